Context: an optimization exercise on an open-source flow, tuned for small area, a short achievable clock period and few clock cycles per item. The choices shown serve that exercise and are no tape-out recipe. At most, simulation tests tie the RTL to the original design; equivalence was not proved. Order is by start time. A run may have started before the one above it ended, and the first run may already hold edits. The series may have gaps, and a smaller design here may also do less where the tests do not look. For runs 2, 4 and 7, only the layout was checked, not whether the RTL still works.

**flow/run.sh**
```bash
#!/bin/bash
# synth_recipe.tcl (not shown) runs the flow's synth.tcl, then flattens the netlist and writes it again
# the make line also repeats each setting of config.mk as NAME=value (left out here)
make -C /OpenROAD-flow-scripts/flow DESIGN_CONFIG=/design/flow/config.mk WORK_HOME=/design/flow/orfs CLKGATE_MAP_FILE= SYNTH_SCRIPT=/design/flow/synth_recipe.tcl finish
```
**flow/config.mk**
```make
export PLATFORM = sky130hd
export DESIGN_NAME = sliding_window_mean_stddev
export DESIGN_NICKNAME = sliding_window_mean_stddev
export VERILOG_FILES = /design/flow/design.v
export SDC_FILE = /design/flow/constraint.sdc
export NUM_CORES = 4
export LEC_CHECK = 0
export CAP_MARGIN = 20
export CORE_MARGIN = 2
export CORE_UTILIZATION = 40
export SLEW_MARGIN = 20
```
**flow/constraint.sdc**
```tcl
create_clock -name core_clock -period 11.0 [get_ports {clk}]
set_input_delay 2.2000 -clock core_clock [delete_from_list [all_inputs] [get_ports {clk}]]
set_output_delay 2.2000 -clock core_clock [all_outputs]
set_load 0.01 [all_outputs]
```
**flow/design.v**
```verilog
`default_nettype none
package swms_pkg;
    localparam int WINDOW_MAX   = 128;
    localparam int WINDOW_RESET = 100;
    localparam int SAMPLE_W = 16;
    localparam int LEN_W    = 8;
    localparam int PTR_W    = $clog2(WINDOW_MAX);
    localparam int FILL_W   = $clog2(WINDOW_MAX + 1);
    localparam int SUM_W    = SAMPLE_W + PTR_W + 1;
    localparam int SQSUM_W  = 2 * SAMPLE_W + PTR_W - 1;
endpackage
`default_nettype wire
`default_nettype none
module swms_ram #(
    parameter int WIDTH = 16,
    parameter int DEPTH = 128
) (
    input  wire logic                     clk,
    input  wire logic                     we,
    input  wire logic [$clog2(DEPTH)-1:0] waddr,
    input  wire logic [WIDTH-1:0]         wdata,
    input  wire logic                     re,
    input  wire logic [$clog2(DEPTH)-1:0] raddr,
    output logic      [WIDTH-1:0]         rdata
);
    logic [WIDTH-1:0] mem [DEPTH];
    always_ff @(posedge clk)
    begin
        if (we)
        begin
            mem[waddr] <= wdata;
        end
        if (re)
        begin
            rdata <= mem[raddr];
        end
    end
endmodule
`default_nettype wire
`default_nettype none
module sliding_window_mean_stddev (
    input  wire logic                               clk,
    input  wire logic                               rst_n,
    input  wire logic                               sample_valid,
    output logic                                    sample_stall,
    input  wire logic signed [swms_pkg::SAMPLE_W-1:0] sample,
    output logic                                    result_valid,
    input  wire logic                               result_stall,
    output logic signed [swms_pkg::SAMPLE_W-1:0]    mean,
    output logic        [swms_pkg::SAMPLE_W-1:0]    deviation,
    output logic                                    valid_res,
    input  wire logic                               cfg_valid,
    output logic                                    cfg_ready,
    input  wire logic   [swms_pkg::LEN_W-1:0]       window_length
);
    localparam int WINDOW_MAX   = swms_pkg::WINDOW_MAX;
    localparam int WINDOW_RESET = swms_pkg::WINDOW_RESET;
    localparam int SAMPLE_W     = swms_pkg::SAMPLE_W;
    localparam int LEN_W        = swms_pkg::LEN_W;
    localparam int PTR_W        = swms_pkg::PTR_W;
    localparam int FILL_W       = swms_pkg::FILL_W;
    localparam int SUM_W        = swms_pkg::SUM_W;
    localparam int SQSUM_W      = swms_pkg::SQSUM_W;
    localparam int MUL_W  = 24;
    localparam int PROD_W = 2 * MUL_W;
    localparam int MAG_W  = SUM_W - 1;           
    localparam int NUM_W  = 2 * MAG_W;           
    localparam int DVS_W  = 2 * LEN_W - 1;       
    localparam int ROOT_W = NUM_W / 2;
    localparam int SQR_W  = ROOT_W + 1;
    localparam int SUB_W  = ROOT_W + 3;
    localparam int CNT_W  = $clog2(NUM_W + 1);
    typedef enum logic [14:0] {
        ST_IDLE     = 15'b000000000000001,
        ST_OLD_SQ   = 15'b000000000000010,
        ST_OLD_SUB  = 15'b000000000000100,
        ST_NEW_SQ   = 15'b000000000001000,
        ST_NEW_ADD  = 15'b000000000010000,
        ST_SUM_SQ   = 15'b000000000100000,
        ST_A_LO     = 15'b000000001000000,
        ST_A_HI     = 15'b000000010000000,
        ST_A_SUM    = 15'b000000100000000,
        ST_DIFF_NN  = 15'b000001000000000,
        ST_MEAN_DIV = 15'b000010000000000,
        ST_VAR_LOAD = 15'b000100000000000,
        ST_VAR_DIV  = 15'b001000000000000,
        ST_SQRT     = 15'b010000000000000,
        ST_OUT      = 15'b100000000000000
    } state_t;
    function automatic logic [SAMPLE_W-1:0] mag16(input logic [SAMPLE_W-1:0] x);
        mag16 = x[SAMPLE_W-1] ? (~x + 1'b1) : x;
    endfunction
    state_t                 state_reg,   state_next;
    logic [LEN_W-1:0]       n_reg,       n_next;
    logic [FILL_W-1:0]      fill_reg,    fill_next;
    logic [PTR_W-1:0]       ptr_reg,     ptr_next;
    logic [SUM_W-1:0]       sum_reg,     sum_next;
    logic [SQSUM_W-1:0]     sumsq_reg,   sumsq_next;
    logic [CNT_W-1:0]       cnt_reg,     cnt_next;
    logic                   full_reg,    full_next;
    logic                   ok_reg,      ok_next;
    logic                   ovalid_reg,  ovalid_next;
    logic [SAMPLE_W-1:0]    smp_reg,     smp_next;
    logic [PTR_W-1:0]       slot_reg,    slot_next;
    logic [SAMPLE_W-1:0]    old_reg,     old_next;
    logic [PROD_W-1:0]      prod_reg,    prod_next;
    logic [NUM_W-1:0]       acc_reg,     acc_next;
    logic [NUM_W-1:0]       b_reg,       b_next;
    logic [NUM_W-1:0]       quo_reg,     quo_next;
    logic [DVS_W-1:0]       rem_reg,     rem_next;
    logic [DVS_W-1:0]       dvs_reg,     dvs_next;
    logic [ROOT_W-1:0]      root_reg,    root_next;
    logic [SQR_W-1:0]       sqr_reg,     sqr_next;
    logic [SAMPLE_W-1:0]    mres_reg,    mres_next;
    logic [SAMPLE_W-1:0]    omean_reg,   omean_next;
    logic [SAMPLE_W-1:0]    odev_reg,    odev_next;
    logic                   ook_reg,     ook_next;
    logic                   in_xfer, cfg_xfer, out_xfer, idle;
    logic [SAMPLE_W-1:0]    ram_rdata;
    logic                   ram_we;
    logic [MUL_W-1:0]       mul_a, mul_b;
    logic [SUB_W-1:0]       sub_a, sub_b;
    logic [SUB_W:0]         sub_diff;
    logic                   sub_ge;
    logic [SUM_W-1:0]       sum_mag;
    logic [SUM_W-1:0]       smp_ext, old_ext;
    logic [DVS_W:0]         div_shift;
    logic [SQR_W+1:0]       sqr_shift;
    logic [NUM_W:0]         var_diff;
    logic [LEN_W-1:0]       ptr_inc;
    logic [FILL_W-1:0]      fill_inc;
    logic [LEN_W-1:0]       len_clamped;
    assign idle         = (state_reg == ST_IDLE);
    assign cfg_ready    = idle;
    assign sample_stall = !idle || cfg_valid;
    assign in_xfer      = sample_valid && !sample_stall;
    assign cfg_xfer     = cfg_valid && cfg_ready;
    assign out_xfer     = ovalid_reg && !result_stall;
    assign result_valid = ovalid_reg;
    assign mean         = omean_reg;
    assign deviation    = odev_reg;
    assign valid_res    = ook_reg;
    assign sum_mag  = sum_reg[SUM_W-1] ? (~sum_reg + 1'b1) : sum_reg;
    assign smp_ext  = {{(SUM_W-SAMPLE_W){smp_reg[SAMPLE_W-1]}}, smp_reg};
    assign old_ext  = {{(SUM_W-SAMPLE_W){old_reg[SAMPLE_W-1]}}, old_reg};
    assign ptr_inc  = LEN_W'(ptr_reg) + 1'b1;
    assign fill_inc = fill_reg + 1'b1;
    assign var_diff = {1'b0, acc_reg} - {1'b0, b_reg};
    always_comb
    begin
        if (window_length == '0)
        begin
            len_clamped = LEN_W'(1);
        end
        else if (FILL_W'(window_length) > FILL_W'(WINDOW_MAX))
        begin
            len_clamped = LEN_W'(WINDOW_MAX);
        end
        else
        begin
            len_clamped = window_length;
        end
    end
    swms_ram #(
        .WIDTH (SAMPLE_W),
        .DEPTH (WINDOW_MAX)
    ) u_ring (
        .clk   (clk),
        .we    (ram_we),
        .waddr (slot_reg),
        .wdata (smp_reg),
        .re    (in_xfer),
        .raddr (ptr_reg),
        .rdata (ram_rdata)
    );
    assign ram_we = (state_reg == ST_NEW_SQ);
    always_comb
    begin
        mul_a = '0;
        mul_b = '0;
        unique case (state_reg)
            ST_OLD_SQ:
            begin
                mul_a = MUL_W'(mag16(ram_rdata));
                mul_b = MUL_W'(mag16(ram_rdata));
            end
            ST_NEW_SQ:
            begin
                mul_a = MUL_W'(mag16(smp_reg));
                mul_b = MUL_W'(mag16(smp_reg));
            end
            ST_SUM_SQ:
            begin
                mul_a = MUL_W'(sum_mag[MAG_W-1:0]);
                mul_b = MUL_W'(sum_mag[MAG_W-1:0]);
            end
            ST_A_LO:
            begin
                mul_a = MUL_W'(n_reg);
                mul_b = sumsq_reg[MUL_W-1:0];
            end
            ST_A_HI:
            begin
                mul_a = MUL_W'(n_reg);
                mul_b = MUL_W'(sumsq_reg[SQSUM_W-1:MUL_W]);
            end
            ST_DIFF_NN:
            begin
                mul_a = MUL_W'(n_reg);
                mul_b = MUL_W'(n_reg);
            end
            default:
            begin
                mul_a = '0;
                mul_b = '0;
            end
        endcase
    end
    assign div_shift = {rem_reg, quo_reg[NUM_W-1]};
    assign sqr_shift = {sqr_reg, quo_reg[NUM_W-1 -: 2]};
    always_comb
    begin
        if (state_reg == ST_SQRT)
        begin
            sub_a = SUB_W'(sqr_shift);
            sub_b = SUB_W'({root_reg, 2'b01});
        end
        else
        begin
            sub_a = SUB_W'(div_shift);
            sub_b = SUB_W'(dvs_reg);
        end
    end
    assign sub_diff = {1'b0, sub_a} - {1'b0, sub_b};
    assign sub_ge   = !sub_diff[SUB_W];
    always_comb
    begin
        state_next  = state_reg;
        n_next      = n_reg;
        fill_next   = fill_reg;
        ptr_next    = ptr_reg;
        sum_next    = sum_reg;
        sumsq_next  = sumsq_reg;
        cnt_next    = cnt_reg;
        full_next   = full_reg;
        ok_next     = ok_reg;
        ovalid_next = ovalid_reg && !out_xfer;
        smp_next    = smp_reg;
        slot_next   = slot_reg;
        old_next    = old_reg;
        prod_next   = prod_reg;
        acc_next    = acc_reg;
        b_next      = b_reg;
        quo_next    = quo_reg;
        rem_next    = rem_reg;
        dvs_next    = dvs_reg;
        root_next   = root_reg;
        sqr_next    = sqr_reg;
        mres_next   = mres_reg;
        omean_next  = omean_reg;
        odev_next   = odev_reg;
        ook_next    = ook_reg;
        unique case (state_reg)
            ST_IDLE:
            begin
                if (cfg_xfer)
                begin
                    n_next     = len_clamped;
                    fill_next  = '0;
                    ptr_next   = '0;
                    sum_next   = '0;
                    sumsq_next = '0;
                end
                else if (in_xfer)
                begin
                    smp_next  = sample;
                    full_next = (fill_reg >= FILL_W'(n_reg));
                    if (fill_reg >= FILL_W'(n_reg))
                    begin
                        slot_next  = ptr_reg;
                        state_next = ST_OLD_SQ;
                    end
                    else
                    begin
                        slot_next  = fill_reg[PTR_W-1:0];
                        state_next = ST_NEW_SQ;
                    end
                end
            end
            ST_OLD_SQ:
            begin
                old_next   = ram_rdata;
                prod_next  = mul_a * mul_b;
                state_next = ST_OLD_SUB;
            end
            ST_OLD_SUB:
            begin
                sum_next   = sum_reg - old_ext;
                sumsq_next = sumsq_reg - prod_reg[SQSUM_W-1:0];
                ptr_next   = (ptr_inc == n_reg) ? '0 : ptr_inc[PTR_W-1:0];
                state_next = ST_NEW_SQ;
            end
            ST_NEW_SQ:
            begin
                prod_next  = mul_a * mul_b;
                state_next = ST_NEW_ADD;
            end
            ST_NEW_ADD:
            begin
                sum_next   = sum_reg + smp_ext;
                sumsq_next = sumsq_reg + prod_reg[SQSUM_W-1:0];
                if (!full_reg)
                begin
                    fill_next = fill_inc;
                end
                ok_next = full_reg || (fill_inc == FILL_W'(n_reg));
                if (full_reg || (fill_inc == FILL_W'(n_reg)))
                begin
                    state_next = ST_SUM_SQ;
                end
                else
                begin
                    state_next = ST_OUT;
                end
            end
            ST_SUM_SQ:
            begin
                prod_next  = mul_a * mul_b;
                state_next = ST_A_LO;
            end
            ST_A_LO:
            begin
                b_next     = prod_reg[NUM_W-1:0];
                prod_next  = mul_a * mul_b;
                state_next = ST_A_HI;
            end
            ST_A_HI:
            begin
                acc_next   = prod_reg[NUM_W-1:0];
                prod_next  = mul_a * mul_b;
                state_next = ST_A_SUM;
            end
            ST_A_SUM:
            begin
                acc_next   = acc_reg + {prod_reg[NUM_W-MUL_W-1:0], {MUL_W{1'b0}}};
                state_next = ST_DIFF_NN;
            end
            ST_DIFF_NN:
            begin
                acc_next   = var_diff[NUM_W] ? '0 : var_diff[NUM_W-1:0];
                prod_next  = mul_a * mul_b;
                quo_next   = {sum_mag[MAG_W-1:0], {(NUM_W-MAG_W){1'b0}}};
                rem_next   = '0;
                dvs_next   = DVS_W'(n_reg);
                cnt_next   = CNT_W'(MAG_W);
                state_next = ST_MEAN_DIV;
            end
            ST_MEAN_DIV:
            begin
                rem_next = sub_ge ? sub_diff[DVS_W-1:0] : div_shift[DVS_W-1:0];
                quo_next = {quo_reg[NUM_W-2:0], sub_ge};
                cnt_next = cnt_reg - 1'b1;
                if (cnt_reg == CNT_W'(1))
                begin
                    state_next = ST_VAR_LOAD;
                end
            end
            ST_VAR_LOAD:
            begin
                mres_next  = sum_reg[SUM_W-1] ? (~quo_reg[SAMPLE_W-1:0] + 1'b1)
                                              : quo_reg[SAMPLE_W-1:0];
                quo_next   = acc_reg;
                rem_next   = '0;
                dvs_next   = prod_reg[DVS_W-1:0];
                cnt_next   = CNT_W'(NUM_W);
                state_next = ST_VAR_DIV;
            end
            ST_VAR_DIV:
            begin
                rem_next = sub_ge ? sub_diff[DVS_W-1:0] : div_shift[DVS_W-1:0];
                quo_next = {quo_reg[NUM_W-2:0], sub_ge};
                cnt_next = cnt_reg - 1'b1;
                if (cnt_reg == CNT_W'(1))
                begin
                    root_next  = '0;
                    sqr_next   = '0;
                    cnt_next   = CNT_W'(ROOT_W);
                    state_next = ST_SQRT;
                end
            end
            ST_SQRT:
            begin
                sqr_next  = sub_ge ? sub_diff[SQR_W-1:0] : sqr_shift[SQR_W-1:0];
                root_next = {root_reg[ROOT_W-2:0], sub_ge};
                quo_next  = {quo_reg[NUM_W-3:0], 2'b00};
                cnt_next  = cnt_reg - 1'b1;
                if (cnt_reg == CNT_W'(1))
                begin
                    state_next = ST_OUT;
                end
            end
            ST_OUT:
            begin
                if (!ovalid_reg || !result_stall)
                begin
                    ovalid_next = 1'b1;
                    ook_next    = ok_reg;
                    if (ok_reg)
                    begin
                        omean_next = mres_reg;
                        odev_next  = (root_reg[ROOT_W-1:SAMPLE_W] != '0) ? '1
                                                                        : root_reg[SAMPLE_W-1:0];
                    end
                    else
                    begin
                        omean_next = '0;
                        odev_next  = '0;
                    end
                    state_next = ST_IDLE;
                end
            end
            default:
            begin
                state_next = ST_IDLE;
            end
        endcase
    end
    always_ff @(posedge clk or negedge rst_n)
    begin
        if (!rst_n)
        begin
            state_reg  <= ST_IDLE;
            n_reg      <= LEN_W'(WINDOW_RESET);
            fill_reg   <= '0;
            ptr_reg    <= '0;
            sum_reg    <= '0;
            sumsq_reg  <= '0;
            cnt_reg    <= '0;
            full_reg   <= 1'b0;
            ok_reg     <= 1'b0;
            ovalid_reg <= 1'b0;
        end
        else
        begin
            state_reg  <= state_next;
            n_reg      <= n_next;
            fill_reg   <= fill_next;
            ptr_reg    <= ptr_next;
            sum_reg    <= sum_next;
            sumsq_reg  <= sumsq_next;
            cnt_reg    <= cnt_next;
            full_reg   <= full_next;
            ok_reg     <= ok_next;
            ovalid_reg <= ovalid_next;
        end
    end
    always_ff @(posedge clk)
    begin
        smp_reg   <= smp_next;
        slot_reg  <= slot_next;
        old_reg   <= old_next;
        prod_reg  <= prod_next;
        acc_reg   <= acc_next;
        b_reg     <= b_next;
        quo_reg   <= quo_next;
        rem_reg   <= rem_next;
        dvs_reg   <= dvs_next;
        root_reg  <= root_next;
        sqr_reg   <= sqr_next;
        mres_reg  <= mres_next;
        omean_reg <= omean_next;
        odev_reg  <= odev_next;
        ook_reg   <= ook_next;
    end
endmodule
`default_nettype wire
```
==> flow_summary_export.csv, run 1 <==
group,metric,value,unit
critical_path,cp_slowest_cell,"or3b_2",
timing,fmax,94.54,MHz
timing,hold_viol_final,0,
cells_and_area,final_common_cell,"edfxtp_1",
critical_path,path_class,"flop to flop",
timing,finalCritPeriodShare,96.16,%
critical_path,slowest_delay,630,ps
global_routing,antenna_found_initial,23,
timing,rsz0062_at_grt,"yes",
drt,routedWlPerCell,26.52,um
timing,skew,64.74,ps
synthesis,ys_top_cells_by_area,"edfxtp_1, mux4_2, fa_1, ha_1, inv_1",
drt,drc,0,
cells_and_area,top_register,"u_ring.mem",
synthesis,yosysTopAreaCellShare,58.18,%
die,coreArea,309400,sq um
synthesis,synthCells,8049,
synthesis,ys_types,88,
clock_tree,post_cts_hold_buffer_count,0,
clock_tree,cts_inserted_buffers,277,
critical_path,r2r_end,"prod_reg[45]",
die,die_w,562.0,um
die,die_h,562.0,um
clock_tree,clk_path_buf_depth,4,
critical_path,end_kind,"flop",
critical_path,r2r_cells,35,
cells_and_area,nets,9179,
clock_tree,cts_tree,"done",
timing,setup_viol,0,
place,dp_hpwl,221600,um
drt,postRouteAntennaNets,0,
global_routing,grt_pass1_wl,492100,um
global_routing,track_usage,21.09,%
die,start_util,40.26,%
drt,drt_iter0_drc,7952,
global_routing,grt_most_used_layer,"met2",
clock_tree,clkTransAtPathRegs,60,ps
synthesis,yosysSeqAreaShare,60.37,%
clock_tree,clk_latency,860,ps
drt,firstDrtPassIters,8,
critical_path,crit_required,11540,ps
critical_path,timing.rr.start,"state_reg[12]",
min_path,hold_class,"flop to flop",
synthesis,synthArstFlopShare,4.322,%
die,rows,204,
synthesis,synth-edff-count,2413,
synthesis,syn_area,124500,sq um
drt,wl,336400,um
global_routing,grt_overflow,0,
min_path,hp-start,"mres_reg[14]",
min_path,hold_end,"omean_reg[14]",
die,die-area,315800,sq um
drt,vias,71840,
critical_path,cp_data_arrival_time,11120,ps
cells_and_area,largest_reg_flops,2048,
run_status,outcome,"timing/DRC/antenna clean",
synthesis,synth_seq_cells,2522,
critical_path,crit_family,"adder cells",
drt,post_drt_via_cell_ratio,5.664,
cells_and_area,drive_gt1_share,17.17,%
global_routing,groute.layer.met1.usage,30.09,%
clock_tree,clockRootBuffer,"clkbuf_16",
timing,relSlewSlack,29.79,%
cells_and_area,area_growth,12.71,%
synthesis,synth_flop_cell,"edfxtp_1",
global_routing,grt_pass1_vias,72190,
global_routing,grt_util_met2,33.74,%
critical_path,cp-start-kind,"flop",
job,drv_cap,0,
min_path,worstHoldPathCells,1,
timing,slew_viol_final,0,
critical_path,crit_fanout,17,
critical_path,crit_buf_inv,7,
place,io_buffers,64,
timing,worstMarginPinSlew,1053,ps
critical_path,timing.reg2reg.setup_slack,420,ps
cells_and_area,layout_common_cells,"edfxtp_1, inv_1, nand2_1",
synthesis,synth_top_area_cell,"edfxtp_1",
cells_and_area,fillers,26810,
cells_and_area,final_core_util,45.38,%
synthesis,synth.avg_cell_area,15.47,sq um
place,gp_congestion,0.9378,
clock_tree,h-tree-depth,5,
global_routing,met3_usage,3.167,%
synthesis,ys_warn_count,2,
global_routing,grt_max_degree,133,
die,io-pin-count,65,
critical_path,cp_common_cell,"fa_1",
timing,period_minus_slack,10580,ps
clock_tree,cts_sinks,2522,
[cells in the mapped netlist (9+ instances only)]
library cell	number
edfxtp_1	2413
clkbuf_1	280
a222oi_1	47
o21bai_1	22
a211oi_1	27
a22oi_1	34
a21oi_1	265
a22o_1	9
and2_1	79
a31oi_1	14
nor2_1	430
nand2_1	717
xnor2_1	183
nand2b_1	58
o41ai_1	15
mux2_2	24
o21a_1	49
o31ai_1	50
and3_1	17
nor3_1	49
mux4_2	672
or3_1	32
fa_1	463
nor4_1	20
dfrtp_1	105
o211ai_1	13
inv_1	768
or4_1	18
xor2_1	115
buf_1	69
or2_2	19
o21ai_0	266
nor2b_1	31
ha_1	338
nand4_1	22
nand3_1	65
a21o_1	88
o22ai_1	12
[kinds of logic (layout without fill, tap and decap cells)]
logic type | count (synthesis) | count (layout) | share of synthesized area (%)
other | 2 | 23 | 0.006030
DFF | 2522 | 2522 | 60.37
xor gates and xnor gates | 299 | 299 | 2.118
muxes | 703 | 703 | 12.43
adders and majority gates | 801 | 801 | 10.84
and+or+nand+nor | 1594 | 1594 | 5.679
AOI/OAI and AO/OA | 995 | 995 | 5.135
buffers and inverters | 1133 | 1628 | 3.425
[cell type report]
| cell class | count | area (sq um) | share of cell area [%] |
|---|---|---|---|
| diodes | 9 | 22.52 | 0.01604 |
| clock buffers | 345 | 7417 | 5.284 |
| clock inverters | 141 | 1297 | 0.9243 |
| inverters | 779 | 2928 | 2.086 |
| multi-input cells | 4406 | 45330 | 32.29 |
| flip-flops and latches | 2522 | 75210 | 53.58 |
| well taps | 4120 | 5155 | 3.672 |
| repair buffers | 363 | 3015 | 2.148 |
[per-stage QoR]
stage          worst slack, ps  hold slack (ps)  TNS (ps)  instance area (sq um)  std cells
2_1_floorplan            593.7            424.4         0                 124600       8061
3_3_place_gp             238.8            479.8         0                 131500      12190
3_5_place_dp             186.5            499.7         0                 131500      12190
4_1_cts                  140.0            489.4         0                 140200      12670
5_1_grt                 -11.45            508.8    -11.45                 140400      12680
6_report                 422.5            491.2         0                 140400      12690
[worst max-delay path by stage]
stage                  startpoint      endpoint  slack, ps  cells past startpoint
floorplan           state_reg[10]  prod_reg[44]        590                     38
global placement    state_reg[12]  prod_reg[45]        240                     32
detailed placement  state_reg[12]  prod_reg[45]        190                     32
CTS                 state_reg[12]  prod_reg[45]        140                     32
global route        state_reg[12]  prod_reg[44]        -10                     33
finish              state_reg[12]  prod_reg[45]        420                     35
[routing by layer]
metal | vias up | wire length (um)
met5 | - | 122
met2 | 2973 | 158300
met4 | 12 | 9764
li1 | 30690 | -
met3 | 507 | 25500
met1 | 37660 | 142700
[what timing repair did]
action | 4_1_cts | 5_1_grt
gates resized for setup | 0 | 14
setup endpoints to repair | 0 | 5
setup buffers | 0 | 0
Testbench counts, summed over its fixed seeds: cycles 205,000, items 2,400.
Power of run 1 is not shown: the default activity estimate is doubtful for this run.
==> run 2, diff against run 1 <==
==> flow/design.v (replaced) <==
`default_nettype none
package swms_pkg;
    localparam int WINDOW_MAX   = 128;
    localparam int WINDOW_RESET = 100;
    localparam int SAMPLE_W = 16;
    localparam int LEN_W    = 8;
    localparam int PTR_W    = $clog2(WINDOW_MAX);
    localparam int FILL_W   = $clog2(WINDOW_MAX + 1);
    localparam int SUM_W    = SAMPLE_W + PTR_W + 1;
    localparam int SQSUM_W  = 2 * SAMPLE_W + PTR_W - 1;
endpackage
`default_nettype wire
`default_nettype none
module swms_ram #(
    parameter int WIDTH = 16,
    parameter int DEPTH = 128
) (
    input  wire logic                     clk,
    input  wire logic                     we,
    input  wire logic [$clog2(DEPTH)-1:0] waddr,
    input  wire logic [WIDTH-1:0]         wdata,
    input  wire logic                     re,
    input  wire logic [$clog2(DEPTH)-1:0] raddr,
    output logic      [WIDTH-1:0]         rdata
);
    logic [WIDTH-1:0] mem [DEPTH];
    always_ff @(posedge clk)
    begin
        if (we)
        begin
            mem[waddr] <= wdata;
        end
        if (re)
        begin
            rdata <= mem[raddr];
        end
    end
endmodule
`default_nettype wire
`default_nettype none
module sliding_window_mean_stddev (
    input  wire logic                               clk,
    input  wire logic                               rst_n,
    input  wire logic                               sample_valid,
    output logic                                    sample_stall,
    input  wire logic signed [swms_pkg::SAMPLE_W-1:0] sample,
    output logic                                    result_valid,
    input  wire logic                               result_stall,
    output logic signed [swms_pkg::SAMPLE_W-1:0]    mean,
    output logic        [swms_pkg::SAMPLE_W-1:0]    deviation,
    output logic                                    valid_res,
    input  wire logic                               cfg_valid,
    output logic                                    cfg_ready,
    input  wire logic   [swms_pkg::LEN_W-1:0]       window_length
);
    localparam int WINDOW_RESET = swms_pkg::WINDOW_RESET;
    localparam int NS = 22;                        
    localparam logic [NS-1:0] CUT = 22'h2a4924;
    logic [7:0]  n_reg;           
    logic [7:0]  fill_reg;        
    logic [6:0]  c_reg;           
    logic        en;              
    logic        busy;            
    logic        in_xfer, cfg_xfer, aligned;
    logic [7:0]  len_clamped;
    logic [6:0]  nm1;
    assign nm1 = 7'(n_reg - 8'd1);
    always_comb
    begin
        if (window_length == 8'd0)
            len_clamped = 8'd1;
        else if (window_length > 8'd128)
            len_clamped = 8'd128;
        else
            len_clamped = window_length;
    end
    assign aligned      = (fill_reg == 8'd0) || (c_reg == 7'd0);
    assign sample_stall = cfg_valid || !en || !aligned;
    assign in_xfer      = sample_valid && !sample_stall;
    assign cfg_ready    = !busy;
    assign cfg_xfer     = cfg_valid && !busy;
    wire full_b = (fill_reg == n_reg);
    wire full_a = full_b || ((fill_reg + 8'd1) == n_reg);
    always_ff @(posedge clk or negedge rst_n)
    begin
        if (!rst_n)
        begin
            n_reg    <= 8'(WINDOW_RESET);
            fill_reg <= '0;
        end
        else if (cfg_xfer)
        begin
            n_reg    <= len_clamped;
            fill_reg <= '0;
        end
        else if (in_xfer && !full_b)
        begin
            fill_reg <= fill_reg + 8'd1;
        end
    end
    always_ff @(posedge clk)
    begin
        if (in_xfer || c_reg == nm1)
            c_reg <= '0;
        else
            c_reg <= c_reg + 7'd1;
    end
    logic [15:0]        r0;
    logic [63:0][15:0]  s64;
    logic [31:0][15:0]  s32;
    logic [15:0][15:0]  s16;
    logic [7:0][15:0]   s8;
    logic [3:0][15:0]   s4;
    logic [1:0][15:0]   s2;
    logic [15:0]        s1;
    logic [15:0]        t1, t2, t3, t4, t5, t6, fb;
    assign t1 = nm1[6] ? s64[63] : r0;
    assign t2 = nm1[5] ? s32[31] : t1;
    assign t3 = nm1[4] ? s16[15] : t2;
    assign t4 = nm1[3] ? s8[7]   : t3;
    assign t5 = nm1[2] ? s4[3]   : t4;
    assign t6 = nm1[1] ? s2[1]   : t5;
    assign fb = nm1[0] ? s1      : t6;
    always_ff @(posedge clk)
    begin
        r0  <= in_xfer ? sample : fb;
        s64 <= {s64[62:0], r0};
        s32 <= {s32[30:0], t1};
        s16 <= {s16[14:0], t2};
        s8  <= {s8[6:0],   t3};
        s4  <= {s4[2:0],   t4};
        s2  <= {s2[0],     t5};
        s1  <= t6;
    end
    logic               vA, okA, firstA;
    logic signed [16:0] dA, pA;
    wire  signed [15:0] old = full_b ? fb : 16'sd0;
    always_ff @(posedge clk or negedge rst_n)
    begin
        if (!rst_n)
            vA <= 1'b0;
        else if (en)
            vA <= in_xfer;
    end
    always_ff @(posedge clk)
    begin
        if (en)
        begin
            okA    <= full_a;
            firstA <= (fill_reg == 8'd0);
            dA     <= 17'(sample) - 17'(old);
            pA     <= 17'(sample) + 17'(old);
        end
    end
    logic signed [23:0] s_reg;
    logic               vB, okB, firstB;
    logic signed [16:0] dB;
    logic signed [25:0] mB;
    wire  signed [23:0] s_base = firstA ? 24'sd0 : s_reg;
    wire  signed [25:0] np     = $signed({1'b0, n_reg}) * pA;
    always_ff @(posedge clk or negedge rst_n)
    begin
        if (!rst_n)
            vB <= 1'b0;
        else if (en)
            vB <= vA;
    end
    always_ff @(posedge clk)
    begin
        if (en && vA)
            s_reg <= s_base + 24'(dA);
        if (en)
        begin
            okB    <= okA;
            firstB <= firstA;
            dB     <= dA;
            mB     <= np - 26'(s_base) - 26'(s_base) - 26'(dA);
        end
    end
    logic [43:0]        v_reg;
    logic               vC, okC, sgC;
    logic [6:0]         mrC;
    logic [15:0]        mdC;
    wire  [43:0]        v_base = firstB ? 44'd0 : v_reg;
    wire  signed [43:0] dv     = 44'(dB) * 44'(mB);
    wire  [22:0]        s_mag  = s_reg[23] ? 23'(-s_reg) : 23'(s_reg);
    function automatic logic [22:0] mstep(input logic [22:0] st, input logic [7:0] n);
        logic [8:0] t;
        logic [7:0] a;
        a = {st[22:16], st[15]};
        t = {1'b0, a} - {1'b0, n};
        mstep = t[8] ? {a[6:0], st[14:0], 1'b0} : {t[6:0], st[14:0], 1'b1};
    endfunction
    always_ff @(posedge clk or negedge rst_n)
    begin
        if (!rst_n)
            vC <= 1'b0;
        else if (en)
            vC <= vB;
    end
    always_ff @(posedge clk)
    begin
        if (en && vB)
            v_reg <= v_base + 44'(dv);
        if (en)
        begin
            okC          <= okB;
            sgC          <= s_reg[23];
            {mrC, mdC}   <= mstep(mstep(s_mag, n_reg), n_reg);
        end
    end
    logic [NS:0]        bv, bok, bsg;
    logic [NS:0][43:0]  bV;
    logic [NS:0][23:0]  brem;
    logic [NS:0][21:0]  broot;
    logic [NS:0][22:0]  bm;
    logic [NS:0][6:0]   bdr;
    logic [NS:0][14:0]  bdq;
    logic [NS-1:0]        qv;
    logic [NS-1:0]        cv, cok, csg;
    logic [NS-1:0][43:0]  cV;
    logic [NS-1:0][23:0]  crem;
    logic [NS-1:0][21:0]  croot;
    logic [NS-1:0][22:0]  cm;
    logic [NS-1:0][6:0]   cdr;
    logic [NS-1:0][14:0]  cdq;
    assign bv[0]    = vC;
    assign bok[0]   = okC;
    assign bsg[0]   = sgC;
    assign bV[0]    = v_reg;
    assign brem[0]  = '0;
    assign broot[0] = '0;
    assign bm[0]    = {mrC, mdC};
    assign bdr[0]   = '0;
    assign bdq[0]   = '0;
    genvar k;
    generate
        for (k = 0; k < NS; k = k + 1)
        begin : g_step
            localparam int I = NS - 1 - k;    
            wire [k+2:0] rs   = {brem[k][k:0], bV[k][2*I+1 -: 2]};
            wire [k+2:0] tr   = {1'b0, broot[k][k:0], 2'b01};
            wire [k+3:0] diff = {1'b0, rs} - {1'b0, tr};
            wire         ge   = !diff[k+3];
            wire [k+1:0] rn   = ge ? diff[k+1:0] : rs[k+1:0];
            assign cv[k]    = bv[k];
            assign cok[k]   = bok[k];
            assign csg[k]   = bsg[k];
            assign cV[k]    = bV[k];
            assign crem[k]  = 24'(rn);
            assign croot[k] = 22'({broot[k][k:0], ge});
            if (k < 14)
            begin : g_mean
                assign cm[k] = mstep(bm[k], n_reg);
            end
            else
            begin : g_mean_done
                assign cm[k] = bm[k];
            end
            if (k < 6)
            begin : g_div_wait
                assign cdr[k] = '0;
                assign cdq[k] = '0;
            end
            else if (k == 6)
            begin : g_div_init
                assign cdr[k] = croot[k][6:0];
                assign cdq[k] = '0;
            end
            else
            begin : g_div
                wire [7:0] a = {bdr[k], ge};
                wire [8:0] t = {1'b0, a} - {1'b0, n_reg};
                assign cdr[k] = t[8] ? a[6:0] : t[6:0];
                assign cdq[k] = {bdq[k][13:0], !t[8]};
            end
            if (CUT[k])
            begin : g_reg
                logic        rv, rok, rsg;
                logic [43:0] rV;
                logic [23:0] rrem;
                logic [21:0] rroot;
                logic [22:0] rm;
                logic [6:0]  rdr;
                logic [14:0] rdq;
                always_ff @(posedge clk or negedge rst_n)
                begin
                    if (!rst_n)
                        rv <= 1'b0;
                    else if (en)
                        rv <= cv[k];
                end
                if (k == NS - 1)
                begin : g_out
                    always_ff @(posedge clk)
                    begin
                        if (en)
                        begin
                            rok <= cok[k];
                            rm  <= !cok[k] ? 23'd0 :
                                   csg[k] ? 23'(-cm[k][15:0]) : 23'(cm[k][15:0]);
                            rdq <= cok[k] ? cdq[k] : 15'd0;
                        end
                    end
                    assign rsg   = 1'b0;
                    assign rV    = '0;
                    assign rrem  = '0;
                    assign rroot = '0;
                    assign rdr   = '0;
                end
                else
                begin : g_mid
                    always_ff @(posedge clk)
                    begin
                        if (en)
                        begin
                            rok   <= cok[k];
                            rsg   <= csg[k];
                            rV    <= cV[k];
                            rrem  <= crem[k];
                            rroot <= croot[k];
                            rm    <= cm[k];
                            rdr   <= cdr[k];
                            rdq   <= cdq[k];
                        end
                    end
                end
                assign qv[k]      = rv;
                assign bv[k+1]    = rv;
                assign bok[k+1]   = rok;
                assign bsg[k+1]   = rsg;
                assign bV[k+1]    = rV;
                assign brem[k+1]  = rrem;
                assign broot[k+1] = rroot;
                assign bm[k+1]    = rm;
                assign bdr[k+1]   = rdr;
                assign bdq[k+1]   = rdq;
            end
            else
            begin : g_wire
                assign qv[k]      = 1'b0;
                assign bv[k+1]    = cv[k];
                assign bok[k+1]   = cok[k];
                assign bsg[k+1]   = csg[k];
                assign bV[k+1]    = cV[k];
                assign brem[k+1]  = crem[k];
                assign broot[k+1] = croot[k];
                assign bm[k+1]    = cm[k];
                assign bdr[k+1]   = cdr[k];
                assign bdq[k+1]   = cdq[k];
            end
        end
    endgenerate
    assign busy = vA || vB || vC || (|qv[NS-2:0]);
    assign en   = !(bv[NS] && result_stall);
    assign result_valid = bv[NS];
    assign valid_res    = bok[NS];
    assign mean         = bm[NS][15:0];
    assign deviation    = {1'b0, bdq[NS]};
endmodule
`default_nettype wire
==> run 2 against run 1 <==
Still clean on timing, DRC and antenna. Critical path depth grew 2. Sequential share of layout area shrank 4.8 points. Via count shrank 6.5%. Setup slack gained 570 ps. Hold slack lost 210 ps. Area after synthesis shrank 5.8%. Register-to-register slack gained 570 ps. Maximum frequency grew 5.7%. Clock-buffer cell count grew 19. Non-clock buffer count shrank 235. Die area shrank 5.8%. Largest cell class unchanged.
==> flow_summary_export.csv, run 2 <==
group,metric,value,unit
clock_tree,h-tree-depth,5,
drt,drt_iter0_drc,3812,
timing,fmax,99.91,MHz
clock_tree,clk_latency,850,ps
synthesis,synthArstFlopShare,0.9541,%
global_routing,grt_max_degree,170,
global_routing,antenna_found_initial,9,
cells_and_area,top_register,"s64",
synthesis,synth.avg_cell_area,12.11,sq um
place,gp_congestion,0.8832,
die,rows,198,
cells_and_area,layout_common_cells,"dfxtp_1, inv_1, ha_1",
global_routing,track_usage,15.62,%
critical_path,end_kind,"flop",
clock_tree,cts_setup_buffers,0,
critical_path,critPathCapture,"v_reg[43]",
clock_tree,clkTransAtPathRegs,60,ps
timing,finalCritPeriodShare,91.00,%
die,die-area,297600,sq um
min_path,hold_class,"flop to flop",
synthesis,synth-edff-count,748,
synthesis,yosysTopAreaCellShare,35.07,%
cells_and_area,reg.largest.list,"s64 (1024), s32 (512), s16 (256)",
critical_path,cp_slowest_cell,"a221oi_1",
synthesis,synth_seq_cells,2830,
timing,slew_viol_final,0,
cells_and_area,final_common_cell,"dfxtp_1",
timing,rsz0062_at_grt,"no",
die,die_w,545.6,um
critical_path,crit_start,"dB[7]",
drt,vias,67180,
synthesis,synthCells,9690,
drt,routedWlPerCell,16.64,um
global_routing,grt_pass1_wl,378000,um
timing,skew,82.12,ps
timing,setup_viol,0,
clock_tree,cts-resized-gates,0,
drt,postRouteAntennaNets,0,
timing,hold_viol_final,0,
critical_path,r2r_end,"v_reg[43]",
critical_path,r2r_cells,37,
critical_path,crit_buf_inv,5,
die,io-pin-count,65,
cells_and_area,largest_reg_flops,1024,
die,coreArea,291300,sq um
cells_and_area,drive_gt1_share,7.845,%
drt,firstDrtPassIters,6,
critical_path,timing.reg2reg.setup_slack,990,ps
critical_path,cp-start-kind,"flop",
drt,post_drt_via_cell_ratio,4.798,
drt,wl,233000,um
critical_path,crit_fanout,26,
timing,relSlewSlack,19.62,%
clock_tree,post_cts_hold_buffer_count,0,
clock_tree,cts_tree,"done",
critical_path,path_class,"flop to flop",
synthesis,ys_top_cells_by_area,"dfxtp_1, edfxtp_1, fa_1, ha_1, inv_1",
timing,period_minus_slack,10010,ps
synthesis,ys_top_cells_by_count,"dfxtp_1, inv_1, ha_1, edfxtp_1, nand2_1",
critical_path,cp_data_arrival_time,10610,ps
global_routing,grt_overflow,0,
timing,worstMarginPinSlew,1193,ps
clock_tree,cts_inserted_buffers,279,
synthesis,synth_flop_cell,"dfxtp_1",
critical_path,slowest_delay,810,ps
critical_path,crit_family,"adder cells",
drt,drc,0,
min_path,worstHoldPathCells,0,
job,drv_cap,0,
synthesis,yosysSeqAreaShare,54.79,%
die,die_h,545.6,um
cells_and_area,nets,11310,
synthesis,synth_top_area_cell,"dfxtp_1",
place,dp_hpwl,167900,um
critical_path,path_depth,37,
global_routing,grt_pass1_vias,70010,
cells_and_area,area_growth,12.35,%
synthesis,ys_types,98,
critical_path,crit_required,11600,ps
synthesis,syn_area,117300,sq um
critical_path,timing.rr.start,"dB[7]",
synthesis,ys_warn_count,1,
clock_tree,clockRootBuffer,"clkbuf_16",
place,io_buffers,63,
die,start_util,40.27,%
clock_tree,clk_path_buf_depth,4,
timing,setup_tns,0,ps
synthesis,yosysMostFrequentCell,"dfxtp_1",
clock_tree,cts_sinks,2830,
run_status,outcome,"timing/DRC/antenna clean",
run 2: final cells by class:
class                   instances  area, sq um
multi-input cells            5588        48180
well taps                    3900         4880
fillers                     26370       159500
clock buffers                 364         7821
flip-flops and latches       2830        64290
repair buffers                128         1231
diodes                          5        12.51
inverters                    1061         3988
clock inverters               125         1416
run 2: worst reg2reg max path: cells and delay by family (launching register included):
family / cells / cell delay, ps
fa+ha+maj: 8 / 3760
compound gates: 15 / 3420
simple gates: 6 / 1180
flops: 1 / 750
xor+xnor: 3 / 380
buf+inv: 5 / 280
run 2: worst min path at each step:
stage,start,end,slack [ps]
finish,s32[355],s32[371],280
global placement,s32[193],s32[209],310
detailed placement,s16[185],s16[201],310
floorplan,s16[84],s16[100],310
global route,s64[931],s64[947],290
CTS,s32[355],s32[371],270
run 2: layer usage:
metal  vias to the layer above  part of all wire [%]  global-route usage [%]
met5                         -                0.0064                       0
met4                         2                   3.2                   5.354
met3                       414                   3.5                   2.142
met2                      1172                    48                   26.57
met1                     32970                    45                   20.38
li1                      32620                     -                       -
run 2: cells by family after synthesis:
| kind of cell | count (synthesis) | share of synthesized area (%) |
|---|---|---|
| AO/OA/AOI/OAI | 1469 | 7.865 |
| adder cells (fa/ha/maj) | 1394 | 18.84 |
| buffers and inverters | 1272 | 4.204 |
| multiplexers | 249 | 2.355 |
| other | 1 | 0.003196 |
| XOR/XNOR | 543 | 4.054 |
| AND/OR/NAND/NOR | 1932 | 7.887 |
| flip-flops | 2830 | 54.79 |
run 2: per-stage QoR:
stage | hold WS (ps) | cell area, sq um | cells | setup WS, ps | utilization [%]
finish | 280.7 | 131800 | 14000 | 990.5 | 45.24
detailed placement | 312.1 | 122400 | 13500 | 954.5 | 42.03
global route | 291.2 | 131800 | 14000 | 522.7 | 45.24
CTS | 273.9 | 131700 | 13990 | 939.6 | 45.20
floorplan | 309.6 | 117300 | 9690 | 2197 | -
global placement | 309.9 | 122400 | 13500 | 983.5 | 42.03
Power of run 2 is not shown: default switching activity piles up to over one toggle a cycle in this logic, so the estimate is an artifact.
==> run 3, diff against run 2 <==
--- a/flow/design.v
+++ b/flow/design.v
@@ -159,3 +159,4 @@
     wire  signed [23:0] s_base = firstA ? 24'sd0 : s_reg;
-    wire  signed [25:0] np     = $signed({1'b0, n_reg}) * pA;
+    wire  signed [8:0]  n_s    = {1'b0, n_reg};
+    wire  signed [25:0] np     = n_s * pA;
     always_ff @(posedge clk or negedge rst_n)
==> run 3 against run 2 <==
Register-to-register slack is essentially flat. Maximum frequency unchanged. Setup slack did not move. Still clean. Clock skew did not move. Global-route usage stayed put. Utilization did not move. Hold slack is the same. Synthesized cell count is the same. Non-clock buffer count is the same. Critical path depth unchanged. Die area did not move. First-iteration DRC count unchanged.
==> flow_summary_export.csv, run 3 <==
group,metric,value,unit
die,die_w,545.6,um
synthesis,yosysTopAreaCellShare,35.07,%
run_status,outcome,"timing/DRC/antenna clean",
global_routing,grt_max_degree,170,
drt,drc,0,
die,die_h,545.6,um
clock_tree,clk_path_buf_depth,4,
timing,period_minus_slack,10010,ps
synthesis,synthSimpleGateAreaFrac,7.887,%
die,io-pin-count,65,
synthesis,synth-edff-count,748,
synthesis,ys_warn_count,1,
critical_path,end_kind,"flop",
synthesis,synthCells,9690,
synthesis,synth_mux_area_share,2.355,%
clock_tree,cts_sinks,2830,
place,dp_worst_setup_slack,954.5,ps
timing,setup_viol,0,
cells_and_area,final_core_util,45.24,%
clock_tree,h-tree-depth,5,
timing,worst_slack,990.5,ps
synthesis,yosysSeqAreaShare,54.79,%
timing,relSlewSlack,19.62,%
synthesis,synth_flop_cell,"dfxtp_1",
cells_and_area,nets,11310,
critical_path,path_class,"flop to flop",
timing,setup_tns,0,ps
timing,hold_viol_final,0,
clock_tree,clockRootBuffer,"clkbuf_16",
drt,wl,233000,um
synthesis,ys_top_cells_by_area,"dfxtp_1, edfxtp_1, fa_1, ha_1, inv_1",
synthesis,synthArstFlopShare,0.9541,%
synthesis,syn_area,117300,sq um
timing,skew,82.12,ps
critical_path,cp_slowest_cell,"a221oi_1",
clock_tree,clk_latency,850,ps
critical_path,crit_fanout,26,
cells_and_area,reg.largest.list,"s64 (1024), s32 (512), s16 (256)",
synthesis,yosysMostFrequentCell,"dfxtp_1",
place,gp_congestion,0.8832,
synthesis,synth_compound_area_share,7.865,%
global_routing,grt_pass1_wl,378000,um
cells_and_area,area_growth,12.35,%
cells_and_area,layout_common_cells,"dfxtp_1, inv_1, ha_1",
synthesis,synth_comb_area_leader,"adder cells",
drt,drt_iter0_drc,3812,
timing,fmax,99.91,MHz
timing,slew_viol_final,0,
drt,post_drt_via_cell_ratio,4.798,
die,start_util,40.27,%
critical_path,cp_data_arrival_time,10610,ps
global_routing,antenna_found_initial,9,
clock_tree,cts-resized-gates,0,
clock_tree,post_cts_hold_buffer_count,0,
cells_and_area,final_common_cell,"dfxtp_1",
drt,postRouteAntennaNets,0,
critical_path,cp-start-kind,"flop",
synthesis,synth_seq_cells,2830,
min_path,hold_class,"flop to flop",
place,dp_hpwl,167900,um
drt,firstDrtPassIters,6,
global_routing,grt_pass1_vias,70010,
synthesis,synth-xor-area-share,4.054,%
clock_tree,clkTransAtPathRegs,60,ps
synthesis,ys_top_cells_by_count,"dfxtp_1, inv_1, ha_1, edfxtp_1, nand2_1",
synthesis,synth.avg_cell_area,12.11,sq um
clock_tree,cts_tree,"done",
critical_path,crit_required,11600,ps
die,coreArea,291300,sq um
synthesis,synth_top_area_cell,"dfxtp_1",
clock_tree,cts_inserted_buffers,279,
die,die-area,297600,sq um
timing,finalCritPeriodShare,91.00,%
cells_and_area,top_register,"s64",
cells_and_area,largest_reg_flops,1024,
cells_and_area,drive_gt1_share,7.845,%
synthesis,synth_fa_ha_area_share,18.84,%
timing,rsz0062_at_grt,"no",
job,drv_cap,0,
clock_tree,cts_setup_buffers,0,
timing,worstMarginPinSlew,1193,ps
place,io_buffers,63,
drt,routedWlPerCell,16.64,um
drt,vias,67180,
die,rows,198,
synthesis,ys_types,98,
critical_path,slowest_delay,810,ps
global_routing,grt_overflow,0,
global_routing,track_usage,15.62,%
run 3: cell counts after synthesis:
Identical to the previous run, type by type.
run 3: routing by layer:
metal  routed length, um  global-route usage, %  part of all wire, %  up-vias
li1                    -                      -                    -    32620
met1              105000                  20.38                   45    32970
met2              112600                  26.57                   48     1172
met3                8123                  2.142                  3.5      414
met4                7346                  5.354                  3.2        2
met5                  15                      0               0.0064        -
run 3: worst max-delay path, delay by kind of cell, from the launching register on:
kind	cells	cell delay, ps
fa+ha+maj	8	3760
buf+inv	5	280
xor+xnor	3	380
simple gates	6	1140
flops	1	750
compound gates	15	3420
run 3: worst paths after layout:
path	from	endpoint	slack, ps	cells past startpoint
max	dB[7]	v_reg[43]	990	37
min	s32[355]	s32[371]	280	0
max reg2reg	dB[7]	v_reg[43]	990	37
min reg2reg	s32[355]	s32[371]	280	0
max in group asynchronous	rst_n	n_reg[5]	8940	2
min in group asynchronous	rst_n	g_step[21].g_reg.rv	1760	2
run 3: cells by family (layout without fill, tap and decap cells):
family                     Yosys count  in the layout
DFF                               2830           2830
AOI/OAI and AO/OA                 1469           1469
xor gates and xnor gates           543            543
muxes                              249            249
buffers and inverters             1272           1678
adders and majority gates         1394           1394
and+or+nand+nor                   1932           1932
other                                1              6
run 3: cell type report:
type	count	area, sq um
Fill cell	26370	159500
Clock inverter	125	1416
Tap cell	3900	4880
Clock buffer	364	7821
Inverter	1061	3988
Antenna cell	5	12.51
Multi-Input combinational cell	5588	48180
Sequential cell	2830	64290
Timing Repair Buffer	128	1231
run 3: metrics by stage:
step	cell area, sq um	hold WS, ps	cells
global route	131800	291.2	14000
detailed placement	122400	312.1	13500
global placement	122400	309.9	13500
finish	131800	280.7	14000
CTS	131700	273.9	13990
floorplan	117300	309.6	9690
Testbench counts for the RTL of run 3, summed over its fixed seeds: cycles 2,496, items 2,400.
Power of run 3 is left out for the same reason.
==> run 4, diff against run 3 <==
--- a/flow/design.v
+++ b/flow/design.v
@@ -57,3 +57,6 @@
     localparam int NS = 22;                        
-    localparam logic [NS-1:0] CUT = 22'h2a4924;
+    localparam logic [NS-1:0] CUT = (22'd1 << 3) | (22'd1 << 6) | (22'd1 << 9) |
+                                         (22'd1 << 11) | (22'd1 << 13) | (22'd1 << 15) |
+                                         (22'd1 << 17) | (22'd1 << 19) | (22'd1 << 21);
+    localparam int MEAN_IN_SQRT = 11;
     logic [7:0]  n_reg;           
@@ -135,4 +138,3 @@
     logic               vA, okA, firstA;
-    logic signed [16:0] dA, pA;
-    wire  signed [15:0] old = full_b ? fb : 16'sd0;
+    logic signed [15:0] xA, oA;
     always_ff @(posedge clk or negedge rst_n)
@@ -150,4 +152,4 @@
             firstA <= (fill_reg == 8'd0);
-            dA     <= 17'(sample) - 17'(old);
-            pA     <= 17'(sample) + 17'(old);
+            xA     <= sample;
+            oA     <= full_b ? fb : 16'sd0;
         end
@@ -156,7 +158,4 @@
     logic               vB, okB, firstB;
-    logic signed [16:0] dB;
-    logic signed [25:0] mB;
-    wire  signed [23:0] s_base = firstA ? 24'sd0 : s_reg;
-    wire  signed [8:0]  n_s    = {1'b0, n_reg};
-    wire  signed [25:0] np     = n_s * pA;
+    logic signed [16:0] dB, pB;
+    wire  signed [16:0] d_a = 17'(xA) - 17'(oA);
     always_ff @(posedge clk or negedge rst_n)
@@ -171,3 +170,3 @@
         if (en && vA)
-            s_reg <= s_base + 24'(dA);
+            s_reg <= (firstA ? 24'sd0 : s_reg) + 24'(xA) - 24'(oA);
         if (en)
@@ -176,13 +175,6 @@
             firstB <= firstA;
-            dB     <= dA;
-            mB     <= np - 26'(s_base) - 26'(s_base) - 26'(dA);
+            dB     <= d_a;
+            pB     <= 17'(xA) + 17'(oA);
         end
     end
-    logic [43:0]        v_reg;
-    logic               vC, okC, sgC;
-    logic [6:0]         mrC;
-    logic [15:0]        mdC;
-    wire  [43:0]        v_base = firstB ? 44'd0 : v_reg;
-    wire  signed [43:0] dv     = 44'(dB) * 44'(mB);
-    wire  [22:0]        s_mag  = s_reg[23] ? 23'(-s_reg) : 23'(s_reg);
     function automatic logic [22:0] mstep(input logic [22:0] st, input logic [7:0] n);
@@ -194,2 +186,9 @@
     endfunction
+    logic               vC, okC, sgC, firstC;
+    logic signed [16:0] dC;
+    logic signed [25:0] mC;
+    logic [22:0]        mlC;
+    wire  signed [8:0]  n_s   = {1'b0, n_reg};
+    wire  signed [25:0] np    = n_s * pB;
+    wire  [22:0]        s_mag = s_reg[23] ? 23'(-s_reg) : 23'(s_reg);
     always_ff @(posedge clk or negedge rst_n)
@@ -203,9 +202,56 @@
     begin
-        if (en && vB)
-            v_reg <= v_base + 44'(dv);
         if (en)
         begin
-            okC          <= okB;
-            sgC          <= s_reg[23];
-            {mrC, mdC}   <= mstep(mstep(s_mag, n_reg), n_reg);
+            okC    <= okB;
+            firstC <= firstB;
+            sgC    <= s_reg[23];
+            dC     <= dB;
+            mC     <= np - 26'(s_reg) - 26'(s_reg) + 26'(dB);
+            mlC    <= mstep(s_mag, n_reg);
+        end
+    end
+    logic               vD, okD, sgD, firstD;
+    logic signed [29:0] plD;
+    logic signed [29:0] phD;
+    logic [22:0]        mlD;
+    wire  signed [13:0] m_lo = {1'b0, mC[12:0]};
+    wire  signed [12:0] m_hi = mC[25:13];
+    always_ff @(posedge clk or negedge rst_n)
+    begin
+        if (!rst_n)
+            vD <= 1'b0;
+        else if (en)
+            vD <= vC;
+    end
+    always_ff @(posedge clk)
+    begin
+        if (en)
+        begin
+            okD    <= okC;
+            firstD <= firstC;
+            sgD    <= sgC;
+            plD    <= dC * m_lo;
+            phD    <= dC * m_hi;
+            mlD    <= mstep(mstep(mlC, n_reg), n_reg);
+        end
+    end
+    logic [43:0]        v_reg;
+    logic               vE, okE, sgE;
+    logic [22:0]        mlE;
+    always_ff @(posedge clk or negedge rst_n)
+    begin
+        if (!rst_n)
+            vE <= 1'b0;
+        else if (en)
+            vE <= vD;
+    end
+    always_ff @(posedge clk)
+    begin
+        if (en && vD)
+            v_reg <= (firstD ? 44'd0 : v_reg) + 44'(plD) + {44'(phD), 13'd0};
+        if (en)
+        begin
+            okE <= okD;
+            sgE <= sgD;
+            mlE <= mstep(mstep(mlD, n_reg), n_reg);
         end
@@ -227,5 +273,5 @@
     logic [NS-1:0][14:0]  cdq;
-    assign bv[0]    = vC;
-    assign bok[0]   = okC;
-    assign bsg[0]   = sgC;
+    assign bv[0]    = vE;
+    assign bok[0]   = okE;
+    assign bsg[0]   = sgE;
     assign bV[0]    = v_reg;
@@ -233,3 +279,3 @@
     assign broot[0] = '0;
-    assign bm[0]    = {mrC, mdC};
+    assign bm[0]    = mlE;
     assign bdr[0]   = '0;
@@ -250,5 +296,5 @@
             assign cV[k]    = bV[k];
-            assign crem[k]  = 24'(rn);
+            assign crem[k]  = (k == NS - 1) ? 24'd0 : 24'(rn);
             assign croot[k] = 22'({broot[k][k:0], ge});
-            if (k < 14)
+            if (k < MEAN_IN_SQRT)
             begin : g_mean
@@ -260,3 +306,3 @@
             end
-            if (k < 6)
+            if (k < 7)
             begin : g_div_wait
@@ -265,5 +311,5 @@
             end
-            else if (k == 6)
+            else if (k == 7)
             begin : g_div_init
-                assign cdr[k] = croot[k][6:0];
+                assign cdr[k] = broot[k][6:0];
                 assign cdq[k] = '0;
@@ -272,3 +318,3 @@
             begin : g_div
-                wire [7:0] a = {bdr[k], ge};
+                wire [7:0] a = {bdr[k], broot[k][0]};
                 wire [8:0] t = {1'b0, a} - {1'b0, n_reg};
@@ -293,35 +339,14 @@
                 end
-                if (k == NS - 1)
-                begin : g_out
-                    always_ff @(posedge clk)
-                    begin
-                        if (en)
-                        begin
-                            rok <= cok[k];
-                            rm  <= !cok[k] ? 23'd0 :
-                                   csg[k] ? 23'(-cm[k][15:0]) : 23'(cm[k][15:0]);
-                            rdq <= cok[k] ? cdq[k] : 15'd0;
-                        end
-                    end
-                    assign rsg   = 1'b0;
-                    assign rV    = '0;
-                    assign rrem  = '0;
-                    assign rroot = '0;
-                    assign rdr   = '0;
-                end
-                else
-                begin : g_mid
-                    always_ff @(posedge clk)
+                always_ff @(posedge clk)
+                begin
+                    if (en)
                     begin
-                        if (en)
-                        begin
-                            rok   <= cok[k];
-                            rsg   <= csg[k];
-                            rV    <= cV[k];
-                            rrem  <= crem[k];
-                            rroot <= croot[k];
-                            rm    <= cm[k];
-                            rdr   <= cdr[k];
-                            rdq   <= cdq[k];
-                        end
+                        rok   <= cok[k];
+                        rsg   <= csg[k];
+                        rV    <= cV[k];
+                        rrem  <= crem[k];
+                        rroot <= croot[k];
+                        rm    <= cm[k];
+                        rdr   <= cdr[k];
+                        rdq   <= cdq[k];
                     end
@@ -354,8 +379,29 @@
     endgenerate
-    assign busy = vA || vB || vC || (|qv[NS-2:0]);
-    assign en   = !(bv[NS] && result_stall);
-    assign result_valid = bv[NS];
-    assign valid_res    = bok[NS];
-    assign mean         = bm[NS][15:0];
-    assign deviation    = {1'b0, bdq[NS]};
+    logic        vO, okO;
+    logic [15:0] meanO, devO;
+    wire  [7:0]  a_last = {bdr[NS], broot[NS][0]};
+    wire  [8:0]  t_last = {1'b0, a_last} - {1'b0, n_reg};
+    always_ff @(posedge clk or negedge rst_n)
+    begin
+        if (!rst_n)
+            vO <= 1'b0;
+        else if (en)
+            vO <= bv[NS];
+    end
+    always_ff @(posedge clk)
+    begin
+        if (en)
+        begin
+            okO   <= bok[NS];
+            meanO <= !bok[NS] ? 16'd0 :
+                     bsg[NS]  ? 16'(-bm[NS][15:0]) : bm[NS][15:0];
+            devO  <= !bok[NS] ? 16'd0 : {1'b0, bdq[NS][13:0], !t_last[8]};
+        end
+    end
+    assign busy = vA || vB || vC || vD || vE || (|qv);
+    assign en   = !(vO && result_stall);
+    assign result_valid = vO;
+    assign valid_res    = okO;
+    assign mean         = meanO;
+    assign deviation    = devO;
 endmodule
--- a/flow/config.mk
+++ b/flow/config.mk
@@ -7,2 +7,3 @@
 export LEC_CHECK = 0
+export ABC_CLOCK_PERIOD_IN_PS = 5000
 export CAP_MARGIN = 20
@@ -10,2 +11,3 @@
 export CORE_UTILIZATION = 40
+export SETUP_SLACK_MARGIN = 5
 export SLEW_MARGIN = 20
==> run 4 against run 3 <==
Sequential share of layout area is 0.15 points lower. Cell area is 12% higher. Die area is 8.4% higher. Routed wire length is 12% higher. Critical path type unchanged.
==> flow_summary_export.csv, run 4 <==
group,metric,value,unit
timing,relSlewSlack,27.92,%
timing,hold_viol_final,0,
synthesis,synth_flop_cell,"dfxtp_1",
cells_and_area,area_growth,16.19,%
clock_tree,h-tree-depth,5,
critical_path,cp_slowest_cell,"dfstp_4",
min_path,hold_class,"flop to flop",
global_routing,grt_overflow,0,
die,rows,207,
clock_tree,clkTransAtPathRegs,70,ps
clock_tree,clk_latency,890,ps
die,die_h,568.1,um
critical_path,cp_common_cell,"buf_4",
critical_path,crit_start,"n_reg[2]",
synthesis,synth_fa_ha_area_share,18.35,%
clock_tree,clockRootBuffer,"clkbuf_16",
synthesis,synth-xor-area-share,3.819,%
critical_path,end_kind,"flop",
synthesis,yosysTopAreaCellShare,32.32,%
cells_and_area,reg.largest.list,"s64 (1024), s32 (512), s16 (256)",
critical_path,crit_buf_inv,12,
synthesis,syn_area,127300,sq um
critical_path,crit_required,11570,ps
min_path,worstHoldPathCells,0,
drt,post_drt_via_cell_ratio,4.852,
place,gp_congestion,0.8819,
timing,setup_viol,0,
synthesis,synthSimpleGateAreaFrac,7.619,%
drt,routedWlPerCell,17.24,um
synthesis,synth_mux_area_share,2.334,%
global_routing,track_usage,16.00,%
drt,drc,0,
cells_and_area,nets,12220,
global_routing,grt_pass1_wl,415600,um
timing,finalCritPeriodShare,66.62,%
synthesis,ys_warn_count,1,
timing,period_minus_slack,7328,ps
cells_and_area,fillers,27830,
clock_tree,post_cts_hold_buffer_count,0,
cells_and_area,layout_common_cells,"dfxtp_1, inv_1, edfxtp_1",
timing,setup_tns,0,ps
clock_tree,cts_inserted_buffers,302,
clock_tree,cts_tree,"done",
synthesis,synth_top_area_cell,"dfxtp_1",
global_routing,grt_max_degree,179,
drt,firstDrtPassIters,9,
timing,rsz0062_at_grt,"yes",
die,die-area,322800,sq um
synthesis,synth_seq_cells,3084,
critical_path,r2r_end,"g_step[3].g_reg.rm[19]",
timing,fmax,136.5,MHz
synthesis,ys_top_cells_by_count,"dfxtp_1, inv_1, edfxtp_1, ha_1, fa_1",
synthesis,ys_types,95,
place,dp_hpwl,177900,um
critical_path,crit_fanout,5,
critical_path,crit_family,"compound AO/OA/AOI/OAI gates",
drt,wl,260700,um
drt,drt_iter0_drc,3912,
synthesis,synth_compound_area_share,7.584,%
run_status,outcome,"timing/DRC/antenna clean",
synthesis,synthCells,10140,
critical_path,r2r_cells,40,
timing,slew_viol_final,0,
critical_path,slowest_delay,660,ps
clock_tree,clk_path_buf_depth,4,
drt,vias,73380,
critical_path,timing.reg2reg.setup_slack,3670,ps
place,io_buffers,63,
job,drv_cap,0,
drt,postRouteAntennaNets,0,
global_routing,grt_pass1_vias,76570,
critical_path,timing.rr.start,"n_reg[2]",
synthesis,synth.avg_cell_area,12.55,sq um
synthesis,synth-edff-count,998,
die,die_w,568.1,um
cells_and_area,top_register,"s64",
synthesis,ys_top_cells_by_area,"dfxtp_1, edfxtp_1, fa_1, ha_1, inv_1",
synthesis,yosysMostFrequentCell,"dfxtp_1",
min_path,hold_end,"s32[368]",
synthesis,synthArstFlopShare,1.005,%
timing,skew,92.38,ps
cells_and_area,largest_reg_flops,1024,
global_routing,antenna_found_initial,6,
min_path,hp-start,"s32[352]",
synthesis,yosysSeqAreaShare,56.48,%
critical_path,cp-start-kind,"flop",
die,io-pin-count,65,
critical_path,path_class,"flop to flop",
die,coreArea,317300,sq um
synthesis,synth_comb_area_leader,"adder cells",
cells_and_area,final_common_cell,"dfxtp_1",
die,start_util,40.12,%
timing,worstMarginPinSlew,1081,ps
critical_path,cp_data_arrival_time,7890,ps
clock_tree,cts_sinks,3084,
cells_and_area,drive_gt1_share,13.32,%
timing,hold-worst-slack,276.4,ps
-- run 4: cell types whose count changed after synthesis, sizes merged, moves of 34 or more --
cell	previous run	this run
a21o	210	273
edfxtp	748	998
fa	621	655
ha	773	819
nand2	625	581
nor2	471	408
nor2b	113	159
o21ai	311	277
o21bai	93	51
-- run 4: cell families (layout without fill, tap and decap cells) --
kind of cell             count (synthesis)  in the layout
XOR/XNOR                               555            555
AO/OA/AOI/OAI                         1526           1528
flip-flops                            3084           3084
adder cells (fa/ha/maj)               1474           1474
multiplexers                           260            260
buffers and inverters                 1281           2076
other                                    1              3
AND/OR/NAND/NOR                       1960           1964
-- run 4: layout make-up --
type / count / area (sq um) / area share (%)
timing repair buffer: 478 / 4453 / 3.011
tap: 4180 / 5230 / 3.536
antenna: 2 / 5.005 / 0.003384
clock inverter: 135 / 1496 / 1.012
inverter: 1067 / 4049 / 2.738
clock buffer: 396 / 8406 / 5.683
multi-input combinational: 5782 / 52340 / 35.39
sequential: 3084 / 71910 / 48.62
-- run 4: per-stage QoR --
| step | setup WS, ps | instances | utilization, % | instance area [sq um] |
|---|---|---|---|---|
| after global placement | 1819 | 14230 | 41.91 | 133000 |
| after CTS | 3479 | 15000 | 46.03 | 146000 |
| after floorplan | 2473 | 10140 | - | 127500 |
| final | 3672 | 15120 | 46.61 | 147900 |
| after global routing | 3312 | 15120 | 46.61 | 147900 |
| after detailed placement | 2067 | 14230 | 41.91 | 133000 |
-- run 4: what timing repair did --
| item | in CTS | in global routing |
|---|---|---|
| setup buffers | 239 | 119 |
| gates cloned | 4 | 3 |
| resized for setup | 217 | 223 |
| pin swaps | 112 | 179 |
| setup endpoints to repair | 194 | 193 |
-- run 4: how the worst max path moves through the flow --
stage / endpoint / slack, ps / cells after the start
2_1_floorplan: g_step[3].g_reg.rm[18] / 2470 / 41
3_3_place_gp: g_step[3].g_reg.rm[18] / 1820 / 38
3_5_place_dp: g_step[3].g_reg.rm[19] / 2070 / 38
4_1_cts: g_step[3].g_reg.rm[19] / 3480 / 37
5_1_grt: g_step[3].g_reg.rm[19] / 3310 / 39
6_report: g_step[3].g_reg.rm[19] / 3670 / 40
-- run 4: metal layers --
layer | part of all wire (%) | up-vias | GRT usage, %
met4 | 4.1 | 0 | 6.176
met2 | 49 | 1440 | 27.61
met1 | 43 | 36170 | 20.22
met3 | 4.0 | 554 | 2.290
li1 | - | 35210 | -
met5 | 0 | - | 0
Power of run 4 is left out for the same reason.
==> run 5, diff against run 4 <==
--- a/flow/design.v
+++ b/flow/design.v
@@ -57,6 +57,10 @@
     localparam int NS = 22;                        
-    localparam logic [NS-1:0] CUT = (22'd1 << 3) | (22'd1 << 6) | (22'd1 << 9) |
-                                         (22'd1 << 11) | (22'd1 << 13) | (22'd1 << 15) |
-                                         (22'd1 << 17) | (22'd1 << 19) | (22'd1 << 21);
-    localparam int MEAN_IN_SQRT = 11;
+    localparam logic [NS-1:0] CUT = (22'd1 << 3) | (22'd1 << 6) | (22'd1 << 8) |
+                                    (22'd1 << 10) | (22'd1 << 12) | (22'd1 << 14) |
+                                    (22'd1 << 16) | (22'd1 << 18) | (22'd1 << 20);
+    localparam logic [NS-1:0] MEAN_AT = (22'd1 << 0) | (22'd1 << 1) | (22'd1 << 4) |
+                                        (22'd1 << 5) | (22'd1 << 7) | (22'd1 << 8) |
+                                        (22'd1 << 9) | (22'd1 << 10) | (22'd1 << 11) |
+                                        (22'd1 << 12) | (22'd1 << 13) | (22'd1 << 14) |
+                                        (22'd1 << 15);
     logic [7:0]  n_reg;           
@@ -188,7 +192,13 @@
     logic signed [16:0] dC;
-    logic signed [25:0] mC;
+    logic [25:0]        mC;
     logic [22:0]        mlC;
-    wire  signed [8:0]  n_s   = {1'b0, n_reg};
-    wire  signed [25:0] np    = n_s * pB;
+    logic [25:0]        m_sum;
     wire  [22:0]        s_mag = s_reg[23] ? 23'(-s_reg) : 23'(s_reg);
+    swms_csa_m u_csa_m (
+        .n (n_reg),
+        .p (pB),
+        .s (s_reg),
+        .d (dB),
+        .y (m_sum)
+    );
     always_ff @(posedge clk or negedge rst_n)
@@ -208,3 +218,3 @@
             dC     <= dB;
-            mC     <= np - 26'(s_reg) - 26'(s_reg) + 26'(dB);
+            mC     <= m_sum;
             mlC    <= mstep(s_mag, n_reg);
@@ -212,8 +222,12 @@
     end
-    logic               vD, okD, sgD, firstD;
-    logic signed [29:0] plD;
-    logic signed [29:0] phD;
+    logic [43:0]        v_reg;
+    logic               vD, okD, sgD;
     logic [22:0]        mlD;
-    wire  signed [13:0] m_lo = {1'b0, mC[12:0]};
-    wire  signed [12:0] m_hi = mC[25:13];
+    logic [43:0]        v_sum;
+    swms_csa_v u_csa_v (
+        .d (dC),
+        .m (mC),
+        .v (firstC ? 44'd0 : v_reg),
+        .y (v_sum)
+    );
     always_ff @(posedge clk or negedge rst_n)
@@ -227,31 +241,9 @@
     begin
+        if (en && vC)
+            v_reg <= v_sum;
         if (en)
         begin
-            okD    <= okC;
-            firstD <= firstC;
-            sgD    <= sgC;
-            plD    <= dC * m_lo;
-            phD    <= dC * m_hi;
-            mlD    <= mstep(mstep(mlC, n_reg), n_reg);
-        end
-    end
-    logic [43:0]        v_reg;
-    logic               vE, okE, sgE;
-    logic [22:0]        mlE;
-    always_ff @(posedge clk or negedge rst_n)
-    begin
-        if (!rst_n)
-            vE <= 1'b0;
-        else if (en)
-            vE <= vD;
-    end
-    always_ff @(posedge clk)
-    begin
-        if (en && vD)
-            v_reg <= (firstD ? 44'd0 : v_reg) + 44'(plD) + {44'(phD), 13'd0};
-        if (en)
-        begin
-            okE <= okD;
-            sgE <= sgD;
-            mlE <= mstep(mstep(mlD, n_reg), n_reg);
+            okD <= okC;
+            sgD <= sgC;
+            mlD <= mstep(mstep(mlC, n_reg), n_reg);
         end
@@ -273,5 +265,5 @@
     logic [NS-1:0][14:0]  cdq;
-    assign bv[0]    = vE;
-    assign bok[0]   = okE;
-    assign bsg[0]   = sgE;
+    assign bv[0]    = vD;
+    assign bok[0]   = okD;
+    assign bsg[0]   = sgD;
     assign bV[0]    = v_reg;
@@ -279,3 +271,3 @@
     assign broot[0] = '0;
-    assign bm[0]    = mlE;
+    assign bm[0]    = mlD;
     assign bdr[0]   = '0;
@@ -298,3 +290,3 @@
             assign croot[k] = 22'({broot[k][k:0], ge});
-            if (k < MEAN_IN_SQRT)
+            if (MEAN_AT[k])
             begin : g_mean
@@ -400,3 +392,3 @@
     end
-    assign busy = vA || vB || vC || vD || vE || (|qv);
+    assign busy = vA || vB || vC || vD || (|qv);
     assign en   = !(vO && result_stall);
@@ -407,2 +399,1374 @@
 endmodule
+`default_nettype wire
+`default_nettype none
+module swms_csa_m (
+    input  wire logic [7:0]  n,
+    input  wire logic [16:0] p,
+    input  wire logic [23:0] s,
+    input  wire logic [16:0] d,
+    output logic [25:0] y
+);
+    wire w1 = n[0] & p[0];
+    wire w2 = d[0];
+    wire w3 = n[0] & p[1];
+    wire w4 = n[1] & p[0];
+    wire w5 = ~(s[0]);
+    wire w6 = d[1];
+    wire w7 = 1'b1;
+    wire w8 = n[0] & p[2];
+    wire w9 = n[1] & p[1];
+    wire w10 = n[2] & p[0];
+    wire w11 = ~(s[1]);
+    wire w12 = d[2];
+    wire w13 = n[0] & p[3];
+    wire w14 = n[1] & p[2];
+    wire w15 = n[2] & p[1];
+    wire w16 = n[3] & p[0];
+    wire w17 = ~(s[2]);
+    wire w18 = d[3];
+    wire w19 = n[0] & p[4];
+    wire w20 = n[1] & p[3];
+    wire w21 = n[2] & p[2];
+    wire w22 = n[3] & p[1];
+    wire w23 = n[4] & p[0];
+    wire w24 = ~(s[3]);
+    wire w25 = d[4];
+    wire w26 = n[0] & p[5];
+    wire w27 = n[1] & p[4];
+    wire w28 = n[2] & p[3];
+    wire w29 = n[3] & p[2];
+    wire w30 = n[4] & p[1];
+    wire w31 = n[5] & p[0];
+    wire w32 = ~(s[4]);
+    wire w33 = d[5];
+    wire w34 = n[0] & p[6];
+    wire w35 = n[1] & p[5];
+    wire w36 = n[2] & p[4];
+    wire w37 = n[3] & p[3];
+    wire w38 = n[4] & p[2];
+    wire w39 = n[5] & p[1];
+    wire w40 = n[6] & p[0];
+    wire w41 = ~(s[5]);
+    wire w42 = d[6];
+    wire w43 = n[0] & p[7];
+    wire w44 = n[1] & p[6];
+    wire w45 = n[2] & p[5];
+    wire w46 = n[3] & p[4];
+    wire w47 = n[4] & p[3];
+    wire w48 = n[5] & p[2];
+    wire w49 = n[6] & p[1];
+    wire w50 = n[7] & p[0];
+    wire w51 = ~(s[6]);
+    wire w52 = d[7];
+    wire w53 = n[0] & p[8];
+    wire w54 = n[1] & p[7];
+    wire w55 = n[2] & p[6];
+    wire w56 = n[3] & p[5];
+    wire w57 = n[4] & p[4];
+    wire w58 = n[5] & p[3];
+    wire w59 = n[6] & p[2];
+    wire w60 = n[7] & p[1];
+    wire w61 = ~(s[7]);
+    wire w62 = d[8];
+    wire w63 = n[0] & p[9];
+    wire w64 = n[1] & p[8];
+    wire w65 = n[2] & p[7];
+    wire w66 = n[3] & p[6];
+    wire w67 = n[4] & p[5];
+    wire w68 = n[5] & p[4];
+    wire w69 = n[6] & p[3];
+    wire w70 = n[7] & p[2];
+    wire w71 = ~(s[8]);
+    wire w72 = d[9];
+    wire w73 = n[0] & p[10];
+    wire w74 = n[1] & p[9];
+    wire w75 = n[2] & p[8];
+    wire w76 = n[3] & p[7];
+    wire w77 = n[4] & p[6];
+    wire w78 = n[5] & p[5];
+    wire w79 = n[6] & p[4];
+    wire w80 = n[7] & p[3];
+    wire w81 = ~(s[9]);
+    wire w82 = d[10];
+    wire w83 = n[0] & p[11];
+    wire w84 = n[1] & p[10];
+    wire w85 = n[2] & p[9];
+    wire w86 = n[3] & p[8];
+    wire w87 = n[4] & p[7];
+    wire w88 = n[5] & p[6];
+    wire w89 = n[6] & p[5];
+    wire w90 = n[7] & p[4];
+    wire w91 = ~(s[10]);
+    wire w92 = d[11];
+    wire w93 = n[0] & p[12];
+    wire w94 = n[1] & p[11];
+    wire w95 = n[2] & p[10];
+    wire w96 = n[3] & p[9];
+    wire w97 = n[4] & p[8];
+    wire w98 = n[5] & p[7];
+    wire w99 = n[6] & p[6];
+    wire w100 = n[7] & p[5];
+    wire w101 = ~(s[11]);
+    wire w102 = d[12];
+    wire w103 = n[0] & p[13];
+    wire w104 = n[1] & p[12];
+    wire w105 = n[2] & p[11];
+    wire w106 = n[3] & p[10];
+    wire w107 = n[4] & p[9];
+    wire w108 = n[5] & p[8];
+    wire w109 = n[6] & p[7];
+    wire w110 = n[7] & p[6];
+    wire w111 = ~(s[12]);
+    wire w112 = d[13];
+    wire w113 = n[0] & p[14];
+    wire w114 = n[1] & p[13];
+    wire w115 = n[2] & p[12];
+    wire w116 = n[3] & p[11];
+    wire w117 = n[4] & p[10];
+    wire w118 = n[5] & p[9];
+    wire w119 = n[6] & p[8];
+    wire w120 = n[7] & p[7];
+    wire w121 = ~(s[13]);
+    wire w122 = d[14];
+    wire w123 = n[0] & p[15];
+    wire w124 = n[1] & p[14];
+    wire w125 = n[2] & p[13];
+    wire w126 = n[3] & p[12];
+    wire w127 = n[4] & p[11];
+    wire w128 = n[5] & p[10];
+    wire w129 = n[6] & p[9];
+    wire w130 = n[7] & p[8];
+    wire w131 = ~(s[14]);
+    wire w132 = d[15];
+    wire w133 = ~(n[0] & p[16]);
+    wire w134 = n[1] & p[15];
+    wire w135 = n[2] & p[14];
+    wire w136 = n[3] & p[13];
+    wire w137 = n[4] & p[12];
+    wire w138 = n[5] & p[11];
+    wire w139 = n[6] & p[10];
+    wire w140 = n[7] & p[9];
+    wire w141 = ~(s[15]);
+    wire w142 = ~(d[16]);
+    wire w143 = ~(n[1] & p[16]);
+    wire w144 = n[2] & p[15];
+    wire w145 = n[3] & p[14];
+    wire w146 = n[4] & p[13];
+    wire w147 = n[5] & p[12];
+    wire w148 = n[6] & p[11];
+    wire w149 = n[7] & p[10];
+    wire w150 = ~(s[16]);
+    wire w151 = ~(n[2] & p[16]);
+    wire w152 = n[3] & p[15];
+    wire w153 = n[4] & p[14];
+    wire w154 = n[5] & p[13];
+    wire w155 = n[6] & p[12];
+    wire w156 = n[7] & p[11];
+    wire w157 = ~(s[17]);
+    wire w158 = ~(n[3] & p[16]);
+    wire w159 = n[4] & p[15];
+    wire w160 = n[5] & p[14];
+    wire w161 = n[6] & p[13];
+    wire w162 = n[7] & p[12];
+    wire w163 = ~(s[18]);
+    wire w164 = ~(n[4] & p[16]);
+    wire w165 = n[5] & p[15];
+    wire w166 = n[6] & p[14];
+    wire w167 = n[7] & p[13];
+    wire w168 = ~(s[19]);
+    wire w169 = ~(n[5] & p[16]);
+    wire w170 = n[6] & p[15];
+    wire w171 = n[7] & p[14];
+    wire w172 = ~(s[20]);
+    wire w173 = ~(n[6] & p[16]);
+    wire w174 = n[7] & p[15];
+    wire w175 = ~(s[21]);
+    wire w176 = ~(n[7] & p[16]);
+    wire w177 = ~(s[22]);
+    wire w178 = s[23];
+    wire w179 = 1'b1;
+    wire w180 = w3 ^ w4 ^ w5;
+    wire w181 = (w3 & w4) | (w3 & w5) | (w4 & w5);
+    wire w182 = w6 ^ w7;
+    wire w183 = w6 & w7;
+    wire w184 = w8 ^ w9 ^ w10;
+    wire w185 = (w8 & w9) | (w8 & w10) | (w9 & w10);
+    wire w186 = w11 ^ w12;
+    wire w187 = w11 & w12;
+    wire w188 = w13 ^ w14 ^ w15;
+    wire w189 = (w13 & w14) | (w13 & w15) | (w14 & w15);
+    wire w190 = w16 ^ w17 ^ w18;
+    wire w191 = (w16 & w17) | (w16 & w18) | (w17 & w18);
+    wire w192 = w19 ^ w20 ^ w21;
+    wire w193 = (w19 & w20) | (w19 & w21) | (w20 & w21);
+    wire w194 = w22 ^ w23 ^ w24;
+    wire w195 = (w22 & w23) | (w22 & w24) | (w23 & w24);
+    wire w196 = w26 ^ w27 ^ w28;
+    wire w197 = (w26 & w27) | (w26 & w28) | (w27 & w28);
+    wire w198 = w29 ^ w30 ^ w31;
+    wire w199 = (w29 & w30) | (w29 & w31) | (w30 & w31);
+    wire w200 = w32 ^ w33;
+    wire w201 = w32 & w33;
+    wire w202 = w34 ^ w35 ^ w36;
+    wire w203 = (w34 & w35) | (w34 & w36) | (w35 & w36);
+    wire w204 = w37 ^ w38 ^ w39;
+    wire w205 = (w37 & w38) | (w37 & w39) | (w38 & w39);
+    wire w206 = w40 ^ w41 ^ w42;
+    wire w207 = (w40 & w41) | (w40 & w42) | (w41 & w42);
+    wire w208 = w43 ^ w44 ^ w45;
+    wire w209 = (w43 & w44) | (w43 & w45) | (w44 & w45);
+    wire w210 = w46 ^ w47 ^ w48;
+    wire w211 = (w46 & w47) | (w46 & w48) | (w47 & w48);
+    wire w212 = w49 ^ w50 ^ w51;
+    wire w213 = (w49 & w50) | (w49 & w51) | (w50 & w51);
+    wire w214 = w53 ^ w54 ^ w55;
+    wire w215 = (w53 & w54) | (w53 & w55) | (w54 & w55);
+    wire w216 = w56 ^ w57 ^ w58;
+    wire w217 = (w56 & w57) | (w56 & w58) | (w57 & w58);
+    wire w218 = w59 ^ w60 ^ w61;
+    wire w219 = (w59 & w60) | (w59 & w61) | (w60 & w61);
+    wire w220 = w63 ^ w64 ^ w65;
+    wire w221 = (w63 & w64) | (w63 & w65) | (w64 & w65);
+    wire w222 = w66 ^ w67 ^ w68;
+    wire w223 = (w66 & w67) | (w66 & w68) | (w67 & w68);
+    wire w224 = w69 ^ w70 ^ w71;
+    wire w225 = (w69 & w70) | (w69 & w71) | (w70 & w71);
+    wire w226 = w73 ^ w74 ^ w75;
+    wire w227 = (w73 & w74) | (w73 & w75) | (w74 & w75);
+    wire w228 = w76 ^ w77 ^ w78;
+    wire w229 = (w76 & w77) | (w76 & w78) | (w77 & w78);
+    wire w230 = w79 ^ w80 ^ w81;
+    wire w231 = (w79 & w80) | (w79 & w81) | (w80 & w81);
+    wire w232 = w83 ^ w84 ^ w85;
+    wire w233 = (w83 & w84) | (w83 & w85) | (w84 & w85);
+    wire w234 = w86 ^ w87 ^ w88;
+    wire w235 = (w86 & w87) | (w86 & w88) | (w87 & w88);
+    wire w236 = w89 ^ w90 ^ w91;
+    wire w237 = (w89 & w90) | (w89 & w91) | (w90 & w91);
+    wire w238 = w93 ^ w94 ^ w95;
+    wire w239 = (w93 & w94) | (w93 & w95) | (w94 & w95);
+    wire w240 = w96 ^ w97 ^ w98;
+    wire w241 = (w96 & w97) | (w96 & w98) | (w97 & w98);
+    wire w242 = w99 ^ w100 ^ w101;
+    wire w243 = (w99 & w100) | (w99 & w101) | (w100 & w101);
+    wire w244 = w103 ^ w104 ^ w105;
+    wire w245 = (w103 & w104) | (w103 & w105) | (w104 & w105);
+    wire w246 = w106 ^ w107 ^ w108;
+    wire w247 = (w106 & w107) | (w106 & w108) | (w107 & w108);
+    wire w248 = w109 ^ w110 ^ w111;
+    wire w249 = (w109 & w110) | (w109 & w111) | (w110 & w111);
+    wire w250 = w113 ^ w114 ^ w115;
+    wire w251 = (w113 & w114) | (w113 & w115) | (w114 & w115);
+    wire w252 = w116 ^ w117 ^ w118;
+    wire w253 = (w116 & w117) | (w116 & w118) | (w117 & w118);
+    wire w254 = w119 ^ w120 ^ w121;
+    wire w255 = (w119 & w120) | (w119 & w121) | (w120 & w121);
+    wire w256 = w123 ^ w124 ^ w125;
+    wire w257 = (w123 & w124) | (w123 & w125) | (w124 & w125);
+    wire w258 = w126 ^ w127 ^ w128;
+    wire w259 = (w126 & w127) | (w126 & w128) | (w127 & w128);
+    wire w260 = w129 ^ w130 ^ w131;
+    wire w261 = (w129 & w130) | (w129 & w131) | (w130 & w131);
+    wire w262 = w133 ^ w134 ^ w135;
+    wire w263 = (w133 & w134) | (w133 & w135) | (w134 & w135);
+    wire w264 = w136 ^ w137 ^ w138;
+    wire w265 = (w136 & w137) | (w136 & w138) | (w137 & w138);
+    wire w266 = w139 ^ w140 ^ w141;
+    wire w267 = (w139 & w140) | (w139 & w141) | (w140 & w141);
+    wire w268 = w143 ^ w144 ^ w145;
+    wire w269 = (w143 & w144) | (w143 & w145) | (w144 & w145);
+    wire w270 = w146 ^ w147 ^ w148;
+    wire w271 = (w146 & w147) | (w146 & w148) | (w147 & w148);
+    wire w272 = w149 ^ w150;
+    wire w273 = w149 & w150;
+    wire w274 = w151 ^ w152 ^ w153;
+    wire w275 = (w151 & w152) | (w151 & w153) | (w152 & w153);
+    wire w276 = w154 ^ w155 ^ w156;
+    wire w277 = (w154 & w155) | (w154 & w156) | (w155 & w156);
+    wire w278 = w158 ^ w159 ^ w160;
+    wire w279 = (w158 & w159) | (w158 & w160) | (w159 & w160);
+    wire w280 = w161 ^ w162 ^ w163;
+    wire w281 = (w161 & w162) | (w161 & w163) | (w162 & w163);
+    wire w282 = w164 ^ w165 ^ w166;
+    wire w283 = (w164 & w165) | (w164 & w166) | (w165 & w166);
+    wire w284 = w167 ^ w168;
+    wire w285 = w167 & w168;
+    wire w286 = w169 ^ w170 ^ w171;
+    wire w287 = (w169 & w170) | (w169 & w171) | (w170 & w171);
+    wire w288 = w173 ^ w174 ^ w175;
+    wire w289 = (w173 & w174) | (w173 & w175) | (w174 & w175);
+    wire w290 = w181 ^ w183 ^ w184;
+    wire w291 = (w181 & w183) | (w181 & w184) | (w183 & w184);
+    wire w292 = w185 ^ w187 ^ w188;
+    wire w293 = (w185 & w187) | (w185 & w188) | (w187 & w188);
+    wire w294 = w189 ^ w191 ^ w192;
+    wire w295 = (w189 & w191) | (w189 & w192) | (w191 & w192);
+    wire w296 = w194 ^ w25;
+    wire w297 = w194 & w25;
+    wire w298 = w193 ^ w195 ^ w196;
+    wire w299 = (w193 & w195) | (w193 & w196) | (w195 & w196);
+    wire w300 = w198 ^ w200;
+    wire w301 = w198 & w200;
+    wire w302 = w197 ^ w199 ^ w201;
+    wire w303 = (w197 & w199) | (w197 & w201) | (w199 & w201);
+    wire w304 = w202 ^ w204 ^ w206;
+    wire w305 = (w202 & w204) | (w202 & w206) | (w204 & w206);
+    wire w306 = w203 ^ w205 ^ w207;
+    wire w307 = (w203 & w205) | (w203 & w207) | (w205 & w207);
+    wire w308 = w208 ^ w210 ^ w212;
+    wire w309 = (w208 & w210) | (w208 & w212) | (w210 & w212);
+    wire w310 = w209 ^ w211 ^ w213;
+    wire w311 = (w209 & w211) | (w209 & w213) | (w211 & w213);
+    wire w312 = w214 ^ w216 ^ w218;
+    wire w313 = (w214 & w216) | (w214 & w218) | (w216 & w218);
+    wire w314 = w215 ^ w217 ^ w219;
+    wire w315 = (w215 & w217) | (w215 & w219) | (w217 & w219);
+    wire w316 = w220 ^ w222 ^ w224;
+    wire w317 = (w220 & w222) | (w220 & w224) | (w222 & w224);
+    wire w318 = w221 ^ w223 ^ w225;
+    wire w319 = (w221 & w223) | (w221 & w225) | (w223 & w225);
+    wire w320 = w226 ^ w228 ^ w230;
+    wire w321 = (w226 & w228) | (w226 & w230) | (w228 & w230);
+    wire w322 = w227 ^ w229 ^ w231;
+    wire w323 = (w227 & w229) | (w227 & w231) | (w229 & w231);
+    wire w324 = w232 ^ w234 ^ w236;
+    wire w325 = (w232 & w234) | (w232 & w236) | (w234 & w236);
+    wire w326 = w233 ^ w235 ^ w237;
+    wire w327 = (w233 & w235) | (w233 & w237) | (w235 & w237);
+    wire w328 = w238 ^ w240 ^ w242;
+    wire w329 = (w238 & w240) | (w238 & w242) | (w240 & w242);
+    wire w330 = w239 ^ w241 ^ w243;
+    wire w331 = (w239 & w241) | (w239 & w243) | (w241 & w243);
+    wire w332 = w244 ^ w246 ^ w248;
+    wire w333 = (w244 & w246) | (w244 & w248) | (w246 & w248);
+    wire w334 = w245 ^ w247 ^ w249;
+    wire w335 = (w245 & w247) | (w245 & w249) | (w247 & w249);
+    wire w336 = w250 ^ w252 ^ w254;
+    wire w337 = (w250 & w252) | (w250 & w254) | (w252 & w254);
+    wire w338 = w251 ^ w253 ^ w255;
+    wire w339 = (w251 & w253) | (w251 & w255) | (w253 & w255);
+    wire w340 = w256 ^ w258 ^ w260;
+    wire w341 = (w256 & w258) | (w256 & w260) | (w258 & w260);
+    wire w342 = w257 ^ w259 ^ w261;
+    wire w343 = (w257 & w259) | (w257 & w261) | (w259 & w261);
+    wire w344 = w262 ^ w264 ^ w266;
+    wire w345 = (w262 & w264) | (w262 & w266) | (w264 & w266);
+    wire w346 = w263 ^ w265 ^ w267;
+    wire w347 = (w263 & w265) | (w263 & w267) | (w265 & w267);
+    wire w348 = w268 ^ w270 ^ w272;
+    wire w349 = (w268 & w270) | (w268 & w272) | (w270 & w272);
+    wire w350 = w269 ^ w271 ^ w273;
+    wire w351 = (w269 & w271) | (w269 & w273) | (w271 & w273);
+    wire w352 = w274 ^ w276 ^ w157;
+    wire w353 = (w274 & w276) | (w274 & w157) | (w276 & w157);
+    wire w354 = w275 ^ w277 ^ w278;
+    wire w355 = (w275 & w277) | (w275 & w278) | (w277 & w278);
+    wire w356 = w279 ^ w281 ^ w282;
+    wire w357 = (w279 & w281) | (w279 & w282) | (w281 & w282);
+    wire w358 = w283 ^ w285 ^ w286;
+    wire w359 = (w283 & w285) | (w283 & w286) | (w285 & w286);
+    wire w360 = w289 ^ w176 ^ w177;
+    wire w361 = (w289 & w176) | (w289 & w177) | (w176 & w177);
+    wire w362 = w291 ^ w292 ^ w190;
+    wire w363 = (w291 & w292) | (w291 & w190) | (w292 & w190);
+    wire w364 = w293 ^ w294 ^ w296;
+    wire w365 = (w293 & w294) | (w293 & w296) | (w294 & w296);
+    wire w366 = w295 ^ w297 ^ w298;
+    wire w367 = (w295 & w297) | (w295 & w298) | (w297 & w298);
+    wire w368 = w299 ^ w301 ^ w302;
+    wire w369 = (w299 & w301) | (w299 & w302) | (w301 & w302);
+    wire w370 = w303 ^ w305 ^ w306;
+    wire w371 = (w303 & w305) | (w303 & w306) | (w305 & w306);
+    wire w372 = w308 ^ w52;
+    wire w373 = w308 & w52;
+    wire w374 = w307 ^ w309 ^ w310;
+    wire w375 = (w307 & w309) | (w307 & w310) | (w309 & w310);
+    wire w376 = w312 ^ w62;
+    wire w377 = w312 & w62;
+    wire w378 = w311 ^ w313 ^ w314;
+    wire w379 = (w311 & w313) | (w311 & w314) | (w313 & w314);
+    wire w380 = w316 ^ w72;
+    wire w381 = w316 & w72;
+    wire w382 = w315 ^ w317 ^ w318;
+    wire w383 = (w315 & w317) | (w315 & w318) | (w317 & w318);
+    wire w384 = w320 ^ w82;
+    wire w385 = w320 & w82;
+    wire w386 = w319 ^ w321 ^ w322;
+    wire w387 = (w319 & w321) | (w319 & w322) | (w321 & w322);
+    wire w388 = w324 ^ w92;
+    wire w389 = w324 & w92;
+    wire w390 = w323 ^ w325 ^ w326;
+    wire w391 = (w323 & w325) | (w323 & w326) | (w325 & w326);
+    wire w392 = w328 ^ w102;
+    wire w393 = w328 & w102;
+    wire w394 = w327 ^ w329 ^ w330;
+    wire w395 = (w327 & w329) | (w327 & w330) | (w329 & w330);
+    wire w396 = w332 ^ w112;
+    wire w397 = w332 & w112;
+    wire w398 = w331 ^ w333 ^ w334;
+    wire w399 = (w331 & w333) | (w331 & w334) | (w333 & w334);
+    wire w400 = w336 ^ w122;
+    wire w401 = w336 & w122;
+    wire w402 = w335 ^ w337 ^ w338;
+    wire w403 = (w335 & w337) | (w335 & w338) | (w337 & w338);
+    wire w404 = w340 ^ w132;
+    wire w405 = w340 & w132;
+    wire w406 = w339 ^ w341 ^ w342;
+    wire w407 = (w339 & w341) | (w339 & w342) | (w341 & w342);
+    wire w408 = w344 ^ w142;
+    wire w409 = w344 & w142;
+    wire w410 = w343 ^ w345 ^ w346;
+    wire w411 = (w343 & w345) | (w343 & w346) | (w345 & w346);
+    wire w412 = w347 ^ w349 ^ w350;
+    wire w413 = (w347 & w349) | (w347 & w350) | (w349 & w350);
+    wire w414 = w351 ^ w353 ^ w354;
+    wire w415 = (w351 & w353) | (w351 & w354) | (w353 & w354);
+    wire w416 = w355 ^ w356 ^ w284;
+    wire w417 = (w355 & w356) | (w355 & w284) | (w356 & w284);
+    wire w418 = w357 ^ w358 ^ w172;
+    wire w419 = (w357 & w358) | (w357 & w172) | (w358 & w172);
+    wire w420 = w359 ^ w287 ^ w288;
+    wire w421 = (w359 & w287) | (w359 & w288) | (w287 & w288);
+    wire w422 = w365 ^ w366 ^ w300;
+    wire w423 = (w365 & w366) | (w365 & w300) | (w366 & w300);
+    wire w424 = w367 ^ w368 ^ w304;
+    wire w425 = (w367 & w368) | (w367 & w304) | (w368 & w304);
+    wire w426 = w369 ^ w370 ^ w372;
+    wire w427 = (w369 & w370) | (w369 & w372) | (w370 & w372);
+    wire w428 = w371 ^ w373 ^ w374;
+    wire w429 = (w371 & w373) | (w371 & w374) | (w373 & w374);
+    wire w430 = w375 ^ w377 ^ w378;
+    wire w431 = (w375 & w377) | (w375 & w378) | (w377 & w378);
+    wire w432 = w379 ^ w381 ^ w382;
+    wire w433 = (w379 & w381) | (w379 & w382) | (w381 & w382);
+    wire w434 = w383 ^ w385 ^ w386;
+    wire w435 = (w383 & w385) | (w383 & w386) | (w385 & w386);
+    wire w436 = w387 ^ w389 ^ w390;
+    wire w437 = (w387 & w389) | (w387 & w390) | (w389 & w390);
+    wire w438 = w391 ^ w393 ^ w394;
+    wire w439 = (w391 & w393) | (w391 & w394) | (w393 & w394);
+    wire w440 = w395 ^ w397 ^ w398;
+    wire w441 = (w395 & w397) | (w395 & w398) | (w397 & w398);
+    wire w442 = w399 ^ w401 ^ w402;
+    wire w443 = (w399 & w401) | (w399 & w402) | (w401 & w402);
+    wire w444 = w403 ^ w405 ^ w406;
+    wire w445 = (w403 & w405) | (w403 & w406) | (w405 & w406);
+    wire w446 = w407 ^ w409 ^ w410;
+    wire w447 = (w407 & w409) | (w407 & w410) | (w409 & w410);
+    wire w448 = w411 ^ w412 ^ w352;
+    wire w449 = (w411 & w412) | (w411 & w352) | (w412 & w352);
+    wire w450 = w413 ^ w414 ^ w280;
+    wire w451 = (w413 & w414) | (w413 & w280) | (w414 & w280);
+    wire w452 = w427 ^ w428 ^ w376;
+    wire w453 = (w427 & w428) | (w427 & w376) | (w428 & w376);
+    wire w454 = w429 ^ w430 ^ w380;
+    wire w455 = (w429 & w430) | (w429 & w380) | (w430 & w380);
+    wire w456 = w431 ^ w432 ^ w384;
+    wire w457 = (w431 & w432) | (w431 & w384) | (w432 & w384);
+    wire w458 = w433 ^ w434 ^ w388;
+    wire w459 = (w433 & w434) | (w433 & w388) | (w434 & w388);
+    wire w460 = w435 ^ w436 ^ w392;
+    wire w461 = (w435 & w436) | (w435 & w392) | (w436 & w392);
+    wire w462 = w437 ^ w438 ^ w396;
+    wire w463 = (w437 & w438) | (w437 & w396) | (w438 & w396);
+    wire w464 = w439 ^ w440 ^ w400;
+    wire w465 = (w439 & w440) | (w439 & w400) | (w440 & w400);
+    wire w466 = w441 ^ w442 ^ w404;
+    wire w467 = (w441 & w442) | (w441 & w404) | (w442 & w404);
+    wire w468 = w443 ^ w444 ^ w408;
+    wire w469 = (w443 & w444) | (w443 & w408) | (w444 & w408);
+    wire w470 = w445 ^ w446 ^ w348;
+    wire w471 = (w445 & w446) | (w445 & w348) | (w446 & w348);
+    wire w472 = w451 ^ w415 ^ w416;
+    wire w473 = (w451 & w415) | (w451 & w416) | (w415 & w416);
+    wire w474 = w471 ^ w447 ^ w448;
+    wire w475 = (w471 & w447) | (w471 & w448) | (w447 & w448);
+    wire w476 = w473 ^ w417 ^ w418;
+    wire w477 = (w473 & w417) | (w473 & w418) | (w417 & w418);
+    wire w478 = w475 ^ w449 ^ w450;
+    wire w479 = (w475 & w449) | (w475 & w450) | (w449 & w450);
+    wire w480 = w477 ^ w419 ^ w420;
+    wire w481 = (w477 & w419) | (w477 & w420) | (w419 & w420);
+    wire w482 = w481 ^ w421 ^ w360;
+    wire w483 = (w481 & w421) | (w481 & w360) | (w421 & w360);
+    wire w484 = w483 ^ w361 ^ w178;
+    wire w485 = (w483 & w361) | (w483 & w178) | (w361 & w178);
+    wire [25:0] row0 = {w485, w484, w482, w480, w476, w479, w478, w474, w469, w467, w465, w463, w461, w459, w457, w455, w453, w452, w425, w423, w422, w363, w362, w290, w180, w1};
+    wire [25:0] row1 = {w179, 1'b0, 1'b0, 1'b0, 1'b0, w472, 1'b0, 1'b0, w470, w468, w466, w464, w462, w460, w458, w456, w454, 1'b0, w426, w424, 1'b0, w364, 1'b0, w186, w182, w2};
+    assign y = row0 + row1;
+endmodule
+module swms_csa_v (
+    input  wire logic [16:0] d,
+    input  wire logic [25:0] m,
+    input  wire logic [43:0] v,
+    output logic [43:0] y
+);
+    wire w1 = d[0] ^ 1'b0;
+    wire w2 = (d[1] & ~d[0] & ~1'b0) | (~d[1] & d[0] & 1'b0);
+    wire w3 = d[1];
+    wire w4 = d[2] ^ d[1];
+    wire w5 = (d[3] & ~d[2] & ~d[1]) | (~d[3] & d[2] & d[1]);
+    wire w6 = d[3];
+    wire w7 = d[4] ^ d[3];
+    wire w8 = (d[5] & ~d[4] & ~d[3]) | (~d[5] & d[4] & d[3]);
+    wire w9 = d[5];
+    wire w10 = d[6] ^ d[5];
+    wire w11 = (d[7] & ~d[6] & ~d[5]) | (~d[7] & d[6] & d[5]);
+    wire w12 = d[7];
+    wire w13 = d[8] ^ d[7];
+    wire w14 = (d[9] & ~d[8] & ~d[7]) | (~d[9] & d[8] & d[7]);
+    wire w15 = d[9];
+    wire w16 = d[10] ^ d[9];
+    wire w17 = (d[11] & ~d[10] & ~d[9]) | (~d[11] & d[10] & d[9]);
+    wire w18 = d[11];
+    wire w19 = d[12] ^ d[11];
+    wire w20 = (d[13] & ~d[12] & ~d[11]) | (~d[13] & d[12] & d[11]);
+    wire w21 = d[13];
+    wire w22 = d[14] ^ d[13];
+    wire w23 = (d[15] & ~d[14] & ~d[13]) | (~d[15] & d[14] & d[13]);
+    wire w24 = d[15];
+    wire w25 = d[16] ^ d[15];
+    wire w26 = (d[16] & ~d[16] & ~d[15]) | (~d[16] & d[16] & d[15]);
+    wire w27 = d[16];
+    wire w28 = ((w1 & m[0]) | (w2 & 1'b0)) ^ w3;
+    wire w29 = w3;
+    wire w30 = v[0];
+    wire w31 = ((w1 & m[1]) | (w2 & m[0])) ^ w3;
+    wire w32 = v[1];
+    wire w33 = ((w1 & m[2]) | (w2 & m[1])) ^ w3;
+    wire w34 = ((w4 & m[0]) | (w5 & 1'b0)) ^ w6;
+    wire w35 = w6;
+    wire w36 = v[2];
+    wire w37 = ((w1 & m[3]) | (w2 & m[2])) ^ w3;
+    wire w38 = ((w4 & m[1]) | (w5 & m[0])) ^ w6;
+    wire w39 = v[3];
+    wire w40 = ((w1 & m[4]) | (w2 & m[3])) ^ w3;
+    wire w41 = ((w4 & m[2]) | (w5 & m[1])) ^ w6;
+    wire w42 = ((w7 & m[0]) | (w8 & 1'b0)) ^ w9;
+    wire w43 = w9;
+    wire w44 = v[4];
+    wire w45 = ((w1 & m[5]) | (w2 & m[4])) ^ w3;
+    wire w46 = ((w4 & m[3]) | (w5 & m[2])) ^ w6;
+    wire w47 = ((w7 & m[1]) | (w8 & m[0])) ^ w9;
+    wire w48 = v[5];
+    wire w49 = ((w1 & m[6]) | (w2 & m[5])) ^ w3;
+    wire w50 = ((w4 & m[4]) | (w5 & m[3])) ^ w6;
+    wire w51 = ((w7 & m[2]) | (w8 & m[1])) ^ w9;
+    wire w52 = ((w10 & m[0]) | (w11 & 1'b0)) ^ w12;
+    wire w53 = w12;
+    wire w54 = v[6];
+    wire w55 = ((w1 & m[7]) | (w2 & m[6])) ^ w3;
+    wire w56 = ((w4 & m[5]) | (w5 & m[4])) ^ w6;
+    wire w57 = ((w7 & m[3]) | (w8 & m[2])) ^ w9;
+    wire w58 = ((w10 & m[1]) | (w11 & m[0])) ^ w12;
+    wire w59 = v[7];
+    wire w60 = ((w1 & m[8]) | (w2 & m[7])) ^ w3;
+    wire w61 = ((w4 & m[6]) | (w5 & m[5])) ^ w6;
+    wire w62 = ((w7 & m[4]) | (w8 & m[3])) ^ w9;
+    wire w63 = ((w10 & m[2]) | (w11 & m[1])) ^ w12;
+    wire w64 = ((w13 & m[0]) | (w14 & 1'b0)) ^ w15;
+    wire w65 = w15;
+    wire w66 = v[8];
+    wire w67 = ((w1 & m[9]) | (w2 & m[8])) ^ w3;
+    wire w68 = ((w4 & m[7]) | (w5 & m[6])) ^ w6;
+    wire w69 = ((w7 & m[5]) | (w8 & m[4])) ^ w9;
+    wire w70 = ((w10 & m[3]) | (w11 & m[2])) ^ w12;
+    wire w71 = ((w13 & m[1]) | (w14 & m[0])) ^ w15;
+    wire w72 = v[9];
+    wire w73 = ((w1 & m[10]) | (w2 & m[9])) ^ w3;
+    wire w74 = ((w4 & m[8]) | (w5 & m[7])) ^ w6;
+    wire w75 = ((w7 & m[6]) | (w8 & m[5])) ^ w9;
+    wire w76 = ((w10 & m[4]) | (w11 & m[3])) ^ w12;
+    wire w77 = ((w13 & m[2]) | (w14 & m[1])) ^ w15;
+    wire w78 = ((w16 & m[0]) | (w17 & 1'b0)) ^ w18;
+    wire w79 = w18;
+    wire w80 = v[10];
+    wire w81 = ((w1 & m[11]) | (w2 & m[10])) ^ w3;
+    wire w82 = ((w4 & m[9]) | (w5 & m[8])) ^ w6;
+    wire w83 = ((w7 & m[7]) | (w8 & m[6])) ^ w9;
+    wire w84 = ((w10 & m[5]) | (w11 & m[4])) ^ w12;
+    wire w85 = ((w13 & m[3]) | (w14 & m[2])) ^ w15;
+    wire w86 = ((w16 & m[1]) | (w17 & m[0])) ^ w18;
+    wire w87 = v[11];
+    wire w88 = ((w1 & m[12]) | (w2 & m[11])) ^ w3;
+    wire w89 = ((w4 & m[10]) | (w5 & m[9])) ^ w6;
+    wire w90 = ((w7 & m[8]) | (w8 & m[7])) ^ w9;
+    wire w91 = ((w10 & m[6]) | (w11 & m[5])) ^ w12;
+    wire w92 = ((w13 & m[4]) | (w14 & m[3])) ^ w15;
+    wire w93 = ((w16 & m[2]) | (w17 & m[1])) ^ w18;
+    wire w94 = ((w19 & m[0]) | (w20 & 1'b0)) ^ w21;
+    wire w95 = w21;
+    wire w96 = v[12];
+    wire w97 = ((w1 & m[13]) | (w2 & m[12])) ^ w3;
+    wire w98 = ((w4 & m[11]) | (w5 & m[10])) ^ w6;
+    wire w99 = ((w7 & m[9]) | (w8 & m[8])) ^ w9;
+    wire w100 = ((w10 & m[7]) | (w11 & m[6])) ^ w12;
+    wire w101 = ((w13 & m[5]) | (w14 & m[4])) ^ w15;
+    wire w102 = ((w16 & m[3]) | (w17 & m[2])) ^ w18;
+    wire w103 = ((w19 & m[1]) | (w20 & m[0])) ^ w21;
+    wire w104 = v[13];
+    wire w105 = ((w1 & m[14]) | (w2 & m[13])) ^ w3;
+    wire w106 = ((w4 & m[12]) | (w5 & m[11])) ^ w6;
+    wire w107 = ((w7 & m[10]) | (w8 & m[9])) ^ w9;
+    wire w108 = ((w10 & m[8]) | (w11 & m[7])) ^ w12;
+    wire w109 = ((w13 & m[6]) | (w14 & m[5])) ^ w15;
+    wire w110 = ((w16 & m[4]) | (w17 & m[3])) ^ w18;
+    wire w111 = ((w19 & m[2]) | (w20 & m[1])) ^ w21;
+    wire w112 = ((w22 & m[0]) | (w23 & 1'b0)) ^ w24;
+    wire w113 = w24;
+    wire w114 = v[14];
+    wire w115 = ((w1 & m[15]) | (w2 & m[14])) ^ w3;
+    wire w116 = ((w4 & m[13]) | (w5 & m[12])) ^ w6;
+    wire w117 = ((w7 & m[11]) | (w8 & m[10])) ^ w9;
+    wire w118 = ((w10 & m[9]) | (w11 & m[8])) ^ w12;
+    wire w119 = ((w13 & m[7]) | (w14 & m[6])) ^ w15;
+    wire w120 = ((w16 & m[5]) | (w17 & m[4])) ^ w18;
+    wire w121 = ((w19 & m[3]) | (w20 & m[2])) ^ w21;
+    wire w122 = ((w22 & m[1]) | (w23 & m[0])) ^ w24;
+    wire w123 = v[15];
+    wire w124 = ((w1 & m[16]) | (w2 & m[15])) ^ w3;
+    wire w125 = ((w4 & m[14]) | (w5 & m[13])) ^ w6;
+    wire w126 = ((w7 & m[12]) | (w8 & m[11])) ^ w9;
+    wire w127 = ((w10 & m[10]) | (w11 & m[9])) ^ w12;
+    wire w128 = ((w13 & m[8]) | (w14 & m[7])) ^ w15;
+    wire w129 = ((w16 & m[6]) | (w17 & m[5])) ^ w18;
+    wire w130 = ((w19 & m[4]) | (w20 & m[3])) ^ w21;
+    wire w131 = ((w22 & m[2]) | (w23 & m[1])) ^ w24;
+    wire w132 = ((w25 & m[0]) | (w26 & 1'b0)) ^ w27;
+    wire w133 = w27;
+    wire w134 = v[16];
+    wire w135 = ((w1 & m[17]) | (w2 & m[16])) ^ w3;
+    wire w136 = ((w4 & m[15]) | (w5 & m[14])) ^ w6;
+    wire w137 = ((w7 & m[13]) | (w8 & m[12])) ^ w9;
+    wire w138 = ((w10 & m[11]) | (w11 & m[10])) ^ w12;
+    wire w139 = ((w13 & m[9]) | (w14 & m[8])) ^ w15;
+    wire w140 = ((w16 & m[7]) | (w17 & m[6])) ^ w18;
+    wire w141 = ((w19 & m[5]) | (w20 & m[4])) ^ w21;
+    wire w142 = ((w22 & m[3]) | (w23 & m[2])) ^ w24;
+    wire w143 = ((w25 & m[1]) | (w26 & m[0])) ^ w27;
+    wire w144 = v[17];
+    wire w145 = ((w1 & m[18]) | (w2 & m[17])) ^ w3;
+    wire w146 = ((w4 & m[16]) | (w5 & m[15])) ^ w6;
+    wire w147 = ((w7 & m[14]) | (w8 & m[13])) ^ w9;
+    wire w148 = ((w10 & m[12]) | (w11 & m[11])) ^ w12;
+    wire w149 = ((w13 & m[10]) | (w14 & m[9])) ^ w15;
+    wire w150 = ((w16 & m[8]) | (w17 & m[7])) ^ w18;
+    wire w151 = ((w19 & m[6]) | (w20 & m[5])) ^ w21;
+    wire w152 = ((w22 & m[4]) | (w23 & m[3])) ^ w24;
+    wire w153 = ((w25 & m[2]) | (w26 & m[1])) ^ w27;
+    wire w154 = v[18];
+    wire w155 = ((w1 & m[19]) | (w2 & m[18])) ^ w3;
+    wire w156 = ((w4 & m[17]) | (w5 & m[16])) ^ w6;
+    wire w157 = ((w7 & m[15]) | (w8 & m[14])) ^ w9;
+    wire w158 = ((w10 & m[13]) | (w11 & m[12])) ^ w12;
+    wire w159 = ((w13 & m[11]) | (w14 & m[10])) ^ w15;
+    wire w160 = ((w16 & m[9]) | (w17 & m[8])) ^ w18;
+    wire w161 = ((w19 & m[7]) | (w20 & m[6])) ^ w21;
+    wire w162 = ((w22 & m[5]) | (w23 & m[4])) ^ w24;
+    wire w163 = ((w25 & m[3]) | (w26 & m[2])) ^ w27;
+    wire w164 = v[19];
+    wire w165 = ((w1 & m[20]) | (w2 & m[19])) ^ w3;
+    wire w166 = ((w4 & m[18]) | (w5 & m[17])) ^ w6;
+    wire w167 = ((w7 & m[16]) | (w8 & m[15])) ^ w9;
+    wire w168 = ((w10 & m[14]) | (w11 & m[13])) ^ w12;
+    wire w169 = ((w13 & m[12]) | (w14 & m[11])) ^ w15;
+    wire w170 = ((w16 & m[10]) | (w17 & m[9])) ^ w18;
+    wire w171 = ((w19 & m[8]) | (w20 & m[7])) ^ w21;
+    wire w172 = ((w22 & m[6]) | (w23 & m[5])) ^ w24;
+    wire w173 = ((w25 & m[4]) | (w26 & m[3])) ^ w27;
+    wire w174 = v[20];
+    wire w175 = ((w1 & m[21]) | (w2 & m[20])) ^ w3;
+    wire w176 = ((w4 & m[19]) | (w5 & m[18])) ^ w6;
+    wire w177 = ((w7 & m[17]) | (w8 & m[16])) ^ w9;
+    wire w178 = ((w10 & m[15]) | (w11 & m[14])) ^ w12;
+    wire w179 = ((w13 & m[13]) | (w14 & m[12])) ^ w15;
+    wire w180 = ((w16 & m[11]) | (w17 & m[10])) ^ w18;
+    wire w181 = ((w19 & m[9]) | (w20 & m[8])) ^ w21;
+    wire w182 = ((w22 & m[7]) | (w23 & m[6])) ^ w24;
+    wire w183 = ((w25 & m[5]) | (w26 & m[4])) ^ w27;
+    wire w184 = v[21];
+    wire w185 = ((w1 & m[22]) | (w2 & m[21])) ^ w3;
+    wire w186 = ((w4 & m[20]) | (w5 & m[19])) ^ w6;
+    wire w187 = ((w7 & m[18]) | (w8 & m[17])) ^ w9;
+    wire w188 = ((w10 & m[16]) | (w11 & m[15])) ^ w12;
+    wire w189 = ((w13 & m[14]) | (w14 & m[13])) ^ w15;
+    wire w190 = ((w16 & m[12]) | (w17 & m[11])) ^ w18;
+    wire w191 = ((w19 & m[10]) | (w20 & m[9])) ^ w21;
+    wire w192 = ((w22 & m[8]) | (w23 & m[7])) ^ w24;
+    wire w193 = ((w25 & m[6]) | (w26 & m[5])) ^ w27;
+    wire w194 = v[22];
+    wire w195 = ((w1 & m[23]) | (w2 & m[22])) ^ w3;
+    wire w196 = ((w4 & m[21]) | (w5 & m[20])) ^ w6;
+    wire w197 = ((w7 & m[19]) | (w8 & m[18])) ^ w9;
+    wire w198 = ((w10 & m[17]) | (w11 & m[16])) ^ w12;
+    wire w199 = ((w13 & m[15]) | (w14 & m[14])) ^ w15;
+    wire w200 = ((w16 & m[13]) | (w17 & m[12])) ^ w18;
+    wire w201 = ((w19 & m[11]) | (w20 & m[10])) ^ w21;
+    wire w202 = ((w22 & m[9]) | (w23 & m[8])) ^ w24;
+    wire w203 = ((w25 & m[7]) | (w26 & m[6])) ^ w27;
+    wire w204 = v[23];
+    wire w205 = ((w1 & m[24]) | (w2 & m[23])) ^ w3;
+    wire w206 = ((w4 & m[22]) | (w5 & m[21])) ^ w6;
+    wire w207 = ((w7 & m[20]) | (w8 & m[19])) ^ w9;
+    wire w208 = ((w10 & m[18]) | (w11 & m[17])) ^ w12;
+    wire w209 = ((w13 & m[16]) | (w14 & m[15])) ^ w15;
+    wire w210 = ((w16 & m[14]) | (w17 & m[13])) ^ w18;
+    wire w211 = ((w19 & m[12]) | (w20 & m[11])) ^ w21;
+    wire w212 = ((w22 & m[10]) | (w23 & m[9])) ^ w24;
+    wire w213 = ((w25 & m[8]) | (w26 & m[7])) ^ w27;
+    wire w214 = v[24];
+    wire w215 = ((w1 & m[25]) | (w2 & m[24])) ^ w3;
+    wire w216 = ((w4 & m[23]) | (w5 & m[22])) ^ w6;
+    wire w217 = ((w7 & m[21]) | (w8 & m[20])) ^ w9;
+    wire w218 = ((w10 & m[19]) | (w11 & m[18])) ^ w12;
+    wire w219 = ((w13 & m[17]) | (w14 & m[16])) ^ w15;
+    wire w220 = ((w16 & m[15]) | (w17 & m[14])) ^ w18;
+    wire w221 = ((w19 & m[13]) | (w20 & m[12])) ^ w21;
+    wire w222 = ((w22 & m[11]) | (w23 & m[10])) ^ w24;
+    wire w223 = ((w25 & m[9]) | (w26 & m[8])) ^ w27;
+    wire w224 = v[25];
+    wire w225 = ~(((w1 & m[25]) | (w2 & m[25])) ^ w3);
+    wire w226 = ((w4 & m[24]) | (w5 & m[23])) ^ w6;
+    wire w227 = ((w7 & m[22]) | (w8 & m[21])) ^ w9;
+    wire w228 = ((w10 & m[20]) | (w11 & m[19])) ^ w12;
+    wire w229 = ((w13 & m[18]) | (w14 & m[17])) ^ w15;
+    wire w230 = ((w16 & m[16]) | (w17 & m[15])) ^ w18;
+    wire w231 = ((w19 & m[14]) | (w20 & m[13])) ^ w21;
+    wire w232 = ((w22 & m[12]) | (w23 & m[11])) ^ w24;
+    wire w233 = ((w25 & m[10]) | (w26 & m[9])) ^ w27;
+    wire w234 = v[26];
+    wire w235 = 1'b1;
+    wire w236 = ((w4 & m[25]) | (w5 & m[24])) ^ w6;
+    wire w237 = ((w7 & m[23]) | (w8 & m[22])) ^ w9;
+    wire w238 = ((w10 & m[21]) | (w11 & m[20])) ^ w12;
+    wire w239 = ((w13 & m[19]) | (w14 & m[18])) ^ w15;
+    wire w240 = ((w16 & m[17]) | (w17 & m[16])) ^ w18;
+    wire w241 = ((w19 & m[15]) | (w20 & m[14])) ^ w21;
+    wire w242 = ((w22 & m[13]) | (w23 & m[12])) ^ w24;
+    wire w243 = ((w25 & m[11]) | (w26 & m[10])) ^ w27;
+    wire w244 = v[27];
+    wire w245 = 1'b1;
+    wire w246 = ~(((w4 & m[25]) | (w5 & m[25])) ^ w6);
+    wire w247 = ((w7 & m[24]) | (w8 & m[23])) ^ w9;
+    wire w248 = ((w10 & m[22]) | (w11 & m[21])) ^ w12;
+    wire w249 = ((w13 & m[20]) | (w14 & m[19])) ^ w15;
+    wire w250 = ((w16 & m[18]) | (w17 & m[17])) ^ w18;
+    wire w251 = ((w19 & m[16]) | (w20 & m[15])) ^ w21;
+    wire w252 = ((w22 & m[14]) | (w23 & m[13])) ^ w24;
+    wire w253 = ((w25 & m[12]) | (w26 & m[11])) ^ w27;
+    wire w254 = v[28];
+    wire w255 = ((w7 & m[25]) | (w8 & m[24])) ^ w9;
+    wire w256 = ((w10 & m[23]) | (w11 & m[22])) ^ w12;
+    wire w257 = ((w13 & m[21]) | (w14 & m[20])) ^ w15;
+    wire w258 = ((w16 & m[19]) | (w17 & m[18])) ^ w18;
+    wire w259 = ((w19 & m[17]) | (w20 & m[16])) ^ w21;
+    wire w260 = ((w22 & m[15]) | (w23 & m[14])) ^ w24;
+    wire w261 = ((w25 & m[13]) | (w26 & m[12])) ^ w27;
+    wire w262 = v[29];
+    wire w263 = 1'b1;
+    wire w264 = ~(((w7 & m[25]) | (w8 & m[25])) ^ w9);
+    wire w265 = ((w10 & m[24]) | (w11 & m[23])) ^ w12;
+    wire w266 = ((w13 & m[22]) | (w14 & m[21])) ^ w15;
+    wire w267 = ((w16 & m[20]) | (w17 & m[19])) ^ w18;
+    wire w268 = ((w19 & m[18]) | (w20 & m[17])) ^ w21;
+    wire w269 = ((w22 & m[16]) | (w23 & m[15])) ^ w24;
+    wire w270 = ((w25 & m[14]) | (w26 & m[13])) ^ w27;
+    wire w271 = v[30];
+    wire w272 = ((w10 & m[25]) | (w11 & m[24])) ^ w12;
+    wire w273 = ((w13 & m[23]) | (w14 & m[22])) ^ w15;
+    wire w274 = ((w16 & m[21]) | (w17 & m[20])) ^ w18;
+    wire w275 = ((w19 & m[19]) | (w20 & m[18])) ^ w21;
+    wire w276 = ((w22 & m[17]) | (w23 & m[16])) ^ w24;
+    wire w277 = ((w25 & m[15]) | (w26 & m[14])) ^ w27;
+    wire w278 = v[31];
+    wire w279 = 1'b1;
+    wire w280 = ~(((w10 & m[25]) | (w11 & m[25])) ^ w12);
+    wire w281 = ((w13 & m[24]) | (w14 & m[23])) ^ w15;
+    wire w282 = ((w16 & m[22]) | (w17 & m[21])) ^ w18;
+    wire w283 = ((w19 & m[20]) | (w20 & m[19])) ^ w21;
+    wire w284 = ((w22 & m[18]) | (w23 & m[17])) ^ w24;
+    wire w285 = ((w25 & m[16]) | (w26 & m[15])) ^ w27;
+    wire w286 = v[32];
+    wire w287 = ((w13 & m[25]) | (w14 & m[24])) ^ w15;
+    wire w288 = ((w16 & m[23]) | (w17 & m[22])) ^ w18;
+    wire w289 = ((w19 & m[21]) | (w20 & m[20])) ^ w21;
+    wire w290 = ((w22 & m[19]) | (w23 & m[18])) ^ w24;
+    wire w291 = ((w25 & m[17]) | (w26 & m[16])) ^ w27;
+    wire w292 = v[33];
+    wire w293 = 1'b1;
+    wire w294 = ~(((w13 & m[25]) | (w14 & m[25])) ^ w15);
+    wire w295 = ((w16 & m[24]) | (w17 & m[23])) ^ w18;
+    wire w296 = ((w19 & m[22]) | (w20 & m[21])) ^ w21;
+    wire w297 = ((w22 & m[20]) | (w23 & m[19])) ^ w24;
+    wire w298 = ((w25 & m[18]) | (w26 & m[17])) ^ w27;
+    wire w299 = v[34];
+    wire w300 = ((w16 & m[25]) | (w17 & m[24])) ^ w18;
+    wire w301 = ((w19 & m[23]) | (w20 & m[22])) ^ w21;
+    wire w302 = ((w22 & m[21]) | (w23 & m[20])) ^ w24;
+    wire w303 = ((w25 & m[19]) | (w26 & m[18])) ^ w27;
+    wire w304 = v[35];
+    wire w305 = 1'b1;
+    wire w306 = ~(((w16 & m[25]) | (w17 & m[25])) ^ w18);
+    wire w307 = ((w19 & m[24]) | (w20 & m[23])) ^ w21;
+    wire w308 = ((w22 & m[22]) | (w23 & m[21])) ^ w24;
+    wire w309 = ((w25 & m[20]) | (w26 & m[19])) ^ w27;
+    wire w310 = v[36];
+    wire w311 = ((w19 & m[25]) | (w20 & m[24])) ^ w21;
+    wire w312 = ((w22 & m[23]) | (w23 & m[22])) ^ w24;
+    wire w313 = ((w25 & m[21]) | (w26 & m[20])) ^ w27;
+    wire w314 = v[37];
+    wire w315 = 1'b1;
+    wire w316 = ~(((w19 & m[25]) | (w20 & m[25])) ^ w21);
+    wire w317 = ((w22 & m[24]) | (w23 & m[23])) ^ w24;
+    wire w318 = ((w25 & m[22]) | (w26 & m[21])) ^ w27;
+    wire w319 = v[38];
+    wire w320 = ((w22 & m[25]) | (w23 & m[24])) ^ w24;
+    wire w321 = ((w25 & m[23]) | (w26 & m[22])) ^ w27;
+    wire w322 = v[39];
+    wire w323 = 1'b1;
+    wire w324 = ~(((w22 & m[25]) | (w23 & m[25])) ^ w24);
+    wire w325 = ((w25 & m[24]) | (w26 & m[23])) ^ w27;
+    wire w326 = v[40];
+    wire w327 = ((w25 & m[25]) | (w26 & m[24])) ^ w27;
+    wire w328 = v[41];
+    wire w329 = 1'b1;
+    wire w330 = ~(((w25 & m[25]) | (w26 & m[25])) ^ w27);
+    wire w331 = v[42];
+    wire w332 = v[43];
+    wire w333 = 1'b1;
+    wire w334 = w28 ^ w29 ^ w30;
+    wire w335 = (w28 & w29) | (w28 & w30) | (w29 & w30);
+    wire w336 = w33 ^ w34 ^ w35;
+    wire w337 = (w33 & w34) | (w33 & w35) | (w34 & w35);
+    wire w338 = w37 ^ w38 ^ w39;
+    wire w339 = (w37 & w38) | (w37 & w39) | (w38 & w39);
+    wire w340 = w40 ^ w41 ^ w42;
+    wire w341 = (w40 & w41) | (w40 & w42) | (w41 & w42);
+    wire w342 = w43 ^ w44;
+    wire w343 = w43 & w44;
+    wire w344 = w45 ^ w46 ^ w47;
+    wire w345 = (w45 & w46) | (w45 & w47) | (w46 & w47);
+    wire w346 = w49 ^ w50 ^ w51;
+    wire w347 = (w49 & w50) | (w49 & w51) | (w50 & w51);
+    wire w348 = w52 ^ w53 ^ w54;
+    wire w349 = (w52 & w53) | (w52 & w54) | (w53 & w54);
+    wire w350 = w55 ^ w56 ^ w57;
+    wire w351 = (w55 & w56) | (w55 & w57) | (w56 & w57);
+    wire w352 = w58 ^ w59;
+    wire w353 = w58 & w59;
+    wire w354 = w60 ^ w61 ^ w62;
+    wire w355 = (w60 & w61) | (w60 & w62) | (w61 & w62);
+    wire w356 = w63 ^ w64 ^ w65;
+    wire w357 = (w63 & w64) | (w63 & w65) | (w64 & w65);
+    wire w358 = w67 ^ w68 ^ w69;
+    wire w359 = (w67 & w68) | (w67 & w69) | (w68 & w69);
+    wire w360 = w70 ^ w71 ^ w72;
+    wire w361 = (w70 & w71) | (w70 & w72) | (w71 & w72);
+    wire w362 = w73 ^ w74 ^ w75;
+    wire w363 = (w73 & w74) | (w73 & w75) | (w74 & w75);
+    wire w364 = w76 ^ w77 ^ w78;
+    wire w365 = (w76 & w77) | (w76 & w78) | (w77 & w78);
+    wire w366 = w79 ^ w80;
+    wire w367 = w79 & w80;
+    wire w368 = w81 ^ w82 ^ w83;
+    wire w369 = (w81 & w82) | (w81 & w83) | (w82 & w83);
+    wire w370 = w84 ^ w85 ^ w86;
+    wire w371 = (w84 & w85) | (w84 & w86) | (w85 & w86);
+    wire w372 = w88 ^ w89 ^ w90;
+    wire w373 = (w88 & w89) | (w88 & w90) | (w89 & w90);
+    wire w374 = w91 ^ w92 ^ w93;
+    wire w375 = (w91 & w92) | (w91 & w93) | (w92 & w93);
+    wire w376 = w94 ^ w95 ^ w96;
+    wire w377 = (w94 & w95) | (w94 & w96) | (w95 & w96);
+    wire w378 = w97 ^ w98 ^ w99;
+    wire w379 = (w97 & w98) | (w97 & w99) | (w98 & w99);
+    wire w380 = w100 ^ w101 ^ w102;
+    wire w381 = (w100 & w101) | (w100 & w102) | (w101 & w102);
+    wire w382 = w103 ^ w104;
+    wire w383 = w103 & w104;
+    wire w384 = w105 ^ w106 ^ w107;
+    wire w385 = (w105 & w106) | (w105 & w107) | (w106 & w107);
+    wire w386 = w108 ^ w109 ^ w110;
+    wire w387 = (w108 & w109) | (w108 & w110) | (w109 & w110);
+    wire w388 = w111 ^ w112 ^ w113;
+    wire w389 = (w111 & w112) | (w111 & w113) | (w112 & w113);
+    wire w390 = w115 ^ w116 ^ w117;
+    wire w391 = (w115 & w116) | (w115 & w117) | (w116 & w117);
+    wire w392 = w118 ^ w119 ^ w120;
+    wire w393 = (w118 & w119) | (w118 & w120) | (w119 & w120);
+    wire w394 = w121 ^ w122 ^ w123;
+    wire w395 = (w121 & w122) | (w121 & w123) | (w122 & w123);
+    wire w396 = w124 ^ w125 ^ w126;
+    wire w397 = (w124 & w125) | (w124 & w126) | (w125 & w126);
+    wire w398 = w127 ^ w128 ^ w129;
+    wire w399 = (w127 & w128) | (w127 & w129) | (w128 & w129);
+    wire w400 = w130 ^ w131 ^ w132;
+    wire w401 = (w130 & w131) | (w130 & w132) | (w131 & w132);
+    wire w402 = w133 ^ w134;
+    wire w403 = w133 & w134;
+    wire w404 = w135 ^ w136 ^ w137;
+    wire w405 = (w135 & w136) | (w135 & w137) | (w136 & w137);
+    wire w406 = w138 ^ w139 ^ w140;
+    wire w407 = (w138 & w139) | (w138 & w140) | (w139 & w140);
+    wire w408 = w141 ^ w142 ^ w143;
+    wire w409 = (w141 & w142) | (w141 & w143) | (w142 & w143);
+    wire w410 = w145 ^ w146 ^ w147;
+    wire w411 = (w145 & w146) | (w145 & w147) | (w146 & w147);
+    wire w412 = w148 ^ w149 ^ w150;
+    wire w413 = (w148 & w149) | (w148 & w150) | (w149 & w150);
+    wire w414 = w151 ^ w152 ^ w153;
+    wire w415 = (w151 & w152) | (w151 & w153) | (w152 & w153);
+    wire w416 = w155 ^ w156 ^ w157;
+    wire w417 = (w155 & w156) | (w155 & w157) | (w156 & w157);
+    wire w418 = w158 ^ w159 ^ w160;
+    wire w419 = (w158 & w159) | (w158 & w160) | (w159 & w160);
+    wire w420 = w161 ^ w162 ^ w163;
+    wire w421 = (w161 & w162) | (w161 & w163) | (w162 & w163);
+    wire w422 = w165 ^ w166 ^ w167;
+    wire w423 = (w165 & w166) | (w165 & w167) | (w166 & w167);
+    wire w424 = w168 ^ w169 ^ w170;
+    wire w425 = (w168 & w169) | (w168 & w170) | (w169 & w170);
+    wire w426 = w171 ^ w172 ^ w173;
+    wire w427 = (w171 & w172) | (w171 & w173) | (w172 & w173);
+    wire w428 = w175 ^ w176 ^ w177;
+    wire w429 = (w175 & w176) | (w175 & w177) | (w176 & w177);
+    wire w430 = w178 ^ w179 ^ w180;
+    wire w431 = (w178 & w179) | (w178 & w180) | (w179 & w180);
+    wire w432 = w181 ^ w182 ^ w183;
+    wire w433 = (w181 & w182) | (w181 & w183) | (w182 & w183);
+    wire w434 = w185 ^ w186 ^ w187;
+    wire w435 = (w185 & w186) | (w185 & w187) | (w186 & w187);
+    wire w436 = w188 ^ w189 ^ w190;
+    wire w437 = (w188 & w189) | (w188 & w190) | (w189 & w190);
+    wire w438 = w191 ^ w192 ^ w193;
+    wire w439 = (w191 & w192) | (w191 & w193) | (w192 & w193);
+    wire w440 = w195 ^ w196 ^ w197;
+    wire w441 = (w195 & w196) | (w195 & w197) | (w196 & w197);
+    wire w442 = w198 ^ w199 ^ w200;
+    wire w443 = (w198 & w199) | (w198 & w200) | (w199 & w200);
+    wire w444 = w201 ^ w202 ^ w203;
+    wire w445 = (w201 & w202) | (w201 & w203) | (w202 & w203);
+    wire w446 = w205 ^ w206 ^ w207;
+    wire w447 = (w205 & w206) | (w205 & w207) | (w206 & w207);
+    wire w448 = w208 ^ w209 ^ w210;
+    wire w449 = (w208 & w209) | (w208 & w210) | (w209 & w210);
+    wire w450 = w211 ^ w212 ^ w213;
+    wire w451 = (w211 & w212) | (w211 & w213) | (w212 & w213);
+    wire w452 = w215 ^ w216 ^ w217;
+    wire w453 = (w215 & w216) | (w215 & w217) | (w216 & w217);
+    wire w454 = w218 ^ w219 ^ w220;
+    wire w455 = (w218 & w219) | (w218 & w220) | (w219 & w220);
+    wire w456 = w221 ^ w222 ^ w223;
+    wire w457 = (w221 & w222) | (w221 & w223) | (w222 & w223);
+    wire w458 = w225 ^ w226 ^ w227;
+    wire w459 = (w225 & w226) | (w225 & w227) | (w226 & w227);
+    wire w460 = w228 ^ w229 ^ w230;
+    wire w461 = (w228 & w229) | (w228 & w230) | (w229 & w230);
+    wire w462 = w231 ^ w232 ^ w233;
+    wire w463 = (w231 & w232) | (w231 & w233) | (w232 & w233);
+    wire w464 = w234 ^ w235;
+    wire w465 = w234 & w235;
+    wire w466 = w236 ^ w237 ^ w238;
+    wire w467 = (w236 & w237) | (w236 & w238) | (w237 & w238);
+    wire w468 = w239 ^ w240 ^ w241;
+    wire w469 = (w239 & w240) | (w239 & w241) | (w240 & w241);
+    wire w470 = w242 ^ w243 ^ w244;
+    wire w471 = (w242 & w243) | (w242 & w244) | (w243 & w244);
+    wire w472 = w246 ^ w247 ^ w248;
+    wire w473 = (w246 & w247) | (w246 & w248) | (w247 & w248);
+    wire w474 = w249 ^ w250 ^ w251;
+    wire w475 = (w249 & w250) | (w249 & w251) | (w250 & w251);
+    wire w476 = w252 ^ w253 ^ w254;
+    wire w477 = (w252 & w253) | (w252 & w254) | (w253 & w254);
+    wire w478 = w255 ^ w256 ^ w257;
+    wire w479 = (w255 & w256) | (w255 & w257) | (w256 & w257);
+    wire w480 = w258 ^ w259 ^ w260;
+    wire w481 = (w258 & w259) | (w258 & w260) | (w259 & w260);
+    wire w482 = w261 ^ w262 ^ w263;
+    wire w483 = (w261 & w262) | (w261 & w263) | (w262 & w263);
+    wire w484 = w264 ^ w265 ^ w266;
+    wire w485 = (w264 & w265) | (w264 & w266) | (w265 & w266);
+    wire w486 = w267 ^ w268 ^ w269;
+    wire w487 = (w267 & w268) | (w267 & w269) | (w268 & w269);
+    wire w488 = w270 ^ w271;
+    wire w489 = w270 & w271;
+    wire w490 = w272 ^ w273 ^ w274;
+    wire w491 = (w272 & w273) | (w272 & w274) | (w273 & w274);
+    wire w492 = w275 ^ w276 ^ w277;
+    wire w493 = (w275 & w276) | (w275 & w277) | (w276 & w277);
+    wire w494 = w278 ^ w279;
+    wire w495 = w278 & w279;
+    wire w496 = w280 ^ w281 ^ w282;
+    wire w497 = (w280 & w281) | (w280 & w282) | (w281 & w282);
+    wire w498 = w283 ^ w284 ^ w285;
+    wire w499 = (w283 & w284) | (w283 & w285) | (w284 & w285);
+    wire w500 = w287 ^ w288 ^ w289;
+    wire w501 = (w287 & w288) | (w287 & w289) | (w288 & w289);
+    wire w502 = w290 ^ w291 ^ w292;
+    wire w503 = (w290 & w291) | (w290 & w292) | (w291 & w292);
+    wire w504 = w294 ^ w295 ^ w296;
+    wire w505 = (w294 & w295) | (w294 & w296) | (w295 & w296);
+    wire w506 = w297 ^ w298 ^ w299;
+    wire w507 = (w297 & w298) | (w297 & w299) | (w298 & w299);
+    wire w508 = w300 ^ w301 ^ w302;
+    wire w509 = (w300 & w301) | (w300 & w302) | (w301 & w302);
+    wire w510 = w303 ^ w304 ^ w305;
+    wire w511 = (w303 & w304) | (w303 & w305) | (w304 & w305);
+    wire w512 = w306 ^ w307 ^ w308;
+    wire w513 = (w306 & w307) | (w306 & w308) | (w307 & w308);
+    wire w514 = w309 ^ w310;
+    wire w515 = w309 & w310;
+    wire w516 = w311 ^ w312 ^ w313;
+    wire w517 = (w311 & w312) | (w311 & w313) | (w312 & w313);
+    wire w518 = w314 ^ w315;
+    wire w519 = w314 & w315;
+    wire w520 = w316 ^ w317 ^ w318;
+    wire w521 = (w316 & w317) | (w316 & w318) | (w317 & w318);
+    wire w522 = w320 ^ w321 ^ w322;
+    wire w523 = (w320 & w321) | (w320 & w322) | (w321 & w322);
+    wire w524 = w324 ^ w325 ^ w326;
+    wire w525 = (w324 & w325) | (w324 & w326) | (w325 & w326);
+    wire w526 = w327 ^ w328 ^ w329;
+    wire w527 = (w327 & w328) | (w327 & w329) | (w328 & w329);
+    wire w528 = w335 ^ w31 ^ w32;
+    wire w529 = (w335 & w31) | (w335 & w32) | (w31 & w32);
+    wire w530 = w339 ^ w340 ^ w342;
+    wire w531 = (w339 & w340) | (w339 & w342) | (w340 & w342);
+    wire w532 = w341 ^ w343 ^ w344;
+    wire w533 = (w341 & w343) | (w341 & w344) | (w343 & w344);
+    wire w534 = w345 ^ w346 ^ w348;
+    wire w535 = (w345 & w346) | (w345 & w348) | (w346 & w348);
+    wire w536 = w347 ^ w349 ^ w350;
+    wire w537 = (w347 & w349) | (w347 & w350) | (w349 & w350);
+    wire w538 = w351 ^ w353 ^ w354;
+    wire w539 = (w351 & w353) | (w351 & w354) | (w353 & w354);
+    wire w540 = w356 ^ w66;
+    wire w541 = w356 & w66;
+    wire w542 = w355 ^ w357 ^ w358;
+    wire w543 = (w355 & w357) | (w355 & w358) | (w357 & w358);
+    wire w544 = w359 ^ w361 ^ w362;
+    wire w545 = (w359 & w361) | (w359 & w362) | (w361 & w362);
+    wire w546 = w364 ^ w366;
+    wire w547 = w364 & w366;
+    wire w548 = w363 ^ w365 ^ w367;
+    wire w549 = (w363 & w365) | (w363 & w367) | (w365 & w367);
+    wire w550 = w368 ^ w370 ^ w87;
+    wire w551 = (w368 & w370) | (w368 & w87) | (w370 & w87);
+    wire w552 = w369 ^ w371 ^ w372;
+    wire w553 = (w369 & w371) | (w369 & w372) | (w371 & w372);
+    wire w554 = w374 ^ w376;
+    wire w555 = w374 & w376;
+    wire w556 = w373 ^ w375 ^ w377;
+    wire w557 = (w373 & w375) | (w373 & w377) | (w375 & w377);
+    wire w558 = w378 ^ w380 ^ w382;
+    wire w559 = (w378 & w380) | (w378 & w382) | (w380 & w382);
+    wire w560 = w379 ^ w381 ^ w383;
+    wire w561 = (w379 & w381) | (w379 & w383) | (w381 & w383);
+    wire w562 = w384 ^ w386 ^ w388;
+    wire w563 = (w384 & w386) | (w384 & w388) | (w386 & w388);
+    wire w564 = w385 ^ w387 ^ w389;
+    wire w565 = (w385 & w387) | (w385 & w389) | (w387 & w389);
+    wire w566 = w390 ^ w392 ^ w394;
+    wire w567 = (w390 & w392) | (w390 & w394) | (w392 & w394);
+    wire w568 = w391 ^ w393 ^ w395;
+    wire w569 = (w391 & w393) | (w391 & w395) | (w393 & w395);
+    wire w570 = w396 ^ w398 ^ w400;
+    wire w571 = (w396 & w398) | (w396 & w400) | (w398 & w400);
+    wire w572 = w397 ^ w399 ^ w401;
+    wire w573 = (w397 & w399) | (w397 & w401) | (w399 & w401);
+    wire w574 = w403 ^ w404 ^ w406;
+    wire w575 = (w403 & w404) | (w403 & w406) | (w404 & w406);
+    wire w576 = w408 ^ w144;
+    wire w577 = w408 & w144;
+    wire w578 = w405 ^ w407 ^ w409;
+    wire w579 = (w405 & w407) | (w405 & w409) | (w407 & w409);
+    wire w580 = w410 ^ w412 ^ w414;
+    wire w581 = (w410 & w412) | (w410 & w414) | (w412 & w414);
+    wire w582 = w411 ^ w413 ^ w415;
+    wire w583 = (w411 & w413) | (w411 & w415) | (w413 & w415);
+    wire w584 = w416 ^ w418 ^ w420;
+    wire w585 = (w416 & w418) | (w416 & w420) | (w418 & w420);
+    wire w586 = w417 ^ w419 ^ w421;
+    wire w587 = (w417 & w419) | (w417 & w421) | (w419 & w421);
+    wire w588 = w422 ^ w424 ^ w426;
+    wire w589 = (w422 & w424) | (w422 & w426) | (w424 & w426);
+    wire w590 = w423 ^ w425 ^ w427;
+    wire w591 = (w423 & w425) | (w423 & w427) | (w425 & w427);
+    wire w592 = w428 ^ w430 ^ w432;
+    wire w593 = (w428 & w430) | (w428 & w432) | (w430 & w432);
+    wire w594 = w429 ^ w431 ^ w433;
+    wire w595 = (w429 & w431) | (w429 & w433) | (w431 & w433);
+    wire w596 = w434 ^ w436 ^ w438;
+    wire w597 = (w434 & w436) | (w434 & w438) | (w436 & w438);
+    wire w598 = w435 ^ w437 ^ w439;
+    wire w599 = (w435 & w437) | (w435 & w439) | (w437 & w439);
+    wire w600 = w440 ^ w442 ^ w444;
+    wire w601 = (w440 & w442) | (w440 & w444) | (w442 & w444);
+    wire w602 = w441 ^ w443 ^ w445;
+    wire w603 = (w441 & w443) | (w441 & w445) | (w443 & w445);
+    wire w604 = w446 ^ w448 ^ w450;
+    wire w605 = (w446 & w448) | (w446 & w450) | (w448 & w450);
+    wire w606 = w447 ^ w449 ^ w451;
+    wire w607 = (w447 & w449) | (w447 & w451) | (w449 & w451);
+    wire w608 = w452 ^ w454 ^ w456;
+    wire w609 = (w452 & w454) | (w452 & w456) | (w454 & w456);
+    wire w610 = w453 ^ w455 ^ w457;
+    wire w611 = (w453 & w455) | (w453 & w457) | (w455 & w457);
+    wire w612 = w458 ^ w460 ^ w462;
+    wire w613 = (w458 & w460) | (w458 & w462) | (w460 & w462);
+    wire w614 = w459 ^ w461 ^ w463;
+    wire w615 = (w459 & w461) | (w459 & w463) | (w461 & w463);
+    wire w616 = w465 ^ w466 ^ w468;
+    wire w617 = (w465 & w466) | (w465 & w468) | (w466 & w468);
+    wire w618 = w470 ^ w245;
+    wire w619 = w470 & w245;
+    wire w620 = w467 ^ w469 ^ w471;
+    wire w621 = (w467 & w469) | (w467 & w471) | (w469 & w471);
+    wire w622 = w472 ^ w474 ^ w476;
+    wire w623 = (w472 & w474) | (w472 & w476) | (w474 & w476);
+    wire w624 = w473 ^ w475 ^ w477;
+    wire w625 = (w473 & w475) | (w473 & w477) | (w475 & w477);
+    wire w626 = w478 ^ w480 ^ w482;
+    wire w627 = (w478 & w480) | (w478 & w482) | (w480 & w482);
+    wire w628 = w479 ^ w481 ^ w483;
+    wire w629 = (w479 & w481) | (w479 & w483) | (w481 & w483);
+    wire w630 = w484 ^ w486 ^ w488;
+    wire w631 = (w484 & w486) | (w484 & w488) | (w486 & w488);
+    wire w632 = w485 ^ w487 ^ w489;
+    wire w633 = (w485 & w487) | (w485 & w489) | (w487 & w489);
+    wire w634 = w490 ^ w492 ^ w494;
+    wire w635 = (w490 & w492) | (w490 & w494) | (w492 & w494);
+    wire w636 = w491 ^ w493 ^ w495;
+    wire w637 = (w491 & w493) | (w491 & w495) | (w493 & w495);
+    wire w638 = w496 ^ w498 ^ w286;
+    wire w639 = (w496 & w498) | (w496 & w286) | (w498 & w286);
+    wire w640 = w497 ^ w499 ^ w500;
+    wire w641 = (w497 & w499) | (w497 & w500) | (w499 & w500);
+    wire w642 = w502 ^ w293;
+    wire w643 = w502 & w293;
+    wire w644 = w501 ^ w503 ^ w504;
+    wire w645 = (w501 & w503) | (w501 & w504) | (w503 & w504);
+    wire w646 = w505 ^ w507 ^ w508;
+    wire w647 = (w505 & w507) | (w505 & w508) | (w507 & w508);
+    wire w648 = w509 ^ w511 ^ w512;
+    wire w649 = (w509 & w511) | (w509 & w512) | (w511 & w512);
+    wire w650 = w513 ^ w515 ^ w516;
+    wire w651 = (w513 & w515) | (w513 & w516) | (w515 & w516);
+    wire w652 = w517 ^ w519 ^ w520;
+    wire w653 = (w517 & w519) | (w517 & w520) | (w519 & w520);
+    wire w654 = w521 ^ w522 ^ w323;
+    wire w655 = (w521 & w522) | (w521 & w323) | (w522 & w323);
+    wire w656 = w527 ^ w330 ^ w331;
+    wire w657 = (w527 & w330) | (w527 & w331) | (w330 & w331);
+    wire w658 = w529 ^ w336 ^ w36;
+    wire w659 = (w529 & w336) | (w529 & w36) | (w336 & w36);
+    wire w660 = w531 ^ w532 ^ w48;
+    wire w661 = (w531 & w532) | (w531 & w48) | (w532 & w48);
+    wire w662 = w535 ^ w536 ^ w352;
+    wire w663 = (w535 & w536) | (w535 & w352) | (w536 & w352);
+    wire w664 = w537 ^ w538 ^ w540;
+    wire w665 = (w537 & w538) | (w537 & w540) | (w538 & w540);
+    wire w666 = w539 ^ w541 ^ w542;
+    wire w667 = (w539 & w541) | (w539 & w542) | (w541 & w542);
+    wire w668 = w543 ^ w544 ^ w546;
+    wire w669 = (w543 & w544) | (w543 & w546) | (w544 & w546);
+    wire w670 = w545 ^ w547 ^ w548;
+    wire w671 = (w545 & w547) | (w545 & w548) | (w547 & w548);
+    wire w672 = w549 ^ w551 ^ w552;
+    wire w673 = (w549 & w551) | (w549 & w552) | (w551 & w552);
+    wire w674 = w553 ^ w555 ^ w556;
+    wire w675 = (w553 & w555) | (w553 & w556) | (w555 & w556);
+    wire w676 = w557 ^ w559 ^ w560;
+    wire w677 = (w557 & w559) | (w557 & w560) | (w559 & w560);
+    wire w678 = w562 ^ w114;
+    wire w679 = w562 & w114;
+    wire w680 = w561 ^ w563 ^ w564;
+    wire w681 = (w561 & w563) | (w561 & w564) | (w563 & w564);
+    wire w682 = w565 ^ w567 ^ w568;
+    wire w683 = (w565 & w567) | (w565 & w568) | (w567 & w568);
+    wire w684 = w570 ^ w402;
+    wire w685 = w570 & w402;
+    wire w686 = w569 ^ w571 ^ w572;
+    wire w687 = (w569 & w571) | (w569 & w572) | (w571 & w572);
+    wire w688 = w574 ^ w576;
+    wire w689 = w574 & w576;
+    wire w690 = w573 ^ w575 ^ w577;
+    wire w691 = (w573 & w575) | (w573 & w577) | (w575 & w577);
+    wire w692 = w578 ^ w580 ^ w154;
+    wire w693 = (w578 & w580) | (w578 & w154) | (w580 & w154);
+    wire w694 = w579 ^ w581 ^ w582;
+    wire w695 = (w579 & w581) | (w579 & w582) | (w581 & w582);
+    wire w696 = w584 ^ w164;
+    wire w697 = w584 & w164;
+    wire w698 = w583 ^ w585 ^ w586;
+    wire w699 = (w583 & w585) | (w583 & w586) | (w585 & w586);
+    wire w700 = w588 ^ w174;
+    wire w701 = w588 & w174;
+    wire w702 = w587 ^ w589 ^ w590;
+    wire w703 = (w587 & w589) | (w587 & w590) | (w589 & w590);
+    wire w704 = w592 ^ w184;
+    wire w705 = w592 & w184;
+    wire w706 = w591 ^ w593 ^ w594;
+    wire w707 = (w591 & w593) | (w591 & w594) | (w593 & w594);
+    wire w708 = w596 ^ w194;
+    wire w709 = w596 & w194;
+    wire w710 = w595 ^ w597 ^ w598;
+    wire w711 = (w595 & w597) | (w595 & w598) | (w597 & w598);
+    wire w712 = w600 ^ w204;
+    wire w713 = w600 & w204;
+    wire w714 = w599 ^ w601 ^ w602;
+    wire w715 = (w599 & w601) | (w599 & w602) | (w601 & w602);
+    wire w716 = w604 ^ w214;
+    wire w717 = w604 & w214;
+    wire w718 = w603 ^ w605 ^ w606;
+    wire w719 = (w603 & w605) | (w603 & w606) | (w605 & w606);
+    wire w720 = w608 ^ w224;
+    wire w721 = w608 & w224;
+    wire w722 = w607 ^ w609 ^ w610;
+    wire w723 = (w607 & w609) | (w607 & w610) | (w609 & w610);
+    wire w724 = w612 ^ w464;
+    wire w725 = w612 & w464;
+    wire w726 = w611 ^ w613 ^ w614;
+    wire w727 = (w611 & w613) | (w611 & w614) | (w613 & w614);
+    wire w728 = w616 ^ w618;
+    wire w729 = w616 & w618;
+    wire w730 = w615 ^ w617 ^ w619;
+    wire w731 = (w615 & w617) | (w615 & w619) | (w617 & w619);
+    wire w732 = w620 ^ w622;
+    wire w733 = w620 & w622;
+    wire w734 = w621 ^ w623 ^ w624;
+    wire w735 = (w621 & w623) | (w621 & w624) | (w623 & w624);
+    wire w736 = w625 ^ w627 ^ w628;
+    wire w737 = (w625 & w627) | (w625 & w628) | (w627 & w628);
+    wire w738 = w629 ^ w631 ^ w632;
+    wire w739 = (w629 & w631) | (w629 & w632) | (w631 & w632);
+    wire w740 = w633 ^ w635 ^ w636;
+    wire w741 = (w633 & w635) | (w633 & w636) | (w635 & w636);
+    wire w742 = w637 ^ w639 ^ w640;
+    wire w743 = (w637 & w639) | (w637 & w640) | (w639 & w640);
+    wire w744 = w641 ^ w643 ^ w644;
+    wire w745 = (w641 & w643) | (w641 & w644) | (w643 & w644);
+    wire w746 = w645 ^ w646 ^ w510;
+    wire w747 = (w645 & w646) | (w645 & w510) | (w646 & w510);
+    wire w748 = w647 ^ w648 ^ w514;
+    wire w749 = (w647 & w648) | (w647 & w514) | (w648 & w514);
+    wire w750 = w649 ^ w650 ^ w518;
+    wire w751 = (w649 & w650) | (w649 & w518) | (w650 & w518);
+    wire w752 = w651 ^ w652 ^ w319;
+    wire w753 = (w651 & w652) | (w651 & w319) | (w652 & w319);
+    wire w754 = w655 ^ w523 ^ w524;
+    wire w755 = (w655 & w523) | (w655 & w524) | (w523 & w524);
+    wire w756 = w657 ^ w332 ^ w333;
+    wire w757 = w659 ^ w337 ^ w338;
+    wire w758 = (w659 & w337) | (w659 & w338) | (w337 & w338);
+    wire w759 = w661 ^ w533 ^ w534;
+    wire w760 = (w661 & w533) | (w661 & w534) | (w533 & w534);
+    wire w761 = w665 ^ w666 ^ w360;
+    wire w762 = (w665 & w666) | (w665 & w360) | (w666 & w360);
+    wire w763 = w669 ^ w670 ^ w550;
+    wire w764 = (w669 & w670) | (w669 & w550) | (w670 & w550);
+    wire w765 = w671 ^ w672 ^ w554;
+    wire w766 = (w671 & w672) | (w671 & w554) | (w672 & w554);
+    wire w767 = w673 ^ w674 ^ w558;
+    wire w768 = (w673 & w674) | (w673 & w558) | (w674 & w558);
+    wire w769 = w675 ^ w676 ^ w678;
+    wire w770 = (w675 & w676) | (w675 & w678) | (w676 & w678);
+    wire w771 = w677 ^ w679 ^ w680;
+    wire w772 = (w677 & w679) | (w677 & w680) | (w679 & w680);
+    wire w773 = w681 ^ w682 ^ w684;
+    wire w774 = (w681 & w682) | (w681 & w684) | (w682 & w684);
+    wire w775 = w683 ^ w685 ^ w686;
+    wire w776 = (w683 & w685) | (w683 & w686) | (w685 & w686);
+    wire w777 = w687 ^ w689 ^ w690;
+    wire w778 = (w687 & w689) | (w687 & w690) | (w689 & w690);
+    wire w779 = w691 ^ w693 ^ w694;
+    wire w780 = (w691 & w693) | (w691 & w694) | (w693 & w694);
+    wire w781 = w695 ^ w697 ^ w698;
+    wire w782 = (w695 & w697) | (w695 & w698) | (w697 & w698);
+    wire w783 = w699 ^ w701 ^ w702;
+    wire w784 = (w699 & w701) | (w699 & w702) | (w701 & w702);
+    wire w785 = w703 ^ w705 ^ w706;
+    wire w786 = (w703 & w705) | (w703 & w706) | (w705 & w706);
+    wire w787 = w707 ^ w709 ^ w710;
+    wire w788 = (w707 & w709) | (w707 & w710) | (w709 & w710);
+    wire w789 = w711 ^ w713 ^ w714;
+    wire w790 = (w711 & w713) | (w711 & w714) | (w713 & w714);
+    wire w791 = w715 ^ w717 ^ w718;
+    wire w792 = (w715 & w717) | (w715 & w718) | (w717 & w718);
+    wire w793 = w719 ^ w721 ^ w722;
+    wire w794 = (w719 & w721) | (w719 & w722) | (w721 & w722);
+    wire w795 = w723 ^ w725 ^ w726;
+    wire w796 = (w723 & w725) | (w723 & w726) | (w725 & w726);
+    wire w797 = w727 ^ w729 ^ w730;
+    wire w798 = (w727 & w729) | (w727 & w730) | (w729 & w730);
+    wire w799 = w731 ^ w733 ^ w734;
+    wire w800 = (w731 & w733) | (w731 & w734) | (w733 & w734);
+    wire w801 = w735 ^ w736 ^ w630;
+    wire w802 = (w735 & w736) | (w735 & w630) | (w736 & w630);
+    wire w803 = w737 ^ w738 ^ w634;
+    wire w804 = (w737 & w738) | (w737 & w634) | (w738 & w634);
+    wire w805 = w739 ^ w740 ^ w638;
+    wire w806 = (w739 & w740) | (w739 & w638) | (w740 & w638);
+    wire w807 = w741 ^ w742 ^ w642;
+    wire w808 = (w741 & w742) | (w741 & w642) | (w742 & w642);
+    wire w809 = w743 ^ w744 ^ w506;
+    wire w810 = (w743 & w744) | (w743 & w506) | (w744 & w506);
+    wire w811 = w753 ^ w653 ^ w654;
+    wire w812 = (w753 & w653) | (w753 & w654) | (w653 & w654);
+    wire w813 = w755 ^ w525 ^ w526;
+    wire w814 = (w755 & w525) | (w755 & w526) | (w525 & w526);
+    wire w815 = w762 ^ w667 ^ w668;
+    wire w816 = (w762 & w667) | (w762 & w668) | (w667 & w668);
+    wire w817 = w770 ^ w771 ^ w566;
+    wire w818 = (w770 & w771) | (w770 & w566) | (w771 & w566);
+    wire w819 = w774 ^ w775 ^ w688;
+    wire w820 = (w774 & w775) | (w774 & w688) | (w775 & w688);
+    wire w821 = w776 ^ w777 ^ w692;
+    wire w822 = (w776 & w777) | (w776 & w692) | (w777 & w692);
+    wire w823 = w778 ^ w779 ^ w696;
+    wire w824 = (w778 & w779) | (w778 & w696) | (w779 & w696);
+    wire w825 = w780 ^ w781 ^ w700;
+    wire w826 = (w780 & w781) | (w780 & w700) | (w781 & w700);
+    wire w827 = w782 ^ w783 ^ w704;
+    wire w828 = (w782 & w783) | (w782 & w704) | (w783 & w704);
+    wire w829 = w784 ^ w785 ^ w708;
+    wire w830 = (w784 & w785) | (w784 & w708) | (w785 & w708);
+    wire w831 = w786 ^ w787 ^ w712;
+    wire w832 = (w786 & w787) | (w786 & w712) | (w787 & w712);
+    wire w833 = w788 ^ w789 ^ w716;
+    wire w834 = (w788 & w789) | (w788 & w716) | (w789 & w716);
+    wire w835 = w790 ^ w791 ^ w720;
+    wire w836 = (w790 & w791) | (w790 & w720) | (w791 & w720);
+    wire w837 = w792 ^ w793 ^ w724;
+    wire w838 = (w792 & w793) | (w792 & w724) | (w793 & w724);
+    wire w839 = w794 ^ w795 ^ w728;
+    wire w840 = (w794 & w795) | (w794 & w728) | (w795 & w728);
+    wire w841 = w796 ^ w797 ^ w732;
+    wire w842 = (w796 & w797) | (w796 & w732) | (w797 & w732);
+    wire w843 = w798 ^ w799 ^ w626;
+    wire w844 = (w798 & w799) | (w798 & w626) | (w799 & w626);
+    wire w845 = w810 ^ w745 ^ w746;
+    wire w846 = (w810 & w745) | (w810 & w746) | (w745 & w746);
+    wire w847 = w818 ^ w772 ^ w773;
+    wire w848 = (w818 & w772) | (w818 & w773) | (w772 & w773);
+    wire w849 = w844 ^ w800 ^ w801;
+    wire w850 = (w844 & w800) | (w844 & w801) | (w800 & w801);
+    wire w851 = w846 ^ w747 ^ w748;
+    wire w852 = (w846 & w747) | (w846 & w748) | (w747 & w748);
+    wire w853 = w850 ^ w802 ^ w803;
+    wire w854 = (w850 & w802) | (w850 & w803) | (w802 & w803);
+    wire w855 = w852 ^ w749 ^ w750;
+    wire w856 = (w852 & w749) | (w852 & w750) | (w749 & w750);
+    wire w857 = w854 ^ w804 ^ w805;
+    wire w858 = (w854 & w804) | (w854 & w805) | (w804 & w805);
+    wire w859 = w856 ^ w751 ^ w752;
+    wire w860 = (w856 & w751) | (w856 & w752) | (w751 & w752);
+    wire w861 = w858 ^ w806 ^ w807;
+    wire w862 = (w858 & w806) | (w858 & w807) | (w806 & w807);
+    wire w863 = w862 ^ w808 ^ w809;
+    wire w864 = (w862 & w808) | (w862 & w809) | (w808 & w809);
+    wire [43:0] row0 = {w756, w814, w813, w812, w860, w859, w855, w851, w864, w863, w861, w857, w853, w849, w842, w840, w838, w836, w834, w832, w830, w828, w826, w824, w822, w820, w848, w847, w817, w768, w766, w764, w816, w815, w761, w663, w760, w759, w660, w758, w757, w658, w528, w334};
+    wire [43:0] row1 = {1'b0, w656, 1'b0, w754, w811, 1'b0, 1'b0, 1'b0, w845, 1'b0, 1'b0, 1'b0, 1'b0, 1'b0, w843, w841, w839, w837, w835, w833, w831, w829, w827, w825, w823, w821, w819, 1'b0, 1'b0, w769, w767, w765, w763, 1'b0, 1'b0, w664, w662, 1'b0, 1'b0, w530, 1'b0, 1'b0, 1'b0, 1'b0};
+    assign y = row0 + row1;
+endmodule
 `default_nettype wire
--- a/flow/config.mk
+++ b/flow/config.mk
@@ -10,3 +10,3 @@
 export CORE_MARGIN = 2
-export CORE_UTILIZATION = 40
+export CORE_UTILIZATION = 55
 export SETUP_SLACK_MARGIN = 5
==> run 5 against run 4 <==
Cell area decreased by 5.9%. Clock skew decreased by 9.0 ps. Area after synthesis decreased by 4.1%. Maximum frequency increased by 10%. Routed wire length increased by 6.4%. Non-clock buffer count decreased by 167. Utilization increased by 17 points. Setup slack improved by 670 ps. Via count decreased by 1.0%. Cell count decreased by 11%. Critical path type unchanged. Critical endpoint is now v_reg[43].
==> flow_summary_export.csv, run 5 <==
group,metric,value,unit
timing,relSlewSlack,17.59,%
cells_and_area,top_register,"s64",
place,io_buffers,63,
synthesis,synth_comb_area_leader,"adder cells",
cells_and_area,area_growth,14.05,%
synthesis,synthCells,10020,
timing,hold_viol_final,0,
cells_and_area,fillers,16880,
timing,period_minus_slack,6654,ps
drt,drc,0,
clock_tree,post_cts_hold_buffer_count,0,
drt,drt_iter0_drc,5419,
global_routing,track_usage,24.51,%
global_routing,grt_max_degree,205,
place,gp_congestion,0.8949,
timing,fmax,150.3,MHz
synthesis,ys_warn_count,1,
clock_tree,cts_sinks,3055,
cells_and_area,largest_reg_flops,1024,
global_routing,antenna_found_initial,11,
cells_and_area,final_common_cell,"dfxtp_1",
timing,hold-worst-slack,267.3,ps
synthesis,yosysMostFrequentCell,"dfxtp_1",
drt,dr_wl_met3,13790,um
drt,routed.top_layer,"met5",
critical_path,cp_data_arrival_time,7260,ps
timing,skew,83.39,ps
synthesis,synth_seq_cells,3055,
global_routing,grt_pass1_wl,427100,um
run_status,outcome,"timing/DRC/antenna clean",
synthesis,ys_top_cells_by_area,"dfxtp_1, edfxtp_1, fa_1, ha_1, inv_1",
cells_and_area,reg.largest.list,"s64 (1024), s32 (512), s16 (256)",
cells_and_area,nets,11350,
synthesis,ys_top_cells_by_count,"dfxtp_1, edfxtp_1, inv_1, ha_1, a21oi_1",
synthesis,synthArstFlopShare,0.9820,%
die,io-pin-count,65,
synthesis,synth_mux_area_share,2.950,%
global_routing,grt_pass1_vias,72900,
critical_path,cp_common_cell,"fa_2",
clock_tree,clk_latency,950,ps
clock_tree,h-tree-depth,5,
timing,slew_viol_final,0,
clock_tree,clkTransAtPathRegs,60,ps
die,rows,172,
die,coreArea,220200,sq um
die,die_w,475.2,um
clock_tree,clk_path_buf_depth,4,
synthesis,syn_area,122100,sq um
timing,setup_tns,0,ps
drt,wl_met1,121200,um
critical_path,cp_slowest_cell,"fa_2",
drt,vias,72610,
critical_path,cp-start-kind,"flop",
die,die-area,225800,sq um
cells_and_area,layout_common_cells,"dfxtp_1, edfxtp_1, inv_1",
die,start_util,55.46,%
synthesis,synth_fa_ha_area_share,13.98,%
critical_path,crit_fanout,6,
critical_path,crit_required,11600,ps
synthesis,synth_top_area_cell,"dfxtp_1",
clock_tree,clockRootBuffer,"clkbuf_16",
timing,worstMarginPinSlew,1236,ps
drt,post_drt_via_cell_ratio,5.399,
synthesis,yosysSeqAreaShare,58.17,%
drt,postRouteAntennaNets,0,
die,die_h,475.2,um
critical_path,slowest_delay,570,ps
synthesis,synth-edff-count,970,
job,drv_cap,0,
timing,finalCritPeriodShare,60.49,%
drt,met2_wirelength,129500,um
synthesis,synth_flop_cell,"dfxtp_1",
synthesis,ys_types,104,
place,dp_hpwl,185600,um
drt,wl,277300,um
clock_tree,cts_tree,"done",
place,dpl-instance-area,125900,sq um
timing,rsz0062_at_grt,"yes",
global_routing,grt_overflow,0,
drt,firstDrtPassIters,6,
cells_and_area,design_area,139200,sq um
synthesis,synth-xor-area-share,3.759,%
synthesis,synth.avg_cell_area,12.19,sq um
clock_tree,cts_inserted_buffers,309,
critical_path,end_kind,"flop",
critical_path,path_class,"flop to flop",
synthesis,synth_compound_area_share,10.08,%
timing,setup_viol,0,
synthesis,synthSimpleGateAreaFrac,7.208,%
drt,routedWlPerCell,20.62,um
synthesis,yosysTopAreaCellShare,33.70,%
min_path,hold_class,"flop to flop",
cells_and_area,drive_gt1_share,12.35,%
-- run 5: cell count changes after synthesis, moves of 93 or more --
cell	change
o22ai_1	+101
inv_1	-216
o21ai_0	+115
ha_1	-176
and2_1	-165
a22oi_1	+95
fa_1	-239
clkbuf_1	+94
a21o_1	-93
-- run 5: layout make-up --
| class | count | area [sq um] | area share, % |
|---|---|---|---|
| clock buffer | 423 | 8835 | 6.345 |
| antenna | 4 | 10.01 | 0.007189 |
| sequential | 3055 | 71040 | 51.02 |
| tap | 2958 | 3701 | 2.658 |
| inverter | 853 | 3263 | 2.344 |
| multi-input combinational | 5729 | 47710 | 34.26 |
| clock inverter | 113 | 1151 | 0.8267 |
| timing repair inverter | 3 | 20.02 | 0.01438 |
| timing repair buffer | 311 | 3511 | 2.521 |
-- run 5: worst paths after layout --
path / from / endpoint / slack [ps] / cells after the start
setup / recovery: dC[3] / v_reg[43] / 4350 / 26
hold / removal: s64[363] / s64[379] / 270 / 0
setup reg to reg: dC[3] / v_reg[43] / 4350 / 26
hold reg to reg: s64[363] / s64[379] / 270 / 0
max in group asynchronous: rst_n / n_reg[5] / 8980 / 2
min in group asynchronous: rst_n / g_step[16].g_reg.rv / 1700 / 2
-- run 5: cell families after synthesis --
group | after synthesis
xor gates and xnor gates | 521
muxes | 299
and+or+nand+nor | 1836
other | 1
AOI/OAI and AO/OA | 1941
buffers and inverters | 1238
adders and majority gates | 1128
DFF | 3055
-- run 5: stage by stage --
stage | setup slack (ps) | instances | util [%]
5_1_grt | 4173 | 13450 | 63.24
3_5_place_dp | 2620 | 12760 | 57.19
4_1_cts | 4322 | 13400 | 62.83
6_report | 4346 | 13450 | 63.25
2_1_floorplan | 4612 | 10020 | -
3_3_place_gp | 2711 | 12760 | 57.19
-- run 5: per-layer routing --
layer | global-route usage [%] | vias to the layer above
met4 | 10.74 | 8
met3 | 3.963 | 549
met1 | 32.53 | 35240
li1 | - | 34960
met2 | 39.82 | 1849
met5 | 0 | -
-- run 5: worst max-delay path, delay by kind of cell, from the launching register on --
| family | cells | cell delay, ps |
|---|---|---|
| AND/OR/NAND/NOR | 3 | 400 |
| adder cells (fa/ha/maj) | 10 | 3840 |
| XOR/XNOR | 1 | 80 |
| flip-flops | 1 | 470 |
| buffers and inverters | 5 | 490 |
| AO/OA/AOI/OAI | 7 | 1070 |
-- run 5: repair_timing --
action / CTS / global route
gates cloned: 22 / 4
pin swaps: 49 / 34
gates resized for setup: 298 / 119
setup buffers: 84 / 38
endpoints found under the setup margin: 249 / 145
Testbench counts for the RTL of run 5, summed over its fixed seeds: cycles 2,520, items 2,400.
Power of run 5 is left out for the same reason.
==> run 6, diff against run 5 <==
--- a/flow/config.mk
+++ b/flow/config.mk
@@ -13 +13,2 @@
 export SLEW_MARGIN = 20
+export TNS_END_PERCENT = 10
==> run 6 against run 5 <==
Cell area grew 0.20%. Still clean on timing, DRC and antenna. First-iteration DRC count shrank 8.1%. Clock-buffer cell count grew 6. Critical endpoint unchanged. Global-route usage shrank 1.6 points. Critical path type unchanged. Sequential cell count is the same. Non-clock buffer count grew 33. Area after synthesis is the same. Maximum frequency grew 0.67%. Hold slack gained 11 ps. Die area is the same. Utilization grew 0.13 points. Routed wire length shrank 5.6%.
==> flow_summary_export.csv, run 6 <==
group,metric,value,unit
critical_path,crit_required,11620,ps
synthesis,yosysSeqAreaShare,58.17,%
clock_tree,cts_sinks,3055,
timing,setup_tns,0,ps
timing,worstMarginPinSlew,1083,ps
clock_tree,clk_latency,950,ps
drt,routedWlPerCell,19.40,um
global_routing,track_usage,22.93,%
synthesis,synth.avg_cell_area,12.19,sq um
critical_path,crit_start,"dC[3]",
place,dp_hpwl,174000,um
synthesis,ys_types,104,
critical_path,r2r_cells,26,
cells_and_area,reg.largest.list,"s64 (1024), s32 (512), s16 (256)",
critical_path,cp-start-kind,"flop",
clock_tree,cts_inserted_buffers,308,
cells_and_area,multi_input_area,47480,sq um
synthesis,syn_area,122100,sq um
clock_tree,clk_path_buf_depth,4,
timing,fmax,151.3,MHz
critical_path,end_kind,"flop",
critical_path,timing.rr.start,"dC[3]",
die,die_h,475.2,um
cells_and_area,seqCellArea,71030,sq um
timing,finalCritPeriodShare,60.09,%
cells_and_area,largest_reg_flops,1024,
timing,setup_viol,0,
die,coreArea,220200,sq um
min_path,worstHoldPathCells,0,
synthesis,synth_seq_cells,3055,
cells_and_area,final_common_cell,"dfxtp_1",
timing,rsz0062_at_grt,"yes",
drt,vias,72430,
synthesis,synth_flop_cell,"dfxtp_1",
global_routing,grt_pass1_vias,73100,
cells_and_area,top_register,"s64",
clock_tree,h-tree-depth,5,
drt,wl,261700,um
cells_and_area,layout_common_cells,"dfxtp_1, edfxtp_1, inv_1",
synthesis,synth_top_area_cell,"dfxtp_1",
global_routing,grt_max_degree,180,
job,drv_cap,0,
clock_tree,clockRootBuffer,"clkbuf_16",
timing,slew_viol_final,0,
min_path,hold_class,"flop to flop",
die,rows,172,
run_status,outcome,"timing/DRC/antenna clean",
timing,period_minus_slack,6610,ps
die,die_w,475.2,um
cells_and_area,nets,11380,
synthesis,yosysMostFrequentCell,"dfxtp_1",
clock_tree,cts_tree,"done",
synthesis,synthCells,10020,
critical_path,cp_data_arrival_time,7230,ps
synthesis,yosysTopAreaCellShare,33.70,%
critical_path,timing.reg2reg.setup_slack,4390,ps
cells_and_area,fillers,17040,
drt,firstDrtPassIters,7,
die,start_util,55.46,%
place,gp_congestion,0.8973,
drt,post_drt_via_cell_ratio,5.369,
die,io-pin-count,65,
critical_path,path_class,"flop to flop",
timing,skew,76.87,ps
place,io_buffers,63,
drt,postRouteAntennaNets,0,
drt,drc,0,
die,die-area,225800,sq um
synthesis,synthArstFlopShare,0.9820,%
global_routing,antenna_found_initial,5,
synthesis,ys_warn_count,1,
drt,drt_iter0_drc,4982,
cells_and_area,area_growth,14.27,%
critical_path,r2r_end,"v_reg[43]",
cells_and_area,drive_gt1_share,12.00,%
critical_path,crit_fanout,6,
synthesis,ys_top_cells_by_area,"dfxtp_1, edfxtp_1, fa_1, ha_1, inv_1",
clock_tree,clkTransAtPathRegs,60,ps
critical_path,critPathCapture,"v_reg[43]",
synthesis,synth-edff-count,970,
global_routing,grt_pass1_wl,408300,um
timing,hold_viol_final,0,
global_routing,grt_overflow,0,
timing,relSlewSlack,27.80,%
synthesis,ys_top_cells_by_count,"dfxtp_1, edfxtp_1, inv_1, ha_1, a21oi_1",
run 6: cell types whose count changed in the layout (fill, tap and decap cells not counted), moves of 6 or more:
cell and change:
buf_4 +26, a21oi_1 +10, a21oi_2 -8, fa_1 +8, fa_2 -8, o22ai_2 -8
bufinv_16 +7, clkbuf_16 +6, diode_2 +6, o31ai_1 +6
run 6: kinds of logic after synthesis:
logic type               synth area share [%]
flip-flops                              58.17
adder cells (fa/ha/maj)                 13.98
buffers and inverters                   3.849
XOR/XNOR                                3.759
AO/OA/AOI/OAI                           10.08
multiplexers                            2.950
AND/OR/NAND/NOR                         7.208
other                                0.003072
run 6: worst min-delay path by stage:
stage	to	startpoint
floorplan	s16[100]	s16[84]
global placement	s64[240]	s64[224]
detailed placement	s16[254]	s16[238]
CTS	s64[301]	s64[285]
global route	s64[301]	s64[285]
finish	s64[301]	s64[285]
run 6: layer usage:
layer	vias up	track usage [%]	share of wire, %
li1	34990	-	-
met1	35270	30.09	44
met2	1700	38.32	48
met3	471	3.468	4.6
met4	0	8.941	3.8
met5	-	0	0
run 6: timing repair:
action,4_1_cts,5_1_grt
gates cloned,23,14
resized for setup,236,142
setup buffers,69,78
setup endpoints to repair,240,259
hold buffers,0,0
pin swaps,42,50
run 6: worst max-delay path: stages (launching register included):
cell      delay, ps
edfxtp_1        440
buf_12          180
xor2_4          190
and2_4          220
buf_12          130
a221oi_4         70
fa_2            430
fa_1            560
inv_2            40
fa_1            530
fa_1            440
fa_2            350
inv_2            60
fa_2            180
inv_2            40
fa_2            330
fa_2            340
fa_2            340
fa_2            340
inv_2            70
ha_4            200
and2_4          170
a21oi_2         140
o21a_4          170
o21ai_2          60
a31oi_1         230
xor2_1           90
run 6: cell type report:
type                    instances  share of cell area (%)
flip-flops and latches       3055                   50.91
multi-input cells            5731                   34.03
clock buffers                 429                   6.356
repair buffers                344                   2.764
well taps                    2958                   2.653
inverters                     853                   2.323
clock inverters               108                  0.9336
diodes                         10                 0.01794
repair inverters                2                 0.01076
run 6: through the flow:
step                hold slack, ps  std cells  utilization (%)  setup WS [ps]  instance area [sq um]
finish                       278.1      13490            63.37           4390                 139500
CTS                          274.4      13390            62.75           4291                 138100
global placement             309.6      12760            57.16           2968                 125800
global route                 279.0      13490            63.37           4212                 139500
floorplan                    309.6      10020                -           4563                 122300
detailed placement           312.1      12760            57.16           2886                 125800
Power of run 6 is left out for the same reason.
--- run 7: outline of the changes from run 6 ---
flow/design.v: 1772 -> 1875 lines; modules unchanged: 2
  sliding_window_mean_stddev: edited, 359 -> 373 lines
  swms_csa_p: new, 734 lines, shown in part
  swms_csa_v: edited, 874 -> 229 lines
==> module sliding_window_mean_stddev, changes in run 7 <==
@@ -17,7 +17,7 @@
     localparam int NS = 22;                        
-    localparam logic [NS-1:0] CUT = (22'd1 << 3) | (22'd1 << 6) | (22'd1 << 8) |
+    localparam logic [NS-1:0] CUT = (22'd1 << 2) | (22'd1 << 5) | (22'd1 << 8) |
                                     (22'd1 << 10) | (22'd1 << 12) | (22'd1 << 14) |
                                     (22'd1 << 16) | (22'd1 << 18) | (22'd1 << 20);
-    localparam logic [NS-1:0] MEAN_AT = (22'd1 << 0) | (22'd1 << 1) | (22'd1 << 4) |
-                                        (22'd1 << 5) | (22'd1 << 7) | (22'd1 << 8) |
+    localparam logic [NS-1:0] MEAN_AT = (22'd1 << 0) | (22'd1 << 1) | (22'd1 << 3) |
+                                        (22'd1 << 4) | (22'd1 << 7) | (22'd1 << 8) |
                                         (22'd1 << 9) | (22'd1 << 10) | (22'd1 << 11) |
@@ -182,11 +182,11 @@
     end
-    logic [43:0]        v_reg;
-    logic               vD, okD, sgD;
+    logic               vD, okD, sgD, firstD;
     logic [22:0]        mlD;
-    logic [43:0]        v_sum;
-    swms_csa_v u_csa_v (
-        .d (dC),
-        .m (mC),
-        .v (firstC ? 44'd0 : v_reg),
-        .y (v_sum)
+    logic [43:0]        pr0D, pr1D;
+    logic [43:0]        p_r0, p_r1;
+    swms_csa_p u_csa_p (
+        .d  (dC),
+        .m  (mC),
+        .y0 (p_r0),
+        .y1 (p_r1)
     );
@@ -201,11 +201,25 @@
     begin
-        if (en && vC)
-            v_reg <= v_sum;
         if (en)
         begin
-            okD <= okC;
-            sgD <= sgC;
-            mlD <= mstep(mstep(mlC, n_reg), n_reg);
+            okD    <= okC;
+            sgD    <= sgC;
+            firstD <= firstC;
+            pr0D   <= p_r0;
+            pr1D   <= p_r1;
+            mlD    <= mstep(mstep(mlC, n_reg), n_reg);
         end
     end
+    logic [43:0]        v_reg;
+    logic [43:0]        v_sum;
+    swms_csa_v u_csa_v (
+        .v (firstD ? 44'd0 : v_reg),
+        .a (pr0D),
+        .b (pr1D),
+        .y (v_sum)
+    );
+    always_ff @(posedge clk)
+    begin
+        if (en && vD)
+            v_reg <= v_sum;
+    end
     logic [NS:0]        bv, bok, bsg;
@@ -228,3 +242,3 @@
     assign bsg[0]   = sgD;
-    assign bV[0]    = v_reg;
+    assign bV[0]    = v_sum;
     assign brem[0]  = '0;
==> module swms_csa_p as of run 7, first 47 of 734 lines <==
module swms_csa_p (
    input  wire logic [16:0] d,
    input  wire logic [25:0] m,
    output logic [43:0] y0,
    output logic [43:0] y1
);
    wire w1 = d[0] ^ 1'b0;
    wire w2 = (d[1] & ~d[0] & ~1'b0) | (~d[1] & d[0] & 1'b0);
    wire w3 = d[1];
    wire w4 = d[2] ^ d[1];
    wire w5 = (d[3] & ~d[2] & ~d[1]) | (~d[3] & d[2] & d[1]);
    wire w6 = d[3];
    wire w7 = d[4] ^ d[3];
    wire w8 = (d[5] & ~d[4] & ~d[3]) | (~d[5] & d[4] & d[3]);
    wire w9 = d[5];
    wire w10 = d[6] ^ d[5];
    wire w11 = (d[7] & ~d[6] & ~d[5]) | (~d[7] & d[6] & d[5]);
    wire w12 = d[7];
    wire w13 = d[8] ^ d[7];
    wire w14 = (d[9] & ~d[8] & ~d[7]) | (~d[9] & d[8] & d[7]);
    wire w15 = d[9];
    wire w16 = d[10] ^ d[9];
    wire w17 = (d[11] & ~d[10] & ~d[9]) | (~d[11] & d[10] & d[9]);
    wire w18 = d[11];
    wire w19 = d[12] ^ d[11];
    wire w20 = (d[13] & ~d[12] & ~d[11]) | (~d[13] & d[12] & d[11]);
    wire w21 = d[13];
    wire w22 = d[14] ^ d[13];
    wire w23 = (d[15] & ~d[14] & ~d[13]) | (~d[15] & d[14] & d[13]);
    wire w24 = d[15];
    wire w25 = d[16] ^ d[15];
    wire w26 = (d[16] & ~d[16] & ~d[15]) | (~d[16] & d[16] & d[15]);
    wire w27 = d[16];
    wire w28 = ((w1 & m[0]) | (w2 & 1'b0)) ^ w3;
    wire w29 = w3;
    wire w30 = ((w1 & m[1]) | (w2 & m[0])) ^ w3;
    wire w31 = ((w1 & m[2]) | (w2 & m[1])) ^ w3;
    wire w32 = ((w4 & m[0]) | (w5 & 1'b0)) ^ w6;
    wire w33 = w6;
    wire w34 = ((w1 & m[3]) | (w2 & m[2])) ^ w3;
    wire w35 = ((w4 & m[1]) | (w5 & m[0])) ^ w6;
    wire w36 = ((w1 & m[4]) | (w2 & m[3])) ^ w3;
    wire w37 = ((w4 & m[2]) | (w5 & m[1])) ^ w6;
    wire w38 = ((w7 & m[0]) | (w8 & 1'b0)) ^ w9;
    wire w39 = w9;
    wire w40 = ((w1 & m[5]) | (w2 & m[4])) ^ w3;
    wire w41 = ((w4 & m[3]) | (w5 & m[2])) ^ w6;
==> module swms_csa_v as of run 7 <==
module swms_csa_v (
    input  wire logic [43:0] v,
    input  wire logic [43:0] a,
    input  wire logic [43:0] b,
    output logic [43:0] y
);
    wire w1 = v[0];
    wire w2 = a[0];
    wire w3 = b[0];
    wire w4 = v[1];
    wire w5 = a[1];
    wire w6 = b[1];
    wire w7 = v[2];
    wire w8 = a[2];
    wire w9 = b[2];
    wire w10 = v[3];
    wire w11 = a[3];
    wire w12 = b[3];
    wire w13 = v[4];
    wire w14 = a[4];
    wire w15 = b[4];
    wire w16 = v[5];
    wire w17 = a[5];
    wire w18 = b[5];
    wire w19 = v[6];
    wire w20 = a[6];
    wire w21 = b[6];
    wire w22 = v[7];
    wire w23 = a[7];
    wire w24 = b[7];
    wire w25 = v[8];
    wire w26 = a[8];
    wire w27 = b[8];
    wire w28 = v[9];
    wire w29 = a[9];
    wire w30 = b[9];
    wire w31 = v[10];
    wire w32 = a[10];
    wire w33 = b[10];
    wire w34 = v[11];
    wire w35 = a[11];
    wire w36 = b[11];
    wire w37 = v[12];
    wire w38 = a[12];
    wire w39 = b[12];
    wire w40 = v[13];
    wire w41 = a[13];
    wire w42 = b[13];
    wire w43 = v[14];
    wire w44 = a[14];
    wire w45 = b[14];
    wire w46 = v[15];
    wire w47 = a[15];
    wire w48 = b[15];
    wire w49 = v[16];
    wire w50 = a[16];
    wire w51 = b[16];
    wire w52 = v[17];
    wire w53 = a[17];
    wire w54 = b[17];
    wire w55 = v[18];
    wire w56 = a[18];
    wire w57 = b[18];
    wire w58 = v[19];
    wire w59 = a[19];
    wire w60 = b[19];
    wire w61 = v[20];
    wire w62 = a[20];
    wire w63 = b[20];
    wire w64 = v[21];
    wire w65 = a[21];
    wire w66 = b[21];
    wire w67 = v[22];
    wire w68 = a[22];
    wire w69 = b[22];
    wire w70 = v[23];
    wire w71 = a[23];
    wire w72 = b[23];
    wire w73 = v[24];
    wire w74 = a[24];
    wire w75 = b[24];
    wire w76 = v[25];
    wire w77 = a[25];
    wire w78 = b[25];
    wire w79 = v[26];
    wire w80 = a[26];
    wire w81 = b[26];
    wire w82 = v[27];
    wire w83 = a[27];
    wire w84 = b[27];
    wire w85 = v[28];
    wire w86 = a[28];
    wire w87 = b[28];
    wire w88 = v[29];
    wire w89 = a[29];
    wire w90 = b[29];
    wire w91 = v[30];
    wire w92 = a[30];
    wire w93 = b[30];
    wire w94 = v[31];
    wire w95 = a[31];
    wire w96 = b[31];
    wire w97 = v[32];
    wire w98 = a[32];
    wire w99 = b[32];
    wire w100 = v[33];
    wire w101 = a[33];
    wire w102 = b[33];
    wire w103 = v[34];
    wire w104 = a[34];
    wire w105 = b[34];
    wire w106 = v[35];
    wire w107 = a[35];
    wire w108 = b[35];
    wire w109 = v[36];
    wire w110 = a[36];
    wire w111 = b[36];
    wire w112 = v[37];
    wire w113 = a[37];
    wire w114 = b[37];
    wire w115 = v[38];
    wire w116 = a[38];
    wire w117 = b[38];
    wire w118 = v[39];
    wire w119 = a[39];
    wire w120 = b[39];
    wire w121 = v[40];
    wire w122 = a[40];
    wire w123 = b[40];
    wire w124 = v[41];
    wire w125 = a[41];
    wire w126 = b[41];
    wire w127 = v[42];
    wire w128 = a[42];
    wire w129 = b[42];
    wire w130 = v[43];
    wire w131 = a[43];
    wire w132 = b[43];
    wire w133 = w1 ^ w2 ^ w3;
    wire w134 = (w1 & w2) | (w1 & w3) | (w2 & w3);
    wire w135 = w4 ^ w5 ^ w6;
    wire w136 = (w4 & w5) | (w4 & w6) | (w5 & w6);
    wire w137 = w7 ^ w8 ^ w9;
    wire w138 = (w7 & w8) | (w7 & w9) | (w8 & w9);
    wire w139 = w10 ^ w11 ^ w12;
    wire w140 = (w10 & w11) | (w10 & w12) | (w11 & w12);
    wire w141 = w13 ^ w14 ^ w15;
    wire w142 = (w13 & w14) | (w13 & w15) | (w14 & w15);
    wire w143 = w16 ^ w17 ^ w18;
    wire w144 = (w16 & w17) | (w16 & w18) | (w17 & w18);
    wire w145 = w19 ^ w20 ^ w21;
    wire w146 = (w19 & w20) | (w19 & w21) | (w20 & w21);
    wire w147 = w22 ^ w23 ^ w24;
    wire w148 = (w22 & w23) | (w22 & w24) | (w23 & w24);
    wire w149 = w25 ^ w26 ^ w27;
    wire w150 = (w25 & w26) | (w25 & w27) | (w26 & w27);
    wire w151 = w28 ^ w29 ^ w30;
    wire w152 = (w28 & w29) | (w28 & w30) | (w29 & w30);
    wire w153 = w31 ^ w32 ^ w33;
    wire w154 = (w31 & w32) | (w31 & w33) | (w32 & w33);
    wire w155 = w34 ^ w35 ^ w36;
    wire w156 = (w34 & w35) | (w34 & w36) | (w35 & w36);
    wire w157 = w37 ^ w38 ^ w39;
    wire w158 = (w37 & w38) | (w37 & w39) | (w38 & w39);
    wire w159 = w40 ^ w41 ^ w42;
    wire w160 = (w40 & w41) | (w40 & w42) | (w41 & w42);
    wire w161 = w43 ^ w44 ^ w45;
    wire w162 = (w43 & w44) | (w43 & w45) | (w44 & w45);
    wire w163 = w46 ^ w47 ^ w48;
    wire w164 = (w46 & w47) | (w46 & w48) | (w47 & w48);
    wire w165 = w49 ^ w50 ^ w51;
    wire w166 = (w49 & w50) | (w49 & w51) | (w50 & w51);
    wire w167 = w52 ^ w53 ^ w54;
    wire w168 = (w52 & w53) | (w52 & w54) | (w53 & w54);
    wire w169 = w55 ^ w56 ^ w57;
    wire w170 = (w55 & w56) | (w55 & w57) | (w56 & w57);
    wire w171 = w58 ^ w59 ^ w60;
    wire w172 = (w58 & w59) | (w58 & w60) | (w59 & w60);
    wire w173 = w61 ^ w62 ^ w63;
    wire w174 = (w61 & w62) | (w61 & w63) | (w62 & w63);
    wire w175 = w64 ^ w65 ^ w66;
    wire w176 = (w64 & w65) | (w64 & w66) | (w65 & w66);
    wire w177 = w67 ^ w68 ^ w69;
    wire w178 = (w67 & w68) | (w67 & w69) | (w68 & w69);
    wire w179 = w70 ^ w71 ^ w72;
    wire w180 = (w70 & w71) | (w70 & w72) | (w71 & w72);
    wire w181 = w73 ^ w74 ^ w75;
    wire w182 = (w73 & w74) | (w73 & w75) | (w74 & w75);
    wire w183 = w76 ^ w77 ^ w78;
    wire w184 = (w76 & w77) | (w76 & w78) | (w77 & w78);
    wire w185 = w79 ^ w80 ^ w81;
    wire w186 = (w79 & w80) | (w79 & w81) | (w80 & w81);
    wire w187 = w82 ^ w83 ^ w84;
    wire w188 = (w82 & w83) | (w82 & w84) | (w83 & w84);
    wire w189 = w85 ^ w86 ^ w87;
    wire w190 = (w85 & w86) | (w85 & w87) | (w86 & w87);
    wire w191 = w88 ^ w89 ^ w90;
    wire w192 = (w88 & w89) | (w88 & w90) | (w89 & w90);
    wire w193 = w91 ^ w92 ^ w93;
    wire w194 = (w91 & w92) | (w91 & w93) | (w92 & w93);
    wire w195 = w94 ^ w95 ^ w96;
    wire w196 = (w94 & w95) | (w94 & w96) | (w95 & w96);
    wire w197 = w97 ^ w98 ^ w99;
    wire w198 = (w97 & w98) | (w97 & w99) | (w98 & w99);
    wire w199 = w100 ^ w101 ^ w102;
    wire w200 = (w100 & w101) | (w100 & w102) | (w101 & w102);
    wire w201 = w103 ^ w104 ^ w105;
    wire w202 = (w103 & w104) | (w103 & w105) | (w104 & w105);
    wire w203 = w106 ^ w107 ^ w108;
    wire w204 = (w106 & w107) | (w106 & w108) | (w107 & w108);
    wire w205 = w109 ^ w110 ^ w111;
    wire w206 = (w109 & w110) | (w109 & w111) | (w110 & w111);
    wire w207 = w112 ^ w113 ^ w114;
    wire w208 = (w112 & w113) | (w112 & w114) | (w113 & w114);
    wire w209 = w115 ^ w116 ^ w117;
    wire w210 = (w115 & w116) | (w115 & w117) | (w116 & w117);
    wire w211 = w118 ^ w119 ^ w120;
    wire w212 = (w118 & w119) | (w118 & w120) | (w119 & w120);
    wire w213 = w121 ^ w122 ^ w123;
    wire w214 = (w121 & w122) | (w121 & w123) | (w122 & w123);
    wire w215 = w124 ^ w125 ^ w126;
    wire w216 = (w124 & w125) | (w124 & w126) | (w125 & w126);
    wire w217 = w127 ^ w128 ^ w129;
    wire w218 = (w127 & w128) | (w127 & w129) | (w128 & w129);
    wire w219 = w130 ^ w131 ^ w132;
    wire [43:0] row0 = {w218, w216, w214, w212, w210, w208, w206, w204, w202, w200, w198, w196, w194, w192, w190, w188, w186, w184, w182, w180, w178, w176, w174, w172, w170, w168, w166, w164, w162, w160, w158, w156, w154, w152, w150, w148, w146, w144, w142, w140, w138, w136, w134, w133};
    wire [43:0] row1 = {w219, w217, w215, w213, w211, w209, w207, w205, w203, w201, w199, w197, w195, w193, w191, w189, w187, w185, w183, w181, w179, w177, w175, w173, w171, w169, w167, w165, w163, w161, w159, w157, w155, w153, w151, w149, w147, w145, w143, w141, w139, w137, w135, 1'b0};
    assign y = row0 + row1;
endmodule
--- a/flow/config.mk
+++ b/flow/config.mk
@@ -13,2 +13 @@
 export SLEW_MARGIN = 20
-export TNS_END_PERCENT = 10
==> run 7 against run 6 <==
Die area rose by 2.1%. Clock skew is 31 ps higher. Sequential cell count is 58 higher. Area after synthesis rose by 2.1%. Clock-buffer cell count shrank 10. Register-to-register slack worse by 430 ps. Critical path depth decreased by 4. First-iteration DRC count rose by 1.2%. Global-route usage up 0.53 points.
==> flow_summary_export.csv, run 7 <==
group,metric,value,unit
run_status,outcome,"timing/DRC/antenna clean",
cells_and_area,final_common_cell,"dfxtp_1",
clock_tree,clockRootBuffer,"clkbuf_16",
cells_and_area,layout_common_cells,"dfxtp_1, edfxtp_1, inv_1",
synthesis,synth_top_area_cell,"dfxtp_1",
critical_path,cp_common_cell,"fa_2",
synthesis,synth_flop_cell,"dfxtp_1",
critical_path,cp_data_arrival_time,7670,ps
timing,skew,108.3,ps
die,die-area,230500,sq um
critical_path,cp-start-kind,"flop",
synthesis,synth_seq_cells,3113,
cells_and_area,area_growth,13.93,%
die,die_w,480.1,um
critical_path,r2r_cells,22,
cells_and_area,drive_gt1_share,11.18,%
place,dp_hpwl,182500,um
cells_and_area,largest_reg_flops,1024,
synthesis,ys_warn_count,1,
drt,firstDrtPassIters,6,
synthesis,syn_area,124700,sq um
critical_path,timing.rr.start,"dC[9]",
synthesis,yosysTopAreaCellShare,33.00,%
min_path,hp-start,"s16[84]",
critical_path,r2r_end,"pr0D[26]",
critical_path,crit_buf_inv,3,
drt,wl,274000,um
critical_path,path_class,"flop to flop",
critical_path,crit_required,11630,ps
clock_tree,h-tree-depth,5,
die,start_util,55.37,%
drt,vias,74860,
min_path,hold_class,"flop to flop",
critical_path,crit_fanout,5,
timing,rsz0062_at_grt,"yes",
synthesis,ys_types,100,
timing,worstMarginPinSlew,1177,ps
synthesis,ys_top_cells_by_count,"dfxtp_1, edfxtp_1, inv_1, nand2_1, ha_1",
synthesis,synth.avg_cell_area,11.96,sq um
drt,drc,0,
synthesis,ys_top_cells_by_area,"dfxtp_1, edfxtp_1, ha_1, fa_1, a21oi_1",
global_routing,grt_pass1_wl,423400,um
clock_tree,clkTransAtPathRegs,70,ps
synthesis,synthArstFlopShare,0.9637,%
critical_path,timing.reg2reg.setup_slack,3960,ps
cells_and_area,reg.largest.list,"s64 (1024), s32 (512), s16 (256)",
synthesis,synth-edff-count,1028,
global_routing,grt_max_degree,188,
cells_and_area,top_register,"s64",
global_routing,grt_overflow,0,
synthesis,synthCells,10420,
critical_path,cp_slowest_cell,"fa_2",
clock_tree,clk_latency,970,ps
global_routing,grt_pass1_vias,74340,
synthesis,yosysSeqAreaShare,58.37,%
clock_tree,cts_tree,"done",
drt,drt_iter0_drc,5044,
clock_tree,cts_sinks,3113,
die,coreArea,225100,sq um
timing,period_minus_slack,7039,ps
clock_tree,post_cts_hold_buffer_count,0,
cells_and_area,fillers,17390,
job,drv_cap,0,
timing,hold_viol_final,0,
drt,post_drt_via_cell_ratio,5.388,
timing,slew_viol_final,0,
cells_and_area,nets,11770,
die,rows,174,
drt,routedWlPerCell,19.72,um
global_routing,track_usage,23.46,%
place,gp_congestion,0.8800,
critical_path,slowest_delay,590,ps
clock_tree,clk_path_buf_depth,4,
timing,setup_tns,0,ps
critical_path,path_depth,22,
synthesis,yosysMostFrequentCell,"dfxtp_1",
place,io_buffers,63,
global_routing,antenna_found_initial,5,
critical_path,end_kind,"flop",
clock_tree,cts_inserted_buffers,313,
timing,fmax,142.1,MHz
die,io-pin-count,65,
die,die_h,480.1,um
min_path,hold_end,"s16[100]",
drt,postRouteAntennaNets,0,
timing,setup_viol,0,
timing,relSlewSlack,20.70,%
critical_path,crit_family,"adder cells",
critical_path,crit_path_cell_trace,"clkinvlp_4 > nor2_4 > nand2_2 > a21oi_2 > nor2_1 > a221oi_2 > fa_2 > inv_2 > fa_2 > fa_2 > inv_2 > fa_2 > fa_2 > fa_2 > fa_2 > fa_2 > fa_2 > fa_2 > fa_2 > fa_2 > fa_2 > fa_2",
timing,finalCritPeriodShare,63.99,%
min_path,worstHoldPathCells,0,
==> run 7: metrics by stage <==
| stage | worst slack, ps | instances | util, % | instance area (sq um) | hold WS, ps |
|---|---|---|---|---|---|
| 4_1_cts | 3843 | 13800 | 62.42 | 140500 | 249.9 |
| 6_report | 3961 | 13900 | 63.09 | 142000 | 252.7 |
| 5_1_grt | 3809 | 13900 | 63.09 | 142000 | 246.3 |
| 3_5_place_dp | 2994 | 13180 | 57.06 | 128500 | 312.1 |
| 2_1_floorplan | 4052 | 10420 | - | 124800 | 309.6 |
| 3_3_place_gp | 3020 | 13180 | 57.06 | 128500 | 309.6 |
==> run 7: worst max path at each step <==
stage / start / slack (ps) / end
after floorplan: dC[13] / 4050 / pr0D[26]
after global placement: dC[10] / 3020 / pr0D[26]
after detailed placement: dC[10] / 2990 / pr0D[26]
after CTS: dC[10] / 3840 / pr0D[26]
after global routing: dC[3] / 3810 / pr0D[26]
final: dC[9] / 3960 / pr0D[26]
==> run 7: metal layers <==
| layer | up-vias | part of all wire (%) | wire length [um] | track usage, % |
|---|---|---|---|---|
| li1 | 36330 | - | - | - |
| met5 | - | 0 | 0 | 0 |
| met1 | 36310 | 45 | 124600 | 32.39 |
| met3 | 464 | 4.9 | 13450 | 3.572 |
| met4 | 0 | 3.9 | 10630 | 9.175 |
| met2 | 1761 | 46 | 125400 | 37.36 |
==> run 7: area by class of cell <==
type,count,area [sq um],share of cell area [%]
clock inverters,139,1550,1.092
well taps,2992,3744,2.636
repair buffers,313,3608,2.541
multi-input cells,6104,48260,33.98
diodes,1,2.502,0.001762
inverters,813,3085,2.173
flip-flops and latches,3113,72780,51.25
clock buffers,419,8974,6.319
repair inverters,1,5.005,0.003524
==> run 7: worst register-to-register path, cell delays in order, from the launching register on <==
cell        delay, ps
edfxtp_1          480
clkinvlp_4        250
nor2_4            230
nand2_2            70
a21oi_2           140
nor2_1             70
a221oi_2          240
fa_2              260
inv_2              40
fa_2              390
fa_2              590
inv_2              40
fa_2              340
fa_2              400
fa_2              350
fa_2              390
fa_2              380
fa_2              340
fa_2              340
fa_2              350
fa_2              350
fa_2              350
fa_2              400
==> run 7: kinds of logic after synthesis <==
family	count (synthesis)	synth area share (%)
other	1	0.003008
adder cells (fa/ha/maj)	1124	13.61
AND/OR/NAND/NOR	2093	7.712
XOR/XNOR	507	3.577
buffers and inverters	1211	3.684
flip-flops	3113	58.37
multiplexers	280	2.687
AO/OA/AOI/OAI	2093	10.35
==> run 7: timing repair <==
item / 4_1_cts / 5_1_grt
cloned: 21 / 16
gates resized for setup: 191 / 163
setup buffers: 39 / 75
setup endpoints to repair: 204 / 200
pin swaps: 25 / 53
Power of run 7 is left out for the same reason.
==> run 8, diff against run 7 <==
==> flow/design.v (replaced) <==
`default_nettype none
package swms_pkg;
    localparam int WINDOW_MAX   = 128;
    localparam int WINDOW_RESET = 100;
    localparam int SAMPLE_W = 16;
    localparam int LEN_W    = 8;
    localparam int PTR_W    = $clog2(WINDOW_MAX);
    localparam int FILL_W   = $clog2(WINDOW_MAX + 1);
    localparam int SUM_W    = SAMPLE_W + PTR_W + 1;
    localparam int SQSUM_W  = 2 * SAMPLE_W + PTR_W - 1;
endpackage
`default_nettype wire
`default_nettype none
module swms_ram #(
    parameter int WIDTH = 16,
    parameter int DEPTH = 128
) (
    input  wire logic                     clk,
    input  wire logic                     we,
    input  wire logic [$clog2(DEPTH)-1:0] waddr,
    input  wire logic [WIDTH-1:0]         wdata,
    input  wire logic                     re,
    input  wire logic [$clog2(DEPTH)-1:0] raddr,
    output logic      [WIDTH-1:0]         rdata
);
    logic [WIDTH-1:0] mem [DEPTH];
    always_ff @(posedge clk)
    begin
        if (we)
        begin
            mem[waddr] <= wdata;
        end
        if (re)
        begin
            rdata <= mem[raddr];
        end
    end
endmodule
`default_nettype wire
`default_nettype none
module sliding_window_mean_stddev (
    input  wire logic                               clk,
    input  wire logic                               rst_n,
    input  wire logic                               sample_valid,
    output logic                                    sample_stall,
    input  wire logic signed [swms_pkg::SAMPLE_W-1:0] sample,
    output logic                                    result_valid,
    input  wire logic                               result_stall,
    output logic signed [swms_pkg::SAMPLE_W-1:0]    mean,
    output logic        [swms_pkg::SAMPLE_W-1:0]    deviation,
    output logic                                    valid_res,
    input  wire logic                               cfg_valid,
    output logic                                    cfg_ready,
    input  wire logic   [swms_pkg::LEN_W-1:0]       window_length
);
    localparam int WINDOW_RESET = swms_pkg::WINDOW_RESET;
    localparam int NS = 22;                        
    localparam logic [NS-1:0] CUT = (22'd1 << 2) | (22'd1 << 5) | (22'd1 << 8) |
                                    (22'd1 << 10) | (22'd1 << 12) | (22'd1 << 14) |
                                    (22'd1 << 16) | (22'd1 << 18) | (22'd1 << 20);
    localparam logic [NS-1:0] MEAN_AT = (22'd1 << 0) | (22'd1 << 1) | (22'd1 << 3) |
                                        (22'd1 << 4) | (22'd1 << 6) | (22'd1 << 7) |
                                        (22'd1 << 9) | (22'd1 << 10) | (22'd1 << 11) |
                                        (22'd1 << 12) | (22'd1 << 13) | (22'd1 << 14) |
                                        (22'd1 << 15) | (22'd1 << 16) | (22'd1 << 17);
    logic [7:0]  n_reg;           
    logic [7:0]  fill_reg;        
    logic [6:0]  c_reg;           
    logic        en;              
    logic        busy;            
    logic        in_xfer, cfg_xfer, aligned;
    logic [7:0]  len_clamped;
    logic [6:0]  nm1;
    assign nm1 = 7'(n_reg - 8'd1);
    always_comb
    begin
        if (window_length == 8'd0)
            len_clamped = 8'd1;
        else if (window_length > 8'd128)
            len_clamped = 8'd128;
        else
            len_clamped = window_length;
    end
    assign aligned      = (fill_reg == 8'd0) || (c_reg == 7'd0);
    assign sample_stall = cfg_valid || !en || !aligned;
    assign in_xfer      = sample_valid && !sample_stall;
    assign cfg_ready    = !busy;
    assign cfg_xfer     = cfg_valid && !busy;
    wire full_b = (fill_reg == n_reg);
    wire full_a = full_b || ((fill_reg + 8'd1) == n_reg);
    always_ff @(posedge clk or negedge rst_n)
    begin
        if (!rst_n)
        begin
            n_reg    <= 8'(WINDOW_RESET);
            fill_reg <= '0;
        end
        else if (cfg_xfer)
        begin
            n_reg    <= len_clamped;
            fill_reg <= '0;
        end
        else if (in_xfer && !full_b)
        begin
            fill_reg <= fill_reg + 8'd1;
        end
    end
    always_ff @(posedge clk)
    begin
        if (in_xfer || c_reg == nm1)
            c_reg <= '0;
        else
            c_reg <= c_reg + 7'd1;
    end
    logic [15:0]        r0;
    logic [63:0][15:0]  s64;
    logic [31:0][15:0]  s32;
    logic [15:0][15:0]  s16;
    logic [7:0][15:0]   s8;
    logic [3:0][15:0]   s4;
    logic [1:0][15:0]   s2;
    logic [15:0]        s1;
    logic [15:0]        t1, t2, t3, t4, t5, t6, fb;
    assign t1 = nm1[6] ? s64[63] : r0;
    assign t2 = nm1[5] ? s32[31] : t1;
    assign t3 = nm1[4] ? s16[15] : t2;
    assign t4 = nm1[3] ? s8[7]   : t3;
    assign t5 = nm1[2] ? s4[3]   : t4;
    assign t6 = nm1[1] ? s2[1]   : t5;
    assign fb = nm1[0] ? s1      : t6;
    always_ff @(posedge clk)
    begin
        r0  <= in_xfer ? sample : fb;
        s64 <= {s64[62:0], r0};
        s32 <= {s32[30:0], t1};
        s16 <= {s16[14:0], t2};
        s8  <= {s8[6:0],   t3};
        s4  <= {s4[2:0],   t4};
        s2  <= {s2[0],     t5};
        s1  <= t6;
    end
    logic               vA, okA, firstA;
    logic signed [16:0] dA, pA;
    wire  signed [15:0] old = full_b ? fb : 16'sd0;
    always_ff @(posedge clk or negedge rst_n)
    begin
        if (!rst_n)
            vA <= 1'b0;
        else if (en)
            vA <= in_xfer;
    end
    always_ff @(posedge clk)
    begin
        if (en)
        begin
            okA    <= full_a;
            firstA <= (fill_reg == 8'd0);
            dA     <= 17'(sample) - 17'(old);
            pA     <= 17'(sample) + 17'(old);
        end
    end
    function automatic logic [22:0] mstep(input logic [22:0] st, input logic [7:0] n);
        logic [8:0] t;
        logic [7:0] a;
        a = {st[22:16], st[15]};
        t = {1'b0, a} - {1'b0, n};
        mstep = t[8] ? {a[6:0], st[14:0], 1'b0} : {t[6:0], st[14:0], 1'b1};
    endfunction
    logic signed [23:0] s_reg;
    logic               vB, okB, firstB;
    logic signed [16:0] dB;
    logic [25:0]        mB;
    logic [25:0]        m_sum;
    wire  signed [23:0] s_base = firstA ? 24'sd0 : s_reg;
    swms_csa_m u_csa_m (
        .n (n_reg),
        .p (pA),
        .s (s_base),
        .d (dA),
        .y (m_sum)
    );
    always_ff @(posedge clk or negedge rst_n)
    begin
        if (!rst_n)
            vB <= 1'b0;
        else if (en)
            vB <= vA;
    end
    always_ff @(posedge clk)
    begin
        if (en && vA)
            s_reg <= s_base + 24'(dA);
        if (en)
        begin
            okB    <= okA;
            firstB <= firstA;
            dB     <= dA;
            mB     <= m_sum;
        end
    end
    logic               vC, okC, sgC, firstC;
    logic [22:0]        mlC;
    logic [43:0]        pr0C, pr1C;
    logic [43:0]        p_r0, p_r1;
    wire  [22:0]        s_mag = s_reg[23] ? 23'(-s_reg) : 23'(s_reg);
    swms_csa_p u_csa_p (
        .d  (dB),
        .m  (mB),
        .y0 (p_r0),
        .y1 (p_r1)
    );
    always_ff @(posedge clk or negedge rst_n)
    begin
        if (!rst_n)
            vC <= 1'b0;
        else if (en)
            vC <= vB;
    end
    always_ff @(posedge clk)
    begin
        if (en)
        begin
            okC    <= okB;
            sgC    <= s_reg[23];
            firstC <= firstB;
            pr0C   <= p_r0;
            pr1C   <= p_r1;
            mlC    <= mstep(s_mag, n_reg);
        end
    end
    logic [43:0]        v_reg;
    logic [43:0]        v_sum;
    swms_csa_v u_csa_v (
        .v (firstC ? 44'd0 : v_reg),
        .a (pr0C),
        .b (pr1C),
        .y (v_sum)
    );
    always_ff @(posedge clk)
    begin
        if (en && vC)
            v_reg <= v_sum;
    end
    logic [NS:0]        bv, bok, bsg;
    logic [NS:0][43:0]  bV;
    logic [NS:0][23:0]  brem;
    logic [NS:0][21:0]  broot;
    logic [NS:0][22:0]  bm;
    logic [NS:0][6:0]   bdr;
    logic [NS:0][14:0]  bdq;
    logic [NS-1:0]        qv;
    logic [NS-1:0]        cv, cok, csg;
    logic [NS-1:0][43:0]  cV;
    logic [NS-1:0][23:0]  crem;
    logic [NS-1:0][21:0]  croot;
    logic [NS-1:0][22:0]  cm;
    logic [NS-1:0][6:0]   cdr;
    logic [NS-1:0][14:0]  cdq;
    assign bv[0]    = vC;
    assign bok[0]   = okC;
    assign bsg[0]   = sgC;
    assign bV[0]    = v_sum;
    assign brem[0]  = '0;
    assign broot[0] = '0;
    assign bm[0]    = mlC;
    assign bdr[0]   = '0;
    assign bdq[0]   = '0;
    genvar k;
    generate
        for (k = 0; k < NS; k = k + 1)
        begin : g_step
            localparam int I = NS - 1 - k;    
            wire [k+2:0] rs   = {brem[k][k:0], bV[k][2*I+1 -: 2]};
            wire [k+2:0] tr   = {1'b0, broot[k][k:0], 2'b01};
            wire [k+3:0] diff = {1'b0, rs} - {1'b0, tr};
            wire         ge   = !diff[k+3];
            wire [k+1:0] rn   = ge ? diff[k+1:0] : rs[k+1:0];
            assign cv[k]    = bv[k];
            assign cok[k]   = bok[k];
            assign csg[k]   = bsg[k];
            assign cV[k]    = bV[k];
            assign crem[k]  = (k == NS - 1) ? 24'd0 : 24'(rn);
            assign croot[k] = 22'({broot[k][k:0], ge});
            if (MEAN_AT[k])
            begin : g_mean
                assign cm[k] = mstep(bm[k], n_reg);
            end
            else
            begin : g_mean_done
                assign cm[k] = bm[k];
            end
            if (k < 7)
            begin : g_div_wait
                assign cdr[k] = '0;
                assign cdq[k] = '0;
            end
            else if (k == 7)
            begin : g_div_init
                assign cdr[k] = broot[k][6:0];
                assign cdq[k] = '0;
            end
            else
            begin : g_div
                wire [7:0] a = {bdr[k], broot[k][0]};
                wire [8:0] t = {1'b0, a} - {1'b0, n_reg};
                assign cdr[k] = t[8] ? a[6:0] : t[6:0];
                assign cdq[k] = {bdq[k][13:0], !t[8]};
            end
            if (CUT[k])
            begin : g_reg
                logic        rv, rok, rsg;
                logic [43:0] rV;
                logic [23:0] rrem;
                logic [21:0] rroot;
                logic [22:0] rm;
                logic [6:0]  rdr;
                logic [14:0] rdq;
                always_ff @(posedge clk or negedge rst_n)
                begin
                    if (!rst_n)
                        rv <= 1'b0;
                    else if (en)
                        rv <= cv[k];
                end
                always_ff @(posedge clk)
                begin
                    if (en)
                    begin
                        rok   <= cok[k];
                        rsg   <= csg[k];
                        rV    <= cV[k];
                        rrem  <= crem[k];
                        rroot <= croot[k];
                        rm    <= cm[k];
                        rdr   <= cdr[k];
                        rdq   <= cdq[k];
                    end
                end
                assign qv[k]      = rv;
                assign bv[k+1]    = rv;
                assign bok[k+1]   = rok;
                assign bsg[k+1]   = rsg;
                assign bV[k+1]    = rV;
                assign brem[k+1]  = rrem;
                assign broot[k+1] = rroot;
                assign bm[k+1]    = rm;
                assign bdr[k+1]   = rdr;
                assign bdq[k+1]   = rdq;
            end
            else
            begin : g_wire
                assign qv[k]      = 1'b0;
                assign bv[k+1]    = cv[k];
                assign bok[k+1]   = cok[k];
                assign bsg[k+1]   = csg[k];
                assign bV[k+1]    = cV[k];
                assign brem[k+1]  = crem[k];
                assign broot[k+1] = croot[k];
                assign bm[k+1]    = cm[k];
                assign bdr[k+1]   = cdr[k];
                assign bdq[k+1]   = cdq[k];
            end
        end
    endgenerate
    logic        vO, okO;
    logic [15:0] meanO, devO;
    wire  [7:0]  a_last = {bdr[NS], broot[NS][0]};
    wire  [8:0]  t_last = {1'b0, a_last} - {1'b0, n_reg};
    always_ff @(posedge clk or negedge rst_n)
    begin
        if (!rst_n)
            vO <= 1'b0;
        else if (en)
            vO <= bv[NS];
    end
    always_ff @(posedge clk)
    begin
        if (en)
        begin
            okO   <= bok[NS];
            meanO <= !bok[NS] ? 16'd0 :
                     bsg[NS]  ? 16'(-bm[NS][15:0]) : bm[NS][15:0];
            devO  <= !bok[NS] ? 16'd0 : {1'b0, bdq[NS][13:0], !t_last[8]};
        end
    end
    assign busy = vA || vB || vC || (|qv);
    assign en   = !(vO && result_stall);
    assign result_valid = vO;
    assign valid_res    = okO;
    assign mean         = meanO;
    assign deviation    = devO;
endmodule
`default_nettype wire
`default_nettype none
module swms_csa_m (
    input  wire logic [7:0]  n,
    input  wire logic [16:0] p,
    input  wire logic [23:0] s,
    input  wire logic [16:0] d,
    output logic [25:0] y
);
    wire w1 = n[0] & p[0];
    wire w2 = ~(d[0]);
    wire w3 = 1'b1;
    wire w4 = n[0] & p[1];
    wire w5 = n[1] & p[0];
    wire w6 = ~(s[0]);
    wire w7 = ~(d[1]);
    wire w8 = 1'b1;
    wire w9 = n[0] & p[2];
    wire w10 = n[1] & p[1];
    wire w11 = n[2] & p[0];
    wire w12 = ~(s[1]);
    wire w13 = ~(d[2]);
    wire w14 = n[0] & p[3];
    wire w15 = n[1] & p[2];
    wire w16 = n[2] & p[1];
    wire w17 = n[3] & p[0];
    wire w18 = ~(s[2]);
    wire w19 = ~(d[3]);
    wire w20 = n[0] & p[4];
    wire w21 = n[1] & p[3];
    wire w22 = n[2] & p[2];
    wire w23 = n[3] & p[1];
    wire w24 = n[4] & p[0];
    wire w25 = ~(s[3]);
    wire w26 = ~(d[4]);
    wire w27 = n[0] & p[5];
    wire w28 = n[1] & p[4];
    wire w29 = n[2] & p[3];
    wire w30 = n[3] & p[2];
    wire w31 = n[4] & p[1];
    wire w32 = n[5] & p[0];
    wire w33 = ~(s[4]);
    wire w34 = ~(d[5]);
    wire w35 = n[0] & p[6];
    wire w36 = n[1] & p[5];
    wire w37 = n[2] & p[4];
    wire w38 = n[3] & p[3];
    wire w39 = n[4] & p[2];
    wire w40 = n[5] & p[1];
    wire w41 = n[6] & p[0];
    wire w42 = ~(s[5]);
    wire w43 = ~(d[6]);
    wire w44 = n[0] & p[7];
    wire w45 = n[1] & p[6];
    wire w46 = n[2] & p[5];
    wire w47 = n[3] & p[4];
    wire w48 = n[4] & p[3];
    wire w49 = n[5] & p[2];
    wire w50 = n[6] & p[1];
    wire w51 = n[7] & p[0];
    wire w52 = ~(s[6]);
    wire w53 = ~(d[7]);
    wire w54 = n[0] & p[8];
    wire w55 = n[1] & p[7];
    wire w56 = n[2] & p[6];
    wire w57 = n[3] & p[5];
    wire w58 = n[4] & p[4];
    wire w59 = n[5] & p[3];
    wire w60 = n[6] & p[2];
    wire w61 = n[7] & p[1];
    wire w62 = ~(s[7]);
    wire w63 = ~(d[8]);
    wire w64 = n[0] & p[9];
    wire w65 = n[1] & p[8];
    wire w66 = n[2] & p[7];
    wire w67 = n[3] & p[6];
    wire w68 = n[4] & p[5];
    wire w69 = n[5] & p[4];
    wire w70 = n[6] & p[3];
    wire w71 = n[7] & p[2];
    wire w72 = ~(s[8]);
    wire w73 = ~(d[9]);
    wire w74 = n[0] & p[10];
    wire w75 = n[1] & p[9];
    wire w76 = n[2] & p[8];
    wire w77 = n[3] & p[7];
    wire w78 = n[4] & p[6];
    wire w79 = n[5] & p[5];
    wire w80 = n[6] & p[4];
    wire w81 = n[7] & p[3];
    wire w82 = ~(s[9]);
    wire w83 = ~(d[10]);
    wire w84 = n[0] & p[11];
    wire w85 = n[1] & p[10];
    wire w86 = n[2] & p[9];
    wire w87 = n[3] & p[8];
    wire w88 = n[4] & p[7];
    wire w89 = n[5] & p[6];
    wire w90 = n[6] & p[5];
    wire w91 = n[7] & p[4];
    wire w92 = ~(s[10]);
    wire w93 = ~(d[11]);
    wire w94 = n[0] & p[12];
    wire w95 = n[1] & p[11];
    wire w96 = n[2] & p[10];
    wire w97 = n[3] & p[9];
    wire w98 = n[4] & p[8];
    wire w99 = n[5] & p[7];
    wire w100 = n[6] & p[6];
    wire w101 = n[7] & p[5];
    wire w102 = ~(s[11]);
    wire w103 = ~(d[12]);
    wire w104 = n[0] & p[13];
    wire w105 = n[1] & p[12];
    wire w106 = n[2] & p[11];
    wire w107 = n[3] & p[10];
    wire w108 = n[4] & p[9];
    wire w109 = n[5] & p[8];
    wire w110 = n[6] & p[7];
    wire w111 = n[7] & p[6];
    wire w112 = ~(s[12]);
    wire w113 = ~(d[13]);
    wire w114 = n[0] & p[14];
    wire w115 = n[1] & p[13];
    wire w116 = n[2] & p[12];
    wire w117 = n[3] & p[11];
    wire w118 = n[4] & p[10];
    wire w119 = n[5] & p[9];
    wire w120 = n[6] & p[8];
    wire w121 = n[7] & p[7];
    wire w122 = ~(s[13]);
    wire w123 = ~(d[14]);
    wire w124 = n[0] & p[15];
    wire w125 = n[1] & p[14];
    wire w126 = n[2] & p[13];
    wire w127 = n[3] & p[12];
    wire w128 = n[4] & p[11];
    wire w129 = n[5] & p[10];
    wire w130 = n[6] & p[9];
    wire w131 = n[7] & p[8];
    wire w132 = ~(s[14]);
    wire w133 = ~(d[15]);
    wire w134 = ~(n[0] & p[16]);
    wire w135 = n[1] & p[15];
    wire w136 = n[2] & p[14];
    wire w137 = n[3] & p[13];
    wire w138 = n[4] & p[12];
    wire w139 = n[5] & p[11];
    wire w140 = n[6] & p[10];
    wire w141 = n[7] & p[9];
    wire w142 = ~(s[15]);
    wire w143 = d[16];
    wire w144 = ~(n[1] & p[16]);
    wire w145 = n[2] & p[15];
    wire w146 = n[3] & p[14];
    wire w147 = n[4] & p[13];
    wire w148 = n[5] & p[12];
    wire w149 = n[6] & p[11];
    wire w150 = n[7] & p[10];
    wire w151 = ~(s[16]);
    wire w152 = ~(n[2] & p[16]);
    wire w153 = n[3] & p[15];
    wire w154 = n[4] & p[14];
    wire w155 = n[5] & p[13];
    wire w156 = n[6] & p[12];
    wire w157 = n[7] & p[11];
    wire w158 = ~(s[17]);
    wire w159 = ~(n[3] & p[16]);
    wire w160 = n[4] & p[15];
    wire w161 = n[5] & p[14];
    wire w162 = n[6] & p[13];
    wire w163 = n[7] & p[12];
    wire w164 = ~(s[18]);
    wire w165 = ~(n[4] & p[16]);
    wire w166 = n[5] & p[15];
    wire w167 = n[6] & p[14];
    wire w168 = n[7] & p[13];
    wire w169 = ~(s[19]);
    wire w170 = ~(n[5] & p[16]);
    wire w171 = n[6] & p[15];
    wire w172 = n[7] & p[14];
    wire w173 = ~(s[20]);
    wire w174 = ~(n[6] & p[16]);
    wire w175 = n[7] & p[15];
    wire w176 = ~(s[21]);
    wire w177 = ~(n[7] & p[16]);
    wire w178 = ~(s[22]);
    wire w179 = s[23];
    wire w180 = 1'b1;
    wire w181 = w44 ^ w45;
    wire w182 = w44 & w45;
    wire w183 = w54 ^ w55 ^ w56;
    wire w184 = (w54 & w55) | (w54 & w56) | (w55 & w56);
    wire w185 = w64 ^ w65 ^ w66;
    wire w186 = (w64 & w65) | (w64 & w66) | (w65 & w66);
    wire w187 = w74 ^ w75 ^ w76;
    wire w188 = (w74 & w75) | (w74 & w76) | (w75 & w76);
    wire w189 = w84 ^ w85 ^ w86;
    wire w190 = (w84 & w85) | (w84 & w86) | (w85 & w86);
    wire w191 = w94 ^ w95 ^ w96;
    wire w192 = (w94 & w95) | (w94 & w96) | (w95 & w96);
    wire w193 = w104 ^ w105 ^ w106;
    wire w194 = (w104 & w105) | (w104 & w106) | (w105 & w106);
    wire w195 = w114 ^ w115 ^ w116;
    wire w196 = (w114 & w115) | (w114 & w116) | (w115 & w116);
    wire w197 = w124 ^ w125 ^ w126;
    wire w198 = (w124 & w125) | (w124 & w126) | (w125 & w126);
    wire w199 = w134 ^ w135 ^ w136;
    wire w200 = (w134 & w135) | (w134 & w136) | (w135 & w136);
    wire w201 = w20 ^ w21;
    wire w202 = w20 & w21;
    wire w203 = w27 ^ w28 ^ w29;
    wire w204 = (w27 & w28) | (w27 & w29) | (w28 & w29);
    wire w205 = w30 ^ w31;
    wire w206 = w30 & w31;
    wire w207 = w35 ^ w36 ^ w37;
    wire w208 = (w35 & w36) | (w35 & w37) | (w36 & w37);
    wire w209 = w38 ^ w39 ^ w40;
    wire w210 = (w38 & w39) | (w38 & w40) | (w39 & w40);
    wire w211 = w41 ^ w42;
    wire w212 = w41 & w42;
    wire w213 = w181 ^ w46 ^ w47;
    wire w214 = (w181 & w46) | (w181 & w47) | (w46 & w47);
    wire w215 = w48 ^ w49 ^ w50;
    wire w216 = (w48 & w49) | (w48 & w50) | (w49 & w50);
    wire w217 = w51 ^ w52 ^ w53;
    wire w218 = (w51 & w52) | (w51 & w53) | (w52 & w53);
    wire w219 = w183 ^ w57 ^ w58;
    wire w220 = (w183 & w57) | (w183 & w58) | (w57 & w58);
    wire w221 = w59 ^ w60 ^ w61;
    wire w222 = (w59 & w60) | (w59 & w61) | (w60 & w61);
    wire w223 = w62 ^ w63 ^ w182;
    wire w224 = (w62 & w63) | (w62 & w182) | (w63 & w182);
    wire w225 = w185 ^ w67 ^ w68;
    wire w226 = (w185 & w67) | (w185 & w68) | (w67 & w68);
    wire w227 = w69 ^ w70 ^ w71;
    wire w228 = (w69 & w70) | (w69 & w71) | (w70 & w71);
    wire w229 = w72 ^ w73 ^ w184;
    wire w230 = (w72 & w73) | (w72 & w184) | (w73 & w184);
    wire w231 = w187 ^ w77 ^ w78;
    wire w232 = (w187 & w77) | (w187 & w78) | (w77 & w78);
    wire w233 = w79 ^ w80 ^ w81;
    wire w234 = (w79 & w80) | (w79 & w81) | (w80 & w81);
    wire w235 = w82 ^ w83 ^ w186;
    wire w236 = (w82 & w83) | (w82 & w186) | (w83 & w186);
    wire w237 = w189 ^ w87 ^ w88;
    wire w238 = (w189 & w87) | (w189 & w88) | (w87 & w88);
    wire w239 = w89 ^ w90 ^ w91;
    wire w240 = (w89 & w90) | (w89 & w91) | (w90 & w91);
    wire w241 = w92 ^ w93 ^ w188;
    wire w242 = (w92 & w93) | (w92 & w188) | (w93 & w188);
    wire w243 = w191 ^ w97 ^ w98;
    wire w244 = (w191 & w97) | (w191 & w98) | (w97 & w98);
    wire w245 = w99 ^ w100 ^ w101;
    wire w246 = (w99 & w100) | (w99 & w101) | (w100 & w101);
    wire w247 = w102 ^ w103 ^ w190;
    wire w248 = (w102 & w103) | (w102 & w190) | (w103 & w190);
    wire w249 = w193 ^ w107 ^ w108;
    wire w250 = (w193 & w107) | (w193 & w108) | (w107 & w108);
    wire w251 = w109 ^ w110 ^ w111;
    wire w252 = (w109 & w110) | (w109 & w111) | (w110 & w111);
    wire w253 = w112 ^ w113 ^ w192;
    wire w254 = (w112 & w113) | (w112 & w192) | (w113 & w192);
    wire w255 = w195 ^ w117 ^ w118;
    wire w256 = (w195 & w117) | (w195 & w118) | (w117 & w118);
    wire w257 = w119 ^ w120 ^ w121;
    wire w258 = (w119 & w120) | (w119 & w121) | (w120 & w121);
    wire w259 = w122 ^ w123 ^ w194;
    wire w260 = (w122 & w123) | (w122 & w194) | (w123 & w194);
    wire w261 = w197 ^ w127 ^ w128;
    wire w262 = (w197 & w127) | (w197 & w128) | (w127 & w128);
    wire w263 = w129 ^ w130 ^ w131;
    wire w264 = (w129 & w130) | (w129 & w131) | (w130 & w131);
    wire w265 = w132 ^ w133 ^ w196;
    wire w266 = (w132 & w133) | (w132 & w196) | (w133 & w196);
    wire w267 = w199 ^ w137 ^ w138;
    wire w268 = (w199 & w137) | (w199 & w138) | (w137 & w138);
    wire w269 = w139 ^ w140 ^ w141;
    wire w270 = (w139 & w140) | (w139 & w141) | (w140 & w141);
    wire w271 = w142 ^ w143 ^ w198;
    wire w272 = (w142 & w143) | (w142 & w198) | (w143 & w198);
    wire w273 = w144 ^ w145 ^ w146;
    wire w274 = (w144 & w145) | (w144 & w146) | (w145 & w146);
    wire w275 = w147 ^ w148 ^ w149;
    wire w276 = (w147 & w148) | (w147 & w149) | (w148 & w149);
    wire w277 = w150 ^ w151 ^ w200;
    wire w278 = (w150 & w151) | (w150 & w200) | (w151 & w200);
    wire w279 = w152 ^ w153 ^ w154;
    wire w280 = (w152 & w153) | (w152 & w154) | (w153 & w154);
    wire w281 = w155 ^ w156 ^ w157;
    wire w282 = (w155 & w156) | (w155 & w157) | (w156 & w157);
    wire w283 = w159 ^ w160 ^ w161;
    wire w284 = (w159 & w160) | (w159 & w161) | (w160 & w161);
    wire w285 = w4 ^ w5;
    wire w286 = w4 & w5;
    wire w287 = w9 ^ w10 ^ w11;
    wire w288 = (w9 & w10) | (w9 & w11) | (w10 & w11);
    wire w289 = w14 ^ w15 ^ w16;
    wire w290 = (w14 & w15) | (w14 & w16) | (w15 & w16);
    wire w291 = w17 ^ w18;
    wire w292 = w17 & w18;
    wire w293 = w201 ^ w22 ^ w23;
    wire w294 = (w201 & w22) | (w201 & w23) | (w22 & w23);
    wire w295 = w24 ^ w25 ^ w26;
    wire w296 = (w24 & w25) | (w24 & w26) | (w25 & w26);
    wire w297 = w203 ^ w205 ^ w32;
    wire w298 = (w203 & w205) | (w203 & w32) | (w205 & w32);
    wire w299 = w33 ^ w34 ^ w202;
    wire w300 = (w33 & w34) | (w33 & w202) | (w34 & w202);
    wire w301 = w207 ^ w209 ^ w211;
    wire w302 = (w207 & w209) | (w207 & w211) | (w209 & w211);
    wire w303 = w43 ^ w204 ^ w206;
    wire w304 = (w43 & w204) | (w43 & w206) | (w204 & w206);
    wire w305 = w213 ^ w215 ^ w217;
    wire w306 = (w213 & w215) | (w213 & w217) | (w215 & w217);
    wire w307 = w208 ^ w210 ^ w212;
    wire w308 = (w208 & w210) | (w208 & w212) | (w210 & w212);
    wire w309 = w219 ^ w221 ^ w223;
    wire w310 = (w219 & w221) | (w219 & w223) | (w221 & w223);
    wire w311 = w214 ^ w216 ^ w218;
    wire w312 = (w214 & w216) | (w214 & w218) | (w216 & w218);
    wire w313 = w225 ^ w227 ^ w229;
    wire w314 = (w225 & w227) | (w225 & w229) | (w227 & w229);
    wire w315 = w220 ^ w222 ^ w224;
    wire w316 = (w220 & w222) | (w220 & w224) | (w222 & w224);
    wire w317 = w231 ^ w233 ^ w235;
    wire w318 = (w231 & w233) | (w231 & w235) | (w233 & w235);
    wire w319 = w226 ^ w228 ^ w230;
    wire w320 = (w226 & w228) | (w226 & w230) | (w228 & w230);
    wire w321 = w237 ^ w239 ^ w241;
    wire w322 = (w237 & w239) | (w237 & w241) | (w239 & w241);
    wire w323 = w232 ^ w234 ^ w236;
    wire w324 = (w232 & w234) | (w232 & w236) | (w234 & w236);
    wire w325 = w243 ^ w245 ^ w247;
    wire w326 = (w243 & w245) | (w243 & w247) | (w245 & w247);
    wire w327 = w238 ^ w240 ^ w242;
    wire w328 = (w238 & w240) | (w238 & w242) | (w240 & w242);
    wire w329 = w249 ^ w251 ^ w253;
    wire w330 = (w249 & w251) | (w249 & w253) | (w251 & w253);
    wire w331 = w244 ^ w246 ^ w248;
    wire w332 = (w244 & w246) | (w244 & w248) | (w246 & w248);
    wire w333 = w255 ^ w257 ^ w259;
    wire w334 = (w255 & w257) | (w255 & w259) | (w257 & w259);
    wire w335 = w250 ^ w252 ^ w254;
    wire w336 = (w250 & w252) | (w250 & w254) | (w252 & w254);
    wire w337 = w261 ^ w263 ^ w265;
    wire w338 = (w261 & w263) | (w261 & w265) | (w263 & w265);
    wire w339 = w256 ^ w258 ^ w260;
    wire w340 = (w256 & w258) | (w256 & w260) | (w258 & w260);
    wire w341 = w267 ^ w269 ^ w271;
    wire w342 = (w267 & w269) | (w267 & w271) | (w269 & w271);
    wire w343 = w262 ^ w264 ^ w266;
    wire w344 = (w262 & w264) | (w262 & w266) | (w264 & w266);
    wire w345 = w273 ^ w275 ^ w277;
    wire w346 = (w273 & w275) | (w273 & w277) | (w275 & w277);
    wire w347 = w268 ^ w270 ^ w272;
    wire w348 = (w268 & w270) | (w268 & w272) | (w270 & w272);
    wire w349 = w279 ^ w281 ^ w158;
    wire w350 = (w279 & w281) | (w279 & w158) | (w281 & w158);
    wire w351 = w274 ^ w276 ^ w278;
    wire w352 = (w274 & w276) | (w274 & w278) | (w276 & w278);
    wire w353 = w283 ^ w162 ^ w163;
    wire w354 = (w283 & w162) | (w283 & w163) | (w162 & w163);
    wire w355 = w164 ^ w280 ^ w282;
    wire w356 = (w164 & w280) | (w164 & w282) | (w280 & w282);
    wire w357 = w165 ^ w166 ^ w167;
    wire w358 = (w165 & w166) | (w165 & w167) | (w166 & w167);
    wire w359 = w168 ^ w169 ^ w284;
    wire w360 = (w168 & w169) | (w168 & w284) | (w169 & w284);
    wire w361 = w170 ^ w171 ^ w172;
    wire w362 = (w170 & w171) | (w170 & w172) | (w171 & w172);
    wire w363 = w285 ^ w6;
    wire w364 = w285 & w6;
    wire w365 = w287 ^ w12 ^ w13;
    wire w366 = (w287 & w12) | (w287 & w13) | (w12 & w13);
    wire w367 = w289 ^ w291 ^ w19;
    wire w368 = (w289 & w291) | (w289 & w19) | (w291 & w19);
    wire w369 = w293 ^ w295 ^ w290;
    wire w370 = (w293 & w295) | (w293 & w290) | (w295 & w290);
    wire w371 = w297 ^ w299 ^ w294;
    wire w372 = (w297 & w299) | (w297 & w294) | (w299 & w294);
    wire w373 = w301 ^ w303 ^ w298;
    wire w374 = (w301 & w303) | (w301 & w298) | (w303 & w298);
    wire w375 = w305 ^ w307 ^ w302;
    wire w376 = (w305 & w307) | (w305 & w302) | (w307 & w302);
    wire w377 = w309 ^ w311 ^ w306;
    wire w378 = (w309 & w311) | (w309 & w306) | (w311 & w306);
    wire w379 = w313 ^ w315 ^ w310;
    wire w380 = (w313 & w315) | (w313 & w310) | (w315 & w310);
    wire w381 = w317 ^ w319 ^ w314;
    wire w382 = (w317 & w319) | (w317 & w314) | (w319 & w314);
    wire w383 = w321 ^ w323 ^ w318;
    wire w384 = (w321 & w323) | (w321 & w318) | (w323 & w318);
    wire w385 = w325 ^ w327 ^ w322;
    wire w386 = (w325 & w327) | (w325 & w322) | (w327 & w322);
    wire w387 = w329 ^ w331 ^ w326;
    wire w388 = (w329 & w331) | (w329 & w326) | (w331 & w326);
    wire w389 = w333 ^ w335 ^ w330;
    wire w390 = (w333 & w335) | (w333 & w330) | (w335 & w330);
    wire w391 = w337 ^ w339 ^ w334;
    wire w392 = (w337 & w339) | (w337 & w334) | (w339 & w334);
    wire w393 = w341 ^ w343 ^ w338;
    wire w394 = (w341 & w343) | (w341 & w338) | (w343 & w338);
    wire w395 = w345 ^ w347 ^ w342;
    wire w396 = (w345 & w347) | (w345 & w342) | (w347 & w342);
    wire w397 = w349 ^ w351 ^ w346;
    wire w398 = (w349 & w351) | (w349 & w346) | (w351 & w346);
    wire w399 = w353 ^ w355 ^ w350;
    wire w400 = (w353 & w355) | (w353 & w350) | (w355 & w350);
    wire w401 = w357 ^ w359 ^ w354;
    wire w402 = (w357 & w359) | (w357 & w354) | (w359 & w354);
    wire w403 = w361 ^ w173 ^ w358;
    wire w404 = (w361 & w173) | (w361 & w358) | (w173 & w358);
    wire w405 = w174 ^ w175 ^ w176;
    wire w406 = (w174 & w175) | (w174 & w176) | (w175 & w176);
    wire w407 = w1 ^ w2;
    wire w408 = w1 & w2;
    wire w409 = w363 ^ w7 ^ w8;
    wire w410 = (w363 & w7) | (w363 & w8) | (w7 & w8);
    wire w411 = w365 ^ w286 ^ w364;
    wire w412 = (w365 & w286) | (w365 & w364) | (w286 & w364);
    wire w413 = w367 ^ w288 ^ w366;
    wire w414 = (w367 & w288) | (w367 & w366) | (w288 & w366);
    wire w415 = w369 ^ w292 ^ w368;
    wire w416 = (w369 & w292) | (w369 & w368) | (w292 & w368);
    wire w417 = w371 ^ w296 ^ w370;
    wire w418 = (w371 & w296) | (w371 & w370) | (w296 & w370);
    wire w419 = w373 ^ w300 ^ w372;
    wire w420 = (w373 & w300) | (w373 & w372) | (w300 & w372);
    wire w421 = w375 ^ w304 ^ w374;
    wire w422 = (w375 & w304) | (w375 & w374) | (w304 & w374);
    wire w423 = w377 ^ w308 ^ w376;
    wire w424 = (w377 & w308) | (w377 & w376) | (w308 & w376);
    wire w425 = w379 ^ w312 ^ w378;
    wire w426 = (w379 & w312) | (w379 & w378) | (w312 & w378);
    wire w427 = w381 ^ w316 ^ w380;
    wire w428 = (w381 & w316) | (w381 & w380) | (w316 & w380);
    wire w429 = w383 ^ w320 ^ w382;
    wire w430 = (w383 & w320) | (w383 & w382) | (w320 & w382);
    wire w431 = w385 ^ w324 ^ w384;
    wire w432 = (w385 & w324) | (w385 & w384) | (w324 & w384);
    wire w433 = w387 ^ w328 ^ w386;
    wire w434 = (w387 & w328) | (w387 & w386) | (w328 & w386);
    wire w435 = w389 ^ w332 ^ w388;
    wire w436 = (w389 & w332) | (w389 & w388) | (w332 & w388);
    wire w437 = w391 ^ w336 ^ w390;
    wire w438 = (w391 & w336) | (w391 & w390) | (w336 & w390);
    wire w439 = w393 ^ w340 ^ w392;
    wire w440 = (w393 & w340) | (w393 & w392) | (w340 & w392);
    wire w441 = w395 ^ w344 ^ w394;
    wire w442 = (w395 & w344) | (w395 & w394) | (w344 & w394);
    wire w443 = w397 ^ w348 ^ w396;
    wire w444 = (w397 & w348) | (w397 & w396) | (w348 & w396);
    wire w445 = w399 ^ w352 ^ w398;
    wire w446 = (w399 & w352) | (w399 & w398) | (w352 & w398);
    wire w447 = w401 ^ w356 ^ w400;
    wire w448 = (w401 & w356) | (w401 & w400) | (w356 & w400);
    wire w449 = w403 ^ w360 ^ w402;
    wire w450 = (w403 & w360) | (w403 & w402) | (w360 & w402);
    wire w451 = w405 ^ w362 ^ w404;
    wire w452 = (w405 & w362) | (w405 & w404) | (w362 & w404);
    wire w453 = w177 ^ w178 ^ w406;
    wire w454 = (w177 & w178) | (w177 & w406) | (w178 & w406);
    wire [25:0] row0 = {w180, w179, w453, w451, w449, w447, w445, w443, w441, w439, w437, w435, w433, w431, w429, w427, w425, w423, w421, w419, w417, w415, w413, w411, w409, w407};
    wire [25:0] row1 = {1'b0, w454, w452, w450, w448, w446, w444, w442, w440, w438, w436, w434, w432, w430, w428, w426, w424, w422, w420, w418, w416, w414, w412, w410, w408, w3};
    assign y = row0 + row1;
endmodule
module swms_csa_p (
    input  wire logic [16:0] d,
    input  wire logic [25:0] m,
    output logic [43:0] y0,
    output logic [43:0] y1
);
    wire w1 = d[0] ^ 1'b0;
    wire w2 = (d[1] & ~d[0] & ~1'b0) | (~d[1] & d[0] & 1'b0);
    wire w3 = d[1];
    wire w4 = d[2] ^ d[1];
    wire w5 = (d[3] & ~d[2] & ~d[1]) | (~d[3] & d[2] & d[1]);
    wire w6 = d[3];
    wire w7 = d[4] ^ d[3];
    wire w8 = (d[5] & ~d[4] & ~d[3]) | (~d[5] & d[4] & d[3]);
    wire w9 = d[5];
    wire w10 = d[6] ^ d[5];
    wire w11 = (d[7] & ~d[6] & ~d[5]) | (~d[7] & d[6] & d[5]);
    wire w12 = d[7];
    wire w13 = d[8] ^ d[7];
    wire w14 = (d[9] & ~d[8] & ~d[7]) | (~d[9] & d[8] & d[7]);
    wire w15 = d[9];
    wire w16 = d[10] ^ d[9];
    wire w17 = (d[11] & ~d[10] & ~d[9]) | (~d[11] & d[10] & d[9]);
    wire w18 = d[11];
    wire w19 = d[12] ^ d[11];
    wire w20 = (d[13] & ~d[12] & ~d[11]) | (~d[13] & d[12] & d[11]);
    wire w21 = d[13];
    wire w22 = d[14] ^ d[13];
    wire w23 = (d[15] & ~d[14] & ~d[13]) | (~d[15] & d[14] & d[13]);
    wire w24 = d[15];
    wire w25 = d[16] ^ d[15];
    wire w26 = (d[16] & ~d[16] & ~d[15]) | (~d[16] & d[16] & d[15]);
    wire w27 = d[16];
    wire w28 = ((w1 & m[0]) | (w2 & 1'b0)) ^ w3;
    wire w29 = w3;
    wire w30 = ((w1 & m[1]) | (w2 & m[0])) ^ w3;
    wire w31 = ((w1 & m[2]) | (w2 & m[1])) ^ w3;
    wire w32 = ((w4 & m[0]) | (w5 & 1'b0)) ^ w6;
    wire w33 = w6;
    wire w34 = ((w1 & m[3]) | (w2 & m[2])) ^ w3;
    wire w35 = ((w4 & m[1]) | (w5 & m[0])) ^ w6;
    wire w36 = ((w1 & m[4]) | (w2 & m[3])) ^ w3;
    wire w37 = ((w4 & m[2]) | (w5 & m[1])) ^ w6;
    wire w38 = ((w7 & m[0]) | (w8 & 1'b0)) ^ w9;
    wire w39 = w9;
    wire w40 = ((w1 & m[5]) | (w2 & m[4])) ^ w3;
    wire w41 = ((w4 & m[3]) | (w5 & m[2])) ^ w6;
    wire w42 = ((w7 & m[1]) | (w8 & m[0])) ^ w9;
    wire w43 = ((w1 & m[6]) | (w2 & m[5])) ^ w3;
    wire w44 = ((w4 & m[4]) | (w5 & m[3])) ^ w6;
    wire w45 = ((w7 & m[2]) | (w8 & m[1])) ^ w9;
    wire w46 = ((w10 & m[0]) | (w11 & 1'b0)) ^ w12;
    wire w47 = w12;
    wire w48 = ((w1 & m[7]) | (w2 & m[6])) ^ w3;
    wire w49 = ((w4 & m[5]) | (w5 & m[4])) ^ w6;
    wire w50 = ((w7 & m[3]) | (w8 & m[2])) ^ w9;
    wire w51 = ((w10 & m[1]) | (w11 & m[0])) ^ w12;
    wire w52 = ((w1 & m[8]) | (w2 & m[7])) ^ w3;
    wire w53 = ((w4 & m[6]) | (w5 & m[5])) ^ w6;
    wire w54 = ((w7 & m[4]) | (w8 & m[3])) ^ w9;
    wire w55 = ((w10 & m[2]) | (w11 & m[1])) ^ w12;
    wire w56 = ((w13 & m[0]) | (w14 & 1'b0)) ^ w15;
    wire w57 = w15;
    wire w58 = ((w1 & m[9]) | (w2 & m[8])) ^ w3;
    wire w59 = ((w4 & m[7]) | (w5 & m[6])) ^ w6;
    wire w60 = ((w7 & m[5]) | (w8 & m[4])) ^ w9;
    wire w61 = ((w10 & m[3]) | (w11 & m[2])) ^ w12;
    wire w62 = ((w13 & m[1]) | (w14 & m[0])) ^ w15;
    wire w63 = ((w1 & m[10]) | (w2 & m[9])) ^ w3;
    wire w64 = ((w4 & m[8]) | (w5 & m[7])) ^ w6;
    wire w65 = ((w7 & m[6]) | (w8 & m[5])) ^ w9;
    wire w66 = ((w10 & m[4]) | (w11 & m[3])) ^ w12;
    wire w67 = ((w13 & m[2]) | (w14 & m[1])) ^ w15;
    wire w68 = ((w16 & m[0]) | (w17 & 1'b0)) ^ w18;
    wire w69 = w18;
    wire w70 = ((w1 & m[11]) | (w2 & m[10])) ^ w3;
    wire w71 = ((w4 & m[9]) | (w5 & m[8])) ^ w6;
    wire w72 = ((w7 & m[7]) | (w8 & m[6])) ^ w9;
    wire w73 = ((w10 & m[5]) | (w11 & m[4])) ^ w12;
    wire w74 = ((w13 & m[3]) | (w14 & m[2])) ^ w15;
    wire w75 = ((w16 & m[1]) | (w17 & m[0])) ^ w18;
    wire w76 = ((w1 & m[12]) | (w2 & m[11])) ^ w3;
    wire w77 = ((w4 & m[10]) | (w5 & m[9])) ^ w6;
    wire w78 = ((w7 & m[8]) | (w8 & m[7])) ^ w9;
    wire w79 = ((w10 & m[6]) | (w11 & m[5])) ^ w12;
    wire w80 = ((w13 & m[4]) | (w14 & m[3])) ^ w15;
    wire w81 = ((w16 & m[2]) | (w17 & m[1])) ^ w18;
    wire w82 = ((w19 & m[0]) | (w20 & 1'b0)) ^ w21;
    wire w83 = w21;
    wire w84 = ((w1 & m[13]) | (w2 & m[12])) ^ w3;
    wire w85 = ((w4 & m[11]) | (w5 & m[10])) ^ w6;
    wire w86 = ((w7 & m[9]) | (w8 & m[8])) ^ w9;
    wire w87 = ((w10 & m[7]) | (w11 & m[6])) ^ w12;
    wire w88 = ((w13 & m[5]) | (w14 & m[4])) ^ w15;
    wire w89 = ((w16 & m[3]) | (w17 & m[2])) ^ w18;
    wire w90 = ((w19 & m[1]) | (w20 & m[0])) ^ w21;
    wire w91 = ((w1 & m[14]) | (w2 & m[13])) ^ w3;
    wire w92 = ((w4 & m[12]) | (w5 & m[11])) ^ w6;
    wire w93 = ((w7 & m[10]) | (w8 & m[9])) ^ w9;
    wire w94 = ((w10 & m[8]) | (w11 & m[7])) ^ w12;
    wire w95 = ((w13 & m[6]) | (w14 & m[5])) ^ w15;
    wire w96 = ((w16 & m[4]) | (w17 & m[3])) ^ w18;
    wire w97 = ((w19 & m[2]) | (w20 & m[1])) ^ w21;
    wire w98 = ((w22 & m[0]) | (w23 & 1'b0)) ^ w24;
    wire w99 = w24;
    wire w100 = ((w1 & m[15]) | (w2 & m[14])) ^ w3;
    wire w101 = ((w4 & m[13]) | (w5 & m[12])) ^ w6;
    wire w102 = ((w7 & m[11]) | (w8 & m[10])) ^ w9;
    wire w103 = ((w10 & m[9]) | (w11 & m[8])) ^ w12;
    wire w104 = ((w13 & m[7]) | (w14 & m[6])) ^ w15;
    wire w105 = ((w16 & m[5]) | (w17 & m[4])) ^ w18;
    wire w106 = ((w19 & m[3]) | (w20 & m[2])) ^ w21;
    wire w107 = ((w22 & m[1]) | (w23 & m[0])) ^ w24;
    wire w108 = ((w1 & m[16]) | (w2 & m[15])) ^ w3;
    wire w109 = ((w4 & m[14]) | (w5 & m[13])) ^ w6;
    wire w110 = ((w7 & m[12]) | (w8 & m[11])) ^ w9;
    wire w111 = ((w10 & m[10]) | (w11 & m[9])) ^ w12;
    wire w112 = ((w13 & m[8]) | (w14 & m[7])) ^ w15;
    wire w113 = ((w16 & m[6]) | (w17 & m[5])) ^ w18;
    wire w114 = ((w19 & m[4]) | (w20 & m[3])) ^ w21;
    wire w115 = ((w22 & m[2]) | (w23 & m[1])) ^ w24;
    wire w116 = ((w25 & m[0]) | (w26 & 1'b0)) ^ w27;
    wire w117 = w27;
    wire w118 = ((w1 & m[17]) | (w2 & m[16])) ^ w3;
    wire w119 = ((w4 & m[15]) | (w5 & m[14])) ^ w6;
    wire w120 = ((w7 & m[13]) | (w8 & m[12])) ^ w9;
    wire w121 = ((w10 & m[11]) | (w11 & m[10])) ^ w12;
    wire w122 = ((w13 & m[9]) | (w14 & m[8])) ^ w15;
    wire w123 = ((w16 & m[7]) | (w17 & m[6])) ^ w18;
    wire w124 = ((w19 & m[5]) | (w20 & m[4])) ^ w21;
    wire w125 = ((w22 & m[3]) | (w23 & m[2])) ^ w24;
    wire w126 = ((w25 & m[1]) | (w26 & m[0])) ^ w27;
    wire w127 = ((w1 & m[18]) | (w2 & m[17])) ^ w3;
    wire w128 = ((w4 & m[16]) | (w5 & m[15])) ^ w6;
    wire w129 = ((w7 & m[14]) | (w8 & m[13])) ^ w9;
    wire w130 = ((w10 & m[12]) | (w11 & m[11])) ^ w12;
    wire w131 = ((w13 & m[10]) | (w14 & m[9])) ^ w15;
    wire w132 = ((w16 & m[8]) | (w17 & m[7])) ^ w18;
    wire w133 = ((w19 & m[6]) | (w20 & m[5])) ^ w21;
    wire w134 = ((w22 & m[4]) | (w23 & m[3])) ^ w24;
    wire w135 = ((w25 & m[2]) | (w26 & m[1])) ^ w27;
    wire w136 = ((w1 & m[19]) | (w2 & m[18])) ^ w3;
    wire w137 = ((w4 & m[17]) | (w5 & m[16])) ^ w6;
    wire w138 = ((w7 & m[15]) | (w8 & m[14])) ^ w9;
    wire w139 = ((w10 & m[13]) | (w11 & m[12])) ^ w12;
    wire w140 = ((w13 & m[11]) | (w14 & m[10])) ^ w15;
    wire w141 = ((w16 & m[9]) | (w17 & m[8])) ^ w18;
    wire w142 = ((w19 & m[7]) | (w20 & m[6])) ^ w21;
    wire w143 = ((w22 & m[5]) | (w23 & m[4])) ^ w24;
    wire w144 = ((w25 & m[3]) | (w26 & m[2])) ^ w27;
    wire w145 = ((w1 & m[20]) | (w2 & m[19])) ^ w3;
    wire w146 = ((w4 & m[18]) | (w5 & m[17])) ^ w6;
    wire w147 = ((w7 & m[16]) | (w8 & m[15])) ^ w9;
    wire w148 = ((w10 & m[14]) | (w11 & m[13])) ^ w12;
    wire w149 = ((w13 & m[12]) | (w14 & m[11])) ^ w15;
    wire w150 = ((w16 & m[10]) | (w17 & m[9])) ^ w18;
    wire w151 = ((w19 & m[8]) | (w20 & m[7])) ^ w21;
    wire w152 = ((w22 & m[6]) | (w23 & m[5])) ^ w24;
    wire w153 = ((w25 & m[4]) | (w26 & m[3])) ^ w27;
    wire w154 = ((w1 & m[21]) | (w2 & m[20])) ^ w3;
    wire w155 = ((w4 & m[19]) | (w5 & m[18])) ^ w6;
    wire w156 = ((w7 & m[17]) | (w8 & m[16])) ^ w9;
    wire w157 = ((w10 & m[15]) | (w11 & m[14])) ^ w12;
    wire w158 = ((w13 & m[13]) | (w14 & m[12])) ^ w15;
    wire w159 = ((w16 & m[11]) | (w17 & m[10])) ^ w18;
    wire w160 = ((w19 & m[9]) | (w20 & m[8])) ^ w21;
    wire w161 = ((w22 & m[7]) | (w23 & m[6])) ^ w24;
    wire w162 = ((w25 & m[5]) | (w26 & m[4])) ^ w27;
    wire w163 = ((w1 & m[22]) | (w2 & m[21])) ^ w3;
    wire w164 = ((w4 & m[20]) | (w5 & m[19])) ^ w6;
    wire w165 = ((w7 & m[18]) | (w8 & m[17])) ^ w9;
    wire w166 = ((w10 & m[16]) | (w11 & m[15])) ^ w12;
    wire w167 = ((w13 & m[14]) | (w14 & m[13])) ^ w15;
    wire w168 = ((w16 & m[12]) | (w17 & m[11])) ^ w18;
    wire w169 = ((w19 & m[10]) | (w20 & m[9])) ^ w21;
    wire w170 = ((w22 & m[8]) | (w23 & m[7])) ^ w24;
    wire w171 = ((w25 & m[6]) | (w26 & m[5])) ^ w27;
    wire w172 = ((w1 & m[23]) | (w2 & m[22])) ^ w3;
    wire w173 = ((w4 & m[21]) | (w5 & m[20])) ^ w6;
    wire w174 = ((w7 & m[19]) | (w8 & m[18])) ^ w9;
    wire w175 = ((w10 & m[17]) | (w11 & m[16])) ^ w12;
    wire w176 = ((w13 & m[15]) | (w14 & m[14])) ^ w15;
    wire w177 = ((w16 & m[13]) | (w17 & m[12])) ^ w18;
    wire w178 = ((w19 & m[11]) | (w20 & m[10])) ^ w21;
    wire w179 = ((w22 & m[9]) | (w23 & m[8])) ^ w24;
    wire w180 = ((w25 & m[7]) | (w26 & m[6])) ^ w27;
    wire w181 = ((w1 & m[24]) | (w2 & m[23])) ^ w3;
    wire w182 = ((w4 & m[22]) | (w5 & m[21])) ^ w6;
    wire w183 = ((w7 & m[20]) | (w8 & m[19])) ^ w9;
    wire w184 = ((w10 & m[18]) | (w11 & m[17])) ^ w12;
    wire w185 = ((w13 & m[16]) | (w14 & m[15])) ^ w15;
    wire w186 = ((w16 & m[14]) | (w17 & m[13])) ^ w18;
    wire w187 = ((w19 & m[12]) | (w20 & m[11])) ^ w21;
    wire w188 = ((w22 & m[10]) | (w23 & m[9])) ^ w24;
    wire w189 = ((w25 & m[8]) | (w26 & m[7])) ^ w27;
    wire w190 = ((w1 & m[25]) | (w2 & m[24])) ^ w3;
    wire w191 = ((w4 & m[23]) | (w5 & m[22])) ^ w6;
    wire w192 = ((w7 & m[21]) | (w8 & m[20])) ^ w9;
    wire w193 = ((w10 & m[19]) | (w11 & m[18])) ^ w12;
    wire w194 = ((w13 & m[17]) | (w14 & m[16])) ^ w15;
    wire w195 = ((w16 & m[15]) | (w17 & m[14])) ^ w18;
    wire w196 = ((w19 & m[13]) | (w20 & m[12])) ^ w21;
    wire w197 = ((w22 & m[11]) | (w23 & m[10])) ^ w24;
    wire w198 = ((w25 & m[9]) | (w26 & m[8])) ^ w27;
    wire w199 = ~(((w1 & m[25]) | (w2 & m[25])) ^ w3);
    wire w200 = ((w4 & m[24]) | (w5 & m[23])) ^ w6;
    wire w201 = ((w7 & m[22]) | (w8 & m[21])) ^ w9;
    wire w202 = ((w10 & m[20]) | (w11 & m[19])) ^ w12;
    wire w203 = ((w13 & m[18]) | (w14 & m[17])) ^ w15;
    wire w204 = ((w16 & m[16]) | (w17 & m[15])) ^ w18;
    wire w205 = ((w19 & m[14]) | (w20 & m[13])) ^ w21;
    wire w206 = ((w22 & m[12]) | (w23 & m[11])) ^ w24;
    wire w207 = ((w25 & m[10]) | (w26 & m[9])) ^ w27;
    wire w208 = 1'b1;
    wire w209 = ((w4 & m[25]) | (w5 & m[24])) ^ w6;
    wire w210 = ((w7 & m[23]) | (w8 & m[22])) ^ w9;
    wire w211 = ((w10 & m[21]) | (w11 & m[20])) ^ w12;
    wire w212 = ((w13 & m[19]) | (w14 & m[18])) ^ w15;
    wire w213 = ((w16 & m[17]) | (w17 & m[16])) ^ w18;
    wire w214 = ((w19 & m[15]) | (w20 & m[14])) ^ w21;
    wire w215 = ((w22 & m[13]) | (w23 & m[12])) ^ w24;
    wire w216 = ((w25 & m[11]) | (w26 & m[10])) ^ w27;
    wire w217 = 1'b1;
    wire w218 = ~(((w4 & m[25]) | (w5 & m[25])) ^ w6);
    wire w219 = ((w7 & m[24]) | (w8 & m[23])) ^ w9;
    wire w220 = ((w10 & m[22]) | (w11 & m[21])) ^ w12;
    wire w221 = ((w13 & m[20]) | (w14 & m[19])) ^ w15;
    wire w222 = ((w16 & m[18]) | (w17 & m[17])) ^ w18;
    wire w223 = ((w19 & m[16]) | (w20 & m[15])) ^ w21;
    wire w224 = ((w22 & m[14]) | (w23 & m[13])) ^ w24;
    wire w225 = ((w25 & m[12]) | (w26 & m[11])) ^ w27;
    wire w226 = ((w7 & m[25]) | (w8 & m[24])) ^ w9;
    wire w227 = ((w10 & m[23]) | (w11 & m[22])) ^ w12;
    wire w228 = ((w13 & m[21]) | (w14 & m[20])) ^ w15;
    wire w229 = ((w16 & m[19]) | (w17 & m[18])) ^ w18;
    wire w230 = ((w19 & m[17]) | (w20 & m[16])) ^ w21;
    wire w231 = ((w22 & m[15]) | (w23 & m[14])) ^ w24;
    wire w232 = ((w25 & m[13]) | (w26 & m[12])) ^ w27;
    wire w233 = 1'b1;
    wire w234 = ~(((w7 & m[25]) | (w8 & m[25])) ^ w9);
    wire w235 = ((w10 & m[24]) | (w11 & m[23])) ^ w12;
    wire w236 = ((w13 & m[22]) | (w14 & m[21])) ^ w15;
    wire w237 = ((w16 & m[20]) | (w17 & m[19])) ^ w18;
    wire w238 = ((w19 & m[18]) | (w20 & m[17])) ^ w21;
    wire w239 = ((w22 & m[16]) | (w23 & m[15])) ^ w24;
    wire w240 = ((w25 & m[14]) | (w26 & m[13])) ^ w27;
    wire w241 = ((w10 & m[25]) | (w11 & m[24])) ^ w12;
    wire w242 = ((w13 & m[23]) | (w14 & m[22])) ^ w15;
    wire w243 = ((w16 & m[21]) | (w17 & m[20])) ^ w18;
    wire w244 = ((w19 & m[19]) | (w20 & m[18])) ^ w21;
    wire w245 = ((w22 & m[17]) | (w23 & m[16])) ^ w24;
    wire w246 = ((w25 & m[15]) | (w26 & m[14])) ^ w27;
    wire w247 = 1'b1;
    wire w248 = ~(((w10 & m[25]) | (w11 & m[25])) ^ w12);
    wire w249 = ((w13 & m[24]) | (w14 & m[23])) ^ w15;
    wire w250 = ((w16 & m[22]) | (w17 & m[21])) ^ w18;
    wire w251 = ((w19 & m[20]) | (w20 & m[19])) ^ w21;
    wire w252 = ((w22 & m[18]) | (w23 & m[17])) ^ w24;
    wire w253 = ((w25 & m[16]) | (w26 & m[15])) ^ w27;
    wire w254 = ((w13 & m[25]) | (w14 & m[24])) ^ w15;
    wire w255 = ((w16 & m[23]) | (w17 & m[22])) ^ w18;
    wire w256 = ((w19 & m[21]) | (w20 & m[20])) ^ w21;
    wire w257 = ((w22 & m[19]) | (w23 & m[18])) ^ w24;
    wire w258 = ((w25 & m[17]) | (w26 & m[16])) ^ w27;
    wire w259 = 1'b1;
    wire w260 = ~(((w13 & m[25]) | (w14 & m[25])) ^ w15);
    wire w261 = ((w16 & m[24]) | (w17 & m[23])) ^ w18;
    wire w262 = ((w19 & m[22]) | (w20 & m[21])) ^ w21;
    wire w263 = ((w22 & m[20]) | (w23 & m[19])) ^ w24;
    wire w264 = ((w25 & m[18]) | (w26 & m[17])) ^ w27;
    wire w265 = ((w16 & m[25]) | (w17 & m[24])) ^ w18;
    wire w266 = ((w19 & m[23]) | (w20 & m[22])) ^ w21;
    wire w267 = ((w22 & m[21]) | (w23 & m[20])) ^ w24;
    wire w268 = ((w25 & m[19]) | (w26 & m[18])) ^ w27;
    wire w269 = 1'b1;
    wire w270 = ~(((w16 & m[25]) | (w17 & m[25])) ^ w18);
    wire w271 = ((w19 & m[24]) | (w20 & m[23])) ^ w21;
    wire w272 = ((w22 & m[22]) | (w23 & m[21])) ^ w24;
    wire w273 = ((w25 & m[20]) | (w26 & m[19])) ^ w27;
    wire w274 = ((w19 & m[25]) | (w20 & m[24])) ^ w21;
    wire w275 = ((w22 & m[23]) | (w23 & m[22])) ^ w24;
    wire w276 = ((w25 & m[21]) | (w26 & m[20])) ^ w27;
    wire w277 = 1'b1;
    wire w278 = ~(((w19 & m[25]) | (w20 & m[25])) ^ w21);
    wire w279 = ((w22 & m[24]) | (w23 & m[23])) ^ w24;
    wire w280 = ((w25 & m[22]) | (w26 & m[21])) ^ w27;
    wire w281 = ((w22 & m[25]) | (w23 & m[24])) ^ w24;
    wire w282 = ((w25 & m[23]) | (w26 & m[22])) ^ w27;
    wire w283 = 1'b1;
    wire w284 = ~(((w22 & m[25]) | (w23 & m[25])) ^ w24);
    wire w285 = ((w25 & m[24]) | (w26 & m[23])) ^ w27;
    wire w286 = ((w25 & m[25]) | (w26 & m[24])) ^ w27;
    wire w287 = 1'b1;
    wire w288 = ~(((w25 & m[25]) | (w26 & m[25])) ^ w27);
    wire w289 = 1'b1;
    wire w290 = w108 ^ w109;
    wire w291 = w108 & w109;
    wire w292 = w118 ^ w119;
    wire w293 = w118 & w119;
    wire w294 = w127 ^ w128;
    wire w295 = w127 & w128;
    wire w296 = w136 ^ w137;
    wire w297 = w136 & w137;
    wire w298 = w145 ^ w146;
    wire w299 = w145 & w146;
    wire w300 = w154 ^ w155;
    wire w301 = w154 & w155;
    wire w302 = w163 ^ w164;
    wire w303 = w163 & w164;
    wire w304 = w172 ^ w173;
    wire w305 = w172 & w173;
    wire w306 = w181 ^ w182;
    wire w307 = w181 & w182;
    wire w308 = w190 ^ w191;
    wire w309 = w190 & w191;
    wire w310 = w199 ^ w200 ^ w201;
    wire w311 = (w199 & w200) | (w199 & w201) | (w200 & w201);
    wire w312 = w209 ^ w210;
    wire w313 = w209 & w210;
    wire w314 = w63 ^ w64;
    wire w315 = w63 & w64;
    wire w316 = w70 ^ w71;
    wire w317 = w70 & w71;
    wire w318 = w76 ^ w77 ^ w78;
    wire w319 = (w76 & w77) | (w76 & w78) | (w77 & w78);
    wire w320 = w79 ^ w80;
    wire w321 = w79 & w80;
    wire w322 = w84 ^ w85 ^ w86;
    wire w323 = (w84 & w85) | (w84 & w86) | (w85 & w86);
    wire w324 = w87 ^ w88;
    wire w325 = w87 & w88;
    wire w326 = w91 ^ w92 ^ w93;
    wire w327 = (w91 & w92) | (w91 & w93) | (w92 & w93);
    wire w328 = w94 ^ w95 ^ w96;
    wire w329 = (w94 & w95) | (w94 & w96) | (w95 & w96);
    wire w330 = w97 ^ w98;
    wire w331 = w97 & w98;
    wire w332 = w100 ^ w101 ^ w102;
    wire w333 = (w100 & w101) | (w100 & w102) | (w101 & w102);
    wire w334 = w103 ^ w104 ^ w105;
    wire w335 = (w103 & w104) | (w103 & w105) | (w104 & w105);
    wire w336 = w106 ^ w107;
    wire w337 = w106 & w107;
    wire w338 = w290 ^ w110 ^ w111;
    wire w339 = (w290 & w110) | (w290 & w111) | (w110 & w111);
    wire w340 = w112 ^ w113 ^ w114;
    wire w341 = (w112 & w113) | (w112 & w114) | (w113 & w114);
    wire w342 = w115 ^ w116 ^ w117;
    wire w343 = (w115 & w116) | (w115 & w117) | (w116 & w117);
    wire w344 = w292 ^ w120 ^ w121;
    wire w345 = (w292 & w120) | (w292 & w121) | (w120 & w121);
    wire w346 = w122 ^ w123 ^ w124;
    wire w347 = (w122 & w123) | (w122 & w124) | (w123 & w124);
    wire w348 = w125 ^ w126 ^ w291;
    wire w349 = (w125 & w126) | (w125 & w291) | (w126 & w291);
    wire w350 = w294 ^ w129 ^ w130;
    wire w351 = (w294 & w129) | (w294 & w130) | (w129 & w130);
    wire w352 = w131 ^ w132 ^ w133;
    wire w353 = (w131 & w132) | (w131 & w133) | (w132 & w133);
    wire w354 = w134 ^ w135 ^ w293;
    wire w355 = (w134 & w135) | (w134 & w293) | (w135 & w293);
    wire w356 = w296 ^ w138 ^ w139;
    wire w357 = (w296 & w138) | (w296 & w139) | (w138 & w139);
    wire w358 = w140 ^ w141 ^ w142;
    wire w359 = (w140 & w141) | (w140 & w142) | (w141 & w142);
    wire w360 = w143 ^ w144 ^ w295;
    wire w361 = (w143 & w144) | (w143 & w295) | (w144 & w295);
    wire w362 = w298 ^ w147 ^ w148;
    wire w363 = (w298 & w147) | (w298 & w148) | (w147 & w148);
    wire w364 = w149 ^ w150 ^ w151;
    wire w365 = (w149 & w150) | (w149 & w151) | (w150 & w151);
    wire w366 = w152 ^ w153 ^ w297;
    wire w367 = (w152 & w153) | (w152 & w297) | (w153 & w297);
    wire w368 = w300 ^ w156 ^ w157;
    wire w369 = (w300 & w156) | (w300 & w157) | (w156 & w157);
    wire w370 = w158 ^ w159 ^ w160;
    wire w371 = (w158 & w159) | (w158 & w160) | (w159 & w160);
    wire w372 = w161 ^ w162 ^ w299;
    wire w373 = (w161 & w162) | (w161 & w299) | (w162 & w299);
    wire w374 = w302 ^ w165 ^ w166;
    wire w375 = (w302 & w165) | (w302 & w166) | (w165 & w166);
    wire w376 = w167 ^ w168 ^ w169;
    wire w377 = (w167 & w168) | (w167 & w169) | (w168 & w169);
    wire w378 = w170 ^ w171 ^ w301;
    wire w379 = (w170 & w171) | (w170 & w301) | (w171 & w301);
    wire w380 = w304 ^ w174 ^ w175;
    wire w381 = (w304 & w174) | (w304 & w175) | (w174 & w175);
    wire w382 = w176 ^ w177 ^ w178;
    wire w383 = (w176 & w177) | (w176 & w178) | (w177 & w178);
    wire w384 = w179 ^ w180 ^ w303;
    wire w385 = (w179 & w180) | (w179 & w303) | (w180 & w303);
    wire w386 = w306 ^ w183 ^ w184;
    wire w387 = (w306 & w183) | (w306 & w184) | (w183 & w184);
    wire w388 = w185 ^ w186 ^ w187;
    wire w389 = (w185 & w186) | (w185 & w187) | (w186 & w187);
    wire w390 = w188 ^ w189 ^ w305;
    wire w391 = (w188 & w189) | (w188 & w305) | (w189 & w305);
    wire w392 = w308 ^ w192 ^ w193;
    wire w393 = (w308 & w192) | (w308 & w193) | (w192 & w193);
    wire w394 = w194 ^ w195 ^ w196;
    wire w395 = (w194 & w195) | (w194 & w196) | (w195 & w196);
    wire w396 = w197 ^ w198 ^ w307;
    wire w397 = (w197 & w198) | (w197 & w307) | (w198 & w307);
    wire w398 = w310 ^ w202 ^ w203;
    wire w399 = (w310 & w202) | (w310 & w203) | (w202 & w203);
    wire w400 = w204 ^ w205 ^ w206;
    wire w401 = (w204 & w205) | (w204 & w206) | (w205 & w206);
    wire w402 = w207 ^ w208 ^ w309;
    wire w403 = (w207 & w208) | (w207 & w309) | (w208 & w309);
    wire w404 = w312 ^ w211 ^ w212;
    wire w405 = (w312 & w211) | (w312 & w212) | (w211 & w212);
    wire w406 = w213 ^ w214 ^ w215;
    wire w407 = (w213 & w214) | (w213 & w215) | (w214 & w215);
    wire w408 = w216 ^ w217 ^ w311;
    wire w409 = (w216 & w217) | (w216 & w311) | (w217 & w311);
    wire w410 = w218 ^ w219 ^ w220;
    wire w411 = (w218 & w219) | (w218 & w220) | (w219 & w220);
    wire w412 = w221 ^ w222 ^ w223;
    wire w413 = (w221 & w222) | (w221 & w223) | (w222 & w223);
    wire w414 = w224 ^ w225 ^ w313;
    wire w415 = (w224 & w225) | (w224 & w313) | (w225 & w313);
    wire w416 = w226 ^ w227 ^ w228;
    wire w417 = (w226 & w227) | (w226 & w228) | (w227 & w228);
    wire w418 = w229 ^ w230 ^ w231;
    wire w419 = (w229 & w230) | (w229 & w231) | (w230 & w231);
    wire w420 = w232 ^ w233;
    wire w421 = w232 & w233;
    wire w422 = w234 ^ w235 ^ w236;
    wire w423 = (w234 & w235) | (w234 & w236) | (w235 & w236);
    wire w424 = w237 ^ w238 ^ w239;
    wire w425 = (w237 & w238) | (w237 & w239) | (w238 & w239);
    wire w426 = w241 ^ w242 ^ w243;
    wire w427 = (w241 & w242) | (w241 & w243) | (w242 & w243);
    wire w428 = w244 ^ w245;
    wire w429 = w244 & w245;
    wire w430 = w248 ^ w249 ^ w250;
    wire w431 = (w248 & w249) | (w248 & w250) | (w249 & w250);
    wire w432 = w254 ^ w255;
    wire w433 = w254 & w255;
    wire w434 = w43 ^ w44;
    wire w435 = w43 & w44;
    wire w436 = w48 ^ w49;
    wire w437 = w48 & w49;
    wire w438 = w52 ^ w53 ^ w54;
    wire w439 = (w52 & w53) | (w52 & w54) | (w53 & w54);
    wire w440 = w55 ^ w56;
    wire w441 = w55 & w56;
    wire w442 = w58 ^ w59 ^ w60;
    wire w443 = (w58 & w59) | (w58 & w60) | (w59 & w60);
    wire w444 = w61 ^ w62;
    wire w445 = w61 & w62;
    wire w446 = w314 ^ w65 ^ w66;
    wire w447 = (w314 & w65) | (w314 & w66) | (w65 & w66);
    wire w448 = w67 ^ w68 ^ w69;
    wire w449 = (w67 & w68) | (w67 & w69) | (w68 & w69);
    wire w450 = w316 ^ w72 ^ w73;
    wire w451 = (w316 & w72) | (w316 & w73) | (w72 & w73);
    wire w452 = w74 ^ w75 ^ w315;
    wire w453 = (w74 & w75) | (w74 & w315) | (w75 & w315);
    wire w454 = w318 ^ w320 ^ w81;
    wire w455 = (w318 & w320) | (w318 & w81) | (w320 & w81);
    wire w456 = w82 ^ w83 ^ w317;
    wire w457 = (w82 & w83) | (w82 & w317) | (w83 & w317);
    wire w458 = w322 ^ w324 ^ w89;
    wire w459 = (w322 & w324) | (w322 & w89) | (w324 & w89);
    wire w460 = w90 ^ w319 ^ w321;
    wire w461 = (w90 & w319) | (w90 & w321) | (w319 & w321);
    wire w462 = w326 ^ w328 ^ w330;
    wire w463 = (w326 & w328) | (w326 & w330) | (w328 & w330);
    wire w464 = w99 ^ w323 ^ w325;
    wire w465 = (w99 & w323) | (w99 & w325) | (w323 & w325);
    wire w466 = w332 ^ w334 ^ w336;
    wire w467 = (w332 & w334) | (w332 & w336) | (w334 & w336);
    wire w468 = w327 ^ w329 ^ w331;
    wire w469 = (w327 & w329) | (w327 & w331) | (w329 & w331);
    wire w470 = w338 ^ w340 ^ w342;
    wire w471 = (w338 & w340) | (w338 & w342) | (w340 & w342);
    wire w472 = w333 ^ w335 ^ w337;
    wire w473 = (w333 & w335) | (w333 & w337) | (w335 & w337);
    wire w474 = w344 ^ w346 ^ w348;
    wire w475 = (w344 & w346) | (w344 & w348) | (w346 & w348);
    wire w476 = w339 ^ w341 ^ w343;
    wire w477 = (w339 & w341) | (w339 & w343) | (w341 & w343);
    wire w478 = w350 ^ w352 ^ w354;
    wire w479 = (w350 & w352) | (w350 & w354) | (w352 & w354);
    wire w480 = w345 ^ w347 ^ w349;
    wire w481 = (w345 & w347) | (w345 & w349) | (w347 & w349);
    wire w482 = w356 ^ w358 ^ w360;
    wire w483 = (w356 & w358) | (w356 & w360) | (w358 & w360);
    wire w484 = w351 ^ w353 ^ w355;
    wire w485 = (w351 & w353) | (w351 & w355) | (w353 & w355);
    wire w486 = w362 ^ w364 ^ w366;
    wire w487 = (w362 & w364) | (w362 & w366) | (w364 & w366);
    wire w488 = w357 ^ w359 ^ w361;
    wire w489 = (w357 & w359) | (w357 & w361) | (w359 & w361);
    wire w490 = w368 ^ w370 ^ w372;
    wire w491 = (w368 & w370) | (w368 & w372) | (w370 & w372);
    wire w492 = w363 ^ w365 ^ w367;
    wire w493 = (w363 & w365) | (w363 & w367) | (w365 & w367);
    wire w494 = w374 ^ w376 ^ w378;
    wire w495 = (w374 & w376) | (w374 & w378) | (w376 & w378);
    wire w496 = w369 ^ w371 ^ w373;
    wire w497 = (w369 & w371) | (w369 & w373) | (w371 & w373);
    wire w498 = w380 ^ w382 ^ w384;
    wire w499 = (w380 & w382) | (w380 & w384) | (w382 & w384);
    wire w500 = w375 ^ w377 ^ w379;
    wire w501 = (w375 & w377) | (w375 & w379) | (w377 & w379);
    wire w502 = w386 ^ w388 ^ w390;
    wire w503 = (w386 & w388) | (w386 & w390) | (w388 & w390);
    wire w504 = w381 ^ w383 ^ w385;
    wire w505 = (w381 & w383) | (w381 & w385) | (w383 & w385);
    wire w506 = w392 ^ w394 ^ w396;
    wire w507 = (w392 & w394) | (w392 & w396) | (w394 & w396);
    wire w508 = w387 ^ w389 ^ w391;
    wire w509 = (w387 & w389) | (w387 & w391) | (w389 & w391);
    wire w510 = w398 ^ w400 ^ w402;
    wire w511 = (w398 & w400) | (w398 & w402) | (w400 & w402);
    wire w512 = w393 ^ w395 ^ w397;
    wire w513 = (w393 & w395) | (w393 & w397) | (w395 & w397);
    wire w514 = w404 ^ w406 ^ w408;
    wire w515 = (w404 & w406) | (w404 & w408) | (w406 & w408);
    wire w516 = w399 ^ w401 ^ w403;
    wire w517 = (w399 & w401) | (w399 & w403) | (w401 & w403);
    wire w518 = w410 ^ w412 ^ w414;
    wire w519 = (w410 & w412) | (w410 & w414) | (w412 & w414);
    wire w520 = w405 ^ w407 ^ w409;
    wire w521 = (w405 & w407) | (w405 & w409) | (w407 & w409);
    wire w522 = w416 ^ w418 ^ w420;
    wire w523 = (w416 & w418) | (w416 & w420) | (w418 & w420);
    wire w524 = w411 ^ w413 ^ w415;
    wire w525 = (w411 & w413) | (w411 & w415) | (w413 & w415);
    wire w526 = w422 ^ w424 ^ w240;
    wire w527 = (w422 & w424) | (w422 & w240) | (w424 & w240);
    wire w528 = w417 ^ w419 ^ w421;
    wire w529 = (w417 & w419) | (w417 & w421) | (w419 & w421);
    wire w530 = w426 ^ w428 ^ w246;
    wire w531 = (w426 & w428) | (w426 & w246) | (w428 & w246);
    wire w532 = w247 ^ w423 ^ w425;
    wire w533 = (w247 & w423) | (w247 & w425) | (w423 & w425);
    wire w534 = w430 ^ w251 ^ w252;
    wire w535 = (w430 & w251) | (w430 & w252) | (w251 & w252);
    wire w536 = w253 ^ w427 ^ w429;
    wire w537 = (w253 & w427) | (w253 & w429) | (w427 & w429);
    wire w538 = w432 ^ w256 ^ w257;
    wire w539 = (w432 & w256) | (w432 & w257) | (w256 & w257);
    wire w540 = w258 ^ w259 ^ w431;
    wire w541 = (w258 & w259) | (w258 & w431) | (w259 & w431);
    wire w542 = w260 ^ w261 ^ w262;
    wire w543 = (w260 & w261) | (w260 & w262) | (w261 & w262);
    wire w544 = w263 ^ w264 ^ w433;
    wire w545 = (w263 & w264) | (w263 & w433) | (w264 & w433);
    wire w546 = w265 ^ w266 ^ w267;
    wire w547 = (w265 & w266) | (w265 & w267) | (w266 & w267);
    wire w548 = w268 ^ w269;
    wire w549 = w268 & w269;
    wire w550 = w270 ^ w271 ^ w272;
    wire w551 = (w270 & w271) | (w270 & w272) | (w271 & w272);
    wire w552 = w274 ^ w275;
    wire w553 = w274 & w275;
    wire w554 = w36 ^ w37;
    wire w555 = w36 & w37;
    wire w556 = w40 ^ w41;
    wire w557 = w40 & w41;
    wire w558 = w434 ^ w45 ^ w46;
    wire w559 = (w434 & w45) | (w434 & w46) | (w45 & w46);
    wire w560 = w436 ^ w50 ^ w51;
    wire w561 = (w436 & w50) | (w436 & w51) | (w50 & w51);
    wire w562 = w438 ^ w440 ^ w57;
    wire w563 = (w438 & w440) | (w438 & w57) | (w440 & w57);
    wire w564 = w442 ^ w444 ^ w439;
    wire w565 = (w442 & w444) | (w442 & w439) | (w444 & w439);
    wire w566 = w446 ^ w448 ^ w443;
    wire w567 = (w446 & w448) | (w446 & w443) | (w448 & w443);
    wire w568 = w450 ^ w452 ^ w447;
    wire w569 = (w450 & w452) | (w450 & w447) | (w452 & w447);
    wire w570 = w454 ^ w456 ^ w451;
    wire w571 = (w454 & w456) | (w454 & w451) | (w456 & w451);
    wire w572 = w458 ^ w460 ^ w455;
    wire w573 = (w458 & w460) | (w458 & w455) | (w460 & w455);
    wire w574 = w462 ^ w464 ^ w459;
    wire w575 = (w462 & w464) | (w462 & w459) | (w464 & w459);
    wire w576 = w466 ^ w468 ^ w463;
    wire w577 = (w466 & w468) | (w466 & w463) | (w468 & w463);
    wire w578 = w470 ^ w472 ^ w467;
    wire w579 = (w470 & w472) | (w470 & w467) | (w472 & w467);
    wire w580 = w474 ^ w476 ^ w471;
    wire w581 = (w474 & w476) | (w474 & w471) | (w476 & w471);
    wire w582 = w478 ^ w480 ^ w475;
    wire w583 = (w478 & w480) | (w478 & w475) | (w480 & w475);
    wire w584 = w482 ^ w484 ^ w479;
    wire w585 = (w482 & w484) | (w482 & w479) | (w484 & w479);
    wire w586 = w486 ^ w488 ^ w483;
    wire w587 = (w486 & w488) | (w486 & w483) | (w488 & w483);
    wire w588 = w490 ^ w492 ^ w487;
    wire w589 = (w490 & w492) | (w490 & w487) | (w492 & w487);
    wire w590 = w494 ^ w496 ^ w491;
    wire w591 = (w494 & w496) | (w494 & w491) | (w496 & w491);
    wire w592 = w498 ^ w500 ^ w495;
    wire w593 = (w498 & w500) | (w498 & w495) | (w500 & w495);
    wire w594 = w502 ^ w504 ^ w499;
    wire w595 = (w502 & w504) | (w502 & w499) | (w504 & w499);
    wire w596 = w506 ^ w508 ^ w503;
    wire w597 = (w506 & w508) | (w506 & w503) | (w508 & w503);
    wire w598 = w510 ^ w512 ^ w507;
    wire w599 = (w510 & w512) | (w510 & w507) | (w512 & w507);
    wire w600 = w514 ^ w516 ^ w511;
    wire w601 = (w514 & w516) | (w514 & w511) | (w516 & w511);
    wire w602 = w518 ^ w520 ^ w515;
    wire w603 = (w518 & w520) | (w518 & w515) | (w520 & w515);
    wire w604 = w522 ^ w524 ^ w519;
    wire w605 = (w522 & w524) | (w522 & w519) | (w524 & w519);
    wire w606 = w526 ^ w528 ^ w523;
    wire w607 = (w526 & w528) | (w526 & w523) | (w528 & w523);
    wire w608 = w530 ^ w532 ^ w527;
    wire w609 = (w530 & w532) | (w530 & w527) | (w532 & w527);
    wire w610 = w534 ^ w536 ^ w531;
    wire w611 = (w534 & w536) | (w534 & w531) | (w536 & w531);
    wire w612 = w538 ^ w540 ^ w535;
    wire w613 = (w538 & w540) | (w538 & w535) | (w540 & w535);
    wire w614 = w542 ^ w544 ^ w539;
    wire w615 = (w542 & w544) | (w542 & w539) | (w544 & w539);
    wire w616 = w546 ^ w548 ^ w543;
    wire w617 = (w546 & w548) | (w546 & w543) | (w548 & w543);
    wire w618 = w550 ^ w273 ^ w547;
    wire w619 = (w550 & w273) | (w550 & w547) | (w273 & w547);
    wire w620 = w552 ^ w276 ^ w277;
    wire w621 = (w552 & w276) | (w552 & w277) | (w276 & w277);
    wire w622 = w278 ^ w279 ^ w280;
    wire w623 = (w278 & w279) | (w278 & w280) | (w279 & w280);
    wire w624 = w281 ^ w282;
    wire w625 = w281 & w282;
    wire w626 = w31 ^ w32;
    wire w627 = w31 & w32;
    wire w628 = w34 ^ w35;
    wire w629 = w34 & w35;
    wire w630 = w554 ^ w38 ^ w39;
    wire w631 = (w554 & w38) | (w554 & w39) | (w38 & w39);
    wire w632 = w556 ^ w42 ^ w555;
    wire w633 = (w556 & w42) | (w556 & w555) | (w42 & w555);
    wire w634 = w558 ^ w47 ^ w557;
    wire w635 = (w558 & w47) | (w558 & w557) | (w47 & w557);
    wire w636 = w560 ^ w435 ^ w559;
    wire w637 = (w560 & w435) | (w560 & w559) | (w435 & w559);
    wire w638 = w562 ^ w437 ^ w561;
    wire w639 = (w562 & w437) | (w562 & w561) | (w437 & w561);
    wire w640 = w564 ^ w441 ^ w563;
    wire w641 = (w564 & w441) | (w564 & w563) | (w441 & w563);
    wire w642 = w566 ^ w445 ^ w565;
    wire w643 = (w566 & w445) | (w566 & w565) | (w445 & w565);
    wire w644 = w568 ^ w449 ^ w567;
    wire w645 = (w568 & w449) | (w568 & w567) | (w449 & w567);
    wire w646 = w570 ^ w453 ^ w569;
    wire w647 = (w570 & w453) | (w570 & w569) | (w453 & w569);
    wire w648 = w572 ^ w457 ^ w571;
    wire w649 = (w572 & w457) | (w572 & w571) | (w457 & w571);
    wire w650 = w574 ^ w461 ^ w573;
    wire w651 = (w574 & w461) | (w574 & w573) | (w461 & w573);
    wire w652 = w576 ^ w465 ^ w575;
    wire w653 = (w576 & w465) | (w576 & w575) | (w465 & w575);
    wire w654 = w578 ^ w469 ^ w577;
    wire w655 = (w578 & w469) | (w578 & w577) | (w469 & w577);
    wire w656 = w580 ^ w473 ^ w579;
    wire w657 = (w580 & w473) | (w580 & w579) | (w473 & w579);
    wire w658 = w582 ^ w477 ^ w581;
    wire w659 = (w582 & w477) | (w582 & w581) | (w477 & w581);
    wire w660 = w584 ^ w481 ^ w583;
    wire w661 = (w584 & w481) | (w584 & w583) | (w481 & w583);
    wire w662 = w586 ^ w485 ^ w585;
    wire w663 = (w586 & w485) | (w586 & w585) | (w485 & w585);
    wire w664 = w588 ^ w489 ^ w587;
    wire w665 = (w588 & w489) | (w588 & w587) | (w489 & w587);
    wire w666 = w590 ^ w493 ^ w589;
    wire w667 = (w590 & w493) | (w590 & w589) | (w493 & w589);
    wire w668 = w592 ^ w497 ^ w591;
    wire w669 = (w592 & w497) | (w592 & w591) | (w497 & w591);
    wire w670 = w594 ^ w501 ^ w593;
    wire w671 = (w594 & w501) | (w594 & w593) | (w501 & w593);
    wire w672 = w596 ^ w505 ^ w595;
    wire w673 = (w596 & w505) | (w596 & w595) | (w505 & w595);
    wire w674 = w598 ^ w509 ^ w597;
    wire w675 = (w598 & w509) | (w598 & w597) | (w509 & w597);
    wire w676 = w600 ^ w513 ^ w599;
    wire w677 = (w600 & w513) | (w600 & w599) | (w513 & w599);
    wire w678 = w602 ^ w517 ^ w601;
    wire w679 = (w602 & w517) | (w602 & w601) | (w517 & w601);
    wire w680 = w604 ^ w521 ^ w603;
    wire w681 = (w604 & w521) | (w604 & w603) | (w521 & w603);
    wire w682 = w606 ^ w525 ^ w605;
    wire w683 = (w606 & w525) | (w606 & w605) | (w525 & w605);
    wire w684 = w608 ^ w529 ^ w607;
    wire w685 = (w608 & w529) | (w608 & w607) | (w529 & w607);
    wire w686 = w610 ^ w533 ^ w609;
    wire w687 = (w610 & w533) | (w610 & w609) | (w533 & w609);
    wire w688 = w612 ^ w537 ^ w611;
    wire w689 = (w612 & w537) | (w612 & w611) | (w537 & w611);
    wire w690 = w614 ^ w541 ^ w613;
    wire w691 = (w614 & w541) | (w614 & w613) | (w541 & w613);
    wire w692 = w616 ^ w545 ^ w615;
    wire w693 = (w616 & w545) | (w616 & w615) | (w545 & w615);
    wire w694 = w618 ^ w549 ^ w617;
    wire w695 = (w618 & w549) | (w618 & w617) | (w549 & w617);
    wire w696 = w620 ^ w551 ^ w619;
    wire w697 = (w620 & w551) | (w620 & w619) | (w551 & w619);
    wire w698 = w622 ^ w553 ^ w621;
    wire w699 = (w622 & w553) | (w622 & w621) | (w553 & w621);
    wire w700 = w624 ^ w283 ^ w623;
    wire w701 = (w624 & w283) | (w624 & w623) | (w283 & w623);
    wire w702 = w284 ^ w285 ^ w625;
    wire w703 = (w284 & w285) | (w284 & w625) | (w285 & w625);
    wire w704 = w286 ^ w287;
    wire w705 = w286 & w287;
    assign y0 = {w289, w288, w704, w702, w700, w698, w696, w694, w692, w690, w688, w686, w684, w682, w680, w678, w676, w674, w672, w670, w668, w666, w664, w662, w660, w658, w656, w654, w652, w650, w648, w646, w644, w642, w640, w638, w636, w634, w632, w630, w628, w626, w30, w28};
    assign y1 = {1'b0, w705, w703, w701, w699, w697, w695, w693, w691, w689, w687, w685, w683, w681, w679, w677, w675, w673, w671, w669, w667, w665, w663, w661, w659, w657, w655, w653, w651, w649, w647, w645, w643, w641, w639, w637, w635, w633, w631, w629, w627, w33, 1'b0, w29};
endmodule
module swms_csa_v (
    input  wire logic [43:0] v,
    input  wire logic [43:0] a,
    input  wire logic [43:0] b,
    output logic [43:0] y
);
    wire w1 = v[0];
    wire w2 = a[0];
    wire w3 = b[0];
    wire w4 = v[1];
    wire w5 = a[1];
    wire w6 = b[1];
    wire w7 = v[2];
    wire w8 = a[2];
    wire w9 = b[2];
    wire w10 = v[3];
    wire w11 = a[3];
    wire w12 = b[3];
    wire w13 = v[4];
    wire w14 = a[4];
    wire w15 = b[4];
    wire w16 = v[5];
    wire w17 = a[5];
    wire w18 = b[5];
    wire w19 = v[6];
    wire w20 = a[6];
    wire w21 = b[6];
    wire w22 = v[7];
    wire w23 = a[7];
    wire w24 = b[7];
    wire w25 = v[8];
    wire w26 = a[8];
    wire w27 = b[8];
    wire w28 = v[9];
    wire w29 = a[9];
    wire w30 = b[9];
    wire w31 = v[10];
    wire w32 = a[10];
    wire w33 = b[10];
    wire w34 = v[11];
    wire w35 = a[11];
    wire w36 = b[11];
    wire w37 = v[12];
    wire w38 = a[12];
    wire w39 = b[12];
    wire w40 = v[13];
    wire w41 = a[13];
    wire w42 = b[13];
    wire w43 = v[14];
    wire w44 = a[14];
    wire w45 = b[14];
    wire w46 = v[15];
    wire w47 = a[15];
    wire w48 = b[15];
    wire w49 = v[16];
    wire w50 = a[16];
    wire w51 = b[16];
    wire w52 = v[17];
    wire w53 = a[17];
    wire w54 = b[17];
    wire w55 = v[18];
    wire w56 = a[18];
    wire w57 = b[18];
    wire w58 = v[19];
    wire w59 = a[19];
    wire w60 = b[19];
    wire w61 = v[20];
    wire w62 = a[20];
    wire w63 = b[20];
    wire w64 = v[21];
    wire w65 = a[21];
    wire w66 = b[21];
    wire w67 = v[22];
    wire w68 = a[22];
    wire w69 = b[22];
    wire w70 = v[23];
    wire w71 = a[23];
    wire w72 = b[23];
    wire w73 = v[24];
    wire w74 = a[24];
    wire w75 = b[24];
    wire w76 = v[25];
    wire w77 = a[25];
    wire w78 = b[25];
    wire w79 = v[26];
    wire w80 = a[26];
    wire w81 = b[26];
    wire w82 = v[27];
    wire w83 = a[27];
    wire w84 = b[27];
    wire w85 = v[28];
    wire w86 = a[28];
    wire w87 = b[28];
    wire w88 = v[29];
    wire w89 = a[29];
    wire w90 = b[29];
    wire w91 = v[30];
    wire w92 = a[30];
    wire w93 = b[30];
    wire w94 = v[31];
    wire w95 = a[31];
    wire w96 = b[31];
    wire w97 = v[32];
    wire w98 = a[32];
    wire w99 = b[32];
    wire w100 = v[33];
    wire w101 = a[33];
    wire w102 = b[33];
    wire w103 = v[34];
    wire w104 = a[34];
    wire w105 = b[34];
    wire w106 = v[35];
    wire w107 = a[35];
    wire w108 = b[35];
    wire w109 = v[36];
    wire w110 = a[36];
    wire w111 = b[36];
    wire w112 = v[37];
    wire w113 = a[37];
    wire w114 = b[37];
    wire w115 = v[38];
    wire w116 = a[38];
    wire w117 = b[38];
    wire w118 = v[39];
    wire w119 = a[39];
    wire w120 = b[39];
    wire w121 = v[40];
    wire w122 = a[40];
    wire w123 = b[40];
    wire w124 = v[41];
    wire w125 = a[41];
    wire w126 = b[41];
    wire w127 = v[42];
    wire w128 = a[42];
    wire w129 = b[42];
    wire w130 = v[43];
    wire w131 = a[43];
    wire w132 = b[43];
    wire w133 = w1 ^ w2;
    wire w134 = w1 & w2;
    wire w135 = w4 ^ w5 ^ w6;
    wire w136 = (w4 & w5) | (w4 & w6) | (w5 & w6);
    wire w137 = w7 ^ w8 ^ w9;
    wire w138 = (w7 & w8) | (w7 & w9) | (w8 & w9);
    wire w139 = w10 ^ w11 ^ w12;
    wire w140 = (w10 & w11) | (w10 & w12) | (w11 & w12);
    wire w141 = w13 ^ w14 ^ w15;
    wire w142 = (w13 & w14) | (w13 & w15) | (w14 & w15);
    wire w143 = w16 ^ w17 ^ w18;
    wire w144 = (w16 & w17) | (w16 & w18) | (w17 & w18);
    wire w145 = w19 ^ w20 ^ w21;
    wire w146 = (w19 & w20) | (w19 & w21) | (w20 & w21);
    wire w147 = w22 ^ w23 ^ w24;
    wire w148 = (w22 & w23) | (w22 & w24) | (w23 & w24);
    wire w149 = w25 ^ w26 ^ w27;
    wire w150 = (w25 & w26) | (w25 & w27) | (w26 & w27);
    wire w151 = w28 ^ w29 ^ w30;
    wire w152 = (w28 & w29) | (w28 & w30) | (w29 & w30);
    wire w153 = w31 ^ w32 ^ w33;
    wire w154 = (w31 & w32) | (w31 & w33) | (w32 & w33);
    wire w155 = w34 ^ w35 ^ w36;
    wire w156 = (w34 & w35) | (w34 & w36) | (w35 & w36);
    wire w157 = w37 ^ w38 ^ w39;
    wire w158 = (w37 & w38) | (w37 & w39) | (w38 & w39);
    wire w159 = w40 ^ w41 ^ w42;
    wire w160 = (w40 & w41) | (w40 & w42) | (w41 & w42);
    wire w161 = w43 ^ w44 ^ w45;
    wire w162 = (w43 & w44) | (w43 & w45) | (w44 & w45);
    wire w163 = w46 ^ w47 ^ w48;
    wire w164 = (w46 & w47) | (w46 & w48) | (w47 & w48);
    wire w165 = w49 ^ w50 ^ w51;
    wire w166 = (w49 & w50) | (w49 & w51) | (w50 & w51);
    wire w167 = w52 ^ w53 ^ w54;
    wire w168 = (w52 & w53) | (w52 & w54) | (w53 & w54);
    wire w169 = w55 ^ w56 ^ w57;
    wire w170 = (w55 & w56) | (w55 & w57) | (w56 & w57);
    wire w171 = w58 ^ w59 ^ w60;
    wire w172 = (w58 & w59) | (w58 & w60) | (w59 & w60);
    wire w173 = w61 ^ w62 ^ w63;
    wire w174 = (w61 & w62) | (w61 & w63) | (w62 & w63);
    wire w175 = w64 ^ w65 ^ w66;
    wire w176 = (w64 & w65) | (w64 & w66) | (w65 & w66);
    wire w177 = w67 ^ w68 ^ w69;
    wire w178 = (w67 & w68) | (w67 & w69) | (w68 & w69);
    wire w179 = w70 ^ w71 ^ w72;
    wire w180 = (w70 & w71) | (w70 & w72) | (w71 & w72);
    wire w181 = w73 ^ w74 ^ w75;
    wire w182 = (w73 & w74) | (w73 & w75) | (w74 & w75);
    wire w183 = w76 ^ w77 ^ w78;
    wire w184 = (w76 & w77) | (w76 & w78) | (w77 & w78);
    wire w185 = w79 ^ w80 ^ w81;
    wire w186 = (w79 & w80) | (w79 & w81) | (w80 & w81);
    wire w187 = w82 ^ w83 ^ w84;
    wire w188 = (w82 & w83) | (w82 & w84) | (w83 & w84);
    wire w189 = w85 ^ w86 ^ w87;
    wire w190 = (w85 & w86) | (w85 & w87) | (w86 & w87);
    wire w191 = w88 ^ w89 ^ w90;
    wire w192 = (w88 & w89) | (w88 & w90) | (w89 & w90);
    wire w193 = w91 ^ w92 ^ w93;
    wire w194 = (w91 & w92) | (w91 & w93) | (w92 & w93);
    wire w195 = w94 ^ w95 ^ w96;
    wire w196 = (w94 & w95) | (w94 & w96) | (w95 & w96);
    wire w197 = w97 ^ w98 ^ w99;
    wire w198 = (w97 & w98) | (w97 & w99) | (w98 & w99);
    wire w199 = w100 ^ w101 ^ w102;
    wire w200 = (w100 & w101) | (w100 & w102) | (w101 & w102);
    wire w201 = w103 ^ w104 ^ w105;
    wire w202 = (w103 & w104) | (w103 & w105) | (w104 & w105);
    wire w203 = w106 ^ w107 ^ w108;
    wire w204 = (w106 & w107) | (w106 & w108) | (w107 & w108);
    wire w205 = w109 ^ w110 ^ w111;
    wire w206 = (w109 & w110) | (w109 & w111) | (w110 & w111);
    wire w207 = w112 ^ w113 ^ w114;
    wire w208 = (w112 & w113) | (w112 & w114) | (w113 & w114);
    wire w209 = w115 ^ w116 ^ w117;
    wire w210 = (w115 & w116) | (w115 & w117) | (w116 & w117);
    wire w211 = w118 ^ w119 ^ w120;
    wire w212 = (w118 & w119) | (w118 & w120) | (w119 & w120);
    wire w213 = w121 ^ w122 ^ w123;
    wire w214 = (w121 & w122) | (w121 & w123) | (w122 & w123);
    wire w215 = w124 ^ w125 ^ w126;
    wire w216 = (w124 & w125) | (w124 & w126) | (w125 & w126);
    wire w217 = w127 ^ w128 ^ w129;
    wire w218 = (w127 & w128) | (w127 & w129) | (w128 & w129);
    wire w219 = w130 ^ w131 ^ w132;
    wire w220 = (w130 & w131) | (w130 & w132) | (w131 & w132);
    wire [43:0] row0 = {w219, w217, w215, w213, w211, w209, w207, w205, w203, w201, w199, w197, w195, w193, w191, w189, w187, w185, w183, w181, w179, w177, w175, w173, w171, w169, w167, w165, w163, w161, w159, w157, w155, w153, w151, w149, w147, w145, w143, w141, w139, w137, w135, w133};
    wire [43:0] row1 = {w218, w216, w214, w212, w210, w208, w206, w204, w202, w200, w198, w196, w194, w192, w190, w188, w186, w184, w182, w180, w178, w176, w174, w172, w170, w168, w166, w164, w162, w160, w158, w156, w154, w152, w150, w148, w146, w144, w142, w140, w138, w136, w134, w3};
    assign y = row0 + row1;
endmodule
`default_nettype wire
--- a/flow/config.mk
+++ b/flow/config.mk
@@ -11,2 +11,3 @@
 export CORE_UTILIZATION = 55
+export CTS_BUF_LIST = sky130_fd_sc_hd__clkbuf_4 sky130_fd_sc_hd__clkbuf_8
 export SETUP_SLACK_MARGIN = 5
==> run 8 against run 7 <==
Routed wire length fell by 5.7%. Via count fell by 0.47%. First-iteration DRC count fell by 2.2%. Setup slack improved by 1100 ps. Register-to-register slack improved by 1100 ps. Critical path depth rose by 6. Largest cell class unchanged. Clock skew rose by 45 ps. Global-route usage fell by 1.0 points. Sequential share of layout area rose by 0.57 points. Cell area fell by 2.1%. Utilization fell by 0.61 points. Non-clock buffer count fell by 42.
==> flow_summary_export.csv, run 8 <==
group,metric,value,unit
synthesis,ys_top_cells_by_count,"dfxtp_1, edfxtp_1, inv_1, a21oi_1, ha_1",
cells_and_area,top_register,"s64",
critical_path,slowest_delay,560,ps
cells_and_area,largest_reg_flops,1024,
clock_tree,clkTransAtPathRegs,70,ps
synthesis,synthArstFlopShare,0.9391,%
cells_and_area,drive_gt1_share,13.17,%
synthesis,synthSimpleGateAreaFrac,7.167,%
drt,drc,0,
cells_and_area,area_growth,12.73,%
job,drv_cap,0,
synthesis,yosysMostFrequentCell,"dfxtp_1",
clock_tree,clk_latency,1170,ps
global_routing,grt_pass1_vias,75820,
timing,period_minus_slack,5926,ps
synthesis,synth_mux_area_share,2.641,%
drt,firstDrtPassIters,6,
timing,fmax,168.8,MHz
die,io-pin-count,65,
critical_path,cp_slowest_cell,"dfrtp_4",
critical_path,cp_common_cell,"mux2_4",
synthesis,synth_seq_cells,3088,
global_routing,track_usage,22.45,%
timing,relSlewSlack,20.00,%
timing,slew_viol_final,0,
synthesis,synth_flop_cell,"dfxtp_1",
timing,finalCritPeriodShare,53.87,%
synthesis,ys_warn_count,1,
min_path,hp-start,"s64[510]",
global_routing,antenna_found_initial,11,
die,rows,173,
critical_path,timing.reg2reg.setup_slack,5070,ps
synthesis,synth_comb_area_leader,"adder cells",
synthesis,yosysSeqAreaShare,58.40,%
drt,routedWlPerCell,18.44,um
global_routing,grt_overflow,0,
synthesis,synth-xor-area-share,3.827,%
die,die_w,477.5,um
run_status,outcome,"timing/DRC/antenna clean",
synthesis,synth_compound_area_share,10.91,%
synthesis,synth_top_area_cell,"dfxtp_1",
timing,hold_viol_final,0,
critical_path,path_class,"flop to flop",
min_path,hold_class,"flop to flop",
drt,postRouteAntennaNets,0,
critical_path,crit_required,11780,ps
clock_tree,cts_sinks,3088,
clock_tree,clk_path_buf_depth,4,
global_routing,grt_max_degree,160,
synthesis,yosysTopAreaCellShare,33.36,%
synthesis,syn_area,123300,sq um
synthesis,synth_fa_ha_area_share,13.11,%
timing,skew,153.4,ps
critical_path,crit_start,"n_reg[1]",
critical_path,cp-start-kind,"flop",
place,io_buffers,63,
critical_path,crit_fanout,7,
die,die-area,228000,sq um
synthesis,synth.avg_cell_area,11.93,sq um
synthesis,synth-edff-count,1004,
timing,setup_viol,0,
cells_and_area,nets,11740,
cells_and_area,layout_common_cells,"dfxtp_1, edfxtp_1, inv_1",
drt,vias,74510,
drt,drt_iter0_drc,4931,
drt,wl,258400,um
die,start_util,55.42,%
timing,worstMarginPinSlew,1196,ps
drt,post_drt_via_cell_ratio,5.319,
clock_tree,cts_inserted_buffers,466,
cells_and_area,reg.largest.list,"s64 (1024), s32 (512), s16 (256)",
critical_path,cp_data_arrival_time,6700,ps
timing,rsz0062_at_grt,"yes",
die,coreArea,222500,sq um
clock_tree,clockRootBuffer,"clkbuf_8",
clock_tree,cts_tree,"done",
clock_tree,h-tree-depth,5,
die,die_h,477.5,um
global_routing,grt_pass1_wl,409800,um
synthesis,ys_top_cells_by_area,"dfxtp_1, edfxtp_1, ha_1, fa_1, a21oi_1",
synthesis,ys_types,100,
place,dp_hpwl,175100,um
critical_path,end_kind,"flop",
place,gp_congestion,0.9336,
synthesis,synthCells,10340,
cells_and_area,final_common_cell,"dfxtp_1",
timing,setup_tns,0,ps
critical_path,timing.rr.start,"n_reg[1]",
[run 8: changes by cell type in the layout (fill, tap and decap cells not counted), moves of 37 or more]
cell and delta:
nor2b_1 -49, o22ai_1 +42, a211oi_1 +37, clkbuf_8 +497, a21oi_1 +108, inv_1 +60, clkbuf_4 +125, nor2_1 -41
clkbuf_16 -330, clkbuf_1 -43, nand2_1 -167
[run 8: cell families (layout without fill, tap and decap cells)]
kind of cell	Yosys count	after routing
flip-flops	3088	3088
AO/OA/AOI/OAI	2189	2189
AND/OR/NAND/NOR	1883	1885
buffers and inverters	1286	1974
adder cells (fa/ha/maj)	1078	1078
XOR/XNOR	538	538
multiplexers	273	273
other	1	10
[run 8: critical path: cells and delay by family (launching register included)]
kind	cells	cell delay [ps]
and+or+nand+nor	5	750
xor gates and xnor gates	1	160
buffers and inverters	3	390
AOI/OAI and AO/OA	10	1550
muxes	7	1810
DFF	1	560
adders and majority gates	2	390
[run 8: area by class of cell]
cell class              instances  area, sq um
flip-flops and latches       3088        72040
well taps                    2975         3722
clock inverters               147         1316
diodes                          9        22.52
repair buffers                271         2501
clock buffers                 676         8522
inverters                     877         3309
fillers                     17600        83490
repair inverters                3        17.52
multi-input cells            5964        47580
[run 8: path summary, 6_finish.rpt]
| path | endpoint | cells past startpoint |
|---|---|---|
| max | pA[16] | 28 |
| min | s64[526] | 0 |
| max reg2reg | pA[16] | 28 |
| min reg2reg | s64[526] | 0 |
| max in group asynchronous | n_reg[2] | 2 |
| min in group asynchronous | n_reg[4] | 2 |
[run 8: metal layers]
| metal | vias up | global-route usage, % | part of all wire [%] |
|---|---|---|---|
| li1 | 36340 | - | - |
| met1 | 35880 | 29.67 | 45 |
| met2 | 1778 | 37.08 | 47 |
| met3 | 510 | 3.849 | 4.6 |
| met4 | 8 | 8.377 | 3.4 |
| met5 | - | 0 | 0.019 |
[run 8: through the flow]
step                      utilization [%]  instances  instance area, sq um  hold WS, ps  setup WS (ps)
after floorplan                         -      10340                123500        309.6           4168
after global placement              57.18      13090                127200        309.6           3586
after detailed placement            57.18      13090                127200        312.1           3580
after CTS                           61.87      13940                137700        209.0           5002
after global routing                62.48      14010                139000        223.2           4849
final                               62.48      14010                139000        226.4           5074
[run 8: timing repair]
action | CTS | global route
setup endpoints to repair | 232 | 161
setup buffers | 28 | 55
resized for setup | 69 | 178
hold endpoints to repair | 0 | 0
gates cloned | 6 | 4
hold buffers | 0 | 0
pin swaps | 17 | 96
Testbench counts for the RTL of run 8, summed over its fixed seeds: cycles 2,512, items 2,400.
Power of run 8 is left out for the same reason.
==> run 9, diff against run 8 <==
--- a/flow/config.mk
+++ b/flow/config.mk
@@ -11,3 +11,2 @@
 export CORE_UTILIZATION = 55
-export CTS_BUF_LIST = sky130_fd_sc_hd__clkbuf_4 sky130_fd_sc_hd__clkbuf_8
 export SETUP_SLACK_MARGIN = 5
==> run 9 against run 8 <==
Still clean. Hold slack better by 23 ps. Routed wire length is 1.0% lower. Sequential cell count is the same. Global-route usage decreased by 0.12 points. Non-clock buffer count down 14. Via count shrank 1.4%.
==> flow_summary_export.csv, run 9 <==
group,metric,value,unit
min_path,hp-start,"s64[284]",
drt,postRouteAntennaNets,0,
synthesis,ys_warn_count,1,
critical_path,r2r_cells,29,
clock_tree,post_cts_hold_buffer_count,0,
synthesis,synth_comb_area_leader,"adder cells",
clock_tree,cts_inserted_buffers,312,
global_routing,grt_pass1_vias,74530,
cells_and_area,reg.largest.list,"s64 (1024), s32 (512), s16 (256)",
synthesis,synthArstFlopShare,0.9391,%
timing,worstMarginPinSlew,1199,ps
critical_path,timing.reg2reg.setup_slack,5120,ps
global_routing,grt_pass1_wl,407200,um
synthesis,synth_compound_area_share,10.91,%
die,io-pin-count,65,
die,die-area,228000,sq um
synthesis,syn_area,123300,sq um
min_path,hold_end,"s64[300]",
global_routing,grt_overflow,0,
die,start_util,55.42,%
synthesis,synth_fa_ha_area_share,13.11,%
synthesis,synth-edff-count,1004,
die,die_w,477.5,um
global_routing,antenna_found_initial,11,
synthesis,synth_mux_area_share,2.641,%
die,coreArea,222500,sq um
place,gp_congestion,0.9336,
clock_tree,h-tree-depth,5,
cells_and_area,nets,11570,
critical_path,r2r_end,"pA[16]",
min_path,worstHoldPathCells,0,
drt,drc,0,
synthesis,yosysSeqAreaShare,58.40,%
timing,setup_tns,0,ps
critical_path,crit_fanout,6,
timing,fmax,169.7,MHz
timing,setup_viol,0,
die,die_h,477.5,um
synthesis,yosysTopAreaCellShare,33.36,%
synthesis,synth.avg_cell_area,11.93,sq um
place,io_buffers,63,
timing,skew,101.1,ps
clock_tree,cts_sinks,3088,
timing,slew_viol_final,0,
timing,rsz0062_at_grt,"yes",
cells_and_area,area_growth,12.63,%
synthesis,synth-xor-area-share,3.827,%
clock_tree,clk_latency,960,ps
synthesis,ys_types,100,
critical_path,timing.rr.start,"n_reg[1]",
drt,wl,255700,um
place,dp_hpwl,175100,um
place,dpl-instance-area,127200,sq um
drt,post_drt_via_cell_ratio,5.362,
synthesis,ys_top_cells_by_count,"dfxtp_1, edfxtp_1, inv_1, a21oi_1, ha_1",
timing,hold_viol_final,0,
timing,finalCritPeriodShare,53.58,%
synthesis,synth_seq_cells,3088,
run_status,outcome,"timing/DRC/antenna clean",
synthesis,synthSimpleGateAreaFrac,7.167,%
cells_and_area,top_register,"s64",
synthesis,synthCells,10340,
synthesis,yosysMostFrequentCell,"dfxtp_1",
global_routing,track_usage,22.33,%
critical_path,cp_data_arrival_time,3690,ps
clock_tree,clockRootBuffer,"clkbuf_16",
cells_and_area,largest_reg_flops,1024,
drt,firstDrtPassIters,6,
drt,drt_iter0_drc,4689,
cells_and_area,design_area,138900,sq um
die,rows,173,
cells_and_area,final_common_cell,"dfxtp_1",
timing,period_minus_slack,5894,ps
global_routing,grt_max_degree,160,
min_path,hold_class,"flop to flop",
cells_and_area,drive_gt1_share,10.20,%
synthesis,synth_flop_cell,"dfxtp_1",
drt,vias,73500,
job,drv_cap,0,
drt,routedWlPerCell,18.65,um
synthesis,ys_top_cells_by_area,"dfxtp_1, edfxtp_1, ha_1, fa_1, a21oi_1",
timing,relSlewSlack,19.79,%
critical_path,cp-start-kind,"primary input",
critical_path,crit_required,8800,ps
critical_path,path_class,"primary input to output pin",
cells_and_area,layout_common_cells,"dfxtp_1, edfxtp_1, inv_1",
clock_tree,cts_tree,"done",
synthesis,synth_top_area_cell,"dfxtp_1",
clock_tree,clkTransAtPathRegs,60,ps
clock_tree,clk_path_buf_depth,4,
critical_path,end_kind,"output pin",
-- run 9: cell counts after synthesis --
Identical to the previous run, type by type.
-- run 9: worst max path at each step --
stage                   start           end
floorplan            n_reg[1]        pA[16]
global placement     n_reg[1]        pA[14]
detailed placement   n_reg[1]        pA[14]
CTS                  n_reg[1]        dA[16]
global route         n_reg[1]        pA[16]
finish              cfg_valid  sample_stall
-- run 9: repair_timing --
action | CTS | global route
setup buffers | 26 | 45
pin swaps | 13 | 58
resized for setup | 61 | 141
setup endpoints to repair | 228 | 161
gates cloned | 6 | 2
-- run 9: kinds of logic after synthesis --
family / count (synthesis)
compound gates: 2189
flops: 3088
xor+xnor: 538
other cells: 1
mux: 273
simple gates: 1883
fa+ha+maj: 1078
buf+inv: 1286
-- run 9: layout make-up --
cell class	instances	area, sq um
diodes	6	15.01
clock buffers	433	8830
clock inverters	106	1285
multi-input cells	5964	47350
repair buffers	257	2332
inverters	877	3309
flip-flops and latches	3088	72040
well taps	2975	3722
fillers	17440	83620
repair inverters	3	17.52
-- run 9: worst max-delay path, stage by stage --
cell	delay [ps]
clkdlybuf4s50_1	580
nor3b_2	340
inv_1	90
clkdlybuf4s50_1	480
-- run 9: layer usage --
layer / global-route usage (%) / vias to the layer above / routed length, um
met5: 0 / - / 48
met4: 8.102 / 8 / 8600
met3: 3.363 / 476 / 11690
met2: 37.07 / 1674 / 120800
met1: 29.76 / 35410 / 114600
li1: - / 35940 / -
-- run 9: per-stage QoR --
| step | cells | hold slack [ps] | worst slack (ps) | util (%) |
|---|---|---|---|---|
| 6_report | 13710 | 249.1 | 5106 | 62.42 |
| 2_1_floorplan | 10340 | 309.6 | 4168 | - |
| 4_1_cts | 13660 | 238.3 | 4999 | 61.98 |
| 5_1_grt | 13710 | 241.8 | 4891 | 62.42 |
| 3_5_place_dp | 13090 | 312.1 | 3580 | 57.18 |
| 3_3_place_gp | 13090 | 309.6 | 3586 | 57.18 |
Power of run 9 is left out for the same reason.
==> run 10, diff against run 9 <==
--- a/flow/design.v
+++ b/flow/design.v
@@ -401,458 +401,380 @@
 );
-    wire w1 = n[0] & p[0];
-    wire w2 = ~(d[0]);
-    wire w3 = 1'b1;
-    wire w4 = n[0] & p[1];
-    wire w5 = n[1] & p[0];
-    wire w6 = ~(s[0]);
-    wire w7 = ~(d[1]);
-    wire w8 = 1'b1;
-    wire w9 = n[0] & p[2];
-    wire w10 = n[1] & p[1];
-    wire w11 = n[2] & p[0];
-    wire w12 = ~(s[1]);
-    wire w13 = ~(d[2]);
-    wire w14 = n[0] & p[3];
-    wire w15 = n[1] & p[2];
-    wire w16 = n[2] & p[1];
-    wire w17 = n[3] & p[0];
-    wire w18 = ~(s[2]);
-    wire w19 = ~(d[3]);
-    wire w20 = n[0] & p[4];
-    wire w21 = n[1] & p[3];
-    wire w22 = n[2] & p[2];
-    wire w23 = n[3] & p[1];
-    wire w24 = n[4] & p[0];
-    wire w25 = ~(s[3]);
-    wire w26 = ~(d[4]);
-    wire w27 = n[0] & p[5];
-    wire w28 = n[1] & p[4];
-    wire w29 = n[2] & p[3];
-    wire w30 = n[3] & p[2];
-    wire w31 = n[4] & p[1];
-    wire w32 = n[5] & p[0];
-    wire w33 = ~(s[4]);
-    wire w34 = ~(d[5]);
-    wire w35 = n[0] & p[6];
-    wire w36 = n[1] & p[5];
-    wire w37 = n[2] & p[4];
-    wire w38 = n[3] & p[3];
-    wire w39 = n[4] & p[2];
-    wire w40 = n[5] & p[1];
-    wire w41 = n[6] & p[0];
-    wire w42 = ~(s[5]);
-    wire w43 = ~(d[6]);
-    wire w44 = n[0] & p[7];
-    wire w45 = n[1] & p[6];
-    wire w46 = n[2] & p[5];
-    wire w47 = n[3] & p[4];
-    wire w48 = n[4] & p[3];
-    wire w49 = n[5] & p[2];
-    wire w50 = n[6] & p[1];
-    wire w51 = n[7] & p[0];
-    wire w52 = ~(s[6]);
-    wire w53 = ~(d[7]);
-    wire w54 = n[0] & p[8];
-    wire w55 = n[1] & p[7];
-    wire w56 = n[2] & p[6];
-    wire w57 = n[3] & p[5];
-    wire w58 = n[4] & p[4];
-    wire w59 = n[5] & p[3];
-    wire w60 = n[6] & p[2];
-    wire w61 = n[7] & p[1];
-    wire w62 = ~(s[7]);
-    wire w63 = ~(d[8]);
-    wire w64 = n[0] & p[9];
-    wire w65 = n[1] & p[8];
-    wire w66 = n[2] & p[7];
-    wire w67 = n[3] & p[6];
-    wire w68 = n[4] & p[5];
-    wire w69 = n[5] & p[4];
-    wire w70 = n[6] & p[3];
-    wire w71 = n[7] & p[2];
-    wire w72 = ~(s[8]);
-    wire w73 = ~(d[9]);
-    wire w74 = n[0] & p[10];
-    wire w75 = n[1] & p[9];
-    wire w76 = n[2] & p[8];
-    wire w77 = n[3] & p[7];
-    wire w78 = n[4] & p[6];
-    wire w79 = n[5] & p[5];
-    wire w80 = n[6] & p[4];
-    wire w81 = n[7] & p[3];
-    wire w82 = ~(s[9]);
-    wire w83 = ~(d[10]);
-    wire w84 = n[0] & p[11];
-    wire w85 = n[1] & p[10];
-    wire w86 = n[2] & p[9];
-    wire w87 = n[3] & p[8];
-    wire w88 = n[4] & p[7];
-    wire w89 = n[5] & p[6];
-    wire w90 = n[6] & p[5];
-    wire w91 = n[7] & p[4];
-    wire w92 = ~(s[10]);
-    wire w93 = ~(d[11]);
-    wire w94 = n[0] & p[12];
-    wire w95 = n[1] & p[11];
-    wire w96 = n[2] & p[10];
-    wire w97 = n[3] & p[9];
-    wire w98 = n[4] & p[8];
-    wire w99 = n[5] & p[7];
-    wire w100 = n[6] & p[6];
-    wire w101 = n[7] & p[5];
-    wire w102 = ~(s[11]);
-    wire w103 = ~(d[12]);
-    wire w104 = n[0] & p[13];
-    wire w105 = n[1] & p[12];
-    wire w106 = n[2] & p[11];
-    wire w107 = n[3] & p[10];
-    wire w108 = n[4] & p[9];
-    wire w109 = n[5] & p[8];
-    wire w110 = n[6] & p[7];
-    wire w111 = n[7] & p[6];
-    wire w112 = ~(s[12]);
-    wire w113 = ~(d[13]);
-    wire w114 = n[0] & p[14];
-    wire w115 = n[1] & p[13];
-    wire w116 = n[2] & p[12];
-    wire w117 = n[3] & p[11];
-    wire w118 = n[4] & p[10];
-    wire w119 = n[5] & p[9];
-    wire w120 = n[6] & p[8];
-    wire w121 = n[7] & p[7];
-    wire w122 = ~(s[13]);
-    wire w123 = ~(d[14]);
-    wire w124 = n[0] & p[15];
-    wire w125 = n[1] & p[14];
-    wire w126 = n[2] & p[13];
-    wire w127 = n[3] & p[12];
-    wire w128 = n[4] & p[11];
-    wire w129 = n[5] & p[10];
-    wire w130 = n[6] & p[9];
-    wire w131 = n[7] & p[8];
-    wire w132 = ~(s[14]);
-    wire w133 = ~(d[15]);
-    wire w134 = ~(n[0] & p[16]);
-    wire w135 = n[1] & p[15];
-    wire w136 = n[2] & p[14];
-    wire w137 = n[3] & p[13];
-    wire w138 = n[4] & p[12];
-    wire w139 = n[5] & p[11];
-    wire w140 = n[6] & p[10];
-    wire w141 = n[7] & p[9];
-    wire w142 = ~(s[15]);
-    wire w143 = d[16];
-    wire w144 = ~(n[1] & p[16]);
-    wire w145 = n[2] & p[15];
-    wire w146 = n[3] & p[14];
-    wire w147 = n[4] & p[13];
-    wire w148 = n[5] & p[12];
-    wire w149 = n[6] & p[11];
-    wire w150 = n[7] & p[10];
-    wire w151 = ~(s[16]);
-    wire w152 = ~(n[2] & p[16]);
-    wire w153 = n[3] & p[15];
-    wire w154 = n[4] & p[14];
-    wire w155 = n[5] & p[13];
-    wire w156 = n[6] & p[12];
-    wire w157 = n[7] & p[11];
-    wire w158 = ~(s[17]);
-    wire w159 = ~(n[3] & p[16]);
-    wire w160 = n[4] & p[15];
-    wire w161 = n[5] & p[14];
-    wire w162 = n[6] & p[13];
-    wire w163 = n[7] & p[12];
-    wire w164 = ~(s[18]);
-    wire w165 = ~(n[4] & p[16]);
-    wire w166 = n[5] & p[15];
-    wire w167 = n[6] & p[14];
-    wire w168 = n[7] & p[13];
-    wire w169 = ~(s[19]);
-    wire w170 = ~(n[5] & p[16]);
-    wire w171 = n[6] & p[15];
-    wire w172 = n[7] & p[14];
-    wire w173 = ~(s[20]);
-    wire w174 = ~(n[6] & p[16]);
-    wire w175 = n[7] & p[15];
-    wire w176 = ~(s[21]);
-    wire w177 = ~(n[7] & p[16]);
-    wire w178 = ~(s[22]);
-    wire w179 = s[23];
-    wire w180 = 1'b1;
-    wire w181 = w44 ^ w45;
-    wire w182 = w44 & w45;
-    wire w183 = w54 ^ w55 ^ w56;
-    wire w184 = (w54 & w55) | (w54 & w56) | (w55 & w56);
-    wire w185 = w64 ^ w65 ^ w66;
-    wire w186 = (w64 & w65) | (w64 & w66) | (w65 & w66);
-    wire w187 = w74 ^ w75 ^ w76;
-    wire w188 = (w74 & w75) | (w74 & w76) | (w75 & w76);
-    wire w189 = w84 ^ w85 ^ w86;
-    wire w190 = (w84 & w85) | (w84 & w86) | (w85 & w86);
-    wire w191 = w94 ^ w95 ^ w96;
-    wire w192 = (w94 & w95) | (w94 & w96) | (w95 & w96);
-    wire w193 = w104 ^ w105 ^ w106;
-    wire w194 = (w104 & w105) | (w104 & w106) | (w105 & w106);
-    wire w195 = w114 ^ w115 ^ w116;
-    wire w196 = (w114 & w115) | (w114 & w116) | (w115 & w116);
-    wire w197 = w124 ^ w125 ^ w126;
-    wire w198 = (w124 & w125) | (w124 & w126) | (w125 & w126);
-    wire w199 = w134 ^ w135 ^ w136;
-    wire w200 = (w134 & w135) | (w134 & w136) | (w135 & w136);
-    wire w201 = w20 ^ w21;
-    wire w202 = w20 & w21;
-    wire w203 = w27 ^ w28 ^ w29;
-    wire w204 = (w27 & w28) | (w27 & w29) | (w28 & w29);
-    wire w205 = w30 ^ w31;
-    wire w206 = w30 & w31;
-    wire w207 = w35 ^ w36 ^ w37;
-    wire w208 = (w35 & w36) | (w35 & w37) | (w36 & w37);
-    wire w209 = w38 ^ w39 ^ w40;
-    wire w210 = (w38 & w39) | (w38 & w40) | (w39 & w40);
-    wire w211 = w41 ^ w42;
-    wire w212 = w41 & w42;
-    wire w213 = w181 ^ w46 ^ w47;
-    wire w214 = (w181 & w46) | (w181 & w47) | (w46 & w47);
-    wire w215 = w48 ^ w49 ^ w50;
-    wire w216 = (w48 & w49) | (w48 & w50) | (w49 & w50);
-    wire w217 = w51 ^ w52 ^ w53;
-    wire w218 = (w51 & w52) | (w51 & w53) | (w52 & w53);
-    wire w219 = w183 ^ w57 ^ w58;
-    wire w220 = (w183 & w57) | (w183 & w58) | (w57 & w58);
-    wire w221 = w59 ^ w60 ^ w61;
-    wire w222 = (w59 & w60) | (w59 & w61) | (w60 & w61);
-    wire w223 = w62 ^ w63 ^ w182;
-    wire w224 = (w62 & w63) | (w62 & w182) | (w63 & w182);
-    wire w225 = w185 ^ w67 ^ w68;
-    wire w226 = (w185 & w67) | (w185 & w68) | (w67 & w68);
-    wire w227 = w69 ^ w70 ^ w71;
-    wire w228 = (w69 & w70) | (w69 & w71) | (w70 & w71);
-    wire w229 = w72 ^ w73 ^ w184;
-    wire w230 = (w72 & w73) | (w72 & w184) | (w73 & w184);
-    wire w231 = w187 ^ w77 ^ w78;
-    wire w232 = (w187 & w77) | (w187 & w78) | (w77 & w78);
-    wire w233 = w79 ^ w80 ^ w81;
-    wire w234 = (w79 & w80) | (w79 & w81) | (w80 & w81);
-    wire w235 = w82 ^ w83 ^ w186;
-    wire w236 = (w82 & w83) | (w82 & w186) | (w83 & w186);
-    wire w237 = w189 ^ w87 ^ w88;
-    wire w238 = (w189 & w87) | (w189 & w88) | (w87 & w88);
-    wire w239 = w89 ^ w90 ^ w91;
-    wire w240 = (w89 & w90) | (w89 & w91) | (w90 & w91);
-    wire w241 = w92 ^ w93 ^ w188;
-    wire w242 = (w92 & w93) | (w92 & w188) | (w93 & w188);
-    wire w243 = w191 ^ w97 ^ w98;
-    wire w244 = (w191 & w97) | (w191 & w98) | (w97 & w98);
-    wire w245 = w99 ^ w100 ^ w101;
-    wire w246 = (w99 & w100) | (w99 & w101) | (w100 & w101);
-    wire w247 = w102 ^ w103 ^ w190;
-    wire w248 = (w102 & w103) | (w102 & w190) | (w103 & w190);
-    wire w249 = w193 ^ w107 ^ w108;
-    wire w250 = (w193 & w107) | (w193 & w108) | (w107 & w108);
-    wire w251 = w109 ^ w110 ^ w111;
-    wire w252 = (w109 & w110) | (w109 & w111) | (w110 & w111);
-    wire w253 = w112 ^ w113 ^ w192;
-    wire w254 = (w112 & w113) | (w112 & w192) | (w113 & w192);
-    wire w255 = w195 ^ w117 ^ w118;
-    wire w256 = (w195 & w117) | (w195 & w118) | (w117 & w118);
-    wire w257 = w119 ^ w120 ^ w121;
-    wire w258 = (w119 & w120) | (w119 & w121) | (w120 & w121);
-    wire w259 = w122 ^ w123 ^ w194;
-    wire w260 = (w122 & w123) | (w122 & w194) | (w123 & w194);
-    wire w261 = w197 ^ w127 ^ w128;
-    wire w262 = (w197 & w127) | (w197 & w128) | (w127 & w128);
-    wire w263 = w129 ^ w130 ^ w131;
-    wire w264 = (w129 & w130) | (w129 & w131) | (w130 & w131);
-    wire w265 = w132 ^ w133 ^ w196;
-    wire w266 = (w132 & w133) | (w132 & w196) | (w133 & w196);
-    wire w267 = w199 ^ w137 ^ w138;
-    wire w268 = (w199 & w137) | (w199 & w138) | (w137 & w138);
-    wire w269 = w139 ^ w140 ^ w141;
-    wire w270 = (w139 & w140) | (w139 & w141) | (w140 & w141);
-    wire w271 = w142 ^ w143 ^ w198;
-    wire w272 = (w142 & w143) | (w142 & w198) | (w143 & w198);
-    wire w273 = w144 ^ w145 ^ w146;
-    wire w274 = (w144 & w145) | (w144 & w146) | (w145 & w146);
-    wire w275 = w147 ^ w148 ^ w149;
-    wire w276 = (w147 & w148) | (w147 & w149) | (w148 & w149);
-    wire w277 = w150 ^ w151 ^ w200;
-    wire w278 = (w150 & w151) | (w150 & w200) | (w151 & w200);
-    wire w279 = w152 ^ w153 ^ w154;
-    wire w280 = (w152 & w153) | (w152 & w154) | (w153 & w154);
-    wire w281 = w155 ^ w156 ^ w157;
-    wire w282 = (w155 & w156) | (w155 & w157) | (w156 & w157);
-    wire w283 = w159 ^ w160 ^ w161;
-    wire w284 = (w159 & w160) | (w159 & w161) | (w160 & w161);
-    wire w285 = w4 ^ w5;
-    wire w286 = w4 & w5;
-    wire w287 = w9 ^ w10 ^ w11;
-    wire w288 = (w9 & w10) | (w9 & w11) | (w10 & w11);
-    wire w289 = w14 ^ w15 ^ w16;
-    wire w290 = (w14 & w15) | (w14 & w16) | (w15 & w16);
-    wire w291 = w17 ^ w18;
-    wire w292 = w17 & w18;
-    wire w293 = w201 ^ w22 ^ w23;
-    wire w294 = (w201 & w22) | (w201 & w23) | (w22 & w23);
-    wire w295 = w24 ^ w25 ^ w26;
-    wire w296 = (w24 & w25) | (w24 & w26) | (w25 & w26);
-    wire w297 = w203 ^ w205 ^ w32;
-    wire w298 = (w203 & w205) | (w203 & w32) | (w205 & w32);
-    wire w299 = w33 ^ w34 ^ w202;
-    wire w300 = (w33 & w34) | (w33 & w202) | (w34 & w202);
-    wire w301 = w207 ^ w209 ^ w211;
-    wire w302 = (w207 & w209) | (w207 & w211) | (w209 & w211);
-    wire w303 = w43 ^ w204 ^ w206;
-    wire w304 = (w43 & w204) | (w43 & w206) | (w204 & w206);
-    wire w305 = w213 ^ w215 ^ w217;
-    wire w306 = (w213 & w215) | (w213 & w217) | (w215 & w217);
-    wire w307 = w208 ^ w210 ^ w212;
-    wire w308 = (w208 & w210) | (w208 & w212) | (w210 & w212);
-    wire w309 = w219 ^ w221 ^ w223;
-    wire w310 = (w219 & w221) | (w219 & w223) | (w221 & w223);
-    wire w311 = w214 ^ w216 ^ w218;
-    wire w312 = (w214 & w216) | (w214 & w218) | (w216 & w218);
-    wire w313 = w225 ^ w227 ^ w229;
-    wire w314 = (w225 & w227) | (w225 & w229) | (w227 & w229);
-    wire w315 = w220 ^ w222 ^ w224;
-    wire w316 = (w220 & w222) | (w220 & w224) | (w222 & w224);
-    wire w317 = w231 ^ w233 ^ w235;
-    wire w318 = (w231 & w233) | (w231 & w235) | (w233 & w235);
-    wire w319 = w226 ^ w228 ^ w230;
-    wire w320 = (w226 & w228) | (w226 & w230) | (w228 & w230);
-    wire w321 = w237 ^ w239 ^ w241;
-    wire w322 = (w237 & w239) | (w237 & w241) | (w239 & w241);
-    wire w323 = w232 ^ w234 ^ w236;
-    wire w324 = (w232 & w234) | (w232 & w236) | (w234 & w236);
-    wire w325 = w243 ^ w245 ^ w247;
-    wire w326 = (w243 & w245) | (w243 & w247) | (w245 & w247);
-    wire w327 = w238 ^ w240 ^ w242;
-    wire w328 = (w238 & w240) | (w238 & w242) | (w240 & w242);
-    wire w329 = w249 ^ w251 ^ w253;
-    wire w330 = (w249 & w251) | (w249 & w253) | (w251 & w253);
-    wire w331 = w244 ^ w246 ^ w248;
-    wire w332 = (w244 & w246) | (w244 & w248) | (w246 & w248);
-    wire w333 = w255 ^ w257 ^ w259;
-    wire w334 = (w255 & w257) | (w255 & w259) | (w257 & w259);
-    wire w335 = w250 ^ w252 ^ w254;
-    wire w336 = (w250 & w252) | (w250 & w254) | (w252 & w254);
-    wire w337 = w261 ^ w263 ^ w265;
-    wire w338 = (w261 & w263) | (w261 & w265) | (w263 & w265);
-    wire w339 = w256 ^ w258 ^ w260;
-    wire w340 = (w256 & w258) | (w256 & w260) | (w258 & w260);
-    wire w341 = w267 ^ w269 ^ w271;
-    wire w342 = (w267 & w269) | (w267 & w271) | (w269 & w271);
-    wire w343 = w262 ^ w264 ^ w266;
-    wire w344 = (w262 & w264) | (w262 & w266) | (w264 & w266);
-    wire w345 = w273 ^ w275 ^ w277;
-    wire w346 = (w273 & w275) | (w273 & w277) | (w275 & w277);
-    wire w347 = w268 ^ w270 ^ w272;
-    wire w348 = (w268 & w270) | (w268 & w272) | (w270 & w272);
-    wire w349 = w279 ^ w281 ^ w158;
-    wire w350 = (w279 & w281) | (w279 & w158) | (w281 & w158);
-    wire w351 = w274 ^ w276 ^ w278;
-    wire w352 = (w274 & w276) | (w274 & w278) | (w276 & w278);
-    wire w353 = w283 ^ w162 ^ w163;
-    wire w354 = (w283 & w162) | (w283 & w163) | (w162 & w163);
-    wire w355 = w164 ^ w280 ^ w282;
-    wire w356 = (w164 & w280) | (w164 & w282) | (w280 & w282);
-    wire w357 = w165 ^ w166 ^ w167;
-    wire w358 = (w165 & w166) | (w165 & w167) | (w166 & w167);
-    wire w359 = w168 ^ w169 ^ w284;
-    wire w360 = (w168 & w169) | (w168 & w284) | (w169 & w284);
-    wire w361 = w170 ^ w171 ^ w172;
-    wire w362 = (w170 & w171) | (w170 & w172) | (w171 & w172);
-    wire w363 = w285 ^ w6;
-    wire w364 = w285 & w6;
-    wire w365 = w287 ^ w12 ^ w13;
-    wire w366 = (w287 & w12) | (w287 & w13) | (w12 & w13);
-    wire w367 = w289 ^ w291 ^ w19;
-    wire w368 = (w289 & w291) | (w289 & w19) | (w291 & w19);
-    wire w369 = w293 ^ w295 ^ w290;
-    wire w370 = (w293 & w295) | (w293 & w290) | (w295 & w290);
-    wire w371 = w297 ^ w299 ^ w294;
-    wire w372 = (w297 & w299) | (w297 & w294) | (w299 & w294);
-    wire w373 = w301 ^ w303 ^ w298;
-    wire w374 = (w301 & w303) | (w301 & w298) | (w303 & w298);
-    wire w375 = w305 ^ w307 ^ w302;
-    wire w376 = (w305 & w307) | (w305 & w302) | (w307 & w302);
-    wire w377 = w309 ^ w311 ^ w306;
-    wire w378 = (w309 & w311) | (w309 & w306) | (w311 & w306);
-    wire w379 = w313 ^ w315 ^ w310;
-    wire w380 = (w313 & w315) | (w313 & w310) | (w315 & w310);
-    wire w381 = w317 ^ w319 ^ w314;
-    wire w382 = (w317 & w319) | (w317 & w314) | (w319 & w314);
-    wire w383 = w321 ^ w323 ^ w318;
-    wire w384 = (w321 & w323) | (w321 & w318) | (w323 & w318);
-    wire w385 = w325 ^ w327 ^ w322;
-    wire w386 = (w325 & w327) | (w325 & w322) | (w327 & w322);
-    wire w387 = w329 ^ w331 ^ w326;
-    wire w388 = (w329 & w331) | (w329 & w326) | (w331 & w326);
-    wire w389 = w333 ^ w335 ^ w330;
-    wire w390 = (w333 & w335) | (w333 & w330) | (w335 & w330);
-    wire w391 = w337 ^ w339 ^ w334;
-    wire w392 = (w337 & w339) | (w337 & w334) | (w339 & w334);
-    wire w393 = w341 ^ w343 ^ w338;
-    wire w394 = (w341 & w343) | (w341 & w338) | (w343 & w338);
-    wire w395 = w345 ^ w347 ^ w342;
-    wire w396 = (w345 & w347) | (w345 & w342) | (w347 & w342);
-    wire w397 = w349 ^ w351 ^ w346;
-    wire w398 = (w349 & w351) | (w349 & w346) | (w351 & w346);
-    wire w399 = w353 ^ w355 ^ w350;
-    wire w400 = (w353 & w355) | (w353 & w350) | (w355 & w350);
-    wire w401 = w357 ^ w359 ^ w354;
-    wire w402 = (w357 & w359) | (w357 & w354) | (w359 & w354);
-    wire w403 = w361 ^ w173 ^ w358;
-    wire w404 = (w361 & w173) | (w361 & w358) | (w173 & w358);
-    wire w405 = w174 ^ w175 ^ w176;
-    wire w406 = (w174 & w175) | (w174 & w176) | (w175 & w176);
-    wire w407 = w1 ^ w2;
-    wire w408 = w1 & w2;
-    wire w409 = w363 ^ w7 ^ w8;
-    wire w410 = (w363 & w7) | (w363 & w8) | (w7 & w8);
-    wire w411 = w365 ^ w286 ^ w364;
-    wire w412 = (w365 & w286) | (w365 & w364) | (w286 & w364);
-    wire w413 = w367 ^ w288 ^ w366;
-    wire w414 = (w367 & w288) | (w367 & w366) | (w288 & w366);
-    wire w415 = w369 ^ w292 ^ w368;
-    wire w416 = (w369 & w292) | (w369 & w368) | (w292 & w368);
-    wire w417 = w371 ^ w296 ^ w370;
-    wire w418 = (w371 & w296) | (w371 & w370) | (w296 & w370);
-    wire w419 = w373 ^ w300 ^ w372;
-    wire w420 = (w373 & w300) | (w373 & w372) | (w300 & w372);
-    wire w421 = w375 ^ w304 ^ w374;
-    wire w422 = (w375 & w304) | (w375 & w374) | (w304 & w374);
-    wire w423 = w377 ^ w308 ^ w376;
-    wire w424 = (w377 & w308) | (w377 & w376) | (w308 & w376);
-    wire w425 = w379 ^ w312 ^ w378;
-    wire w426 = (w379 & w312) | (w379 & w378) | (w312 & w378);
-    wire w427 = w381 ^ w316 ^ w380;
-    wire w428 = (w381 & w316) | (w381 & w380) | (w316 & w380);
-    wire w429 = w383 ^ w320 ^ w382;
-    wire w430 = (w383 & w320) | (w383 & w382) | (w320 & w382);
-    wire w431 = w385 ^ w324 ^ w384;
-    wire w432 = (w385 & w324) | (w385 & w384) | (w324 & w384);
-    wire w433 = w387 ^ w328 ^ w386;
-    wire w434 = (w387 & w328) | (w387 & w386) | (w328 & w386);
-    wire w435 = w389 ^ w332 ^ w388;
-    wire w436 = (w389 & w332) | (w389 & w388) | (w332 & w388);
-    wire w437 = w391 ^ w336 ^ w390;
-    wire w438 = (w391 & w336) | (w391 & w390) | (w336 & w390);
-    wire w439 = w393 ^ w340 ^ w392;
-    wire w440 = (w393 & w340) | (w393 & w392) | (w340 & w392);
-    wire w441 = w395 ^ w344 ^ w394;
-    wire w442 = (w395 & w344) | (w395 & w394) | (w344 & w394);
-    wire w443 = w397 ^ w348 ^ w396;
-    wire w444 = (w397 & w348) | (w397 & w396) | (w348 & w396);
-    wire w445 = w399 ^ w352 ^ w398;
-    wire w446 = (w399 & w352) | (w399 & w398) | (w352 & w398);
-    wire w447 = w401 ^ w356 ^ w400;
-    wire w448 = (w401 & w356) | (w401 & w400) | (w356 & w400);
-    wire w449 = w403 ^ w360 ^ w402;
-    wire w450 = (w403 & w360) | (w403 & w402) | (w360 & w402);
-    wire w451 = w405 ^ w362 ^ w404;
-    wire w452 = (w405 & w362) | (w405 & w404) | (w362 & w404);
-    wire w453 = w177 ^ w178 ^ w406;
-    wire w454 = (w177 & w178) | (w177 & w406) | (w178 & w406);
-    wire [25:0] row0 = {w180, w179, w453, w451, w449, w447, w445, w443, w441, w439, w437, w435, w433, w431, w429, w427, w425, w423, w421, w419, w417, w415, w413, w411, w409, w407};
-    wire [25:0] row1 = {1'b0, w454, w452, w450, w448, w446, w444, w442, w440, w438, w436, w434, w432, w430, w428, w426, w424, w422, w420, w418, w416, w414, w412, w410, w408, w3};
+    wire [8:0] n9 = {1'b0, n};
+    wire w1 = n9[0] ^ 1'b0;
+    wire w2 = (n9[1] & ~n9[0] & ~1'b0) | (~n9[1] & n9[0] & 1'b0);
+    wire w3 = n9[1];
+    wire w4 = n9[2] ^ n9[1];
+    wire w5 = (n9[3] & ~n9[2] & ~n9[1]) | (~n9[3] & n9[2] & n9[1]);
+    wire w6 = n9[3];
+    wire w7 = n9[4] ^ n9[3];
+    wire w8 = (n9[5] & ~n9[4] & ~n9[3]) | (~n9[5] & n9[4] & n9[3]);
+    wire w9 = n9[5];
+    wire w10 = n9[6] ^ n9[5];
+    wire w11 = (n9[7] & ~n9[6] & ~n9[5]) | (~n9[7] & n9[6] & n9[5]);
+    wire w12 = n9[7];
+    wire w13 = n9[8] ^ n9[7];
+    wire w14 = (n9[8] & ~n9[8] & ~n9[7]) | (~n9[8] & n9[8] & n9[7]);
+    wire w15 = n9[8];
+    wire w16 = ((w1 & p[0]) | (w2 & 1'b0)) ^ w3;
+    wire w17 = w3;
+    wire w18 = ~(d[0]);
+    wire w19 = 1'b1;
+    wire w20 = ((w1 & p[1]) | (w2 & p[0])) ^ w3;
+    wire w21 = ~(s[0]);
+    wire w22 = ~(d[1]);
+    wire w23 = 1'b1;
+    wire w24 = ((w1 & p[2]) | (w2 & p[1])) ^ w3;
+    wire w25 = ((w4 & p[0]) | (w5 & 1'b0)) ^ w6;
+    wire w26 = w6;
+    wire w27 = ~(s[1]);
+    wire w28 = ~(d[2]);
+    wire w29 = ((w1 & p[3]) | (w2 & p[2])) ^ w3;
+    wire w30 = ((w4 & p[1]) | (w5 & p[0])) ^ w6;
+    wire w31 = ~(s[2]);
+    wire w32 = ~(d[3]);
+    wire w33 = ((w1 & p[4]) | (w2 & p[3])) ^ w3;
+    wire w34 = ((w4 & p[2]) | (w5 & p[1])) ^ w6;
+    wire w35 = ((w7 & p[0]) | (w8 & 1'b0)) ^ w9;
+    wire w36 = w9;
+    wire w37 = ~(s[3]);
+    wire w38 = ~(d[4]);
+    wire w39 = ((w1 & p[5]) | (w2 & p[4])) ^ w3;
+    wire w40 = ((w4 & p[3]) | (w5 & p[2])) ^ w6;
+    wire w41 = ((w7 & p[1]) | (w8 & p[0])) ^ w9;
+    wire w42 = ~(s[4]);
+    wire w43 = ~(d[5]);
+    wire w44 = ((w1 & p[6]) | (w2 & p[5])) ^ w3;
+    wire w45 = ((w4 & p[4]) | (w5 & p[3])) ^ w6;
+    wire w46 = ((w7 & p[2]) | (w8 & p[1])) ^ w9;
+    wire w47 = ((w10 & p[0]) | (w11 & 1'b0)) ^ w12;
+    wire w48 = w12;
+    wire w49 = ~(s[5]);
+    wire w50 = ~(d[6]);
+    wire w51 = ((w1 & p[7]) | (w2 & p[6])) ^ w3;
+    wire w52 = ((w4 & p[5]) | (w5 & p[4])) ^ w6;
+    wire w53 = ((w7 & p[3]) | (w8 & p[2])) ^ w9;
+    wire w54 = ((w10 & p[1]) | (w11 & p[0])) ^ w12;
+    wire w55 = ~(s[6]);
+    wire w56 = ~(d[7]);
+    wire w57 = ((w1 & p[8]) | (w2 & p[7])) ^ w3;
+    wire w58 = ((w4 & p[6]) | (w5 & p[5])) ^ w6;
+    wire w59 = ((w7 & p[4]) | (w8 & p[3])) ^ w9;
+    wire w60 = ((w10 & p[2]) | (w11 & p[1])) ^ w12;
+    wire w61 = ((w13 & p[0]) | (w14 & 1'b0)) ^ w15;
+    wire w62 = w15;
+    wire w63 = ~(s[7]);
+    wire w64 = ~(d[8]);
+    wire w65 = ((w1 & p[9]) | (w2 & p[8])) ^ w3;
+    wire w66 = ((w4 & p[7]) | (w5 & p[6])) ^ w6;
+    wire w67 = ((w7 & p[5]) | (w8 & p[4])) ^ w9;
+    wire w68 = ((w10 & p[3]) | (w11 & p[2])) ^ w12;
+    wire w69 = ((w13 & p[1]) | (w14 & p[0])) ^ w15;
+    wire w70 = ~(s[8]);
+    wire w71 = ~(d[9]);
+    wire w72 = ((w1 & p[10]) | (w2 & p[9])) ^ w3;
+    wire w73 = ((w4 & p[8]) | (w5 & p[7])) ^ w6;
+    wire w74 = ((w7 & p[6]) | (w8 & p[5])) ^ w9;
+    wire w75 = ((w10 & p[4]) | (w11 & p[3])) ^ w12;
+    wire w76 = ((w13 & p[2]) | (w14 & p[1])) ^ w15;
+    wire w77 = ~(s[9]);
+    wire w78 = ~(d[10]);
+    wire w79 = ((w1 & p[11]) | (w2 & p[10])) ^ w3;
+    wire w80 = ((w4 & p[9]) | (w5 & p[8])) ^ w6;
+    wire w81 = ((w7 & p[7]) | (w8 & p[6])) ^ w9;
+    wire w82 = ((w10 & p[5]) | (w11 & p[4])) ^ w12;
+    wire w83 = ((w13 & p[3]) | (w14 & p[2])) ^ w15;
+    wire w84 = ~(s[10]);
+    wire w85 = ~(d[11]);
+    wire w86 = ((w1 & p[12]) | (w2 & p[11])) ^ w3;
+    wire w87 = ((w4 & p[10]) | (w5 & p[9])) ^ w6;
+    wire w88 = ((w7 & p[8]) | (w8 & p[7])) ^ w9;
+    wire w89 = ((w10 & p[6]) | (w11 & p[5])) ^ w12;
+    wire w90 = ((w13 & p[4]) | (w14 & p[3])) ^ w15;
+    wire w91 = ~(s[11]);
+    wire w92 = ~(d[12]);
+    wire w93 = ((w1 & p[13]) | (w2 & p[12])) ^ w3;
+    wire w94 = ((w4 & p[11]) | (w5 & p[10])) ^ w6;
+    wire w95 = ((w7 & p[9]) | (w8 & p[8])) ^ w9;
+    wire w96 = ((w10 & p[7]) | (w11 & p[6])) ^ w12;
+    wire w97 = ((w13 & p[5]) | (w14 & p[4])) ^ w15;
+    wire w98 = ~(s[12]);
+    wire w99 = ~(d[13]);
+    wire w100 = ((w1 & p[14]) | (w2 & p[13])) ^ w3;
+    wire w101 = ((w4 & p[12]) | (w5 & p[11])) ^ w6;
+    wire w102 = ((w7 & p[10]) | (w8 & p[9])) ^ w9;
+    wire w103 = ((w10 & p[8]) | (w11 & p[7])) ^ w12;
+    wire w104 = ((w13 & p[6]) | (w14 & p[5])) ^ w15;
+    wire w105 = ~(s[13]);
+    wire w106 = ~(d[14]);
+    wire w107 = ((w1 & p[15]) | (w2 & p[14])) ^ w3;
+    wire w108 = ((w4 & p[13]) | (w5 & p[12])) ^ w6;
+    wire w109 = ((w7 & p[11]) | (w8 & p[10])) ^ w9;
+    wire w110 = ((w10 & p[9]) | (w11 & p[8])) ^ w12;
+    wire w111 = ((w13 & p[7]) | (w14 & p[6])) ^ w15;
+    wire w112 = ~(s[14]);
+    wire w113 = ~(d[15]);
+    wire w114 = ((w1 & p[16]) | (w2 & p[15])) ^ w3;
+    wire w115 = ((w4 & p[14]) | (w5 & p[13])) ^ w6;
+    wire w116 = ((w7 & p[12]) | (w8 & p[11])) ^ w9;
+    wire w117 = ((w10 & p[10]) | (w11 & p[9])) ^ w12;
+    wire w118 = ((w13 & p[8]) | (w14 & p[7])) ^ w15;
+    wire w119 = ~(s[15]);
+    wire w120 = d[16];
+    wire w121 = 1'b1;
+    wire w122 = ~(((w1 & p[16]) | (w2 & p[16])) ^ w3);
+    wire w123 = ((w4 & p[15]) | (w5 & p[14])) ^ w6;
+    wire w124 = ((w7 & p[13]) | (w8 & p[12])) ^ w9;
+    wire w125 = ((w10 & p[11]) | (w11 & p[10])) ^ w12;
+    wire w126 = ((w13 & p[9]) | (w14 & p[8])) ^ w15;
+    wire w127 = ~(s[16]);
+    wire w128 = ((w4 & p[16]) | (w5 & p[15])) ^ w6;
+    wire w129 = ((w7 & p[14]) | (w8 & p[13])) ^ w9;
+    wire w130 = ((w10 & p[12]) | (w11 & p[11])) ^ w12;
+    wire w131 = ((w13 & p[10]) | (w14 & p[9])) ^ w15;
+    wire w132 = ~(s[17]);
+    wire w133 = 1'b1;
+    wire w134 = ~(((w4 & p[16]) | (w5 & p[16])) ^ w6);
+    wire w135 = ((w7 & p[15]) | (w8 & p[14])) ^ w9;
+    wire w136 = ((w10 & p[13]) | (w11 & p[12])) ^ w12;
+    wire w137 = ((w13 & p[11]) | (w14 & p[10])) ^ w15;
+    wire w138 = ~(s[18]);
+    wire w139 = ((w7 & p[16]) | (w8 & p[15])) ^ w9;
+    wire w140 = ((w10 & p[14]) | (w11 & p[13])) ^ w12;
+    wire w141 = ((w13 & p[12]) | (w14 & p[11])) ^ w15;
+    wire w142 = ~(s[19]);
+    wire w143 = 1'b1;
+    wire w144 = ~(((w7 & p[16]) | (w8 & p[16])) ^ w9);
+    wire w145 = ((w10 & p[15]) | (w11 & p[14])) ^ w12;
+    wire w146 = ((w13 & p[13]) | (w14 & p[12])) ^ w15;
+    wire w147 = ~(s[20]);
+    wire w148 = ((w10 & p[16]) | (w11 & p[15])) ^ w12;
+    wire w149 = ((w13 & p[14]) | (w14 & p[13])) ^ w15;
+    wire w150 = ~(s[21]);
+    wire w151 = 1'b1;
+    wire w152 = ~(((w10 & p[16]) | (w11 & p[16])) ^ w12);
+    wire w153 = ((w13 & p[15]) | (w14 & p[14])) ^ w15;
+    wire w154 = ~(s[22]);
+    wire w155 = ((w13 & p[16]) | (w14 & p[15])) ^ w15;
+    wire w156 = s[23];
+    wire w157 = ~(((w13 & p[16]) | (w14 & p[16])) ^ w15);
+    wire w158 = w44 ^ w45;
+    wire w159 = w44 & w45;
+    wire w160 = w51 ^ w52;
+    wire w161 = w51 & w52;
+    wire w162 = w57 ^ w58 ^ w59;
+    wire w163 = (w57 & w58) | (w57 & w59) | (w58 & w59);
+    wire w164 = w60 ^ w61;
+    wire w165 = w60 & w61;
+    wire w166 = w65 ^ w66 ^ w67;
+    wire w167 = (w65 & w66) | (w65 & w67) | (w66 & w67);
+    wire w168 = w68 ^ w69;
+    wire w169 = w68 & w69;
+    wire w170 = w72 ^ w73 ^ w74;
+    wire w171 = (w72 & w73) | (w72 & w74) | (w73 & w74);
+    wire w172 = w75 ^ w76;
+    wire w173 = w75 & w76;
+    wire w174 = w79 ^ w80 ^ w81;
+    wire w175 = (w79 & w80) | (w79 & w81) | (w80 & w81);
+    wire w176 = w82 ^ w83;
+    wire w177 = w82 & w83;
+    wire w178 = w86 ^ w87 ^ w88;
+    wire w179 = (w86 & w87) | (w86 & w88) | (w87 & w88);
+    wire w180 = w89 ^ w90;
+    wire w181 = w89 & w90;
+    wire w182 = w93 ^ w94 ^ w95;
+    wire w183 = (w93 & w94) | (w93 & w95) | (w94 & w95);
+    wire w184 = w96 ^ w97;
+    wire w185 = w96 & w97;
+    wire w186 = w100 ^ w101 ^ w102;
+    wire w187 = (w100 & w101) | (w100 & w102) | (w101 & w102);
+    wire w188 = w103 ^ w104;
+    wire w189 = w103 & w104;
+    wire w190 = w107 ^ w108 ^ w109;
+    wire w191 = (w107 & w108) | (w107 & w109) | (w108 & w109);
+    wire w192 = w110 ^ w111;
+    wire w193 = w110 & w111;
+    wire w194 = w114 ^ w115 ^ w116;
+    wire w195 = (w114 & w115) | (w114 & w116) | (w115 & w116);
+    wire w196 = w117 ^ w118 ^ w119;
+    wire w197 = (w117 & w118) | (w117 & w119) | (w118 & w119);
+    wire w198 = w122 ^ w123 ^ w124;
+    wire w199 = (w122 & w123) | (w122 & w124) | (w123 & w124);
+    wire w200 = w128 ^ w129;
+    wire w201 = w128 & w129;
+    wire w202 = w24 ^ w25;
+    wire w203 = w24 & w25;
+    wire w204 = w29 ^ w30;
+    wire w205 = w29 & w30;
+    wire w206 = w33 ^ w34 ^ w35;
+    wire w207 = (w33 & w34) | (w33 & w35) | (w34 & w35);
+    wire w208 = w36 ^ w37;
+    wire w209 = w36 & w37;
+    wire w210 = w39 ^ w40 ^ w41;
+    wire w211 = (w39 & w40) | (w39 & w41) | (w40 & w41);
+    wire w212 = w42 ^ w43;
+    wire w213 = w42 & w43;
+    wire w214 = w158 ^ w46 ^ w47;
+    wire w215 = (w158 & w46) | (w158 & w47) | (w46 & w47);
+    wire w216 = w48 ^ w49 ^ w50;
+    wire w217 = (w48 & w49) | (w48 & w50) | (w49 & w50);
+    wire w218 = w160 ^ w53 ^ w54;
+    wire w219 = (w160 & w53) | (w160 & w54) | (w53 & w54);
+    wire w220 = w55 ^ w56 ^ w159;
+    wire w221 = (w55 & w56) | (w55 & w159) | (w56 & w159);
+    wire w222 = w162 ^ w164 ^ w62;
+    wire w223 = (w162 & w164) | (w162 & w62) | (w164 & w62);
+    wire w224 = w63 ^ w64 ^ w161;
+    wire w225 = (w63 & w64) | (w63 & w161) | (w64 & w161);
+    wire w226 = w166 ^ w168 ^ w70;
+    wire w227 = (w166 & w168) | (w166 & w70) | (w168 & w70);
+    wire w228 = w71 ^ w163 ^ w165;
+    wire w229 = (w71 & w163) | (w71 & w165) | (w163 & w165);
+    wire w230 = w170 ^ w172 ^ w77;
+    wire w231 = (w170 & w172) | (w170 & w77) | (w172 & w77);
+    wire w232 = w78 ^ w167 ^ w169;
+    wire w233 = (w78 & w167) | (w78 & w169) | (w167 & w169);
+    wire w234 = w174 ^ w176 ^ w84;
+    wire w235 = (w174 & w176) | (w174 & w84) | (w176 & w84);
+    wire w236 = w85 ^ w171 ^ w173;
+    wire w237 = (w85 & w171) | (w85 & w173) | (w171 & w173);
+    wire w238 = w178 ^ w180 ^ w91;
+    wire w239 = (w178 & w180) | (w178 & w91) | (w180 & w91);
+    wire w240 = w92 ^ w175 ^ w177;
+    wire w241 = (w92 & w175) | (w92 & w177) | (w175 & w177);
+    wire w242 = w182 ^ w184 ^ w98;
+    wire w243 = (w182 & w184) | (w182 & w98) | (w184 & w98);
+    wire w244 = w99 ^ w179 ^ w181;
+    wire w245 = (w99 & w179) | (w99 & w181) | (w179 & w181);
+    wire w246 = w186 ^ w188 ^ w105;
+    wire w247 = (w186 & w188) | (w186 & w105) | (w188 & w105);
+    wire w248 = w106 ^ w183 ^ w185;
+    wire w249 = (w106 & w183) | (w106 & w185) | (w183 & w185);
+    wire w250 = w190 ^ w192 ^ w112;
+    wire w251 = (w190 & w192) | (w190 & w112) | (w192 & w112);
+    wire w252 = w113 ^ w187 ^ w189;
+    wire w253 = (w113 & w187) | (w113 & w189) | (w187 & w189);
+    wire w254 = w194 ^ w196 ^ w120;
+    wire w255 = (w194 & w196) | (w194 & w120) | (w196 & w120);
+    wire w256 = w121 ^ w191 ^ w193;
+    wire w257 = (w121 & w191) | (w121 & w193) | (w191 & w193);
+    wire w258 = w198 ^ w125 ^ w126;
+    wire w259 = (w198 & w125) | (w198 & w126) | (w125 & w126);
+    wire w260 = w127 ^ w195 ^ w197;
+    wire w261 = (w127 & w195) | (w127 & w197) | (w195 & w197);
+    wire w262 = w200 ^ w130 ^ w131;
+    wire w263 = (w200 & w130) | (w200 & w131) | (w130 & w131);
+    wire w264 = w132 ^ w133 ^ w199;
+    wire w265 = (w132 & w133) | (w132 & w199) | (w133 & w199);
+    wire w266 = w134 ^ w135 ^ w136;
+    wire w267 = (w134 & w135) | (w134 & w136) | (w135 & w136);
+    wire w268 = w137 ^ w138 ^ w201;
+    wire w269 = (w137 & w138) | (w137 & w201) | (w138 & w201);
+    wire w270 = w139 ^ w140 ^ w141;
+    wire w271 = (w139 & w140) | (w139 & w141) | (w140 & w141);
+    wire w272 = w142 ^ w143;
+    wire w273 = w142 & w143;
+    wire w274 = w144 ^ w145 ^ w146;
+    wire w275 = (w144 & w145) | (w144 & w146) | (w145 & w146);
+    wire w276 = w148 ^ w149;
+    wire w277 = w148 & w149;
+    wire w278 = w16 ^ w17;
+    wire w279 = w16 & w17;
+    wire w280 = w20 ^ w21 ^ w22;
+    wire w281 = (w20 & w21) | (w20 & w22) | (w21 & w22);
+    wire w282 = w202 ^ w26 ^ w27;
+    wire w283 = (w202 & w26) | (w202 & w27) | (w26 & w27);
+    wire w284 = w204 ^ w31 ^ w32;
+    wire w285 = (w204 & w31) | (w204 & w32) | (w31 & w32);
+    wire w286 = w206 ^ w208 ^ w38;
+    wire w287 = (w206 & w208) | (w206 & w38) | (w208 & w38);
+    wire w288 = w210 ^ w212 ^ w207;
+    wire w289 = (w210 & w212) | (w210 & w207) | (w212 & w207);
+    wire w290 = w214 ^ w216 ^ w211;
+    wire w291 = (w214 & w216) | (w214 & w211) | (w216 & w211);
+    wire w292 = w218 ^ w220 ^ w215;
+    wire w293 = (w218 & w220) | (w218 & w215) | (w220 & w215);
+    wire w294 = w222 ^ w224 ^ w219;
+    wire w295 = (w222 & w224) | (w222 & w219) | (w224 & w219);
+    wire w296 = w226 ^ w228 ^ w223;
+    wire w297 = (w226 & w228) | (w226 & w223) | (w228 & w223);
+    wire w298 = w230 ^ w232 ^ w227;
+    wire w299 = (w230 & w232) | (w230 & w227) | (w232 & w227);
+    wire w300 = w234 ^ w236 ^ w231;
+    wire w301 = (w234 & w236) | (w234 & w231) | (w236 & w231);
+    wire w302 = w238 ^ w240 ^ w235;
+    wire w303 = (w238 & w240) | (w238 & w235) | (w240 & w235);
+    wire w304 = w242 ^ w244 ^ w239;
+    wire w305 = (w242 & w244) | (w242 & w239) | (w244 & w239);
+    wire w306 = w246 ^ w248 ^ w243;
+    wire w307 = (w246 & w248) | (w246 & w243) | (w248 & w243);
+    wire w308 = w250 ^ w252 ^ w247;
+    wire w309 = (w250 & w252) | (w250 & w247) | (w252 & w247);
+    wire w310 = w254 ^ w256 ^ w251;
+    wire w311 = (w254 & w256) | (w254 & w251) | (w256 & w251);
+    wire w312 = w258 ^ w260 ^ w255;
+    wire w313 = (w258 & w260) | (w258 & w255) | (w260 & w255);
+    wire w314 = w262 ^ w264 ^ w259;
+    wire w315 = (w262 & w264) | (w262 & w259) | (w264 & w259);
+    wire w316 = w266 ^ w268 ^ w263;
+    wire w317 = (w266 & w268) | (w266 & w263) | (w268 & w263);
+    wire w318 = w270 ^ w272 ^ w267;
+    wire w319 = (w270 & w272) | (w270 & w267) | (w272 & w267);
+    wire w320 = w274 ^ w147 ^ w271;
+    wire w321 = (w274 & w147) | (w274 & w271) | (w147 & w271);
+    wire w322 = w276 ^ w150 ^ w151;
+    wire w323 = (w276 & w150) | (w276 & w151) | (w150 & w151);
+    wire w324 = w152 ^ w153 ^ w154;
+    wire w325 = (w152 & w153) | (w152 & w154) | (w153 & w154);
+    wire w326 = w278 ^ w18;
+    wire w327 = w278 & w18;
+    wire w328 = w280 ^ w23 ^ w279;
+    wire w329 = (w280 & w23) | (w280 & w279) | (w23 & w279);
+    wire w330 = w282 ^ w28 ^ w281;
+    wire w331 = (w282 & w28) | (w282 & w281) | (w28 & w281);
+    wire w332 = w284 ^ w203 ^ w283;
+    wire w333 = (w284 & w203) | (w284 & w283) | (w203 & w283);
+    wire w334 = w286 ^ w205 ^ w285;
+    wire w335 = (w286 & w205) | (w286 & w285) | (w205 & w285);
+    wire w336 = w288 ^ w209 ^ w287;
+    wire w337 = (w288 & w209) | (w288 & w287) | (w209 & w287);
+    wire w338 = w290 ^ w213 ^ w289;
+    wire w339 = (w290 & w213) | (w290 & w289) | (w213 & w289);
+    wire w340 = w292 ^ w217 ^ w291;
+    wire w341 = (w292 & w217) | (w292 & w291) | (w217 & w291);
+    wire w342 = w294 ^ w221 ^ w293;
+    wire w343 = (w294 & w221) | (w294 & w293) | (w221 & w293);
+    wire w344 = w296 ^ w225 ^ w295;
+    wire w345 = (w296 & w225) | (w296 & w295) | (w225 & w295);
+    wire w346 = w298 ^ w229 ^ w297;
+    wire w347 = (w298 & w229) | (w298 & w297) | (w229 & w297);
+    wire w348 = w300 ^ w233 ^ w299;
+    wire w349 = (w300 & w233) | (w300 & w299) | (w233 & w299);
+    wire w350 = w302 ^ w237 ^ w301;
+    wire w351 = (w302 & w237) | (w302 & w301) | (w237 & w301);
+    wire w352 = w304 ^ w241 ^ w303;
+    wire w353 = (w304 & w241) | (w304 & w303) | (w241 & w303);
+    wire w354 = w306 ^ w245 ^ w305;
+    wire w355 = (w306 & w245) | (w306 & w305) | (w245 & w305);
+    wire w356 = w308 ^ w249 ^ w307;
+    wire w357 = (w308 & w249) | (w308 & w307) | (w249 & w307);
+    wire w358 = w310 ^ w253 ^ w309;
+    wire w359 = (w310 & w253) | (w310 & w309) | (w253 & w309);
+    wire w360 = w312 ^ w257 ^ w311;
+    wire w361 = (w312 & w257) | (w312 & w311) | (w257 & w311);
+    wire w362 = w314 ^ w261 ^ w313;
+    wire w363 = (w314 & w261) | (w314 & w313) | (w261 & w313);
+    wire w364 = w316 ^ w265 ^ w315;
+    wire w365 = (w316 & w265) | (w316 & w315) | (w265 & w315);
+    wire w366 = w318 ^ w269 ^ w317;
+    wire w367 = (w318 & w269) | (w318 & w317) | (w269 & w317);
+    wire w368 = w320 ^ w273 ^ w319;
+    wire w369 = (w320 & w273) | (w320 & w319) | (w273 & w319);
+    wire w370 = w322 ^ w275 ^ w321;
+    wire w371 = (w322 & w275) | (w322 & w321) | (w275 & w321);
+    wire w372 = w324 ^ w277 ^ w323;
+    wire w373 = (w324 & w277) | (w324 & w323) | (w277 & w323);
+    wire w374 = w155 ^ w156 ^ w325;
+    wire w375 = (w155 & w156) | (w155 & w325) | (w156 & w325);
+    wire [25:0] row0 = {w157, w374, w372, w370, w368, w366, w364, w362, w360, w358, w356, w354, w352, w350, w348, w346, w344, w342, w340, w338, w336, w334, w332, w330, w328, w326};
+    wire [25:0] row1 = {w375, w373, w371, w369, w367, w365, w363, w361, w359, w357, w355, w353, w351, w349, w347, w345, w343, w341, w339, w337, w335, w333, w331, w329, w327, w19};
     assign y = row0 + row1;
--- a/flow/config.mk
+++ b/flow/config.mk
@@ -11,2 +11,4 @@
 export CORE_UTILIZATION = 55
+export CTS_CLUSTER_DIAMETER = 60
+export CTS_CLUSTER_SIZE = 30
 export SETUP_SLACK_MARGIN = 5
==> run 10 against run 9 <==
Clock-buffer cell count fell by 250. Global-route usage up 0.97 points. Sequential share of layout area increased by 1.2 points. Highest routed layer is now met4. Area after synthesis rose by 0.60%. Maximum frequency down 2.0%. Die area is 0.60% higher. Utilization decreased by 2.0 points. Cell count down 0.53%. First-iteration DRC count up 16%. Routed wire length increased by 5.2%.
==> flow_summary_export.csv, run 10 <==
group,metric,value,unit
synthesis,synth_flop_cell,"dfxtp_1",
die,die-area,229400,sq um
die,start_util,55.28,%
critical_path,timing.rr.start,"n_reg[2]",
critical_path,cp-start-kind,"flop",
synthesis,ys_top_cells_by_area,"dfxtp_1, edfxtp_1, ha_1, fa_1, a21oi_1",
synthesis,yosysTopAreaCellShare,33.16,%
cells_and_area,area_growth,9.357,%
timing,worst_slack,4984,ps
critical_path,end_kind,"flop",
synthesis,syn_area,124100,sq um
cells_and_area,top_register,"s64",
clock_tree,post_cts_hold_buffer_count,0,
timing,period_minus_slack,6016,ps
drt,firstDrtPassIters,6,
die,coreArea,224500,sq um
global_routing,grt_overflow,0,
cells_and_area,final_common_cell,"dfxtp_1",
timing,finalCritPeriodShare,54.69,%
cells_and_area,nets,11580,
die,rows,174,
synthesis,ys_warn_count,1,
synthesis,synth_top_area_cell,"dfxtp_1",
clock_tree,clk_path_buf_depth,3,
timing,hold_viol_final,0,
global_routing,antenna_found_initial,6,
drt,vias,74340,
place,gp_congestion,0.9092,
die,die_w,479.0,um
timing,skew,81.15,ps
min_path,hp-start,"s64[95]",
place,dp_hpwl,188500,um
cells_and_area,drive_gt1_share,8.553,%
global_routing,grt_max_degree,87,
global_routing,track_usage,23.30,%
critical_path,cp_data_arrival_time,6640,ps
critical_path,crit_family,"adder cells",
clock_tree,clk_latency,880,ps
place,dp_worst_setup_slack,3618,ps
timing,worstMarginPinSlew,1116,ps
critical_path,crit_required,11620,ps
critical_path,path_class,"flop to flop",
drt,drc,0,
synthesis,ys_top_cells_by_count,"dfxtp_1, edfxtp_1, inv_1, a21oi_1, ha_1",
critical_path,cp_slowest_cell,"dfstp_2",
clock_tree,cts_inserted_buffers,174,
drt,post_drt_via_cell_ratio,5.451,
cells_and_area,design_area,135700,sq um
drt,routedWlPerCell,19.72,um
drt,wl,269000,um
global_routing,grt_pass1_vias,74150,
timing,fmax,166.2,MHz
synthesis,yosysMostFrequentCell,"dfxtp_1",
place,io_buffers,63,
synthesis,synth-edff-count,1004,
drt,postRouteAntennaNets,0,
timing,rsz0062_at_grt,"yes",
die,io-pin-count,65,
synthesis,synthArstFlopShare,0.9391,%
synthesis,synth.avg_cell_area,11.79,sq um
drt,drt_iter0_drc,5426,
critical_path,slowest_delay,570,ps
critical_path,crit_path_cell_trace,"clkinvlp_4 > buf_12 > ha_4 > buf_6 > a22oi_2 > xnor2_1 > fa_1 > inv_1 > fa_1 > inv_2 > fa_1 > inv_2 > fa_1 > ha_4 > or3_1 > o21ai_1 > a21oi_2 > a2111o_1 > a221o_1 > nand4_1 > nand4b_1 > a21oi_2 > xnor2_1",
timing,slew_viol_final,0,
timing,relSlewSlack,25.55,%
synthesis,synthCells,10530,
run_status,outcome,"timing/DRC/antenna clean",
die,die_h,479.0,um
cells_and_area,reg.largest.list,"s64 (1024), s32 (512), s16 (256)",
synthesis,ys_types,93,
clock_tree,h-tree-depth,4,
timing,setup_tns,0,ps
critical_path,cp_common_cell,"fa_1",
cells_and_area,layout_common_cells,"dfxtp_1, edfxtp_1, inv_1",
clock_tree,clkTransAtPathRegs,90,ps
synthesis,synth_seq_cells,3088,
timing,hold-worst-slack,290.7,ps
critical_path,crit_start,"n_reg[2]",
synthesis,yosysSeqAreaShare,58.05,%
timing,setup_viol,0,
critical_path,crit_fanout,6,
clock_tree,cts_tree,"done",
clock_tree,clockRootBuffer,"clkbuf_16",
min_path,hold_class,"flop to flop",
critical_path,crit_buf_inv,6,
clock_tree,cts_sinks,3088,
place,dpl-instance-area,127900,sq um
global_routing,grt_pass1_wl,421000,um
job,drv_cap,0,
cells_and_area,largest_reg_flops,1024,
[run 10: changes by cell type after synthesis, moves of 37 or more]
cell / before / now
and2_1: 145 / 61
o21ai_0: 457 / 522
clkbuf_1: 314 / 351
a22oi_1: 43 / 92
xnor2_1: 386 / 452
fa_1: 369 / 326
[run 10: logic make-up after synthesis]
family                     Yosys count  synth area share [%]
and+or+nand+nor                   1820                 6.823
buffers and inverters             1334                 4.056
other                                1              0.003022
xor gates and xnor gates           598                 4.239
muxes                              280                 2.662
DFF                               3088                 58.05
adders and majority gates         1069                 12.64
AOI/OAI and AO/OA                 2337                 11.53
[run 10: worst register-to-register path, delay by kind of cell, from the launching register on]
| kind | cells | cell delay, ps |
|---|---|---|
| compound gates | 6 | 1350 |
| xor+xnor | 2 | 190 |
| fa+ha+maj | 6 | 2570 |
| buf+inv | 6 | 580 |
| flops | 1 | 570 |
| simple gates | 3 | 550 |
[run 10: final timing paths]
| kind | end | slack (ps) | cells past startpoint |
|---|---|---|---|
| setup / recovery | mB[24] | 4980 | 23 |
| hold / removal | s64[111] | 290 | 0 |
| setup reg to reg | mB[24] | 4980 | 23 |
| hold reg to reg | s64[111] | 290 | 0 |
| max in group asynchronous | n_reg[6] | 8950 | 2 |
| min in group asynchronous | g_step[2].g_reg.rv | 1710 | 2 |
[run 10: cell type report]
type / count / area (sq um)
fill: 18000 / 88780
sequential: 3088 / 72030
multi-input combinational: 6107 / 47820
clock buffer: 183 / 4441
tap: 2992 / 3744
inverter: 883 / 3400
timing repair buffer: 276 / 2487
clock inverter: 99 / 1704
timing repair inverter: 3 / 37.54
antenna: 6 / 15.01
[run 10: timing repair]
action,CTS,global route
pin swaps,14,61
gates resized for setup,69,112
endpoints found under the setup margin,159,132
setup buffers,41,47
gates cloned,5,3
hold endpoints to repair,0,0
[run 10: metrics by stage]
stage | cells | util, %
after floorplan | 10530 | -
after global placement | 13250 | 56.99
after detailed placement | 13250 | 56.99
after CTS | 13580 | 60.06
after global routing | 13640 | 60.45
final | 13640 | 60.45
[run 10: metal layers]
metal | global-route usage [%] | up-vias | routed length [um]
met1 | 31.30 | 35990 | 120000
li1 | - | 36240 | -
met5 | 0 | - | 0
met2 | 39.35 | 1720 | 129500
met4 | 7.436 | 0 | 7912
met3 | 2.885 | 390 | 11610
Testbench counts for the RTL of run 10, summed over its fixed seeds: cycles 2,512, items 2,400.
Power of run 10 is left out for the same reason.
==> run 11, diff against run 10 <==
--- a/flow/config.mk
+++ b/flow/config.mk
@@ -11,4 +11,4 @@
 export CORE_UTILIZATION = 55
-export CTS_CLUSTER_DIAMETER = 60
-export CTS_CLUSTER_SIZE = 30
+export CTS_CLUSTER_DIAMETER = 80
+export CTS_CLUSTER_SIZE = 24
 export SETUP_SLACK_MARGIN = 5
==> run 11 against run 10 <==
Largest cell class unchanged. Sequential cell count did not move. Utilization fell by 0.21 points. Sequential share of layout area rose by 0.18 points. Still clean. Via count rose by 0.12%. Non-clock buffer count rose by 16. Maximum frequency rose by 0.13%. Synthesized cell count did not move. Area after synthesis did not move.
==> flow_summary_export.csv, run 11 <==
group,metric,value,unit
run_status,outcome,"timing/DRC/antenna clean",
place,dpl-instance-area,127900,sq um
synthesis,synth_flop_cell,"dfxtp_1",
die,die_w,479.0,um
timing,period_minus_slack,6008,ps
cells_and_area,design_area,135200,sq um
cells_and_area,drive_gt1_share,8.482,%
clock_tree,cts_inserted_buffers,168,
timing,setup_viol,0,
place,gp_congestion,0.9092,
die,die-area,229400,sq um
synthesis,ys_top_cells_by_area,"dfxtp_1, edfxtp_1, ha_1, fa_1, a21oi_1",
global_routing,grt_pass1_wl,421100,um
cells_and_area,reg.largest.list,"s64 (1024), s32 (512), s16 (256)",
synthesis,synth_compound_area_share,11.53,%
drt,drc,0,
global_routing,grt_overflow,0,
timing,setup_tns,0,ps
cells_and_area,area_growth,8.983,%
global_routing,antenna_found_initial,5,
synthesis,ys_warn_count,1,
min_path,hold_class,"flop to flop",
timing,skew,73.26,ps
synthesis,synth-edff-count,1004,
clock_tree,clk_path_buf_depth,3,
critical_path,path_class,"flop to flop",
synthesis,yosysSeqAreaShare,58.05,%
cells_and_area,final_common_cell,"dfxtp_1",
cells_and_area,largest_reg_flops,1024,
timing,finalCritPeriodShare,54.62,%
timing,worstMarginPinSlew,1106,ps
clock_tree,cts_tree,"done",
synthesis,syn_area,124100,sq um
critical_path,cp-start-kind,"flop",
synthesis,synth_mux_area_share,2.662,%
drt,routedWlPerCell,19.71,um
die,rows,174,
critical_path,crit_fanout,6,
timing,rsz0062_at_grt,"yes",
critical_path,crit_start,"n_reg[2]",
min_path,hp-start,"s64[765]",
synthesis,synth-xor-area-share,4.239,%
drt,drt_iter0_drc,5451,
synthesis,yosysMostFrequentCell,"dfxtp_1",
drt,post_drt_via_cell_ratio,5.465,
timing,hold_viol_final,0,
clock_tree,clk_latency,890,ps
drt,postRouteAntennaNets,0,
job,drv_cap,0,
cells_and_area,nets,11590,
drt,wl,268400,um
timing,relSlewSlack,26.21,%
clock_tree,post_cts_hold_buffer_count,0,
drt,vias,74430,
timing,fmax,166.4,MHz
synthesis,ys_types,93,
die,die_h,479.0,um
cells_and_area,top_register,"s64",
clock_tree,h-tree-depth,4,
synthesis,synthCells,10530,
synthesis,yosysTopAreaCellShare,33.16,%
global_routing,track_usage,23.31,%
clock_tree,cts_sinks,3088,
synthesis,synth_seq_cells,3088,
critical_path,end_kind,"flop",
synthesis,synth_comb_area_leader,"adder cells",
clock_tree,clockRootBuffer,"clkbuf_16",
place,io_buffers,63,
critical_path,timing.rr.start,"n_reg[2]",
timing,hold-worst-slack,279.3,ps
clock_tree,clkTransAtPathRegs,90,ps
cells_and_area,layout_common_cells,"dfxtp_1, edfxtp_1, inv_1",
drt,firstDrtPassIters,6,
synthesis,synthArstFlopShare,0.9391,%
place,dp_hpwl,188500,um
timing,slew_viol_final,0,
global_routing,grt_pass1_vias,74100,
synthesis,synth_top_area_cell,"dfxtp_1",
die,io-pin-count,65,
synthesis,synth_fa_ha_area_share,12.64,%
global_routing,grt_max_degree,87,
synthesis,synth.avg_cell_area,11.79,sq um
critical_path,crit_required,11580,ps
die,coreArea,224500,sq um
synthesis,ys_top_cells_by_count,"dfxtp_1, edfxtp_1, inv_1, a21oi_1, ha_1",
synthesis,synthSimpleGateAreaFrac,6.823,%
critical_path,cp_data_arrival_time,6580,ps
die,start_util,55.28,%
-- run 11: cell counts after synthesis --
Identical to the previous run, type by type.
-- run 11: logic make-up (layout without fill, tap and decap cells) --
logic type / count (synthesis) / in the layout
xor+xnor: 598 / 598
buf+inv: 1334 / 1427
simple gates: 1820 / 1822
mux: 280 / 280
other cells: 1 / 7
compound gates: 2337 / 2337
fa+ha+maj: 1069 / 1069
flops: 3088 / 3088
-- run 11: area by class of cell --
cell class,instances,area [sq um]
fillers,18060,89240
clock buffers,183,4302
well taps,2992,3744
inverters,883,3400
flip-flops and latches,3088,72030
clock inverters,66,1120
repair inverters,3,37.54
repair buffers,292,2654
multi-input cells,6107,47910
diodes,6,15.01
-- run 11: per-stage QoR --
step                setup slack (ps)  util (%)  cells
floorplan                       4770         -  10530
global placement                3245     56.99  13250
detailed placement              3618     56.99  13250
CTS                             4950     59.76  13550
global route                    4789     60.24  13620
finish                          4992     60.24  13620
-- run 11: what timing repair did --
action,4_1_cts,5_1_grt
cloned,6,3
endpoints found under the setup margin,155,139
gates resized for setup,69,126
pin swaps,16,66
setup buffers,42,61
-- run 11: metal layers --
metal	part of all wire, %	track usage [%]
met2	48	39.40
met4	2.9	6.908
met1	45	31.43
met5	0.0048	0
met3	4.2	3.006
-- run 11: worst max-delay path, stage by stage, from the launching register on --
cell and delay [ps]:
dfstp_2 580, clkinvlp_4 140, buf_12 160, ha_4 270
buf_4 150, a22oi_2 190, xnor2_2 100, fa_1 520
inv_1 50, fa_1 480, inv_1 50, fa_1 510
inv_2 50, fa_1 580, ha_4 210, a21o_1 170
a21o_1 150, a21oi_2 170, nor2b_1 70, a2111o_1 310
a221o_1 350, nand4_1 100, nand4b_1 130, a21oi_2 160
xnor2_1 80
-- run 11: path summary, 6_finish.rpt --
path | end | slack, ps | cells after the start
setup / recovery | mB[24] | 4990 | 24
hold / removal | s64[781] | 280 | 0
setup reg to reg | mB[24] | 4990 | 24
hold reg to reg | s64[781] | 280 | 0
max in group asynchronous | n_reg[2] | 8950 | 2
min in group asynchronous | g_step[20].g_reg.rv | 1690 | 2
Power of run 11 is left out for the same reason.
==> run 12, diff against run 11 <==
--- a/flow/config.mk
+++ b/flow/config.mk
@@ -10,3 +10,3 @@
 export CORE_MARGIN = 2
-export CORE_UTILIZATION = 55
+export CORE_UTILIZATION = 68
 export CTS_CLUSTER_DIAMETER = 80
==> run 12 against run 11 <==
Highest routed layer unchanged. Area after synthesis stayed put. First-iteration DRC count grew 44%. Critical endpoint is now pA[14]. Register-to-register slack worse by 110 ps. Die area shrank 19%. Sequential cell count unchanged.
==> flow_summary_export.csv, run 12 <==
group,metric,value,unit
run_status,outcome,"timing/DRC/antenna clean",
critical_path,crit_family,"multiplexers",
synthesis,synthArstFlopShare,0.9391,%
timing,worst_slack,4881,ps
synthesis,yosysMostFrequentCell,"dfxtp_1",
die,die_w,431.2,um
synthesis,synthCells,10530,
timing,worstMarginPinSlew,1150,ps
die,start_util,68.57,%
drt,drc,0,
drt,postRouteAntennaNets,0,
critical_path,cp_slowest_cell,"dfrtp_4",
synthesis,synth_flop_cell,"dfxtp_1",
synthesis,synth_seq_cells,3088,
timing,setup_viol,0,
job,drv_cap,0,
critical_path,cp_data_arrival_time,6750,ps
timing,skew,74.83,ps
timing,fmax,163.4,MHz
cells_and_area,design_area,134300,sq um
die,coreArea,180900,sq um
synthesis,yosysSeqAreaShare,58.05,%
global_routing,grt_overflow,0,
synthesis,ys_top_cells_by_count,"dfxtp_1, edfxtp_1, inv_1, a21oi_1, ha_1",
place,io_buffers,63,
critical_path,crit_buf_inv,6,
timing,hold_viol_final,0,
clock_tree,clk_path_buf_depth,3,
cells_and_area,multi_input_area,48110,sq um
cells_and_area,final_common_cell,"dfxtp_1",
timing,setup_tns,0,ps
timing,relSlewSlack,23.35,%
critical_path,slowest_delay,520,ps
place,dp_hpwl,196000,um
drt,vias,77620,
die,die_h,431.2,um
timing,rsz0062_at_grt,"yes",
die,die-area,185900,sq um
cells_and_area,seqCellArea,72030,sq um
min_path,hold_class,"flop to flop",
critical_path,crit_fanout,6,
synthesis,ys_warn_count,1,
global_routing,grt_pass1_vias,76640,
die,io-pin-count,65,
synthesis,yosysTopAreaCellShare,33.16,%
global_routing,antenna_found_initial,28,
critical_path,crit_required,11630,ps
global_routing,grt_pass1_wl,451500,um
cells_and_area,nets,11580,
place,dpl-instance-area,127100,sq um
cells_and_area,top_register,"s64",
cells_and_area,largest_reg_flops,1024,
cells_and_area,reg.largest.list,"s64 (1024), s32 (512), s16 (256)",
global_routing,grt_max_degree,197,
cells_and_area,fillers,11330,
cells_and_area,layout_common_cells,"dfxtp_1, edfxtp_1, inv_1",
drt,drt_iter0_drc,7824,
clock_tree,post_cts_hold_buffer_count,0,
clock_tree,clk_latency,870,ps
timing,finalCritPeriodShare,55.63,%
clock_tree,h-tree-depth,4,
synthesis,ys_top_cells_by_area,"dfxtp_1, edfxtp_1, ha_1, fa_1, a21oi_1",
synthesis,synth-edff-count,1004,
clock_tree,cts_sinks,3088,
drt,post_drt_via_cell_ratio,5.974,
cells_and_area,drive_gt1_share,8.361,%
global_routing,track_usage,31.69,%
place,dp_worst_setup_slack,3674,ps
cells_and_area,area_growth,8.230,%
clock_tree,clkTransAtPathRegs,100,ps
synthesis,synth.avg_cell_area,11.79,sq um
synthesis,synth_top_area_cell,"dfxtp_1",
place,gp_congestion,0.9954,
drt,routedWlPerCell,22.86,um
drt,firstDrtPassIters,6,
critical_path,end_kind,"flop",
clock_tree,cts_tree,"done",
critical_path,path_class,"flop to flop",
drt,wl,297000,um
timing,period_minus_slack,6119,ps
synthesis,ys_types,93,
critical_path,cp_common_cell,"mux2_4",
critical_path,cp-start-kind,"flop",
die,rows,156,
synthesis,syn_area,124100,sq um
timing,slew_viol_final,0,
clock_tree,clockRootBuffer,"clkbuf_16",
clock_tree,cts_inserted_buffers,161,
-- run 12: per-layer routing --
| layer | share of wire (%) | track usage [%] |
|---|---|---|
| met5 | 0.024 | 0 |
| met4 | 4.8 | 13.42 |
| met3 | 7.0 | 5.268 |
| met2 | 48 | 52.50 |
| met1 | 40 | 41.50 |
-- run 12: logic make-up (layout without fill, tap and decap cells) --
logic type / after synthesis / after routing / share of synthesized area [%]
AND/OR/NAND/NOR: 1820 / 1822 / 6.823
buffers and inverters: 1334 / 1412 / 4.056
other: 1 / 16 / 0.003022
flip-flops: 3088 / 3088 / 58.05
XOR/XNOR: 598 / 598 / 4.239
multiplexers: 280 / 280 / 2.662
AO/OA/AOI/OAI: 2337 / 2339 / 11.53
adder cells (fa/ha/maj): 1069 / 1069 / 12.64
-- run 12: layout make-up --
| class | instances | area share, % |
|---|---|---|
| sequential | 3088 | 53.64 |
| multi-input combinational | 6109 | 35.82 |
| clock buffer | 189 | 3.101 |
| inverter | 883 | 2.521 |
| tap | 2370 | 2.208 |
| timing repair buffer | 291 | 2.043 |
| clock inverter | 46 | 0.6019 |
| timing repair inverter | 3 | 0.02982 |
| antenna | 15 | 0.02795 |
-- run 12: what timing repair did --
item                       CTS  global route
setup endpoints to repair  172           158
gates cloned                 9             3
gates resized for setup     60           156
pin swaps                   14            70
setup buffers               43            68
-- run 12: worst paths after layout --
check | startpoint | end | slack, ps | depth (start not counted)
setup / recovery | n_reg[0] | pA[14] | 4880 | 29
min in group asynchronous | rst_n | g_step[20].g_reg.rv | 1770 | 2
setup reg to reg | n_reg[0] | pA[14] | 4880 | 29
hold / removal | s2[5] | s2[21] | 300 | 0
max in group asynchronous | rst_n | n_reg[3] | 8820 | 2
hold reg to reg | s2[5] | s2[21] | 300 | 0
-- run 12: per-stage QoR --
stage	instances	hold WS [ps]	utilization, %
after floorplan	10530	309.6	-
after global placement	12620	309.5	70.26
after detailed placement	12620	312.1	70.27
after CTS	12910	311.5	73.50
after global routing	12990	316.9	74.21
final	12990	304.6	74.21
Power of run 12 is left out for the same reason.
==> run 13, diff against run 12 <==
--- a/flow/config.mk
+++ b/flow/config.mk
@@ -7,2 +7,3 @@
 export LEC_CHECK = 0
+export ABC_AREA = 1
 export ABC_CLOCK_PERIOD_IN_PS = 5000
@@ -10,3 +11,3 @@
 export CORE_MARGIN = 2
-export CORE_UTILIZATION = 68
+export CORE_UTILIZATION = 55
 export CTS_CLUSTER_DIAMETER = 80
==> run 13 against run 12 <==
Sequential share of layout area is 1.6 points higher. Clock-buffer cell count did not move. Non-clock buffer count shrank 137. Area after synthesis is 2.8% lower. Critical path type is now primary input to output pin. Critical endpoint is now sample_stall. Highest routed layer unchanged.
==> flow_summary_export.csv, run 13 <==
group,metric,value,unit
cells_and_area,final_common_cell,"dfxtp_1",
critical_path,crit_required,8800,ps
clock_tree,clk_latency,880,ps
die,start_util,55.43,%
critical_path,cp-start-kind,"primary input",
synthesis,ys_warn_count,1,
global_routing,grt_overflow,0,
timing,period_minus_slack,5747,ps
run_status,outcome,"timing/DRC/antenna clean",
timing,hold_viol_final,0,
critical_path,critPathCapture,"sample_stall",
cells_and_area,layout_common_cells,"dfxtp_1, nand2_1, inv_1",
critical_path,path_class,"primary input to output pin",
synthesis,ys_top_cells_by_area,"dfxtp_1, edfxtp_1, ha_1, fa_1, nand2_1",
critical_path,crit_start,"result_stall",
global_routing,grt_max_degree,195,
clock_tree,post_cts_hold_buffer_count,0,
global_routing,grt_pass1_wl,410500,um
critical_path,cp_data_arrival_time,3550,ps
synthesis,synth_seq_cells,3088,
cells_and_area,reg.largest.list,"s64 (1024), s32 (512), s16 (256)",
synthesis,synth.avg_cell_area,11.30,sq um
clock_tree,clkTransAtPathRegs,90,ps
job,drv_cap,0,
synthesis,syn_area,120600,sq um
place,dp_hpwl,189100,um
clock_tree,cts_inserted_buffers,169,
clock_tree,cts_sinks,3088,
clock_tree,clk_path_buf_depth,3,
die,die_w,472.3,um
timing,setup_viol,0,
synthesis,synthCells,10670,
cells_and_area,area_growth,8.071,%
synthesis,yosysSeqAreaShare,59.71,%
drt,post_drt_via_cell_ratio,5.266,
cells_and_area,largest_reg_flops,1024,
timing,finalCritPeriodShare,52.24,%
drt,drt_iter0_drc,4928,
drt,wl,262900,um
synthesis,ys_types,79,
clock_tree,clockRootBuffer,"clkbuf_16",
timing,worstMarginPinSlew,1095,ps
die,coreArea,217600,sq um
place,gp_congestion,0.9061,
cells_and_area,drive_gt1_share,6.300,%
die,die-area,223100,sq um
timing,relSlewSlack,26.99,%
global_routing,grt_pass1_vias,72350,
die,rows,171,
synthesis,yosysTopAreaCellShare,34.11,%
synthesis,synth_flop_cell,"dfxtp_1",
clock_tree,cts_tree,"done",
synthesis,synth_top_area_cell,"dfxtp_1",
critical_path,timing.rr.start,"n_reg[0]",
synthesis,synth-edff-count,1004,
critical_path,r2r_end,"mB[18]",
critical_path,r2r_cells,22,
synthesis,synthArstFlopShare,0.9391,%
critical_path,crit_fanout,10,
die,io-pin-count,65,
timing,setup_tns,0,ps
cells_and_area,nets,11820,
drt,postRouteAntennaNets,0,
timing,fmax,174.0,MHz
timing,skew,66.80,ps
critical_path,timing.reg2reg.setup_slack,5260,ps
drt,drc,0,
min_path,hold_class,"flop to flop",
drt,firstDrtPassIters,6,
global_routing,antenna_found_initial,5,
cells_and_area,top_register,"s64",
drt,routedWlPerCell,19.17,um
global_routing,track_usage,23.52,%
synthesis,ys_top_cells_by_count,"dfxtp_1, nand2_1, inv_1, edfxtp_1, ha_1",
synthesis,yosysMostFrequentCell,"dfxtp_1",
timing,slew_viol_final,0,
critical_path,end_kind,"output pin",
timing,rsz0062_at_grt,"no",
place,io_buffers,63,
drt,vias,72220,
die,die_h,472.3,um
clock_tree,h-tree-depth,4,
## run 13: cell type report
cell class              count  area (sq um)
repair inverters            1         7.507
clock inverters            61          1069
diodes                      5         12.51
multi-input cells        6060         42930
inverters                1304          4936
clock buffers             189          4368
well taps                2854          3571
flip-flops and latches   3088         72030
fillers                 17710         87250
repair buffers            154          1426
## run 13: worst min path at each step
stage / startpoint / end / slack [ps] / cells after the start
2_1_floorplan: s16[84] / s16[100] / 310 / 0
3_3_place_gp: s16[64] / s16[80] / 310 / 0
3_5_place_dp: s16[55] / s16[71] / 310 / 0
4_1_cts: s8[86] / s8[102] / 290 / 0
5_1_grt: s64[779] / s64[795] / 290 / 0
6_report: s64[843] / s64[859] / 290 / 0
## run 13: worst max-delay path, stage by stage
cell and delay, ps:
clkdlybuf4s15_2 340, nand2_8 230, clkinvlp_4 110, nor2_1 120
nand2_1 70, clkdlybuf4s50_1 480
## run 13: kinds of logic (layout without fill, tap and decap cells)
| family | count (synthesis) | count (layout) | share of synthesized area [%] |
|---|---|---|---|
| other | 1 | 6 | 0.003109 |
| AND/OR/NAND/NOR | 2568 | 2570 | 9.137 |
| flip-flops | 3088 | 3088 | 59.71 |
| XOR/XNOR | 743 | 743 | 5.427 |
| adder cells (fa/ha/maj) | 1015 | 1015 | 12.56 |
| multiplexers | 19 | 19 | 0.1764 |
| buffers and inverters | 1524 | 1709 | 4.872 |
| AO/OA/AOI/OAI | 1712 | 1712 | 8.116 |
## run 13: repair_timing
item	CTS	global route
pin swaps	2	3
setup buffers	5	13
endpoints found under the setup margin	132	170
gates resized for setup	26	60
cloned	2	1
## run 13: metrics by stage
| step | util (%) | area [sq um] | setup slack, ps | cells | hold slack (ps) |
|---|---|---|---|---|---|
| 2_1_floorplan | - | 120700 | 5017 | 10670 | 309.6 |
| 3_3_place_gp | 57.20 | 124500 | 4048 | 13440 | 309.8 |
| 3_5_place_dp | 57.20 | 124500 | 4060 | 13440 | 312.1 |
| 4_1_cts | 59.77 | 130100 | 4905 | 13700 | 290.9 |
| 5_1_grt | 59.90 | 130300 | 5004 | 13720 | 291.4 |
| 6_report | 59.90 | 130300 | 5253 | 13720 | 291.2 |
## run 13: layer usage
layer	vias to the layer above	wire (um)	share of wire [%]	track usage [%]
met5	-	10	0.0038	0
met3	438	10650	4.1	3.069
li1	35500	-	-	-
met4	2	8071	3.1	7.085
met2	1627	126200	48	39.84
met1	34660	117900	45	31.55
Power of run 13 is left out for the same reason.
==> run 14, diff against run 13 <==
--- a/flow/config.mk
+++ b/flow/config.mk
@@ -9,3 +9,3 @@
 export ABC_CLOCK_PERIOD_IN_PS = 5000
-export CAP_MARGIN = 20
+export CAP_MARGIN = 10
 export CORE_MARGIN = 2
@@ -15,2 +15,2 @@
 export SETUP_SLACK_MARGIN = 5
-export SLEW_MARGIN = 20
+export SLEW_MARGIN = 10
==> run 14 against run 13 <==
Still clean on timing, DRC and antenna. Routed wire length decreased by 0.20%. Cell area hardly changed. Sequential cell count stayed put. First-iteration DRC count shrank 0.51%. Global-route usage hardly changed. Register-to-register slack is essentially flat. Setup slack worse by 32 ps. Non-clock buffer count up 4. Cell count is essentially flat. Sequential share of layout area hardly changed. Clock skew increased by 8.0 ps.
==> flow_summary_export.csv, run 14 <==
group,metric,value,unit
synthesis,ys_warn_count,1,
clock_tree,cts_tree,"done",
synthesis,synth-edff-count,1004,
cells_and_area,layout_common_cells,"dfxtp_1, nand2_1, inv_1",
critical_path,path_depth,6,
cells_and_area,final_core_util,59.86,%
job,drv_cap,0,
timing,period_minus_slack,5778,ps
die,coreArea,217600,sq um
drt,routedWlPerCell,19.13,um
synthesis,yosysTopAreaCellShare,34.11,%
timing,rsz0062_at_grt,"no",
cells_and_area,top_register,"s64",
timing,relSlewSlack,13.02,%
critical_path,end_kind,"output pin",
drt,vias,72190,
synthesis,synth_flop_cell,"dfxtp_1",
timing,fmax,173.1,MHz
synthesis,ys_types,79,
clock_tree,clkTransAtPathRegs,90,ps
clock_tree,cts_inserted_buffers,167,
clock_tree,h-tree-depth,4,
synthesis,yosysMostFrequentCell,"dfxtp_1",
drt,firstDrtPassIters,8,
die,rows,171,
synthesis,synth.avg_cell_area,11.30,sq um
die,io-pin-count,65,
critical_path,r2r_end,"g_step[2].g_reg.rrem[0]",
synthesis,synthCells,10670,
clock_tree,clk_latency,870,ps
global_routing,grt_pass1_vias,72780,
place,dp_worst_setup_slack,4041,ps
critical_path,crit_path_cell_trace,"clkdlybuf4s15_2 > nand2_8 > clkinvlp_4 > nor2_1 > nand2_1 > clkdlybuf4s50_1",
global_routing,grt_overflow,0,
die,start_util,55.43,%
global_routing,grt_max_degree,195,
die,die-area,223100,sq um
timing,setup_tns,0,ps
synthesis,ys_top_cells_by_count,"dfxtp_1, nand2_1, inv_1, edfxtp_1, ha_1",
synthesis,synth_top_area_cell,"dfxtp_1",
synthesis,synth_seq_cells,3088,
critical_path,cp_slowest_cell,"clkdlybuf4s50_1",
timing,finalCritPeriodShare,52.53,%
cells_and_area,fillers,17610,
cells_and_area,largest_reg_flops,1024,
critical_path,timing.rr.start,"firstC",
timing,worst_slack,5222,ps
place,dp_hpwl,188800,um
cells_and_area,final_common_cell,"dfxtp_1",
critical_path,r2r_cells,23,
timing,setup_viol,0,
cells_and_area,area_growth,7.996,%
drt,post_drt_via_cell_ratio,5.265,
run_status,outcome,"timing/DRC/antenna clean",
global_routing,grt_pass1_wl,410500,um
critical_path,crit_required,8800,ps
drt,drc,0,
clock_tree,clockRootBuffer,"clkbuf_16",
critical_path,crit_fanout,10,
synthesis,ys_top_cells_by_area,"dfxtp_1, edfxtp_1, ha_1, fa_1, nand2_1",
timing,slew_viol_final,0,
cells_and_area,nets,11820,
critical_path,slowest_delay,480,ps
timing,hold_viol_final,0,
clock_tree,clk_path_buf_depth,3,
timing,worstMarginPinSlew,1301,ps
min_path,hp-start,"s8[96]",
drt,drt_iter0_drc,4903,
place,io_buffers,63,
global_routing,antenna_found_initial,5,
cells_and_area,reg.largest.list,"s64 (1024), s32 (512), s16 (256)",
cells_and_area,drive_gt1_share,6.302,%
die,die_h,472.3,um
critical_path,crit_start,"result_stall",
critical_path,timing.reg2reg.setup_slack,5260,ps
critical_path,cp_data_arrival_time,3580,ps
critical_path,path_class,"primary input to output pin",
synthesis,syn_area,120600,sq um
clock_tree,cts_sinks,3088,
critical_path,crit_buf_inv,3,
synthesis,synthArstFlopShare,0.9391,%
clock_tree,post_cts_hold_buffer_count,0,
drt,postRouteAntennaNets,0,
die,die_w,472.3,um
critical_path,crit_family,"buffers and inverters",
timing,skew,74.84,ps
global_routing,track_usage,23.49,%
drt,wl,262400,um
synthesis,yosysSeqAreaShare,59.71,%
place,gp_congestion,0.9061,
min_path,hold_class,"flop to flop",
critical_path,critPathCapture,"sample_stall",
critical_path,cp-start-kind,"primary input",
==> run 14: cell families after synthesis <==
group | Yosys count | synth area share (%)
buffers and inverters | 1524 | 4.872
DFF | 3088 | 59.71
xor gates and xnor gates | 743 | 5.427
AOI/OAI and AO/OA | 1712 | 8.116
adders and majority gates | 1015 | 12.56
other | 1 | 0.003109
muxes | 19 | 0.1764
and+or+nand+nor | 2568 | 9.137
==> run 14: repair_timing <==
| item | CTS | global route |
|---|---|---|
| pin swaps | 2 | 3 |
| gates cloned | 2 | 1 |
| resized for setup | 22 | 59 |
| setup buffers | 5 | 17 |
| setup endpoints to repair | 127 | 195 |
==> run 14: layout make-up <==
cell class | count | area (sq um) | area share, %
repair buffers | 158 | 1444 | 1.108
diodes | 5 | 12.51 | 0.009606
clock buffers | 185 | 4319 | 3.316
multi-input cells | 6060 | 42910 | 32.95
repair inverters | 1 | 7.507 | 0.005763
flip-flops and latches | 3088 | 72030 | 55.30
inverters | 1304 | 4932 | 3.787
clock inverters | 58 | 1026 | 0.7877
well taps | 2854 | 3571 | 2.741
==> run 14: metal layers <==
layer | wire [um] | up-vias | GRT usage (%) | part of all wire [%]
met5 | 13 | - | 0 | 0.0050
met4 | 8650 | 2 | 7.525 | 3.3
met3 | 10780 | 466 | 3.175 | 4.1
met2 | 125200 | 1605 | 39.65 | 48
met1 | 117700 | 34640 | 31.38 | 45
li1 | - | 35480 | - | -
==> run 14: how the worst min path moves through the flow <==
| stage | cells past startpoint | end |
|---|---|---|
| global placement | 0 | s16[80] |
| detailed placement | 0 | s32[126] |
| floorplan | 0 | s16[100] |
| CTS | 0 | s64[62] |
| finish | 0 | s8[112] |
| global route | 0 | s64[70] |
==> run 14: stage by stage <==
stage / instances / hold WS (ps) / area, sq um
after floorplan: 10670 / 309.6 / 120700
after global placement: 13440 / 309.8 / 124500
after detailed placement: 13440 / 312.1 / 124500
after CTS: 13690 / 297.4 / 130000
after global routing: 13710 / 305.7 / 130300
final: 13710 / 300.9 / 130300
Power of run 14 is left out for the same reason.
==> run 15, diff against run 14 <==
--- a/flow/config.mk
+++ b/flow/config.mk
@@ -9,8 +9,8 @@
 export ABC_CLOCK_PERIOD_IN_PS = 5000
-export CAP_MARGIN = 10
+export CAP_MARGIN = 20
 export CORE_MARGIN = 2
 export CORE_UTILIZATION = 55
-export CTS_CLUSTER_DIAMETER = 80
-export CTS_CLUSTER_SIZE = 24
+export CTS_CLUSTER_DIAMETER = 70
+export CTS_CLUSTER_SIZE = 28
 export SETUP_SLACK_MARGIN = 5
-export SLEW_MARGIN = 10
+export SLEW_MARGIN = 20
==> run 15 against run 14 <==
Area after synthesis stayed put. Die area stayed put. Routed wire length hardly changed. Sequential cell count stayed put. Synthesized cell count stayed put.
==> flow_summary_export.csv, run 15 <==
group,metric,value,unit
global_routing,grt_pass1_wl,409800,um
clock_tree,post_cts_hold_buffer_count,0,
critical_path,cp_common_cell,"fa_1",
timing,rsz0062_at_grt,"no",
critical_path,cp_slowest_cell,"dfstp_4",
job,drv_cap,0,
critical_path,crit_start,"n_reg[5]",
critical_path,timing.rr.start,"n_reg[5]",
drt,firstDrtPassIters,5,
die,rows,171,
global_routing,track_usage,23.47,%
global_routing,antenna_found_initial,6,
synthesis,yosysMostFrequentCell,"dfxtp_1",
synthesis,syn_area,120600,sq um
die,start_util,55.43,%
place,gp_congestion,0.9061,
die,die-area,223100,sq um
clock_tree,clk_path_buf_depth,3,
drt,post_drt_via_cell_ratio,5.267,
synthesis,ys_warn_count,1,
timing,fmax,175.1,MHz
synthesis,synthCells,10670,
drt,vias,72300,
synthesis,ys_types,79,
synthesis,yosysTopAreaCellShare,34.11,%
drt,drc,0,
global_routing,grt_pass1_vias,72340,
timing,finalCritPeriodShare,51.92,%
clock_tree,clockRootBuffer,"clkbuf_16",
synthesis,ys_top_cells_by_area,"dfxtp_1, edfxtp_1, ha_1, fa_1, nand2_1",
synthesis,synth-edff-count,1004,
run_status,outcome,"timing/DRC/antenna clean",
timing,worst_slack,5289,ps
place,dp_worst_setup_slack,4060,ps
place,dp_hpwl,189100,um
critical_path,cp_data_arrival_time,6290,ps
critical_path,cp-start-kind,"flop",
clock_tree,h-tree-depth,4,
cells_and_area,top_register,"s64",
cells_and_area,layout_common_cells,"dfxtp_1, nand2_1, inv_1",
clock_tree,clk_latency,900,ps
die,io-pin-count,65,
critical_path,slowest_delay,700,ps
global_routing,grt_max_degree,195,
critical_path,end_kind,"flop",
min_path,hold_class,"flop to flop",
clock_tree,cts_inserted_buffers,169,
timing,setup_tns,0,ps
cells_and_area,seqCellArea,72030,sq um
die,die_w,472.3,um
die,die_h,472.3,um
critical_path,crit_required,11580,ps
synthesis,synth_seq_cells,3088,
synthesis,yosysSeqAreaShare,59.71,%
cells_and_area,reg.largest.list,"s64 (1024), s32 (512), s16 (256)",
synthesis,synth_flop_cell,"dfxtp_1",
clock_tree,cts_tree,"done",
cells_and_area,area_growth,8.400,%
drt,drt_iter0_drc,5023,
clock_tree,cts_sinks,3088,
cells_and_area,drive_gt1_share,6.477,%
synthesis,synth.avg_cell_area,11.30,sq um
drt,postRouteAntennaNets,0,
cells_and_area,final_core_util,60.09,%
synthesis,synth_top_area_cell,"dfxtp_1",
timing,period_minus_slack,5711,ps
critical_path,crit_path_cell_trace,"nor2_1 > inv_1 > nand2_1 > o22ai_1 > xor2_1 > fa_1 > inv_1 > fa_1 > fa_1 > inv_1 > fa_1 > ha_1 > nand2_1 > nor3_1 > nand3_1 > nand3_1 > a21oi_1 > xor2_1",
cells_and_area,fillers,17680,
timing,skew,75.21,ps
synthesis,ys_top_cells_by_count,"dfxtp_1, nand2_1, inv_1, edfxtp_1, ha_1",
cells_and_area,largest_reg_flops,1024,
cells_and_area,nets,11820,
cells_and_area,final_common_cell,"dfxtp_1",
timing,slew_viol_final,0,
critical_path,path_class,"flop to flop",
timing,worstMarginPinSlew,1093,ps
timing,hold_viol_final,0,
cells_and_area,multi_input_area,42920,sq um
drt,wl,262400,um
min_path,hp-start,"s32[465]",
global_routing,grt_overflow,0,
clock_tree,clkTransAtPathRegs,100,ps
critical_path,crit_fanout,17,
place,io_buffers,63,
drt,routedWlPerCell,19.12,um
synthesis,synthArstFlopShare,0.9391,%
timing,relSlewSlack,27.15,%
timing,setup_viol,0,
die,coreArea,217600,sq um
-- run 15: changes by cell type in the layout (fill, tap and decap cells not counted), sizes merged --
cell | before | now
clkdlybuf4s15 | 1 | 0
inv | 1318 | 1327
buf | 94 | 90
clkbuf | 186 | 182
clkinv | 39 | 52
diode | 5 | 2
bufinv | 0 | 3
-- run 15: metal layers --
metal	up-vias	wire length [um]	global-route usage, %
met1	34700	118000	31.45
met5	-	10	0
met4	2	8278	7.429
li1	35510	-	-
met2	1619	125800	39.76
met3	466	10310	2.885
-- run 15: stage by stage --
stage | hold WS [ps] | std cells | instance area, sq um
detailed placement | 312.1 | 13440 | 124500
global placement | 309.8 | 13440 | 124500
CTS | 296.0 | 13710 | 130500
floorplan | 309.6 | 10670 | 120700
global route | 301.2 | 13730 | 130700
finish | 305.6 | 13730 | 130700
-- run 15: repair_timing --
action	in CTS	in global routing
hold endpoints to repair	0	0
gates resized for setup	23	57
pin swaps	2	3
gates cloned	2	1
setup buffers	5	12
setup endpoints to repair	127	156
-- run 15: worst max-delay path, delay by kind of cell, from the launching register on --
kind	cells	cell delay (ps)
XOR/XNOR	2	360
AND/OR/NAND/NOR	6	1310
adder cells (fa/ha/maj)	5	2370
buffers and inverters	3	210
AO/OA/AOI/OAI	2	490
flip-flops	1	700
-- run 15: kinds of logic (layout without fill, tap and decap cells) --
| family | after synthesis | in the layout | share of synthesized area (%) |
|---|---|---|---|
| mux | 19 | 19 | 0.1764 |
| fa+ha+maj | 1015 | 1015 | 12.56 |
| other cells | 1 | 3 | 0.003109 |
| flops | 3088 | 3088 | 59.71 |
| xor+xnor | 743 | 743 | 5.427 |
| simple gates | 2568 | 2570 | 9.137 |
| buf+inv | 1524 | 1722 | 4.872 |
| compound gates | 1712 | 1712 | 8.116 |
-- run 15: cell type report --
type                       instances  area share, %
multi-input combinational       6060          32.83
sequential                      3088          55.09
inverter                        1304          3.772
clock buffer                     181          3.301
tap                             2854          2.731
timing repair inverter             1       0.005742
antenna                            2       0.003828
clock inverter                    83          1.189
timing repair buffer             153          1.075
-- run 15: final timing paths --
| path | to | slack [ps] | depth (start not counted) |
|---|---|---|---|
| max | mB[22] | 5290 | 18 |
| min | s32[481] | 310 | 0 |
| max reg2reg | mB[22] | 5290 | 18 |
| min reg2reg | s32[481] | 310 | 0 |
| max in group asynchronous | n_reg[2] | 8940 | 2 |
| min in group asynchronous | n_reg[0] | 1720 | 2 |
Power of run 15 is left out for the same reason.
==> run 16, diff against run 15 <==
--- a/flow/config.mk
+++ b/flow/config.mk
@@ -9,8 +9,8 @@
 export ABC_CLOCK_PERIOD_IN_PS = 5000
-export CAP_MARGIN = 20
+export CAP_MARGIN = 0
 export CORE_MARGIN = 2
 export CORE_UTILIZATION = 55
-export CTS_CLUSTER_DIAMETER = 70
-export CTS_CLUSTER_SIZE = 28
+export CTS_CLUSTER_DIAMETER = 80
+export CTS_CLUSTER_SIZE = 24
 export SETUP_SLACK_MARGIN = 5
-export SLEW_MARGIN = 20
+export SLEW_MARGIN = 0
==> run 16 against run 15 <==
Still clean on timing, DRC and antenna. Sequential cell count did not move. Clock-buffer cell count rose by 4. Synthesized cell count did not move. Non-clock buffer count rose by 5. First-iteration DRC count fell by 2.4%. Highest routed layer unchanged.
==> flow_summary_export.csv, run 16 <==
group,metric,value,unit
place,dp_worst_setup_slack,4041,ps
cells_and_area,top_register,"s64",
critical_path,cp_data_arrival_time,3580,ps
critical_path,crit_path_cell_trace,"clkdlybuf4s15_2 > nand2_8 > clkinvlp_4 > nor2_1 > nand2_1 > clkdlybuf4s50_1",
critical_path,crit_buf_inv,3,
global_routing,grt_max_degree,195,
die,coreArea,217600,sq um
cells_and_area,largest_reg_flops,1024,
synthesis,ys_types,79,
job,drv_cap,0,
timing,worst_slack,5222,ps
drt,dr_wl_met3,10780,um
place,dp_hpwl,188800,um
global_routing,antenna_found_initial,5,
drt,post_drt_via_cell_ratio,5.265,
critical_path,timing.reg2reg.setup_slack,5260,ps
clock_tree,clkTransAtPathRegs,90,ps
synthesis,yosysTopAreaCellShare,34.11,%
run_status,outcome,"timing/DRC/antenna clean",
die,rows,171,
synthesis,synth_seq_cells,3088,
synthesis,yosysMostFrequentCell,"dfxtp_1",
place,io_buffers,63,
min_path,hp-start,"s8[96]",
timing,setup_viol,0,
critical_path,cp_slowest_cell,"clkdlybuf4s50_1",
timing,fmax,173.1,MHz
drt,met2_wirelength,125200,um
cells_and_area,drive_gt1_share,6.302,%
cells_and_area,final_core_util,59.86,%
min_path,worstHoldPathCells,0,
clock_tree,cts_tree,"done",
critical_path,crit_required,8800,ps
die,die_h,472.3,um
global_routing,track_usage,23.49,%
critical_path,cp-start-kind,"primary input",
drt,postRouteAntennaNets,0,
global_routing,grt_overflow,0,
synthesis,synthArstFlopShare,0.9391,%
critical_path,r2r_end,"g_step[2].g_reg.rrem[0]",
timing,slew_viol_final,0,
timing,worstMarginPinSlew,1301,ps
critical_path,r2r_cells,23,
timing,hold_viol_final,0,
timing,relSlewSlack,13.02,%
drt,wl,262400,um
synthesis,synth-edff-count,1004,
synthesis,synth.avg_cell_area,11.30,sq um
synthesis,synthCells,10670,
critical_path,crit_start,"result_stall",
die,die_w,472.3,um
synthesis,ys_top_cells_by_count,"dfxtp_1, nand2_1, inv_1, edfxtp_1, ha_1",
clock_tree,clk_latency,870,ps
synthesis,yosysSeqAreaShare,59.71,%
clock_tree,cts_sinks,3088,
synthesis,ys_top_cells_by_area,"dfxtp_1, edfxtp_1, ha_1, fa_1, nand2_1",
critical_path,crit_fanout,10,
timing,period_minus_slack,5778,ps
drt,routed.top_layer,"met5",
critical_path,timing.rr.start,"firstC",
drt,drc,0,
drt,drt_iter0_drc,4903,
critical_path,path_class,"primary input to output pin",
drt,vias,72190,
clock_tree,clockRootBuffer,"clkbuf_16",
place,gp_congestion,0.9061,
timing,rsz0062_at_grt,"no",
cells_and_area,reg.largest.list,"s64 (1024), s32 (512), s16 (256)",
cells_and_area,final_common_cell,"dfxtp_1",
clock_tree,cts_inserted_buffers,167,
synthesis,synth_flop_cell,"dfxtp_1",
min_path,hold_end,"s8[112]",
die,io-pin-count,65,
global_routing,grt_pass1_vias,72780,
cells_and_area,nets,11820,
global_routing,grt_pass1_wl,410500,um
drt,firstDrtPassIters,8,
die,start_util,55.43,%
timing,skew,74.84,ps
drt,routedWlPerCell,19.13,um
drt,wl_met1,117700,um
clock_tree,h-tree-depth,4,
synthesis,synth_top_area_cell,"dfxtp_1",
clock_tree,clk_path_buf_depth,3,
timing,hold-worst-slack,300.9,ps
synthesis,syn_area,120600,sq um
cells_and_area,area_growth,7.996,%
timing,finalCritPeriodShare,52.53,%
critical_path,end_kind,"output pin",
synthesis,ys_warn_count,1,
critical_path,crit_family,"buffers and inverters",
critical_path,slowest_delay,480,ps
die,die-area,223100,sq um
timing,setup_tns,0,ps
min_path,hold_class,"flop to flop",
cells_and_area,layout_common_cells,"dfxtp_1, nand2_1, inv_1",
## run 16: cell counts after synthesis
Identical to the previous run, type by type.
## run 16: what timing repair did
item / 4_1_cts / 5_1_grt
hold buffers: 0 / 0
resized for setup: 22 / 59
cloned: 2 / 1
setup buffers: 5 / 17
endpoints found under the setup margin: 127 / 195
pin swaps: 2 / 3
## run 16: cell type report
cell class / instances / area, sq um
Fill cell: 17610 / 87340
Tap cell: 2854 / 3571
Sequential cell: 3088 / 72030
Inverter: 1304 / 4932
Clock buffer: 185 / 4319
Clock inverter: 58 / 1026
Antenna cell: 5 / 12.51
Timing Repair Buffer: 158 / 1444
Timing Repair inverter: 1 / 7.507
Multi-Input combinational cell: 6060 / 42910
## run 16: per-layer routing
layer  GRT usage (%)  up-vias
met4           7.525        2
li1                -    35480
met2           39.65     1605
met3           3.175      466
met1           31.38    34640
met5               0        -
## run 16: worst max-delay path by stage
stage / end / cells past startpoint
2_1_floorplan: mB[23] / 21
3_3_place_gp: mB[23] / 22
3_5_place_dp: mB[23] / 22
4_1_cts: mB[23] / 21
5_1_grt: mB[18] / 22
6_report: sample_stall / 6
## run 16: per-stage QoR
stage,area [sq um],cells
final,130300,13710
after global routing,130300,13710
after CTS,130000,13690
after detailed placement,124500,13440
after global placement,124500,13440
after floorplan,120700,10670
## run 16: logic make-up after synthesis
family                   after synthesis  synth area share, %
AO/OA/AOI/OAI                       1712                8.116
multiplexers                          19               0.1764
buffers and inverters               1524                4.872
flip-flops                          3088                59.71
adder cells (fa/ha/maj)             1015                12.56
other                                  1             0.003109
XOR/XNOR                             743                5.427
AND/OR/NAND/NOR                     2568                9.137
Power of run 16 is left out for the same reason.
==> run 17, diff against run 16 <==
--- a/flow/config.mk
+++ b/flow/config.mk
@@ -9,5 +9,5 @@
 export ABC_CLOCK_PERIOD_IN_PS = 5000
-export CAP_MARGIN = 0
+export CAP_MARGIN = 10
 export CORE_MARGIN = 2
-export CORE_UTILIZATION = 55
+export CORE_UTILIZATION = 50
 export CTS_CLUSTER_DIAMETER = 80
@@ -15,2 +15,2 @@
 export SETUP_SLACK_MARGIN = 5
-export SLEW_MARGIN = 0
+export SLEW_MARGIN = 10
==> run 17 against run 16 <==
Largest cell class unchanged. Hold slack hardly changed. Synthesized cell count is the same. First-iteration DRC count fell by 13%. Setup slack gained 13 ps.
==> flow_summary_export.csv, run 17 <==
group,metric,value,unit
timing,setup_tns,0,ps
drt,postRouteAntennaNets,0,
place,dp_worst_setup_slack,4085,ps
place,dp_hpwl,190600,um
global_routing,antenna_found_initial,8,
clock_tree,post_cts_hold_buffer_count,0,
place,dpl.cell_count,13760,
die,die_h,495.1,um
global_routing,grt_util_met2,36.75,%
synthesis,yosysTopAreaCellShare,34.11,%
die,die-area,245200,sq um
global_routing,met3_usage,2.776,%
synthesis,synth.avg_cell_area,11.30,sq um
clock_tree,clkTransAtPathRegs,90,ps
critical_path,crit_required,11600,ps
drt,drc,0,
min_path,hold_class,"flop to flop",
synthesis,ys_top_cells_by_area,"dfxtp_1, edfxtp_1, ha_1, fa_1, nand2_1",
clock_tree,clk_latency,870,ps
drt,routedWlPerCell,18.79,um
cells_and_area,reg.largest.list,"s64 (1024), s32 (512), s16 (256)",
global_routing,groute.layer.met1.usage,28.33,%
die,coreArea,240300,sq um
synthesis,yosysSeqAreaShare,59.71,%
global_routing,grt_pass1_vias,72540,
timing,slew_viol_final,0,
synthesis,ys_top_cells_by_count,"dfxtp_1, nand2_1, inv_1, edfxtp_1, ha_1",
drt,drt_iter0_drc,4280,
timing,hold_viol_final,0,
synthesis,synth-edff-count,1004,
critical_path,cp_data_arrival_time,6360,ps
clock_tree,cts_inserted_buffers,170,
synthesis,synth_top_area_cell,"dfxtp_1",
job,drv_cap,0,
cells_and_area,largest_reg_flops,1024,
critical_path,path_class,"flop to flop",
run_status,outcome,"timing/DRC/antenna clean",
timing,fmax,173.4,MHz
global_routing,track_usage,21.52,%
die,die_w,495.1,um
critical_path,end_kind,"flop",
clock_tree,clk_path_buf_depth,3,
die,io-pin-count,65,
drt,firstDrtPassIters,6,
timing,worstMarginPinSlew,1299,ps
timing,relSlewSlack,13.17,%
synthesis,synthArstFlopShare,0.9391,%
synthesis,synth_seq_cells,3088,
clock_tree,h-tree-depth,4,
drt,post_drt_via_cell_ratio,5.122,
synthesis,synth_flop_cell,"dfxtp_1",
timing,period_minus_slack,5766,ps
cells_and_area,stdcell_count,14060,
timing,setup_viol,0,
place,io_buffers,63,
timing,rsz0062_at_grt,"yes",
synthesis,synthCells,10670,
synthesis,yosysMostFrequentCell,"dfxtp_1",
clock_tree,cts_sinks,3088,
synthesis,ys_types,79,
timing,worst_slack,5234,ps
timing,skew,59.83,ps
cells_and_area,nets,11830,
die,rows,180,
clock_tree,cts_tree,"done",
drt,vias,72010,
global_routing,grt_pass1_wl,411700,um
critical_path,r2r_cells,22,
cells_and_area,area_growth,8.465,%
critical_path,crit_fanout,20,
synthesis,syn_area,120600,sq um
cells_and_area,final_common_cell,"dfxtp_1",
die,start_util,50.19,%
cells_and_area,top_register,"s64",
cells_and_area,drive_gt1_share,6.406,%
global_routing,grt_most_used_layer,"met2",
cells_and_area,final_core_util,54.44,%
min_path,worstHoldPathCells,0,
timing,finalCritPeriodShare,52.41,%
place,gp_congestion,0.9099,
critical_path,cp-start-kind,"flop",
global_routing,grt_overflow,0,
synthesis,ys_warn_count,1,
drt,wl,264200,um
global_routing,grt_max_degree,208,
clock_tree,clockRootBuffer,"clkbuf_16",
cells_and_area,layout_common_cells,"dfxtp_1, nand2_1, inv_1",
[run 17: worst max-delay path, stage by stage (launching register included)]
cell and delay [ps]:
dfrtp_4 630, inv_1 170, ha_1 220, clkinvlp_4 210
buf_4 230, o22ai_1 180, xor2_1 210, ha_1 280
fa_1 540, inv_1 60, fa_1 520, inv_1 60
fa_1 470, ha_1 360, a21oi_1 200, inv_1 60
a31oi_1 180, o221ai_1 230, a21oi_2 240, o21bai_1 140
nand3_1 90, nand2_1 60, xor2_1 140
[run 17: final cells by class]
class	instances	area, sq um
Timing Repair Buffer	159	1459
Antenna cell	10	25.02
Multi-Input combinational cell	6060	42950
Fill cell	20470	109500
Tap cell	3185	3985
Inverter	1304	4935
Timing Repair inverter	1	7.507
Sequential cell	3088	72030
Clock inverter	65	1070
Clock buffer	188	4364
[run 17: stage by stage]
| stage | hold slack, ps | cell area [sq um] |
|---|---|---|
| after floorplan | 309.6 | 120700 |
| after detailed placement | 312.1 | 124800 |
| after global routing | 298.5 | 130800 |
| final | 301.3 | 130800 |
| after global placement | 310.0 | 124800 |
| after CTS | 299.8 | 130400 |
[run 17: metal layers]
layer / wire (um) / part of all wire, % / up-vias
li1: - / - / 35500
met5: 13 / 0.0049 / -
met2: 127200 / 48 / 1467
met3: 9962 / 3.8 / 473
met4: 9032 / 3.4 / 2
met1: 117900 / 45 / 34570
[run 17: final timing paths]
| kind | start | to | slack, ps |
|---|---|---|---|
| worst max-delay path | n_reg[0] | mB[18] | 5230 |
| worst min-delay path | s32[332] | s32[348] | 300 |
| worst max register to register | n_reg[0] | mB[18] | 5230 |
| worst min register to register | s32[332] | s32[348] | 300 |
| max in group asynchronous | rst_n | n_reg[2] | 8950 |
| min in group asynchronous | rst_n | n_reg[0] | 1700 |
[run 17: timing repair]
item | CTS | global route
hold endpoints to repair | 0 | 0
setup buffers | 6 | 23
endpoints found under the setup margin | 159 | 195
pin swaps | 2 | 4
gates resized for setup | 23 | 61
cloned | 2 | 1
[run 17: cells by family (layout without fill, tap and decap cells)]
family                   count (synthesis)  in the layout  synth area share [%]
buffers and inverters                 1524           1717                 4.872
multiplexers                            19             19                0.1764
AND/OR/NAND/NOR                       2568           2570                 9.137
other                                    1             11              0.003109
flip-flops                            3088           3088                 59.71
AO/OA/AOI/OAI                         1712           1712                 8.116
XOR/XNOR                               743            743                 5.427
adder cells (fa/ha/maj)               1015           1015                 12.56
Power of run 17 is left out for the same reason.

==> separate check: timing with driven ports <==
In the flow no input, the clock included, has a driving cell. The finished layouts below were timed again as built, in two steps.
Step 1 assumes that a clkbuf_16 drives the clock port and a buf_2 every other input.
Step 2 adds t to the input delays and takes it off the output delays; t is the mean of the earliest and latest rising clock arrival at the registers after step 1. Input paths then give back, and output paths get back, about the clock's delay inside the block.
Slacks: ideal / step 1 / step 2; pairs: ideal / step 1.
run	shift t [ns]	setup WS [ns]	hold slack, ns	worst setup path at the end	cell pins on the clock port's net
run 1	0.915	0.422 / 0.422 / 0.422	0.491 / 0.491 / 0.491	register to register	1
run 2	0.909	0.991 / 0.991 / 0.991	0.281 / 0.281 / 0.281	register to register	1
run 3	0.909	0.991 / 0.991 / 0.991	0.281 / 0.281 / 0.281	register to register	1
run 4	0.947	3.672 / 3.672 / 3.672	0.276 / 0.276 / 0.276	register to register	1
run 5	0.993	4.346 / 4.346 / 4.346	0.267 / 0.267 / 0.267	register to register	1
run 6	0.998	4.390 / 4.390 / 3.904	0.278 / 0.278 / 0.278	input to register	1
run 7	1.019	3.961 / 3.961 / 3.961	0.253 / 0.253 / 0.253	register to register	1
run 8	1.163	5.074 / 5.074 / 4.983	0.226 / 0.226 / 0.226	input to register	1
run 9	1.000	5.106 / 5.082 / 5.037	0.249 / 0.249 / 0.249	input to register	1
run 10	0.938	4.984 / 4.984 / 4.984	0.291 / 0.291 / 0.291	register to register	1
run 11	0.939	4.992 / 4.992 / 4.992	0.279 / 0.279 / 0.279	register to register	1
run 12	0.943	4.881 / 4.881 / 4.881	0.305 / 0.305 / 0.305	register to register	1
run 13	0.941	5.253 / 5.233 / 4.809	0.291 / 0.291 / 0.291	input to register	1
run 14	0.939	5.222 / 5.201 / 4.785	0.301 / 0.301 / 0.301	input to register	1
run 15	0.936	5.289 / 5.289 / 4.933	0.306 / 0.306 / 0.306	input to register	1
run 16	0.939	5.222 / 5.201 / 4.785	0.301 / 0.301 / 0.301	input to register	1
run 17	0.941	5.234 / 5.234 / 5.015	0.301 / 0.301 / 0.301	input to register	1
After both steps setup and hold are still met in every run listed. For run 6, which loses most, drivers alone change the setup slack by 0.000 ns; drivers and shift together by -0.486 ns.
